This is an optimization exercise on Yosys and OpenROAD, whose aim is a short achievable clock period and few clock cycles per item, not a production implementation.
At most, simulation tests tie the RTL to the original design; equivalence was not proved.
Runs are listed by start time; runs that overlapped did not see each other's results, and the first one shown may already differ from the original design.
Some runs may be left out. An edit can pass the tests and still lose a function that they never use.
For runs 1 to 8, 11 to 19, 22, 23 and 25 to 28, only the layout was checked, not whether the RTL still works.

$ cat design/flow/run.sh
#!/bin/bash
# synth_recipe.tcl (not shown) runs the flow's synth.tcl, then flattens the netlist and writes it again
# the make line also repeats each setting of config.mk as NAME=value (left out here)
make -C /OpenROAD-flow-scripts/flow DESIGN_CONFIG=/design/flow/config.mk WORK_HOME=/design/flow/orfs CLKGATE_MAP_FILE= SYNTH_SCRIPT=/design/flow/synth_recipe.tcl finish
$ cat design/flow/config.mk
export PLATFORM = sky130hd
export DESIGN_NAME = riscv_crypto_sha256_msched
export DESIGN_NICKNAME = riscv_crypto_sha256_msched
export VERILOG_FILES = /design/flow/design.v
export SDC_FILE = /design/flow/constraint.sdc
export NUM_CORES = 4
export LEC_CHECK = 0
export CAP_MARGIN = 20
export CORE_MARGIN = 2
export CORE_UTILIZATION = 40
export SLEW_MARGIN = 20
$ cat design/flow/constraint.sdc
create_clock -name core_clock -period 8.0 [get_ports {clk}]
set_input_delay 1.6000 -clock core_clock [delete_from_list [all_inputs] [get_ports {clk}]]
set_output_delay 1.6000 -clock core_clock [all_outputs]
set_load 0.01 [all_outputs]
$ cat design/flow/design.v
module riscv_crypto_sha256_msched (
  input  logic        clk,
  input  logic        rst,
  input  logic        in_valid,
  output logic        in_ready,
  input  logic [31:0] in_data,
  output logic        out_valid,
  input  logic        out_ready,
  output logic [31:0] out_data,
  output logic [5:0]  out_idx,
  output logic        out_last,
  output logic        busy
);
  localparam int DIN = 4;
  function automatic logic [31:0] sig0(input logic [31:0] x);
    sig0 = {x[6:0], x[31:7]} ^ {x[17:0], x[31:18]} ^ {3'b000, x[31:3]};
  endfunction
  function automatic logic [31:0] sig1(input logic [31:0] x);
    sig1 = {x[16:0], x[31:17]} ^ {x[18:0], x[31:19]} ^ {10'b0, x[31:10]};
  endfunction
  function automatic logic [31:0] maj2(input logic [31:0] a, input logic [31:0] b,
                                       input logic [31:0] c);
    logic [31:0] m;
    m = (a & b) | (a & c) | (b & c);
    maj2 = {m[30:0], 1'b0};
  endfunction
  logic        cap_v_q;
  logic [31:0] cap_d_q;
  logic [31:0] fifo_q [DIN];
  logic [1:0]  f_wp_q, f_rp_q;
  logic [2:0]  f_cnt_q, f_cnt_d;
  logic        in_ready_q, in_ready_d;
  logic [3:0]  in_cnt_q;
  logic        in_hs, pop;
  logic [31:0] win_q [16];
  logic [5:0]  n_q;           
  logic [4:0]  lag_q, lag_d;  
  logic [31:0] xs_q, xc_q;    
  logic [31:0] bs_q, bc_q;    
  logic        adv;
  logic [31:0] w_new;
  logic        out_valid_q;
  logic [31:0] out_data_q;
  logic [5:0]  out_idx_q, m_q;
  logic        out_last_q;
  logic        take;
  logic [3:0]  rd_idx;
  logic [1:0]  pend_q, pend_d;
  logic        busy_q;
  logic        inc, dec;
  assign in_hs = in_valid & in_ready_q;
  assign adv   = (lag_q != 5'd16) & (n_q[5:4] != 2'b00 || f_cnt_q != 3'd0);
  assign pop   = adv & (n_q[5:4] == 2'b00);
  assign rd_idx = lag_q[3:0] - 4'd1;
  assign take  = (lag_q != 5'd0) & (~out_valid_q | out_ready);
  assign w_new = (n_q[5:4] == 2'b00) ? fifo_q[f_rp_q] : (bs_q + bc_q);
  always_comb begin
    f_cnt_d = f_cnt_q + {2'b00, cap_v_q} - {2'b00, pop};
    lag_d   = lag_q + {4'b0, adv} - {4'b0, take};
    inc     = in_hs & (in_cnt_q == 4'd15);
    dec     = out_valid_q & out_ready & out_last_q;
    pend_d  = pend_q + {1'b0, inc} - {1'b0, dec};
    in_ready_d = (pend_d == 2'd0) || ((f_cnt_d + {2'b00, in_hs}) <= 3'(DIN - 1));
  end
  always_ff @(posedge clk or posedge rst) begin
    if (rst) begin
      cap_v_q     <= 1'b0;
      f_wp_q      <= 2'd0;
      f_rp_q      <= 2'd0;
      f_cnt_q     <= 3'd0;
      in_ready_q  <= 1'b1;
      in_cnt_q    <= 4'd0;
      n_q         <= 6'd0;
      lag_q       <= 5'd0;
      out_valid_q <= 1'b0;
      m_q         <= 6'd0;
      pend_q      <= 2'd0;
      busy_q      <= 1'b0;
    end else begin
      cap_v_q    <= in_hs;
      if (cap_v_q) f_wp_q <= f_wp_q + 2'd1;
      if (pop)     f_rp_q <= f_rp_q + 2'd1;
      f_cnt_q    <= f_cnt_d;
      in_ready_q <= in_ready_d;
      if (in_hs)   in_cnt_q <= in_cnt_q + 4'd1;
      if (adv)     n_q <= n_q + 6'd1;
      lag_q      <= lag_d;
      if (take)    out_valid_q <= 1'b1;
      else if (out_ready) out_valid_q <= 1'b0;
      if (take)    m_q <= m_q + 6'd1;
      pend_q     <= pend_d;
      busy_q     <= (pend_d != 2'd0);
    end
  end
  always_ff @(posedge clk) begin
    cap_d_q <= in_data;
    if (cap_v_q) fifo_q[f_wp_q] <= cap_d_q;
    if (adv) begin
      win_q[0] <= w_new;
      for (int i = 1; i < 16; i++) win_q[i] <= win_q[i-1];
      bs_q <= sig1(win_q[0]) ^ xs_q ^ xc_q;
      bc_q <= maj2(sig1(win_q[0]), xs_q, xc_q);
      xs_q <= win_q[4] ^ sig0(win_q[12]) ^ win_q[13];
      xc_q <= maj2(win_q[4], sig0(win_q[12]), win_q[13]);
    end
    if (take) begin
      out_data_q <= win_q[rd_idx];
      out_idx_q  <= m_q;
      out_last_q <= (m_q == 6'd63);
    end
  end
  assign in_ready  = in_ready_q;
  assign out_valid = out_valid_q;
  assign out_data  = out_data_q;
  assign out_idx   = out_idx_q;
  assign out_last  = out_last_q;
  assign busy      = busy_q;
endmodule
==> results of run 1 <==
## cells by family (layout without fill, tap and decap cells)
group                    count (synthesis)  after routing
flip-flops                             871            871
AO/OA/AOI/OAI                          468            468
AND/OR/NAND/NOR                        363            363
buffers and inverters                  361            556
XOR/XNOR                               166            166
adder cells (fa/ha/maj)                116            116
multiplexers                            79             79
## routing by layer
layer | vias up | global-route usage, % | wire (µm)
li1 | 9132 | - | -
met2 | 1044 | 32.4 | 45200
met1 | 10800 | 30.3 | 41900
met3 | 167 | 3.79 | 8140
met5 | - | 0 | 13
met4 | 2 | 5.96 | 2480
## how the worst max path moves through the flow
stage                   from             end  slack (ns)  cells past startpoint
floorplan           lag_q[2]        lag_q[4]       -6.07                     16
global placement    lag_q[1]  out_data_q[30]        3.52                     11
detailed placement    n_q[4]     win_q[7][4]        3.54                      6
CTS                 lag_q[1]  out_data_q[30]        3.54                     11
finish              lag_q[1]  out_data_q[30]        3.51                     11
global route        lag_q[1]  out_data_q[30]        3.32                     11
## metrics by stage
step                instance area [µm²]  setup slack, ns  instances
floorplan                         36500            -6.07       2424
global placement                  38700             3.52       3629
detailed placement                38700             3.54       3629
CTS                               41700             3.54       3795
global route                      41700             3.32       3795
finish                            41700             3.51       3795
## synth_stat cells, drive strengths merged (17+ instances only)
library cell,number,area [µm²]
clkbuf,37,139
edfxtp,805,24200
o22ai,26,163
xor2,71,629
xnor2,95,855
dfrtp,33,826
buf,50,285
inv,273,1020
nor3,18,100
nor2,119,449
a22oi,40,300
o21ai,88,444
fa,64,1280
mux2i,43,430
ha,52,651
nand3,25,125
a221oi,30,269
mux4,33,743
nand2,146,548
a211oi,17,143
dfxtp,32,641
a21oi,150,751
## sequential cells by signal, indices dropped and copies added, names as in the netlist, 6 cells and up
| name | cells |
|---|---|
| bc_q | 31 |
| bs_q | 32 |
| cap_d_q | 32 |
| fifo_q | 128 |
| m_q | 6 |
| n_q | 6 |
| out_data_q | 32 |
| out_idx_q | 6 |
| win_q | 512 |
| xc_q | 31 |
| xs_q | 32 |
## area by class of cell
type	count	share of cell area, %
Clock buffer	116	5.81
Clock inverter	50	1.36
Inverter	274	2.48
Multi-Input combinational cell	1192	22.6
Sequential cell	871	61.6
Tap cell	1176	3.53
Timing Repair Buffer	116	2.62
## critical path: cells and delay by family, from the launching register on
kind,cells,cell delay (ns)
and+or+nand+nor,4,0.70
DFF,1,0.36
buffers and inverters,3,1.29
AOI/OAI and AO/OA,2,0.81
xor gates and xnor gates,1,0.49
adders and majority gates,1,0.51
==> impl_metrics.csv, run 1 <==
group,metric,value,unit
cells_and_area,register_area,25700,µm²
cells_and_area,fin_util,46.2,%
worst_setup_path,path_max_fanout,33,
global_route,grt_max_degree,193,
worst_setup_path,reg2reg_slack,3.51,ns
sta,finalClockSkew,0.0302,ns
worst_setup_path,critPathKind,"reg -> reg",
cts,cts-root-buf,"clkbuf_16",
drt,antenna_left,0,
worst_setup_path,start_kind,"register",
worst_hold_path,whs_endpoint,"win_q[2][27]",
sta,hold_viol,0,
synthesis,synth_compound_area_share,8.45,%
sta,maxSlewViolCount,0,
global_route,gr-total-overflow,0,
place,hpwl,65000,µm
floorplanning,dieWidth,306,µm
synthesis,syn_area,36400,µm²
cts,path_clk_slew,0.06,ns
cts,cts_tree,"done",
floorplanning,die_area,93400,µm²
cells_and_area,final_common_cell,"edfxtp_1",
floorplanning,die_h,306,µm
cells_and_area,fillers,7766,
synthesis,synth_edf_count,805,
cells_and_area,multi_input_comb_area,9410,µm²
drt,viasPerCell,5.57,
global_route,grt_usage,20.9,%
floorplanning,coreArea,90100,µm²
sta,period_needed,4.49,ns
synthesis,synth-simple-area-share,4.34,%
synthesis,yosys_warnings,2,
cts,clkSinkCount,871,
sta,worst_pin_slew,1.22,ns
synthesis,synth_cell_types,80,
place,place_congestion,0.893,
cts,clk_path_buf_depth,3,
floorplanning,num_rows,110,
cts,cts-htree-levels,3,
global_route,antenna_found_initial,2,
worst_setup_path,cp.arrival,4.91,ns
cells_and_area,layout-drive-gt1-share,9.35,%
worst_hold_path,holdPathStages,0,
synthesis,avgSynthCellArea,15.0,µm²
sta,fmax,223,MHz
drt,drt-initial-drc-count,2482,
worst_setup_path,crit-reg2reg-capture,"out_data_q[30]",
cts,cts_setup_buffers,0,
sta,fin_tns_setup,0,ns
global_route,grt_pass1_wl,144000,µm
synthesis,seq_area_frac_synth,70.5,%
sta,relSlewSlack,18.5,%
drt,drt_pass1_iterations,6,
worst_setup_path,critPathRequiredTime,8.42,ns
synthesis,synth_xor_area_share,4.08,%
global_route,grt_pass1_vias,21000,
synthesis,ys_ff_latch,871,
drt,wirelength,97800,µm
cts,cts_made_buffers,91,
sta,finalCritPeriodShare,56.1,%
synthesis,synth_top_flop_cell,"edfxtp_1",
flow_run,drv_cap,0,
worst_setup_path,crit_chain,"buf_4 > inv_1 > ha_1 > nand2b_2 > xnor2_4 > buf_4 > nor2_1 > a222oi_1 > nand4_1 > a2111oi_0 > nor2_1",
worst_setup_path,cpMaxStageDelayCell,"inv_1",
cells_and_area,diodes,0,
synthesis,synth_comb_area_leader,"compound AO/OA/AOI/OAI gates",
cts,hold_buffers,0,
worst_hold_path,min_path_type,"reg -> reg",
synthesis,yosys.area_share.adder,5.31,%
worst_setup_path,r2r-start,"lag_q[1]",
drt,post-route-drc-count,0,
floorplanning,ios,78,
worst_setup_path,endpoint_kind,"register",
cts,post_cts_resized,0,
synthesis,async_reset_ff_share,3.90,%
synthesis,synthMuxAreaShare,3.32,%
cts,clk_latency,0.68,ns
worst_setup_path,r2r_cells,11,
cells_and_area,final_cell_mix,"805 x edfxtp_1, 271 x inv_1, 149 x a21oi_1",
worst_setup_path,critPathMaxStageDelay,0.53,ns
floorplanning,initial_core_util,40.4,%
sta,rsz0062_at_grt,"no",
drt,wl_per_cell,25.8,µm
outcome,status,"timing/DRC/antenna clean",
drt,via_count,21100,
cells_and_area,fin_nets,2698,
synthesis,syn_nets,2576,
worst_hold_path,hp-start,"win_q[1][27]",
cells_and_area,area_growth,14.5,%
sta,setup_viol,0,
synthesis,synth_cells,2424,
sta,finalHoldWorstSlack,0.426,ns
place,port-buffer-count,77,
Power of run 1 is not shown: the default activity estimate is doubtful for this run.
==> run 2: changes to the inputs <==
--- a/design/flow/design.v
+++ b/design/flow/design.v
@@ -29,34 +29,52 @@
   logic [31:0] fifo_q [DIN];
   logic [1:0]  f_wp_q, f_rp_q;
   logic [2:0]  f_cnt_q, f_cnt_d;
+  logic        f_ne;
   logic        in_ready_q, in_ready_d;
   logic [3:0]  in_cnt_q;
-  logic        in_hs, pop;
-  logic [31:0] win_q [16];
+  logic        in_hs, avail, ld_in, pop, push;
+  logic [31:0] head;
+  logic [31:0] win_q [16];    
   logic [5:0]  n_q;           
+  logic [31:0] bs_q, bc_q;    
+  logic        bv_q, bv_d;    
+  logic [31:0] xs_q, xc_q;    
+  logic        adv_q, adv_d;  
+  logic        b_ld, b_from_in;
+  logic [31:0] s1w, ps, pc;
   logic [4:0]  lag_q, lag_d;  
-  logic [31:0] xs_q, xc_q;    
-  logic [31:0] bs_q, bc_q;    
-  logic        adv;
-  logic [31:0] w_new;
+  logic        nz_q;          
+  logic [15:0] sel_q;         
   logic        out_valid_q;
-  logic [31:0] out_data_q;
+  logic [31:0] out_data_q, rd_word;
   logic [5:0]  out_idx_q, m_q;
   logic        out_last_q;
   logic        take;
-  logic [3:0]  rd_idx;
   logic [1:0]  pend_q, pend_d;
   logic        busy_q;
   logic        inc, dec;
   assign in_hs = in_valid & in_ready_q;
-  assign adv   = (lag_q != 5'd16) & (n_q[5:4] != 2'b00 || f_cnt_q != 3'd0);
-  assign pop   = adv & (n_q[5:4] == 2'b00);
-  assign rd_idx = lag_q[3:0] - 4'd1;
-  assign take  = (lag_q != 5'd0) & (~out_valid_q | out_ready);
-  assign w_new = (n_q[5:4] == 2'b00) ? fifo_q[f_rp_q] : (bs_q + bc_q);
+  assign f_ne  = (f_cnt_q != 3'd0);
+  assign avail = f_ne | cap_v_q;
+  assign head  = f_ne ? fifo_q[f_rp_q] : cap_d_q;
+  assign b_from_in = adv_q ? ((n_q + 6'd1) < 6'd16) : 1'b1;
+  assign b_ld      = adv_q | ~bv_q;
+  assign ld_in     = b_ld & b_from_in & avail;
+  assign pop       = ld_in & f_ne;
+  assign push      = cap_v_q & ~(ld_in & ~f_ne);
+  assign s1w = sig1(win_q[0]);
+  assign ps  = s1w ^ xs_q ^ xc_q;
+  assign pc  = maj2(s1w, xs_q, xc_q);
+  assign take = nz_q & (~out_valid_q | out_ready);
   always_comb begin
-    f_cnt_d = f_cnt_q + {2'b00, cap_v_q} - {2'b00, pop};
-    lag_d   = lag_q + {4'b0, adv} - {4'b0, take};
+    rd_word = 32'd0;
+    for (int i = 0; i < 16; i++) rd_word = rd_word | ({32{sel_q[i]}} & win_q[i]);
+  end
+  always_comb begin
+    f_cnt_d = f_cnt_q + {2'b00, push} - {2'b00, pop};
+    bv_d    = b_ld ? (~b_from_in | avail) : bv_q;
+    lag_d   = lag_q + {4'b0, adv_q} - {4'b0, take};
+    adv_d   = bv_d & (lag_d != 5'd16) ;
     inc     = in_hs & (in_cnt_q == 4'd15);
     dec     = out_valid_q & out_ready & out_last_q;
     pend_d  = pend_q + {1'b0, inc} - {1'b0, dec};
@@ -71,40 +89,51 @@
       in_ready_q  <= 1'b1;
       in_cnt_q    <= 4'd0;
       n_q         <= 6'd0;
+      bv_q        <= 1'b0;
+      adv_q       <= 1'b0;
       lag_q       <= 5'd0;
+      nz_q        <= 1'b0;
+      sel_q       <= 16'd0;
       out_valid_q <= 1'b0;
       m_q         <= 6'd0;
       pend_q      <= 2'd0;
       busy_q      <= 1'b0;
     end else begin
       cap_v_q    <= in_hs;
-      if (cap_v_q) f_wp_q <= f_wp_q + 2'd1;
-      if (pop)     f_rp_q <= f_rp_q + 2'd1;
+      if (push)  f_wp_q <= f_wp_q + 2'd1;
+      if (pop)   f_rp_q <= f_rp_q + 2'd1;
       f_cnt_q    <= f_cnt_d;
       in_ready_q <= in_ready_d;
-      if (in_hs)   in_cnt_q <= in_cnt_q + 4'd1;
-      if (adv)     n_q <= n_q + 6'd1;
+      if (in_hs) in_cnt_q <= in_cnt_q + 4'd1;
+      if (adv_q) n_q <= n_q + 6'd1;
+      bv_q       <= bv_d;
+      adv_q      <= adv_d;
       lag_q      <= lag_d;
-      if (take)    out_valid_q <= 1'b1;
+      nz_q       <= (lag_d != 5'd0);
+      if (adv_q & ~take)      sel_q <= {sel_q[14:0], ~nz_q};
+      else if (take & ~adv_q) sel_q <= {1'b0, sel_q[15:1]};
+      if (take)  out_valid_q <= 1'b1;
       else if (out_ready) out_valid_q <= 1'b0;
-      if (take)    m_q <= m_q + 6'd1;
+      if (take)  m_q <= m_q + 6'd1;
       pend_q     <= pend_d;
       busy_q     <= (pend_d != 2'd0);
     end
   end
   always_ff @(posedge clk) begin
     cap_d_q <= in_data;
-    if (cap_v_q) fifo_q[f_wp_q] <= cap_d_q;
-    if (adv) begin
-      win_q[0] <= w_new;
+    if (push) fifo_q[f_wp_q] <= cap_d_q;
+    if (b_ld) begin
+      bs_q <= b_from_in ? head  : ps;
+      bc_q <= b_from_in ? 32'd0 : pc;
+    end
+    if (adv_q) begin
+      win_q[0] <= bs_q + bc_q;
       for (int i = 1; i < 16; i++) win_q[i] <= win_q[i-1];
-      bs_q <= sig1(win_q[0]) ^ xs_q ^ xc_q;
-      bc_q <= maj2(sig1(win_q[0]), xs_q, xc_q);
       xs_q <= win_q[4] ^ sig0(win_q[12]) ^ win_q[13];
       xc_q <= maj2(win_q[4], sig0(win_q[12]), win_q[13]);
     end
     if (take) begin
-      out_data_q <= win_q[rd_idx];
+      out_data_q <= rd_word;
       out_idx_q  <= m_q;
       out_last_q <= (m_q == 6'd63);
     end
--- a/design/flow/config.mk
+++ b/design/flow/config.mk
@@ -5,7 +5,10 @@
 export SDC_FILE = /design/flow/constraint.sdc
 export NUM_CORES = 4
 export LEC_CHECK = 0
+export ABC_CLOCK_PERIOD_IN_PS = 2000
 export CAP_MARGIN = 20
 export CORE_MARGIN = 2
-export CORE_UTILIZATION = 40
+export CORE_UTILIZATION = 60
+export PLACE_DENSITY = 0.75
+export SETUP_SLACK_MARGIN = 5
 export SLEW_MARGIN = 20
==> impl_metrics.csv, run 2 <==
group,metric,value,unit
synthesis,synth_most_common_cell,"edfxtp_1",
worst_setup_path,cp-startpoint,"out_data_q[25]",
sta,worst_pin_slew,1.15,ns
worst_setup_path,cpMaxStageDelayCell,"edfxtp_1",
drt,post-route-drc-count,0,
cts,cts_made_buffers,89,
cts,clkSinkCount,890,
cts,cts-root-buf,"clkbuf_16",
worst_setup_path,crit_path_end,"out_data[25]",
cells_and_area,regMostFlops,"win_q",
global_route,grtUsageMet1,40.8,%
floorplanning,coreArea,60100,µm²
drt,wl_per_cell,27.8,µm
worst_setup_path,endpoint_kind,"output port",
global_route,grt_pass1_vias,20500,
floorplanning,die_area,62700,µm²
cells_and_area,multi_input_comb_area,9450,µm²
sta,setup_viol,0,
drt,via_count,20500,
floorplanning,num_rows,90,
synthesis,seq_area_frac_synth,71.8,%
synthesis,synth_area_leaders,"edfxtp_1 66%, dfrtp_1 3.6%, fa_1 3.5%",
worst_setup_path,crit_buf_inv,1,
synthesis,avgSynthCellArea,16.4,µm²
cells_and_area,finalNonFillerCells,3186,
drt,viasPerCell,6.43,
cells_and_area,largest_reg_flops,512,
sta,fin_ws,5.06,ns
floorplanning,initial_core_util,60.5,%
sta,period_needed,2.94,ns
worst_setup_path,cp.arrival,1.34,ns
synthesis,syn_nets,2368,
worst_setup_path,r2r_cells,14,
synthesis,yosys_warnings,2,
worst_setup_path,crit-reg2reg-capture,"in_ready_q",
sta,finalClockSkew,0.0250,ns
outcome,status,"timing/DRC/antenna clean",
global_route,antenna_found_initial,2,
synthesis,async_reset_ff_share,5.96,%
worst_setup_path,critPathTopFamily,"flip-flops",
cts,hold_buffers,0,
drt,drt-initial-drc-count,2433,
global_route,grt_max_degree,194,
place,post-place-cells,2997,
cells_and_area,final_common_cell,"edfxtp_1",
sta,rsz0062_at_grt,"yes",
sta,relSlewSlack,23.5,%
worst_setup_path,crit_chain,"dlygate4sd2_1",
synthesis,synth_top_flop_cell,"edfxtp_1",
cells_and_area,layout-drive-gt1-share,13.0,%
worst_setup_path,critPathKind,"reg -> out",
global_route,grt_pass1_wl,132000,µm
cells_and_area,top_regs,"win_q x512, fifo_q x128",
global_route,met3_usage,6.39,%
cells_and_area,final_cell_mix,"805 x edfxtp_1, 201 x inv_1, 129 x a221oi_1",
worst_setup_path,reg2reg_slack,5.09,ns
sta,finalCritPeriodShare,36.8,%
worst_setup_path,critPathRequiredTime,6.40,ns
cts,cts_tree,"done",
drt,drt_pass1_iterations,5,
cells_and_area,register_area,26200,µm²
cts,clk_latency,0.65,ns
worst_setup_path,critPathMaxStageDelay,0.39,ns
drt,wirelength,88700,µm
synthesis,syn_area,36400,µm²
cts,clk_path_buf_depth,3,
global_route,met2_usage,43.9,%
place,port-buffer-count,77,
floorplanning,ios,78,
floorplanning,die_h,250,µm
cells_and_area,fin_nets,2478,
synthesis,synth.top_cell.area_share,66.4,%
drt,antenna_left,0,
global_route,top_usage_layer,"met2",
cts,path_clk_slew,0.06,ns
synthesis,synth_edf_count,805,
place,hpwl,53700,µm
synthesis,synth_cell_types,74,
cells_and_area,fin_util,69.1,%
worst_setup_path,r2r-start,"n_q[1]",
worst_setup_path,path_max_fanout,1,
synthesis,synthTopCellsByCount,"805 x edfxtp_1, 210 x inv_1, 129 x a221oi_1, 128 x a22o_1, 106 x xnor2_1",
synthesis,ys_ff_latch,890,
sta,hold_viol,0,
floorplanning,dieWidth,250,µm
worst_setup_path,crit_cells,1,
synthesis,yosys.area.top_type,"edfxtp_1",
sta,maxSlewViolCount,0,
cts,cts-htree-levels,3,
synthesis,synth_cells,2218,
global_route,gr-total-overflow,0,
cells_and_area,area_growth,14.1,%
global_route,grt_usage,28.5,%
place,place_ws,3.85,ns
cells_and_area,fillers,3867,
worst_hold_path,min_path_type,"reg -> reg",
place,place_congestion,0.890,
flow_run,drv_cap,0,
worst_setup_path,start_kind,"register",
sta,fmax,340,MHz
run 2: cell types whose count changed in the layout (fill, tap and decap cells not counted), moves of 43 or more:
cell / before / now
a21oi_1: 149 / 24
a221oi_1: 29 / 129
a22o_1: 8 / 128
clkdlybuf4s50_1: 77 / 34
inv_1: 271 / 201
nand2_1: 146 / 51
nor2_1: 114 / 51
o21ai_0: 76 / 14
run 2: final cells by class:
cell class | instances | share of cell area [%]
flip-flops and latches | 890 | 62.9
multi-input cells | 1017 | 22.7
clock buffers | 108 | 5.78
repair buffers | 120 | 2.65
well taps | 782 | 2.36
inverters | 210 | 1.91
clock inverters | 57 | 1.61
diodes | 2 | 0.0120
run 2: stage by stage:
step | instance area (µm²) | hold WS [ns] | setup TNS [ns]
6_report | 41500 | 0.429 | 0
5_1_grt | 41500 | 0.441 | 0
4_1_cts | 41300 | 0.433 | 0
3_5_place_dp | 38200 | 0.413 | 0
3_3_place_gp | 38200 | 0.417 | 0
2_1_floorplan | 36700 | 0.400 | -83.76
run 2: worst min-delay path by stage:
stage	from	end	slack, ns	depth (start not counted)
3_3_place_gp	bs_q[0]	win_q[0][0]	0.42	0
5_1_grt	bs_q[0]	win_q[0][0]	0.44	0
6_report	bs_q[0]	win_q[0][0]	0.43	0
4_1_cts	bs_q[0]	win_q[0][0]	0.43	0
2_1_floorplan	bs_q[0]	win_q[0][0]	0.40	0
3_5_place_dp	bs_q[0]	win_q[0][0]	0.41	0
run 2: kinds of logic (layout without fill, tap and decap cells):
group	count (synthesis)	after routing	share of synthesized area (%)
adders and majority gates	114	114	5.24
AOI/OAI and AO/OA	433	434	9.46
muxes	51	51	2.51
buffers and inverters	314	495	3.32
and+or+nand+nor	242	244	3.47
DFF	890	890	71.8
other	0	2	0
xor gates and xnor gates	174	174	4.19
run 2: timing repair:
action | CTS | global route
setup endpoints to repair | 529 | 339
pin swaps | 5 | 17
setup buffers | 7 | 12
gates resized for setup | 63 | 20
cloned | 3 | 0
run 2: routing by layer:
| layer | vias to the layer above | share of wire [%] | wire (µm) |
|---|---|---|---|
| met5 | - | 0 | 0 |
| met4 | 0 | 3.2 | 2870 |
| met3 | 182 | 10 | 9000 |
| met2 | 1208 | 47 | 41300 |
| met1 | 10400 | 40 | 35500 |
| li1 | 8712 | - | - |
Power of run 2 is not shown: the default activity estimate is doubtful for this run.
==> run 3: changes to the inputs <==
--- a/design/flow/config.mk
+++ b/design/flow/config.mk
@@ -8,7 +8,6 @@
 export ABC_CLOCK_PERIOD_IN_PS = 2000
 export CAP_MARGIN = 20
 export CORE_MARGIN = 2
-export CORE_UTILIZATION = 60
-export PLACE_DENSITY = 0.75
+export CORE_UTILIZATION = 40
 export SETUP_SLACK_MARGIN = 5
 export SLEW_MARGIN = 20
==> impl_metrics.csv, run 3 <==
group,metric,value,unit
outcome,status,"timing/DRC/antenna clean",
worst_hold_path,min_path_type,"reg -> reg",
worst_setup_path,crit_buf_inv,1,
cells_and_area,multi_input_comb_area,9420,µm²
cells_and_area,area_growth,15.4,%
cts,cts_tree,"done",
synthesis,synth_cell_types,74,
floorplanning,dieWidth,306,µm
synthesis,seq_area_frac_synth,71.8,%
drt,wl_per_cell,26.3,µm
synthesis,synth_cells,2218,
synthesis,syn_nets,2368,
global_route,met3_usage,4.62,%
cells_and_area,final_cell_mix,"805 x edfxtp_1, 200 x inv_1, 129 x a221oi_1",
synthesis,ys_ff_latch,890,
sta,fmax,340,MHz
synthesis,synthTopCellsByCount,"805 x edfxtp_1, 210 x inv_1, 129 x a221oi_1, 128 x a22o_1, 106 x xnor2_1",
global_route,grt_max_degree,92,
drt,antenna_left,0,
place,port-buffer-count,77,
global_route,grt_usage,20.0,%
cells_and_area,layout-drive-gt1-share,13.3,%
drt,wirelength,94400,µm
global_route,grt_pass1_wl,138000,µm
global_route,gr-total-overflow,0,
drt,viasPerCell,5.63,
cells_and_area,regMostFlops,"win_q",
sta,worst_pin_slew,1.08,ns
floorplanning,die_h,306,µm
cts,cts-root-buf,"clkbuf_16",
synthesis,synth_most_common_cell,"edfxtp_1",
worst_setup_path,path_max_fanout,2,
cells_and_area,fin_nets,2488,
synthesis,yosys_warnings,2,
cts,path_clk_slew,0.06,ns
sta,rsz0062_at_grt,"yes",
worst_setup_path,endpoint_kind,"output port",
worst_setup_path,start_kind,"register",
cells_and_area,fin_util,46.6,%
sta,hold_viol,0,
floorplanning,die_area,93400,µm²
cts,cts_made_buffers,94,
global_route,grt_pass1_vias,20600,
synthesis,synth_top_flop_cell,"edfxtp_1",
floorplanning,ios,78,
worst_setup_path,critPathRequiredTime,6.40,ns
floorplanning,initial_core_util,40.4,%
global_route,grtUsageMet1,28.0,%
synthesis,synth_area_leaders,"edfxtp_1 66%, dfrtp_1 3.6%, fa_1 3.5%",
sta,finalClockSkew,0.0561,ns
synthesis,async_reset_ff_share,5.96,%
sta,finalCritPeriodShare,36.8,%
worst_setup_path,cp.arrival,1.34,ns
floorplanning,num_rows,110,
cells_and_area,final_common_cell,"edfxtp_1",
synthesis,synth_edf_count,805,
cts,cts-htree-levels,3,
cells_and_area,diodes,0,
synthesis,avgSynthCellArea,16.4,µm²
synthesis,syn_area,36400,µm²
synthesis,synth.top_cell.area_share,66.4,%
sta,setup_viol,0,
flow_run,drv_cap,0,
global_route,top_usage_layer,"met2",
drt,drt-initial-drc-count,2276,
synthesis,yosys.area.top_type,"edfxtp_1",
sta,period_needed,2.94,ns
drt,via_count,20200,
place,place_congestion,0.868,
cts,clk_latency,0.67,ns
cells_and_area,top_regs,"win_q x512, fifo_q x128",
floorplanning,coreArea,90100,µm²
drt,drt_pass1_iterations,5,
worst_setup_path,crit_chain,"dlygate4sd2_1",
global_route,antenna_found_initial,4,
sta,maxSlewViolCount,0,
cells_and_area,largest_reg_flops,512,
worst_setup_path,critPathTopFamily,"flip-flops",
worst_setup_path,critPathMaxStageDelay,0.39,ns
worst_setup_path,cpMaxStageDelayCell,"edfxtp_1",
place,hpwl,57300,µm
worst_setup_path,critPathKind,"reg -> out",
cells_and_area,fillers,7621,
cts,clk_path_buf_depth,3,
drt,post-route-drc-count,0,
global_route,met2_usage,31.2,%
sta,relSlewSlack,28.0,%
cells_and_area,register_area,26100,µm²
cts,clkSinkCount,890,
## run 3: cell counts after synthesis
No cell type changed its count.
## run 3: path summary, 6_finish.rpt
kind / end / start / cells past startpoint / slack (ns)
setup / recovery: out_last / out_last_q / 1 / 5.06
hold / removal: win_q[3][10] / win_q[2][10] / 0 / 0.43
setup reg to reg: win_q[0][27] / bs_q[8] / 7 / 5.06
hold reg to reg: win_q[3][10] / win_q[2][10] / 0 / 0.43
max in group asynchronous: adv_q / rst / 3 / 6.02
min in group asynchronous: in_cnt_q[1] / rst / 3 / 1.46
## run 3: worst register-to-register path: stages (launching register included)
cell,delay (ns)
edfxtp_1,0.37
ha_1,0.40
a211oi_1,0.37
nor2_1,0.13
o21a_1,0.19
a211oi_1,0.74
o21ai_1,0.23
xor2_1,0.20
## run 3: layer usage
metal	vias to the layer above	share of wire, %	wire length (µm)
li1	8734	-	-
met1	10400	42	39900
met2	962	46	43800
met3	162	8.7	8190
met4	0	2.7	2540
met5	-	0	0
## run 3: what timing repair did
| item | in CTS | in global routing |
|---|---|---|
| resized for setup | 73 | 16 |
| endpoints found under the setup margin | 426 | 11 |
| pin swaps | 6 | 11 |
| hold buffers | 0 | 0 |
| setup buffers | 9 | 11 |
| gates cloned | 3 | 0 |
## run 3: logic make-up after synthesis
| group | Yosys count | share of synthesized area, % |
|---|---|---|
| and+or+nand+nor | 242 | 3.47 |
| buffers and inverters | 314 | 3.32 |
| xor gates and xnor gates | 174 | 4.19 |
| DFF | 890 | 71.8 |
| AOI/OAI and AO/OA | 433 | 9.46 |
| adders and majority gates | 114 | 5.24 |
| muxes | 51 | 2.51 |
## run 3: area by class of cell
class	count	share of cell area, %
clock inverter	55	1.29
tap	1176	3.50
clock buffer	118	5.96
timing repair buffer	125	2.71
inverter	210	1.89
multi-input combinational	1017	22.4
sequential	890	62.2
## run 3: per-stage QoR
step           hold slack, ns  setup TNS (ns)  instance area [µm²]  cells  setup slack, ns
4_1_cts                 0.430               0                41900   3580             5.01
6_report                0.429               0                42000   3591             5.06
3_5_place_dp            0.420               0                38700   3395             3.93
2_1_floorplan           0.400          -83.76                36700   2218            -1.38
5_1_grt                 0.437               0                42000   3591             4.94
3_3_place_gp            0.430               0                38700   3395             3.93
Power of run 3 is not shown: the default activity estimate is doubtful for this run.
==> run 4: changes to the inputs <==
--- a/design/flow/design.v
+++ b/design/flow/design.v
@@ -29,6 +29,8 @@
   logic [31:0] fifo_q [DIN];
   logic [1:0]  f_wp_q, f_rp_q;
   logic [2:0]  f_cnt_q, f_cnt_d;
+  logic [2:0]  occ_q, occ_d;   
+  logic        occ_le2_q, occ_le3_q, occ_le4_q;
   logic        f_ne;
   logic        in_ready_q, in_ready_d;
   logic [3:0]  in_cnt_q;
@@ -78,7 +80,13 @@
     inc     = in_hs & (in_cnt_q == 4'd15);
     dec     = out_valid_q & out_ready & out_last_q;
     pend_d  = pend_q + {1'b0, inc} - {1'b0, dec};
-    in_ready_d = (pend_d == 2'd0) || ((f_cnt_d + {2'b00, in_hs}) <= 3'(DIN - 1));
+    occ_d   = occ_q - {2'b00, ld_in} + {2'b00, in_hs};
+    case ({ld_in, in_hs})
+      2'b10:   in_ready_d = occ_le4_q;
+      2'b01:   in_ready_d = occ_le2_q;
+      default: in_ready_d = occ_le3_q;
+    endcase
+    in_ready_d = in_ready_d | (pend_d == 2'd0);
   end
   always_ff @(posedge clk or posedge rst) begin
     if (rst) begin
@@ -86,6 +94,13 @@
       f_wp_q      <= 2'd0;
       f_rp_q      <= 2'd0;
       f_cnt_q     <= 3'd0;
+      occ_q       <= 3'd0;
+      occ_le2_q   <= 1'b1;
+      occ_le3_q   <= 1'b1;
+      occ_le4_q   <= 1'b1;
+      out_data_q  <= 32'd0;
+      out_idx_q   <= 6'd0;
+      out_last_q  <= 1'b0;
       in_ready_q  <= 1'b1;
       in_cnt_q    <= 4'd0;
       n_q         <= 6'd0;
@@ -103,6 +118,15 @@
       if (push)  f_wp_q <= f_wp_q + 2'd1;
       if (pop)   f_rp_q <= f_rp_q + 2'd1;
       f_cnt_q    <= f_cnt_d;
+      occ_q      <= occ_d;
+      occ_le2_q  <= (occ_d <= 3'd2);
+      occ_le3_q  <= (occ_d <= 3'd3);
+      occ_le4_q  <= (occ_d <= 3'd4);
+      if (take) begin
+        out_data_q <= rd_word;
+        out_idx_q  <= m_q;
+        out_last_q <= (m_q == 6'd63);
+      end
       in_ready_q <= in_ready_d;
       if (in_hs) in_cnt_q <= in_cnt_q + 4'd1;
       if (adv_q) n_q <= n_q + 6'd1;
@@ -132,11 +156,6 @@
       xs_q <= win_q[4] ^ sig0(win_q[12]) ^ win_q[13];
       xc_q <= maj2(win_q[4], sig0(win_q[12]), win_q[13]);
     end
-    if (take) begin
-      out_data_q <= rd_word;
-      out_idx_q  <= m_q;
-      out_last_q <= (m_q == 6'd63);
-    end
   end
   assign in_ready  = in_ready_q;
   assign out_valid = out_valid_q;
==> design/flow/flow/run.sh (new file) <==
#!/bin/bash
# Standard synthesis, then the standard ORFS layout with repair_timing aiming at a larger setup margin.
set -euo pipefail
bash standard.sh synth > synth.log 2>&1
bash standard.sh SETUP_SLACK_MARGIN=5.5 finish > layout.log 2>&1
==> design/flow/standard.sh (new file) <==
#!/bin/bash
# synth_recipe.tcl (not shown) runs the flow's synth.tcl, then flattens the netlist and writes it again
# the make line also repeats each setting of config.mk as NAME=value (left out here)
make -C /OpenROAD-flow-scripts/flow DESIGN_CONFIG=/design/flow/config.mk WORK_HOME=/design/flow/orfs CLKGATE_MAP_FILE= SYNTH_SCRIPT=/design/flow/synth_recipe.tcl "${@:-finish}"
removed: design/flow/run.sh
==> impl_metrics.csv, run 4 <==
group,metric,value,unit
sta,finalHoldWorstSlack,0.442,ns
drt,drt_pass1_iterations,6,
synthesis,yosys_warnings,2,
synthesis,ys_ff_latch,896,
sta,period_needed,3.09,ns
global_route,gr-total-overflow,0,
worst_setup_path,r2r_cells,20,
drt,drt-initial-drc-count,2546,
worst_setup_path,start_kind,"register",
synthesis,seq_area_frac_synth,71.4,%
global_route,grt_usage,21.5,%
floorplanning,die_h,306,µm
worst_setup_path,critPathKind,"reg -> reg",
synthesis,synth-simple-area-share,4.60,%
floorplanning,num_rows,110,
synthesis,synth.top_cell.area_share,62.9,%
drt,post-route-drc-count,0,
worst_setup_path,crit-reg2reg-capture,"bs_q[1]",
cells_and_area,largest_reg_flops,512,
cells_and_area,final_cell_mix,"766 x edfxtp_1, 200 x inv_1, 157 x nand2_1",
global_route,grt_pass1_vias,21400,
cells_and_area,layout-drive-gt1-share,19.6,%
worst_setup_path,reg2reg_slack,4.91,ns
sta,maxSlewViolCount,0,
floorplanning,coreArea,90300,µm²
synthesis,synthTopCellsByCount,"766 x edfxtp_1, 215 x inv_1, 161 x nand2_1, 133 x a22oi_1, 107 x xnor2_1",
synthesis,yosys.area_share.adder,5.34,%
cells_and_area,regMostFlops,"win_q",
synthesis,synth_most_common_cell,"edfxtp_1",
drt,antenna_left,0,
cts,cts_made_buffers,94,
place,place_ws,2.88,ns
drt,wl_per_cell,26.7,µm
flow_run,drv_cap,0,
synthesis,synth_edf_count,766,
sta,finalCritPeriodShare,38.6,%
sta,worst_pin_slew,1.21,ns
global_route,antenna_found_initial,2,
cts,clk_latency,0.66,ns
worst_setup_path,crit_buf_inv,14,
floorplanning,dieWidth,306,µm
cells_and_area,fin_nets,2701,
synthesis,avgSynthCellArea,15.6,µm²
sta,relSlewSlack,19.5,%
worst_setup_path,crit_chain,"ha_2 > and3_4 > or3_4 > o211ai_1 > buf_4 > buf_6 > buf_6 > buf_6 > buf_6 > buf_6 > buf_6 > buf_6 > buf_6 > buf_6 > buf_8 > buf_12 > buf_16 > buf_12 > and3_4 > a21oi_2",
cts,path_clk_slew,0.06,ns
sta,hold_viol,0,
synthesis,synth_top_flop_cell,"edfxtp_1",
synthesis,synth_cells,2343,
cts,cts-htree-levels,3,
place,place_congestion,0.882,
cts,cts_tree,"done",
drt,viasPerCell,5.67,
worst_setup_path,critPathRequiredTime,8.38,ns
synthesis,synth_cell_types,63,
worst_setup_path,r2r-start,"n_q[1]",
cells_and_area,stdcell_area,43900,µm²
synthesis,synthMuxAreaShare,2.50,%
drt,wl_met3,7790,µm
cts,cts-root-buf,"clkbuf_16",
worst_setup_path,critPathMaxStageDelay,0.39,ns
cells_and_area,finalNonFillerCells,3805,
place,hpwl,58800,µm
synthesis,async_reset_ff_share,10.9,%
sta,finalClockSkew,0.0233,ns
sta,fin_ws,4.91,ns
synthesis,synth_compound_area_share,8.77,%
place,port-buffer-count,77,
floorplanning,ios,78,
cells_and_area,area_growth,20.0,%
cells_and_area,top_regs,"win_q x512, fifo_q x128",
worst_hold_path,min_path_type,"reg -> reg",
sta,fmax,324,MHz
worst_setup_path,cp-startpoint,"n_q[1]",
place,place_area,38900,µm²
global_route,grt_pass1_wl,148000,µm
worst_setup_path,crit_cells,20,
drt,met1Wirelength,42600,µm
worst_setup_path,cpMaxStageDelayCell,"dfrtp_1",
drt,wirelength,102000,µm
synthesis,syn_area,36600,µm²
cts,clkSinkCount,896,
sta,setup_viol,0,
synthesis,synth_xor_area_share,4.10,%
cells_and_area,final_common_cell,"edfxtp_1",
synthesis,synth_area_leaders,"edfxtp_1 63%, dfrtp_1 6.4%, fa_1 3.6%",
drt,top_layer_used,"met4",
outcome,status,"timing/DRC/antenna clean",
cts,clk_path_buf_depth,3,
worst_setup_path,crit_path_frequent_cell,"buf_6",
worst_setup_path,cp.arrival,3.47,ns
floorplanning,initial_core_util,40.5,%
worst_setup_path,critPathTopFamily,"buffers and inverters",
worst_setup_path,path_max_fanout,7,
worst_setup_path,endpoint_kind,"register",
drt,via_count,21600,
worst_setup_path,crit_path_end,"bs_q[1]",
place,post-place-cells,3522,
synthesis,yosys.area.top_type,"edfxtp_1",
floorplanning,die_area,93800,µm²
synthesis,synth_comb_area_leader,"compound AO/OA/AOI/OAI gates",
synthesis,syn_nets,2496,
sta,rsz0062_at_grt,"yes",
global_route,grt_max_degree,98,
drt,dr_wl_met2,48400,µm
==> run 4: cell count changes in the layout (fill, tap and decap cells not counted), sizes merged, moves of 23 or more <==
cell	before	now
nand4	45	22
a22oi	0	133
nor2b	33	8
buf	49	158
a211oi	34	3
dlygate4sd2	35	0
edfxtp	805	766
nand2	52	161
a221oi	130	64
a22o	128	62
and3	11	52
dfrtp	52	94
==> run 4: stage by stage <==
| stage | util [%] | TNS [ns] |
|---|---|---|
| 2_1_floorplan | - | -108.45 |
| 3_3_place_gp | 43.1 | 0 |
| 3_5_place_dp | 43.1 | 0 |
| 4_1_cts | 48.1 | 0 |
| 5_1_grt | 48.6 | 0 |
| 6_report | 48.6 | 0 |
==> run 4: worst min-delay path by stage <==
stage               depth (start not counted)          from           end
floorplan                                   0       bs_q[0]   win_q[0][0]
global placement                            0       bs_q[0]   win_q[0][0]
finish                                      0  win_q[7][29]  win_q[8][29]
detailed placement                          0       bs_q[0]   win_q[0][0]
global route                                0  win_q[7][29]  win_q[8][29]
CTS                                         0  win_q[7][29]  win_q[8][29]
==> run 4: timing repair <==
action,in CTS,in global routing
hold endpoints to repair,0,0
pin swaps,37,38
cloned,24,1
setup buffers,55,26
hold buffers,0,0
gates resized for setup,341,53
endpoints found under the setup margin,534,274
==> run 4: final cells by class <==
class | count | area [µm²]
clock buffer | 130 | 2590
multi-input combinational | 1141 | 10200
sequential | 896 | 26100
clock inverter | 46 | 592
fill | 7615 | 46400
inverter | 215 | 825
tap | 1176 | 1470
timing repair buffer | 200 | 2100
antenna | 1 | 2.50
==> run 4: per-layer routing <==
metal / vias to the layer above / global-route usage, %
li1: 9184 / -
met1: 11200 / 30.1
met2: 1046 / 34.5
met3: 176 / 3.35
met4: 0 / 6.60
met5: - / 0
==> run 4: cells by family after synthesis <==
family | count (synthesis)
multiplexers | 51
buffers and inverters | 319
flip-flops | 896
XOR/XNOR | 171
adder cells (fa/ha/maj) | 117
AO/OA/AOI/OAI | 426
AND/OR/NAND/NOR | 363
Power of run 4 is not shown: the default activity estimate is doubtful for this run.
==> run 5: changes to the inputs <==
==> design/flow/design.v (replaced) <==
module riscv_crypto_sha256_msched (
  input  logic        clk,
  input  logic        rst,
  input  logic        in_valid,
  output logic        in_ready,
  input  logic [31:0] in_data,
  output logic        out_valid,
  input  logic        out_ready,
  output logic [31:0] out_data,
  output logic [5:0]  out_idx,
  output logic        out_last,
  output logic        busy
);
  localparam int DIN = 4;
  function automatic logic [31:0] sig0(input logic [31:0] x);
    sig0 = {x[6:0], x[31:7]} ^ {x[17:0], x[31:18]} ^ {3'b000, x[31:3]};
  endfunction
  function automatic logic [31:0] sig1(input logic [31:0] x);
    sig1 = {x[16:0], x[31:17]} ^ {x[18:0], x[31:19]} ^ {10'b0, x[31:10]};
  endfunction
  function automatic logic [31:0] maj2(input logic [31:0] a, input logic [31:0] b,
                                       input logic [31:0] c);
    logic [31:0] m;
    m = (a & b) | (a & c) | (b & c);
    maj2 = {m[30:0], 1'b0};
  endfunction
  logic        cap_v_q;
  logic [31:0] cap_d_q;
  logic [31:0] fifo_q [DIN];
  logic [1:0]  f_wp_q, f_rp_q;
  logic [2:0]  f_cnt_q, f_cnt_d;
  logic        f_ne_q;
  logic [2:0]  occ_q, occ_d;   
  logic        occ_le2_q, occ_le3_q, occ_le4_q;
  logic        in_ready_q, in_ready_d;
  logic [3:0]  in_cnt_q;
  logic        in15_q;         
  logic        in_hs, avail, ld_in, pop, push;
  logic [31:0] head;
  logic [31:0] win_q [16];     
  logic [5:0]  n_q, n_d;       
  logic [31:0] bs_q, bc_q;     
  logic        bv_q, bv_d;     
  logic [31:0] xs_q, xc_q;     
  logic        adv_q, adv_d;   
  logic        bld_q;          
  logic        bsel_q;         
  logic [31:0] s1w, ps, pc;
  logic [4:0]  lag_q, lag_d, lag_t, lag_n;  
  logic        nz_q;           
  logic        l15_q, l16_q;   
  logic [15:0] sel_q;          
  logic        out_valid_q;
  logic [31:0] out_data_q, rd_word;
  logic [5:0]  out_idx_q, m_q;
  logic        out_last_q;
  logic        m63_q;          
  logic        take;
  logic [1:0]  pend_q, pend_d;
  logic        pend_eq1_q, pend_ge2_q;
  logic        busy_q, busy_d;
  logic        inc, dec;
  assign in_hs = in_valid & in_ready_q;
  assign avail = f_ne_q | cap_v_q;
  assign head  = f_ne_q ? fifo_q[f_rp_q] : cap_d_q;
  assign ld_in = bld_q & bsel_q & avail;
  assign pop   = ld_in & f_ne_q;
  assign push  = cap_v_q & ~(ld_in & ~f_ne_q);
  assign s1w = sig1(win_q[0]);
  assign ps  = s1w ^ xs_q ^ xc_q;
  assign pc  = maj2(s1w, xs_q, xc_q);
  assign take = nz_q & (~out_valid_q | out_ready);
  always_comb begin
    rd_word = 32'd0;
    for (int i = 0; i < 16; i++) rd_word = rd_word | ({32{sel_q[i]}} & win_q[i]);
  end
  always_comb begin
    f_cnt_d = f_cnt_q + {2'b00, push} - {2'b00, pop};
    occ_d   = occ_q - {2'b00, ld_in} + {2'b00, in_hs};
    n_d     = n_q + {5'd0, adv_q};
    bv_d    = bld_q ? (~bsel_q | avail) : bv_q;
    lag_t   = adv_q ? lag_q : lag_q - 5'd1;
    lag_n   = adv_q ? lag_q + 5'd1 : lag_q;
    lag_d   = take ? lag_t : lag_n;
    adv_d   = bv_d & ~(take ? 1'b0 : ((l15_q & adv_q) | l16_q));
    inc     = in_hs & in15_q;
    dec     = out_valid_q & out_ready & out_last_q;
    pend_d  = pend_q + {1'b0, inc} - {1'b0, dec};
    busy_d  = inc | pend_ge2_q | (pend_eq1_q & ~dec);
    case ({ld_in, in_hs})
      2'b10:   in_ready_d = occ_le4_q;
      2'b01:   in_ready_d = occ_le2_q;
      default: in_ready_d = occ_le3_q;
    endcase
    in_ready_d = in_ready_d | ~busy_d;
  end
  always_ff @(posedge clk or posedge rst) begin
    if (rst) begin
      cap_v_q     <= 1'b0;
      f_wp_q      <= 2'd0;
      f_rp_q      <= 2'd0;
      f_cnt_q     <= 3'd0;
      f_ne_q      <= 1'b0;
      occ_q       <= 3'd0;
      occ_le2_q   <= 1'b1;
      occ_le3_q   <= 1'b1;
      occ_le4_q   <= 1'b1;
      in_ready_q  <= 1'b1;
      in_cnt_q    <= 4'd0;
      in15_q      <= 1'b0;
      n_q         <= 6'd0;
      bv_q        <= 1'b0;
      adv_q       <= 1'b0;
      bld_q       <= 1'b1;
      bsel_q      <= 1'b1;
      lag_q       <= 5'd0;
      nz_q        <= 1'b0;
      l15_q       <= 1'b0;
      l16_q       <= 1'b0;
      sel_q       <= 16'd0;
      out_valid_q <= 1'b0;
      out_data_q  <= 32'd0;
      out_idx_q   <= 6'd0;
      out_last_q  <= 1'b0;
      m_q         <= 6'd0;
      m63_q       <= 1'b0;
      pend_q      <= 2'd0;
      pend_eq1_q  <= 1'b0;
      pend_ge2_q  <= 1'b0;
      busy_q      <= 1'b0;
    end else begin
      cap_v_q    <= in_hs;
      if (push)  f_wp_q <= f_wp_q + 2'd1;
      if (pop)   f_rp_q <= f_rp_q + 2'd1;
      f_cnt_q    <= f_cnt_d;
      f_ne_q     <= (f_cnt_d != 3'd0);
      occ_q      <= occ_d;
      occ_le2_q  <= (occ_d <= 3'd2);
      occ_le3_q  <= (occ_d <= 3'd3);
      occ_le4_q  <= (occ_d <= 3'd4);
      in_ready_q <= in_ready_d;
      if (in_hs) begin
        in_cnt_q <= in_cnt_q + 4'd1;
        in15_q   <= (in_cnt_q == 4'd14);
      end
      n_q        <= n_d;
      bv_q       <= bv_d;
      adv_q      <= adv_d;
      bld_q      <= adv_d | ~bv_d;
      bsel_q     <= ~adv_d | (n_d < 6'd15) | (n_d == 6'd63);
      lag_q      <= lag_d;
      nz_q       <= take ? (lag_t != 5'd0) : (lag_n != 5'd0);
      l15_q      <= take ? (lag_t == 5'd15) : (lag_n == 5'd15);
      l16_q      <= take ? 1'b0 : (lag_n == 5'd16);
      if (take) begin
        if (~adv_q) sel_q <= {1'b0, sel_q[15:1]};
      end else begin
        if (adv_q)  sel_q <= {sel_q[14:0], ~nz_q};
      end
      out_valid_q <= take | (out_valid_q & ~out_ready);
      if (take) begin
        out_data_q <= rd_word;
        out_idx_q  <= m_q;
        out_last_q <= m63_q;
        m_q        <= m_q + 6'd1;
        m63_q      <= (m_q == 6'd62);
      end
      pend_q     <= pend_d;
      pend_eq1_q <= (pend_d == 2'd1);
      pend_ge2_q <= pend_d[1];
      busy_q     <= busy_d;
    end
  end
  always_ff @(posedge clk) begin
    cap_d_q <= in_data;
    if (push) fifo_q[f_wp_q] <= cap_d_q;
    if (bld_q) begin
      bs_q <= bsel_q ? head  : ps;
      bc_q <= bsel_q ? 32'd0 : pc;
    end
    if (adv_q) begin
      win_q[0] <= bs_q + bc_q;
      for (int i = 1; i < 16; i++) win_q[i] <= win_q[i-1];
      xs_q <= win_q[4] ^ sig0(win_q[12]) ^ win_q[13];
      xc_q <= maj2(win_q[4], sig0(win_q[12]), win_q[13]);
    end
  end
  assign in_ready  = in_ready_q;
  assign out_valid = out_valid_q;
  assign out_data  = out_data_q;
  assign out_idx   = out_idx_q;
  assign out_last  = out_last_q;
  assign busy      = busy_q;
endmodule
==> design/flow/run.sh (new file) <==
#!/bin/bash
# synth_recipe.tcl (not shown) runs the flow's synth.tcl, then flattens the netlist and writes it again
# the make line also repeats each setting of config.mk as NAME=value (left out here)
make -C /OpenROAD-flow-scripts/flow DESIGN_CONFIG=/design/flow/config.mk WORK_HOME=/design/flow/orfs CLKGATE_MAP_FILE= SYNTH_SCRIPT=/design/flow/synth_recipe.tcl finish
removed: design/flow/flow/run.sh
removed: design/flow/standard.sh
==> impl_metrics.csv, run 5 <==
group,metric,value,unit
worst_setup_path,critPathMaxStageDelay,0.44,ns
cells_and_area,top_regs,"win_q x512, fifo_q x128",
synthesis,synthTopCellsByCount,"766 x edfxtp_1, 215 x inv_1, 137 x a22oi_1, 109 x xnor2_1, 100 x dfrtp_1",
drt,wirelength,95100,µm
cells_and_area,layout-drive-gt1-share,10.7,%
drt,via_count,20900,
global_route,grt_usage,20.2,%
sta,fmax,337,MHz
cells_and_area,diodes,0,
flow_run,drv_cap,0,
cts,cts_tree,"done",
cells_and_area,final_cell_mix,"766 x edfxtp_1, 213 x inv_1, 137 x a22oi_1",
synthesis,ys_ff_latch,904,
worst_setup_path,critPathRequiredTime,6.40,ns
floorplanning,initial_core_util,40.2,%
synthesis,synth_comb_area_leader,"compound AO/OA/AOI/OAI gates",
synthesis,synth_xor_area_share,4.17,%
global_route,gr-total-overflow,0,
cells_and_area,register_area,26300,µm²
floorplanning,coreArea,91400,µm²
worst_setup_path,path_max_fanout,2,
sta,maxSlewViolCount,0,
floorplanning,dieWidth,307,µm
floorplanning,ios,78,
sta,finalClockSkew,0.0353,ns
worst_hold_path,min_path_type,"reg -> reg",
sta,setup_viol,0,
cells_and_area,fillers,7833,
cts,cts_made_buffers,92,
sta,rsz0062_at_grt,"yes",
synthesis,synthMuxAreaShare,3.73,%
drt,drt-initial-drc-count,2786,
synthesis,synth_cells,2316,
synthesis,syn_area,36700,µm²
worst_setup_path,endpoint_kind,"output port",
worst_setup_path,start_kind,"register",
outcome,status,"timing/DRC/antenna clean",
sta,worst_pin_slew,1.05,ns
worst_setup_path,critPathKind,"reg -> out",
cells_and_area,regMostFlops,"win_q",
synthesis,syn_nets,2467,
cells_and_area,largest_reg_flops,512,
place,place_congestion,0.866,
place,hpwl,57700,µm
worst_setup_path,cpMaxStageDelayCell,"dfrtp_1",
cts,path_clk_slew,0.06,ns
floorplanning,die_h,307,µm
cts,clk_latency,0.66,ns
drt,viasPerCell,5.66,
synthesis,synth_compound_area_share,8.27,%
cells_and_area,area_growth,15.6,%
synthesis,yosys.area.top_type,"edfxtp_1",
floorplanning,die_area,94300,µm²
cts,cts-htree-levels,3,
synthesis,synth_cell_types,56,
synthesis,avgSynthCellArea,15.9,µm²
sta,relSlewSlack,30.2,%
cells_and_area,multi_input_comb_area,9380,µm²
synthesis,async_reset_ff_share,11.7,%
synthesis,synth_most_common_cell,"edfxtp_1",
drt,post-route-drc-count,0,
worst_setup_path,cp.arrival,1.37,ns
sta,hold_viol,0,
synthesis,synth_area_leaders,"edfxtp_1 63%, dfrtp_1 6.8%, fa_1 3.5%",
cts,clk_path_buf_depth,3,
floorplanning,num_rows,111,
synthesis,synth.top_cell.area_share,62.6,%
synthesis,yosys.area_share.adder,5.22,%
worst_setup_path,crit_chain,"clkdlybuf4s15_1",
synthesis,yosys_warnings,2,
synthesis,synth_edf_count,766,
drt,drt_pass1_iterations,6,
worst_setup_path,crit_buf_inv,1,
global_route,grt_max_degree,199,
cells_and_area,fin_util,46.5,%
synthesis,synth-simple-area-share,3.75,%
cells_and_area,final_common_cell,"edfxtp_1",
cts,clkSinkCount,904,
worst_setup_path,critPathTopFamily,"flip-flops",
cts,cts-root-buf,"clkbuf_16",
global_route,antenna_found_initial,0,
drt,antenna_left,0,
drt,wl_per_cell,25.7,µm
global_route,grt_pass1_vias,21100,
global_route,grt_pass1_wl,141000,µm
synthesis,synth_top_flop_cell,"edfxtp_1",
sta,period_needed,2.97,ns
place,port-buffer-count,77,
cells_and_area,fin_nets,2579,
synthesis,seq_area_frac_synth,71.6,%
sta,finalCritPeriodShare,37.1,%
-- run 5: timing repair --
action                                 CTS  global route
pin swaps                                0             4
endpoints found under the hold margin    0             0
resized for setup                       80            23
hold buffers                             0             0
cloned                                   1             0
setup endpoints to repair              254           381
setup buffers                            7             4
-- run 5: area by class of cell --
cell class / count / share of cell area (%)
Sequential cell: 904 / 62.0
Multi-Input combinational cell: 1094 / 22.1
Clock buffer: 126 / 6.00
Tap cell: 1186 / 3.49
Timing Repair Buffer: 121 / 2.86
Inverter: 215 / 1.92
Clock inverter: 48 / 1.65
-- run 5: cell families after synthesis --
family          Yosys count
simple gates            303
mux                      97
compound gates          404
xor+xnor                175
flops                   904
buf+inv                 318
fa+ha+maj               115
-- run 5: routing by layer --
metal | global-route usage (%) | part of all wire [%]
met5 | 0 | 0
met4 | 6.63 | 2.7
met3 | 2.99 | 7.7
met2 | 33.0 | 48
met1 | 27.9 | 41
-- run 5: worst paths after layout --
check / from / endpoint / slack [ns] / cells past startpoint
max in group asynchronous: rst / out_data_q[17] / 5.26 / 4
worst min-delay path: bs_q[0] / win_q[0][0] / 0.42 / 0
worst max register to register: bs_q[7] / win_q[0][28] / 5.12 / 10
min in group asynchronous: rst / out_data_q[8] / 1.52 / 3
worst min register to register: bs_q[0] / win_q[0][0] / 0.42 / 0
worst max-delay path: out_data_q[14] / out_data[14] / 5.03 / 1
-- run 5: through the flow --
stage	setup slack, ns	hold slack, ns	setup TNS [ns]	instances	cell area [µm²]
floorplan	-0.295	0.400	-0.489	2316	36800
global placement	4.06	0.405	0	3508	38900
detailed placement	4.01	0.406	0	3508	38900
CTS	4.97	0.425	0	3690	42300
global route	4.93	0.447	0	3694	42500
finish	5.03	0.416	0	3694	42500
Power of run 5 is not shown: the default activity estimate is doubtful for this run.
==> run 6: changes to the inputs <==
==> design/flow/flow/run.sh (new file) <==
#!/bin/bash
# Standard synthesis, then the standard ORFS layout with repair_timing aiming at a larger setup margin.
set -euo pipefail
bash standard.sh synth > synth.log 2>&1
bash standard.sh SETUP_SLACK_MARGIN=5.3 finish > layout.log 2>&1
==> design/flow/standard.sh (new file) <==
#!/bin/bash
# synth_recipe.tcl (not shown) runs the flow's synth.tcl, then flattens the netlist and writes it again
# the make line also repeats each setting of config.mk as NAME=value (left out here)
make -C /OpenROAD-flow-scripts/flow DESIGN_CONFIG=/design/flow/config.mk WORK_HOME=/design/flow/orfs CLKGATE_MAP_FILE= SYNTH_SCRIPT=/design/flow/synth_recipe.tcl "${@:-finish}"
removed: design/flow/run.sh
==> impl_metrics.csv, run 6 <==
group,metric,value,unit
global_route,grt_pass1_wl,141000,µm
cells_and_area,fin_nets,2614,
place,place_ws,3.63,ns
sta,setup_viol,0,
floorplanning,num_rows,111,
sta,rsz0062_at_grt,"yes",
synthesis,async_reset_ff_share,11.7,%
synthesis,ys_ff_latch,904,
cts,path_clk_slew,0.06,ns
worst_setup_path,path_max_fanout,2,
global_route,grt_usage,20.5,%
sta,finalCritPeriodShare,36.1,%
drt,antenna_left,0,
sta,fmax,346,MHz
cells_and_area,regMostFlops,"win_q",
floorplanning,ios,78,
cts,clk_path_buf_depth,3,
worst_setup_path,crit-reg2reg-capture,"win_q[0][27]",
synthesis,synth_area_leaders,"edfxtp_1 63%, dfrtp_1 6.8%, fa_1 3.5%",
cts,cts_tree,"done",
cts,cts-htree-levels,3,
worst_setup_path,crit_buf_inv,1,
worst_setup_path,r2r-start,"bs_q[1]",
flow_run,drv_cap,0,
worst_hold_path,holdPathStages,0,
drt,drt-initial-drc-count,2551,
worst_setup_path,start_kind,"register",
sta,fin_ws,5.11,ns
cts,cts_made_buffers,93,
sta,worst_pin_slew,1.15,ns
place,port-buffer-count,77,
cells_and_area,final_cell_mix,"766 x edfxtp_1, 207 x inv_1, 137 x a22oi_1",
worst_setup_path,reg2reg_slack,5.34,ns
cells_and_area,layout-drive-gt1-share,14.8,%
worst_setup_path,critPathTopFamily,"flip-flops",
floorplanning,die_h,307,µm
floorplanning,initial_core_util,40.2,%
floorplanning,coreArea,91400,µm²
floorplanning,dieWidth,307,µm
cells_and_area,largest_reg_flops,512,
synthesis,syn_area,36700,µm²
worst_hold_path,hp-start,"bs_q[0]",
worst_setup_path,critPathMaxStageDelay,0.54,ns
cts,clkSinkCount,904,
sta,period_needed,2.89,ns
drt,post-route-drc-count,0,
worst_setup_path,cp.arrival,1.29,ns
cells_and_area,diodes,0,
global_route,grt_pass1_vias,21400,
worst_hold_path,min_path_type,"reg -> reg",
synthesis,yosys.area.top_type,"edfxtp_1",
synthesis,synthTopCellsByCount,"766 x edfxtp_1, 215 x inv_1, 137 x a22oi_1, 109 x xnor2_1, 100 x dfrtp_1",
worst_setup_path,cpMaxStageDelayCell,"dfstp_2",
cells_and_area,final_common_cell,"edfxtp_1",
cells_and_area,area_growth,16.6,%
drt,wl_per_cell,26.2,µm
drt,viasPerCell,5.67,
synthesis,synth_edf_count,766,
global_route,grt_max_degree,199,
synthesis,syn_nets,2467,
global_route,gr-total-overflow,0,
cts,clk_latency,0.68,ns
worst_setup_path,crit_chain,"buf_6",
synthesis,synth_top_flop_cell,"edfxtp_1",
worst_hold_path,whs_endpoint,"win_q[0][0]",
synthesis,synth_most_common_cell,"edfxtp_1",
sta,finalClockSkew,0.0311,ns
floorplanning,die_area,94300,µm²
worst_setup_path,endpoint_kind,"output port",
place,hpwl,58900,µm
drt,drt_pass1_iterations,7,
drt,wirelength,97600,µm
worst_setup_path,critPathRequiredTime,6.40,ns
cells_and_area,top_regs,"win_q x512, fifo_q x128",
worst_setup_path,r2r_cells,13,
synthesis,yosys_warnings,2,
synthesis,synth_cell_types,56,
sta,hold_viol,0,
synthesis,seq_area_frac_synth,71.6,%
outcome,status,"timing/DRC/antenna clean",
worst_setup_path,critPathKind,"reg -> out",
sta,maxSlewViolCount,0,
sta,relSlewSlack,23.4,%
global_route,antenna_found_initial,0,
synthesis,synth.top_cell.area_share,62.6,%
place,place_congestion,0.838,
synthesis,synth_cells,2316,
cts,cts-root-buf,"clkbuf_16",
drt,via_count,21100,
synthesis,avgSynthCellArea,15.9,µm²
## run 6: cell counts after synthesis
No cell type changed its count.
## run 6: area by class of cell
cell class | instances | area [µm²]
flip-flops and latches | 904 | 26300
well taps | 1186 | 1480
repair buffers | 154 | 1480
multi-input cells | 1095 | 9670
fillers | 7783 | 48500
inverters | 215 | 818
clock buffers | 129 | 2560
clock inverters | 44 | 514
## run 6: layer usage
metal / track usage [%] / vias to the layer above / routed length, µm
met4: 7.93 / 0 / 3450
met1: 27.1 / 11000 / 38900
li1: - / 8964 / -
met5: 0 / - / 0
met2: 33.6 / 1009 / 47100
met3: 3.82 / 162 / 8160
## run 6: metrics by stage
| stage | TNS (ns) | std cells | area [µm²] | hold WS, ns | utilization, % |
|---|---|---|---|---|---|
| final | 0 | 3727 | 42900 | 0.439 | 46.9 |
| after global routing | 0 | 3727 | 42900 | 0.446 | 46.9 |
| after CTS | 0 | 3703 | 42400 | 0.436 | 46.4 |
| after detailed placement | 0 | 3511 | 39100 | 0.421 | 42.7 |
| after global placement | 0 | 3511 | 39100 | 0.404 | 42.7 |
| after floorplan | -0.489 | 2316 | 36900 | 0.400 | - |
## run 6: worst max-delay path by stage
stage                     cells after the start  slack (ns)  startpoint  endpoint
after detailed placement                      9        3.63   out_ready     l15_q
after global placement                        9        3.75   out_ready     l15_q
after floorplan                               7       -0.30       adv_q    bsel_q
after CTS                                     1        4.99  in_ready_q  in_ready
final                                         1        5.11  in_ready_q  in_ready
after global routing                          1        5.06  in_ready_q  in_ready
## run 6: cells by family after synthesis
group / Yosys count / synth area share (%)
mux: 97 / 3.73
flops: 904 / 71.6
buf+inv: 318 / 3.26
fa+ha+maj: 115 / 5.22
xor+xnor: 175 / 4.17
compound gates: 404 / 8.27
simple gates: 303 / 3.75
## run 6: what timing repair did
item,in CTS,in global routing
pin swaps,9,27
setup buffers,16,22
gates cloned,3,1
hold buffers,0,0
gates resized for setup,232,44
endpoints found under the setup margin,183,245
Power of run 6 is not shown: the default activity estimate is doubtful for this run.
==> run 7: changes to the inputs <==
--- a/design/flow/design.v
+++ b/design/flow/design.v
@@ -33,19 +33,22 @@
   logic [2:0]  occ_q, occ_d;   
   logic        occ_le2_q, occ_le3_q, occ_le4_q;
   logic        in_ready_q, in_ready_d;
+  logic        in_nrdy_q;      
   logic [3:0]  in_cnt_q;
   logic        in15_q;         
   logic        in_hs, avail, ld_in, pop, push;
   logic [31:0] head;
   logic [31:0] win_q [16];     
   logic [5:0]  n_q, n_d;       
-  logic [31:0] bs_q, bc_q;     
+  logic [31:0] bp_q, bg_q, bgp_q;
   logic        bv_q, bv_d;     
   logic [31:0] xs_q, xc_q;     
   logic        adv_q, adv_d;   
   logic        bld_q;          
   logic        bsel_q;         
   logic [31:0] s1w, ps, pc;
+  logic [31:0] a_p, a_g, a_g1, a_p1, a_g2, a_p2;
+  logic [31:0] c_g3, c_p3, c_g4, c_p4, c_g5, w_sum;
   logic [4:0]  lag_q, lag_d, lag_t, lag_n;  
   logic        nz_q;           
   logic        l15_q, l16_q;   
@@ -60,6 +63,7 @@
   logic        pend_eq1_q, pend_ge2_q;
   logic        busy_q, busy_d;
   logic        inc, dec;
+  assign in_ready_q = ~in_nrdy_q;
   assign in_hs = in_valid & in_ready_q;
   assign avail = f_ne_q | cap_v_q;
   assign head  = f_ne_q ? fifo_q[f_rp_q] : cap_d_q;
@@ -69,6 +73,53 @@
   assign s1w = sig1(win_q[0]);
   assign ps  = s1w ^ xs_q ^ xc_q;
   assign pc  = maj2(s1w, xs_q, xc_q);
+  always_comb begin
+    a_p = bsel_q ? head  : (ps ^ pc);
+    a_g = bsel_q ? 32'd0 : (ps & pc);
+    for (int i = 0; i < 32; i++) begin
+      if (i >= 1) begin
+        a_g1[i] = a_g[i] | (a_p[i] & a_g[i-1]);
+        a_p1[i] = a_p[i] & a_p[i-1];
+      end else begin
+        a_g1[i] = a_g[i];
+        a_p1[i] = a_p[i];
+      end
+    end
+    for (int i = 0; i < 32; i++) begin
+      if (i >= 2) begin
+        a_g2[i] = a_g1[i] | (a_p1[i] & a_g1[i-2]);
+        a_p2[i] = a_p1[i] & a_p1[i-2];
+      end else begin
+        a_g2[i] = a_g1[i];
+        a_p2[i] = a_p1[i];
+      end
+    end
+  end
+  always_comb begin
+    for (int i = 0; i < 32; i++) begin
+      if (i >= 4) begin
+        c_g3[i] = bg_q[i] | (bgp_q[i] & bg_q[i-4]);
+        c_p3[i] = bgp_q[i] & bgp_q[i-4];
+      end else begin
+        c_g3[i] = bg_q[i];
+        c_p3[i] = bgp_q[i];
+      end
+    end
+    for (int i = 0; i < 32; i++) begin
+      if (i >= 8) begin
+        c_g4[i] = c_g3[i] | (c_p3[i] & c_g3[i-8]);
+        c_p4[i] = c_p3[i] & c_p3[i-8];
+      end else begin
+        c_g4[i] = c_g3[i];
+        c_p4[i] = c_p3[i];
+      end
+    end
+    for (int i = 0; i < 32; i++) begin
+      if (i >= 16) c_g5[i] = c_g4[i] | (c_p4[i] & c_g4[i-16]);
+      else         c_g5[i] = c_g4[i];
+    end
+    w_sum = bp_q ^ {c_g5[30:0], 1'b0};
+  end
   assign take = nz_q & (~out_valid_q | out_ready);
   always_comb begin
     rd_word = 32'd0;
@@ -105,7 +156,7 @@
       occ_le2_q   <= 1'b1;
       occ_le3_q   <= 1'b1;
       occ_le4_q   <= 1'b1;
-      in_ready_q  <= 1'b1;
+      in_nrdy_q   <= 1'b0;
       in_cnt_q    <= 4'd0;
       in15_q      <= 1'b0;
       n_q         <= 6'd0;
@@ -138,7 +189,7 @@
       occ_le2_q  <= (occ_d <= 3'd2);
       occ_le3_q  <= (occ_d <= 3'd3);
       occ_le4_q  <= (occ_d <= 3'd4);
-      in_ready_q <= in_ready_d;
+      in_nrdy_q  <= ~in_ready_d;
       if (in_hs) begin
         in_cnt_q <= in_cnt_q + 4'd1;
         in15_q   <= (in_cnt_q == 4'd14);
@@ -175,11 +226,12 @@
     cap_d_q <= in_data;
     if (push) fifo_q[f_wp_q] <= cap_d_q;
     if (bld_q) begin
-      bs_q <= bsel_q ? head  : ps;
-      bc_q <= bsel_q ? 32'd0 : pc;
+      bp_q  <= a_p;
+      bg_q  <= a_g2;
+      bgp_q <= a_p2;
     end
     if (adv_q) begin
-      win_q[0] <= bs_q + bc_q;
+      win_q[0] <= w_sum;
       for (int i = 1; i < 16; i++) win_q[i] <= win_q[i-1];
       xs_q <= win_q[4] ^ sig0(win_q[12]) ^ win_q[13];
       xc_q <= maj2(win_q[4], sig0(win_q[12]), win_q[13]);
==> design/flow/flow/run.sh (replaced) <==
#!/bin/bash
# Standard synthesis, then the standard ORFS layout with repair_timing aiming at a larger setup margin.
set -euo pipefail
bash standard.sh synth > synth.log 2>&1
bash standard.sh SETUP_SLACK_MARGIN=5.4 finish > layout.log 2>&1
==> impl_metrics.csv, run 7 <==
group,metric,value,unit
outcome,status,"timing/DRC/antenna clean",
floorplanning,die_h,314,µm
drt,antenna_left,0,
place,place_area,40800,µm²
worst_setup_path,cp.arrival,1.29,ns
drt,viasPerCell,5.53,
cells_and_area,final_common_cell,"edfxtp_1",
sta,relSlewSlack,23.5,%
cts,clkSinkCount,929,
cts,cts-root-buf,"clkbuf_16",
cts,path_clk_slew,0.06,ns
cells_and_area,fin_nets,2903,
drt,post-route-drc-count,0,
global_route,grt_usage,20.3,%
cts,hold_buffers,0,
sta,setup_viol,0,
worst_setup_path,critPathKind,"reg -> out",
sta,rsz0062_at_grt,"yes",
floorplanning,num_rows,113,
synthesis,synth.top_cell.area_share,61.6,%
flow_run,drv_cap,0,
synthesis,synth_top_flop_cell,"edfxtp_1",
cells_and_area,top_regs,"win_q x512, fifo_q x128",
drt,wirelength,101000,µm
worst_setup_path,crit_chain,"buf_6",
global_route,grt_max_degree,173,
drt,met1Wirelength,42100,µm
synthesis,yosys_warnings,2,
floorplanning,dieWidth,314,µm
cells_and_area,stdcell_area,45300,µm²
synthesis,avgSynthCellArea,15.1,µm²
synthesis,synth_most_common_cell,"edfxtp_1",
cells_and_area,area_growth,17.4,%
drt,top_layer_used,"met4",
floorplanning,die_area,98900,µm²
synthesis,synthTopCellsByCount,"791 x edfxtp_1, 281 x inv_1, 159 x nor2_1, 102 x xnor2_1, 101 x dfrtp_1",
floorplanning,ios,78,
global_route,gr-total-overflow,0,
cts,cts_tree,"done",
drt,wl_per_cell,24.6,µm
sta,fmax,346,MHz
drt,drt-initial-drc-count,3242,
sta,worst_pin_slew,1.15,ns
sta,hold_viol,0,
sta,finalClockSkew,0.0362,ns
cells_and_area,final_cell_mix,"791 x edfxtp_1, 273 x inv_1, 157 x nor2_1",
drt,wl_met3,9270,µm
global_route,grt_pass1_vias,22700,
drt,drt_pass1_iterations,5,
synthesis,syn_nets,2699,
worst_setup_path,crit_buf_inv,1,
worst_setup_path,critPathMaxStageDelay,0.47,ns
floorplanning,coreArea,95300,µm²
synthesis,synth_cells,2549,
global_route,antenna_found_initial,2,
synthesis,ys_ff_latch,929,
place,port-buffer-count,77,
synthesis,synth_area_leaders,"edfxtp_1 62%, dfrtp_1 6.6%, fa_1 3.3%",
worst_setup_path,start_kind,"register",
synthesis,seq_area_frac_synth,70.2,%
drt,via_count,22700,
worst_setup_path,critPathTopFamily,"flip-flops",
place,place_congestion,0.845,
synthesis,yosys.area.top_type,"edfxtp_1",
cts,clk_path_buf_depth,3,
worst_setup_path,endpoint_kind,"output port",
sta,finalCritPeriodShare,36.2,%
cts,cts-htree-levels,3,
cts,clk_latency,0.68,ns
cells_and_area,layout-drive-gt1-share,16.6,%
place,hpwl,61000,µm
synthesis,syn_area,38600,µm²
synthesis,async_reset_ff_share,11.4,%
worst_setup_path,path_max_fanout,2,
cells_and_area,regMostFlops,"win_q",
worst_setup_path,cpMaxStageDelayCell,"dfrtp_2",
cts,cts_made_buffers,96,
worst_setup_path,critPathRequiredTime,6.40,ns
synthesis,synth_cell_types,59,
sta,maxSlewViolCount,0,
cells_and_area,largest_reg_flops,512,
sta,period_needed,2.89,ns
worst_hold_path,min_path_type,"reg -> reg",
global_route,grt_pass1_wl,149000,µm
drt,dr_wl_met2,46200,µm
synthesis,synth_edf_count,791,
floorplanning,initial_core_util,40.5,%
==> run 7: cell count changes in the layout (fill, tap and decap cells not counted), sizes merged, moves of 31 or more <==
cell    change
a21o       +45
a21oi      +56
a221oi     +35
a22o       +35
a22oi      -71
buf        +67
inv        +62
mux2i      -31
nor2       +67
==> run 7: path summary, 6_finish.rpt <==
kind | startpoint | endpoint | slack (ns) | depth (start not counted)
min in group asynchronous | rst | f_cnt_q[2] | 1.47 | 3
max in group asynchronous | rst | out_data_q[12] | 5.57 | 4
hold reg to reg | bp_q[1] | win_q[0][1] | 0.42 | 0
setup / recovery | out_data_q[0] | out_data[0] | 5.11 | 1
setup reg to reg | win_q[0][27] | bg_q[10] | 5.45 | 9
hold / removal | bp_q[1] | win_q[0][1] | 0.42 | 0
==> run 7: area by class of cell <==
class | count | area (µm²)
timing repair buffer | 218 | 1940
multi-input combinational | 1226 | 10400
sequential | 929 | 27100
antenna | 1 | 2.50
inverter | 282 | 1070
fill | 8263 | 50000
clock inverter | 52 | 518
tap | 1265 | 1580
clock buffer | 127 | 2650
==> run 7: per-layer routing <==
layer  GRT usage, %  up-vias
met2           31.3     1127
li1               -     9857
met4           6.44        0
met3           5.07      178
met1           28.4    11500
met5              0        -
==> run 7: stage by stage <==
step | setup WS (ns) | TNS [ns] | util [%] | hold slack [ns] | cells
finish | 5.11 | 0 | 47.5 | 0.424 | 4100
global route | 5.08 | 0 | 47.5 | 0.436 | 4099
CTS | 5.08 | 0 | 47.0 | 0.426 | 4077
detailed placement | 3.60 | 0 | 42.8 | 0.412 | 3811
global placement | 3.59 | 0 | 42.8 | 0.411 | 3811
floorplan | -0.698 | -12.87 | - | 0.400 | 2549
==> run 7: what timing repair did <==
item	in CTS	in global routing
cloned	4	0
pin swaps	6	25
setup buffers	83	22
resized for setup	225	74
setup endpoints to repair	465	300
==> run 7: logic make-up after synthesis <==
kind of cell,after synthesis,synth area share (%)
fa+ha+maj,114,4.93
mux,67,2.72
simple gates,343,4.00
flops,929,70.2
xor+xnor,177,4.02
buf+inv,395,4.07
compound gates,524,10.1
Power of run 7 is not shown: the default activity estimate is doubtful for this run.
==> run 8: changes to the inputs <==
==> design/flow/flow/run.sh (replaced) <==
#!/bin/bash
# Standard synthesis, then the standard ORFS layout with repair_timing aiming at a larger setup margin
# and larger clock-sink clusters.
set -euo pipefail
bash standard.sh synth > synth.log 2>&1
bash standard.sh SETUP_SLACK_MARGIN=5.4 CTS_CLUSTER_SIZE=20 CTS_CLUSTER_DIAMETER=80 finish > layout.log 2>&1
==> impl_metrics.csv, run 8 <==
group,metric,value,unit
cts,cts_tree,"done",
drt,antenna_left,0,
synthesis,synth_cell_types,59,
cells_and_area,top_regs,"win_q x512, fifo_q x128",
floorplanning,die_area,98900,µm²
cts,clk_latency,0.67,ns
cts,clkSinkCount,929,
sta,relSlewSlack,23.0,%
floorplanning,ios,78,
drt,wirelength,99700,µm
drt,drt-initial-drc-count,3154,
flow_run,drv_cap,0,
worst_setup_path,critPathRequiredTime,6.40,ns
cells_and_area,final_common_cell,"edfxtp_1",
cells_and_area,fillers,8386,
cells_and_area,fin_nets,2854,
floorplanning,dieWidth,314,µm
global_route,antenna_found_initial,2,
place,port-buffer-count,77,
floorplanning,initial_core_util,40.5,%
outcome,status,"timing/DRC/antenna clean",
worst_setup_path,crit_chain,"buf_6",
cells_and_area,largest_reg_flops,512,
worst_setup_path,cpMaxStageDelayCell,"dfrtp_2",
sta,maxSlewViolCount,0,
drt,post-route-drc-count,0,
global_route,grt_pass1_vias,22300,
worst_setup_path,critPathTopFamily,"flip-flops",
synthesis,synthTopCellsByCount,"791 x edfxtp_1, 281 x inv_1, 159 x nor2_1, 102 x xnor2_1, 101 x dfrtp_1",
synthesis,synth.top_cell.area_share,61.6,%
global_route,grt_pass1_wl,147000,µm
cells_and_area,register_area,27100,µm²
floorplanning,num_rows,113,
sta,period_needed,2.90,ns
synthesis,avgSynthCellArea,15.1,µm²
sta,hold_viol,0,
sta,fin_tns_setup,0,ns
cts,clk_path_buf_depth,3,
worst_hold_path,min_path_type,"reg -> reg",
cts,cts-htree-levels,2,
sta,setup_viol,0,
sta,rsz0062_at_grt,"yes",
drt,viasPerCell,5.55,
cells_and_area,area_growth,13.1,%
cts,path_clk_slew,0.09,ns
cells_and_area,multi_input_comb_area,10400,µm²
global_route,gr-total-overflow,0,
sta,finalClockSkew,0.0411,ns
place,place_congestion,0.845,
synthesis,syn_area,38600,µm²
drt,drt_pass1_iterations,6,
sta,finalCritPeriodShare,36.2,%
cells_and_area,layout-drive-gt1-share,13.7,%
synthesis,synth_most_common_cell,"edfxtp_1",
synthesis,syn_nets,2699,
synthesis,async_reset_ff_share,11.4,%
global_route,grt_max_degree,173,
place,hpwl,61000,µm
worst_setup_path,endpoint_kind,"output port",
sta,fmax,345,MHz
worst_setup_path,start_kind,"register",
synthesis,synth_edf_count,791,
synthesis,yosys.area.top_type,"edfxtp_1",
global_route,grt_usage,20.0,%
synthesis,synth_cells,2549,
worst_setup_path,reg2reg_slack,5.43,ns
synthesis,ys_ff_latch,929,
synthesis,synth_top_flop_cell,"edfxtp_1",
cells_and_area,regMostFlops,"win_q",
worst_setup_path,crit_buf_inv,1,
worst_setup_path,critPathMaxStageDelay,0.48,ns
drt,via_count,22300,
cts,hold_buffers,0,
cts,cts-root-buf,"clkbuf_16",
worst_hold_path,hp-start,"bp_q[1]",
worst_setup_path,cp.arrival,1.30,ns
worst_setup_path,critPathKind,"reg -> out",
worst_setup_path,path_max_fanout,2,
worst_setup_path,r2r-start,"win_q[0][22]",
synthesis,synth_area_leaders,"edfxtp_1 62%, dfrtp_1 6.6%, fa_1 3.3%",
worst_setup_path,cp-startpoint,"out_data_q[0]",
synthesis,yosys_warnings,2,
drt,wl_per_cell,24.8,µm
synthesis,seq_area_frac_synth,70.2,%
floorplanning,die_h,314,µm
floorplanning,coreArea,95300,µm²
cells_and_area,final_cell_mix,"791 x edfxtp_1, 271 x inv_1, 158 x nor2_1",
sta,worst_pin_slew,1.15,ns
cts,cts_made_buffers,52,
-- run 8: cell counts after synthesis --
No cell type changed its count.
-- run 8: cell type report --
type	count	area share, %
inverter	282	2.45
tap	1265	3.63
timing repair buffer	213	4.33
antenna	1	0.00574
clock buffer	93	3.39
sequential	929	62.1
clock inverter	4	0.195
multi-input combinational	1226	23.9
-- run 8: logic make-up (layout without fill, tap and decap cells) --
| logic type | Yosys count | after routing | share of synthesized area [%] |
|---|---|---|---|
| compound gates | 524 | 524 | 10.1 |
| xor+xnor | 177 | 177 | 4.02 |
| fa+ha+maj | 114 | 114 | 4.93 |
| buf+inv | 395 | 592 | 4.07 |
| flops | 929 | 929 | 70.2 |
| mux | 67 | 67 | 2.72 |
| other cells | 0 | 1 | 0 |
| simple gates | 343 | 344 | 4.00 |
-- run 8: path summary, 6_finish.rpt --
check,cells past startpoint,end
hold reg to reg,0,win_q[0][1]
setup reg to reg,10,bg_q[13]
min in group asynchronous,3,f_wp_q[0]
max in group asynchronous,4,out_data_q[19]
hold / removal,0,win_q[0][1]
setup / recovery,1,out_data[0]
-- run 8: metal layers --
layer | track usage, % | part of all wire [%] | vias to the layer above
met5 | 0 | 0 | -
met4 | 5.55 | 2.8 | 0
met3 | 4.16 | 8.9 | 151
met2 | 31.3 | 46 | 1023
met1 | 28.5 | 42 | 11400
li1 | - | - | 9715
-- run 8: stage by stage --
| step | hold slack [ns] | std cells | util, % | area [µm²] | setup slack, ns |
|---|---|---|---|---|---|
| 6_report | 0.430 | 4013 | 45.8 | 43600 | 5.10 |
| 4_1_cts | 0.432 | 3987 | 45.2 | 43100 | 5.08 |
| 3_3_place_gp | 0.411 | 3811 | 42.8 | 40800 | 3.59 |
| 5_1_grt | 0.455 | 4012 | 45.8 | 43600 | 5.08 |
| 3_5_place_dp | 0.412 | 3811 | 42.8 | 40800 | 3.60 |
| 2_1_floorplan | 0.400 | 2549 | - | 38700 | -0.698 |
-- run 8: what timing repair did --
item / 4_1_cts / 5_1_grt
cloned: 4 / 0
setup buffers: 75 / 25
pin swaps: 6 / 27
resized for setup: 222 / 76
setup endpoints to repair: 463 / 309
Power of run 8 is not shown: the default activity estimate is doubtful for this run.
==> run 9: changes to the inputs <==
--- a/design/flow/design.v
+++ b/design/flow/design.v
@@ -34,6 +34,7 @@
   logic        occ_le2_q, occ_le3_q, occ_le4_q;
   logic        in_ready_q, in_ready_d;
   logic        in_nrdy_q;      
+  logic        in_rdy_q;       
   logic [3:0]  in_cnt_q;
   logic        in15_q;         
   logic        in_hs, avail, ld_in, pop, push;
@@ -53,17 +54,17 @@
   logic        nz_q;           
   logic        l15_q, l16_q;   
   logic [15:0] sel_q;          
-  logic        out_valid_q;
-  logic [31:0] out_data_q, rd_word;
-  logic [5:0]  out_idx_q, m_q;
-  logic        out_last_q;
+  logic        out_valid_q, ov_port_q;
+  logic [31:0] out_data_q, od_h_q, rd_word;
+  logic [5:0]  out_idx_q, oi_h_q, m_q;
+  logic        out_last_q, ol_h_q;
   logic        m63_q;          
   logic        take;
   logic [1:0]  pend_q, pend_d;
   logic        pend_eq1_q, pend_ge2_q;
   logic        busy_q, busy_d;
   logic        inc, dec;
-  assign in_ready_q = ~in_nrdy_q;
+  assign in_ready_q = in_rdy_q;
   assign in_hs = in_valid & in_ready_q;
   assign avail = f_ne_q | cap_v_q;
   assign head  = f_ne_q ? fifo_q[f_rp_q] : cap_d_q;
@@ -135,7 +136,7 @@
     lag_d   = take ? lag_t : lag_n;
     adv_d   = bv_d & ~(take ? 1'b0 : ((l15_q & adv_q) | l16_q));
     inc     = in_hs & in15_q;
-    dec     = out_valid_q & out_ready & out_last_q;
+    dec     = out_valid_q & out_ready & ol_h_q;
     pend_d  = pend_q + {1'b0, inc} - {1'b0, dec};
     busy_d  = inc | pend_ge2_q | (pend_eq1_q & ~dec);
     case ({ld_in, in_hs})
@@ -157,6 +158,7 @@
       occ_le3_q   <= 1'b1;
       occ_le4_q   <= 1'b1;
       in_nrdy_q   <= 1'b0;
+      in_rdy_q    <= 1'b1;
       in_cnt_q    <= 4'd0;
       in15_q      <= 1'b0;
       n_q         <= 6'd0;
@@ -170,9 +172,10 @@
       l16_q       <= 1'b0;
       sel_q       <= 16'd0;
       out_valid_q <= 1'b0;
-      out_data_q  <= 32'd0;
-      out_idx_q   <= 6'd0;
-      out_last_q  <= 1'b0;
+      ov_port_q   <= 1'b0;
+      od_h_q      <= 32'd0;
+      oi_h_q      <= 6'd0;
+      ol_h_q      <= 1'b0;
       m_q         <= 6'd0;
       m63_q       <= 1'b0;
       pend_q      <= 2'd0;
@@ -190,6 +193,7 @@
       occ_le3_q  <= (occ_d <= 3'd3);
       occ_le4_q  <= (occ_d <= 3'd4);
       in_nrdy_q  <= ~in_ready_d;
+      in_rdy_q   <= in_ready_d;
       if (in_hs) begin
         in_cnt_q <= in_cnt_q + 4'd1;
         in15_q   <= (in_cnt_q == 4'd14);
@@ -209,10 +213,11 @@
         if (adv_q)  sel_q <= {sel_q[14:0], ~nz_q};
       end
       out_valid_q <= take | (out_valid_q & ~out_ready);
+      ov_port_q   <= take | (ov_port_q & ~out_ready);
       if (take) begin
-        out_data_q <= rd_word;
-        out_idx_q  <= m_q;
-        out_last_q <= m63_q;
+        od_h_q     <= rd_word;
+        oi_h_q     <= m_q;
+        ol_h_q     <= m63_q;
         m_q        <= m_q + 6'd1;
         m63_q      <= (m_q == 6'd62);
       end
@@ -223,6 +228,9 @@
     end
   end
   always_ff @(posedge clk) begin
+    out_data_q <= take ? rd_word : od_h_q;
+    out_idx_q  <= take ? m_q     : oi_h_q;
+    out_last_q <= take ? m63_q   : ol_h_q;
     cap_d_q <= in_data;
     if (push) fifo_q[f_wp_q] <= cap_d_q;
     if (bld_q) begin
@@ -237,8 +245,8 @@
       xc_q <= maj2(win_q[4], sig0(win_q[12]), win_q[13]);
     end
   end
-  assign in_ready  = in_ready_q;
-  assign out_valid = out_valid_q;
+  assign in_ready  = ~in_nrdy_q;
+  assign out_valid = ov_port_q;
   assign out_data  = out_data_q;
   assign out_idx   = out_idx_q;
   assign out_last  = out_last_q;
==> design/flow/flow/run.sh (replaced) <==
#!/bin/bash
# Standard synthesis, then the standard ORFS layout with repair_timing aiming at a larger setup margin.
set -euo pipefail
bash standard.sh synth > synth.log 2>&1
bash standard.sh SETUP_SLACK_MARGIN=5.4 finish > layout.log 2>&1
--- a/design/flow/config.mk
+++ b/design/flow/config.mk
@@ -8,6 +8,7 @@
 export ABC_CLOCK_PERIOD_IN_PS = 2000
 export CAP_MARGIN = 20
 export CORE_MARGIN = 2
-export CORE_UTILIZATION = 40
+export CORE_UTILIZATION = 65
+export PLACE_DENSITY = 0.75
 export SETUP_SLACK_MARGIN = 5
 export SLEW_MARGIN = 20
==> impl_metrics.csv, run 9 <==
group,metric,value,unit
outcome,status,"timing/DRC/antenna clean",
global_route,gr-total-overflow,0,
cells_and_area,stdcell_area,45800,µm²
sta,finalHoldWorstSlack,0.425,ns
worst_hold_path,min_path_type,"reg -> reg",
synthesis,syn_nets,2754,
worst_setup_path,critPathKind,"reg -> out",
worst_setup_path,crit_chain,"inv_1 > buf_2",
place,port-buffer-count,77,
drt,drt-initial-drc-count,3121,
synthesis,synthTopCellsByCount,"791 x edfxtp_1, 281 x inv_1, 162 x nor2_1, 102 x dfrtp_1, 101 x xnor2_1",
worst_setup_path,start_kind,"register",
synthesis,synth_cell_types,58,
synthesis,yosys_warnings,2,
cells_and_area,finalNonFillerCells,3646,
floorplanning,die_h,250,µm
synthesis,synthMuxAreaShare,2.59,%
synthesis,ys_ff_latch,970,
global_route,grt_max_degree,192,
synthesis,yosys.area.top_type,"edfxtp_1",
worst_setup_path,crit_buf_inv,2,
floorplanning,die_area,62600,µm²
worst_setup_path,critPathTopFamily,"flip-flops",
synthesis,yosys.area_share.adder,4.82,%
cells_and_area,fin_nets,2932,
worst_setup_path,endpoint_kind,"output port",
synthesis,synth_top_flop_cell,"edfxtp_1",
cts,path_clk_slew,0.06,ns
synthesis,synth_edf_count,791,
global_route,grt_pass1_vias,23900,
global_route,antenna_found_initial,2,
global_route,grt_usage,32.1,%
synthesis,syn_area,39400,µm²
cts,clkSinkCount,970,
drt,post-route-drc-count,0,
synthesis,avgSynthCellArea,15.1,µm²
cts,cts_tree,"done",
place,place_congestion,0.902,
place,place_ws,3.77,ns
synthesis,synth.top_cell.area_share,60.3,%
place,hpwl,60300,µm
sta,fmax,361,MHz
floorplanning,initial_core_util,65.5,%
worst_setup_path,path_max_fanout,1,
cts,clk_latency,0.66,ns
sta,worst_pin_slew,1.21,ns
drt,drt_pass1_iterations,6,
floorplanning,num_rows,90,
worst_setup_path,critPathMaxStageDelay,0.36,ns
sta,hold_viol,0,
cells_and_area,largest_reg_flops,512,
sta,fin_ws,5.23,ns
synthesis,synth_area_leaders,"edfxtp_1 60%, dfrtp_1 6.5%, dfxtp_1 3.6%",
sta,relSlewSlack,19.6,%
global_route,grt_pass1_wl,149000,µm
place,place_area,41100,µm²
sta,rsz0062_at_grt,"yes",
cells_and_area,final_cell_mix,"791 x edfxtp_1, 273 x inv_1, 160 x nor2_1",
floorplanning,ios,78,
synthesis,synth_xor_area_share,3.91,%
sta,setup_viol,0,
drt,via_count,23800,
place,post-place-cells,3384,
drt,wirelength,102000,µm
synthesis,synth-simple-area-share,3.92,%
drt,viasPerCell,6.54,
cts,cts-htree-levels,3,
synthesis,synth_compound_area_share,10.1,%
sta,period_needed,2.77,ns
cells_and_area,fillers,3510,
cells_and_area,area_growth,16.3,%
synthesis,synth_most_common_cell,"edfxtp_1",
sta,finalClockSkew,0.0201,ns
cells_and_area,regMostFlops,"win_q",
drt,antenna_left,0,
cts,cts-root-buf,"clkbuf_16",
cells_and_area,layout-drive-gt1-share,17.5,%
drt,wl_per_cell,27.9,µm
cells_and_area,final_common_cell,"edfxtp_1",
sta,finalCritPeriodShare,34.6,%
cts,clk_path_buf_depth,3,
worst_setup_path,critPathRequiredTime,6.40,ns
floorplanning,dieWidth,250,µm
floorplanning,coreArea,60100,µm²
cts,cts_made_buffers,96,
worst_setup_path,cp.arrival,1.17,ns
cells_and_area,top_regs,"win_q x512, fifo_q x128",
synthesis,synth_cells,2604,
flow_run,drv_cap,0,
cells_and_area,diodes,0,
synthesis,synth_comb_area_leader,"compound AO/OA/AOI/OAI gates",
sta,maxSlewViolCount,0,
synthesis,seq_area_frac_synth,70.8,%
worst_setup_path,cpMaxStageDelayCell,"dfrtp_1",
synthesis,async_reset_ff_share,11.1,%
## run 9: cells by family (layout without fill, tap and decap cells)
kind of cell | Yosys count | after routing
flip-flops | 970 | 970
AO/OA/AOI/OAI | 536 | 536
buffers and inverters | 398 | 657
AND/OR/NAND/NOR | 347 | 348
XOR/XNOR | 175 | 175
adder cells (fa/ha/maj) | 114 | 114
multiplexers | 64 | 64
## run 9: area by class of cell
class                   instances  area [µm²]  area share (%)
well taps                     782         978            2.14
repair buffers                194        1840            4.03
clock inverters                45         478            1.04
multi-input cells            1237       10800            23.5
clock buffers                 135        2710            5.92
inverters                     283        1070            2.34
flip-flops and latches        970       27900            61.0
## run 9: path summary, 6_finish.rpt
path / startpoint / endpoint / slack [ns] / cells past startpoint
worst min-delay path: bp_q[0] / win_q[0][0] / 0.43 / 0
worst min register to register: bp_q[0] / win_q[0][0] / 0.43 / 0
worst max-delay path: in_nrdy_q / in_ready / 5.23 / 2
min in group asynchronous: rst / l16_q / 1.45 / 3
max in group asynchronous: rst / adv_q / 5.53 / 4
worst max register to register: win_q[0][8] / bg_q[23] / 5.31 / 8
## run 9: metrics by stage
| step | util, % | TNS (ns) |
|---|---|---|
| 2_1_floorplan | - | -0.805 |
| 3_3_place_gp | 68.4 | 0 |
| 3_5_place_dp | 68.4 | 0 |
| 4_1_cts | 75.0 | 0 |
| 5_1_grt | 76.2 | 0 |
| 6_report | 76.2 | 0 |
## run 9: repair_timing
action                                  4_1_cts  5_1_grt
pin swaps                                    17       33
gates cloned                                  2        2
gates resized for setup                     291       97
endpoints found under the setup margin      669      516
hold buffers                                  0        0
setup buffers                                52       26
## run 9: routing by layer
layer,global-route usage [%],up-vias,part of all wire (%)
met3,6.66,240,11
met4,11.8,0,3.7
met1,44.6,12000,37
li1,-,9989,-
met2,51.0,1628,48
met5,0,-,0
Testbench counts for the RTL of run 9, summed over its fixed seeds: cycles 4,128, items 4,096.
Power of run 9 is left out: the tool's default activity adds up to more than one toggle a clock period on the data nets, which glitch-free logic cannot reach.
==> run 10: changes to the inputs <==
--- a/design/flow/config.mk
+++ b/design/flow/config.mk
@@ -8,7 +8,6 @@
 export ABC_CLOCK_PERIOD_IN_PS = 2000
 export CAP_MARGIN = 20
 export CORE_MARGIN = 2
-export CORE_UTILIZATION = 65
-export PLACE_DENSITY = 0.75
+export CORE_UTILIZATION = 40
 export SETUP_SLACK_MARGIN = 5
 export SLEW_MARGIN = 20
==> impl_metrics.csv, run 10 <==
group,metric,value,unit
sta,rsz0062_at_grt,"yes",
drt,via_count,23100,
synthesis,synth_compound_area_share,10.1,%
drt,wl_per_cell,25.0,µm
synthesis,synth_area_leaders,"edfxtp_1 60%, dfrtp_1 6.5%, dfxtp_1 3.6%",
synthesis,synth-simple-area-share,3.92,%
synthesis,yosys.area_share.adder,4.82,%
cts,clkSinkCount,970,
cells_and_area,layout-drive-gt1-share,16.2,%
sta,relSlewSlack,29.1,%
synthesis,synth.top_cell.area_share,60.3,%
global_route,grt_max_degree,186,
synthesis,syn_area,39400,µm²
cells_and_area,area_growth,17.9,%
cells_and_area,fin_nets,2925,
floorplanning,num_rows,115,
synthesis,synth_edf_count,791,
synthesis,synth_top_flop_cell,"edfxtp_1",
worst_setup_path,endpoint_kind,"output port",
cts,hold_buffers,0,
worst_setup_path,start_kind,"register",
floorplanning,ios,78,
synthesis,avgSynthCellArea,15.1,µm²
cts,clk_latency,0.67,ns
worst_setup_path,reg2reg_slack,5.33,ns
global_route,met2_usage,31.7,%
sta,worst_pin_slew,1.06,ns
place,port-buffer-count,77,
outcome,status,"timing/DRC/antenna clean",
cells_and_area,fin_util,47.4,%
cells_and_area,final_common_cell,"edfxtp_1",
drt,drt-initial-drc-count,2862,
floorplanning,initial_core_util,40.2,%
global_route,top_usage_layer,"met2",
place,hpwl,62700,µm
drt,post-route-drc-count,0,
worst_setup_path,critPathKind,"reg -> out",
worst_setup_path,crit_chain,"buf_2",
cts,path_clk_slew,0.06,ns
place,place_congestion,0.866,
synthesis,synth_comb_area_leader,"compound AO/OA/AOI/OAI gates",
synthesis,synthTopCellsByCount,"791 x edfxtp_1, 281 x inv_1, 162 x nor2_1, 102 x dfrtp_1, 101 x xnor2_1",
drt,viasPerCell,5.56,
sta,fin_ws,5.22,ns
cells_and_area,top_regs,"win_q x512, fifo_q x128",
synthesis,async_reset_ff_share,11.1,%
synthesis,ys_ff_latch,970,
global_route,antenna_found_initial,0,
sta,period_needed,2.78,ns
global_route,grt_pass1_wl,153000,µm
synthesis,synth_cell_types,58,
floorplanning,die_area,101000,µm²
place,place_ws,4.03,ns
synthesis,yosys_warnings,2,
cts,cts-htree-levels,3,
synthesis,synth_xor_area_share,3.91,%
worst_setup_path,path_max_fanout,2,
cells_and_area,diodes,0,
sta,finalCritPeriodShare,34.8,%
worst_setup_path,critPathRequiredTime,6.40,ns
cells_and_area,final_cell_mix,"791 x edfxtp_1, 270 x inv_1, 160 x nor2_1",
synthesis,syn_nets,2754,
drt,drt_pass1_iterations,5,
synthesis,synthMuxAreaShare,2.59,%
global_route,grt_usage,20.1,%
worst_setup_path,critPathMaxStageDelay,0.38,ns
floorplanning,coreArea,98000,µm²
sta,maxSlewViolCount,0,
global_route,grtUsageMet1,28.5,%
floorplanning,die_h,318,µm
global_route,met3_usage,3.46,%
sta,fmax,359,MHz
sta,finalClockSkew,0.0288,ns
drt,wirelength,104000,µm
drt,antenna_left,0,
worst_setup_path,cp.arrival,1.18,ns
flow_run,drv_cap,0,
synthesis,seq_area_frac_synth,70.8,%
worst_hold_path,min_path_type,"reg -> reg",
cts,clk_path_buf_depth,3,
sta,hold_viol,0,
cts,cts-root-buf,"clkbuf_16",
global_route,grt_pass1_vias,23400,
cts,cts_tree,"done",
global_route,gr-total-overflow,0,
floorplanning,dieWidth,318,µm
synthesis,synth_most_common_cell,"edfxtp_1",
worst_setup_path,cpMaxStageDelayCell,"dfrtp_1",
cells_and_area,regMostFlops,"win_q",
sta,setup_viol,0,
cells_and_area,largest_reg_flops,512,
worst_setup_path,crit_buf_inv,1,
worst_setup_path,critPathTopFamily,"flip-flops",
synthesis,yosys.area.top_type,"edfxtp_1",
cts,cts_made_buffers,102,
synthesis,synth_cells,2604,
run 10: per-stage QoR:
| stage | hold WS [ns] | instance area, µm² | instances | setup TNS, ns |
|---|---|---|---|---|
| global route | 0.429 | 46500 | 4148 | 0 |
| global placement | 0.405 | 41800 | 3884 | 0 |
| finish | 0.422 | 46500 | 4148 | 0 |
| detailed placement | 0.406 | 41800 | 3884 | 0 |
| CTS | 0.424 | 45900 | 4124 | 0 |
| floorplan | 0.400 | 39600 | 2604 | -0.805 |
run 10: final cells by class:
cell class | instances | area (µm²)
Inverter | 283 | 1070
Fill cell | 8321 | 51500
Clock inverter | 44 | 571
Tap cell | 1287 | 1610
Multi-Input combinational cell | 1236 | 10600
Sequential cell | 970 | 27900
Timing Repair Buffer | 182 | 1820
Clock buffer | 146 | 2820
run 10: logic make-up (layout without fill, tap and decap cells):
family | Yosys count | count (layout)
simple gates | 347 | 347
xor+xnor | 175 | 175
fa+ha+maj | 114 | 114
mux | 64 | 64
buf+inv | 398 | 655
flops | 970 | 970
compound gates | 536 | 536
run 10: final timing paths:
path	startpoint	to	cells after the start
worst max-delay path	ov_port_q	out_valid	1
worst min-delay path	bp_q[0]	win_q[0][0]	0
worst max register to register	win_q[0][4]	bg_q[20]	10
worst min register to register	bp_q[0]	win_q[0][0]	0
max in group asynchronous	rst	od_h_q[20]	4
min in group asynchronous	rst	od_h_q[29]	3
run 10: metal layers:
layer  part of all wire (%)  wire length (µm)
met1                     42             44000
met2                     47             48400
met3                    7.9              8150
met4                    2.9              3020
met5                      0                 0
run 10: timing repair:
action / 4_1_cts / 5_1_grt
pin swaps: 6 / 42
setup buffers: 47 / 22
endpoints found under the setup margin: 439 / 95
gates cloned: 3 / 2
gates resized for setup: 272 / 85
Power of run 10 is not shown: the default activity estimate is doubtful for this run.
==> run 11: changes to the inputs <==
--- a/design/flow/design.v
+++ b/design/flow/design.v
@@ -43,11 +43,12 @@
   logic [5:0]  n_q, n_d;       
   logic [31:0] bp_q, bg_q, bgp_q;
   logic        bv_q, bv_d;     
+  logic [31:0] x_q;           
   logic [31:0] xs_q, xc_q;     
   logic        adv_q, adv_d;   
   logic        bld_q;          
   logic        bsel_q;         
-  logic [31:0] s1w, ps, pc;
+  logic [31:0] s1w;
   logic [31:0] a_p, a_g, a_g1, a_p1, a_g2, a_p2;
   logic [31:0] c_g3, c_p3, c_g4, c_p4, c_g5, w_sum;
   logic [4:0]  lag_q, lag_d, lag_t, lag_n;  
@@ -72,11 +73,9 @@
   assign pop   = ld_in & f_ne_q;
   assign push  = cap_v_q & ~(ld_in & ~f_ne_q);
   assign s1w = sig1(win_q[0]);
-  assign ps  = s1w ^ xs_q ^ xc_q;
-  assign pc  = maj2(s1w, xs_q, xc_q);
-  always_comb begin
-    a_p = bsel_q ? head  : (ps ^ pc);
-    a_g = bsel_q ? 32'd0 : (ps & pc);
+  always_comb begin
+    a_p = bsel_q ? head  : (s1w ^ x_q);
+    a_g = bsel_q ? 32'd0 : (s1w & x_q);
     for (int i = 0; i < 32; i++) begin
       if (i >= 1) begin
         a_g1[i] = a_g[i] | (a_p[i] & a_g[i-1]);
@@ -241,8 +240,9 @@
     if (adv_q) begin
       win_q[0] <= w_sum;
       for (int i = 1; i < 16; i++) win_q[i] <= win_q[i-1];
-      xs_q <= win_q[4] ^ sig0(win_q[12]) ^ win_q[13];
-      xc_q <= maj2(win_q[4], sig0(win_q[12]), win_q[13]);
+      x_q  <= xs_q + xc_q;
+      xs_q <= win_q[3] ^ sig0(win_q[11]) ^ win_q[12];
+      xc_q <= maj2(win_q[3], sig0(win_q[11]), win_q[12]);
     end
   end
   assign in_ready  = ~in_nrdy_q;
==> impl_metrics.csv, run 11 <==
group,metric,value,unit
sta,setup_viol,0,
drt,wl_per_cell,25.3,µm
drt,drt_pass1_iterations,5,
cells_and_area,fin_nets,2892,
synthesis,yosys_warnings,2,
worst_setup_path,path_max_fanout,1,
synthesis,yosys.area.top_type,"edfxtp_1",
synthesis,synth_cells,2603,
sta,finalHoldWorstSlack,0.421,ns
worst_setup_path,crit_chain,"buf_6",
drt,antenna_left,0,
worst_setup_path,cpMaxStageDelayCell,"dfxtp_4",
synthesis,avgSynthCellArea,15.4,µm²
place,place_congestion,0.860,
cells_and_area,regMostFlops,"win_q",
global_route,grt_usage,19.9,%
cells_and_area,layout-drive-gt1-share,14.9,%
floorplanning,coreArea,99700,µm²
worst_setup_path,start_kind,"register",
floorplanning,ios,78,
sta,fin_ws,5.19,ns
sta,hold_viol,0,
cts,hold_buffers,0,
cts,clk_latency,0.70,ns
synthesis,async_reset_ff_share,10.8,%
place,place_ws,3.70,ns
floorplanning,num_rows,116,
synthesis,syn_area,40100,µm²
worst_hold_path,min_path_type,"reg -> reg",
cells_and_area,stdcell_area,46800,µm²
floorplanning,initial_core_util,40.2,%
drt,top_layer_used,"met4",
sta,finalClockSkew,0.0425,ns
floorplanning,die_h,321,µm
sta,worst_pin_slew,1.05,ns
cts,clkSinkCount,1004,
cells_and_area,top_regs,"win_q x512, fifo_q x128",
sta,fmax,356,MHz
sta,fin_tns_setup,0,ns
cells_and_area,largest_reg_flops,512,
worst_setup_path,endpoint_kind,"output port",
worst_setup_path,critPathRequiredTime,6.40,ns
place,hpwl,63600,µm
drt,drt-initial-drc-count,2859,
synthesis,synth.top_cell.area_share,61.7,%
cts,cts-root-buf,"clkbuf_16",
floorplanning,dieWidth,321,µm
synthesis,seq_area_frac_synth,72.0,%
cells_and_area,diodes,0,
worst_setup_path,cp.arrival,1.21,ns
synthesis,synthTopCellsByCount,"825 x edfxtp_1, 191 x inv_1, 145 x a22oi_1, 141 x nand2_1, 124 x xnor2_1",
synthesis,ys_ff_latch,1004,
drt,wirelength,104000,µm
worst_setup_path,critPathMaxStageDelay,0.39,ns
global_route,grt_max_degree,145,
synthesis,synth_edf_count,825,
drt,via_count,23300,
cells_and_area,final_common_cell,"edfxtp_1",
worst_setup_path,critPathTopFamily,"flip-flops",
outcome,status,"timing/DRC/antenna clean",
cells_and_area,area_growth,16.6,%
synthesis,syn_nets,2754,
sta,period_needed,2.81,ns
drt,wl_met3,9000,µm
synthesis,synth_top_flop_cell,"edfxtp_1",
sta,finalCritPeriodShare,35.1,%
drt,post-route-drc-count,0,
worst_setup_path,crit_buf_inv,1,
cts,cts_made_buffers,100,
drt,met1Wirelength,44100,µm
global_route,antenna_found_initial,4,
sta,maxSlewViolCount,0,
synthesis,synth_cell_types,62,
global_route,grt_pass1_wl,153000,µm
synthesis,synth_most_common_cell,"edfxtp_1",
drt,dr_wl_met2,48200,µm
place,place_area,42700,µm²
sta,rsz0062_at_grt,"yes",
cts,cts_tree,"done",
worst_setup_path,critPathKind,"reg -> out",
cts,cts-htree-levels,3,
cells_and_area,final_cell_mix,"825 x edfxtp_1, 183 x inv_1, 145 x a22oi_1",
synthesis,synth_area_leaders,"edfxtp_1 62%, dfrtp_1 6.4%, dfxtp_1 3.5%",
place,port-buffer-count,77,
global_route,grt_pass1_vias,23300,
global_route,gr-total-overflow,0,
floorplanning,die_area,103000,µm²
flow_run,drv_cap,0,
cts,path_clk_slew,0.07,ns
drt,viasPerCell,5.66,
sta,relSlewSlack,29.7,%
cts,clk_path_buf_depth,3,
-- run 11: changes by cell type in the layout (fill, tap and decap cells not counted), moves of 25 or more --
cell      previous run  this run
nor2_1             160        95
a22oi_1             65       145
inv_1              270       183
xnor2_1             82       120
a41oi_1             32         6
ha_1                31        63
nand2_1             65       136
a22o_1              96        56
edfxtp_1           791       825
o21ai_0             20        56
nand4_1              5        30
a221oi_1            96        56
fa_1                61        31
buf_4               83        46
-- run 11: worst paths after layout --
check | startpoint | end | slack (ns) | depth (start not counted)
hold / removal | bp_q[0] | win_q[0][0] | 0.42 | 0
setup reg to reg | xc_q[1] | x_q[31] | 5.35 | 11
hold reg to reg | bp_q[0] | win_q[0][0] | 0.42 | 0
min in group asynchronous | rst | od_h_q[2] | 1.24 | 2
max in group asynchronous | rst | od_h_q[14] | 5.74 | 3
setup / recovery | out_data_q[2] | out_data[2] | 5.19 | 1
-- run 11: final cells by class --
type / instances / area [µm²]
fillers: 8424 / 52900
flip-flops and latches: 1004 / 29000
multi-input cells: 1300 / 10600
clock buffers: 140 / 2830
well taps: 1298 / 1620
repair buffers: 142 / 1460
inverters: 193 / 736
clock inverters: 47 / 577
-- run 11: metrics by stage --
stage               utilization, %  cells
global route                  46.9   4124
finish                        46.9   4124
floorplan                        -   2603
global placement              42.8   3909
CTS                           46.6   4111
detailed placement            42.8   3909
-- run 11: logic make-up (layout without fill, tap and decap cells) --
| kind of cell | after synthesis | count (layout) | synth area share, % |
|---|---|---|---|
| flops | 1004 | 1004 | 72.0 |
| compound gates | 520 | 520 | 9.18 |
| simple gates | 393 | 394 | 4.55 |
| buf+inv | 300 | 522 | 2.89 |
| xor+xnor | 203 | 203 | 4.43 |
| fa+ha+maj | 115 | 115 | 4.22 |
| mux | 68 | 68 | 2.69 |
-- run 11: repair_timing --
item / in CTS / in global routing
setup buffers: 12 / 10
pin swaps: 12 / 17
resized for setup: 269 / 45
endpoints found under the setup margin: 600 / 189
cloned: 3 / 3
-- run 11: per-layer routing --
layer	GRT usage, %	up-vias
li1	-	10100
met2	31.2	1210
met5	0	-
met1	28.3	11800
met4	5.65	0
met3	3.68	204
Power of run 11 is not shown: the default activity estimate is doubtful for this run.
==> run 12: changes to the inputs <==
==> design/flow/flow/run.sh (replaced) <==
#!/bin/bash
# Standard synthesis and placement; then each output port's flop is moved next
# to its port buffer and placement re-legalized; then the rest of the standard
# ORFS layout. repair_timing aims at a larger setup margin.
set -euo pipefail
M=5.4
bash standard.sh synth > synth.log 2>&1
bash standard.sh SETUP_SLACK_MARGIN=$M place > place.log 2>&1
PLACE_ODB=$PWD/orfs/results/$FLOW_PLATFORM/riscv_crypto_sha256_msched/base/3_place.odb \
  openroad -no_init -exit flow/move_io_flops.tcl > move_io_flops.log 2>&1
bash standard.sh SETUP_SLACK_MARGIN=$M finish > layout.log 2>&1
==> design/flow/flow/move_io_flops.tcl (new file) <==
# Move each output port's driving flop (and any single-fanout cells between it
# and the port buffer) next to the port buffer, then legalize.
set odb $::env(PLACE_ODB)
read_db $odb
set block [ord::get_db_block]
set moved 0
foreach bt [$block getBTerms] {
  if {[$bt getIoType] ne "OUTPUT"} { continue }
  set net [$bt getNet]
  if {$net eq "NULL"} { continue }
  # the port buffer drives the port net
  set drv ""
  foreach it [$net getITerms] { if {[$it isOutputSignal]} { set drv $it } }
  if {$drv eq ""} { continue }
  set buf [$drv getInst]
  set bx [lindex [$buf getLocation] 0]; set by [lindex [$buf getLocation] 1]
  set cur $buf
  for {set hop 0} {$hop < 3} {incr hop} {
    # the single input net of cur
    set innet ""
    foreach it [$cur getITerms] {
      if {[$it isInputSignal]} {
        set m [[$it getMTerm] getName]
        if {$m eq "CLK" || $m eq "RESET_B" || $m eq "SET_B"} { continue }
        set n [$it getNet]
        if {$n ne "NULL"} { lappend innet $n }
      }
    }
    if {[llength $innet] != 1} { break }
    set n [lindex $innet 0]
    set d ""
    set nload 0
    foreach it [$n getITerms] { if {[$it isOutputSignal]} { set d $it } else { incr nload } }
    if {$d eq "" || $nload != 1} { break }
    set prev [$d getInst]
    $prev setLocation $bx $by
    $prev setPlacementStatus PLACED
    incr moved
    set master [[$prev getMaster] getName]
    if {[string match "*df*" $master]} { break }
    set cur $prev
  }
}
puts "moved $moved cells"
detailed_placement
check_placement -verbose
write_db $odb
==> impl_metrics.csv, run 12 <==
group,metric,value,unit
drt,antenna_left,0,
global_route,grt_pass1_vias,23300,
sta,maxSlewViolCount,0,
floorplanning,ios,78,
synthesis,syn_nets,2754,
worst_setup_path,start_kind,"register",
cts,clkSinkCount,1004,
cells_and_area,fin_util,46.8,%
drt,drt-initial-drc-count,2737,
global_route,grt_max_degree,145,
cells_and_area,layout-drive-gt1-share,14.3,%
sta,finalClockSkew,0.0395,ns
floorplanning,coreArea,99700,µm²
sta,period_needed,2.79,ns
synthesis,synth_cell_types,62,
place,port-buffer-count,77,
synthesis,synthTopCellsByCount,"825 x edfxtp_1, 191 x inv_1, 145 x a22oi_1, 141 x nand2_1, 124 x xnor2_1",
worst_setup_path,path_max_fanout,1,
cts,cts_made_buffers,104,
cells_and_area,top_regs,"win_q x512, fifo_q x128",
worst_setup_path,endpoint_kind,"output port",
floorplanning,num_rows,116,
synthesis,yosys_warnings,2,
worst_setup_path,critPathRequiredTime,6.40,ns
place,place_ws,3.70,ns
cells_and_area,final_common_cell,"edfxtp_1",
sta,setup_viol,0,
synthesis,avgSynthCellArea,15.4,µm²
global_route,gr-total-overflow,0,
sta,relSlewSlack,29.6,%
synthesis,synth_most_common_cell,"edfxtp_1",
flow_run,drv_cap,0,
worst_setup_path,critPathMaxStageDelay,0.36,ns
drt,wirelength,104000,µm
cts,hold_buffers,0,
cells_and_area,area_growth,16.2,%
place,place_congestion,0.860,
cells_and_area,largest_reg_flops,512,
global_route,antenna_found_initial,6,
worst_hold_path,min_path_type,"reg -> reg",
cts,clk_latency,0.69,ns
sta,fmax,358,MHz
worst_setup_path,cpMaxStageDelayCell,"dfrtp_1",
cells_and_area,fin_nets,2895,
global_route,grt_usage,19.9,%
drt,post-route-drc-count,0,
cells_and_area,final_cell_mix,"825 x edfxtp_1, 183 x inv_1, 145 x a22oi_1",
drt,viasPerCell,5.64,
floorplanning,die_area,103000,µm²
synthesis,synth_top_flop_cell,"edfxtp_1",
synthesis,yosys.area.top_type,"edfxtp_1",
synthesis,seq_area_frac_synth,72.0,%
floorplanning,initial_core_util,40.2,%
sta,fin_tns_setup,0,ns
sta,finalHoldWorstSlack,0.420,ns
worst_setup_path,crit_buf_inv,2,
synthesis,ys_ff_latch,1004,
cts,cts-htree-levels,3,
drt,drt_pass1_iterations,5,
cts,cts_tree,"done",
worst_setup_path,crit_chain,"inv_1 > buf_2",
synthesis,synth_area_leaders,"edfxtp_1 62%, dfrtp_1 6.4%, dfxtp_1 3.5%",
cells_and_area,regMostFlops,"win_q",
floorplanning,dieWidth,321,µm
sta,hold_viol,0,
drt,via_count,23300,
sta,worst_pin_slew,1.06,ns
cells_and_area,diodes,0,
worst_setup_path,critPathTopFamily,"flip-flops",
synthesis,synth_edf_count,825,
outcome,status,"timing/DRC/antenna clean",
sta,fin_ws,5.21,ns
synthesis,syn_area,40100,µm²
cts,clk_path_buf_depth,3,
drt,wl_per_cell,25.1,µm
floorplanning,die_h,321,µm
place,hpwl,63600,µm
worst_setup_path,cp.arrival,1.19,ns
synthesis,synth.top_cell.area_share,61.7,%
synthesis,async_reset_ff_share,10.8,%
cts,path_clk_slew,0.06,ns
sta,finalCritPeriodShare,34.9,%
cts,cts-root-buf,"clkbuf_16",
global_route,grt_pass1_wl,153000,µm
sta,rsz0062_at_grt,"yes",
worst_setup_path,critPathKind,"reg -> out",
synthesis,synth_cells,2603,
run 12: cell count changes in the layout (fill, tap and decap cells not counted), sizes merged:
cell and change:
buf -1, bufinv -3, clkbuf +3, clkinvlp -3, clkinv +7, inv +3
run 12: routing by layer:
layer  vias to the layer above  GRT usage, %  part of all wire (%)
li1                      10100             -                     -
met1                     11900          28.5                    43
met2                      1110          31.0                    46
met3                       197          3.53                   7.8
met4                         0          6.08                   3.1
met5                         -             0                     0
run 12: through the flow:
| stage | instances | cell area (µm²) |
|---|---|---|
| 4_1_cts | 4116 | 46200 |
| 2_1_floorplan | 2603 | 40500 |
| 3_3_place_gp | 3909 | 42700 |
| 6_report | 4130 | 46600 |
| 3_5_place_dp | 3909 | 42700 |
| 5_1_grt | 4130 | 46600 |
run 12: area by class of cell:
| type | count | area (µm²) |
|---|---|---|
| Fill cell | 8486 | 53100 |
| Sequential cell | 1004 | 28900 |
| Multi-Input combinational cell | 1300 | 10600 |
| Clock buffer | 143 | 2850 |
| Tap cell | 1298 | 1620 |
| Timing Repair Buffer | 141 | 1450 |
| Inverter | 193 | 736 |
| Clock inverter | 51 | 445 |
run 12: path summary, 6_finish.rpt:
| check | startpoint | cells after the start | endpoint | slack [ns] |
|---|---|---|---|---|
| max | in_nrdy_q | 2 | in_ready | 5.21 |
| min | bp_q[0] | 0 | win_q[0][0] | 0.42 |
| max reg2reg | xc_q[1] | 11 | x_q[31] | 5.40 |
| min reg2reg | bp_q[0] | 0 | win_q[0][0] | 0.42 |
| max in group asynchronous | rst | 3 | od_h_q[10] | 5.72 |
| min in group asynchronous | rst | 2 | od_h_q[30] | 1.25 |
run 12: logic make-up (layout without fill, tap and decap cells):
| kind of cell | count (synthesis) | count (layout) | share of synthesized area [%] |
|---|---|---|---|
| flip-flops | 1004 | 1004 | 72.0 |
| AO/OA/AOI/OAI | 520 | 520 | 9.18 |
| AND/OR/NAND/NOR | 393 | 394 | 4.55 |
| buffers and inverters | 300 | 528 | 2.89 |
| XOR/XNOR | 203 | 203 | 4.43 |
| adder cells (fa/ha/maj) | 115 | 115 | 4.22 |
| multiplexers | 68 | 68 | 2.69 |
run 12: worst reg2reg max path, stage by stage, from the launching register on:
cell and delay, ns:
edfxtp_1 0.41, ha_4 0.17, inv_2 0.04, fa_2 0.36
nor2b_4 0.13, o2111ai_2 0.13, nand4_1 0.16, a211o_1 0.18
nor2b_4 0.25, o21ai_4 0.10, a221oi_2 0.28, xnor2_1 0.13
run 12: timing repair:
action                     4_1_cts  5_1_grt
gates cloned                     3        4
setup buffers                   10       10
resized for setup              224       74
pin swaps                       12       15
hold endpoints to repair         0        0
setup endpoints to repair      611      226
Power of run 12 is not shown: the default activity estimate is doubtful for this run.
==> run 13: changes to the inputs <==
--- a/design/flow/design.v
+++ b/design/flow/design.v
@@ -44,7 +44,10 @@
   logic [31:0] bp_q, bg_q, bgp_q;
   logic        bv_q, bv_d;     
   logic [31:0] x_q;           
+  logic [31:0] xp_q, xg_q, xgp_q;  
   logic [31:0] xs_q, xc_q;     
+  logic [31:0] xa_p, xa_g, xa_g1, xa_p1, xa_g2, xa_p2;
+  logic [31:0] xc_g3, xc_p3, xc_g4, xc_p4, xc_g5, x_sum;
   logic        adv_q, adv_d;   
   logic        bld_q;          
   logic        bsel_q;         
@@ -94,6 +97,51 @@
         a_p2[i] = a_p1[i];
       end
     end
+  end
+  always_comb begin
+    xa_p = xs_q ^ xc_q;
+    xa_g = xs_q & xc_q;
+    for (int i = 0; i < 32; i++) begin
+      if (i >= 1) begin
+        xa_g1[i] = xa_g[i] | (xa_p[i] & xa_g[i-1]);
+        xa_p1[i] = xa_p[i] & xa_p[i-1];
+      end else begin
+        xa_g1[i] = xa_g[i];
+        xa_p1[i] = xa_p[i];
+      end
+    end
+    for (int i = 0; i < 32; i++) begin
+      if (i >= 2) begin
+        xa_g2[i] = xa_g1[i] | (xa_p1[i] & xa_g1[i-2]);
+        xa_p2[i] = xa_p1[i] & xa_p1[i-2];
+      end else begin
+        xa_g2[i] = xa_g1[i];
+        xa_p2[i] = xa_p1[i];
+      end
+    end
+    for (int i = 0; i < 32; i++) begin
+      if (i >= 4) begin
+        xc_g3[i] = xg_q[i] | (xgp_q[i] & xg_q[i-4]);
+        xc_p3[i] = xgp_q[i] & xgp_q[i-4];
+      end else begin
+        xc_g3[i] = xg_q[i];
+        xc_p3[i] = xgp_q[i];
+      end
+    end
+    for (int i = 0; i < 32; i++) begin
+      if (i >= 8) begin
+        xc_g4[i] = xc_g3[i] | (xc_p3[i] & xc_g3[i-8]);
+        xc_p4[i] = xc_p3[i] & xc_p3[i-8];
+      end else begin
+        xc_g4[i] = xc_g3[i];
+        xc_p4[i] = xc_p3[i];
+      end
+    end
+    for (int i = 0; i < 32; i++) begin
+      if (i >= 16) xc_g5[i] = xc_g4[i] | (xc_p4[i] & xc_g4[i-16]);
+      else         xc_g5[i] = xc_g4[i];
+    end
+    x_sum = xp_q ^ {xc_g5[30:0], 1'b0};
   end
   always_comb begin
     for (int i = 0; i < 32; i++) begin
@@ -240,9 +288,12 @@
     if (adv_q) begin
       win_q[0] <= w_sum;
       for (int i = 1; i < 16; i++) win_q[i] <= win_q[i-1];
-      x_q  <= xs_q + xc_q;
-      xs_q <= win_q[3] ^ sig0(win_q[11]) ^ win_q[12];
-      xc_q <= maj2(win_q[3], sig0(win_q[11]), win_q[12]);
+      x_q   <= x_sum;
+      xp_q  <= xa_p;
+      xg_q  <= xa_g2;
+      xgp_q <= xa_p2;
+      xs_q  <= win_q[2] ^ sig0(win_q[10]) ^ win_q[11];
+      xc_q  <= maj2(win_q[2], sig0(win_q[10]), win_q[11]);
     end
   end
   assign in_ready  = ~in_nrdy_q;
==> impl_metrics.csv, run 13 <==
group,metric,value,unit
synthesis,async_reset_ff_share,9.89,%
floorplanning,num_rows,120,
worst_setup_path,critPathRequiredTime,6.40,ns
synthesis,synth_most_common_cell,"edfxtp_1",
place,place_congestion,0.876,
cells_and_area,fin_util,46.7,%
cells_and_area,fillers,9214,
synthesis,syn_nets,2917,
synthesis,seq_area_frac_synth,73.0,%
floorplanning,initial_core_util,40.4,%
place,place_area,45800,µm²
sta,relSlewSlack,26.3,%
synthesis,yosys_warnings,2,
worst_setup_path,critPathMaxStageDelay,0.40,ns
sta,maxSlewViolCount,0,
cells_and_area,area_growth,15.6,%
floorplanning,die_area,111000,µm²
synthesis,synth_top_flop_cell,"edfxtp_1",
cells_and_area,regMostFlops,"win_q",
synthesis,avgSynthCellArea,15.6,µm²
synthesis,synth_cells,2767,
worst_setup_path,crit_buf_inv,1,
cts,cts-root-buf,"clkbuf_16",
cts,clk_path_buf_depth,3,
global_route,grt_pass1_wl,168000,µm
worst_setup_path,endpoint_kind,"output port",
cts,clk_latency,0.71,ns
sta,fmax,352,MHz
cts,path_clk_slew,0.06,ns
flow_run,drv_cap,0,
cts,hold_buffers,0,
drt,antenna_left,0,
place,hpwl,73400,µm
place,port-buffer-count,77,
sta,finalCritPeriodShare,35.5,%
sta,hold_viol,0,
synthesis,syn_area,43200,µm²
sta,worst_pin_slew,1.10,ns
drt,via_count,25100,
synthesis,ys_ff_latch,1092,
drt,wirelength,114000,µm
global_route,gr-total-overflow,0,
worst_setup_path,crit_chain,"buf_6",
global_route,grt_pass1_vias,24900,
synthesis,synth_edf_count,913,
worst_setup_path,cpMaxStageDelayCell,"dfrtp_1",
cells_and_area,final_cell_mix,"913 x edfxtp_1, 173 x inv_1, 154 x nor2_1",
floorplanning,coreArea,107000,µm²
worst_setup_path,start_kind,"register",
sta,setup_viol,0,
worst_hold_path,min_path_type,"reg -> reg",
worst_setup_path,r2r-start,"win_q[0][30]",
cells_and_area,largest_reg_flops,512,
worst_setup_path,reg2reg_slack,5.47,ns
outcome,status,"timing/DRC/antenna clean",
drt,drt-initial-drc-count,2929,
worst_setup_path,crit-reg2reg-capture,"bg_q[21]",
floorplanning,die_h,333,µm
cts,cts-htree-levels,3,
sta,period_needed,2.84,ns
worst_setup_path,r2r_cells,7,
worst_setup_path,path_max_fanout,2,
floorplanning,dieWidth,333,µm
synthesis,synth.top_cell.area_share,63.4,%
synthesis,synth_area_leaders,"edfxtp_1 63%, dfrtp_1 5.9%, dfxtp_1 3.3%",
floorplanning,ios,78,
synthesis,synth_cell_types,59,
cts,cts_made_buffers,113,
global_route,grt_usage,20.4,%
drt,wl_per_cell,25.9,µm
global_route,grt_max_degree,197,
cells_and_area,layout-drive-gt1-share,13.2,%
cts,cts_tree,"done",
worst_hold_path,hp-start,"bp_q[0]",
drt,drt_pass1_iterations,6,
cells_and_area,top_regs,"win_q x512, fifo_q x128",
drt,viasPerCell,5.68,
worst_setup_path,cp.arrival,1.24,ns
drt,post-route-drc-count,0,
worst_setup_path,critPathTopFamily,"flip-flops",
synthesis,yosys.area.top_type,"edfxtp_1",
synthesis,synthTopCellsByCount,"913 x edfxtp_1, 177 x inv_1, 155 x nor2_1, 137 x nand2_1, 125 x xnor2_1",
cts,clkSinkCount,1092,
worst_hold_path,whs_endpoint,"win_q[0][0]",
worst_hold_path,holdPathStages,0,
cells_and_area,fin_nets,3069,
cells_and_area,final_common_cell,"edfxtp_1",
sta,finalClockSkew,0.0393,ns
sta,rsz0062_at_grt,"yes",
cells_and_area,stdcell_area,50000,µm²
global_route,antenna_found_initial,2,
worst_setup_path,critPathKind,"reg -> out",
## run 13: cell types whose count changed after synthesis, sizes merged, moves of 18 or more
cell and change:
nand4 -24, nor2 +57, mux2i -29, a22o +45, edfxtp +88, a22oi -60, a221oi +37, a41oi +18
and3 +18
## run 13: logic make-up after synthesis
family | share of synthesized area (%)
AO/OA/AOI/OAI | 10.0
multiplexers | 1.84
flip-flops | 73.0
AND/OR/NAND/NOR | 4.54
adder cells (fa/ha/maj) | 3.87
buffers and inverters | 2.58
XOR/XNOR | 4.17
## run 13: area by class of cell
type	instances	area, µm²	area share [%]
diodes	1	2.50	0.00501
clock buffers	164	3220	6.44
clock inverters	45	430	0.861
inverters	178	682	1.36
multi-input cells	1387	10900	21.7
flip-flops and latches	1092	31600	63.2
well taps	1403	1760	3.51
repair buffers	147	1420	2.85
## run 13: worst max path at each step
stage	from	endpoint	slack [ns]	cells past startpoint
after CTS	ov_port_q	out_valid	5.12	1
after global placement	out_ready	od_h_q[25]	3.90	5
after global routing	in_nrdy_q	in_ready	5.09	2
final	ov_port_q	out_valid	5.16	1
after detailed placement	out_ready	od_h_q[23]	3.77	5
after floorplan	adv_q	bsel_q	-1.80	7
## run 13: metal layers
layer / GRT usage, % / routed length (µm) / share of wire [%]
met5: 0 / 0 / 0
met1: 28.9 / 48900 / 43
met4: 5.75 / 2740 / 2.4
met2: 32.7 / 54300 / 48
met3: 3.26 / 8390 / 7.3
## run 13: metrics by stage
stage	std cells	hold slack (ns)	TNS (ns)	setup slack [ns]
2_1_floorplan	2767	0.400	-502.71	-1.80
3_3_place_gp	4173	0.406	0	3.90
3_5_place_dp	4173	0.408	0	3.77
4_1_cts	4396	0.422	0	5.12
5_1_grt	4416	0.425	0	5.09
6_report	4417	0.421	0	5.16
## run 13: what timing repair did
item / in CTS / in global routing
gates resized for setup: 221 / 57
endpoints found under the setup margin: 626 / 312
pin swaps: 3 / 2
gates cloned: 2 / 0
setup buffers: 12 / 20
hold endpoints to repair: 0 / 0
Power of run 13 is not shown: the default activity estimate is doubtful for this run.
==> run 14: changes to the inputs <==
==> design/flow/design.v (replaced) <==
module riscv_crypto_sha256_msched (
  input  logic        clk,
  input  logic        rst,
  input  logic        in_valid,
  output logic        in_ready,
  input  logic [31:0] in_data,
  output logic        out_valid,
  input  logic        out_ready,
  output logic [31:0] out_data,
  output logic [5:0]  out_idx,
  output logic        out_last,
  output logic        busy
);
  localparam int DIN = 2;
  function automatic logic [31:0] sig0(input logic [31:0] x);
    sig0 = {x[6:0], x[31:7]} ^ {x[17:0], x[31:18]} ^ {3'b000, x[31:3]};
  endfunction
  function automatic logic [31:0] sig1(input logic [31:0] x);
    sig1 = {x[16:0], x[31:17]} ^ {x[18:0], x[31:19]} ^ {10'b0, x[31:10]};
  endfunction
  logic [31:0] fifo_q [DIN];
  logic [1:0]  f_wp_q, f_rp_q;
  logic [2:0]  f_cnt_q, f_cnt_d;
  logic        f_ne_q;
  logic        f_le1_q, f_le2_q;  
  logic        in_ready_d;
  logic        in_nrdy_q;      
  logic        in_rdy_q;       
  logic [3:0]  in_cnt_q;
  logic        in15_q;         
  logic        in_hs, ld_in;
  logic [31:0] head;
  logic [31:0] win_q [16];     
  logic [5:0]  n_q, n_d;       
  logic [31:0] bp_q, bg_q;     
  logic        bv_q, bv_d;     
  logic [31:0] x_q;            
  logic [31:0] y_q;            
  logic        adv_q, adv_d;   
  logic        bld_q;          
  logic        bsel_q;         
  logic [31:0] s1w;
  logic [31:0] c_g[6], c_p[6], w_sum;
  logic [4:0]  lag_q, lag_d, lag_t, lag_n;  
  logic        nz_q;           
  logic        l15_q, l16_q;   
  logic [15:0] sel_q;          
  logic [31:0] rd_word;
  logic        ov_port_q, ovn_q, ov_i;
  logic [31:0] out_data_q;
  logic [5:0]  out_idx_q, m_q;
  logic        out_last_q, olh_q;
  logic        m63_q;          
  logic        take;
  logic [1:0]  pend_q, pend_d;
  logic        pend_eq1_q, pend_ge2_q;
  logic        busy_q, busy_d;
  logic        inc, dec;
  assign in_hs = in_valid & in_rdy_q;
  assign head  = fifo_q[f_rp_q];
  assign ld_in = bld_q & bsel_q & f_ne_q;
  assign s1w = sig1(win_q[0]);
  always_comb begin
    c_g[0] = bg_q;
    c_p[0] = bp_q;
    for (int l = 0; l < 5; l++) begin
      for (int i = 0; i < 32; i++) begin
        if (i >= (1 << l)) begin
          c_g[l+1][i] = c_g[l][i] | (c_p[l][i] & c_g[l][i - (1 << l)]);
          c_p[l+1][i] = c_p[l][i] & c_p[l][i - (1 << l)];
        end else begin
          c_g[l+1][i] = c_g[l][i];
          c_p[l+1][i] = c_p[l][i];
        end
      end
    end
    w_sum = bp_q ^ {c_g[5][30:0], 1'b0};
  end
  assign ov_i = ~ovn_q;
  assign take = nz_q & (~ov_i | out_ready);
  always_comb begin
    rd_word = 32'd0;
    for (int i = 0; i < 16; i++) rd_word = rd_word | ({32{sel_q[i]}} & win_q[i]);
  end
  always_comb begin
    f_cnt_d = f_cnt_q + {2'b00, in_hs} - {2'b00, ld_in};
    n_d     = n_q + {5'd0, adv_q};
    bv_d    = bld_q ? (~bsel_q | f_ne_q) : bv_q;
    lag_t   = adv_q ? lag_q : lag_q - 5'd1;
    lag_n   = adv_q ? lag_q + 5'd1 : lag_q;
    lag_d   = take ? lag_t : lag_n;
    adv_d   = bv_d & ~(take ? 1'b0 : ((l15_q & adv_q) | l16_q));
    inc     = in_hs & in15_q;
    dec     = ov_i & out_ready & olh_q;
    pend_d  = pend_q + {1'b0, inc} - {1'b0, dec};
    busy_d  = inc | pend_ge2_q | (pend_eq1_q & ~dec);
    case ({ld_in, in_hs})
      2'b10:   in_ready_d = f_le2_q;
      2'b01:   in_ready_d = ~f_ne_q;
      default: in_ready_d = f_le1_q;
    endcase
    in_ready_d = in_ready_d | ~busy_d;
  end
  always_ff @(posedge clk or posedge rst) begin
    if (rst) begin
      f_wp_q      <= 2'd0;
      f_rp_q      <= 2'd0;
      f_cnt_q     <= 3'd0;
      f_ne_q      <= 1'b0;
      f_le1_q     <= 1'b1;
      f_le2_q     <= 1'b1;
      in_nrdy_q   <= 1'b0;
      in_rdy_q    <= 1'b1;
      in_cnt_q    <= 4'd0;
      in15_q      <= 1'b0;
      n_q         <= 6'd0;
      bv_q        <= 1'b0;
      adv_q       <= 1'b0;
      bld_q       <= 1'b1;
      bsel_q      <= 1'b1;
      lag_q       <= 5'd0;
      nz_q        <= 1'b0;
      l15_q       <= 1'b0;
      l16_q       <= 1'b0;
      sel_q       <= 16'd0;
      ov_port_q   <= 1'b0;
      ovn_q       <= 1'b1;
      olh_q       <= 1'b0;
      m_q         <= 6'd0;
      m63_q       <= 1'b0;
      pend_q      <= 2'd0;
      pend_eq1_q  <= 1'b0;
      pend_ge2_q  <= 1'b0;
      busy_q      <= 1'b0;
    end else begin
      if (in_hs) f_wp_q <= (f_wp_q == 2'(DIN - 1)) ? 2'd0 : f_wp_q + 2'd1;
      if (ld_in) f_rp_q <= (f_rp_q == 2'(DIN - 1)) ? 2'd0 : f_rp_q + 2'd1;
      f_cnt_q    <= f_cnt_d;
      f_ne_q     <= (f_cnt_d != 3'd0);
      f_le1_q    <= (f_cnt_d <= 3'd1);
      f_le2_q    <= (f_cnt_d <= 3'd2);
      in_nrdy_q  <= ~in_ready_d;
      in_rdy_q   <= in_ready_d;
      if (in_hs) begin
        in_cnt_q <= in_cnt_q + 4'd1;
        in15_q   <= (in_cnt_q == 4'd14);
      end
      n_q        <= n_d;
      bv_q       <= bv_d;
      adv_q      <= adv_d;
      bld_q      <= adv_d | ~bv_d;
      bsel_q     <= ~adv_d | (n_d < 6'd15) | (n_d == 6'd63);
      lag_q      <= lag_d;
      nz_q       <= take ? (lag_t != 5'd0) : (lag_n != 5'd0);
      l15_q      <= take ? (lag_t == 5'd15) : (lag_n == 5'd15);
      l16_q      <= take ? 1'b0 : (lag_n == 5'd16);
      if (take) begin
        if (~adv_q) sel_q <= {1'b0, sel_q[15:1]};
      end else begin
        if (adv_q)  sel_q <= {sel_q[14:0], ~nz_q};
      end
      ov_port_q  <= take | (ov_i & ~out_ready);
      ovn_q      <= ~(take | (ov_i & ~out_ready));
      if (take) begin
        olh_q    <= m63_q;
        m_q      <= m_q + 6'd1;
        m63_q    <= (m_q == 6'd62);
      end
      pend_q     <= pend_d;
      pend_eq1_q <= (pend_d == 2'd1);
      pend_ge2_q <= pend_d[1];
      busy_q     <= busy_d;
    end
  end
  always_ff @(posedge clk) begin
    if (in_hs) fifo_q[f_wp_q] <= in_data;
    if (take) begin
      out_data_q <= rd_word;
      out_idx_q  <= m_q;
      out_last_q <= m63_q;
    end
    if (bld_q) begin
      bp_q <= bsel_q ? head  : (s1w ^ x_q);
      bg_q <= bsel_q ? 32'd0 : (s1w & x_q);
    end
    if (adv_q) begin
      win_q[0] <= w_sum;
      for (int i = 1; i < 16; i++) win_q[i] <= win_q[i-1];
      x_q <= y_q + win_q[4];
      y_q <= sig0(win_q[11]) + win_q[12];
    end
  end
  assign in_ready  = ~in_nrdy_q;
  assign out_valid = ov_port_q;
  assign out_data  = out_data_q;
  assign out_idx   = out_idx_q;
  assign out_last  = out_last_q;
  assign busy      = busy_q;
endmodule
==> impl_metrics.csv, run 14 <==
group,metric,value,unit
floorplanning,coreArea,85300,µm²
synthesis,synth_edf_count,742,
cts,clkSinkCount,805,
cts,cts-htree-levels,3,
sta,hold_viol,0,
sta,finalHoldWorstSlack,0.420,ns
worst_setup_path,reg2reg_slack,4.77,ns
drt,drt-initial-drc-count,2326,
synthesis,async_reset_ff_share,7.83,%
cts,cts_tree,"done",
flow_run,drv_cap,0,
cts,clk_latency,0.65,ns
place,place_congestion,0.920,
cells_and_area,top_regs,"win_q x512, fifo_q x64",
sta,fmax,310,MHz
worst_setup_path,endpoint_kind,"register",
drt,via_count,21800,
cells_and_area,finalNonFillerCells,3752,
synthesis,synth_area_leaders,"edfxtp_1 65%, xnor2_1 4.5%, dfrtp_1 4.1%",
floorplanning,die_area,88400,µm²
drt,antenna_left,0,
worst_setup_path,path_max_fanout,3,
global_route,gr-total-overflow,0,
sta,fin_tns_setup,0,ns
place,hpwl,58200,µm
synthesis,syn_nets,2455,
place,port-buffer-count,77,
worst_setup_path,critPathKind,"reg -> reg",
worst_setup_path,crit_path_end,"y_q[30]",
floorplanning,dieWidth,297,µm
synthesis,synth_top_flop_cell,"edfxtp_1",
cells_and_area,fin_nets,2684,
synthesis,synth_cells,2308,
sta,finalCritPeriodShare,40.4,%
cells_and_area,diodes,0,
place,post-place-cells,3447,
worst_hold_path,hp-start,"bp_q[0]",
cts,cts_made_buffers,86,
sta,setup_viol,0,
sta,period_needed,3.23,ns
global_route,grt_max_degree,109,
synthesis,synth_cell_types,66,
cts,cts-root-buf,"clkbuf_16",
cells_and_area,largest_reg_flops,512,
cells_and_area,final_cell_mix,"742 x edfxtp_1, 151 x xnor2_1, 138 x buf_4",
worst_setup_path,r2r_cells,13,
cells_and_area,regMostFlops,"win_q",
synthesis,yosys_warnings,4,
worst_hold_path,min_path_type,"reg -> reg",
global_route,grt_pass1_vias,21200,
cts,hold_buffers,0,
sta,worst_pin_slew,1.22,ns
sta,finalClockSkew,0.0271,ns
worst_setup_path,crit-reg2reg-capture,"y_q[30]",
synthesis,synth_most_common_cell,"edfxtp_1",
synthesis,seq_area_frac_synth,69.3,%
floorplanning,initial_core_util,40.4,%
worst_setup_path,critPathRequiredTime,8.47,ns
global_route,grt_pass1_wl,140000,µm
place,place_area,36700,µm²
synthesis,synthTopCellsByCount,"742 x edfxtp_1, 175 x xnor2_1, 132 x a221oi_1, 130 x nor2_1, 129 x a22o_1",
synthesis,synth.top_cell.area_share,64.7,%
drt,drt_pass1_iterations,6,
drt,wirelength,95700,µm
worst_setup_path,cp-startpoint,"win_q[11][18]",
drt,wl_per_cell,25.5,µm
worst_setup_path,start_kind,"register",
cells_and_area,stdcell_area,41500,µm²
cts,path_clk_slew,0.06,ns
sta,rsz0062_at_grt,"yes",
synthesis,yosys.area.top_type,"edfxtp_1",
global_route,grt_usage,21.2,%
global_route,antenna_found_initial,5,
floorplanning,ios,78,
cells_and_area,layout-drive-gt1-share,19.5,%
cells_and_area,area_growth,20.6,%
sta,maxSlewViolCount,0,
worst_hold_path,holdPathStages,0,
outcome,status,"timing/DRC/antenna clean",
floorplanning,die_h,297,µm
worst_setup_path,cp.arrival,3.70,ns
worst_setup_path,r2r-start,"win_q[11][18]",
cells_and_area,final_common_cell,"edfxtp_1",
sta,relSlewSlack,18.4,%
floorplanning,num_rows,107,
synthesis,syn_area,34400,µm²
synthesis,ys_ff_latch,805,
synthesis,avgSynthCellArea,14.9,µm²
drt,post-route-drc-count,0,
cts,clk_path_buf_depth,3,
drt,viasPerCell,5.81,
-- run 14: cell count changes after synthesis, moves of 50 or more --
cell	previous run	this run
nand2_1	137	77
a22oi_1	85	2
inv_1	177	52
xnor2_1	125	175
dfxtp_1	71	0
edfxtp_1	913	742
-- run 14: cell families (layout without fill, tap and decap cells) --
family	count (synthesis)	count (layout)	share of synthesized area (%)
fa+ha+maj	111	111	4.10
compound gates	602	602	13.0
buf+inv	159	459	1.73
mux	33	33	0.960
flops	805	805	69.3
simple gates	377	377	5.27
xor+xnor	221	221	5.62
-- run 14: worst min-delay path by stage --
stage | end | slack [ns]
global route | win_q[0][0] | 0.43
finish | win_q[0][0] | 0.42
floorplan | win_q[0][0] | 0.40
global placement | win_q[0][0] | 0.41
detailed placement | win_q[0][0] | 0.41
CTS | win_q[0][0] | 0.42
-- run 14: critical path, cell delays in order (launching register included) --
cell	delay, ns
edfxtp_1	0.48
xnor2_2	0.25
xnor2_1	0.15
ha_2	0.21
inv_2	0.04
fa_2	0.34
nor2b_2	0.14
o31a_1	0.22
o31ai_4	0.09
a21oi_2	0.20
nor2_2	0.10
or4_4	0.43
a32oi_2	0.20
xor2_1	0.21
-- run 14: stage by stage --
step | worst slack, ns | util, %
2_1_floorplan | -0.484 | -
3_3_place_gp | 4.06 | 43.0
3_5_place_dp | 4.00 | 43.0
4_1_cts | 4.81 | 47.9
5_1_grt | 4.62 | 48.7
6_report | 4.77 | 48.7
-- run 14: timing repair --
action,CTS,global route
cloned,2,0
gates resized for setup,306,52
setup endpoints to repair,511,163
pin swaps,66,64
setup buffers,91,53
-- run 14: area by class of cell --
type | instances | area, µm²
Fill cell | 7155 | 43800
Sequential cell | 805 | 23900
Multi-Input combinational cell | 1344 | 11000
Clock buffer | 108 | 2340
Timing Repair Buffer | 245 | 2060
Tap cell | 1144 | 1430
Clock inverter | 51 | 528
Inverter | 55 | 223
-- run 14: layer usage --
metal,GRT usage [%],wire (µm),up-vias
li1,-,-,9539
met5,0,9,-
met2,32.5,43200,1016
met1,30.6,41800,11100
met4,7.06,3040,2
met3,3.58,7740,161
Power of run 14 is left out: the tool's default activity adds up to more than one toggle a clock period on the data nets, which glitch-free logic cannot reach.
==> run 15: changes to the inputs <==
--- a/design/flow/flow/run.sh
+++ b/design/flow/flow/run.sh
@@ -3,7 +3,7 @@
 # to its port buffer and placement re-legalized; then the rest of the standard
 # ORFS layout. repair_timing aims at a larger setup margin.
 set -euo pipefail
-M=5.4
+M=5.2
 bash standard.sh synth > synth.log 2>&1
 bash standard.sh SETUP_SLACK_MARGIN=$M place > place.log 2>&1
 PLACE_ODB=$PWD/orfs/results/$FLOW_PLATFORM/riscv_crypto_sha256_msched/base/3_place.odb \
==> impl_metrics.csv, run 15 <==
group,metric,value,unit
synthesis,async_reset_ff_share,7.83,%
worst_setup_path,critPathKind,"reg -> reg",
cells_and_area,fin_nets,2629,
sta,finalClockSkew,0.0217,ns
drt,via_count,21400,
cells_and_area,diodes,0,
worst_setup_path,start_kind,"register",
drt,viasPerCell,5.80,
worst_setup_path,critPathRequiredTime,8.38,ns
drt,wl_per_cell,25.6,µm
place,place_ws,3.75,ns
drt,post-route-drc-count,0,
cells_and_area,final_cell_mix,"742 x edfxtp_1, 156 x xnor2_1, 132 x a221oi_1",
global_route,grt_usage,20.9,%
synthesis,synthTopCellsByCount,"742 x edfxtp_1, 175 x xnor2_1, 132 x a221oi_1, 130 x nor2_1, 129 x a22o_1",
flow_run,drv_cap,0,
synthesis,seq_area_frac_synth,69.3,%
place,place_congestion,0.944,
worst_hold_path,min_path_type,"reg -> reg",
sta,worst_pin_slew,1.10,ns
floorplanning,num_rows,107,
drt,wirelength,94700,µm
global_route,grt_max_degree,198,
synthesis,syn_area,34400,µm²
cts,cts-htree-levels,3,
synthesis,syn_nets,2455,
cells_and_area,final_common_cell,"edfxtp_1",
cells_and_area,fillers,7225,
cts,cts-root-buf,"clkbuf_16",
global_route,grtUsageMet1,30.1,%
cts,clkSinkCount,805,
synthesis,synth_cell_types,66,
sta,hold_viol,0,
global_route,met2_usage,32.5,%
cts,cts_tree,"done",
cts,clk_path_buf_depth,3,
synthesis,yosys_warnings,4,
floorplanning,ios,78,
sta,fin_ws,4.83,ns
cells_and_area,top_regs,"win_q x512, fifo_q x64",
place,hpwl,58000,µm
sta,fmax,316,MHz
synthesis,synth_edf_count,742,
synthesis,synth_area_leaders,"edfxtp_1 65%, xnor2_1 4.5%, dfrtp_1 4.1%",
synthesis,synth.top_cell.area_share,64.7,%
floorplanning,initial_core_util,40.4,%
floorplanning,die_h,297,µm
sta,relSlewSlack,26.7,%
worst_setup_path,path_max_fanout,3,
cts,cts_made_buffers,87,
synthesis,yosys.area.top_type,"edfxtp_1",
synthesis,synth_cells,2308,
synthesis,avgSynthCellArea,14.9,µm²
drt,antenna_left,0,
cts,hold_buffers,0,
global_route,top_usage_layer,"met2",
global_route,grt_pass1_vias,20900,
drt,drt_pass1_iterations,6,
global_route,gr-total-overflow,0,
sta,finalHoldWorstSlack,0.419,ns
outcome,status,"timing/DRC/antenna clean",
worst_setup_path,endpoint_kind,"register",
worst_setup_path,cp.arrival,3.55,ns
cells_and_area,finalNonFillerCells,3700,
cts,clk_latency,0.65,ns
place,port-buffer-count,77,
cts,path_clk_slew,0.06,ns
synthesis,ys_ff_latch,805,
sta,rsz0062_at_grt,"yes",
cells_and_area,largest_reg_flops,512,
worst_setup_path,cpMaxStageDelayCell,"edfxtp_1",
cells_and_area,layout-drive-gt1-share,16.2,%
synthesis,synth_top_flop_cell,"edfxtp_1",
floorplanning,die_area,88400,µm²
sta,setup_viol,0,
cells_and_area,area_growth,18.5,%
cells_and_area,stdcell_area,40800,µm²
synthesis,synth_most_common_cell,"edfxtp_1",
sta,finalCritPeriodShare,39.6,%
sta,maxSlewViolCount,0,
place,place_area,36600,µm²
global_route,grt_pass1_wl,139000,µm
drt,drt-initial-drc-count,2087,
global_route,antenna_found_initial,1,
worst_setup_path,crit_chain,"xnor2_2 > xnor2_1 > ha_1 > nor2b_4 > o31a_1 > o31ai_2 > a21oi_2 > nor2_2 > o31ai_2 > a211oi_1 > xnor2_1",
cells_and_area,regMostFlops,"win_q",
sta,period_needed,3.17,ns
place,post-place-cells,3448,
worst_setup_path,critPathMaxStageDelay,0.53,ns
global_route,met3_usage,3.72,%
floorplanning,dieWidth,297,µm
floorplanning,coreArea,85300,µm²
run 15: cell counts after synthesis:
Identical to the previous run, type by type.
run 15: worst paths after layout:
check	startpoint	end	slack (ns)	depth (start not counted)
max	win_q[11][20]	y_q[26]	4.83	11
min	bp_q[0]	win_q[0][0]	0.42	0
max reg2reg	win_q[11][20]	y_q[26]	4.83	11
min reg2reg	bp_q[0]	win_q[0][0]	0.42	0
max in group asynchronous	rst	adv_q	5.83	3
min in group asynchronous	rst	pend_q[1]	1.57	3
run 15: cell type report:
type / count / area, µm² / area share, %
repair buffers: 189 / 1610 / 3.95
multi-input cells: 1344 / 10900 / 26.6
flip-flops and latches: 805 / 23900 / 58.5
inverters: 55 / 210 / 0.515
well taps: 1144 / 1430 / 3.51
clock inverters: 54 / 487 / 1.19
clock buffers: 109 / 2320 / 5.69
run 15: kinds of logic after synthesis:
group           share of synthesized area, %
simple gates                            5.27
xor+xnor                                5.62
fa+ha+maj                               4.10
flops                                   69.3
buf+inv                                 1.73
compound gates                          13.0
mux                                    0.960
run 15: through the flow:
step           util, %  setup TNS (ns)
2_1_floorplan        -          -0.814
3_3_place_gp      42.9               0
3_5_place_dp      42.9               0
4_1_cts           47.2               0
5_1_grt           47.8               0
6_report          47.8               0
run 15: worst max-delay path: cells and delay by family, from the launching register on:
kind	cells	cell delay, ns
and+or+nand+nor	2	0.39
AOI/OAI and AO/OA	5	1.18
DFF	1	0.53
adders and majority gates	1	0.30
xor gates and xnor gates	3	0.52
run 15: what timing repair did:
item / CTS / global route
gates cloned: 0 / 1
pin swaps: 51 / 44
setup buffers: 71 / 17
resized for setup: 258 / 71
endpoints found under the setup margin: 436 / 223
endpoints found under the hold margin: 0 / 0
run 15: metal layers:
metal / vias up / wire, µm
met2: 893 / 43200
met3: 155 / 6730
met5: - / 13
met1: 10900 / 41900
li1: 9452 / -
met4: 2 / 2830
Power of run 15 is left out for the same reason.
==> run 16: changes to the inputs <==
--- a/design/flow/design.v
+++ b/design/flow/design.v
@@ -17,6 +17,25 @@
   endfunction
   function automatic logic [31:0] sig1(input logic [31:0] x);
     sig1 = {x[16:0], x[31:17]} ^ {x[18:0], x[31:19]} ^ {10'b0, x[31:10]};
+  endfunction
+  function automatic logic [31:0] ks_add(input logic [31:0] a, input logic [31:0] b);
+    logic [31:0] g, p, gn, pn;
+    g = a & b;
+    p = a ^ b;
+    for (int l = 0; l < 5; l++) begin
+      for (int i = 0; i < 32; i++) begin
+        if (i >= (1 << l)) begin
+          gn[i] = g[i] | (p[i] & g[i - (1 << l)]);
+          pn[i] = p[i] & p[i - (1 << l)];
+        end else begin
+          gn[i] = g[i];
+          pn[i] = p[i];
+        end
+      end
+      g = gn;
+      p = pn;
+    end
+    ks_add = a ^ b ^ {g[30:0], 1'b0};
   endfunction
   logic [31:0] fifo_q [DIN];
   logic [1:0]  f_wp_q, f_rp_q;
@@ -186,8 +205,8 @@
     if (adv_q) begin
       win_q[0] <= w_sum;
       for (int i = 1; i < 16; i++) win_q[i] <= win_q[i-1];
-      x_q <= y_q + win_q[4];
-      y_q <= sig0(win_q[11]) + win_q[12];
+      x_q <= ks_add(y_q, win_q[4]);
+      y_q <= ks_add(sig0(win_q[11]), win_q[12]);
     end
   end
   assign in_ready  = ~in_nrdy_q;
--- a/design/flow/flow/run.sh
+++ b/design/flow/flow/run.sh
@@ -3,7 +3,7 @@
 # to its port buffer and placement re-legalized; then the rest of the standard
 # ORFS layout. repair_timing aims at a larger setup margin.
 set -euo pipefail
-M=5.2
+M=5.4
 bash standard.sh synth > synth.log 2>&1
 bash standard.sh SETUP_SLACK_MARGIN=$M place > place.log 2>&1
 PLACE_ODB=$PWD/orfs/results/$FLOW_PLATFORM/riscv_crypto_sha256_msched/base/3_place.odb \
==> impl_metrics.csv, run 16 <==
group,metric,value,unit
synthesis,synth_cell_types,71,
synthesis,yosys.area.top_type,"edfxtp_1",
global_route,antenna_found_initial,6,
outcome,status,"timing/DRC/antenna clean",
floorplanning,die_h,296,µm
sta,fin_ws,4.72,ns
sta,maxSlewViolCount,0,
worst_hold_path,holdPathStages,0,
synthesis,synth.top_cell.area_share,65.2,%
sta,finalClockSkew,0.0235,ns
worst_setup_path,cp.arrival,3.78,ns
place,place_area,36500,µm²
sta,setup_viol,0,
worst_setup_path,path_max_fanout,6,
place,hpwl,57200,µm
cells_and_area,largest_reg_flops,512,
drt,wl_per_cell,26.0,µm
place,place_congestion,0.922,
drt,viasPerCell,5.77,
global_route,grt_max_degree,170,
cells_and_area,final_common_cell,"edfxtp_1",
global_route,grt_pass1_vias,20600,
synthesis,syn_area,34200,µm²
cts,clk_latency,0.65,ns
floorplanning,ios,78,
sta,finalCritPeriodShare,41.1,%
cells_and_area,regMostFlops,"win_q",
sta,worst_pin_slew,0.956,ns
sta,fin_tns_setup,0,ns
synthesis,synth_edf_count,742,
global_route,gr-total-overflow,0,
worst_setup_path,critPathRequiredTime,8.50,ns
synthesis,async_reset_ff_share,7.83,%
worst_setup_path,critPathKind,"reg -> reg",
synthesis,yosys_warnings,4,
cells_and_area,area_growth,19.4,%
worst_setup_path,endpoint_kind,"register",
worst_setup_path,r2r_cells,12,
synthesis,synth_most_common_cell,"edfxtp_1",
synthesis,synth_area_leaders,"edfxtp_1 65%, xnor2_1 4.6%, dfrtp_1 4.2%",
synthesis,synthTopCellsByCount,"742 x edfxtp_1, 180 x xnor2_1, 130 x a22o_1, 128 x a221oi_1, 119 x nor2_1",
global_route,grt_usage,21.4,%
synthesis,seq_area_frac_synth,69.8,%
cts,cts_made_buffers,85,
place,port-buffer-count,77,
drt,post-route-drc-count,0,
cells_and_area,stdcell_area,40800,µm²
worst_setup_path,reg2reg_slack,4.72,ns
cts,cts-htree-levels,3,
sta,period_needed,3.28,ns
synthesis,ys_ff_latch,805,
cells_and_area,top_regs,"win_q x512, fifo_q x64",
cts,clkSinkCount,805,
drt,wirelength,95300,µm
floorplanning,coreArea,84900,µm²
cts,clk_path_buf_depth,3,
sta,relSlewSlack,36.3,%
floorplanning,dieWidth,296,µm
synthesis,syn_nets,2387,
sta,finalHoldWorstSlack,0.426,ns
flow_run,drv_cap,0,
drt,drt-initial-drc-count,2493,
global_route,grt_pass1_wl,138000,µm
drt,drt_pass1_iterations,6,
worst_hold_path,min_path_type,"reg -> reg",
floorplanning,die_area,87800,µm²
floorplanning,num_rows,107,
drt,via_count,21100,
drt,antenna_left,0,
cts,cts_tree,"done",
sta,hold_viol,0,
cells_and_area,layout-drive-gt1-share,18.0,%
cells_and_area,fin_nets,2592,
floorplanning,initial_core_util,40.3,%
sta,rsz0062_at_grt,"yes",
synthesis,synth_top_flop_cell,"edfxtp_1",
synthesis,avgSynthCellArea,15.3,µm²
sta,fmax,304,MHz
cts,cts-root-buf,"clkbuf_16",
cts,path_clk_slew,0.06,ns
worst_setup_path,start_kind,"register",
place,place_ws,4.16,ns
cells_and_area,fillers,7234,
cells_and_area,final_cell_mix,"742 x edfxtp_1, 167 x xnor2_1, 130 x a22o_1",
synthesis,synth_cells,2240,
[run 16: cell count changes in the layout (fill, tap and decap cells not counted), moves of 5 or more]
cell / previous run / this run
xnor2_1: 156 / 167
inv_1: 46 / 33
o21ai_2: 4 / 13
a21oi_1: 103 / 88
xnor2_2: 16 / 10
buf_4: 82 / 100
clkinv_1: 24 / 19
nand3_1: 26 / 17
nor2_1: 121 / 112
xor2_1: 45 / 39
o21ai_1: 14 / 5
nand2_1: 73 / 53
a31oi_1: 13 / 6
[run 16: worst max-delay path, stage by stage (launching register included)]
cell and delay (ns):
edfxtp_1 0.52, buf_4 0.19, xnor2_1 0.28, xnor2_1 0.17
ha_1 0.32, a21o_1 0.22, a21o_1 0.18, a21o_1 0.19
a21o_2 0.21, a21oi_1 0.23, o31ai_4 0.13, a2111o_1 0.44
nand3_1 0.07
[run 16: through the flow]
step | cells | util, %
finish | 3661 | 48.1
global route | 3660 | 48.1
CTS | 3624 | 47.3
detailed placement | 3388 | 43.0
global placement | 3388 | 43.0
floorplan | 2240 | -
[run 16: routing by layer]
metal  GRT usage (%)  up-vias  share of wire [%]
met4            6.54        0                2.6
met2            33.6      891                 46
met5               0        -                  0
met3            2.61      141                6.6
met1            31.1    10800                 44
li1                -     9267                  -
[run 16: worst paths after layout]
check,startpoint,end
max in group asynchronous,rst,adv_q
worst min register to register,bp_q[0],win_q[0][0]
worst min-delay path,bp_q[0],win_q[0][0]
min in group asynchronous,rst,in_nrdy_q
worst max register to register,win_q[11][8],y_q[31]
worst max-delay path,win_q[11][8],y_q[31]
[run 16: cell type report]
type	instances	area, µm²	area share, %
Sequential cell	805	23900	58.5
Multi-Input combinational cell	1300	10700	26.3
Clock buffer	112	2340	5.74
Timing Repair Buffer	212	1860	4.56
Tap cell	1144	1430	3.51
Clock inverter	46	379	0.929
Inverter	41	175	0.429
Antenna cell	1	2.50	0.00613
[run 16: logic make-up (layout without fill, tap and decap cells)]
logic type | Yosys count | count (layout) | synth area share, %
flip-flops | 805 | 805 | 69.8
AO/OA/AOI/OAI | 578 | 578 | 12.7
AND/OR/NAND/NOR | 355 | 355 | 5.19
XOR/XNOR | 223 | 223 | 5.72
buffers and inverters | 135 | 411 | 1.48
adder cells (fa/ha/maj) | 111 | 111 | 4.13
multiplexers | 33 | 33 | 0.967
other | 0 | 1 | 0
[run 16: timing repair]
action	4_1_cts	5_1_grt
pin swaps	51	42
hold buffers	0	0
setup buffers	77	35
resized for setup	281	64
setup endpoints to repair	529	257
gates cloned	1	1
Power of run 16 is left out for the same reason.
==> run 17: changes to the inputs <==
--- a/design/flow/config.mk
+++ b/design/flow/config.mk
@@ -5,7 +5,7 @@
 export SDC_FILE = /design/flow/constraint.sdc
 export NUM_CORES = 4
 export LEC_CHECK = 0
-export ABC_CLOCK_PERIOD_IN_PS = 2000
+export ABC_CLOCK_PERIOD_IN_PS = 1200
 export CAP_MARGIN = 20
 export CORE_MARGIN = 2
 export CORE_UTILIZATION = 40
==> impl_metrics.csv, run 17 <==
group,metric,value,unit
cells_and_area,largest_reg_flops,512,
floorplanning,die_area,87800,µm²
synthesis,synth_most_common_cell,"edfxtp_1",
worst_setup_path,cp.arrival,3.78,ns
place,place_area,36500,µm²
sta,fmax,304,MHz
floorplanning,coreArea,84900,µm²
cells_and_area,multi_input_comb_area,10700,µm²
cells_and_area,register_area,23900,µm²
global_route,grt_usage,21.4,%
synthesis,synth_top_flop_cell,"edfxtp_1",
place,port-buffer-count,77,
drt,antenna_left,0,
worst_hold_path,hp-start,"bp_q[0]",
worst_setup_path,critPathKind,"reg -> reg",
cells_and_area,area_growth,19.4,%
synthesis,synthTopCellsByCount,"742 x edfxtp_1, 180 x xnor2_1, 130 x a22o_1, 128 x a221oi_1, 119 x nor2_1",
cts,cts-htree-levels,3,
place,hpwl,57200,µm
global_route,antenna_found_initial,6,
synthesis,avgSynthCellArea,15.3,µm²
floorplanning,ios,78,
sta,fin_tns_setup,0,ns
global_route,grt_pass1_wl,138000,µm
cts,cts_made_buffers,85,
sta,relSlewSlack,36.3,%
cts,path_clk_slew,0.06,ns
floorplanning,num_rows,107,
cts,clk_path_buf_depth,3,
worst_setup_path,cp-startpoint,"win_q[11][8]",
outcome,status,"timing/DRC/antenna clean",
cts,cts_tree,"done",
worst_setup_path,path_max_fanout,6,
cells_and_area,fin_nets,2592,
cells_and_area,layout-drive-gt1-share,18.0,%
sta,worst_pin_slew,0.956,ns
sta,hold_viol,0,
drt,viasPerCell,5.77,
worst_hold_path,min_path_type,"reg -> reg",
sta,finalClockSkew,0.0235,ns
sta,setup_viol,0,
drt,post-route-drc-count,0,
worst_setup_path,start_kind,"register",
global_route,grt_pass1_vias,20600,
drt,wirelength,95300,µm
drt,wl_per_cell,26.0,µm
floorplanning,dieWidth,296,µm
cells_and_area,regMostFlops,"win_q",
cells_and_area,fin_util,48.1,%
synthesis,synth_cell_types,71,
sta,finalCritPeriodShare,41.1,%
sta,period_needed,3.28,ns
global_route,grt_max_degree,170,
synthesis,synth_edf_count,742,
worst_setup_path,critPathRequiredTime,8.50,ns
synthesis,synth.top_cell.area_share,65.2,%
cts,cts-root-buf,"clkbuf_16",
synthesis,synth_cells,2240,
synthesis,ys_ff_latch,805,
worst_setup_path,endpoint_kind,"register",
place,place_congestion,0.922,
drt,drt-initial-drc-count,2493,
floorplanning,initial_core_util,40.3,%
cells_and_area,fillers,7234,
global_route,gr-total-overflow,0,
flow_run,drv_cap,0,
cts,clkSinkCount,805,
sta,maxSlewViolCount,0,
synthesis,yosys_warnings,4,
synthesis,syn_area,34200,µm²
synthesis,seq_area_frac_synth,69.8,%
cells_and_area,final_cell_mix,"742 x edfxtp_1, 167 x xnor2_1, 130 x a22o_1",
sta,rsz0062_at_grt,"yes",
drt,drt_pass1_iterations,6,
cells_and_area,final_common_cell,"edfxtp_1",
drt,via_count,21100,
floorplanning,die_h,296,µm
synthesis,synth_area_leaders,"edfxtp_1 65%, xnor2_1 4.6%, dfrtp_1 4.2%",
synthesis,syn_nets,2387,
cts,clk_latency,0.65,ns
cells_and_area,stdcell_area,40800,µm²
synthesis,yosys.area.top_type,"edfxtp_1",
worst_setup_path,r2r-start,"win_q[11][8]",
synthesis,async_reset_ff_share,7.83,%
cells_and_area,top_regs,"win_q x512, fifo_q x64",
-- run 17: cell counts after synthesis --
No cell type changed its count.
-- run 17: routing by layer --
metal  wire, µm  GRT usage [%]
met5          0              0
met4       2460           6.54
met3       6310           2.61
met1      42200           31.1
met2      44300           33.6
-- run 17: final timing paths --
path	to	slack [ns]	cells past startpoint
worst min-delay path	win_q[0][0]	0.43	0
worst max-delay path	y_q[31]	4.72	12
max in group asynchronous	adv_q	5.84	3
worst min register to register	win_q[0][0]	0.43	0
worst max register to register	y_q[31]	4.72	12
min in group asynchronous	in_nrdy_q	1.57	3
-- run 17: kinds of logic after synthesis --
kind of cell    after synthesis  synth area share, %
compound gates              578                 12.7
xor+xnor                    223                 5.72
fa+ha+maj                   111                 4.13
buf+inv                     135                 1.48
flops                       805                 69.8
mux                          33                0.967
simple gates                355                 5.19
-- run 17: worst max-delay path, cell delays in order (launching register included) --
cell,delay [ns]
edfxtp_1,0.52
buf_4,0.19
xnor2_1,0.28
xnor2_1,0.17
ha_1,0.32
a21o_1,0.22
a21o_1,0.18
a21o_1,0.19
a21o_2,0.21
a21oi_1,0.23
o31ai_4,0.13
a2111o_1,0.44
nand3_1,0.07
-- run 17: repair_timing --
item,CTS,global route
hold buffers,0,0
setup buffers,77,35
pin swaps,51,42
resized for setup,281,64
gates cloned,1,1
endpoints found under the setup margin,529,257
-- run 17: area by class of cell --
class                   instances  area share [%]
clock inverters                46           0.929
clock buffers                 112            5.74
well taps                    1144            3.51
flip-flops and latches        805            58.5
inverters                      41           0.429
diodes                          1         0.00613
repair buffers                212            4.56
multi-input cells            1300            26.3
-- run 17: per-stage QoR --
step           hold slack, ns  setup WS [ns]  instances
6_report                0.426           4.72       3661
5_1_grt                 0.451           4.60       3660
4_1_cts                 0.426           4.72       3624
3_5_place_dp            0.408           4.16       3388
3_3_place_gp            0.408           4.18       3388
2_1_floorplan           0.400         -0.301       2240
Power of run 17 is left out for the same reason.
==> run 18: changes to the inputs <==
--- a/design/flow/design.v
+++ b/design/flow/design.v
@@ -18,24 +18,11 @@
   function automatic logic [31:0] sig1(input logic [31:0] x);
     sig1 = {x[16:0], x[31:17]} ^ {x[18:0], x[31:19]} ^ {10'b0, x[31:10]};
   endfunction
-  function automatic logic [31:0] ks_add(input logic [31:0] a, input logic [31:0] b);
-    logic [31:0] g, p, gn, pn;
-    g = a & b;
-    p = a ^ b;
-    for (int l = 0; l < 5; l++) begin
-      for (int i = 0; i < 32; i++) begin
-        if (i >= (1 << l)) begin
-          gn[i] = g[i] | (p[i] & g[i - (1 << l)]);
-          pn[i] = p[i] & p[i - (1 << l)];
-        end else begin
-          gn[i] = g[i];
-          pn[i] = p[i];
-        end
-      end
-      g = gn;
-      p = pn;
-    end
-    ks_add = a ^ b ^ {g[30:0], 1'b0};
+  function automatic logic [31:0] maj2(input logic [31:0] a, input logic [31:0] b,
+                                       input logic [31:0] c);
+    logic [31:0] m;
+    m = (a & b) | (a & c) | (b & c);
+    maj2 = {m[30:0], 1'b0};
   endfunction
   logic [31:0] fifo_q [DIN];
   logic [1:0]  f_wp_q, f_rp_q;
@@ -47,17 +34,15 @@
   logic        in_rdy_q;       
   logic [3:0]  in_cnt_q;
   logic        in15_q;         
-  logic        in_hs, ld_in;
+  logic        in_hs, pop;
   logic [31:0] head;
   logic [31:0] win_q [16];     
   logic [5:0]  n_q, n_d;       
+  logic        nlt16_q;        
   logic [31:0] bp_q, bg_q;     
-  logic        bv_q, bv_d;     
   logic [31:0] x_q;            
-  logic [31:0] y_q;            
+  logic [31:0] xs_q, xc_q;     
   logic        adv_q, adv_d;   
-  logic        bld_q;          
-  logic        bsel_q;         
   logic [31:0] s1w;
   logic [31:0] c_g[6], c_p[6], w_sum;
   logic [4:0]  lag_q, lag_d, lag_t, lag_n;  
@@ -77,7 +62,7 @@
   logic        inc, dec;
   assign in_hs = in_valid & in_rdy_q;
   assign head  = fifo_q[f_rp_q];
-  assign ld_in = bld_q & bsel_q & f_ne_q;
+  assign pop   = adv_q & nlt16_q;
   assign s1w = sig1(win_q[0]);
   always_comb begin
     c_g[0] = bg_q;
@@ -102,18 +87,18 @@
     for (int i = 0; i < 16; i++) rd_word = rd_word | ({32{sel_q[i]}} & win_q[i]);
   end
   always_comb begin
-    f_cnt_d = f_cnt_q + {2'b00, in_hs} - {2'b00, ld_in};
+    f_cnt_d = f_cnt_q + {2'b00, in_hs} - {2'b00, pop};
     n_d     = n_q + {5'd0, adv_q};
-    bv_d    = bld_q ? (~bsel_q | f_ne_q) : bv_q;
     lag_t   = adv_q ? lag_q : lag_q - 5'd1;
     lag_n   = adv_q ? lag_q + 5'd1 : lag_q;
     lag_d   = take ? lag_t : lag_n;
-    adv_d   = bv_d & ~(take ? 1'b0 : ((l15_q & adv_q) | l16_q));
+    adv_d   = ((n_d[5:4] != 2'b00) | (f_cnt_d != 3'd0)) &
+              ~(take ? 1'b0 : ((l15_q & adv_q) | l16_q));
     inc     = in_hs & in15_q;
     dec     = ov_i & out_ready & olh_q;
     pend_d  = pend_q + {1'b0, inc} - {1'b0, dec};
     busy_d  = inc | pend_ge2_q | (pend_eq1_q & ~dec);
-    case ({ld_in, in_hs})
+    case ({pop, in_hs})
       2'b10:   in_ready_d = f_le2_q;
       2'b01:   in_ready_d = ~f_ne_q;
       default: in_ready_d = f_le1_q;
@@ -133,10 +118,8 @@
       in_cnt_q    <= 4'd0;
       in15_q      <= 1'b0;
       n_q         <= 6'd0;
-      bv_q        <= 1'b0;
+      nlt16_q     <= 1'b1;
       adv_q       <= 1'b0;
-      bld_q       <= 1'b1;
-      bsel_q      <= 1'b1;
       lag_q       <= 5'd0;
       nz_q        <= 1'b0;
       l15_q       <= 1'b0;
@@ -153,7 +136,7 @@
       busy_q      <= 1'b0;
     end else begin
       if (in_hs) f_wp_q <= (f_wp_q == 2'(DIN - 1)) ? 2'd0 : f_wp_q + 2'd1;
-      if (ld_in) f_rp_q <= (f_rp_q == 2'(DIN - 1)) ? 2'd0 : f_rp_q + 2'd1;
+      if (pop)   f_rp_q <= (f_rp_q == 2'(DIN - 1)) ? 2'd0 : f_rp_q + 2'd1;
       f_cnt_q    <= f_cnt_d;
       f_ne_q     <= (f_cnt_d != 3'd0);
       f_le1_q    <= (f_cnt_d <= 3'd1);
@@ -165,10 +148,8 @@
         in15_q   <= (in_cnt_q == 4'd14);
       end
       n_q        <= n_d;
-      bv_q       <= bv_d;
+      nlt16_q    <= (n_d[5:4] == 2'b00);
       adv_q      <= adv_d;
-      bld_q      <= adv_d | ~bv_d;
-      bsel_q     <= ~adv_d | (n_d < 6'd15) | (n_d == 6'd63);
       lag_q      <= lag_d;
       nz_q       <= take ? (lag_t != 5'd0) : (lag_n != 5'd0);
       l15_q      <= take ? (lag_t == 5'd15) : (lag_n == 5'd15);
@@ -198,15 +179,14 @@
       out_idx_q  <= m_q;
       out_last_q <= m63_q;
     end
-    if (bld_q) begin
-      bp_q <= bsel_q ? head  : (s1w ^ x_q);
-      bg_q <= bsel_q ? 32'd0 : (s1w & x_q);
-    end
     if (adv_q) begin
-      win_q[0] <= w_sum;
+      bp_q <= s1w ^ x_q;
+      bg_q <= s1w & x_q;
+      win_q[0] <= nlt16_q ? head : w_sum;
       for (int i = 1; i < 16; i++) win_q[i] <= win_q[i-1];
-      x_q <= ks_add(y_q, win_q[4]);
-      y_q <= ks_add(sig0(win_q[11]), win_q[12]);
+      x_q  <= xs_q + xc_q;
+      xs_q <= win_q[3] ^ sig0(win_q[11]) ^ win_q[12];
+      xc_q <= maj2(win_q[3], sig0(win_q[11]), win_q[12]);
     end
   end
   assign in_ready  = ~in_nrdy_q;
--- a/design/flow/config.mk
+++ b/design/flow/config.mk
@@ -5,7 +5,7 @@
 export SDC_FILE = /design/flow/constraint.sdc
 export NUM_CORES = 4
 export LEC_CHECK = 0
-export ABC_CLOCK_PERIOD_IN_PS = 1200
+export ABC_CLOCK_PERIOD_IN_PS = 2000
 export CAP_MARGIN = 20
 export CORE_MARGIN = 2
 export CORE_UTILIZATION = 40
==> impl_metrics.csv, run 18 <==
group,metric,value,unit
synthesis,syn_nets,2360,
synthesis,synthTopCellsByCount,"773 x edfxtp_1, 163 x inv_1, 132 x a221oi_1, 130 x xnor2_1, 129 x a22o_1",
cells_and_area,fin_util,46.9,%
cts,clk_latency,0.65,ns
cells_and_area,multi_input_comb_area,9590,µm²
place,place_congestion,0.884,
worst_setup_path,cpMaxStageDelayCell,"fa_2",
cells_and_area,final_common_cell,"edfxtp_1",
outcome,status,"timing/DRC/antenna clean",
sta,finalCritPeriodShare,34.8,%
global_route,grt_max_degree,184,
sta,setup_viol,0,
cells_and_area,area_growth,16.5,%
floorplanning,die_area,89200,µm²
drt,drt-initial-drc-count,2531,
cells_and_area,largest_reg_flops,512,
global_route,grt_pass1_wl,133000,µm
synthesis,syn_area,34700,µm²
flow_run,drv_cap,0,
sta,fin_ws,5.21,ns
synthesis,ys_ff_latch,834,
synthesis,seq_area_frac_synth,71.3,%
worst_setup_path,critPathKind,"in -> reg",
place,port-buffer-count,77,
worst_setup_path,cp.arrival,3.30,ns
floorplanning,coreArea,86300,µm²
sta,finalClockSkew,0.0265,ns
drt,wl_per_cell,25.6,µm
sta,fmax,359,MHz
floorplanning,initial_core_util,40.2,%
sta,maxSlewViolCount,0,
global_route,grt_usage,20.2,%
cells_and_area,regMostFlops,"win_q",
synthesis,synth_most_common_cell,"edfxtp_1",
sta,relSlewSlack,21.0,%
synthesis,synth_cell_types,73,
floorplanning,ios,78,
floorplanning,die_h,299,µm
cells_and_area,register_area,24800,µm²
drt,via_count,20400,
global_route,gr-total-overflow,0,
synthesis,synth_top_flop_cell,"edfxtp_1",
synthesis,yosys_warnings,4,
cts,cts-root-buf,"clkbuf_16",
cts,hold_buffers,0,
floorplanning,dieWidth,299,µm
cells_and_area,fin_nets,2509,
synthesis,avgSynthCellArea,15.7,µm²
drt,post-route-drc-count,0,
cts,cts_made_buffers,91,
cts,path_clk_slew,0.06,ns
cells_and_area,top_regs,"win_q x512, fifo_q x64",
synthesis,yosys.area.top_type,"edfxtp_1",
worst_setup_path,crit_path_frequent_cell,"ha_4",
cts,cts-htree-levels,3,
sta,worst_pin_slew,1.18,ns
place,place_ws,3.52,ns
synthesis,synth_area_leaders,"edfxtp_1 67%, dfrtp_1 4.0%, a221oi_1 3.3%",
cts,clkSinkCount,834,
cts,clk_path_buf_depth,3,
sta,rsz0062_at_grt,"yes",
synthesis,synth_cells,2215,
worst_setup_path,start_kind,"primary input",
cells_and_area,diodes,0,
cells_and_area,fillers,7322,
floorplanning,num_rows,108,
synthesis,synth_edf_count,773,
worst_hold_path,min_path_type,"reg -> reg",
worst_setup_path,critPathMaxStageDelay,0.34,ns
worst_setup_path,reg2reg_slack,5.29,ns
sta,hold_viol,0,
cells_and_area,layout-drive-gt1-share,14.4,%
place,hpwl,55200,µm
cells_and_area,final_cell_mix,"773 x edfxtp_1, 156 x inv_1, 131 x a221oi_1",
worst_setup_path,critPathRequiredTime,8.52,ns
sta,period_needed,2.79,ns
drt,viasPerCell,5.68,
worst_setup_path,crit_chain,"buf_8 > nand2_8 > ha_4 > inv_2 > ha_4 > fa_2 > xnor2_2 > or3_1 > o32a_1",
cts,cts_tree,"done",
synthesis,synth.top_cell.area_share,66.9,%
synthesis,async_reset_ff_share,7.31,%
drt,wirelength,91800,µm
global_route,grt_pass1_vias,19900,
worst_setup_path,path_max_fanout,3,
drt,drt_pass1_iterations,6,
global_route,antenna_found_initial,7,
drt,antenna_left,0,
worst_setup_path,endpoint_kind,"register",
run 18: changes by cell type in the layout (fill, tap and decap cells not counted), moves of 9 or more:
cell / before / now
fa_1: 0 / 31
a21oi_1: 88 / 62
nand2_1: 53 / 73
buf_6: 26 / 2
o21ai_2: 13 / 4
xnor2_1: 167 / 127
xor2_1: 39 / 59
inv_1: 33 / 156
nor2_1: 112 / 63
nor2b_1: 38 / 8
buf_4: 100 / 62
ha_1: 90 / 56
edfxtp_1: 742 / 773
a21o_1: 40 / 20
run 18: per-layer routing:
layer | share of wire (%) | track usage (%) | up-vias
li1 | - | - | 8887
met1 | 42 | 28.3 | 10400
met2 | 45 | 30.3 | 921
met3 | 10 | 5.37 | 183
met4 | 3.2 | 7.17 | 2
met5 | 0.014 | 0 | -
run 18: layout make-up:
type,count,area share (%)
inverter,163,1.55
sequential,834,61.2
tap,1155,3.57
clock inverter,48,1.03
clock buffer,117,5.89
timing repair buffer,150,3.07
multi-input combinational,1124,23.7
run 18: final timing paths:
path,startpoint,endpoint,cells after the start
max,in_valid,adv_q,9
min reg2reg,xs_q[0],x_q[0],0
max reg2reg,xs_q[1],x_q[29],11
min,xs_q[0],x_q[0],0
min in group asynchronous,rst,m_q[4],3
max in group asynchronous,rst,adv_q,3
run 18: kinds of logic after synthesis:
kind of cell    Yosys count  share of synthesized area, %
xor+xnor                189                          4.77
simple gates            285                          4.07
fa+ha+maj               109                          4.64
compound gates          503                          11.3
flops                   834                          71.3
buf+inv                 258                          2.82
mux                      37                          1.09
run 18: repair_timing:
| action | CTS | global route |
|---|---|---|
| pin swaps | 30 | 38 |
| cloned | 2 | 0 |
| setup buffers | 23 | 25 |
| setup endpoints to repair | 452 | 226 |
| hold endpoints to repair | 0 | 0 |
| resized for setup | 227 | 47 |
run 18: worst max-delay path, delay by kind of cell:
kind	cells	cell delay (ns)
xor gates and xnor gates	1	0.14
and+or+nand+nor	2	0.39
adders and majority gates	3	0.75
AOI/OAI and AO/OA	1	0.29
buffers and inverters	2	0.12
run 18: through the flow:
| step | TNS [ns] | cells | cell area (µm²) | hold WS, ns |
|---|---|---|---|---|
| floorplan | -283.94 | 2215 | 34900 | 0.400 |
| global placement | 0 | 3376 | 36900 | 0.406 |
| detailed placement | 0 | 3376 | 36900 | 0.408 |
| CTS | 0 | 3566 | 40000 | 0.422 |
| global route | 0 | 3591 | 40500 | 0.442 |
| finish | 0 | 3591 | 40500 | 0.425 |
Power of run 18 is not shown: the default activity estimate is doubtful for this run.
==> run 19: changes to the inputs <==
--- a/design/flow/design.v
+++ b/design/flow/design.v
@@ -18,6 +18,25 @@
   function automatic logic [31:0] sig1(input logic [31:0] x);
     sig1 = {x[16:0], x[31:17]} ^ {x[18:0], x[31:19]} ^ {10'b0, x[31:10]};
   endfunction
+  function automatic logic [31:0] ks_sum(input logic [31:0] g0, input logic [31:0] p0);
+    logic [31:0] g, p, gn, pn;
+    g = g0;
+    p = p0;
+    for (int l = 0; l < 5; l++) begin
+      for (int i = 0; i < 32; i++) begin
+        if (i >= (1 << l)) begin
+          gn[i] = g[i] | (p[i] & g[i - (1 << l)]);
+          pn[i] = p[i] & p[i - (1 << l)];
+        end else begin
+          gn[i] = g[i];
+          pn[i] = p[i];
+        end
+      end
+      g = gn;
+      p = pn;
+    end
+    ks_sum = p0 ^ {g[30:0], 1'b0};
+  endfunction
   function automatic logic [31:0] maj2(input logic [31:0] a, input logic [31:0] b,
                                        input logic [31:0] c);
     logic [31:0] m;
@@ -39,12 +58,14 @@
   logic [31:0] win_q [16];     
   logic [5:0]  n_q, n_d;       
   logic        nlt16_q;        
+  logic        n15_q, n63_q;   
+  logic        fne_d, nge16_d;
   logic [31:0] bp_q, bg_q;     
   logic [31:0] x_q;            
-  logic [31:0] xs_q, xc_q;     
+  logic [31:0] xp_q, xg_q;     
   logic        adv_q, adv_d;   
   logic [31:0] s1w;
-  logic [31:0] c_g[6], c_p[6], w_sum;
+  logic [31:0] w_sum, x_sum, xs, xc;
   logic [4:0]  lag_q, lag_d, lag_t, lag_n;  
   logic        nz_q;           
   logic        l15_q, l16_q;   
@@ -63,23 +84,13 @@
   assign in_hs = in_valid & in_rdy_q;
   assign head  = fifo_q[f_rp_q];
   assign pop   = adv_q & nlt16_q;
-  assign s1w = sig1(win_q[0]);
   always_comb begin
-    c_g[0] = bg_q;
-    c_p[0] = bp_q;
-    for (int l = 0; l < 5; l++) begin
-      for (int i = 0; i < 32; i++) begin
-        if (i >= (1 << l)) begin
-          c_g[l+1][i] = c_g[l][i] | (c_p[l][i] & c_g[l][i - (1 << l)]);
-          c_p[l+1][i] = c_p[l][i] & c_p[l][i - (1 << l)];
-        end else begin
-          c_g[l+1][i] = c_g[l][i];
-          c_p[l+1][i] = c_p[l][i];
-        end
-      end
-    end
-    w_sum = bp_q ^ {c_g[5][30:0], 1'b0};
-  end
+    s1w = sig1(win_q[0]);
+    xs = win_q[3] ^ sig0(win_q[11]) ^ win_q[12];
+    xc = maj2(win_q[3], sig0(win_q[11]), win_q[12]);
+  end
+  assign w_sum = ks_sum(bg_q, bp_q);
+  assign x_sum = ks_sum(xg_q, xp_q);
   assign ov_i = ~ovn_q;
   assign take = nz_q & (~ov_i | out_ready);
   always_comb begin
@@ -92,7 +103,9 @@
     lag_t   = adv_q ? lag_q : lag_q - 5'd1;
     lag_n   = adv_q ? lag_q + 5'd1 : lag_q;
     lag_d   = take ? lag_t : lag_n;
-    adv_d   = ((n_d[5:4] != 2'b00) | (f_cnt_d != 3'd0)) &
+    fne_d   = in_hs | ~f_le1_q | (f_ne_q & ~pop);
+    nge16_d = adv_q ? (n15_q | (~nlt16_q & ~n63_q)) : ~nlt16_q;
+    adv_d   = (nge16_d | fne_d) &
               ~(take ? 1'b0 : ((l15_q & adv_q) | l16_q));
     inc     = in_hs & in15_q;
     dec     = ov_i & out_ready & olh_q;
@@ -119,6 +132,8 @@
       in15_q      <= 1'b0;
       n_q         <= 6'd0;
       nlt16_q     <= 1'b1;
+      n15_q       <= 1'b0;
+      n63_q       <= 1'b0;
       adv_q       <= 1'b0;
       lag_q       <= 5'd0;
       nz_q        <= 1'b0;
@@ -138,7 +153,7 @@
       if (in_hs) f_wp_q <= (f_wp_q == 2'(DIN - 1)) ? 2'd0 : f_wp_q + 2'd1;
       if (pop)   f_rp_q <= (f_rp_q == 2'(DIN - 1)) ? 2'd0 : f_rp_q + 2'd1;
       f_cnt_q    <= f_cnt_d;
-      f_ne_q     <= (f_cnt_d != 3'd0);
+      f_ne_q     <= fne_d;
       f_le1_q    <= (f_cnt_d <= 3'd1);
       f_le2_q    <= (f_cnt_d <= 3'd2);
       in_nrdy_q  <= ~in_ready_d;
@@ -149,6 +164,8 @@
       end
       n_q        <= n_d;
       nlt16_q    <= (n_d[5:4] == 2'b00);
+      n15_q      <= (n_d == 6'd15);
+      n63_q      <= (n_d == 6'd63);
       adv_q      <= adv_d;
       lag_q      <= lag_d;
       nz_q       <= take ? (lag_t != 5'd0) : (lag_n != 5'd0);
@@ -184,9 +201,9 @@
       bg_q <= s1w & x_q;
       win_q[0] <= nlt16_q ? head : w_sum;
       for (int i = 1; i < 16; i++) win_q[i] <= win_q[i-1];
-      x_q  <= xs_q + xc_q;
-      xs_q <= win_q[3] ^ sig0(win_q[11]) ^ win_q[12];
-      xc_q <= maj2(win_q[3], sig0(win_q[11]), win_q[12]);
+      x_q  <= x_sum;
+      xp_q <= xs ^ xc;
+      xg_q <= xs & xc;
     end
   end
   assign in_ready  = ~in_nrdy_q;
==> impl_metrics.csv, run 19 <==
group,metric,value,unit
synthesis,seq_area_frac_synth,71.6,%
place,hpwl,54200,µm
cells_and_area,fin_util,46.8,%
cells_and_area,final_common_cell,"edfxtp_1",
cts,cts-htree-levels,3,
worst_setup_path,crit_path_end,"out_data[26]",
sta,fin_ws,5.20,ns
drt,dr_wl_met2,42200,µm
synthesis,synth.top_cell.area_share,67.0,%
cells_and_area,fin_nets,2464,
floorplanning,dieWidth,298,µm
synthesis,ys_ff_latch,835,
worst_setup_path,crit_buf_inv,1,
worst_setup_path,start_kind,"register",
sta,period_needed,2.80,ns
synthesis,synth_cells,2185,
worst_setup_path,path_max_fanout,1,
worst_setup_path,cp-startpoint,"out_data_q[26]",
floorplanning,die_area,88800,µm²
synthesis,avgSynthCellArea,15.8,µm²
worst_setup_path,cp.arrival,1.20,ns
sta,setup_viol,0,
sta,finalCritPeriodShare,35.1,%
synthesis,synth_most_common_cell,"edfxtp_1",
global_route,grt_pass1_wl,132000,µm
worst_setup_path,r2r-start,"bg_q[1]",
synthesis,async_reset_ff_share,7.54,%
cells_and_area,regMostFlops,"win_q",
cts,cts-root-buf,"clkbuf_16",
floorplanning,initial_core_util,40.5,%
global_route,gr-total-overflow,0,
cts,clk_path_buf_depth,3,
drt,top_layer_used,"met4",
worst_setup_path,endpoint_kind,"output port",
synthesis,yosys_warnings,2,
floorplanning,coreArea,85400,µm²
sta,hold_viol,0,
global_route,grt_max_degree,167,
flow_run,drv_cap,0,
cts,cts_made_buffers,92,
worst_setup_path,crit-reg2reg-capture,"win_q[0][31]",
place,place_congestion,0.875,
drt,antenna_left,0,
worst_setup_path,critPathRequiredTime,6.40,ns
place,port-buffer-count,77,
worst_setup_path,critPathKind,"reg -> out",
floorplanning,die_h,298,µm
place,place_ws,3.62,ns
cells_and_area,layout-drive-gt1-share,12.4,%
synthesis,syn_area,34600,µm²
cts,clk_latency,0.67,ns
synthesis,yosys.area.top_type,"edfxtp_1",
synthesis,syn_nets,2330,
cells_and_area,diodes,0,
sta,relSlewSlack,34.5,%
cells_and_area,largest_reg_flops,512,
floorplanning,ios,78,
global_route,antenna_found_initial,1,
worst_hold_path,min_path_type,"reg -> reg",
global_route,grt_pass1_vias,20300,
sta,maxSlewViolCount,0,
synthesis,synthTopCellsByCount,"772 x edfxtp_1, 154 x inv_1, 136 x xnor2_1, 129 x a22o_1, 128 x a221oi_1",
worst_setup_path,r2r_cells,8,
drt,met1Wirelength,37500,µm
drt,drt-initial-drc-count,2260,
drt,wirelength,90100,µm
synthesis,synth_cell_types,71,
worst_setup_path,cpMaxStageDelayCell,"edfxtp_1",
sta,rsz0062_at_grt,"yes",
cells_and_area,top_regs,"win_q x512, fifo_q x64",
cells_and_area,fillers,7454,
cts,path_clk_slew,0.06,ns
outcome,status,"timing/DRC/antenna clean",
sta,fmax,357,MHz
synthesis,synth_top_flop_cell,"edfxtp_1",
cells_and_area,area_growth,15.6,%
drt,drt_pass1_iterations,8,
worst_setup_path,critPathMaxStageDelay,0.38,ns
cells_and_area,final_cell_mix,"772 x edfxtp_1, 149 x inv_1, 130 x xnor2_1",
drt,post-route-drc-count,0,
drt,viasPerCell,5.76,
worst_setup_path,crit_chain,"buf_2",
synthesis,synth_area_leaders,"edfxtp_1 67%, dfrtp_1 4.2%, xnor2_1 3.4%",
sta,finalClockSkew,0.0391,ns
worst_setup_path,critPathTopFamily,"flip-flops",
global_route,grt_usage,19.9,%
worst_setup_path,crit_cells,1,
drt,wl_met3,7150,µm
cts,cts_tree,"done",
sta,worst_pin_slew,0.981,ns
drt,via_count,20300,
cts,clkSinkCount,835,
floorplanning,num_rows,107,
synthesis,synth_edf_count,772,
drt,wl_per_cell,25.5,µm
worst_setup_path,reg2reg_slack,5.45,ns
[run 19: changes by cell type in the layout (fill, tap and decap cells not counted), sizes merged, moves of 6 or more]
cell,delta
nor2b,-6
a21oi,+8
clkbuf,+6
xnor2,+6
inv,-10
a211oi,+6
nand2,-11
buf,-25
[run 19: through the flow]
| stage | instances | setup TNS (ns) | cell area (µm²) | hold WS, ns |
|---|---|---|---|---|
| 2_1_floorplan | 2185 | -303.49 | 34700 | 0.400 |
| 3_3_place_gp | 3339 | 0 | 36800 | 0.410 |
| 3_5_place_dp | 3339 | 0 | 36800 | 0.415 |
| 4_1_cts | 3516 | 0 | 39700 | 0.431 |
| 5_1_grt | 3533 | 0 | 40000 | 0.440 |
| 6_report | 3533 | 0 | 40000 | 0.426 |
[run 19: cell type report]
| class | count | area (µm²) | share of cell area (%) |
|---|---|---|---|
| flip-flops and latches | 835 | 24800 | 62.0 |
| multi-input cells | 1107 | 9200 | 23.0 |
| clock buffers | 123 | 2480 | 6.20 |
| well taps | 1144 | 1430 | 3.58 |
| repair buffers | 127 | 1110 | 2.78 |
| inverters | 155 | 606 | 1.51 |
| clock inverters | 41 | 373 | 0.933 |
| repair inverters | 1 | 8.76 | 0.0219 |
[run 19: how the worst min path moves through the flow]
stage | from | to | slack, ns | cells past startpoint
finish | xp_q[0] | x_q[0] | 0.43 | 0
global route | xp_q[0] | x_q[0] | 0.44 | 0
CTS | xp_q[0] | x_q[0] | 0.43 | 0
detailed placement | xp_q[1] | x_q[1] | 0.41 | 0
global placement | xp_q[1] | x_q[1] | 0.41 | 0
floorplan | xp_q[0] | x_q[0] | 0.40 | 0
[run 19: cell families (layout without fill, tap and decap cells)]
kind of cell	after synthesis	after routing	synth area share [%]
AO/OA/AOI/OAI	503	504	11.3
multiplexers	44	44	1.31
AND/OR/NAND/NOR	256	256	3.58
XOR/XNOR	194	194	4.91
buffers and inverters	244	447	2.66
flip-flops	835	835	71.6
adder cells (fa/ha/maj)	109	109	4.64
[run 19: what timing repair did]
item                                    CTS  global route
hold endpoints to repair                  0             0
resized for setup                       190            19
endpoints found under the setup margin  581           342
gates cloned                              4             1
setup buffers                             9            16
pin swaps                                18            22
hold buffers                              0             0
[run 19: metal layers]
metal / vias to the layer above / GRT usage (%)
met4: 0 / 7.71
met2: 968 / 31.4
met3: 173 / 3.48
li1: 8742 / -
met5: - / 0
met1: 10500 / 27.6
Power of run 19 is not shown: the default activity estimate is doubtful for this run.
==> run 20: changes to the inputs <==
--- a/design/flow/design.v
+++ b/design/flow/design.v
@@ -44,7 +44,7 @@
     maj2 = {m[30:0], 1'b0};
   endfunction
   logic [31:0] fifo_q [DIN];
-  logic [1:0]  f_wp_q, f_rp_q;
+  logic        f_wp_q, f_rp_q;
   logic [2:0]  f_cnt_q, f_cnt_d;
   logic        f_ne_q;
   logic        f_le1_q, f_le2_q;  
@@ -72,8 +72,8 @@
   logic [15:0] sel_q;          
   logic [31:0] rd_word;
   logic        ov_port_q, ovn_q, ov_i;
-  logic [31:0] out_data_q;
-  logic [5:0]  out_idx_q, m_q;
+  logic [31:0] out_data_q, od_h_q;
+  logic [5:0]  out_idx_q, oi_h_q, m_q;
   logic        out_last_q, olh_q;
   logic        m63_q;          
   logic        take;
@@ -120,8 +120,8 @@
   end
   always_ff @(posedge clk or posedge rst) begin
     if (rst) begin
-      f_wp_q      <= 2'd0;
-      f_rp_q      <= 2'd0;
+      f_wp_q      <= 1'b0;
+      f_rp_q      <= 1'b0;
       f_cnt_q     <= 3'd0;
       f_ne_q      <= 1'b0;
       f_le1_q     <= 1'b1;
@@ -143,6 +143,8 @@
       ov_port_q   <= 1'b0;
       ovn_q       <= 1'b1;
       olh_q       <= 1'b0;
+      od_h_q      <= 32'd0;
+      oi_h_q      <= 6'd0;
       m_q         <= 6'd0;
       m63_q       <= 1'b0;
       pend_q      <= 2'd0;
@@ -150,8 +152,8 @@
       pend_ge2_q  <= 1'b0;
       busy_q      <= 1'b0;
     end else begin
-      if (in_hs) f_wp_q <= (f_wp_q == 2'(DIN - 1)) ? 2'd0 : f_wp_q + 2'd1;
-      if (pop)   f_rp_q <= (f_rp_q == 2'(DIN - 1)) ? 2'd0 : f_rp_q + 2'd1;
+      if (in_hs) f_wp_q <= ~f_wp_q;
+      if (pop)   f_rp_q <= ~f_rp_q;
       f_cnt_q    <= f_cnt_d;
       f_ne_q     <= fne_d;
       f_le1_q    <= (f_cnt_d <= 3'd1);
@@ -180,6 +182,8 @@
       ovn_q      <= ~(take | (ov_i & ~out_ready));
       if (take) begin
         olh_q    <= m63_q;
+        od_h_q   <= rd_word;
+        oi_h_q   <= m_q;
         m_q      <= m_q + 6'd1;
         m63_q    <= (m_q == 6'd62);
       end
@@ -191,11 +195,9 @@
   end
   always_ff @(posedge clk) begin
     if (in_hs) fifo_q[f_wp_q] <= in_data;
-    if (take) begin
-      out_data_q <= rd_word;
-      out_idx_q  <= m_q;
-      out_last_q <= m63_q;
-    end
+    out_data_q <= take ? rd_word : od_h_q;
+    out_idx_q  <= take ? m_q     : oi_h_q;
+    out_last_q <= take ? m63_q   : olh_q;
     if (adv_q) begin
       bp_q <= s1w ^ x_q;
       bg_q <= s1w & x_q;
--- a/design/flow/config.mk
+++ b/design/flow/config.mk
@@ -8,6 +8,7 @@
 export ABC_CLOCK_PERIOD_IN_PS = 2000
 export CAP_MARGIN = 20
 export CORE_MARGIN = 2
-export CORE_UTILIZATION = 40
+export CORE_UTILIZATION = 55
+export PLACE_DENSITY = 0.7
 export SETUP_SLACK_MARGIN = 5
 export SLEW_MARGIN = 20
==> impl_metrics.csv, run 20 <==
group,metric,value,unit
sta,finalHoldWorstSlack,0.421,ns
global_route,grt_pass1_vias,21000,
sta,relSlewSlack,35.6,%
cells_and_area,register_area,25400,µm²
drt,via_count,21500,
worst_setup_path,endpoint_kind,"output port",
global_route,antenna_found_initial,1,
worst_setup_path,r2r_cells,9,
worst_hold_path,min_path_type,"reg -> reg",
cells_and_area,finalNonFillerCells,3405,
drt,antenna_left,0,
global_route,grtUsageMet1,39.5,%
floorplanning,coreArea,64100,µm²
cts,cts-htree-levels,3,
drt,wirelength,91600,µm
sta,period_needed,2.76,ns
worst_hold_path,hp-start,"xp_q[1]",
synthesis,async_reset_ff_share,11.6,%
global_route,grt_max_degree,194,
synthesis,synth_edf_count,733,
cells_and_area,fin_nets,2619,
worst_setup_path,reg2reg_slack,5.31,ns
place,place_congestion,0.882,
synthesis,ys_ff_latch,873,
floorplanning,die_h,258,µm
worst_setup_path,crit-reg2reg-capture,"win_q[0][22]",
cells_and_area,multi_input_comb_area,9570,µm²
global_route,grt_usage,27.4,%
sta,hold_viol,0,
floorplanning,die_area,66600,µm²
sta,setup_viol,0,
cts,clk_latency,0.65,ns
synthesis,synth_cell_types,76,
drt,drt_pass1_iterations,8,
synthesis,synthTopCellsByCount,"733 x edfxtp_1, 148 x inv_1, 141 x a22oi_1, 126 x xnor2_1, 114 x nand2_1",
synthesis,syn_nets,2493,
worst_hold_path,whs_endpoint,"x_q[1]",
cts,hold_buffers,0,
flow_run,drv_cap,0,
sta,fmax,362,MHz
synthesis,synth_top_flop_cell,"edfxtp_1",
worst_setup_path,path_max_fanout,1,
synthesis,synth_cells,2348,
place,port-buffer-count,77,
cells_and_area,regMostFlops,"win_q",
drt,drt-initial-drc-count,2818,
worst_hold_path,holdPathStages,0,
floorplanning,initial_core_util,55.3,%
global_route,gr-total-overflow,0,
synthesis,synth.top_cell.area_share,62.0,%
synthesis,yosys_warnings,2,
cells_and_area,final_common_cell,"edfxtp_1",
sta,finalCritPeriodShare,34.5,%
place,hpwl,55100,µm
cts,clk_path_buf_depth,3,
synthesis,yosys.area.top_type,"edfxtp_1",
worst_setup_path,critPathKind,"reg -> out",
global_route,met3_usage,4.50,%
sta,finalClockSkew,0.0202,ns
synthesis,syn_area,35500,µm²
cells_and_area,area_growth,15.1,%
cells_and_area,final_cell_mix,"733 x edfxtp_1, 145 x inv_1, 141 x a22oi_1",
sta,rsz0062_at_grt,"yes",
place,post-place-cells,3207,
floorplanning,dieWidth,258,µm
cts,path_clk_slew,0.06,ns
floorplanning,ios,78,
drt,viasPerCell,6.31,
cells_and_area,top_regs,"win_q x512, fifo_q x64",
cells_and_area,layout-drive-gt1-share,13.5,%
cells_and_area,fillers,4592,
synthesis,seq_area_frac_synth,71.4,%
global_route,grt_pass1_wl,134000,µm
cts,cts_made_buffers,88,
worst_setup_path,cp.arrival,1.16,ns
worst_setup_path,r2r-start,"bg_q[0]",
cts,cts-root-buf,"clkbuf_16",
synthesis,synth_most_common_cell,"edfxtp_1",
global_route,met2_usage,42.3,%
cells_and_area,largest_reg_flops,512,
cts,clkSinkCount,873,
cts,cts_tree,"done",
floorplanning,num_rows,93,
synthesis,avgSynthCellArea,15.1,µm²
synthesis,synth_area_leaders,"edfxtp_1 62%, dfrtp_1 6.8%, xnor2_1 3.1%",
worst_setup_path,critPathRequiredTime,6.40,ns
drt,wl_per_cell,26.9,µm
sta,maxSlewViolCount,0,
global_route,top_usage_layer,"met2",
drt,post-route-drc-count,0,
worst_setup_path,start_kind,"register",
sta,worst_pin_slew,0.963,ns
outcome,status,"timing/DRC/antenna clean",
[run 20: cell count changes in the layout (fill, tap and decap cells not counted), moves of 27 or more]
cell / delta
buf_6: +28
a22o_1: -70
edfxtp_1: -39
nor2_1: +27
dfrtp_1: +37
nand2_1: +45
a22oi_1: +138
a221oi_1: -69
[run 20: cells by family after synthesis]
family | count (synthesis) | share of synthesized area (%)
fa+ha+maj | 109 | 4.52
compound gates | 541 | 11.1
flops | 873 | 71.4
simple gates | 358 | 4.72
buf+inv | 248 | 2.67
xor+xnor | 186 | 4.59
mux | 33 | 0.970
[run 20: how the worst max path moves through the flow]
stage | start | endpoint | slack, ns
after floorplan | adv_q | f_le2_q | -1.63
after global placement | out_ready | l15_q | 4.02
after detailed placement | out_ready | l15_q | 3.93
after CTS | in_nrdy_q | in_ready | 5.19
after global routing | in_nrdy_q | in_ready | 5.17
final | in_nrdy_q | in_ready | 5.24
[run 20: cell type report]
type	count	share of cell area (%)
Timing Repair Buffer	136	3.45
Multi-Input combinational cell	1227	23.4
Antenna cell	2	0.0123
Tap cell	855	2.62
Clock buffer	127	6.11
Clock inverter	37	0.855
Inverter	148	1.38
Sequential cell	873	62.1
[run 20: stage by stage]
stage	setup TNS, ns	utilization, %	instance area, µm²	worst slack [ns]
finish	0	63.7	40800	5.24
global route	0	63.7	40800	5.17
CTS	0	62.9	40400	5.19
detailed placement	0	58.2	37300	3.93
global placement	0	58.2	37300	4.02
floorplan	-297.48	-	35700	-1.63
[run 20: critical path, stage by stage, from the launching register on]
cell	delay, ns
dfrtp_1	0.36
inv_1	0.06
buf_6	0.10
[run 20: what timing repair did]
item,in CTS,in global routing
gates resized for setup,230,62
endpoints found under the setup margin,647,199
gates cloned,4,0
setup buffers,4,24
pin swaps,5,27
[run 20: layer usage]
metal	part of all wire [%]	vias up
met3	8.9	211
met1	41	10900
met5	0	-
met2	46	1168
li1	-	9217
met4	3.9	0
Testbench counts for the RTL of run 20, summed over its fixed seeds: cycles 4,120, items 4,096.
Power of run 20 is not shown: the default activity estimate is doubtful for this run.
==> run 21: changes to the inputs <==
--- a/design/flow/config.mk
+++ b/design/flow/config.mk
@@ -8,7 +8,6 @@
 export ABC_CLOCK_PERIOD_IN_PS = 2000
 export CAP_MARGIN = 20
 export CORE_MARGIN = 2
-export CORE_UTILIZATION = 55
-export PLACE_DENSITY = 0.7
+export CORE_UTILIZATION = 40
 export SETUP_SLACK_MARGIN = 5
 export SLEW_MARGIN = 20
==> impl_metrics.csv, run 21 <==
group,metric,value,unit
outcome,status,"timing/DRC/antenna clean",
flow_run,drv_cap,0,
global_route,grt_usage,20.6,%
synthesis,synth_cell_types,76,
drt,wirelength,96200,µm
cells_and_area,fin_nets,2634,
floorplanning,die_area,91100,µm²
synthesis,avgSynthCellArea,15.1,µm²
floorplanning,ios,78,
floorplanning,initial_core_util,40.3,%
cts,hold_buffers,0,
sta,period_needed,2.77,ns
synthesis,ys_ff_latch,873,
sta,setup_viol,0,
sta,relSlewSlack,34.7,%
worst_setup_path,path_max_fanout,1,
global_route,gr-total-overflow,0,
cts,cts-root-buf,"clkbuf_16",
floorplanning,coreArea,88100,µm²
global_route,grt_pass1_vias,20900,
synthesis,syn_nets,2493,
place,place_area,37700,µm²
synthesis,synth_area_leaders,"edfxtp_1 62%, dfrtp_1 6.8%, xnor2_1 3.1%",
cells_and_area,final_cell_mix,"733 x edfxtp_1, 144 x inv_1, 141 x a22oi_1",
drt,via_count,21200,
cells_and_area,largest_reg_flops,512,
synthesis,async_reset_ff_share,11.6,%
worst_setup_path,cpMaxStageDelayCell,"dfrtp_1",
worst_hold_path,min_path_type,"reg -> reg",
cts,cts_tree,"done",
worst_setup_path,crit_path_end,"in_ready",
global_route,grt_max_degree,188,
cells_and_area,area_growth,17.3,%
drt,drt-initial-drc-count,2497,
worst_setup_path,crit_cells,2,
worst_setup_path,critPathRequiredTime,6.40,ns
place,port-buffer-count,77,
cells_and_area,layout-drive-gt1-share,14.3,%
worst_setup_path,crit-reg2reg-capture,"win_q[0][31]",
drt,wl_per_cell,25.7,µm
floorplanning,num_rows,109,
cells_and_area,fin_util,47.3,%
synthesis,synth_top_flop_cell,"edfxtp_1",
drt,viasPerCell,5.69,
worst_setup_path,crit_buf_inv,2,
cts,clk_latency,0.67,ns
place,hpwl,58100,µm
sta,hold_viol,0,
floorplanning,dieWidth,302,µm
cells_and_area,register_area,25400,µm²
worst_setup_path,crit_chain,"inv_1 > buf_6",
synthesis,synth_most_common_cell,"edfxtp_1",
sta,finalHoldWorstSlack,0.429,ns
sta,rsz0062_at_grt,"yes",
worst_setup_path,endpoint_kind,"output port",
synthesis,synthTopCellsByCount,"733 x edfxtp_1, 148 x inv_1, 141 x a22oi_1, 126 x xnor2_1, 114 x nand2_1",
worst_setup_path,critPathKind,"reg -> out",
synthesis,synth_cells,2348,
sta,finalCritPeriodShare,34.6,%
worst_setup_path,critPathTopFamily,"flip-flops",
drt,antenna_left,0,
drt,drt_pass1_iterations,5,
cells_and_area,top_regs,"win_q x512, fifo_q x64",
sta,worst_pin_slew,0.977,ns
synthesis,synth_edf_count,733,
worst_setup_path,reg2reg_slack,5.40,ns
synthesis,seq_area_frac_synth,71.4,%
floorplanning,die_h,302,µm
global_route,grt_pass1_wl,138000,µm
global_route,antenna_found_initial,3,
cells_and_area,fillers,7649,
cts,cts_made_buffers,94,
synthesis,yosys_warnings,2,
cells_and_area,regMostFlops,"win_q",
sta,fin_tns_setup,0,ns
cts,path_clk_slew,0.06,ns
synthesis,syn_area,35500,µm²
worst_setup_path,cp-startpoint,"in_nrdy_q",
worst_setup_path,r2r-start,"bp_q[19]",
synthesis,synth.top_cell.area_share,62.0,%
cells_and_area,final_common_cell,"edfxtp_1",
worst_setup_path,r2r_cells,8,
synthesis,yosys.area.top_type,"edfxtp_1",
cts,cts-htree-levels,3,
cts,clk_path_buf_depth,3,
drt,post-route-drc-count,0,
sta,fmax,361,MHz
worst_setup_path,cp.arrival,1.17,ns
cells_and_area,multi_input_comb_area,9590,µm²
cells_and_area,stdcell_area,41600,µm²
place,place_congestion,0.867,
sta,maxSlewViolCount,0,
worst_setup_path,start_kind,"register",
cts,clkSinkCount,873,
sta,finalClockSkew,0.0374,ns
worst_setup_path,critPathMaxStageDelay,0.36,ns
-- run 21: per-layer routing --
layer,GRT usage [%],vias to the layer above,part of all wire [%]
met1,28.1,10900,41
met3,3.90,159,7.9
met4,6.87,0,3.2
li1,-,9232,-
met2,33.3,935,48
met5,0,-,0
-- run 21: final cells by class --
class                   instances  area share [%]
well taps                    1165            3.50
clock buffers                 130            6.38
repair inverters                2          0.0301
inverters                     148            1.36
repair buffers                142            3.42
flip-flops and latches        873            60.9
clock inverters                47            1.34
multi-input cells            1228            23.0
diodes                          2          0.0120
-- run 21: logic make-up after synthesis --
logic type | synth area share [%]
AO/OA/AOI/OAI | 11.1
XOR/XNOR | 4.59
adder cells (fa/ha/maj) | 4.52
buffers and inverters | 2.67
flip-flops | 71.4
multiplexers | 0.970
AND/OR/NAND/NOR | 4.72
-- run 21: repair_timing --
action | CTS | global route
setup endpoints to repair | 627 | 389
gates cloned | 2 | 6
gates resized for setup | 218 | 73
pin swaps | 6 | 27
setup buffers | 6 | 27
-- run 21: worst reg2reg max path, stage by stage (launching register included) --
cell      delay [ns]
edfxtp_1        0.47
nand4_1         0.21
nor3_4          0.34
nand3_2         0.14
nor3_4          0.34
o211ai_1        0.21
a31oi_1         0.28
nor4b_1         0.09
a211o_1         0.28
-- run 21: per-stage QoR --
stage / setup WS [ns] / std cells
final: 5.23 / 3737
after CTS: 5.18 / 3702
after floorplan: -1.63 / 2348
after global routing: 5.18 / 3735
after global placement: 3.98 / 3517
after detailed placement: 3.92 / 3517
-- run 21: how the worst min path moves through the flow --
stage               slack [ns]            end     startpoint  cells after the start
floorplan                 0.40         x_q[0]        xp_q[0]                      0
detailed placement        0.41         x_q[1]        xp_q[1]                      0
global placement          0.41         x_q[0]        xp_q[0]                      0
CTS                       0.43  win_q[11][21]  win_q[10][21]                      0
finish                    0.43         x_q[1]        xp_q[1]                      0
global route              0.44         x_q[0]        xp_q[0]                      0
Power of run 21 is not shown: the default activity estimate is doubtful for this run.
==> run 22: changes to the inputs <==
--- a/design/flow/design.v
+++ b/design/flow/design.v
@@ -70,7 +70,7 @@
   logic        nz_q;           
   logic        l15_q, l16_q;   
   logic [15:0] sel_q;          
-  logic [31:0] rd_word;
+  logic [31:0] rd_word, tk_word, w_in;
   logic        ov_port_q, ovn_q, ov_i;
   logic [31:0] out_data_q, od_h_q;
   logic [5:0]  out_idx_q, oi_h_q, m_q;
@@ -92,7 +92,9 @@
   assign w_sum = ks_sum(bg_q, bp_q);
   assign x_sum = ks_sum(xg_q, xp_q);
   assign ov_i = ~ovn_q;
-  assign take = nz_q & (~ov_i | out_ready);
+  assign take    = (nz_q | adv_q) & (~ov_i | out_ready);
+  assign w_in    = nlt16_q ? head : w_sum;
+  assign tk_word = nz_q ? rd_word : w_in;
   always_comb begin
     rd_word = 32'd0;
     for (int i = 0; i < 16; i++) rd_word = rd_word | ({32{sel_q[i]}} & win_q[i]);
@@ -182,7 +184,7 @@
       ovn_q      <= ~(take | (ov_i & ~out_ready));
       if (take) begin
         olh_q    <= m63_q;
-        od_h_q   <= rd_word;
+        od_h_q   <= tk_word;
         oi_h_q   <= m_q;
         m_q      <= m_q + 6'd1;
         m63_q    <= (m_q == 6'd62);
@@ -195,13 +197,13 @@
   end
   always_ff @(posedge clk) begin
     if (in_hs) fifo_q[f_wp_q] <= in_data;
-    out_data_q <= take ? rd_word : od_h_q;
+    out_data_q <= take ? tk_word : od_h_q;
     out_idx_q  <= take ? m_q     : oi_h_q;
     out_last_q <= take ? m63_q   : olh_q;
     if (adv_q) begin
       bp_q <= s1w ^ x_q;
       bg_q <= s1w & x_q;
-      win_q[0] <= nlt16_q ? head : w_sum;
+      win_q[0] <= w_in;
       for (int i = 1; i < 16; i++) win_q[i] <= win_q[i-1];
       x_q  <= x_sum;
       xp_q <= xs ^ xc;
==> impl_metrics.csv, run 22 <==
group,metric,value,unit
outcome,status,"timing/DRC/antenna clean",
worst_setup_path,cpMaxStageDelayCell,"a2111o_1",
worst_hold_path,min_path_type,"reg -> reg",
drt,wl_per_cell,26.1,µm
drt,drt-initial-drc-count,2703,
sta,setup_viol,0,
sta,finalCritPeriodShare,36.1,%
place,port-buffer-count,77,
worst_setup_path,r2r_cells,9,
cts,cts_made_buffers,86,
sta,period_needed,2.89,ns
cells_and_area,diodes,0,
global_route,grt_max_degree,203,
cells_and_area,regMostFlops,"win_q",
global_route,grt_usage,21.2,%
synthesis,syn_nets,2532,
synthesis,synth.top_cell.area_share,61.7,%
drt,via_count,21800,
global_route,gr-total-overflow,0,
sta,maxSlewViolCount,0,
drt,wirelength,98600,µm
cts,clk_path_buf_depth,3,
synthesis,syn_area,35700,µm²
cells_and_area,final_cell_mix,"733 x edfxtp_1, 152 x nand2_1, 142 x inv_1",
cts,cts-root-buf,"clkbuf_16",
drt,post-route-drc-count,0,
worst_setup_path,cp.arrival,3.26,ns
synthesis,yosys.area.top_type,"edfxtp_1",
floorplanning,ios,78,
synthesis,synth_cells,2387,
cts,clkSinkCount,873,
floorplanning,dieWidth,303,µm
synthesis,async_reset_ff_share,11.6,%
cells_and_area,area_growth,17.4,%
worst_setup_path,critPathRequiredTime,8.37,ns
sta,worst_pin_slew,1.06,ns
cts,path_clk_slew,0.06,ns
global_route,antenna_found_initial,5,
synthesis,synthTopCellsByCount,"733 x edfxtp_1, 160 x nand2_1, 146 x inv_1, 127 x xnor2_1, 114 x a22oi_1",
floorplanning,initial_core_util,40.4,%
sta,rsz0062_at_grt,"yes",
worst_setup_path,start_kind,"register",
drt,viasPerCell,5.76,
synthesis,seq_area_frac_synth,71.0,%
flow_run,drv_cap,0,
floorplanning,num_rows,109,
sta,fmax,346,MHz
synthesis,ys_ff_latch,873,
place,place_congestion,0.930,
synthesis,synth_top_flop_cell,"edfxtp_1",
synthesis,synth_edf_count,733,
drt,drt_pass1_iterations,6,
worst_setup_path,endpoint_kind,"register",
synthesis,avgSynthCellArea,14.9,µm²
cts,clk_latency,0.65,ns
synthesis,synth_most_common_cell,"edfxtp_1",
cts,cts_tree,"done",
global_route,grt_pass1_vias,21200,
cells_and_area,largest_reg_flops,512,
cells_and_area,final_common_cell,"edfxtp_1",
drt,antenna_left,0,
cells_and_area,top_regs,"win_q x512, fifo_q x64",
sta,hold_viol,0,
floorplanning,coreArea,88400,µm²
cts,cts-htree-levels,3,
synthesis,yosys_warnings,2,
global_route,grt_pass1_wl,142000,µm
floorplanning,die_h,303,µm
cts,hold_buffers,0,
worst_hold_path,holdPathStages,0,
sta,relSlewSlack,29.1,%
sta,fin_tns_setup,0,ns
worst_setup_path,critPathKind,"reg -> reg",
sta,finalClockSkew,0.0293,ns
synthesis,synth_cell_types,69,
cells_and_area,layout-drive-gt1-share,16.0,%
worst_setup_path,path_max_fanout,3,
cells_and_area,fin_nets,2687,
place,hpwl,61400,µm
synthesis,synth_area_leaders,"edfxtp_1 62%, dfrtp_1 6.7%, xnor2_1 3.1%",
worst_setup_path,crit_chain,"ha_2 > o211a_1 > o21ai_4 > o221ai_4 > a2111o_1 > a31o_1 > a21oi_2 > xor2_2 > o21ai_1",
floorplanning,die_area,91600,µm²
worst_setup_path,critPathMaxStageDelay,0.50,ns
[run 22: changes by cell type in the layout (fill, tap and decap cells not counted), moves of 9 or more]
cell / previous run / this run
clkbuf_16: 102 / 88
nand4_1: 34 / 56
a22oi_1: 141 / 114
nor2_1: 98 / 55
a41oi_1: 10 / 0
a21oi_1: 69 / 56
o211ai_1: 16 / 7
o21ai_0: 55 / 81
a222oi_1: 0 / 20
a21oi_2: 5 / 14
buf_4: 48 / 74
nand2_1: 110 / 152
nand3_1: 34 / 19
[run 22: timing repair]
item	CTS	global route
gates resized for setup	272	87
setup endpoints to repair	803	330
setup buffers	38	15
pin swaps	35	25
gates cloned	3	1
[run 22: path summary, 6_finish.rpt]
kind,end,slack (ns),startpoint
max,win_q[0][24],5.11,bg_q[0]
min,x_q[1],0.43,xp_q[1]
min reg2reg,x_q[1],0.43,xp_q[1]
max reg2reg,win_q[0][24],5.11,bg_q[0]
max in group asynchronous,od_h_q[4],5.58,rst
min in group asynchronous,in_nrdy_q,1.44,rst
[run 22: stage by stage]
| step | utilization (%) | cells | hold WS (ns) | area [µm²] | worst slack (ns) |
|---|---|---|---|---|---|
| 2_1_floorplan | - | 2387 | 0.400 | 35900 | -1.59 |
| 3_3_place_gp | 43.0 | 3562 | 0.401 | 38000 | 3.82 |
| 3_5_place_dp | 43.0 | 3562 | 0.415 | 38000 | 3.76 |
| 4_1_cts | 46.8 | 3762 | 0.431 | 41400 | 5.19 |
| 5_1_grt | 47.4 | 3778 | 0.437 | 41900 | 5.09 |
| 6_report | 47.4 | 3778 | 0.429 | 41900 | 5.11 |
[run 22: final cells by class]
| cell class | instances | area (µm²) |
|---|---|---|
| Clock buffer | 114 | 2330 |
| Clock inverter | 45 | 423 |
| Fill cell | 7503 | 46500 |
| Inverter | 146 | 554 |
| Multi-Input combinational cell | 1268 | 10100 |
| Sequential cell | 873 | 25400 |
| Tap cell | 1165 | 1460 |
| Timing Repair Buffer | 167 | 1640 |
[run 22: routing by layer]
| metal | up-vias | global-route usage (%) | wire length, µm |
|---|---|---|---|
| li1 | 9411 | - | - |
| met1 | 11100 | 28.7 | 40000 |
| met3 | 182 | 5.20 | 9600 |
| met5 | - | 0 | 27 |
| met2 | 1100 | 33.6 | 45800 |
| met4 | 4 | 7.05 | 3240 |
[run 22: logic make-up (layout without fill, tap and decap cells)]
kind of cell	after synthesis	count (layout)	share of synthesized area [%]
buffers and inverters	247	472	2.62
XOR/XNOR	197	197	4.84
multiplexers	34	34	1.01
AND/OR/NAND/NOR	376	377	4.98
AO/OA/AOI/OAI	551	551	11.1
adder cells (fa/ha/maj)	109	109	4.50
flip-flops	873	873	71.0
[run 22: critical path, delay by kind of cell (launching register included)]
kind            cells  cell delay (ns)
compound gates      7             1.62
flops               1             0.43
fa+ha+maj           1             0.21
xor+xnor            1             0.33
Power of run 22 is not shown: the default activity estimate is doubtful for this run.
==> run 23: changes to the inputs <==
--- a/design/flow/design.v
+++ b/design/flow/design.v
@@ -55,7 +55,8 @@
   logic        in15_q;         
   logic        in_hs, pop;
   logic [31:0] head;
-  logic [31:0] win_q [16];     
+  localparam int NW = 14;
+  logic [31:0] win_q [NW];
   logic [5:0]  n_q, n_d;       
   logic        nlt16_q;        
   logic        n15_q, n63_q;   
@@ -68,8 +69,8 @@
   logic [31:0] w_sum, x_sum, xs, xc;
   logic [4:0]  lag_q, lag_d, lag_t, lag_n;  
   logic        nz_q;           
-  logic        l15_q, l16_q;   
-  logic [15:0] sel_q;          
+  logic        lm1_q, lmax_q;  
+  logic [NW-1:0] sel_q;        
   logic [31:0] rd_word, tk_word, w_in;
   logic        ov_port_q, ovn_q, ov_i;
   logic [31:0] out_data_q, od_h_q;
@@ -97,7 +98,7 @@
   assign tk_word = nz_q ? rd_word : w_in;
   always_comb begin
     rd_word = 32'd0;
-    for (int i = 0; i < 16; i++) rd_word = rd_word | ({32{sel_q[i]}} & win_q[i]);
+    for (int i = 0; i < NW; i++) rd_word = rd_word | ({32{sel_q[i]}} & win_q[i]);
   end
   always_comb begin
     f_cnt_d = f_cnt_q + {2'b00, in_hs} - {2'b00, pop};
@@ -108,7 +109,7 @@
     fne_d   = in_hs | ~f_le1_q | (f_ne_q & ~pop);
     nge16_d = adv_q ? (n15_q | (~nlt16_q & ~n63_q)) : ~nlt16_q;
     adv_d   = (nge16_d | fne_d) &
-              ~(take ? 1'b0 : ((l15_q & adv_q) | l16_q));
+              ~(take ? 1'b0 : ((lm1_q & adv_q) | lmax_q));
     inc     = in_hs & in15_q;
     dec     = ov_i & out_ready & olh_q;
     pend_d  = pend_q + {1'b0, inc} - {1'b0, dec};
@@ -139,9 +140,9 @@
       adv_q       <= 1'b0;
       lag_q       <= 5'd0;
       nz_q        <= 1'b0;
-      l15_q       <= 1'b0;
-      l16_q       <= 1'b0;
-      sel_q       <= 16'd0;
+      lm1_q       <= 1'b0;
+      lmax_q      <= 1'b0;
+      sel_q       <= '0;
       ov_port_q   <= 1'b0;
       ovn_q       <= 1'b1;
       olh_q       <= 1'b0;
@@ -173,12 +174,12 @@
       adv_q      <= adv_d;
       lag_q      <= lag_d;
       nz_q       <= take ? (lag_t != 5'd0) : (lag_n != 5'd0);
-      l15_q      <= take ? (lag_t == 5'd15) : (lag_n == 5'd15);
-      l16_q      <= take ? 1'b0 : (lag_n == 5'd16);
+      lm1_q      <= take ? (lag_t == 5'(NW - 1)) : (lag_n == 5'(NW - 1));
+      lmax_q     <= take ? 1'b0 : (lag_n == 5'(NW));
       if (take) begin
-        if (~adv_q) sel_q <= {1'b0, sel_q[15:1]};
+        if (~adv_q) sel_q <= {1'b0, sel_q[NW-1:1]};
       end else begin
-        if (adv_q)  sel_q <= {sel_q[14:0], ~nz_q};
+        if (adv_q)  sel_q <= {sel_q[NW-2:0], ~nz_q};
       end
       ov_port_q  <= take | (ov_i & ~out_ready);
       ovn_q      <= ~(take | (ov_i & ~out_ready));
@@ -204,7 +205,7 @@
       bp_q <= s1w ^ x_q;
       bg_q <= s1w & x_q;
       win_q[0] <= w_in;
-      for (int i = 1; i < 16; i++) win_q[i] <= win_q[i-1];
+      for (int i = 1; i < NW; i++) win_q[i] <= win_q[i-1];
       x_q  <= x_sum;
       xp_q <= xs ^ xc;
       xg_q <= xs & xc;
==> impl_metrics.csv, run 23 <==
group,metric,value,unit
flow_run,drv_cap,0,
worst_setup_path,endpoint_kind,"register",
cts,cts_made_buffers,81,
cts,clkSinkCount,807,
outcome,status,"timing/DRC/antenna clean",
floorplanning,num_rows,106,
worst_setup_path,path_max_fanout,3,
worst_setup_path,critPathRequiredTime,8.35,ns
sta,period_needed,2.76,ns
cells_and_area,final_cell_mix,"669 x edfxtp_1, 167 x nand2_1, 156 x inv_1",
floorplanning,die_h,295,µm
global_route,gr-total-overflow,0,
sta,rsz0062_at_grt,"yes",
synthesis,synth_cells,2359,
floorplanning,ios,78,
sta,relSlewSlack,31.1,%
sta,worst_pin_slew,1.03,ns
synthesis,yosys.area_share.adder,4.74,%
worst_setup_path,crit_chain,"buf_6 > a211oi_4 > o21ai_2 > o2111a_2 > o211ai_1 > buf_4 > a21oi_4 > or3_4 > o211ai_1 > buf_4 > o21ai_1",
sta,finalClockSkew,0.0191,ns
synthesis,synth_most_common_cell,"edfxtp_1",
drt,drt_pass1_iterations,8,
cts,cts_tree,"done",
synthesis,synth-simple-area-share,6.08,%
synthesis,synth_cell_types,77,
cts,clk_latency,0.63,ns
place,place_ws,3.90,ns
place,place_congestion,0.876,
cells_and_area,regMostFlops,"win_q",
cells_and_area,largest_reg_flops,448,
synthesis,synth_compound_area_share,11.4,%
floorplanning,coreArea,83700,µm²
sta,fmax,362,MHz
cts,path_clk_slew,0.06,ns
cells_and_area,area_growth,18.2,%
synthesis,yosys.area.top_type,"edfxtp_1",
global_route,antenna_found_initial,2,
global_route,grt_max_degree,177,
worst_setup_path,cp.arrival,3.11,ns
synthesis,synthTopCellsByCount,"669 x edfxtp_1, 170 x nand2_1, 158 x inv_1, 126 x xnor2_1, 109 x a22oi_1",
worst_setup_path,critPathMaxStageDelay,0.42,ns
drt,drt-initial-drc-count,2810,
place,hpwl,61500,µm
global_route,grt_pass1_wl,140000,µm
sta,fin_ws,5.24,ns
synthesis,synthMuxAreaShare,0.907,%
synthesis,avgSynthCellArea,14.3,µm²
synthesis,syn_nets,2504,
synthesis,synth_edf_count,669,
place,port-buffer-count,77,
worst_setup_path,critPathKind,"reg -> reg",
cells_and_area,fin_nets,2656,
worst_setup_path,start_kind,"register",
worst_hold_path,holdPathStages,0,
synthesis,synth_top_flop_cell,"edfxtp_1",
drt,post-route-drc-count,0,
global_route,grt_pass1_vias,21100,
sta,hold_viol,0,
cells_and_area,fillers,7089,
sta,setup_viol,0,
cells_and_area,top_regs,"win_q x448, fifo_q x64",
synthesis,ys_ff_latch,807,
synthesis,yosys_warnings,2,
floorplanning,die_area,86900,µm²
sta,maxSlewViolCount,0,
floorplanning,dieWidth,295,µm
synthesis,synth_comb_area_leader,"compound AO/OA/AOI/OAI gates",
synthesis,synth_xor_area_share,4.87,%
synthesis,seq_area_frac_synth,69.1,%
sta,finalCritPeriodShare,34.5,%
drt,antenna_left,0,
cells_and_area,layout-drive-gt1-share,16.8,%
worst_setup_path,cpMaxStageDelayCell,"edfxtp_1",
drt,via_count,21300,
synthesis,synth.top_cell.area_share,59.4,%
drt,wl_per_cell,26.0,µm
cts,cts-htree-levels,3,
worst_hold_path,min_path_type,"reg -> reg",
cts,cts-root-buf,"clkbuf_16",
drt,wirelength,96600,µm
synthesis,syn_area,33800,µm²
synthesis,synth_area_leaders,"edfxtp_1 59%, dfrtp_1 7.0%, xnor2_1 3.3%",
global_route,grt_usage,21.9,%
cells_and_area,final_common_cell,"edfxtp_1",
floorplanning,initial_core_util,40.4,%
cts,clk_path_buf_depth,3,
drt,viasPerCell,5.73,
worst_setup_path,r2r_cells,11,
synthesis,async_reset_ff_share,12.3,%
-- run 23: final cells by class --
class	count	area (µm²)	share of cell area, %
sequential	807	23400	58.5
multi-input combinational	1289	10200	25.6
clock buffer	112	2320	5.81
timing repair buffer	174	1730	4.32
tap	1134	1420	3.55
inverter	158	601	1.50
clock inverter	36	265	0.663
antenna	3	7.51	0.0188
-- run 23: path summary, 6_finish.rpt --
check,startpoint,to,slack (ns)
max reg2reg,bg_q[0],win_q[0][31],5.24
max,bg_q[0],win_q[0][31],5.24
max in group asynchronous,rst,adv_q,5.61
min,xp_q[0],x_q[0],0.42
min in group asynchronous,rst,od_h_q[21],1.32
min reg2reg,xp_q[0],x_q[0],0.42
-- run 23: cells by family (layout without fill, tap and decap cells) --
group,count (synthesis),count (layout)
flops,807,807
compound gates,529,529
simple gates,434,434
buf+inv,263,480
xor+xnor,188,188
fa+ha+maj,109,109
mux,29,29
other cells,0,3
-- run 23: critical path, delay by kind of cell, from the launching register on --
| kind | cells | cell delay, ns |
|---|---|---|
| AO/OA/AOI/OAI | 7 | 1.19 |
| buffers and inverters | 3 | 0.50 |
| flip-flops | 1 | 0.42 |
| AND/OR/NAND/NOR | 1 | 0.37 |
-- run 23: repair_timing --
action,CTS,global route
pin swaps,42,57
gates resized for setup,304,94
gates cloned,4,0
hold buffers,0,0
endpoints found under the setup margin,421,165
setup buffers,36,28
-- run 23: layer usage --
| layer | up-vias | share of wire [%] | track usage, % | routed length (µm) |
|---|---|---|---|---|
| li1 | 9247 | - | - | - |
| met1 | 10700 | 41 | 29.5 | 39500 |
| met2 | 1102 | 46 | 34.5 | 44400 |
| met3 | 194 | 9.4 | 4.91 | 9040 |
| met4 | 0 | 3.8 | 9.06 | 3710 |
| met5 | - | 0 | 0 | 0 |
-- run 23: per-stage QoR --
step,util (%),area [µm²],hold WS (ns),cells,setup TNS (ns)
3_5_place_dp,42.9,35900,0.410,3494,0
6_report,47.8,40000,0.420,3713,0
4_1_cts,47.0,39300,0.422,3682,0
2_1_floorplan,-,33900,0.400,2359,-112.45
5_1_grt,47.8,40000,0.428,3711,0
3_3_place_gp,42.9,35900,0.405,3494,0
Power of run 23 is not shown: the default activity estimate is doubtful for this run.
==> run 24: changes to the inputs <==
--- a/design/flow/design.v
+++ b/design/flow/design.v
@@ -36,6 +36,45 @@
       p = pn;
     end
     ks_sum = p0 ^ {g[30:0], 1'b0};
+  endfunction
+  function automatic logic [63:0] ks_pre2(input logic [31:0] g0, input logic [31:0] p0);
+    logic [31:0] g, p, gn, pn;
+    g = g0;
+    p = p0;
+    for (int l = 0; l < 2; l++) begin
+      for (int i = 0; i < 32; i++) begin
+        if (i >= (1 << l)) begin
+          gn[i] = g[i] | (p[i] & g[i - (1 << l)]);
+          pn[i] = p[i] & p[i - (1 << l)];
+        end else begin
+          gn[i] = g[i];
+          pn[i] = p[i];
+        end
+      end
+      g = gn;
+      p = pn;
+    end
+    ks_pre2 = {p, g};
+  endfunction
+  function automatic logic [31:0] ks_fin3(input logic [31:0] pb, input logic [31:0] g2,
+                                          input logic [31:0] p2);
+    logic [31:0] g, p, gn, pn;
+    g = g2;
+    p = p2;
+    for (int l = 2; l < 5; l++) begin
+      for (int i = 0; i < 32; i++) begin
+        if (i >= (1 << l)) begin
+          gn[i] = g[i] | (p[i] & g[i - (1 << l)]);
+          pn[i] = p[i] & p[i - (1 << l)];
+        end else begin
+          gn[i] = g[i];
+          pn[i] = p[i];
+        end
+      end
+      g = gn;
+      p = pn;
+    end
+    ks_fin3 = pb ^ {g[30:0], 1'b0};
   endfunction
   function automatic logic [31:0] maj2(input logic [31:0] a, input logic [31:0] b,
                                        input logic [31:0] c);
@@ -61,7 +100,8 @@
   logic        nlt16_q;        
   logic        n15_q, n63_q;   
   logic        fne_d, nge16_d;
-  logic [31:0] bp_q, bg_q;     
+  logic [31:0] bp_q, bg_q, bgp_q;
+  logic [63:0] a_pg;
   logic [31:0] x_q;            
   logic [31:0] xp_q, xg_q;     
   logic        adv_q, adv_d;   
@@ -90,7 +130,8 @@
     xs = win_q[3] ^ sig0(win_q[11]) ^ win_q[12];
     xc = maj2(win_q[3], sig0(win_q[11]), win_q[12]);
   end
-  assign w_sum = ks_sum(bg_q, bp_q);
+  assign w_sum = ks_fin3(bp_q, bg_q, bgp_q);
+  assign a_pg  = ks_pre2(s1w & x_q, s1w ^ x_q);
   assign x_sum = ks_sum(xg_q, xp_q);
   assign ov_i = ~ovn_q;
   assign take    = (nz_q | adv_q) & (~ov_i | out_ready);
@@ -202,8 +243,9 @@
     out_idx_q  <= take ? m_q     : oi_h_q;
     out_last_q <= take ? m63_q   : olh_q;
     if (adv_q) begin
-      bp_q <= s1w ^ x_q;
-      bg_q <= s1w & x_q;
+      bp_q  <= s1w ^ x_q;
+      bg_q  <= a_pg[31:0];
+      bgp_q <= a_pg[63:32];
       win_q[0] <= w_in;
       for (int i = 1; i < NW; i++) win_q[i] <= win_q[i-1];
       x_q  <= x_sum;
==> impl_metrics.csv, run 24 <==
group,metric,value,unit
flow_run,drv_cap,0,
cells_and_area,final_common_cell,"edfxtp_1",
cts,clk_latency,0.66,ns
synthesis,synth.top_cell.area_share,61.4,%
synthesis,seq_area_frac_synth,71.0,%
place,place_congestion,0.900,
sta,finalCritPeriodShare,34.5,%
floorplanning,coreArea,84000,µm²
cts,cts_made_buffers,88,
synthesis,synthTopCellsByCount,"696 x edfxtp_1, 182 x nand2_1, 145 x inv_1, 123 x xnor2_1, 98 x o21ai_0",
sta,relSlewSlack,30.3,%
synthesis,synth-simple-area-share,5.16,%
floorplanning,initial_core_util,40.5,%
drt,drt_pass1_iterations,6,
drt,wl_per_cell,25.3,µm
cts,cts-htree-levels,3,
cts,hold_buffers,0,
synthesis,syn_nets,2462,
cells_and_area,final_cell_mix,"696 x edfxtp_1, 178 x nand2_1, 139 x inv_1",
synthesis,synth_cells,2318,
synthesis,synth_edf_count,696,
drt,viasPerCell,5.63,
worst_setup_path,critPathRequiredTime,6.40,ns
worst_setup_path,critPathTopFamily,"flip-flops",
drt,post-route-drc-count,0,
outcome,status,"timing/DRC/antenna clean",
synthesis,yosys.area.top_type,"edfxtp_1",
worst_hold_path,min_path_type,"reg -> reg",
global_route,grt_pass1_vias,20200,
place,hpwl,58100,µm
cts,cts_tree,"done",
drt,antenna_left,0,
cells_and_area,largest_reg_flops,448,
worst_setup_path,start_kind,"register",
cells_and_area,fin_nets,2595,
global_route,grt_usage,21.2,%
global_route,grt_max_degree,92,
synthesis,synth_cell_types,59,
cells_and_area,area_growth,17.1,%
place,place_area,36300,µm²
worst_setup_path,critPathMaxStageDelay,0.36,ns
sta,period_needed,2.76,ns
floorplanning,die_h,296,µm
global_route,antenna_found_initial,3,
synthesis,yosys.area_share.adder,4.68,%
synthesis,async_reset_ff_share,11.9,%
synthesis,synth_compound_area_share,10.7,%
synthesis,synth_area_leaders,"edfxtp_1 61%, dfrtp_1 6.9%, xnor2_1 3.2%",
synthesis,synthMuxAreaShare,0.629,%
synthesis,synth_most_common_cell,"edfxtp_1",
cts,path_clk_slew,0.06,ns
sta,hold_viol,0,
drt,via_count,20600,
sta,setup_viol,0,
worst_setup_path,cpMaxStageDelayCell,"dfrtp_1",
cells_and_area,stdcell_area,39900,µm²
cts,clkSinkCount,834,
sta,worst_pin_slew,1.04,ns
synthesis,yosys_warnings,2,
cts,clk_path_buf_depth,3,
cells_and_area,layout-drive-gt1-share,13.7,%
floorplanning,dieWidth,296,µm
cts,cts-root-buf,"clkbuf_16",
cells_and_area,top_regs,"win_q x448, fifo_q x64",
global_route,gr-total-overflow,0,
sta,finalClockSkew,0.0462,ns
cells_and_area,regMostFlops,"win_q",
sta,rsz0062_at_grt,"yes",
floorplanning,die_area,87400,µm²
place,port-buffer-count,77,
sta,maxSlewViolCount,0,
synthesis,synth_xor_area_share,5.15,%
worst_setup_path,crit_buf_inv,1,
drt,drt-initial-drc-count,2651,
floorplanning,num_rows,106,
worst_setup_path,critPathKind,"reg -> out",
floorplanning,ios,78,
synthesis,synth_comb_area_leader,"compound AO/OA/AOI/OAI gates",
synthesis,synth_top_flop_cell,"edfxtp_1",
drt,wirelength,92700,µm
worst_setup_path,cp.arrival,1.16,ns
global_route,grt_pass1_wl,136000,µm
synthesis,avgSynthCellArea,14.7,µm²
worst_setup_path,crit_chain,"buf_2",
worst_setup_path,endpoint_kind,"output port",
worst_setup_path,path_max_fanout,1,
synthesis,syn_area,34000,µm²
sta,fmax,362,MHz
synthesis,ys_ff_latch,834,
==> run 24: changes by cell type in the layout (fill, tap and decap cells not counted), moves of 12 or more <==
cell	previous run	this run
a22o_1	33	48
o21ai_0	36	61
a21oi_1	50	62
xor2_1	60	76
a22oi_1	109	97
edfxtp_1	669	696
nor2_1	55	82
inv_1	156	139
nand3_1	54	36
buf_4	73	43
a221oi_1	34	47
o21ai_1	26	38
==> run 24: path summary, 6_finish.rpt <==
path	from	end	slack, ns	cells after the start
min in group asynchronous	rst	ov_port_q	1.49	2
hold / removal	xp_q[1]	x_q[1]	0.42	0
setup reg to reg	sel_q[4]	od_h_q[10]	5.46	5
setup / recovery	ov_port_q	out_valid	5.24	1
max in group asynchronous	rst	nlt16_q	5.70	3
hold reg to reg	xp_q[1]	x_q[1]	0.42	0
==> run 24: through the flow <==
| step | TNS [ns] | hold WS [ns] | worst slack, ns | util [%] | cells |
|---|---|---|---|---|---|
| 2_1_floorplan | -121.52 | 0.400 | -1.27 | - | 2318 |
| 6_report | 0 | 0.419 | 5.24 | 47.5 | 3659 |
| 4_1_cts | 0 | 0.420 | 5.19 | 47.0 | 3644 |
| 3_3_place_gp | 0 | 0.411 | 4.12 | 43.2 | 3463 |
| 5_1_grt | 0 | 0.423 | 5.16 | 47.5 | 3658 |
| 3_5_place_dp | 0 | 0.406 | 4.15 | 43.2 | 3463 |
==> run 24: layout make-up <==
class / count / area, µm²
fillers: 7128 / 44100
repair buffers: 136 / 1440
well taps: 1134 / 1420
multi-input cells: 1244 / 9280
clock buffers: 123 / 2460
clock inverters: 40 / 477
inverters: 146 / 562
diodes: 1 / 2.50
flip-flops and latches: 834 / 24200
repair inverters: 1 / 7.51
==> run 24: timing repair <==
action                     in CTS  in global routing
setup buffers                  12                 14
setup endpoints to repair     526                240
gates cloned                    6                  0
pin swaps                      12                 13
resized for setup             234                 71
==> run 24: routing by layer <==
metal | vias to the layer above | global-route usage, % | share of wire (%)
met5 | - | 0.776 | 0.099
met4 | 2 | 6.56 | 2.9
met3 | 162 | 4.41 | 8.7
met2 | 1037 | 33.0 | 46
met1 | 10400 | 29.8 | 42
li1 | 9004 | - | -
==> run 24: logic make-up after synthesis <==
| family | after synthesis |
|---|---|
| AOI/OAI and AO/OA | 518 |
| xor gates and xnor gates | 200 |
| adders and majority gates | 108 |
| buffers and inverters | 240 |
| DFF | 834 |
| muxes | 21 |
| and+or+nand+nor | 397 |
Testbench counts for the RTL of run 24, summed over its fixed seeds: cycles 4,112, items 4,096.
Power of run 24 is not shown: the default activity estimate is doubtful for this run.
==> run 25: changes to the inputs <==
--- a/design/flow/design.v
+++ b/design/flow/design.v
@@ -92,7 +92,9 @@
   logic        in_rdy_q;       
   logic [3:0]  in_cnt_q;
   logic        in15_q;         
-  logic        in_hs, pop;
+  logic        in_hs, pop, push;
+  logic        byp;            
+  logic        adv_e, take_e;  
   logic [31:0] head;
   localparam int NW = 14;
   logic [31:0] win_q [NW];
@@ -125,6 +127,9 @@
   assign in_hs = in_valid & in_rdy_q;
   assign head  = fifo_q[f_rp_q];
   assign pop   = adv_q & nlt16_q;
+  assign byp   = in_hs & nlt16_q & ~f_ne_q & ~nz_q & ~adv_q & (~ov_i | out_ready);
+  assign push  = in_hs & ~byp;
+  assign adv_e = adv_q | byp;
   always_comb begin
     s1w = sig1(win_q[0]);
     xs = win_q[3] ^ sig0(win_q[11]) ^ win_q[12];
@@ -135,27 +140,28 @@
   assign x_sum = ks_sum(xg_q, xp_q);
   assign ov_i = ~ovn_q;
   assign take    = (nz_q | adv_q) & (~ov_i | out_ready);
-  assign w_in    = nlt16_q ? head : w_sum;
+  assign take_e  = take | byp;
+  assign w_in    = nlt16_q ? (f_ne_q ? head : in_data) : w_sum;
   assign tk_word = nz_q ? rd_word : w_in;
   always_comb begin
     rd_word = 32'd0;
     for (int i = 0; i < NW; i++) rd_word = rd_word | ({32{sel_q[i]}} & win_q[i]);
   end
   always_comb begin
-    f_cnt_d = f_cnt_q + {2'b00, in_hs} - {2'b00, pop};
-    n_d     = n_q + {5'd0, adv_q};
+    f_cnt_d = f_cnt_q + {2'b00, push} - {2'b00, pop};
+    n_d     = n_q + {5'd0, adv_e};
     lag_t   = adv_q ? lag_q : lag_q - 5'd1;
     lag_n   = adv_q ? lag_q + 5'd1 : lag_q;
     lag_d   = take ? lag_t : lag_n;
-    fne_d   = in_hs | ~f_le1_q | (f_ne_q & ~pop);
-    nge16_d = adv_q ? (n15_q | (~nlt16_q & ~n63_q)) : ~nlt16_q;
+    fne_d   = push | ~f_le1_q | (f_ne_q & ~pop);
+    nge16_d = adv_e ? (n15_q | (~nlt16_q & ~n63_q)) : ~nlt16_q;
     adv_d   = (nge16_d | fne_d) &
               ~(take ? 1'b0 : ((lm1_q & adv_q) | lmax_q));
     inc     = in_hs & in15_q;
     dec     = ov_i & out_ready & olh_q;
     pend_d  = pend_q + {1'b0, inc} - {1'b0, dec};
     busy_d  = inc | pend_ge2_q | (pend_eq1_q & ~dec);
-    case ({pop, in_hs})
+    case ({pop, push})
       2'b10:   in_ready_d = f_le2_q;
       2'b01:   in_ready_d = ~f_ne_q;
       default: in_ready_d = f_le1_q;
@@ -196,7 +202,7 @@
       pend_ge2_q  <= 1'b0;
       busy_q      <= 1'b0;
     end else begin
-      if (in_hs) f_wp_q <= ~f_wp_q;
+      if (push)  f_wp_q <= ~f_wp_q;
       if (pop)   f_rp_q <= ~f_rp_q;
       f_cnt_q    <= f_cnt_d;
       f_ne_q     <= fne_d;
@@ -222,9 +228,9 @@
       end else begin
         if (adv_q)  sel_q <= {sel_q[NW-2:0], ~nz_q};
       end
-      ov_port_q  <= take | (ov_i & ~out_ready);
-      ovn_q      <= ~(take | (ov_i & ~out_ready));
-      if (take) begin
+      ov_port_q  <= take_e | (ov_i & ~out_ready);
+      ovn_q      <= ~(take_e | (ov_i & ~out_ready));
+      if (take_e) begin
         olh_q    <= m63_q;
         od_h_q   <= tk_word;
         oi_h_q   <= m_q;
@@ -238,11 +244,11 @@
     end
   end
   always_ff @(posedge clk) begin
-    if (in_hs) fifo_q[f_wp_q] <= in_data;
-    out_data_q <= take ? tk_word : od_h_q;
-    out_idx_q  <= take ? m_q     : oi_h_q;
-    out_last_q <= take ? m63_q   : olh_q;
-    if (adv_q) begin
+    if (push) fifo_q[f_wp_q] <= in_data;
+    out_data_q <= take_e ? tk_word : od_h_q;
+    out_idx_q  <= take_e ? m_q     : oi_h_q;
+    out_last_q <= take_e ? m63_q   : olh_q;
+    if (adv_e) begin
       bp_q  <= s1w ^ x_q;
       bg_q  <= a_pg[31:0];
       bgp_q <= a_pg[63:32];
==> impl_metrics.csv, run 25 <==
group,metric,value,unit
outcome,status,"timing/DRC/antenna clean",
worst_setup_path,critPathTopFamily,"adder cells",
cts,cts-root-buf,"clkbuf_16",
worst_setup_path,critPathMaxStageDelay,0.38,ns
sta,rsz0062_at_grt,"yes",
sta,worst_pin_slew,0.820,ns
cells_and_area,area_growth,19.4,%
global_route,grt_max_degree,73,
synthesis,synth_edf_count,696,
cts,hold_buffers,0,
place,place_congestion,0.888,
cts,clkSinkCount,834,
sta,fin_ws,5.13,ns
place,post-place-cells,3517,
sta,hold_viol,0,
flow_run,drv_cap,0,
worst_hold_path,min_path_type,"reg -> reg",
worst_setup_path,path_max_fanout,3,
synthesis,ys_ff_latch,834,
sta,finalClockSkew,0.0302,ns
drt,post-route-drc-count,0,
synthesis,synthTopCellsByCount,"696 x edfxtp_1, 215 x nand2_1, 147 x inv_1, 136 x xnor2_1, 111 x o21ai_0",
floorplanning,initial_core_util,40.4,%
synthesis,seq_area_frac_synth,70.3,%
floorplanning,coreArea,85100,µm²
cells_and_area,fin_util,48.2,%
cts,cts_tree,"done",
place,place_ws,3.40,ns
synthesis,synth_most_common_cell,"edfxtp_1",
synthesis,avgSynthCellArea,14.5,µm²
global_route,antenna_found_initial,1,
synthesis,synth.top_cell.area_share,60.8,%
synthesis,synth_area_leaders,"edfxtp_1 61%, dfrtp_1 6.8%, xnor2_1 3.5%",
drt,antenna_left,0,
cells_and_area,largest_reg_flops,448,
drt,wirelength,92900,µm
worst_setup_path,crit_chain,"buf_8 > or2_4 > nand3_4 > nand2_4 > inv_4 > ha_4 > inv_4 > ha_4 > inv_2 > fa_2 > xnor2_4 > xnor2_2 > nor2_1",
synthesis,yosys.area.top_type,"edfxtp_1",
cells_and_area,diodes,0,
cells_and_area,multi_input_comb_area,9900,µm²
drt,drt_pass1_iterations,6,
cts,cts-htree-levels,3,
place,hpwl,58000,µm
drt,wl_per_cell,24.8,µm
cells_and_area,fillers,7263,
synthesis,syn_area,34400,µm²
cells_and_area,top_regs,"win_q x448, fifo_q x64",
place,port-buffer-count,77,
worst_setup_path,cp.arrival,3.42,ns
floorplanning,num_rows,107,
sta,fin_tns_setup,0,ns
drt,via_count,20900,
drt,drt-initial-drc-count,2524,
synthesis,synth_cell_types,64,
synthesis,syn_nets,2515,
drt,viasPerCell,5.58,
synthesis,synth_cells,2371,
cells_and_area,layout-drive-gt1-share,15.9,%
floorplanning,dieWidth,297,µm
cts,path_clk_slew,0.06,ns
sta,period_needed,2.87,ns
sta,relSlewSlack,44.8,%
cells_and_area,fin_nets,2675,
cells_and_area,final_cell_mix,"696 x edfxtp_1, 211 x nand2_1, 141 x inv_1",
global_route,grt_pass1_wl,137000,µm
synthesis,yosys_warnings,2,
sta,maxSlewViolCount,0,
worst_setup_path,start_kind,"primary input",
floorplanning,die_h,297,µm
worst_setup_path,critPathRequiredTime,8.55,ns
cts,clk_path_buf_depth,3,
floorplanning,die_area,88300,µm²
cells_and_area,register_area,24200,µm²
floorplanning,ios,78,
sta,fmax,349,MHz
sta,setup_viol,0,
worst_setup_path,endpoint_kind,"register",
sta,finalCritPeriodShare,35.8,%
global_route,grt_pass1_vias,20600,
cells_and_area,final_common_cell,"edfxtp_1",
synthesis,async_reset_ff_share,11.9,%
cells_and_area,finalNonFillerCells,3747,
global_route,gr-total-overflow,0,
cells_and_area,regMostFlops,"win_q",
worst_setup_path,critPathKind,"in -> reg",
worst_setup_path,crit_buf_inv,4,
synthesis,synth_top_flop_cell,"edfxtp_1",
cts,clk_latency,0.64,ns
cts,cts_made_buffers,86,
worst_setup_path,cpMaxStageDelayCell,"fa_2",
global_route,grt_usage,20.6,%
run 25: cell types whose count changed after synthesis, sizes merged, moves of 10 or more:
cell	before	now
nand2	182	215
nor2	86	70
o211ai	20	35
a21oi	78	64
mux2i	18	32
nand2b	17	4
xnor2	123	136
clkbuf	79	90
o21ai	105	116
a22o	49	39
xor2	77	67
run 25: path summary, 6_finish.rpt:
kind,end,cells after the start,slack (ns),from
setup / recovery,f_le1_q,13,5.13,out_ready
hold / removal,x_q[1],0,0.43,xp_q[1]
setup reg to reg,f_le1_q,14,5.23,nlt16_q
hold reg to reg,x_q[1],0,0.43,xp_q[1]
max in group asynchronous,od_h_q[8],3,5.57,rst
min in group asynchronous,n_q[5],2,1.52,rst
run 25: logic make-up (layout without fill, tap and decap cells):
| logic type | after synthesis | count (layout) | share of synthesized area [%] |
|---|---|---|---|
| flip-flops | 834 | 834 | 70.3 |
| AO/OA/AOI/OAI | 529 | 529 | 10.9 |
| AND/OR/NAND/NOR | 416 | 417 | 5.39 |
| buffers and inverters | 249 | 480 | 2.72 |
| XOR/XNOR | 203 | 203 | 5.17 |
| adder cells (fa/ha/maj) | 108 | 108 | 4.63 |
| multiplexers | 32 | 32 | 0.932 |
run 25: final cells by class:
class / count / share of cell area (%)
clock buffer: 116 / 5.80
clock inverter: 44 / 1.12
inverter: 147 / 1.37
multi-input combinational: 1289 / 24.1
sequential: 834 / 59.0
tap: 1144 / 3.49
timing repair buffer: 172 / 5.08
timing repair inverter: 1 / 0.0183
run 25: per-stage QoR:
step / hold slack (ns) / instance area, µm²
2_1_floorplan: 0.400 / 34600
3_3_place_gp: 0.402 / 36600
3_5_place_dp: 0.414 / 36600
4_1_cts: 0.425 / 40500
5_1_grt: 0.443 / 41000
6_report: 0.429 / 41000
run 25: what timing repair did:
item,in CTS,in global routing
pin swaps,30,27
gates cloned,17,2
endpoints found under the setup margin,927,367
setup buffers,40,11
gates resized for setup,310,101
run 25: worst register-to-register path, cell delays in order, from the launching register on:
cell     delay, ns
dfstp_2       0.56
buf_12        0.20
inv_1         0.20
nor2_2        0.21
nand3_4       0.10
nand2_4       0.09
inv_4         0.04
ha_4          0.22
inv_4         0.06
ha_4          0.12
inv_2         0.03
fa_2          0.38
xnor2_4       0.16
xnor2_2       0.24
nor2_1        0.06
run 25: routing by layer:
layer  global-route usage, %  share of wire (%)
met1                    28.8                 42
met2                    32.8                 47
met3                    3.82                8.4
met4                    6.47                2.4
met5                       0                  0
Power of run 25 is not shown: the default activity estimate is doubtful for this run.
==> run 26: changes to the inputs <==
--- a/design/flow/config.mk
+++ b/design/flow/config.mk
@@ -8,6 +8,7 @@
 export ABC_CLOCK_PERIOD_IN_PS = 2000
 export CAP_MARGIN = 20
 export CORE_MARGIN = 2
-export CORE_UTILIZATION = 40
+export CORE_UTILIZATION = 60
+export PLACE_DENSITY = 0.8
 export SETUP_SLACK_MARGIN = 5
 export SLEW_MARGIN = 20
==> impl_metrics.csv, run 26 <==
group,metric,value,unit
drt,drt_pass1_iterations,7,
cts,cts-htree-levels,3,
worst_setup_path,critPathKind,"in -> reg",
sta,worst_pin_slew,0.948,ns
synthesis,synth_compound_area_share,10.9,%
worst_setup_path,cp.arrival,3.36,ns
global_route,grt_max_degree,86,
synthesis,yosys.area.top_type,"edfxtp_1",
floorplanning,num_rows,87,
cells_and_area,area_growth,20.5,%
synthesis,seq_area_frac_synth,70.3,%
floorplanning,die_h,243,µm
place,hpwl,55900,µm
drt,viasPerCell,6.68,
cells_and_area,final_common_cell,"edfxtp_1",
synthesis,synth_edf_count,696,
floorplanning,ios,78,
worst_setup_path,start_kind,"primary input",
cells_and_area,fillers,3115,
synthesis,synth-simple-area-share,5.39,%
synthesis,synthTopCellsByCount,"696 x edfxtp_1, 215 x nand2_1, 147 x inv_1, 136 x xnor2_1, 111 x o21ai_0",
worst_hold_path,min_path_type,"reg -> reg",
synthesis,synth_cell_types,64,
place,place_congestion,0.906,
cts,cts-root-buf,"clkbuf_16",
cts,clkSinkCount,834,
sta,finalCritPeriodShare,35.2,%
outcome,status,"timing/DRC/antenna clean",
cells_and_area,fin_nets,2730,
sta,maxSlewViolCount,0,
cells_and_area,top_regs,"win_q x448, fifo_q x64",
flow_run,drv_cap,0,
synthesis,synth_xor_area_share,5.17,%
cts,clk_latency,0.64,ns
sta,setup_viol,0,
synthesis,syn_nets,2515,
worst_setup_path,crit_chain,"buf_8 > or2_4 > nand3_4 > nand2_4 > inv_4 > ha_4 > inv_2 > ha_4 > inv_2 > fa_2 > xnor2_2 > xnor2_2 > nor2_1",
cts,cts_tree,"done",
synthesis,avgSynthCellArea,14.5,µm²
worst_setup_path,path_max_fanout,3,
sta,fmax,356,MHz
global_route,gr-total-overflow,0,
sta,finalClockSkew,0.0291,ns
cells_and_area,final_cell_mix,"696 x edfxtp_1, 209 x nand2_1, 142 x inv_1",
synthesis,synth_top_flop_cell,"edfxtp_1",
worst_hold_path,holdPathStages,0,
drt,drt-initial-drc-count,3711,
synthesis,synth_area_leaders,"edfxtp_1 61%, dfrtp_1 6.8%, xnor2_1 3.5%",
cts,clk_path_buf_depth,3,
synthesis,yosys.area_share.adder,4.63,%
drt,antenna_left,0,
drt,via_count,22800,
cells_and_area,layout-drive-gt1-share,17.2,%
floorplanning,initial_core_util,60.8,%
global_route,antenna_found_initial,2,
worst_setup_path,endpoint_kind,"register",
synthesis,ys_ff_latch,834,
synthesis,yosys_warnings,2,
synthesis,syn_area,34400,µm²
global_route,grt_pass1_wl,140000,µm
floorplanning,dieWidth,243,µm
drt,wl_per_cell,29.6,µm
synthesis,async_reset_ff_share,11.9,%
sta,fin_ws,5.19,ns
place,place_ws,3.48,ns
global_route,grt_usage,32.1,%
floorplanning,die_area,59200,µm²
worst_setup_path,critPathRequiredTime,8.54,ns
drt,wirelength,101000,µm
cts,path_clk_slew,0.06,ns
floorplanning,coreArea,56500,µm²
cts,cts_made_buffers,80,
global_route,grt_pass1_vias,21900,
sta,period_needed,2.81,ns
cells_and_area,regMostFlops,"win_q",
synthesis,synth_cells,2371,
worst_setup_path,cpMaxStageDelayCell,"fa_2",
synthesis,synth_most_common_cell,"edfxtp_1",
drt,post-route-drc-count,0,
cts,hold_buffers,0,
synthesis,synth_comb_area_leader,"compound AO/OA/AOI/OAI gates",
synthesis,synthMuxAreaShare,0.932,%
place,port-buffer-count,77,
cells_and_area,largest_reg_flops,448,
sta,rsz0062_at_grt,"yes",
synthesis,synth.top_cell.area_share,60.8,%
sta,hold_viol,0,
worst_setup_path,critPathMaxStageDelay,0.34,ns
worst_setup_path,r2r_cells,11,
sta,relSlewSlack,36.5,%
## run 26: cell counts after synthesis
Identical to the previous run, type by type.
## run 26: worst max-delay path: cells and delay by family
kind / cells / cell delay (ns)
xor gates and xnor gates: 2 / 0.40
adders and majority gates: 3 / 0.65
buffers and inverters: 4 / 0.24
and+or+nand+nor: 4 / 0.46
## run 26: final timing paths
path,startpoint,endpoint,slack (ns)
min,xp_q[1],x_q[1],0.42
max reg2reg,xp_q[2],x_q[29],5.23
max,out_ready,f_le1_q,5.19
min reg2reg,xp_q[1],x_q[1],0.42
min in group asynchronous,rst,oi_h_q[1],1.46
max in group asynchronous,rst,od_h_q[7],5.72
## run 26: what timing repair did
| action | in CTS | in global routing |
|---|---|---|
| setup buffers | 58 | 16 |
| gates cloned | 24 | 34 |
| endpoints found under the hold margin | 0 | 0 |
| resized for setup | 341 | 73 |
| pin swaps | 43 | 31 |
| endpoints found under the setup margin | 929 | 778 |
## run 26: area by class of cell
cell class / count / area, µm² / share of cell area [%]
Sequential cell: 834 / 24200 / 58.4
Tap cell: 756 / 946 / 2.28
Timing Repair inverter: 2 / 10.0 / 0.0242
Clock inverter: 36 / 314 / 0.758
Clock buffer: 112 / 2290 / 5.52
Inverter: 147 / 558 / 1.35
Timing Repair Buffer: 231 / 3200 / 7.72
Antenna cell: 1 / 2.50 / 0.00604
Multi-Input combinational cell: 1290 / 9900 / 23.9
## run 26: logic make-up (layout without fill, tap and decap cells)
logic type	after synthesis	count (layout)
compound gates	529	529
xor+xnor	203	203
fa+ha+maj	108	108
buf+inv	249	528
flops	834	834
mux	32	32
other cells	0	1
simple gates	416	418
## run 26: per-stage QoR
| step | utilization (%) | hold WS (ns) | std cells | instance area, µm² | TNS (ns) |
|---|---|---|---|---|---|
| global placement | 63.9 | 0.405 | 3128 | 36100 | 0 |
| detailed placement | 63.9 | 0.409 | 3128 | 36100 | 0 |
| finish | 73.3 | 0.424 | 3409 | 41400 | 0 |
| global route | 73.3 | 0.452 | 3408 | 41400 | 0 |
| floorplan | - | 0.400 | 2371 | 34600 | -9200.62 |
| CTS | 71.2 | 0.425 | 3358 | 40200 | 0 |
## run 26: routing by layer
| layer | global-route usage [%] | wire, µm |
|---|---|---|
| met1 | 43.6 | 36000 |
| met2 | 49.5 | 45900 |
| met3 | 9.08 | 14200 |
| met4 | 13.0 | 4690 |
| met5 | 0 | 0 |
Power of run 26 is not shown: the default activity estimate is doubtful for this run.
==> run 27: changes to the inputs <==
--- a/design/flow/design.v
+++ b/design/flow/design.v
@@ -84,9 +84,9 @@
   endfunction
   logic [31:0] fifo_q [DIN];
   logic        f_wp_q, f_rp_q;
-  logic [2:0]  f_cnt_q, f_cnt_d;
+  logic [1:0]  f_cnt_q, f_cnt_d;  
   logic        f_ne_q;
-  logic        f_le1_q, f_le2_q;  
+  logic        f_le1_q, f_le1_d;  
   logic        in_ready_d;
   logic        in_nrdy_q;      
   logic        in_rdy_q;       
@@ -148,7 +148,12 @@
     for (int i = 0; i < NW; i++) rd_word = rd_word | ({32{sel_q[i]}} & win_q[i]);
   end
   always_comb begin
-    f_cnt_d = f_cnt_q + {2'b00, push} - {2'b00, pop};
+    f_cnt_d = f_cnt_q + {1'b0, push} - {1'b0, pop};
+    case ({pop, push})
+      2'b10:   f_le1_d = 1'b1;
+      2'b01:   f_le1_d = ~f_ne_q;
+      default: f_le1_d = f_le1_q;
+    endcase
     n_d     = n_q + {5'd0, adv_e};
     lag_t   = adv_q ? lag_q : lag_q - 5'd1;
     lag_n   = adv_q ? lag_q + 5'd1 : lag_q;
@@ -161,21 +166,15 @@
     dec     = ov_i & out_ready & olh_q;
     pend_d  = pend_q + {1'b0, inc} - {1'b0, dec};
     busy_d  = inc | pend_ge2_q | (pend_eq1_q & ~dec);
-    case ({pop, push})
-      2'b10:   in_ready_d = f_le2_q;
-      2'b01:   in_ready_d = ~f_ne_q;
-      default: in_ready_d = f_le1_q;
-    endcase
-    in_ready_d = in_ready_d | ~busy_d;
+    in_ready_d = f_le1_d | ~busy_d;
   end
   always_ff @(posedge clk or posedge rst) begin
     if (rst) begin
       f_wp_q      <= 1'b0;
       f_rp_q      <= 1'b0;
-      f_cnt_q     <= 3'd0;
+      f_cnt_q     <= 2'd0;
       f_ne_q      <= 1'b0;
       f_le1_q     <= 1'b1;
-      f_le2_q     <= 1'b1;
       in_nrdy_q   <= 1'b0;
       in_rdy_q    <= 1'b1;
       in_cnt_q    <= 4'd0;
@@ -206,8 +205,7 @@
       if (pop)   f_rp_q <= ~f_rp_q;
       f_cnt_q    <= f_cnt_d;
       f_ne_q     <= fne_d;
-      f_le1_q    <= (f_cnt_d <= 3'd1);
-      f_le2_q    <= (f_cnt_d <= 3'd2);
+      f_le1_q    <= f_le1_d;
       in_nrdy_q  <= ~in_ready_d;
       in_rdy_q   <= in_ready_d;
       if (in_hs) begin
--- a/design/flow/config.mk
+++ b/design/flow/config.mk
@@ -8,7 +8,6 @@
 export ABC_CLOCK_PERIOD_IN_PS = 2000
 export CAP_MARGIN = 20
 export CORE_MARGIN = 2
-export CORE_UTILIZATION = 60
-export PLACE_DENSITY = 0.8
+export CORE_UTILIZATION = 40
 export SETUP_SLACK_MARGIN = 5
 export SLEW_MARGIN = 20
==> impl_metrics.csv, run 27 <==
group,metric,value,unit
outcome,status,"timing/DRC/antenna clean",
drt,antenna_left,0,
sta,fmax,362,MHz
synthesis,synth_compound_area_share,11.0,%
cells_and_area,finalNonFillerCells,3734,
synthesis,synth_xor_area_share,5.14,%
synthesis,synthTopCellsByCount,"696 x edfxtp_1, 208 x nand2_1, 149 x inv_1, 142 x xnor2_1, 111 x o21ai_0",
cts,cts-root-buf,"clkbuf_16",
cells_and_area,fin_nets,2662,
sta,finalCritPeriodShare,34.5,%
global_route,grt_pass1_wl,140000,µm
synthesis,synth_edf_count,696,
sta,finalClockSkew,0.0282,ns
floorplanning,dieWidth,297,µm
synthesis,synth-simple-area-share,5.29,%
drt,wirelength,95400,µm
worst_hold_path,holdPathStages,0,
worst_setup_path,r2r_cells,9,
cts,cts_tree,"done",
drt,post-route-drc-count,0,
global_route,antenna_found_initial,2,
global_route,grt_pass1_vias,21000,
cells_and_area,top_regs,"win_q x448, fifo_q x64",
floorplanning,num_rows,107,
sta,worst_pin_slew,0.792,ns
cts,clkSinkCount,830,
cts,clk_latency,0.65,ns
floorplanning,initial_core_util,40.3,%
cells_and_area,final_cell_mix,"696 x edfxtp_1, 205 x nand2_1, 145 x inv_1",
global_route,gr-total-overflow,0,
synthesis,synth_area_leaders,"edfxtp_1 61%, dfrtp_1 6.6%, xnor2_1 3.6%",
worst_setup_path,path_max_fanout,2,
cells_and_area,area_growth,18.7,%
synthesis,synthMuxAreaShare,0.993,%
sta,maxSlewViolCount,0,
synthesis,syn_nets,2514,
drt,drt_pass1_iterations,7,
worst_setup_path,critPathRequiredTime,8.46,ns
cts,cts-htree-levels,3,
floorplanning,die_area,88000,µm²
cells_and_area,final_common_cell,"edfxtp_1",
place,port-buffer-count,77,
floorplanning,coreArea,85000,µm²
worst_setup_path,crit_chain,"a211oi_2 > o21bai_1 > a2111oi_4 > o221ai_2 > a22o_4 > o41ai_4 > o21bai_2 > a21o_1 > a221oi_2",
synthesis,synth.top_cell.area_share,61.0,%
sta,relSlewSlack,46.7,%
floorplanning,ios,78,
worst_setup_path,critPathKind,"reg -> reg",
worst_hold_path,min_path_type,"reg -> reg",
cells_and_area,regMostFlops,"win_q",
place,place_congestion,0.928,
cts,cts_made_buffers,80,
sta,setup_viol,0,
cts,hold_buffers,0,
global_route,grt_usage,21.4,%
cells_and_area,fillers,7219,
synthesis,yosys.area.top_type,"edfxtp_1",
place,post-place-cells,3518,
drt,via_count,21200,
synthesis,synth_cells,2373,
synthesis,async_reset_ff_share,11.4,%
flow_run,drv_cap,0,
cells_and_area,layout-drive-gt1-share,15.1,%
worst_setup_path,cpMaxStageDelayCell,"edfxtp_1",
drt,drt-initial-drc-count,2498,
synthesis,yosys.area_share.adder,4.51,%
synthesis,ys_ff_latch,830,
worst_setup_path,critPathMaxStageDelay,0.42,ns
synthesis,synth_top_flop_cell,"edfxtp_1",
cts,clk_path_buf_depth,3,
synthesis,syn_area,34300,µm²
synthesis,synth_comb_area_leader,"compound AO/OA/AOI/OAI gates",
place,hpwl,59300,µm
floorplanning,die_h,297,µm
synthesis,synth_most_common_cell,"edfxtp_1",
drt,viasPerCell,5.67,
synthesis,seq_area_frac_synth,70.2,%
cts,path_clk_slew,0.07,ns
synthesis,synth_cell_types,71,
cells_and_area,largest_reg_flops,448,
synthesis,avgSynthCellArea,14.4,µm²
sta,hold_viol,0,
worst_setup_path,cp.arrival,3.22,ns
global_route,grt_max_degree,93,
worst_setup_path,endpoint_kind,"register",
drt,wl_per_cell,25.5,µm
synthesis,yosys_warnings,2,
sta,period_needed,2.76,ns
worst_setup_path,start_kind,"register",
sta,rsz0062_at_grt,"yes",
## run 27: changes by cell type in the layout (fill, tap and decap cells not counted), sizes merged, moves of 9 or more
cell	delta
nand3	+15
a221oi	-12
a22oi	+10
clkbuf	-24
nor2	+9
buf	-41
## run 27: kinds of logic (layout without fill, tap and decap cells)
logic type | Yosys count | after routing
flip-flops | 830 | 830
AO/OA/AOI/OAI | 533 | 533
AND/OR/NAND/NOR | 415 | 417
buffers and inverters | 255 | 468
XOR/XNOR | 201 | 201
adder cells (fa/ha/maj) | 105 | 105
multiplexers | 34 | 34
other | 0 | 2
## run 27: what timing repair did
item,4_1_cts,5_1_grt
gates cloned,18,2
pin swaps,23,21
setup buffers,35,10
gates resized for setup,315,80
endpoints found under the setup margin,939,414
## run 27: area by class of cell
type	instances	area, µm²	area share, %
Sequential cell	830	24100	59.3
Tap cell	1144	1430	3.52
Timing Repair inverter	1	5.00	0.0123
Antenna cell	2	5.00	0.0123
Timing Repair Buffer	168	2030	4.98
Multi-Input combinational cell	1290	9900	24.3
Clock buffer	111	2240	5.51
Inverter	150	571	1.40
Clock inverter	38	388	0.954
## run 27: routing by layer
layer  global-route usage (%)  share of wire (%)  vias up
met5                        0              0.012        -
met4                     8.30                4.0        2
met3                     4.37                8.8      194
met2                     34.2                 47     1128
met1                     28.6                 40    10600
li1                         -                  -     9250
## run 27: path summary, 6_finish.rpt
check                             start      endpoint  slack (ns)
setup reg to reg               xg_q[13]       x_q[29]        5.24
hold reg to reg            win_q[6][11]  win_q[7][11]        0.44
max in group asynchronous           rst          nz_q        5.81
min in group asynchronous           rst    od_h_q[15]        1.58
setup / recovery               xg_q[13]       x_q[29]        5.24
hold / removal             win_q[6][11]  win_q[7][11]        0.44
## run 27: per-stage QoR
step                setup TNS (ns)  hold slack [ns]  utilization (%)  setup slack, ns  area [µm²]
detailed placement               0            0.429             42.9             3.31       36500
global route                     0            0.442             47.8             5.08       40700
finish                           0            0.441             47.8             5.24       40700
CTS                              0            0.437             47.3             5.20       40300
global placement                 0            0.408             42.9             3.39       36500
floorplan                 -9197.92            0.400                -           -15.96       34500
## run 27: critical path, delay by kind of cell, from the launching register on
kind            cells  cell delay [ns]
flops               1             0.42
compound gates      9             2.16
Power of run 27 is not shown: the default activity estimate is doubtful for this run.
==> run 28: changes to the inputs <==
--- a/design/flow/config.mk
+++ b/design/flow/config.mk
@@ -8,6 +8,7 @@
 export ABC_CLOCK_PERIOD_IN_PS = 2000
 export CAP_MARGIN = 20
 export CORE_MARGIN = 2
-export CORE_UTILIZATION = 40
+export CORE_UTILIZATION = 60
+export PLACE_DENSITY = 0.8
 export SETUP_SLACK_MARGIN = 5
 export SLEW_MARGIN = 20
==> impl_metrics.csv, run 28 <==
group,metric,value,unit
floorplanning,die_h,243,µm
synthesis,yosys_warnings,2,
drt,via_count,22000,
floorplanning,ios,78,
drt,antenna_left,0,
worst_setup_path,crit_chain,"inv_1 > buf_6",
sta,relSlewSlack,37.7,%
worst_setup_path,cpMaxStageDelayCell,"dfrtp_1",
cells_and_area,final_common_cell,"edfxtp_1",
global_route,antenna_found_initial,4,
synthesis,yosys.area.top_type,"edfxtp_1",
cells_and_area,stdcell_area,40400,µm²
cells_and_area,diodes,0,
synthesis,ys_ff_latch,830,
floorplanning,initial_core_util,60.8,%
drt,wirelength,93300,µm
sta,fmax,365,MHz
synthesis,synth_cell_types,71,
worst_setup_path,r2r_cells,9,
cts,cts_tree,"done",
sta,worst_pin_slew,0.930,ns
cells_and_area,top_regs,"win_q x448, fifo_q x64",
synthesis,seq_area_frac_synth,70.2,%
synthesis,syn_area,34300,µm²
cts,cts_made_buffers,81,
place,place_area,36000,µm²
synthesis,synth_most_common_cell,"edfxtp_1",
worst_setup_path,crit-reg2reg-capture,"x_q[29]",
cts,hold_buffers,0,
global_route,grt_max_degree,83,
worst_setup_path,crit_cells,2,
place,place_congestion,0.917,
synthesis,async_reset_ff_share,11.4,%
synthesis,synth.top_cell.area_share,61.0,%
worst_hold_path,min_path_type,"reg -> reg",
flow_run,drv_cap,0,
worst_setup_path,start_kind,"register",
cells_and_area,final_cell_mix,"696 x edfxtp_1, 205 x nand2_1, 146 x inv_1",
worst_setup_path,cp.arrival,1.14,ns
cells_and_area,fillers,3356,
worst_setup_path,endpoint_kind,"output port",
sta,maxSlewViolCount,0,
cts,clk_path_buf_depth,3,
drt,drt_pass1_iterations,6,
drt,viasPerCell,6.55,
sta,fin_tns_setup,0,ns
global_route,gr-total-overflow,0,
cells_and_area,area_growth,18.0,%
worst_setup_path,cp-startpoint,"in_nrdy_q",
sta,rsz0062_at_grt,"yes",
cells_and_area,regMostFlops,"win_q",
sta,finalCritPeriodShare,34.3,%
cts,clk_latency,0.63,ns
worst_setup_path,reg2reg_slack,5.29,ns
synthesis,synthTopCellsByCount,"696 x edfxtp_1, 208 x nand2_1, 149 x inv_1, 142 x xnor2_1, 111 x o21ai_0",
worst_setup_path,path_max_fanout,1,
worst_setup_path,critPathKind,"reg -> out",
worst_setup_path,r2r-start,"xg_q[13]",
synthesis,synth_cells,2373,
cells_and_area,layout-drive-gt1-share,16.3,%
cts,clkSinkCount,830,
drt,drt-initial-drc-count,3541,
sta,finalClockSkew,0.0216,ns
cts,path_clk_slew,0.06,ns
worst_setup_path,crit_buf_inv,2,
worst_setup_path,crit_path_end,"in_ready",
cells_and_area,largest_reg_flops,448,
drt,wl_per_cell,27.8,µm
place,port-buffer-count,77,
place,hpwl,54900,µm
floorplanning,dieWidth,243,µm
floorplanning,num_rows,87,
synthesis,synth_top_flop_cell,"edfxtp_1",
floorplanning,coreArea,56400,µm²
synthesis,avgSynthCellArea,14.4,µm²
cts,cts-htree-levels,3,
sta,setup_viol,0,
global_route,grt_usage,31.0,%
worst_setup_path,critPathRequiredTime,6.40,ns
synthesis,synth_area_leaders,"edfxtp_1 61%, dfrtp_1 6.6%, xnor2_1 3.6%",
drt,post-route-drc-count,0,
synthesis,syn_nets,2514,
worst_setup_path,critPathMaxStageDelay,0.37,ns
sta,hold_viol,0,
floorplanning,die_area,59000,µm²
worst_setup_path,critPathTopFamily,"flip-flops",
cts,cts-root-buf,"clkbuf_16",
synthesis,synth_edf_count,696,
global_route,grt_pass1_vias,21500,
outcome,status,"timing/DRC/antenna clean",
cells_and_area,fin_nets,2674,
global_route,grt_pass1_wl,135000,µm
sta,period_needed,2.74,ns
run 28: cell counts after synthesis:
No cell type changed its count.
run 28: layer usage:
layer / vias to the layer above / global-route usage [%] / routed length, µm
met4: 0 / 14.9 / 4560
li1: 9262 / - / -
met5: - / 0 / 0
met2: 1624 / 47.3 / 42700
met1: 10800 / 41.5 / 33700
met3: 279 / 8.64 / 12400
run 28: kinds of logic (layout without fill, tap and decap cells):
kind of cell,Yosys count,in the layout,synth area share [%]
DFF,830,830,70.2
AOI/OAI and AO/OA,533,533,11.0
and+or+nand+nor,415,416,5.29
buffers and inverters,255,482,2.84
xor gates and xnor gates,201,201,5.14
adders and majority gates,105,105,4.51
muxes,34,34,0.993
run 28: worst min-delay path by stage:
stage / startpoint / to / slack, ns / depth (start not counted)
2_1_floorplan: xp_q[0] / x_q[0] / 0.40 / 0
3_3_place_gp: xp_q[1] / x_q[1] / 0.41 / 0
3_5_place_dp: xp_q[1] / x_q[1] / 0.41 / 0
4_1_cts: xp_q[1] / x_q[1] / 0.42 / 0
5_1_grt: xp_q[1] / x_q[1] / 0.43 / 0
6_report: xp_q[1] / x_q[1] / 0.42 / 0
run 28: per-stage QoR:
stage	utilization [%]	hold slack (ns)	instances	setup slack [ns]
after floorplan	-	0.400	2373	-15.96
after CTS	70.7	0.420	3331	5.22
final	71.7	0.422	3357	5.26
after global placement	63.8	0.406	3127	3.60
after global routing	71.7	0.428	3357	5.22
after detailed placement	63.8	0.406	3127	3.54
run 28: layout make-up:
cell class / instances / area (µm²) / area share, %
Clock buffer: 119 / 2430 / 6.01
Clock inverter: 32 / 305 / 0.755
Inverter: 150 / 573 / 1.42
Multi-Input combinational cell: 1289 / 9930 / 24.6
Sequential cell: 830 / 24100 / 59.7
Tap cell: 756 / 946 / 2.34
Timing Repair Buffer: 179 / 2120 / 5.24
Timing Repair inverter: 2 / 12.5 / 0.0310
run 28: what timing repair did:
item,4_1_cts,5_1_grt
endpoints found under the setup margin,926,488
gates resized for setup,339,81
setup buffers,35,22
pin swaps,33,30
cloned,18,4
run 28: worst register-to-register path: stages, from the launching register on:
cell	delay, ns
edfxtp_1	0.47
a211oi_2	0.21
o21bai_1	0.11
a2111oi_4	0.32
o221ai_2	0.16
a22o_4	0.29
o41ai_4	0.27
o211ai_2	0.19
o211ai_1	0.29
a221oi_4	0.12
Power of run 28 is not shown: the default activity estimate is doubtful for this run.
==> run 29: changes to the inputs <==
--- a/design/flow/design.v
+++ b/design/flow/design.v
@@ -17,25 +17,6 @@
   endfunction
   function automatic logic [31:0] sig1(input logic [31:0] x);
     sig1 = {x[16:0], x[31:17]} ^ {x[18:0], x[31:19]} ^ {10'b0, x[31:10]};
-  endfunction
-  function automatic logic [31:0] ks_sum(input logic [31:0] g0, input logic [31:0] p0);
-    logic [31:0] g, p, gn, pn;
-    g = g0;
-    p = p0;
-    for (int l = 0; l < 5; l++) begin
-      for (int i = 0; i < 32; i++) begin
-        if (i >= (1 << l)) begin
-          gn[i] = g[i] | (p[i] & g[i - (1 << l)]);
-          pn[i] = p[i] & p[i - (1 << l)];
-        end else begin
-          gn[i] = g[i];
-          pn[i] = p[i];
-        end
-      end
-      g = gn;
-      p = pn;
-    end
-    ks_sum = p0 ^ {g[30:0], 1'b0};
   endfunction
   function automatic logic [63:0] ks_pre2(input logic [31:0] g0, input logic [31:0] p0);
     logic [31:0] g, p, gn, pn;
@@ -105,7 +86,8 @@
   logic [31:0] bp_q, bg_q, bgp_q;
   logic [63:0] a_pg;
   logic [31:0] x_q;            
-  logic [31:0] xp_q, xg_q;     
+  logic [31:0] xp_q, xg_q, xgp_q;
+  logic [63:0] x_pg;
   logic        adv_q, adv_d;   
   logic [31:0] s1w;
   logic [31:0] w_sum, x_sum, xs, xc;
@@ -137,7 +119,8 @@
   end
   assign w_sum = ks_fin3(bp_q, bg_q, bgp_q);
   assign a_pg  = ks_pre2(s1w & x_q, s1w ^ x_q);
-  assign x_sum = ks_sum(xg_q, xp_q);
+  assign x_sum = ks_fin3(xp_q, xg_q, xgp_q);
+  assign x_pg  = ks_pre2(xs & xc, xs ^ xc);
   assign ov_i = ~ovn_q;
   assign take    = (nz_q | adv_q) & (~ov_i | out_ready);
   assign take_e  = take | byp;
@@ -253,8 +236,9 @@
       win_q[0] <= w_in;
       for (int i = 1; i < NW; i++) win_q[i] <= win_q[i-1];
       x_q  <= x_sum;
-      xp_q <= xs ^ xc;
-      xg_q <= xs & xc;
+      xp_q  <= xs ^ xc;
+      xg_q  <= x_pg[31:0];
+      xgp_q <= x_pg[63:32];
     end
   end
   assign in_ready  = ~in_nrdy_q;
--- a/design/flow/config.mk
+++ b/design/flow/config.mk
@@ -8,7 +8,6 @@
 export ABC_CLOCK_PERIOD_IN_PS = 2000
 export CAP_MARGIN = 20
 export CORE_MARGIN = 2
-export CORE_UTILIZATION = 60
-export PLACE_DENSITY = 0.8
+export CORE_UTILIZATION = 40
 export SETUP_SLACK_MARGIN = 5
 export SLEW_MARGIN = 20
==> impl_metrics.csv, run 29 <==
group,metric,value,unit
sta,finalHoldWorstSlack,0.422,ns
sta,finalClockSkew,0.0202,ns
floorplanning,initial_core_util,40.5,%
drt,viasPerCell,5.74,
synthesis,syn_nets,2608,
synthesis,synth_cell_types,64,
synthesis,async_reset_ff_share,11.1,%
floorplanning,coreArea,87200,µm²
cts,cts-root-buf,"clkbuf_16",
worst_hold_path,min_path_type,"reg -> reg",
synthesis,synth_top_flop_cell,"edfxtp_1",
drt,top_layer_used,"met4",
global_route,grt_max_degree,75,
floorplanning,num_rows,108,
global_route,gr-total-overflow,0,
cells_and_area,final_cell_mix,"722 x edfxtp_1, 220 x nand2_1, 148 x inv_1",
synthesis,synthTopCellsByCount,"722 x edfxtp_1, 224 x nand2_1, 151 x inv_1, 132 x xnor2_1, 116 x a22oi_1",
sta,rsz0062_at_grt,"yes",
synthesis,synth.top_cell.area_share,61.4,%
drt,via_count,22300,
worst_setup_path,r2r-start,"win_q[11][16]",
worst_setup_path,path_max_fanout,1,
drt,wirelength,102000,µm
worst_setup_path,reg2reg_slack,5.39,ns
worst_hold_path,whs_endpoint,"x_q[1]",
synthesis,synth_most_common_cell,"edfxtp_1",
cells_and_area,top_regs,"win_q x448, fifo_q x64",
worst_setup_path,endpoint_kind,"output port",
worst_setup_path,critPathRequiredTime,6.40,ns
synthesis,seq_area_frac_synth,70.3,%
synthesis,synth_area_leaders,"edfxtp_1 61%, dfrtp_1 6.4%, xnor2_1 3.3%",
drt,drt_pass1_iterations,8,
synthesis,synth_cells,2468,
sta,fmax,362,MHz
place,port-buffer-count,77,
floorplanning,die_h,301,µm
cells_and_area,final_common_cell,"edfxtp_1",
cells_and_area,area_growth,19.8,%
cts,path_clk_slew,0.06,ns
synthesis,avgSynthCellArea,14.3,µm²
cts,cts_tree,"done",
drt,met1Wirelength,42600,µm
cells_and_area,layout-drive-gt1-share,15.7,%
cts,hold_buffers,0,
drt,wl_per_cell,26.2,µm
drt,post-route-drc-count,0,
cts,clk_path_buf_depth,3,
worst_setup_path,cp.arrival,1.16,ns
worst_setup_path,crit_buf_inv,2,
global_route,antenna_found_initial,2,
sta,relSlewSlack,27.9,%
worst_setup_path,critPathTopFamily,"flip-flops",
synthesis,syn_area,35300,µm²
place,hpwl,62700,µm
floorplanning,ios,78,
place,place_congestion,0.879,
synthesis,yosys_warnings,2,
worst_hold_path,hp-start,"xp_q[1]",
worst_setup_path,critPathMaxStageDelay,0.36,ns
cts,clkSinkCount,856,
cells_and_area,fin_nets,2800,
cells_and_area,largest_reg_flops,448,
cts,cts_made_buffers,88,
floorplanning,die_area,90700,µm²
worst_setup_path,cpMaxStageDelayCell,"dfrtp_1",
worst_setup_path,crit-reg2reg-capture,"xg_q[11]",
drt,wl_met3,8710,µm
sta,worst_pin_slew,1.08,ns
global_route,grt_usage,21.8,%
cts,cts-htree-levels,3,
sta,setup_viol,0,
drt,drt-initial-drc-count,2540,
global_route,grt_pass1_wl,146000,µm
cells_and_area,regMostFlops,"win_q",
worst_setup_path,critPathKind,"reg -> out",
synthesis,synth_edf_count,722,
worst_setup_path,r2r_cells,7,
sta,finalCritPeriodShare,34.5,%
synthesis,ys_ff_latch,856,
drt,antenna_left,0,
cts,clk_latency,0.65,ns
sta,period_needed,2.76,ns
cells_and_area,diodes,0,
drt,dr_wl_met2,47100,µm
worst_setup_path,crit_chain,"inv_1 > buf_6",
worst_setup_path,start_kind,"register",
sta,hold_viol,0,
synthesis,yosys.area.top_type,"edfxtp_1",
global_route,grt_pass1_vias,22300,
sta,maxSlewViolCount,0,
floorplanning,dieWidth,301,µm
outcome,status,"timing/DRC/antenna clean",
flow_run,drv_cap,0,
worst_hold_path,holdPathStages,0,
==> run 29: cell count changes after synthesis, sizes merged, moves of 11 or more <==
cell,previous run,this run
edfxtp,696,722
a21o,32,18
buf,14,47
clkbuf,91,53
nand2,208,224
nand4,39,28
a21oi,70,114
nor2,79,111
xor2,59,72
==> run 29: worst max path at each step <==
stage	start	to	slack (ns)	cells after the start
final	in_nrdy_q	in_ready	5.24	2
after global routing	in_nrdy_q	in_ready	5.19	2
after CTS	in_nrdy_q	in_ready	5.18	2
after detailed placement	out_ready	win_q[9][7]	3.25	6
after global placement	out_ready	win_q[6][7]	3.33	6
after floorplan	out_ready	n63_q	-0.06	9
==> run 29: per-layer routing <==
layer,track usage [%],up-vias
met2,34.4,1101
li1,-,9639
met4,7.60,0
met5,0,-
met1,30.5,11400
met3,3.83,198
==> run 29: cell type report <==
class / count / area, µm²
multi-input combinational: 1362 / 10000
timing repair inverter: 1 / 5.00
tap: 1155 / 1450
inverter: 153 / 586
clock inverter: 54 / 502
clock buffer: 108 / 2380
sequential: 856 / 24900
fill: 7369 / 44800
timing repair buffer: 198 / 2480
==> run 29: cell families (layout without fill, tap and decap cells) <==
group	count (synthesis)	in the layout	synth area share, %
fa+ha+maj	104	104	4.34
simple gates	453	456	5.47
compound gates	561	561	10.9
xor+xnor	204	204	5.06
buf+inv	253	514	2.86
mux	37	37	1.05
flops	856	856	70.3
==> run 29: per-stage QoR <==
stage	setup slack, ns	setup TNS (ns)	cells	utilization [%]	cell area, µm²
after floorplan	-0.0557	-0.0583	2468	-	35400
after global placement	3.33	0	3628	43.0	37500
after detailed placement	3.25	0	3628	43.0	37500
after CTS	5.18	0	3838	47.2	41100
after global routing	5.19	0	3887	48.6	42300
final	5.24	0	3887	48.6	42300
==> run 29: timing repair <==
item	in CTS	in global routing
cloned	14	25
gates resized for setup	281	113
endpoints found under the setup margin	970	375
pin swaps	12	16
setup buffers	34	24
Testbench counts for the RTL of run 29, summed over its fixed seeds: cycles 4,104, items 4,096.
Power of run 29 is not shown: default switching activity piles up to over one toggle a cycle in this logic, so the estimate is an artifact.
==> run 30: changes to the inputs <==
==> design/flow/design.v: back to that of run 24 <==
--- a/design/flow/config.mk
+++ b/design/flow/config.mk
@@ -8,6 +8,7 @@
 export ABC_CLOCK_PERIOD_IN_PS = 2000
 export CAP_MARGIN = 20
 export CORE_MARGIN = 2
-export CORE_UTILIZATION = 40
+export CORE_UTILIZATION = 60
+export PLACE_DENSITY = 0.8
 export SETUP_SLACK_MARGIN = 5
 export SLEW_MARGIN = 20
==> impl_metrics.csv, run 30 <==
group,metric,value,unit
outcome,status,"timing/DRC/antenna clean",
sta,relSlewSlack,37.6,%
floorplanning,dieWidth,242,µm
cells_and_area,layout-drive-gt1-share,12.8,%
synthesis,synth_area_leaders,"edfxtp_1 61%, dfrtp_1 6.9%, xnor2_1 3.2%",
synthesis,async_reset_ff_share,11.9,%
floorplanning,initial_core_util,60.5,%
floorplanning,coreArea,56300,µm²
sta,hold_viol,0,
worst_setup_path,endpoint_kind,"output port",
cts,cts_tree,"done",
cells_and_area,finalNonFillerCells,3254,
floorplanning,die_area,58600,µm²
flow_run,drv_cap,0,
global_route,grt_max_degree,130,
cells_and_area,top_regs,"win_q x448, fifo_q x64",
sta,maxSlewViolCount,0,
global_route,grt_pass1_vias,20400,
global_route,grt_pass1_wl,126000,µm
floorplanning,num_rows,87,
global_route,grtUsageMet1,39.7,%
worst_setup_path,critPathKind,"reg -> out",
worst_setup_path,cp.arrival,1.15,ns
cts,cts_made_buffers,80,
worst_setup_path,start_kind,"register",
cells_and_area,area_growth,14.7,%
synthesis,synth_top_flop_cell,"edfxtp_1",
drt,post-route-drc-count,0,
synthesis,avgSynthCellArea,14.7,µm²
cells_and_area,final_cell_mix,"696 x edfxtp_1, 178 x nand2_1, 139 x inv_1",
global_route,gr-total-overflow,0,
cells_and_area,regMostFlops,"win_q",
drt,via_count,21000,
drt,wl_per_cell,26.5,µm
synthesis,synth_cells,2318,
drt,viasPerCell,6.46,
place,post-place-cells,3083,
synthesis,yosys_warnings,2,
cts,clkSinkCount,834,
place,place_congestion,0.951,
floorplanning,die_h,242,µm
synthesis,synth.top_cell.area_share,61.4,%
drt,wirelength,86200,µm
global_route,antenna_found_initial,4,
place,port-buffer-count,77,
cts,path_clk_slew,0.06,ns
worst_hold_path,min_path_type,"reg -> reg",
sta,rsz0062_at_grt,"yes",
global_route,top_usage_layer,"met2",
synthesis,yosys.area.top_type,"edfxtp_1",
cts,clk_latency,0.63,ns
sta,fmax,364,MHz
cts,clk_path_buf_depth,3,
synthesis,synth_most_common_cell,"edfxtp_1",
synthesis,ys_ff_latch,834,
cells_and_area,fillers,3489,
cts,hold_buffers,0,
synthesis,synth_edf_count,696,
cells_and_area,fin_nets,2579,
worst_setup_path,critPathRequiredTime,6.40,ns
drt,drt_pass1_iterations,6,
drt,drt-initial-drc-count,3266,
sta,finalCritPeriodShare,34.3,%
sta,finalClockSkew,0.0247,ns
cells_and_area,final_common_cell,"edfxtp_1",
global_route,met3_usage,6.68,%
sta,setup_viol,0,
drt,antenna_left,0,
synthesis,syn_nets,2462,
sta,period_needed,2.75,ns
global_route,met2_usage,44.7,%
global_route,grt_usage,28.8,%
synthesis,seq_area_frac_synth,71.0,%
synthesis,synth_cell_types,59,
floorplanning,ios,78,
cells_and_area,largest_reg_flops,448,
synthesis,synthTopCellsByCount,"696 x edfxtp_1, 182 x nand2_1, 145 x inv_1, 123 x xnor2_1, 98 x o21ai_0",
cts,cts-htree-levels,3,
cts,cts-root-buf,"clkbuf_16",
synthesis,syn_area,34000,µm²
place,hpwl,54100,µm
sta,worst_pin_slew,0.933,ns
worst_setup_path,path_max_fanout,1,
==> run 30: changes by cell type in the layout (fill, tap and decap cells not counted), sizes merged, moves of 18 or more <==
cell	delta
buf	-59
nand2	-42
a21oi	-36
edfxtp	-26
nor2	-25
clkbuf	-20
o211ai	-20
a22oi	-19
mux2i	-18
==> run 30: critical path, stage by stage (launching register included) <==
cell	delay (ns)
dfrtp_1	0.38
inv_2	0.05
buf_6	0.09
==> run 30: stage by stage <==
stage	setup slack (ns)	instance area [µm²]	setup TNS, ns	hold WS [ns]	util, %
floorplan	-1.27	34300	-121.52	0.400	-
global placement	3.97	35800	0	0.412	63.6
detailed placement	3.99	35800	0	0.412	63.6
CTS	5.17	38600	0	0.426	68.6
global route	5.21	39000	0	0.428	69.4
finish	5.25	39000	0	0.427	69.4
==> run 30: what timing repair did <==
item,4_1_cts,5_1_grt
setup endpoints to repair,735,450
pin swaps,7,16
cloned,4,2
setup buffers,3,17
resized for setup,237,73
==> run 30: metal layers <==
metal	wire length, µm	part of all wire, %
met2	40000	46
met4	3720	4.3
met3	10200	12
met1	32300	37
met5	0	0
==> run 30: path summary, 6_finish.rpt <==
check | start | to | slack [ns] | cells after the start
setup / recovery | in_nrdy_q | in_ready | 5.25 | 2
hold / removal | xp_q[1] | x_q[1] | 0.43 | 0
hold reg to reg | xp_q[1] | x_q[1] | 0.43 | 0
max in group asynchronous | rst | sel_q[5] | 5.60 | 3
setup reg to reg | xg_q[2] | x_q[26] | 5.45 | 9
min in group asynchronous | rst | f_rp_q | 1.45 | 2
==> run 30: final cells by class <==
cell class,instances,area [µm²],share of cell area (%)
sequential,834,24200,62.0
multi-input combinational,1245,9290,23.8
clock buffer,102,2200,5.63
timing repair buffer,127,1360,3.47
tap,756,946,2.42
inverter,146,558,1.43
clock inverter,42,460,1.18
timing repair inverter,1,5.00,0.0128
antenna,1,2.50,0.00641
==> run 30: kinds of logic (layout without fill, tap and decap cells) <==
logic type | after synthesis | count (layout) | share of synthesized area [%]
and+or+nand+nor | 397 | 398 | 5.16
other | 0 | 1 | 0
muxes | 21 | 21 | 0.629
xor gates and xnor gates | 200 | 200 | 5.15
AOI/OAI and AO/OA | 518 | 518 | 10.7
adders and majority gates | 108 | 108 | 4.68
buffers and inverters | 240 | 418 | 2.65
DFF | 834 | 834 | 71.0
Testbench counts for the RTL of run 30, summed over its fixed seeds: cycles 4,112, items 4,096.
Power of run 30 is not shown: the default activity estimate is doubtful for this run.
==> run 31: changes to the inputs <==
==> design/flow/design.v: back to that of run 29 <==
==> impl_metrics.csv, run 31 <==
group,metric,value,unit
sta,relSlewSlack,24.5,%
synthesis,yosys_warnings,2,
global_route,grt_pass1_wl,143000,µm
sta,hold_viol,0,
worst_setup_path,reg2reg_slack,5.32,ns
cts,clkSinkCount,856,
sta,finalHoldWorstSlack,0.447,ns
sta,period_needed,2.76,ns
worst_setup_path,r2r-start,"win_q[11][12]",
drt,viasPerCell,6.65,
synthesis,synth_edf_count,722,
synthesis,yosys.area.top_type,"edfxtp_1",
global_route,gr-total-overflow,0,
floorplanning,initial_core_util,61.0,%
drt,drt_pass1_iterations,9,
worst_setup_path,endpoint_kind,"output port",
global_route,grtUsageMet1,43.2,%
place,port-buffer-count,77,
worst_setup_path,path_max_fanout,1,
synthesis,synth.top_cell.area_share,61.4,%
sta,finalCritPeriodShare,34.4,%
worst_setup_path,critPathRequiredTime,6.40,ns
cells_and_area,regMostFlops,"win_q",
cts,clk_path_buf_depth,3,
cells_and_area,layout-drive-gt1-share,14.3,%
sta,fmax,363,MHz
worst_setup_path,crit-reg2reg-capture,"xg_q[29]",
floorplanning,ios,78,
synthesis,avgSynthCellArea,14.3,µm²
worst_setup_path,r2r_cells,10,
cts,hold_buffers,0,
global_route,grt_pass1_vias,22600,
cts,cts-htree-levels,3,
synthesis,syn_nets,2608,
cells_and_area,fin_nets,2777,
floorplanning,die_area,60800,µm²
sta,maxSlewViolCount,0,
cells_and_area,top_regs,"win_q x448, fifo_q x64",
sta,setup_viol,0,
cts,cts-root-buf,"clkbuf_16",
worst_setup_path,critPathKind,"reg -> out",
worst_setup_path,start_kind,"register",
cells_and_area,largest_reg_flops,448,
floorplanning,coreArea,57900,µm²
synthesis,synth_most_common_cell,"edfxtp_1",
cts,clk_latency,0.66,ns
synthesis,synth_area_leaders,"edfxtp_1 61%, dfrtp_1 6.4%, xnor2_1 3.3%",
place,place_congestion,0.928,
worst_hold_path,hp-start,"win_q[4][8]",
floorplanning,die_h,247,µm
cells_and_area,area_growth,16.2,%
synthesis,seq_area_frac_synth,70.3,%
global_route,grt_usage,32.4,%
cts,path_clk_slew,0.06,ns
worst_setup_path,cp.arrival,1.16,ns
outcome,status,"timing/DRC/antenna clean",
flow_run,drv_cap,0,
drt,wl_per_cell,28.6,µm
cells_and_area,final_cell_mix,"722 x edfxtp_1, 220 x nand2_1, 145 x inv_1",
worst_hold_path,min_path_type,"reg -> reg",
global_route,grt_max_degree,62,
worst_setup_path,cp-startpoint,"in_nrdy_q",
drt,wirelength,99400,µm
synthesis,synth_cells,2468,
drt,via_count,23100,
floorplanning,num_rows,88,
floorplanning,dieWidth,247,µm
cells_and_area,diodes,0,
drt,antenna_left,0,
cells_and_area,fin_util,70.9,%
synthesis,ys_ff_latch,856,
synthesis,synthTopCellsByCount,"722 x edfxtp_1, 224 x nand2_1, 151 x inv_1, 132 x xnor2_1, 116 x a22oi_1",
cells_and_area,final_common_cell,"edfxtp_1",
sta,finalClockSkew,0.0412,ns
cts,cts_made_buffers,83,
synthesis,async_reset_ff_share,11.1,%
synthesis,syn_area,35300,µm²
worst_setup_path,crit_path_end,"in_ready",
sta,worst_pin_slew,1.12,ns
cts,cts_tree,"done",
sta,rsz0062_at_grt,"yes",
global_route,antenna_found_initial,3,
global_route,met3_usage,7.69,%
global_route,top_usage_layer,"met2",
synthesis,synth_top_flop_cell,"edfxtp_1",
synthesis,synth_cell_types,64,
drt,drt-initial-drc-count,3631,
global_route,met2_usage,51.2,%
drt,post-route-drc-count,0,
place,hpwl,60400,µm
==> run 31: cell families (layout without fill, tap and decap cells) <==
kind of cell / after synthesis / count (layout) / synth area share (%)
flip-flops: 856 / 856 / 70.3
AO/OA/AOI/OAI: 561 / 561 / 10.9
AND/OR/NAND/NOR: 453 / 456 / 5.47
buffers and inverters: 253 / 487 / 2.86
XOR/XNOR: 204 / 204 / 5.06
adder cells (fa/ha/maj): 104 / 104 / 4.34
multiplexers: 37 / 37 / 1.05
==> run 31: worst min-delay path by stage <==
stage | end | cells after the start
finish | win_q[5][8] | 0
global route | win_q[3][10] | 0
CTS | x_q[1] | 0
global placement | x_q[1] | 0
detailed placement | x_q[1] | 0
floorplan | x_q[0] | 0
==> run 31: layout make-up <==
| cell class | instances | area [µm²] |
|---|---|---|
| Sequential cell | 856 | 24900 |
| Fill cell | 3533 | 16900 |
| Multi-Input combinational cell | 1362 | 9990 |
| Clock buffer | 125 | 2360 |
| Timing Repair Buffer | 179 | 1990 |
| Tap cell | 765 | 957 |
| Inverter | 153 | 582 |
| Clock inverter | 28 | 272 |
| Timing Repair inverter | 2 | 12.5 |
==> run 31: stage by stage <==
stage	TNS [ns]	worst slack, ns	instance area, µm²	instances
2_1_floorplan	-0.0583	-0.0557	35400	2468
3_3_place_gp	0	3.49	37000	3239
3_5_place_dp	0	3.40	37000	3239
4_1_cts	0	5.21	40300	3431
5_1_grt	0	5.20	41000	3470
6_report	0	5.24	41000	3470
==> run 31: per-layer routing <==
| layer | wire (µm) | up-vias |
|---|---|---|
| met2 | 46900 | 1845 |
| met5 | 16 | - |
| met3 | 12400 | 313 |
| li1 | - | 9588 |
| met4 | 5060 | 2 |
| met1 | 35000 | 11300 |
==> run 31: critical path: stages (launching register included) <==
cell     delay (ns)
dfrtp_1        0.38
inv_2          0.05
buf_6          0.09
==> run 31: timing repair <==
item,4_1_cts,5_1_grt
gates resized for setup,291,83
endpoints found under the setup margin,943,448
cloned,14,7
pin swaps,12,18
setup buffers,25,32
Testbench counts for the RTL of run 31, summed over its fixed seeds: cycles 4,104, items 4,096.
Power of run 31 is left out: the tool's default activity adds up to more than one toggle a clock period on the data nets, which glitch-free logic cannot reach.

-- re-timing with driven ports --
In the flow no input, the clock included, has a driving cell. The finished layouts below were timed again as built, in two steps.
Step 1: set_driving_cell puts a clkbuf_16 on clk and a buf_2 on each other input, an assumption about the parent block.
Step 2 times the ports against the registers' clock, not the clock port: input delays grow and output delays shrink by t, the midpoint of the rising clock arrivals with the driver on.
Three values: ideal, step 1, step 2; two values: the first two.
| run | t, ns | setup slack, ns | worst hold slack (ns) | worst setup path at the end |
|---|---|---|---|---|
| run 1 | 0.722 | 3.511 / 3.511 / 3.511 | 0.426 / 0.426 / 0.426 | register to register |
| run 2 | 0.706 | 5.055 / 4.989 / 4.388 | 0.429 / 0.429 / 0.429 | input to register |
| run 3 | 0.708 | 5.055 / 4.992 / 4.410 | 0.429 / 0.429 / 0.429 | input to register |
| run 4 | 0.714 | 4.910 / 4.910 / 4.259 | 0.442 / 0.442 / 0.442 | input to register |
| run 5 | 0.712 | 5.028 / 4.963 / 4.392 | 0.416 / 0.416 / 0.416 | input to register |
| run 6 | 0.728 | 5.111 / 5.045 / 4.596 | 0.439 / 0.439 / 0.439 | input to register |
| run 7 | 0.724 | 5.107 / 5.043 / 4.724 | 0.424 / 0.424 / 0.424 | input to register |
| run 8 | 0.704 | 5.104 / 5.045 / 4.739 | 0.430 / 0.430 / 0.430 | input to register |
| run 9 | 0.706 | 5.234 / 5.172 / 4.713 | 0.425 / 0.425 / 0.425 | input to register |
| run 10 | 0.721 | 5.217 / 5.154 / 4.787 | 0.422 / 0.422 / 0.422 | input to register |
| run 11 | 0.740 | 5.192 / 5.125 / 4.774 | 0.421 / 0.421 / 0.421 | input to register |
| run 12 | 0.738 | 5.206 / 5.143 / 4.765 | 0.420 / 0.420 / 0.420 | input to register |
| run 13 | 0.762 | 5.159 / 5.089 / 4.751 | 0.421 / 0.421 / 0.421 | input to register |
| run 14 | 0.702 | 4.771 / 4.771 / 4.769 | 0.420 / 0.420 / 0.420 | input to register |
| run 15 | 0.702 | 4.831 / 4.831 / 4.712 | 0.419 / 0.419 / 0.419 | input to register |
| run 16 | 0.706 | 4.715 / 4.715 / 4.707 | 0.426 / 0.426 / 0.426 | input to register |
| run 17 | 0.706 | 4.715 / 4.715 / 4.707 | 0.426 / 0.426 / 0.426 | input to register |
| run 18 | 0.702 | 5.214 / 5.155 / 4.523 | 0.425 / 0.425 / 0.425 | input to register |
| run 19 | 0.716 | 5.195 / 5.128 / 4.755 | 0.426 / 0.426 / 0.426 | input to register |
| run 20 | 0.700 | 5.239 / 5.179 / 4.761 | 0.421 / 0.421 / 0.421 | input to register |
| run 21 | 0.717 | 5.230 / 5.167 / 4.763 | 0.429 / 0.429 / 0.429 | input to register |
| run 22 | 0.700 | 5.112 / 5.112 / 4.783 | 0.429 / 0.429 / 0.429 | input to register |
| run 23 | 0.686 | 5.238 / 5.186 / 4.796 | 0.420 / 0.420 / 0.420 | input to register |
| run 24 | 0.704 | 5.238 / 5.175 / 4.807 | 0.419 / 0.419 / 0.419 | input to register |
| run 25 | 0.687 | 5.135 / 5.153 / 4.466 | 0.429 / 0.429 / 0.429 | input to register |
| run 26 | 0.686 | 5.188 / 5.185 / 4.524 | 0.424 / 0.424 / 0.424 | input to register |
| run 27 | 0.703 | 5.240 / 5.182 / 4.709 | 0.441 / 0.441 / 0.441 | input to register |
| run 28 | 0.678 | 5.258 / 5.195 / 4.643 | 0.422 / 0.422 / 0.422 | input to register |
| run 29 | 0.704 | 5.237 / 5.170 / 4.612 | 0.422 / 0.422 / 0.422 | input to register |
| run 30 | 0.680 | 5.254 / 5.189 / 4.844 | 0.427 / 0.427 / 0.427 | input to register |
| run 31 | 0.704 | 5.244 / 5.181 / 4.619 | 0.447 / 0.447 / 0.447 | input to register |
After both steps every run listed still meets setup and hold. The setup slack of run 18, which loses most, moves by -0.059 ns with the drivers and by -0.691 ns with both steps.
